This design comes from an exercise in tuning for small area and a short achievable clock period on the open sky130 flow, not from production work. Where RTL was checked, it was by simulation tests only, not by an equivalence proof against the original. The runs stand in the order in which they began. Some may have run side by side, so a run need not build on the results above it, and the first need not be the original design. Not every run is shown, and edits may drop behaviour that the tests do not exercise. Only the layout flow was run in runs 3 to 8, 13 to 15 and 18 to 21; the RTL was not checked for function there.

==> flow/design.v <==
module fft_test_core #(
  localparam int N  = 64,
  localparam int IW = 12,
  localparam int OW = 19,
  localparam int AW = 43
) (
  input  logic                 aclk,
  input  logic                 aresetn,
  input  logic [IW-1:0]        input_data_ch1,
  output logic signed [OW-1:0] fft_real,
  output logic signed [OW-1:0] fft_imag,
  output logic [AW-1:0]        amp,
  output logic                 fft_out_valid
);
  typedef enum logic [1:0] {ST_CAPTURE, ST_COMPUTE, ST_OUTPUT} state_t;
  state_t     state, state_next;
  logic [7:0] cnt, cnt_next;
  logic signed [OW-1:0] mem_re [N];
  logic signed [OW-1:0] mem_im [N];
  function automatic logic signed [17:0] cos_q(input logic [4:0] k);
    case (k)
      5'd0:    cos_q = 18'sd65536;
      5'd1:    cos_q = 18'sd65220;
      5'd2:    cos_q = 18'sd64277;
      5'd3:    cos_q = 18'sd62714;
      5'd4:    cos_q = 18'sd60547;
      5'd5:    cos_q = 18'sd57798;
      5'd6:    cos_q = 18'sd54491;
      5'd7:    cos_q = 18'sd50660;
      5'd8:    cos_q = 18'sd46341;
      5'd9:    cos_q = 18'sd41576;
      5'd10:   cos_q = 18'sd36410;
      5'd11:   cos_q = 18'sd30893;
      5'd12:   cos_q = 18'sd25080;
      5'd13:   cos_q = 18'sd19024;
      5'd14:   cos_q = 18'sd12785;
      5'd15:   cos_q = 18'sd6424;
      default: cos_q = 18'sd0;
    endcase
  endfunction
  always_ff @(posedge aclk or negedge aresetn) begin
    if (!aresetn) begin
      state <= ST_CAPTURE;
      cnt   <= '0;
    end else begin
      state <= state_next;
      cnt   <= cnt_next;
    end
  end
  always_comb begin
    state_next = state;
    cnt_next   = cnt + 8'd1;
    case (state)
      ST_CAPTURE: if (cnt == 8'd63) begin
        state_next = ST_COMPUTE;
        cnt_next   = '0;
      end
      ST_COMPUTE: if (cnt == 8'd191) begin
        state_next = ST_OUTPUT;
        cnt_next   = '0;
      end
      ST_OUTPUT: if (cnt == 8'd63) begin
        state_next = ST_CAPTURE;
        cnt_next   = '0;
      end
      default: begin
        state_next = ST_CAPTURE;
        cnt_next   = '0;
      end
    endcase
  end
  logic [2:0] stage;
  logic [4:0] bfly;
  logic [5:0] span, pos, top, bot;
  logic [4:0] tw_idx, k_re, k_im;
  logic signed [17:0] wr, wi;
  always_comb begin
    stage  = cnt[7:5];
    bfly   = cnt[4:0];
    span   = 6'd1 << stage;
    pos    = {1'b0, bfly} & (span - 6'd1);
    top    = (({1'b0, bfly} >> stage) << (stage + 3'd1)) | pos;
    bot    = top | span;
    tw_idx = 5'(pos << (3'd5 - stage));
    k_re   = tw_idx[4] ? 5'(6'd32 - {1'b0, tw_idx}) : tw_idx;
    k_im   = tw_idx[4] ? {1'b0, tw_idx[3:0]} : (5'd16 - tw_idx);
    wr     = tw_idx[4] ? -cos_q(k_re) : cos_q(k_re);
    wi     = -cos_q(k_im);
  end
  logic signed [OW-1:0] a_re, a_im, b_re, b_im;
  logic signed [38:0]   p_re_full, p_im_full;
  logic signed [OW-1:0] p_re, p_im;
  logic signed [OW-1:0] top_re, top_im, bot_re, bot_im;
  always_comb begin
    a_re      = mem_re[top];
    a_im      = mem_im[top];
    b_re      = mem_re[bot];
    b_im      = mem_im[bot];
    p_re_full = 39'(b_re) * 39'(wr) - 39'(b_im) * 39'(wi) + 39'sd32768;
    p_im_full = 39'(b_re) * 39'(wi) + 39'(b_im) * 39'(wr) + 39'sd32768;
    p_re      = 19'(p_re_full >>> 16);
    p_im      = 19'(p_im_full >>> 16);
    top_re    = a_re + p_re;
    top_im    = a_im + p_im;
    bot_re    = a_re - p_re;
    bot_im    = a_im - p_im;
  end
  logic [5:0]          cap_addr;
  logic signed [IW-1:0] sample_s;
  assign cap_addr = {cnt[0], cnt[1], cnt[2], cnt[3], cnt[4], cnt[5]};
  assign sample_s = {~input_data_ch1[IW-1], input_data_ch1[IW-2:0]};
  always_ff @(posedge aclk) begin
    if (state == ST_CAPTURE) begin
      mem_re[cap_addr] <= 19'(sample_s);
      mem_im[cap_addr] <= '0;
    end else if (state == ST_COMPUTE) begin
      mem_re[top] <= top_re;
      mem_im[top] <= top_im;
      mem_re[bot] <= bot_re;
      mem_im[bot] <= bot_im;
    end
  end
  logic signed [OW-1:0] rd_re, rd_im;
  logic signed [37:0]   sq_re, sq_im;
  logic [AW-1:0]        amp_next;
  always_comb begin
    rd_re    = mem_re[cnt[5:0]];
    rd_im    = mem_im[cnt[5:0]];
    sq_re    = 38'(rd_re) * 38'(rd_re);
    sq_im    = 38'(rd_im) * 38'(rd_im);
    amp_next = {5'd0, sq_re} + {5'd0, sq_im};
  end
  always_ff @(posedge aclk or negedge aresetn) begin
    if (!aresetn) begin
      fft_real      <= '0;
      fft_imag      <= '0;
      amp           <= '0;
      fft_out_valid <= 1'b0;
    end else if (state == ST_OUTPUT) begin
      fft_real      <= rd_re;
      fft_imag      <= rd_im;
      amp           <= amp_next;
      fft_out_valid <= 1'b1;
    end else begin
      fft_real      <= '0;
      fft_imag      <= '0;
      amp           <= '0;
      fft_out_valid <= 1'b0;
    end
  end
endmodule
==> flow/run.sh <==
#!/bin/bash
# synth_recipe.tcl (not shown) runs the flow's synth.tcl, then flattens the netlist and writes it again
# the make line also repeats each setting of config.mk as NAME=value (left out here)
make -C /OpenROAD-flow-scripts/flow DESIGN_CONFIG=/design/flow/config.mk WORK_HOME=/design/flow/orfs CLKGATE_MAP_FILE= SYNTH_SCRIPT=/design/flow/synth_recipe.tcl finish
==> flow/config.mk <==
export PLATFORM = sky130hd
export DESIGN_NAME = fft_test_core
export DESIGN_NICKNAME = fft_test_core
export VERILOG_FILES = /design/flow/design.v
export SDC_FILE = /design/flow/constraint.sdc
export NUM_CORES = 8
export LEC_CHECK = 0
export CAP_MARGIN = 20
export CORE_MARGIN = 2
export CORE_UTILIZATION = 25
export SETUP_SLACK_MARGIN = 0.3
export SLEW_MARGIN = 20
==> flow/constraint.sdc <==
create_clock -name core_clock -period 16.0 [get_ports {aclk}]
set_input_delay 3.2000 -clock core_clock [delete_from_list [all_inputs] [get_ports {aclk}]]
set_output_delay 3.2000 -clock core_clock [all_outputs]
set_load 0.01 [all_outputs]
==> results.sh, run 1 <==
export IMPL_totalWireLength_um=1234000
export IMPL_grtUsageTotal_pct=24.12
export IMPL_yosysWarnings=1
export IMPL_clock_sinks=2520
export IMPL_nNetsFinal=30420
export IMPL_remaining_drc_errors=0
export IMPL_maxCapViolations=0
export IMPL_final_common_cell="nand2_1"
export IMPL_syn_avg_cell_area_um2=8.773
export IMPL_rrSetupSlack_ns=0.54
export IMPL_period_needed_ns=15.46
export IMPL_numCtsBuffers=312
export IMPL_die_x_um=989.8
export IMPL_final_setup_viol_count=0
export IMPL_cp_startpoint="cnt[5]"
export IMPL_fin_crit_sh_pct=96.64
export IMPL_holdBufCountCts=0
export IMPL_slew_violations=0
export IMPL_cp_arrival_ns=16.17
export IMPL_fp_dieH_um=989.8
export IMPL_synthesis_area_mm2=0.2429
export IMPL_cp_end_kind="register"
export IMPL_overflow=0
export IMPL_io_buffers=91
export IMPL_ant_nets=0
export IMPL_async_flop_share_pct=3.492
export IMPL_start_util_pct=25.04
export IMPL_fin_cells=40840
export IMPL_place_gp_congestion=0.9841
export IMPL_ys_seq_area_share_pct=30.97
export IMPL_most_common_layout_cells="6,526 x nand2_1, 2,432 x edfxtp_1, 2,371 x inv_1"
export IMPL_synthAdderAreaFrac_pct=20.98
export IMPL_synthCells=27690
export IMPL_clk_latency_ns=1.07
export IMPL_wl_per_cell_um=30.21
export IMPL_design_portCount=96
export IMPL_viasPerCell=5.730
export IMPL_drtPass1Iterations=13
export IMPL_synth_compound_area_share_pct=12.07
export IMPL_tightest_slew_ns=1.328
export IMPL_finalHoldViolCount=0
export IMPL_synth_enable_flop_cells=2432
export IMPL_drt_initial_drc_count=40910
export IMPL_synthSimpleGateAreaFrac_pct=19.61
export IMPL_num_fill_cells=100800
export IMPL_grt_max_degree=129
export IMPL_min_to="cnt[6]"
export IMPL_synth_distinct_cells=124
export IMPL_reg2regPathDepth=63
export IMPL_cts_root_buf="clkbuf_16"
export IMPL_htree_levels=5
export IMPL_synth_seq_cells=2520
export IMPL_num_rows=362
export IMPL_holdPathStages=3
export IMPL_min_from="cnt[6]"
export IMPL_synth_comb_area_leader="adder cells"
export IMPL_reg2reg_from="cnt[5]"
export IMPL_timing_rr_end="mem_re[17][16]"
export IMPL_crit_required_ns=16.70
export IMPL_critPathSlowestCell="a222oi_1"
export IMPL_syn2layout_area_growth_pct=16.55
export IMPL_muxShareOfSynthArea_pct=7.588
export IMPL_dpl_cell_count=40170
export IMPL_crit_type="reg2reg"
export IMPL_cts_buffer_depth=4
export IMPL_layout_drive_gt1_share_pct=13.54
export IMPL_antenna_found_initial=81
export IMPL_path_max_fanout=24
export IMPL_rsz0062_at_grt="yes"
export IMPL_status="finished clean"
export IMPL_hpwl_um=819300
export IMPL_yosys_area_share_xor_xnor_pct=1.147
export IMPL_synth_flop_cell="edfxtp_1"
export IMPL_cp_start_kind="register"
export IMPL_tritoncts="built"
export IMPL_grt_pass1_vias=224500
export IMPL_grt_pass1_wl_um=1709000
export IMPL_min_path_type="reg2reg"
export IMPL_core_area_mm2=0.9702
export IMPL_max_stage_delay_ns=0.67
export IMPL_skew_ns=0.1068
export IMPL_fmax_mhz=64.67
export IMPL_vias=234000
export IMPL_relSlewSlack_pct=11.12
export IMPL_dieArea_mm2=0.9797
export IMPL_clk_pin_slew_ns=0.06
export IMPL_cpMostUsedCell="fa_1"
through the flow:
stage | utilization (%) | setup slack (ns) | instance area, um2 | hold WS, ns | setup TNS (ns)
global placement | 27.99 | -0.4420 | 271600 | 0.8201 | -46.48
detailed placement | 28.00 | 0.1269 | 271600 | 0.8203 | 0
CTS | 29.02 | 0.3308 | 281500 | 0.8410 | 0
finish | 29.19 | 0.5372 | 283200 | 0.8212 | 0
floorplan | - | 0.4135 | 243000 | 0.5081 | 0
global route | 29.17 | 0.1654 | 283000 | 0.8462 | 0
logic make-up after synthesis:
group / after synthesis
AOI/OAI and AO/OA: 4892
xor gates and xnor gates: 311
adders and majority gates: 2796
buffers and inverters: 4842
DFF: 2520
muxes: 865
other: 1
and+or+nand+nor: 11460
repair_timing:
action | in CTS | in global routing
resized for setup | 13 | 180
setup buffers | 0 | 27
pin swaps | 0 | 37
endpoints found under the setup margin | 192 | 805
cloned | 0 | 9
hold endpoints to repair | 0 | 0
layout make-up:
class | instances | area, um2 | share of cell area (%)
tap | 12920 | 16170 | 5.710
timing repair buffer | 2037 | 20100 | 7.100
inverter | 2402 | 9034 | 3.190
multi-input combinational | 20330 | 152600 | 53.88
antenna | 77 | 192.7 | 0.06805
clock buffer | 391 | 8293 | 2.929
clock inverter | 155 | 1554 | 0.5488
sequential | 2520 | 75250 | 26.58
worst max-delay path, delay by kind of cell, from the launching register on:
kind | cells | cell delay [ns]
xor gates and xnor gates | 2 | 0.35
adders and majority gates | 10 | 4.81
muxes | 2 | 0.80
and+or+nand+nor | 8 | 1.02
buffers and inverters | 17 | 2.48
AOI/OAI and AO/OA | 24 | 5.15
DFF | 1 | 0.43
state kept, by name, summed over array words and instances (netlist names):
signal	cells
amp	39
mem_im	1216
fft_imag	19
mem_re	1216
state	2
fft_out_valid	1
cnt	8
fft_real	19
synthesized netlist by cell type (21+ instances only):
master	n	share of area (%)
and2_1	361	0.93
a31oi_1	433	1.1
edfxtp_1	2432	30
mux2i_1	74	0.30
nor2b_1	29	0.075
a21boi_0	77	0.24
xnor2_1	244	0.88
inv_1	2376	3.7
clkinv_1	21	0.032
o221ai_1	91	0.33
o21a_1	31	0.096
nor3_1	119	0.25
buf_1	397	0.61
o21ai_1	101	0.21
o21ai_0	1676	3.5
a211oi_1	73	0.23
nand2_1	6562	10
o21ai_2	40	0.14
ha_1	667	3.4
buf_2	152	0.31
clkbuf_1	1856	2.9
nand2b_1	51	0.13
xor2_1	61	0.22
a21o_1	44	0.14
a311oi_1	443	1.6
a21oi_1	1371	2.8
and3_1	205	0.53
a311o_1	26	0.11
fa_1	2129	18
o22ai_1	120	0.31
nand3_1	1814	3.7
o21bai_1	59	0.18
o31ai_1	21	0.065
mux4_2	780	7.2
or2_2	55	0.14
dfrtp_1	88	0.91
nor2_1	2157	3.3
o211ai_1	121	0.37
metal layers:
metal,track usage [%],share of wire [%],vias up
met4,19.14,10,78
met1,29.48,34,113500
met5,0.1068,0.082,-
li1,-,-,93690
met3,9.250,16,5443
met2,33.81,40,21220
worst max-delay path by stage:
stage	end	depth (start not counted)
floorplan	mem_re[10][17]	70
global placement	mem_re[46][18]	72
detailed placement	mem_re[46][18]	68
CTS	mem_re[17][16]	69
global route	mem_re[29][17]	73
finish	mem_re[17][16]	63
Power of run 1 is not shown: the default activity estimate is doubtful for this run.
==> run 2: changes to the inputs <==
==> flow/design.v (replaced) <==
module fft_test_core #(
  localparam int IW = 12,
  localparam int OW = 19,
  localparam int AW = 43
) (
  input  logic                 aclk,
  input  logic                 aresetn,
  input  logic [IW-1:0]        input_data_ch1,
  output logic signed [OW-1:0] fft_real,
  output logic signed [OW-1:0] fft_imag,
  output logic [AW-1:0]        amp,
  output logic                 fft_out_valid
);
  logic [8:0] tau;
  always_ff @(posedge aclk or negedge aresetn) begin
    if (!aresetn) tau <= '0;
    else          tau <= (tau == 9'd319) ? 9'd0 : tau + 9'd1;
  end
  logic signed [IW-1:0] din_r;
  always_ff @(posedge aclk) din_r <= {~input_data_ch1[IW-1], input_data_ch1[IW-2:0]};
  logic [31:0][33:0] r0, r1, r0_n, r1_n;
  logic r4_en, r4_lane;
  logic signed [11:0] x0, x1, x2, x3;
  logic signed [16:0] y0r, y2r, y1r, y1i, y3i;
  assign r4_en   = (tau >= 9'd66) && (tau < 9'd98) && !tau[0];
  assign r4_lane = tau[1];
  assign x0 = r4_lane ? r1[2][11:0] : r0[0][11:0];
  assign x1 = r4_lane ? r1[3][11:0] : r0[1][11:0];
  assign x2 = r4_lane ? r1[4][11:0] : r0[2][11:0];
  assign x3 = r4_lane ? r1[5][11:0] : r0[3][11:0];
  always_comb begin
    logic signed [16:0] u0, u2;
    u0  = 17'(x0) + 17'(x1);
    u2  = 17'(x2) + 17'(x3);
    y0r = u0 + u2;
    y2r = u0 - u2;
    y1r = 17'(x0) - 17'(x1);
    y3i = 17'(x2) - 17'(x3);
    y1i = -y3i;
  end
  logic is2, is3, is4, is5, issq, bf_lane;
  assign is2  = (tau >= 9'd98) && (tau < 9'd130);
  assign is3  = (tau >= 9'd130) && (tau < 9'd162);
  assign is4  = (tau >= 9'd162) && (tau < 9'd194);
  assign is5  = (tau >= 9'd194) && (tau < 9'd226);
  assign issq = (tau >= 9'd254) && (tau < 9'd318);
  assign bf_lane = (is2 & tau[2]) | (is3 & tau[3]) | (is4 & tau[4]);
  logic [4:0] m;
  always_comb begin
    if (is2)      m = {tau[1:0], 3'b000};
    else if (is3) m = {tau[2:0], 2'b00};
    else if (is4) m = {tau[3:0], 1'b0};
    else          m = tau[4:0];
  end
  logic signed [17:0] c1, c2, c3;
  always_comb begin
    case (m)
      5'd0: begin c1 = 18'sd65536; c2 = -18'sd65536; c3 = 18'sd65536; end
      5'd1: begin c1 = 18'sd65220; c2 = -18'sd71644; c3 = 18'sd58796; end
      5'd2: begin c1 = 18'sd64277; c2 = -18'sd77062; c3 = 18'sd51492; end
      5'd3: begin c1 = 18'sd62714; c2 = -18'sd81738; c3 = 18'sd43690; end
      5'd4: begin c1 = 18'sd60547; c2 = -18'sd85627; c3 = 18'sd35467; end
      5'd5: begin c1 = 18'sd57798; c2 = -18'sd88691; c3 = 18'sd26905; end
      5'd6: begin c1 = 18'sd54491; c2 = -18'sd90901; c3 = 18'sd18081; end
      5'd7: begin c1 = 18'sd50660; c2 = -18'sd92236; c3 = 18'sd9084; end
      5'd8: begin c1 = 18'sd46341; c2 = -18'sd92682; c3 = 18'sd0; end
      5'd9: begin c1 = 18'sd41576; c2 = -18'sd92236; c3 = -18'sd9084; end
      5'd10: begin c1 = 18'sd36410; c2 = -18'sd90901; c3 = -18'sd18081; end
      5'd11: begin c1 = 18'sd30893; c2 = -18'sd88691; c3 = -18'sd26905; end
      5'd12: begin c1 = 18'sd25080; c2 = -18'sd85627; c3 = -18'sd35467; end
      5'd13: begin c1 = 18'sd19024; c2 = -18'sd81738; c3 = -18'sd43690; end
      5'd14: begin c1 = 18'sd12785; c2 = -18'sd77062; c3 = -18'sd51492; end
      5'd15: begin c1 = 18'sd6424; c2 = -18'sd71644; c3 = -18'sd58796; end
      5'd16: begin c1 = 18'sd0; c2 = -18'sd65536; c3 = -18'sd65536; end
      5'd17: begin c1 = -18'sd6424; c2 = -18'sd58796; c3 = -18'sd71644; end
      5'd18: begin c1 = -18'sd12785; c2 = -18'sd51492; c3 = -18'sd77062; end
      5'd19: begin c1 = -18'sd19024; c2 = -18'sd43690; c3 = -18'sd81738; end
      5'd20: begin c1 = -18'sd25080; c2 = -18'sd35467; c3 = -18'sd85627; end
      5'd21: begin c1 = -18'sd30893; c2 = -18'sd26905; c3 = -18'sd88691; end
      5'd22: begin c1 = -18'sd36410; c2 = -18'sd18081; c3 = -18'sd90901; end
      5'd23: begin c1 = -18'sd41576; c2 = -18'sd9084; c3 = -18'sd92236; end
      5'd24: begin c1 = -18'sd46341; c2 = 18'sd0; c3 = -18'sd92682; end
      5'd25: begin c1 = -18'sd50660; c2 = 18'sd9084; c3 = -18'sd92236; end
      5'd26: begin c1 = -18'sd54491; c2 = 18'sd18081; c3 = -18'sd90901; end
      5'd27: begin c1 = -18'sd57798; c2 = 18'sd26905; c3 = -18'sd88691; end
      5'd28: begin c1 = -18'sd60547; c2 = 18'sd35467; c3 = -18'sd85627; end
      5'd29: begin c1 = -18'sd62714; c2 = 18'sd43690; c3 = -18'sd81738; end
      5'd30: begin c1 = -18'sd64277; c2 = 18'sd51492; c3 = -18'sd77062; end
      5'd31: begin c1 = -18'sd65220; c2 = 18'sd58796; c3 = -18'sd71644; end
      default: begin c1 = '0; c2 = '0; c3 = '0; end
    endcase
  end
  logic [33:0] bw;
  always_comb begin
    if (is5)          bw = r1[0];
    else if (is2)     bw = bf_lane ? r1[8]  : r0[4];
    else if (is3)     bw = bf_lane ? r1[16] : r0[8];
    else              bw = bf_lane ? r1[0]  : r0[16];
  end
  logic signed [17:0] xs_re, xs_im;
  always_comb begin
    if (tau < 9'd286) begin
      xs_re = {r0[2][16], r0[2][16:0]} + {r1[2][16], r1[2][16:0]};
      xs_im = {r0[2][33], r0[2][33:17]} + {r1[2][33], r1[2][33:17]};
    end else begin
      xs_re = {r0[2][16], r0[2][16:0]} - {r1[2][16], r1[2][16:0]};
      xs_im = {r0[2][33], r0[2][33:17]} - {r1[2][33], r1[2][33:17]};
    end
  end
  logic signed [17:0] ob_re, os, oc1, oc2, oc3;
  logic signed [16:0] ob_im;
  logic               osq;
  always_ff @(posedge aclk) begin
    osq   <= issq;
    ob_im <= bw[33:17];
    oc3   <= c3;
    if (issq) begin
      ob_re <= xs_re;
      os    <= xs_im;
      oc1   <= xs_im;
      oc2   <= xs_re;
    end else begin
      ob_re <= {bw[16], bw[16:0]};
      os    <= {bw[16], bw[16:0]} + {bw[33], bw[33:17]};
      oc1   <= c1;
      oc2   <= c2;
    end
  end
  logic signed [36:0] t_re, t_im;
  always_ff @(posedge aclk) begin
    t_re <= 37'(oc1) * 37'(os) - 37'(oc3) * 37'(ob_im) + 37'sd32768;
    t_im <= 37'(oc1) * 37'(os) + 37'(oc2) * 37'(ob_re) + (osq ? 37'sd0 : 37'sd32768);
  end
  logic [8:0] tw_;
  assign tw_ = tau - 9'd2;
  logic wb2, wb3, wb4, wb5, wb_lane;
  assign wb2 = (tw_ >= 9'd98) && (tw_ < 9'd130) && (tau >= 9'd2);
  assign wb3 = (tw_ >= 9'd130) && (tw_ < 9'd162) && (tau >= 9'd2);
  assign wb4 = (tw_ >= 9'd162) && (tw_ < 9'd194) && (tau >= 9'd2);
  assign wb5 = (tw_ >= 9'd194) && (tw_ < 9'd226) && (tau >= 9'd2);
  assign wb_lane = (wb2 & tw_[2]) | (wb3 & tw_[3]) | (wb4 & tw_[4]);
  logic signed [16:0] p_re, p_im;
  assign p_re = t_re[32:16];
  assign p_im = t_im[32:16];
  logic [33:0] aw;
  always_comb begin
    if (!wb_lane)  aw = r0[30];
    else if (wb2)  aw = r1[2];
    else if (wb3)  aw = r1[6];
    else           aw = r1[14];
  end
  logic signed [16:0] top_re, top_im, bot_re, bot_im;
  assign top_re = aw[16:0]  + p_re;
  assign top_im = aw[33:17] + p_im;
  assign bot_re = aw[16:0]  - p_re;
  assign bot_im = aw[33:17] - p_im;
  logic wb_any;
  assign wb_any = wb2 | wb3 | wb4;
  always_comb begin
    for (int q = 0; q < 32; q++) begin
      r0_n[q] = r0[(q + 1) % 32];
      r1_n[q] = r1[(q + 1) % 32];
    end
    if (r4_en & (r4_lane == 1'b0)) r0_n[0] = {y1i, y1r};
    if (wb2 & !wb_lane) r0_n[1] = {bot_im, bot_re};
    else if (r4_en & (r4_lane == 1'b0)) r0_n[1] = {17'sd0, y2r};
    if (r4_en & (r4_lane == 1'b0)) r0_n[2] = {y3i, y1r};
    else if (tau == 9'd5 || tau == 9'd23) r0_n[2][11:0] = din_r;
    if (tau == 9'd37 || tau == 9'd55) r0_n[3][11:0] = din_r;
    if (wb3 & !wb_lane) r0_n[5] = {bot_im, bot_re};
    if (tau == 9'd11) r0_n[8][11:0] = din_r;
    if (tau == 9'd43) r0_n[9][11:0] = din_r;
    if (tau == 9'd3 || tau == 9'd15 || tau == 9'd25) r0_n[12][11:0] = din_r;
    if (wb4 & !wb_lane) r0_n[13] = {bot_im, bot_re};
    else if (tau == 9'd35 || tau == 9'd47 || tau == 9'd57) r0_n[13][11:0] = din_r;
    if (tau == 9'd7 || tau == 9'd17 || tau == 9'd29) r0_n[16][11:0] = din_r;
    if (tau == 9'd39 || tau == 9'd49 || tau == 9'd61) r0_n[17][11:0] = din_r;
    if (tau == 9'd21) r0_n[20][11:0] = din_r;
    if (tau == 9'd53) r0_n[21][11:0] = din_r;
    if (tau == 9'd9 || tau == 9'd27) r0_n[26][11:0] = din_r;
    if (tau == 9'd41 || tau == 9'd59) r0_n[27][11:0] = din_r;
    if (wb_any & !wb_lane) r0_n[29] = {top_im, top_re};
    if (tau == 9'd1 || tau == 9'd13 || tau == 9'd19 || tau == 9'd31) r0_n[30][11:0] = din_r;
    if (r4_en & (r4_lane == 1'b0)) r0_n[31] = {17'sd0, y0r};
    else if (tau == 9'd33 || tau == 9'd45 || tau == 9'd51 || tau == 9'd63) r0_n[31][11:0] = din_r;
    if (wb2 & wb_lane) r1_n[1] = {top_im, top_re};
    else if (r4_en & (r4_lane == 1'b1)) r1_n[1] = {17'sd0, y0r};
    else if (tau == 9'd6 || tau == 9'd24) r1_n[1][11:0] = din_r;
    if (r4_en & (r4_lane == 1'b1)) r1_n[2] = {y1i, y1r};
    else if (tau == 9'd38 || tau == 9'd56) r1_n[2][11:0] = din_r;
    if (r4_en & (r4_lane == 1'b1)) r1_n[3] = {17'sd0, y2r};
    if (r4_en & (r4_lane == 1'b1)) r1_n[4] = {y3i, y1r};
    if (wb2 & wb_lane) r1_n[5] = {bot_im, bot_re};
    else if (wb3 & wb_lane) r1_n[5] = {top_im, top_re};
    if (tau == 9'd12) r1_n[7][11:0] = din_r;
    if (tau == 9'd44) r1_n[8][11:0] = din_r;
    if (tau == 9'd4 || tau == 9'd16 || tau == 9'd26) r1_n[11][11:0] = din_r;
    if (tau == 9'd36 || tau == 9'd48 || tau == 9'd58) r1_n[12][11:0] = din_r;
    if (wb3 & wb_lane) r1_n[13] = {bot_im, bot_re};
    else if (wb4 & wb_lane) r1_n[13] = {top_im, top_re};
    if (tau == 9'd8 || tau == 9'd18 || tau == 9'd30) r1_n[15][11:0] = din_r;
    if (tau == 9'd40 || tau == 9'd50 || tau == 9'd62) r1_n[16][11:0] = din_r;
    if (tau == 9'd22) r1_n[19][11:0] = din_r;
    if (tau == 9'd54) r1_n[20][11:0] = din_r;
    if (tau == 9'd10 || tau == 9'd28) r1_n[25][11:0] = din_r;
    if (tau == 9'd42 || tau == 9'd60) r1_n[26][11:0] = din_r;
    if (wb4 & wb_lane) r1_n[29] = {bot_im, bot_re};
    else if (wb5) r1_n[29] = {p_im, p_re};
    else if (tau == 9'd2 || tau == 9'd14 || tau == 9'd20 || tau == 9'd32) r1_n[29][11:0] = din_r;
    if (tau == 9'd34 || tau == 9'd46 || tau == 9'd52 || tau == 9'd64) r1_n[30][11:0] = din_r;
  end
  always_ff @(posedge aclk) begin
    r0 <= r0_n;
    r1 <= r1_n;
  end
  logic signed [17:0] xo_re, xo_im;
  always_comb begin
    if (tau < 9'd288) begin
      xo_re = {r0[0][16], r0[0][16:0]} + {r1[0][16], r1[0][16:0]};
      xo_im = {r0[0][33], r0[0][33:17]} + {r1[0][33], r1[0][33:17]};
    end else begin
      xo_re = {r0[0][16], r0[0][16:0]} - {r1[0][16], r1[0][16:0]};
      xo_im = {r0[0][33], r0[0][33:17]} - {r1[0][33], r1[0][33:17]};
    end
  end
  logic out_ph;
  assign out_ph = (tau >= 9'd256);
  always_ff @(posedge aclk or negedge aresetn) begin
    if (!aresetn) begin
      fft_real      <= '0;
      fft_imag      <= '0;
      amp           <= '0;
      fft_out_valid <= 1'b0;
    end else if (out_ph) begin
      fft_real      <= OW'(xo_re);
      fft_imag      <= OW'(xo_im);
      amp           <= AW'(t_im[35:0]);
      fft_out_valid <= 1'b1;
    end else begin
      fft_real      <= '0;
      fft_imag      <= '0;
      amp           <= '0;
      fft_out_valid <= 1'b0;
    end
  end
endmodule
==> run 2 against run 1 <==
Against the previous run:
- still clean
- critical path depth down 23
- routed wire length is 73% lower
- worst setup slack gained 3.5 ns
- clock skew shrank 0.020 ns
- non-clock buffer count fell by 1810
- critical path type unchanged
- critical endpoint is now t_im[35]
==> results.sh, run 2 <==
export IMPL_rrSetupSlack_ns=4.05
export IMPL_clk_latency_ns=0.92
export IMPL_fmax_mhz=83.70
export IMPL_cts_resized=0
export IMPL_synthesis_area_mm2=0.1139
export IMPL_fin_util_pct=28.63
export IMPL_final_setup_viol_count=0
export IMPL_cp_arrival_ns=12.74
export IMPL_layout_drive_gt1_share_pct=8.674
export IMPL_final_common_cell="dfxtp_1"
export IMPL_ys_top_cells_by_area="dfxtp_1 41%, fa_1 18%, ha_1 6.3%"
export IMPL_max_stage_delay_ns=0.88
export IMPL_cts_setup_buffers=0
export IMPL_cpMostUsedCell="fa_1"
export IMPL_most_common_layout_cells="2,349 x dfxtp_1, 1,247 x nand2_1, 1,207 x inv_1"
export IMPL_synth_distinct_cells=104
export IMPL_holdBufCountCts=0
export IMPL_async_flop_share_pct=3.373
export IMPL_min_to="r1[775]"
export IMPL_clk_pin_slew_ns=0.07
export IMPL_slew_violations=0
export IMPL_remaining_drc_errors=0
export IMPL_cts_buffer_depth=4
export IMPL_htree_levels=4
export IMPL_synthCells=10800
export IMPL_vias=74920
export IMPL_tightest_slew_ns=1.315
export IMPL_start_util_pct=25.13
export IMPL_num_fill_cells=46970
export IMPL_grtUsageTotal_pct=14.01
export IMPL_nNetsFinal=12380
export IMPL_grt_pass1_wl_um=489600
export IMPL_ant_nets=0
export IMPL_timing_rr_end="t_im[35]"
export IMPL_die_x_um=678.9
export IMPL_syn2layout_area_growth_pct=13.93
export IMPL_cp_end_kind="register"
export IMPL_place_gp_congestion=0.9369
export IMPL_hpwl_um=246400
export IMPL_tns_ns=0
export IMPL_dieArea_mm2=0.4608
export IMPL_min_path_type="reg2reg"
export IMPL_design_portCount=96
export IMPL_reg2reg_from="oc1[11]"
export IMPL_synth_flop_cell="dfxtp_1"
export IMPL_finalHoldViolCount=0
export IMPL_synth_top_area_share_pct=41.30
export IMPL_synth_seq_cells=2431
export IMPL_antenna_found_initial=12
export IMPL_cts_root_buf="clkbuf_16"
export IMPL_reg2regPathDepth=40
export IMPL_clock_sinks=2431
export IMPL_status="finished clean"
export IMPL_period_needed_ns=11.95
export IMPL_totalWireLength_um=328400
export IMPL_maxCapViolations=0
export IMPL_drt_initial_drc_count=6027
export IMPL_relSlewSlack_pct=11.39
export IMPL_synth_enable_flop_cells=0
export IMPL_viasPerCell=4.420
export IMPL_crit_type="reg2reg"
export IMPL_core_area_mm2=0.4531
export IMPL_tritoncts="built"
export IMPL_path_max_fanout=18
export IMPL_rsz0062_at_grt="no"
export IMPL_num_rows=247
export IMPL_synthTopCellsByCount="2,349 x dfxtp_1, 1,255 x nand2_1, 1,207 x inv_1, 1,027 x fa_1, 574 x ha_1"
export IMPL_syn_avg_cell_area_um2=10.54
export IMPL_top_regs="r0: 1088 flops, r1: 1088 flops"
export IMPL_drtPass1Iterations=6
export IMPL_io_buffers=88
export IMPL_holdPathStages=0
export IMPL_grt_pass1_vias=75260
export IMPL_crit_required_ns=16.80
export IMPL_yosysWarnings=1
export IMPL_yosysMostFrequentCell="dfxtp_1"
export IMPL_numCtsBuffers=237
export IMPL_min_from="r1[809]"
export IMPL_critPathSlowestCell="dfxtp_1"
export IMPL_ys_seq_area_share_pct=43.10
export IMPL_skew_ns=0.08730
export IMPL_fin_crit_sh_pct=74.67
export IMPL_fp_dieH_um=678.9
export IMPL_grt_max_degree=81
export IMPL_synth_area_leader_cell="dfxtp_1"
export IMPL_wl_per_cell_um=19.38
export IMPL_cp_start_kind="register"
export IMPL_overflow=0
==> run 2: cell count changes after synthesis, sizes merged, moves of 1172 or more <==
cell	change
nor2	-1776
nand3	-1693
dfxtp	+2349
edfxtp	-2432
clkbuf	-1440
o21ai	-1300
nand2	-5316
inv	-1172
==> run 2: logic make-up after synthesis <==
group	count (synthesis)	synth area share [%]
fa+ha+maj	1601	24.37
mux	457	4.381
other cells	1	0.003294
xor+xnor	374	2.909
compound gates	1518	8.343
simple gates	2703	11.14
flops	2431	43.10
buf+inv	1718	5.755
==> run 2: routing by layer <==
metal / GRT usage [%] / part of all wire [%]
met1: 18.44 / 43
met2: 22.84 / 46
met3: 2.480 / 6.7
met4: 5.302 / 4.2
met5: 0 / 0
==> run 2: worst max-delay path: cells and delay by family (launching register included) <==
family	cells	cell delay, ns
fa+ha+maj	13	5.78
compound gates	13	3.18
simple gates	6	0.91
flops	1	0.88
xor+xnor	2	0.70
buf+inv	6	0.34
==> run 2: how the worst max path moves through the flow <==
stage / startpoint / end / slack (ns) / depth (start not counted)
finish: oc1[11] / t_im[35] / 4.05 / 40
global placement: os[1] / t_im[35] / 4.16 / 40
floorplan: oc1[10] / t_im[35] / 5.61 / 39
CTS: oc1[11] / t_im[35] / 4.06 / 40
global route: oc1[11] / t_im[35] / 3.48 / 40
detailed placement: oc1[10] / t_im[35] / 4.09 / 40
==> run 2: layout make-up <==
type | count | area [um2] | area share [%]
Inverter | 1212 | 4549 | 3.507
Clock inverter | 107 | 1420 | 1.095
Sequential cell | 2431 | 49080 | 37.84
Multi-Input combinational cell | 6660 | 58520 | 45.11
Timing Repair Buffer | 227 | 1929 | 1.487
Clock buffer | 327 | 6721 | 5.181
Antenna cell | 8 | 20.02 | 0.01543
Tap cell | 5976 | 7477 | 5.764
==> run 2: stage by stage <==
step	hold slack [ns]	setup WS [ns]	cell area, um2	instances
6_report	0.2715	4.053	129700	16950
5_1_grt	0.2849	3.476	129700	16940
4_1_cts	0.2584	4.062	129700	16940
3_5_place_dp	0.3121	4.092	121500	16510
3_3_place_gp	0.3096	4.160	121500	16500
2_1_floorplan	0.3096	5.613	113900	10810
Power of run 2 is not shown: the default activity estimate is doubtful for this run.
## Run 3: large edit since run 2, in outline
flow/design.v: 246 -> 2322 lines; modules unchanged: 0
  fft_test_core: edited, 246 -> 2322 lines, shown in part
==> module fft_test_core, changes in run 3, first 26 of 2206 lines <==
@@ -55,38 +55,38 @@
   logic signed [17:0] c1, c2, c3;
   always_comb begin
     case (m)
-      5'd0: begin c1 = 18'sd65536; c2 = -18'sd65536; c3 = 18'sd65536; end
-      5'd1: begin c1 = 18'sd65220; c2 = -18'sd71644; c3 = 18'sd58796; end
-      5'd2: begin c1 = 18'sd64277; c2 = -18'sd77062; c3 = 18'sd51492; end
-      5'd3: begin c1 = 18'sd62714; c2 = -18'sd81738; c3 = 18'sd43690; end
-      5'd4: begin c1 = 18'sd60547; c2 = -18'sd85627; c3 = 18'sd35467; end
-      5'd5: begin c1 = 18'sd57798; c2 = -18'sd88691; c3 = 18'sd26905; end
-      5'd6: begin c1 = 18'sd54491; c2 = -18'sd90901; c3 = 18'sd18081; end
-      5'd7: begin c1 = 18'sd50660; c2 = -18'sd92236; c3 = 18'sd9084; end
+      5'd0: begin c1 = 18'sd65536; c2 = -18'sd65536; c3 = -18'sd65536; end
+      5'd1: begin c1 = 18'sd65220; c2 = -18'sd71644; c3 = -18'sd58796; end
+      5'd2: begin c1 = 18'sd64277; c2 = -18'sd77062; c3 = -18'sd51492; end
+      5'd3: begin c1 = 18'sd62714; c2 = -18'sd81738; c3 = -18'sd43690; end
+      5'd4: begin c1 = 18'sd60547; c2 = -18'sd85627; c3 = -18'sd35467; end
+      5'd5: begin c1 = 18'sd57798; c2 = -18'sd88691; c3 = -18'sd26905; end
+      5'd6: begin c1 = 18'sd54491; c2 = -18'sd90901; c3 = -18'sd18081; end
+      5'd7: begin c1 = 18'sd50660; c2 = -18'sd92236; c3 = -18'sd9084; end
       5'd8: begin c1 = 18'sd46341; c2 = -18'sd92682; c3 = 18'sd0; end
-      5'd9: begin c1 = 18'sd41576; c2 = -18'sd92236; c3 = -18'sd9084; end
-      5'd10: begin c1 = 18'sd36410; c2 = -18'sd90901; c3 = -18'sd18081; end
-      5'd11: begin c1 = 18'sd30893; c2 = -18'sd88691; c3 = -18'sd26905; end
-      5'd12: begin c1 = 18'sd25080; c2 = -18'sd85627; c3 = -18'sd35467; end
-      5'd13: begin c1 = 18'sd19024; c2 = -18'sd81738; c3 = -18'sd43690; end
==> run 3 against run 2 <==
Against the previous run:
- sequential share of layout area rose by 0.11 points
- area after synthesis rose by 3.2%
- hold slack worse by 0.012 ns
- cell area rose by 3.2%
- first-iteration DRC count grew 55%
- die area rose by 3.2%
- routed wire length grew 21%
- clock skew grew 0.019 ns
- final cell count grew 9.5%
- critical path type unchanged
- critical endpoint is now r1[474]
==> results.sh, run 3 <==
export IMPL_tightest_slew_ns=1.273
export IMPL_crit_type="reg2reg"
export IMPL_period_needed_ns=9.269
export IMPL_drt_initial_drc_count=9353
export IMPL_placedInstanceArea_mm2=0.1244
export IMPL_crit_required_ns=16.85
export IMPL_synth_seq_cells=2516
export IMPL_clock_sinks=2516
export IMPL_grt_max_degree=103
export IMPL_clk_pin_slew_ns=0.07
export IMPL_hpwl_um=292900
export IMPL_fin_crit_sh_pct=57.93
export IMPL_seqCellArea_mm2=0.05083
export IMPL_reg2regPathDepth=26
export IMPL_layout_drive_gt1_share_pct=9.142
export IMPL_synthesis_area_mm2=0.1175
export IMPL_tritoncts="built"
export IMPL_grt_pass1_wl_um=575100
export IMPL_cp_start_kind="register"
export IMPL_path_max_fanout=48
export IMPL_cts_resized=0
export IMPL_antenna_found_initial=22
export IMPL_clk_latency_ns=0.93
export IMPL_ant_nets=0
export IMPL_holdPathStages=0
export IMPL_syn2layout_area_growth_pct=13.95
export IMPL_maxCapViolations=0
export IMPL_synth_area_leader_cell="dfxtp_1"
export IMPL_status="finished clean"
export IMPL_remaining_drc_errors=0
export IMPL_slew_violations=0
export IMPL_multi_input_area_mm2=0.06028
export IMPL_cp_arrival_ns=10.12
export IMPL_numCtsBuffers=269
export IMPL_holdBufCountCts=0
export IMPL_grtUsageTotal_pct=16.20
export IMPL_ys_seq_area_share_pct=43.20
export IMPL_rsz0062_at_grt="no"
export IMPL_totalWireLength_um=398200
export IMPL_fmax_mhz=107.9
export IMPL_synth_top_area_share_pct=41.46
export IMPL_synth_distinct_cells=95
export IMPL_yosysMostFrequentCell="dfxtp_1"
export IMPL_cts_buffer_depth=4
export IMPL_finalHoldViolCount=0
export IMPL_synthCells=12520
export IMPL_final_common_cell="dfxtp_1"
export IMPL_synth_flop_cell="dfxtp_1"
export IMPL_async_flop_share_pct=3.259
export IMPL_most_common_layout_cells="2,402 x dfxtp_1, 1,624 x nand2_1, 823 x inv_1"
export IMPL_yosysWarnings=1
export IMPL_top_regs="r0: 1088 flops, r1: 1088 flops"
export IMPL_cts_root_buf="clkbuf_16"
export IMPL_num_fill_cells=48630
export IMPL_dieArea_mm2=0.4756
export IMPL_design_area_mm2=0.1339
export IMPL_design_portCount=96
export IMPL_skew_ns=0.1065
export IMPL_min_path_type="reg2reg"
export IMPL_endpoint="r1[474]"
export IMPL_place_gp_congestion=0.9355
export IMPL_start_util_pct=25.13
export IMPL_timing_rr_end="r1[474]"
export IMPL_tns_ns=0
export IMPL_nNetsFinal=13180
export IMPL_cts_setup_buffers=0
export IMPL_relSlewSlack_pct=15.11
export IMPL_cp_end_kind="register"
export IMPL_htree_levels=5
export IMPL_die_x_um=689.7
export IMPL_io_buffers=88
export IMPL_grt_pass1_vias=82730
export IMPL_reg2reg_from="tau[2]"
export IMPL_core_area_mm2=0.4676
export IMPL_cp_startpoint="tau[2]"
export IMPL_num_rows=251
export IMPL_viasPerCell=4.784
export IMPL_overflow=0
export IMPL_synthTopCellsByCount="2,434 x dfxtp_1, 1,628 x nand2_1, 828 x nor2_1, 823 x inv_1, 818 x a21oi_1"
export IMPL_syn_avg_cell_area_um2=9.387
export IMPL_final_setup_viol_count=0
export IMPL_drtPass1Iterations=7
export IMPL_ys_top_cells_by_area="dfxtp_1 41%, fa_1 11%, nand2_1 5.2%"
export IMPL_fp_dieH_um=689.7
export IMPL_synth_enable_flop_cells=0
export IMPL_rrSetupSlack_ns=6.73
export IMPL_wl_per_cell_um=21.46
export IMPL_vias=88790
export IMPL_hold_slack_ns=0.2600
[run 3: cell count changes after synthesis, sizes merged, moves of 118 or more]
cell / change
a21oi: +472
nor2: +442
and2: -425
inv: -385
fa: -379
nand2: +373
clkbuf: +326
o21ai: +276
ha: -199
maj3: +160
a211oi: +126
buf: +120
a22oi: +119
o22ai: +118
[run 3: logic make-up after synthesis]
group | count (synthesis) | share of synthesized area, %
AOI/OAI and AO/OA | 2881 | 15.19
muxes | 498 | 4.615
xor gates and xnor gates | 372 | 2.797
DFF | 2516 | 43.20
buffers and inverters | 1786 | 5.772
adders and majority gates | 1183 | 16.39
and+or+nand+nor | 3284 | 12.03
other | 1 | 0.003191
[run 3: routing by layer]
layer,global-route usage [%],vias to the layer above,part of all wire [%]
met1,22.78,43250,45
li1,-,41330,-
met5,0,-,0.013
met4,6.270,8,4.2
met2,24.90,3574,43
met3,2.440,627,7.8
[run 3: layout make-up]
| cell class | count | share of cell area (%) |
|---|---|---|
| Antenna cell | 11 | 0.02055 |
| Inverter | 834 | 2.337 |
| Sequential cell | 2516 | 37.95 |
| Timing Repair Buffer | 293 | 1.811 |
| Clock buffer | 364 | 5.799 |
| Clock inverter | 118 | 1.281 |
| Tap cell | 6198 | 5.790 |
| Multi-Input combinational cell | 8225 | 45.01 |
[run 3: worst max-delay path: stages (launching register included)]
cell	delay, ns
dfrtp_1	0.36
buf_4	0.26
inv_1	0.51
ha_1	0.40
nor4b_4	0.57
nand2b_1	0.32
a211oi_1	0.44
a221oi_2	0.14
nand3_2	0.12
buf_4	0.67
and3_2	0.49
buf_4	0.46
buf_4	0.46
o21ai_0	0.27
fa_1	0.60
ha_1	0.25
a21o_1	0.20
a21oi_1	0.34
o21ai_0	0.22
nand3_1	0.12
nand3_1	0.11
o41ai_1	0.78
o2111ai_1	0.33
a21oi_1	0.25
xnor2_1	0.22
nand2_1	0.10
a22oi_1	0.17
[run 3: worst min-delay path by stage]
stage                     startpoint  endpoint  slack (ns)
after floorplan             r0[1066]  r0[1032]        0.31
after global placement       r0[888]   r0[854]        0.31
after detailed placement     r0[238]   r0[204]        0.31
after CTS                    r0[648]   r0[614]        0.27
after global routing         r0[648]   r0[614]        0.26
final                        r1[379]   r1[345]        0.26
[run 3: metrics by stage]
| stage | instances | util [%] | setup slack, ns |
|---|---|---|---|
| after global placement | 18060 | 26.60 | 7.029 |
| after global routing | 18550 | 28.64 | 6.239 |
| final | 18560 | 28.64 | 6.731 |
| after floorplan | 12530 | - | 8.987 |
| after detailed placement | 18070 | 26.60 | 6.849 |
| after CTS | 18550 | 28.63 | 6.834 |
Power of run 3 is not shown: the default activity estimate is doubtful for this run.
==> run 4: changes to the inputs <==
--- a/flow/config.mk
+++ b/flow/config.mk
@@ -5,8 +5,9 @@
 export SDC_FILE = /design/flow/constraint.sdc
 export NUM_CORES = 8
 export LEC_CHECK = 0
+export ABC_AREA = 1
 export CAP_MARGIN = 20
 export CORE_MARGIN = 2
-export CORE_UTILIZATION = 25
+export CORE_UTILIZATION = 45
 export SETUP_SLACK_MARGIN = 0.3
 export SLEW_MARGIN = 20
==> run 4 against run 3 <==
Against the previous run:
- still clean on timing, DRC and antenna
- global-route usage is 19 points higher
- cell area is 11% lower
- clock-buffer cell count is 44 lower
- routed wire length is 9.2% higher
- core utilization is 22 points higher
- critical endpoint is now r1[203]
- highest routed layer unchanged
==> results.sh, run 4 <==
export IMPL_holdBufCountCts=0
export IMPL_cp_arrival_ns=8.66
export IMPL_start_util_pct=45.28
export IMPL_synth_distinct_cells=71
export IMPL_period_needed_ns=7.852
export IMPL_rrSetupSlack_ns=8.15
export IMPL_hpwl_um=337900
export IMPL_num_fill_cells=21820
export IMPL_layout_drive_gt1_share_pct=6.562
export IMPL_viasPerCell=5.517
export IMPL_grt_pass1_vias=79180
export IMPL_clk_latency_ns=0.94
export IMPL_overflow=0
export IMPL_slew_violations=0
export IMPL_cp_start_kind="register"
export IMPL_htree_levels=4
export IMPL_path_max_fanout=69
export IMPL_cts_setup_buffers=0
export IMPL_cts_root_buf="clkbuf_16"
export IMPL_synth_area_leader_cell="dfxtp_1"
export IMPL_critPathSlowestCell="fa_1"
export IMPL_io_buffers=88
export IMPL_max_stage_delay_ns=0.62
export IMPL_clk_pin_slew_ns=0.07
export IMPL_fmax_mhz=127.4
export IMPL_final_common_cell="dfxtp_1"
export IMPL_cp_end_kind="register"
export IMPL_num_rows=178
export IMPL_grt_max_degree=78
export IMPL_reg2regPathDepth=31
export IMPL_synthCells=11250
export IMPL_final_setup_viol_count=0
export IMPL_dieArea_mm2=0.2408
export IMPL_async_flop_share_pct=3.259
export IMPL_drtPass1Iterations=6
export IMPL_die_x_um=490.7
export IMPL_min_from="r0[512]"
export IMPL_drt_initial_drc_count=8646
export IMPL_ys_top_cells_by_area="dfxtp_1 46%, fa_1 12%, nand2_1 5.9%"
export IMPL_status="finished clean"
export IMPL_synth_top_area_share_pct=45.71
export IMPL_fp_dieH_um=490.7
export IMPL_critPathTopFamily="simple AND/OR/NAND/NOR gates"
export IMPL_rsz0062_at_grt="no"
export IMPL_crit_type="reg2reg"
export IMPL_path_depth=31
export IMPL_core_area_mm2=0.2354
export IMPL_syn2layout_area_growth_pct=12.16
export IMPL_finalHoldViolCount=0
export IMPL_place_gp_congestion=1.021
export IMPL_ys_seq_area_share_pct=47.63
export IMPL_remaining_drc_errors=0
export IMPL_synth_flop_cell="dfxtp_1"
export IMPL_tritoncts="built"
export IMPL_min_to="r0[478]"
export IMPL_grt_pass1_wl_um=606400
export IMPL_skew_ns=0.1256
export IMPL_cpMostUsedCell="nand2_1"
export IMPL_antenna_found_initial=34
export IMPL_relSlewSlack_pct=14.20
export IMPL_maxCapViolations=0
export IMPL_yosysWarnings=1
export IMPL_synthesis_area_mm2=0.1066
export IMPL_vias=80690
export IMPL_top_regs="r0: 1088 flops, r1: 1088 flops"
export IMPL_cts_buffer_depth=3
export IMPL_crit_required_ns=16.81
export IMPL_nNetsFinal=12290
export IMPL_totalWireLength_um=434800
export IMPL_grtUsageTotal_pct=35.57
export IMPL_cts_resized=0
export IMPL_synth_enable_flop_cells=0
export IMPL_clock_sinks=2516
export IMPL_yosysMostFrequentCell="dfxtp_1"
export IMPL_ant_nets=0
export IMPL_wl_per_cell_um=29.73
export IMPL_syn_avg_cell_area_um2=9.479
export IMPL_fin_crit_sh_pct=49.07
export IMPL_numCtsBuffers=240
export IMPL_placedInstanceArea_mm2=0.1108
export IMPL_min_path_type="reg2reg"
export IMPL_timing_rr_end="r1[203]"
export IMPL_path_buf_inv=7
export IMPL_hold_slack_ns=0.2309
export IMPL_most_common_layout_cells="2,434 x dfxtp_1, 1,674 x nand2_1, 1,279 x inv_1"
export IMPL_design_portCount=96
export IMPL_holdPathStages=0
export IMPL_synthTopCellsByCount="2,434 x dfxtp_1, 1,679 x nand2_1, 1,283 x inv_1, 940 x o21ai_0, 670 x xor2_1"
export IMPL_design_area_mm2=0.1196
export IMPL_reg2reg_from="tau[1]"
export IMPL_synth_seq_cells=2516
export IMPL_tns_ns=0
export IMPL_tightest_slew_ns=1.278
run 4: cell types whose count changed in the layout (fill, tap and decap cells not counted), sizes merged, moves of 163 or more:
cell | before | now
o21ai | 794 | 1022
xor2 | 138 | 670
xnor2 | 233 | 56
a21oi | 818 | 582
mux2 | 341 | 6
o22ai | 134 | 435
a211oi | 183 | 20
nor2 | 829 | 581
inv | 853 | 1351
run 4: cells by family after synthesis:
group	after synthesis	share of synthesized area, %
DFF	2516	47.63
xor gates and xnor gates	726	5.965
and+or+nand+nor	2667	10.11
AOI/OAI and AO/OA	2418	12.83
adders and majority gates	1023	16.57
buffers and inverters	1889	6.819
muxes	6	0.06338
other	1	0.003518
run 4: layout make-up:
type / instances / area (um2) / area share [%]
flip-flops and latches: 2516 / 50780 / 42.47
multi-input cells: 6847 / 48730 / 40.76
clock buffers: 320 / 6780 / 5.671
inverters: 1393 / 5236 / 4.379
well taps: 3150 / 3941 / 3.296
repair buffers: 254 / 2140 / 1.789
clock inverters: 130 / 1916 / 1.602
diodes: 16 / 40.04 / 0.03349
run 4: per-layer routing:
| layer | wire length (um) | up-vias | GRT usage, % |
|---|---|---|---|
| li1 | - | 36290 | - |
| met1 | 184200 | 39940 | 47.87 |
| met2 | 187300 | 3598 | 53.50 |
| met3 | 32440 | 854 | 6.357 |
| met4 | 30760 | 6 | 21.17 |
| met5 | 27 | - | 0 |
run 4: how the worst max path moves through the flow:
| stage | from | to | slack, ns |
|---|---|---|---|
| floorplan | tau[1] | r1[203] | 9.85 |
| CTS | tau[1] | r1[203] | 8.24 |
| finish | tau[1] | r1[203] | 8.15 |
| detailed placement | tau[1] | r1[203] | 8.22 |
| global route | tau[1] | r1[203] | 7.79 |
| global placement | tau[1] | r1[203] | 8.10 |
run 4: metrics by stage:
stage | util [%] | worst slack [ns] | std cells
2_1_floorplan | - | 9.850 | 11250
3_5_place_dp | 47.07 | 8.217 | 14160
3_3_place_gp | 47.06 | 8.097 | 14160
4_1_cts | 50.76 | 8.240 | 14610
6_report | 50.79 | 8.148 | 14630
5_1_grt | 50.78 | 7.793 | 14620
Power of run 4 is not shown: the default activity estimate is doubtful for this run.
--- run 5: outline of the changes from run 4 ---
flow/design.v: 2322 -> 3103 lines; modules unchanged: 0
  fft_test_core: edited, 2322 -> 3103 lines, shown in part
==> module fft_test_core, changes in run 5, first 45 of 5032 lines <==
@@ -19,11 +19,57 @@
   logic signed [IW-1:0] din_r;
   always_ff @(posedge aclk) din_r <= {~input_data_ch1[IW-1], input_data_ch1[IW-2:0]};
   logic [31:0][33:0] r0, r1, r0_n, r1_n;
-  logic r4_en, r4_lane;
+  logic [8:0] tau_n, tau_w;
+  assign tau_n = (tau == 9'd319) ? 9'd0 : tau + 9'd1;
+  assign tau_w = tau_n - 9'd2;
+  logic r4_en, r4_lane, is2, is3, is4, is5, issq, sq_sub, bf_lane, wb2, wb3, wb4, wb5, wb_any, wb_lane, out_ph, out_sub;
+  logic [4:0] m;
+  always_ff @(posedge aclk or negedge aresetn) begin
+    if (!aresetn) begin
+      r4_en <= 1'b0;
+      r4_lane <= 1'b0;
+      is2 <= 1'b0;
+      is3 <= 1'b0;
+      is4 <= 1'b0;
+      is5 <= 1'b0;
+      issq <= 1'b0;
+      sq_sub <= 1'b0;
+      bf_lane <= 1'b0;
+      wb2 <= 1'b0;
+      wb3 <= 1'b0;
+      wb4 <= 1'b0;
+      wb5 <= 1'b0;
+      wb_any <= 1'b0;
+      wb_lane <= 1'b0;
+      out_ph <= 1'b0;
+      out_sub <= 1'b0;
+      m <= '0;
+    end else begin
+      r4_en <= (tau_n >= 9'd66) && (tau_n < 9'd98) && !tau_n[0];
+      r4_lane <= tau_n[1];
+      is2 <= (tau_n >= 9'd98) && (tau_n < 9'd130);
+      is3 <= (tau_n >= 9'd130) && (tau_n < 9'd162);
+      is4 <= (tau_n >= 9'd162) && (tau_n < 9'd194);
+      is5 <= (tau_n >= 9'd194) && (tau_n < 9'd226);
+      issq <= (tau_n >= 9'd254) && (tau_n < 9'd318);
+      sq_sub <= (tau_n >= 9'd286);
+      bf_lane <= ((tau_n >= 9'd98) && (tau_n < 9'd130) && tau_n[2]) || ((tau_n >= 9'd130) && (tau_n < 9'd162) && tau_n[3]) || ((tau_n >= 9'd162) && (tau_n < 9'd194) && tau_n[4]);
+      wb2 <= (tau_n >= 9'd100) && (tau_n < 9'd132);
+      wb3 <= (tau_n >= 9'd132) && (tau_n < 9'd164);
+      wb4 <= (tau_n >= 9'd164) && (tau_n < 9'd196);
+      wb5 <= (tau_n >= 9'd196) && (tau_n < 9'd228);
+      wb_any <= (tau_n >= 9'd100) && (tau_n < 9'd196);
--- a/flow/config.mk
+++ b/flow/config.mk
@@ -5,9 +5,8 @@
 export SDC_FILE = /design/flow/constraint.sdc
 export NUM_CORES = 8
 export LEC_CHECK = 0
-export ABC_AREA = 1
 export CAP_MARGIN = 20
 export CORE_MARGIN = 2
-export CORE_UTILIZATION = 45
+export CORE_UTILIZATION = 55
 export SETUP_SLACK_MARGIN = 0.3
 export SLEW_MARGIN = 20
==> run 5 against run 4 <==
Against the previous run:
- clock-buffer cell count increased by 3
- die area down 15%
- core utilization up 10 points
- area after synthesis increased by 3.8%
- hold slack improved by 0.016 ns
- global-route usage shrank 2.3 points
- cell area rose by 2.4%
- first-iteration DRC count shrank 22%
- register-to-register slack improved by 0.50 ns
- fmax grew 6.9%
- critical endpoint is now r1[458]
==> results.sh, run 5 <==
export IMPL_status="finished clean"
export IMPL_finalHoldViolCount=0
export IMPL_synth_distinct_cells=103
export IMPL_layout_drive_gt1_share_pct=9.731
export IMPL_fmax_mhz=136.1
export IMPL_synthesis_area_mm2=0.1106
export IMPL_clock_sinks=2534
export IMPL_rrSetupSlack_ns=8.65
export IMPL_relSlewSlack_pct=22.14
export IMPL_min_path_type="reg2reg"
export IMPL_maxCapViolations=0
export IMPL_path_max_fanout=10
export IMPL_m1WireLength_um=140500
export IMPL_synth_area_leader_cell="dfxtp_1"
export IMPL_synth_flop_cell="dfxtp_1"
export IMPL_ys_seq_area_share_pct=46.31
export IMPL_max_stage_delay_ns=0.78
export IMPL_ys_top_cells_by_area="dfxtp_1 44%, fa_1 16%, and2_1 4.6%"
export IMPL_design_portCount=96
export IMPL_hpwl_um=253900
export IMPL_synth_top_area_share_pct=44.01
export IMPL_yosysWarnings=1
export IMPL_start_util_pct=55.36
export IMPL_grtUsageTotal_pct=33.30
export IMPL_wl_met2_um=156900
export IMPL_overflow=0
export IMPL_holdBufCountCts=0
export IMPL_cts_resized=0
export IMPL_core_area_mm2=0.1999
export IMPL_period_needed_ns=7.347
export IMPL_fin_crit_sh_pct=45.92
export IMPL_drtPass1Iterations=8
export IMPL_cts_setup_buffers=0
export IMPL_critPathTopFamily="compound AO/OA/AOI/OAI gates"
export IMPL_wl_per_cell_um=26.20
export IMPL_totalWireLength_um=342200
export IMPL_nNetsFinal=11460
export IMPL_place_gp_congestion=0.9905
export IMPL_tns_ns=0
export IMPL_holdPathStages=0
export IMPL_remaining_drc_errors=0
export IMPL_num_rows=164
export IMPL_synthCells=10220
export IMPL_path_depth=29
export IMPL_clk_latency_ns=0.92
export IMPL_fp_dieH_um=452.5
export IMPL_syn2layout_area_growth_pct=10.68
export IMPL_synth_enable_flop_cells=0
export IMPL_cts_root_buf="clkbuf_16"
export IMPL_final_setup_viol_count=0
export IMPL_die_x_um=452.5
export IMPL_async_flop_share_pct=4.025
export IMPL_reg2regPathDepth=29
export IMPL_htree_levels=4
export IMPL_grt_pass1_vias=74190
export IMPL_rsz0062_at_grt="no"
export IMPL_antenna_found_initial=40
export IMPL_grt_max_degree=96
export IMPL_yosysMostFrequentCell="dfxtp_1"
export IMPL_viasPerCell=5.642
export IMPL_cp_end_kind="register"
export IMPL_dieArea_mm2=0.2048
export IMPL_clk_pin_slew_ns=0.07
export IMPL_drt_initial_drc_count=6718
export IMPL_cp_start_kind="register"
export IMPL_io_buffers=88
export IMPL_tritoncts="built"
export IMPL_numCtsBuffers=237
export IMPL_cts_buffer_depth=3
export IMPL_grt_pass1_wl_um=497700
export IMPL_top_layer_used="met5"
export IMPL_slew_violations=0
export IMPL_most_common_layout_cells="2,432 x dfxtp_1, 993 x inv_1, 895 x fa_1"
export IMPL_crit_type="reg2reg"
export IMPL_tightest_slew_ns=1.160
export IMPL_routed_wl_met3_um=24920
export IMPL_final_common_cell="dfxtp_1"
export IMPL_synthTopCellsByCount="2,432 x dfxtp_1, 993 x inv_1, 895 x fa_1, 819 x and2_1, 796 x nand2_1"
export IMPL_syn_avg_cell_area_um2=10.83
export IMPL_path_buf_inv=0
export IMPL_cp_arrival_ns=8.07
export IMPL_num_fill_cells=16490
export IMPL_top_regs="r0: 1088 flops, r1: 1088 flops"
export IMPL_skew_ns=0.09991
export IMPL_critPathSlowestCell="nor2_1"
export IMPL_synth_seq_cells=2534
export IMPL_crit_required_ns=16.72
export IMPL_ant_nets=0
export IMPL_vias=73700
[run 5: changes by cell type in the layout (fill, tap and decap cells not counted), moves of 204 or more]
cell / delta
o21ai_0: -376
o22ai_1: -387
nand3_1: -204
mux2_2: +344
inv_1: -286
xor2_1: -572
nand2_1: -886
fa_1: +247
and2_1: +814
[run 5: cells by family after synthesis]
kind of cell | Yosys count | synth area share [%]
compound gates | 1570 | 8.555
xor+xnor | 326 | 2.594
fa+ha+maj | 1260 | 20.32
buf+inv | 1487 | 5.161
flops | 2534 | 46.31
mux | 553 | 5.806
other cells | 1 | 0.003389
simple gates | 2485 | 11.24
[run 5: final cells by class]
type | count | area (um2) | area share (%)
tap | 2656 | 3323 | 2.714
sequential | 2534 | 51270 | 41.87
antenna | 16 | 40.04 | 0.03270
clock inverter | 123 | 1665 | 1.360
inverter | 1000 | 3754 | 3.065
multi-input combinational | 6201 | 53810 | 43.95
timing repair buffer | 208 | 1783 | 1.456
clock buffer | 323 | 6810 | 5.562
[run 5: metal layers]
metal	track usage [%]	up-vias
met5	0	-
met4	17.60	22
met3	5.743	759
met2	52.58	3001
met1	43.95	37060
li1	-	32860
[run 5: final timing paths]
path | start | to
setup / recovery | tim_b[1] | r1[458]
hold / removal | r1[354] | r1[320]
setup reg to reg | tim_b[1] | r1[458]
hold reg to reg | r1[354] | r1[320]
max in group asynchronous | aresetn | bf_lane
min in group asynchronous | aresetn | amp[16]
[run 5: stage by stage]
step	hold WS (ns)	setup slack, ns	cells	utilization [%]	instance area (um2)
floorplan	0.3096	10.21	10220	-	110700
global placement	0.3095	8.706	12600	57.00	113900
detailed placement	0.3121	8.754	12600	57.00	113900
CTS	0.2475	8.734	13050	61.24	122400
global route	0.2582	8.281	13050	61.25	122400
finish	0.2465	8.653	13060	61.27	122500
[run 5: worst register-to-register path: cells and delay by family (launching register included)]
| kind | cells | cell delay (ns) |
|---|---|---|
| flops | 1 | 0.33 |
| fa+ha+maj | 3 | 1.20 |
| compound gates | 17 | 3.71 |
| simple gates | 9 | 1.99 |
Power of run 5 is not shown: the default activity estimate is doubtful for this run.
==> run 6: changes to the inputs <==
--- a/flow/config.mk
+++ b/flow/config.mk
@@ -5,8 +5,9 @@
 export SDC_FILE = /design/flow/constraint.sdc
 export NUM_CORES = 8
 export LEC_CHECK = 0
+export ABC_AREA = 1
 export CAP_MARGIN = 20
 export CORE_MARGIN = 2
-export CORE_UTILIZATION = 55
+export CORE_UTILIZATION = 45
 export SETUP_SLACK_MARGIN = 0.3
 export SLEW_MARGIN = 20
==> run 6 against run 5 <==
Against the previous run:
- still clean on timing, DRC and antenna
- global-route usage down 1.4 points
- routed wire length up 19%
- clock-buffer cell count up 55
- fmax is 10% higher
- via count rose by 14%
- sequential share of layout area fell by 1.1 points
- worst setup slack better by 0.70 ns
- core utilization decreased by 11 points
- area after synthesis is 1.6% higher
- final cell count is 24% higher
- critical endpoint is now r1[67]
==> results.sh, run 6 <==
export IMPL_syn_avg_cell_area_um2=8.908
export IMPL_grtUsageTotal_pct=31.88
export IMPL_final_setup_viol_count=0
export IMPL_crit_type="reg2reg"
export IMPL_design_portCount=96
export IMPL_yosysWarnings=1
export IMPL_die_x_um=503.7
export IMPL_drtPass1Iterations=6
export IMPL_wl_per_cell_um=25.30
export IMPL_cts_root_buf="clkbuf_16"
export IMPL_grt_pass1_vias=84380
export IMPL_cp_arrival_ns=7.41
export IMPL_fin_crit_sh_pct=41.57
export IMPL_min_path_type="reg2reg"
export IMPL_vias=84040
export IMPL_place_gp_congestion=1.006
export IMPL_relSlewSlack_pct=12.75
export IMPL_clock_sinks=2534
export IMPL_fin_cells=16140
export IMPL_path_buf_inv=2
export IMPL_cp_start_kind="register"
export IMPL_clk_latency_ns=0.96
export IMPL_synth_enable_flop_cells=0
export IMPL_final_common_cell="nand2_1"
export IMPL_num_rows=183
export IMPL_reg2regPathDepth=20
export IMPL_critPathTopFamily="compound AO/OA/AOI/OAI gates"
export IMPL_layout_drive_gt1_share_pct=5.722
export IMPL_crit_chain="ha_1 > inv_1 > fa_1 > o21ai_0 > nand2_1 > nand2_1 > a21oi_1 > fa_1 > fa_1 > o21ai_0 > xor2_1 > ha_1 > nand2_1 > inv_1 > a21oi_1 > o21ai_0 > a21oi_1 > nand3_1 > nand3_1 > o31ai_1"
export IMPL_nNetsFinal=13880
export IMPL_pre_cts_slack_ns=9.547
export IMPL_io_buffers=88
export IMPL_path_max_fanout=8
export IMPL_tns_ns=0
export IMPL_period_needed_ns=6.651
export IMPL_synth_area_leader_cell="dfxtp_1"
export IMPL_fp_dieH_um=503.7
export IMPL_drt_initial_drc_count=7915
export IMPL_ant_nets=0
export IMPL_fin_ws_ns=9.349
export IMPL_hpwl_um=310500
export IMPL_clk_pin_slew_ns=0.07
export IMPL_tightest_slew_ns=1.309
export IMPL_start_util_pct=45.24
export IMPL_grt_max_degree=68
export IMPL_remaining_drc_errors=0
export IMPL_syn2layout_area_growth_pct=11.78
export IMPL_maxCapViolations=0
export IMPL_cp_end_kind="register"
export IMPL_most_common_layout_cells="2,693 x nand2_1, 2,432 x dfxtp_1, 2,236 x inv_1"
export IMPL_synth_flop_cell="dfxtp_1"
export IMPL_rsz0062_at_grt="no"
export IMPL_tritoncts="built"
export IMPL_holdBufCountCts=0
export IMPL_totalWireLength_um=408200
export IMPL_yosysMostFrequentCell="nand2_1"
export IMPL_core_area_mm2=0.2484
export IMPL_ys_top_cells_by_area="dfxtp_1 43%, fa_1 16%, nand2_1 9.0%"
export IMPL_viasPerCell=5.207
export IMPL_synthTopCellsByCount="2,699 x nand2_1, 2,432 x dfxtp_1, 2,244 x inv_1, 912 x o21ai_0, 895 x fa_1"
export IMPL_critPathSlowestCell="xor2_1"
export IMPL_fmax_mhz=150.3
export IMPL_skew_ns=0.09387
export IMPL_holdPathStages=0
export IMPL_path_depth=20
export IMPL_htree_levels=5
export IMPL_dpl_cell_count=15650
export IMPL_status="finished clean"
export IMPL_synthCells=12620
export IMPL_synth_seq_cells=2534
export IMPL_synth_distinct_cells=65
export IMPL_finalHoldViolCount=0
export IMPL_cts_setup_buffers=0
export IMPL_top_regs="r0: 1088 flops, r1: 1088 flops"
export IMPL_numCtsBuffers=277
export IMPL_synth_top_area_share_pct=43.32
export IMPL_overflow=0
export IMPL_synthesis_area_mm2=0.1124
export IMPL_cts_resized=0
export IMPL_grt_pass1_wl_um=588500
export IMPL_slew_violations=0
export IMPL_async_flop_share_pct=4.025
export IMPL_ys_seq_area_share_pct=45.59
export IMPL_max_stage_delay_ns=0.91
export IMPL_crit_required_ns=16.75
export IMPL_antenna_found_initial=28
export IMPL_cts_buffer_depth=4
export IMPL_dieArea_mm2=0.2538
## run 6: changes by cell type after synthesis, sizes merged, moves of 68 or more
cell    delta
o21ai    +334
inv     +1260
nand3    +331
nor2     +203
nand2   +1918
a21oi    +205
xnor2    -201
xor2      +79
clkbuf    +77
nor2b     -68
and2     -819
mux2i    -160
mux2     -338
## run 6: cell type report
class                      count  area [um2]
antenna                       16       40.04
clock buffer                 378        7855
clock inverter                91        1072
fill                       23150      122800
inverter                    2268        8519
multi-input combinational   7253       50490
sequential                  2534       51250
tap                         3330        4167
timing repair buffer         268        2233
## run 6: per-stage QoR
step,area [um2],hold slack (ns),utilization (%)
after floorplan,112400,0.3096,-
after global placement,116600,0.3095,46.95
after detailed placement,116700,0.3121,46.95
after CTS,125600,0.2786,50.55
after global routing,125600,0.2812,50.56
final,125600,0.2847,50.57
## run 6: cell families after synthesis
| kind of cell | Yosys count | synth area share [%] |
|---|---|---|
| xor gates and xnor gates | 203 | 1.582 |
| DFF | 2534 | 45.59 |
| buffers and inverters | 2835 | 9.575 |
| adders and majority gates | 1260 | 20.01 |
| and+or+nand+nor | 3881 | 13.84 |
| muxes | 19 | 0.1826 |
| other | 1 | 0.003337 |
| AOI/OAI and AO/OA | 1883 | 9.215 |
## run 6: layer usage
layer / global-route usage (%) / share of wire [%] / vias up
li1: - / - / 38490
met1: 41.89 / 42 / 41370
met2: 49.36 / 44 / 3394
met3: 5.327 / 6.9 / 778
met4: 19.20 / 7.0 / 6
met5: 0 / 0.0093 / -
## run 6: path summary, 6_finish.rpt
kind | end | slack, ns | from
max | r1[67] | 9.35 | tim_a[0]
min | r0[617] | 0.28 | r0[651]
max reg2reg | r1[67] | 9.35 | tim_a[0]
min reg2reg | r0[617] | 0.28 | r0[651]
max in group asynchronous | fft_imag[10] | 12.47 | aresetn
min in group asynchronous | fft_real[1] | 2.29 | aresetn
## run 6: worst reg2reg max path, stage by stage (launching register included)
cell and delay (ns):
dfxtp_1 0.34, ha_1 0.29, inv_1 0.11, fa_1 0.42, o21ai_0 0.32, nand2_1 0.09
nand2_1 0.18, a21oi_1 0.17, fa_1 0.49, fa_1 0.47, o21ai_0 0.38, xor2_1 0.91
ha_1 0.49, nand2_1 0.09, inv_1 0.04, a21oi_1 0.43, o21ai_0 0.42, a21oi_1 0.45
nand3_1 0.21, nand3_1 0.13, o31ai_1 0.08
Power of run 6 is not shown: the default activity estimate is doubtful for this run.
==> run 7: changes to the inputs <==
--- a/flow/design.v
+++ b/flow/design.v
@@ -2999,8 +2999,8 @@
   assign pa_im = tim_a[32:16];
   assign pb_im = tim_b[32:16];
   logic [16:0] p_re, p_im;
-  assign p_re = pa_re + pb_re + 17'(c16_re);
-  assign p_im = pa_im + pb_im + 17'(c16_im);
+  assign p_re = pa_re + pb_re + {16'd0, c16_re};
+  assign p_im = pa_im + pb_im + {16'd0, c16_im};
   logic [33:0] aw;
   always_comb begin
     if (!wb_lane)  aw = r0[30];
@@ -3009,10 +3009,10 @@
     else           aw = r1[14];
   end
   logic [16:0] top_re, top_im, bot_re, bot_im;
-  assign top_re = aw[16:0]  + p_re;
-  assign top_im = aw[33:17] + p_im;
-  assign bot_re = aw[16:0]  - p_re;
-  assign bot_im = aw[33:17] - p_im;
+  assign top_re = aw[16:0]  + pa_re + pb_re + {16'd0, c16_re};
+  assign top_im = aw[33:17] + pa_im + pb_im + {16'd0, c16_im};
+  assign bot_re = aw[16:0]  + ~pa_re + ~pb_re + 17'd1 + {16'd0, ~c16_re};
+  assign bot_im = aw[33:17] + ~pa_im + ~pb_im + 17'd1 + {16'd0, ~c16_im};
   always_comb begin
     for (int q = 0; q < 32; q++) begin
       r0_n[q] = r0[(q + 1) % 32];
==> flow/flow/run.sh (new file) <==
#!/bin/bash
# The standard ORFS layout, with repair_timing aiming for a larger setup slack
# (the clock and constraints stay the design's). Make's full output goes to make.log.
set -euo pipefail
bash standard.sh SETUP_SLACK_MARGIN=${MARGIN:-11} finish > make.log 2>&1
==> flow/standard.sh (new file) <==
#!/bin/bash
# synth_recipe.tcl (not shown) runs the flow's synth.tcl, then flattens the netlist and writes it again
# the make line also repeats each setting of config.mk as NAME=value (left out here)
make -C /OpenROAD-flow-scripts/flow DESIGN_CONFIG=/design/flow/config.mk WORK_HOME=/design/flow/orfs CLKGATE_MAP_FILE= SYNTH_SCRIPT=/design/flow/synth_recipe.tcl "${@:-finish}"
==> flow/config.mk (replaced) <==
export PLATFORM = sky130hd
export DESIGN_NAME = fft_test_core
export DESIGN_NICKNAME = fft_test_core
export VERILOG_FILES = /design/flow/design.v
export SDC_FILE = /design/flow/constraint.sdc
export NUM_CORES = 8
export LEC_CHECK = 0
export CAP_MARGIN = 20
export CORE_MARGIN = 2
export CORE_UTILIZATION = 55
export CTS_BUF_LIST = sky130_fd_sc_hd__clkbuf_8
export CTS_CLUSTER_SIZE = 30
export SLEW_MARGIN = 20
removed: flow/run.sh
==> run 7 against run 6 <==
Against the previous run:
- die area is 19% lower
- clock skew grew 0.017 ns
- sequential cell count is the same
- routed wire length shrank 14%
- core utilization increased by 11 points
- fmax increased by 36%
==> results.sh, run 7 <==
export IMPL_status="finished clean"
export IMPL_clock_sinks=2534
export IMPL_path_max_fanout=18
export IMPL_core_area_mm2=0.1999
export IMPL_die_x_um=452.8
export IMPL_crit_required_ns=16.89
export IMPL_tritoncts="built"
export IMPL_nNetsFinal=11670
export IMPL_num_fill_cells=16450
export IMPL_finalHoldViolCount=0
export IMPL_clk_latency_ns=1.11
export IMPL_syn_avg_cell_area_um2=10.87
export IMPL_drt_initial_drc_count=6482
export IMPL_dpl_cell_count=12560
export IMPL_async_flop_share_pct=4.025
export IMPL_holdBufCountCts=0
export IMPL_relSlewSlack_pct=7.964
export IMPL_synth_distinct_cells=100
export IMPL_rsz0062_at_grt="no"
export IMPL_cp_start_kind="register"
export IMPL_totalWireLength_um=351500
export IMPL_yosysWarnings=1
export IMPL_htree_levels=5
export IMPL_most_common_layout_cells="2,358 x dfxtp_1, 1,217 x nand2_1, 953 x fa_1"
export IMPL_synth_comb_area_leader="adder cells"
export IMPL_grtUsageTotal_pct=34.28
export IMPL_io_buffers=88
export IMPL_yosysMostFrequentCell="dfxtp_1"
export IMPL_overflow=0
export IMPL_synthTopCellsByCount="2,432 x dfxtp_1, 1,226 x nand2_1, 959 x fa_1, 798 x inv_1, 510 x o21ai_0"
export IMPL_yosys_area_share_xor_xnor_pct=2.372
export IMPL_grt_pass1_wl_um=513700
export IMPL_antenna_found_initial=30
export IMPL_viasPerCell=5.661
export IMPL_design_portCount=96
export IMPL_clk_pin_slew_ns=0.07
export IMPL_tns_ns=0
export IMPL_numCtsBuffers=396
export IMPL_synth_flop_cell="dfxtp_1"
export IMPL_slew_violations=0
export IMPL_wl_per_cell_um=26.42
export IMPL_fin_crit_sh_pct=30.66
export IMPL_start_util_pct=55.43
export IMPL_final_setup_viol_count=0
export IMPL_cp_end_kind="register"
export IMPL_syn2layout_area_growth_pct=11.34
export IMPL_synthCells=10190
export IMPL_synth_enable_flop_cells=0
export IMPL_remaining_drc_errors=0
export IMPL_ys_top_cells_by_area="dfxtp_1 44%, fa_1 17%, nand2_1 4.2%"
export IMPL_crit_type="reg2reg"
export IMPL_seqCellArea_mm2=0.05146
export IMPL_hpwl_um=259900
export IMPL_synth_compound_area_share_pct=8.504
export IMPL_synthSimpleGateAreaFrac_pct=10.98
export IMPL_cts_buffer_depth=4
export IMPL_vias=75320
export IMPL_min_path_type="reg2reg"
export IMPL_muxShareOfSynthArea_pct=5.943
export IMPL_ys_seq_area_share_pct=46.26
export IMPL_skew_ns=0.1112
export IMPL_fmax_mhz=203.9
export IMPL_grt_max_degree=85
export IMPL_fp_dieH_um=452.8
export IMPL_num_rows=164
export IMPL_maxCapViolations=0
export IMPL_period_needed_ns=4.905
export IMPL_synth_seq_cells=2534
export IMPL_synth_area_leader_cell="dfxtp_1"
export IMPL_synthesis_area_mm2=0.1108
export IMPL_cp_arrival_ns=5.80
export IMPL_tightest_slew_ns=1.366
export IMPL_layout_drive_gt1_share_pct=12.83
export IMPL_synth_top_area_share_pct=43.95
export IMPL_dieArea_mm2=0.2050
export IMPL_multi_input_area_mm2=0.05513
export IMPL_synthAdderAreaFrac_pct=21.44
export IMPL_place_gp_congestion=0.9732
export IMPL_fin_cells=13310
export IMPL_final_common_cell="dfxtp_1"
export IMPL_drtPass1Iterations=5
export IMPL_ant_nets=0
export IMPL_cts_root_buf="clkbuf_8"
export IMPL_top_regs="r0: 1088 flops, r1: 1088 flops"
export IMPL_grt_pass1_vias=76810
-- run 7: cell count changes after synthesis, moves of 66 or more --
cell,before,now
a21oi_1,618,369
and2_1,2,420
inv_1,2244,798
mux2_2,12,349
mux2i_1,7,183
nand2_1,2699,1226
nand2b_1,0,66
nand3_1,397,91
nor2_1,600,414
nor2b_1,0,71
nor3_1,56,134
o21ai_0,912,510
xnor2_1,26,216
xor2_1,177,84
-- run 7: worst max-delay path: stages, from the launching register on --
cell and delay, ns:
dfrtp_4 0.66, buf_6 0.35, buf_6 0.35, mux4_2 0.26, o21ai_0 0.11, o21ai_1 0.93, ha_1 0.44, and2_1 0.18
a22o_1 0.20, a31oi_1 0.20, a21oi_1 0.19, a311o_1 0.36, a21oi_1 0.19, xor2_1 0.17, mux2i_1 0.09
-- run 7: final timing paths --
| check | to | cells after the start | slack [ns] | start |
|---|---|---|---|---|
| worst max-delay path | os[15] | 14 | 11.10 | bf_lane |
| worst min-delay path | r0[1041] | 0 | 0.26 | r0[1075] |
| worst max register to register | os[15] | 14 | 11.10 | bf_lane |
| worst min register to register | r0[1041] | 0 | 0.26 | r0[1075] |
| max in group asynchronous | wb3 | 2 | 12.60 | aresetn |
| min in group asynchronous | amp[18] | 1 | 2.22 | aresetn |
-- run 7: stage by stage --
stage | worst slack [ns] | hold WS (ns) | cell area (um2) | utilization, %
after floorplan | 11.01 | 0.3096 | 110800 | -
after global placement | 10.06 | 0.3096 | 114200 | 57.13
after CTS | 11.00 | 0.2596 | 122700 | 61.40
final | 11.10 | 0.2645 | 123300 | 61.71
after detailed placement | 9.965 | 0.3121 | 114200 | 57.14
after global routing | 10.99 | 0.2591 | 123300 | 61.71
-- run 7: final cells by class --
cell class              instances  share of cell area, %
diodes                         18                0.03652
clock buffers                 495                  5.524
clock inverters               197                  1.039
inverters                     803                  2.447
multi-input cells            6348                  44.70
flip-flops and latches       2534                  41.72
well taps                    2656                  2.694
repair buffers                254                  1.837
-- run 7: routing by layer --
layer  vias up  GRT usage [%]  routed length (um)
li1      33510              -                   -
met5         -              0                 150
met1     37790          44.45              142400
met3       850          6.395               25260
met4        24          18.68               22080
met2      3150          54.45              161700
-- run 7: logic make-up after synthesis --
logic type               after synthesis
flip-flops                          2534
multiplexers                         569
AND/OR/NAND/NOR                     2624
XOR/XNOR                             300
other                                  1
AO/OA/AOI/OAI                       1525
buffers and inverters               1313
adder cells (fa/ha/maj)             1323
-- run 7: what timing repair did --
action                                  in CTS  in global routing
pin swaps                                    5                 21
setup buffers                                4                 25
endpoints found under the setup margin     324                161
gates cloned                                 2                  0
gates resized for setup                    245                105
Power of run 7 is not shown: the default activity estimate is doubtful for this run.
==> run 8: changes to the inputs <==
--- a/flow/config.mk
+++ b/flow/config.mk
@@ -8,6 +8,4 @@
 export CAP_MARGIN = 20
 export CORE_MARGIN = 2
 export CORE_UTILIZATION = 55
-export CTS_BUF_LIST = sky130_fd_sc_hd__clkbuf_8
-export CTS_CLUSTER_SIZE = 30
 export SLEW_MARGIN = 20
==> run 8 against run 7 <==
Against the previous run:
- sequential cell count unchanged
- first-iteration DRC count shrank 0.23%
- global-route usage decreased by 0.23 points
- cell area about the same
- routed wire length decreased by 0.69%
- core utilization down 0.054 points
- clock-buffer cell count down 159
- area after synthesis stayed put
- register-to-register slack lost 0.04 ns
- die area stayed put
==> results.sh, run 8 <==
export IMPL_grt_pass1_vias=75500
export IMPL_synth_distinct_cells=100
export IMPL_synthCells=10190
export IMPL_drtPass1Iterations=6
export IMPL_synth_top_area_share_pct=43.95
export IMPL_skew_ns=0.07408
export IMPL_tns_ns=0
export IMPL_grt_max_degree=85
export IMPL_yosysMostFrequentCell="dfxtp_1"
export IMPL_remaining_drc_errors=0
export IMPL_cp_arrival_ns=1.76
export IMPL_htree_levels=4
export IMPL_synth_seq_cells=2534
export IMPL_ys_top_cells_by_area="dfxtp_1 44%, fa_1 17%, nand2_1 4.2%"
export IMPL_most_common_layout_cells="2,359 x dfxtp_1, 1,217 x nand2_1, 956 x fa_1"
export IMPL_vias=74350
export IMPL_synth_flop_cell="dfxtp_1"
export IMPL_grt_pass1_wl_um=509800
export IMPL_async_flop_share_pct=4.025
export IMPL_cts_buffer_depth=3
export IMPL_crit_required_ns=12.80
export IMPL_critPathSlowestCell="clkdlybuf4s50_1"
export IMPL_design_area_mm2=0.1232
export IMPL_critPathTopFamily="buffers and inverters"
export IMPL_clk_pin_slew_ns=0.07
export IMPL_cp_start_kind="register"
export IMPL_period_needed_ns=4.961
export IMPL_design_portCount=96
export IMPL_hpwl_um=259900
export IMPL_fmax_mhz=201.6
export IMPL_maxCapViolations=0
export IMPL_syn2layout_area_growth_pct=11.24
export IMPL_numCtsBuffers=240
export IMPL_final_setup_viol_count=0
export IMPL_core_area_mm2=0.1999
export IMPL_dieArea_mm2=0.2050
export IMPL_num_fill_cells=16370
export IMPL_dpl_cell_count=12560
export IMPL_m1WireLength_um=141500
export IMPL_wl_per_cell_um=26.77
export IMPL_nNetsFinal=11510
export IMPL_relSlewSlack_pct=15.33
export IMPL_rsz0062_at_grt="no"
export IMPL_synthesis_area_mm2=0.1108
export IMPL_place_gp_congestion=0.9732
export IMPL_viasPerCell=5.701
export IMPL_routed_wl_met3_um=25250
export IMPL_top_layer_used="met5"
export IMPL_synthTopCellsByCount="2,432 x dfxtp_1, 1,226 x nand2_1, 959 x fa_1, 798 x inv_1, 510 x o21ai_0"
export IMPL_cts_root_buf="clkbuf_16"
export IMPL_slew_violations=0
export IMPL_fin_crit_sh_pct=31.01
export IMPL_wl_met2_um=160300
export IMPL_cp_end_kind="output port"
export IMPL_path_max_fanout=1
export IMPL_finalHoldViolCount=0
export IMPL_final_common_cell="dfxtp_1"
export IMPL_fp_dieH_um=452.8
export IMPL_num_rows=164
export IMPL_overflow=0
export IMPL_start_util_pct=55.43
export IMPL_path_buf_inv=1
export IMPL_ys_seq_area_share_pct=46.26
export IMPL_clock_sinks=2534
export IMPL_min_path_type="reg2reg"
export IMPL_holdBufCountCts=0
export IMPL_syn_avg_cell_area_um2=10.87
export IMPL_antenna_found_initial=24
export IMPL_clk_latency_ns=0.93
export IMPL_drt_initial_drc_count=6467
export IMPL_tritoncts="built"
export IMPL_synth_area_leader_cell="dfxtp_1"
export IMPL_fin_cells=13040
export IMPL_die_x_um=452.8
export IMPL_placedInstanceArea_mm2=0.1142
export IMPL_crit_type="reg2out"
export IMPL_io_buffers=88
export IMPL_totalWireLength_um=349100
export IMPL_ant_nets=0
export IMPL_status="finished clean"
export IMPL_max_stage_delay_ns=0.53
export IMPL_yosysWarnings=1
export IMPL_layout_drive_gt1_share_pct=11.26
export IMPL_synth_enable_flop_cells=0
export IMPL_grtUsageTotal_pct=34.05
export IMPL_crit_chain="clkdlybuf4s50_1"
export IMPL_tightest_slew_ns=1.257
export IMPL_top_regs="r0: 1088 flops, r1: 1088 flops"
==> run 8: cell count changes in the layout (fill, tap and decap cells not counted), moves of 15 or more <==
cell             delta
inv_1             -125
clkbuf_8          -451
dlygate4sd2_1      +21
clkdlybuf4s15_1    -27
clkbuf_1           +49
clkbuf_16         +244
buf_4              -15
==> run 8: cell families after synthesis <==
| logic type | Yosys count | synth area share [%] |
|---|---|---|
| AOI/OAI and AO/OA | 1525 | 8.504 |
| muxes | 569 | 5.943 |
| adders and majority gates | 1323 | 21.44 |
| DFF | 2534 | 46.26 |
| other | 1 | 0.003385 |
| buffers and inverters | 1313 | 4.498 |
| and+or+nand+nor | 2624 | 10.98 |
| xor gates and xnor gates | 300 | 2.372 |
==> run 8: repair_timing <==
action	CTS	global route
hold endpoints to repair	0	0
pin swaps	6	15
setup buffers	3	13
resized for setup	195	98
endpoints found under the setup margin	307	154
gates cloned	1	1
==> run 8: path summary, 6_finish.rpt <==
kind / end / slack (ns) / start / depth (start not counted)
max: amp[27] / 11.04 / amp[27] / 1
max reg2reg: tre_b[20] / 11.06 / oc3[9] / 12
min reg2reg: r1[291] / 0.27 / r1[325] / 0
min in group asynchronous: amp[5] / 2.37 / aresetn / 1
max in group asynchronous: tau[1] / 12.43 / aresetn / 2
min: r1[291] / 0.27 / r1[325] / 0
==> run 8: final cells by class <==
class,count,area (um2),share of cell area [%]
well taps,2656,3323,2.697
diodes,13,32.53,0.02640
inverters,803,3018,2.449
clock inverters,110,1299,1.054
flip-flops and latches,2534,51450,41.75
repair buffers,241,2145,1.740
multi-input cells,6348,55090,44.70
clock buffers,336,6870,5.575
==> run 8: routing by layer <==
layer | GRT usage [%] | up-vias
met5 | 0 | -
met4 | 18.41 | 16
met3 | 5.948 | 795
met2 | 54.18 | 3026
met1 | 44.38 | 37390
li1 | - | 33130
==> run 8: metrics by stage <==
step	util [%]	hold slack, ns	worst slack [ns]
CTS	61.40	0.2688	11.00
finish	61.66	0.2739	11.04
global placement	57.13	0.3096	10.06
global route	61.65	0.2730	10.98
floorplan	-	0.3096	11.01
detailed placement	57.14	0.3121	9.965
Power of run 8 is not shown: the default activity estimate is doubtful for this run.
==> run 9: changes to the inputs <==
--- a/flow/design.v
+++ b/flow/design.v
@@ -124,10 +124,10 @@
   end
   logic [33:0] bw;
   always_comb begin
-    if (is5)          bw = r1[0];
-    else if (is2)     bw = bf_lane ? r1[8]  : r0[4];
-    else if (is3)     bw = bf_lane ? r1[16] : r0[8];
-    else              bw = bf_lane ? r1[0]  : r0[16];
+    if (is5 | bf_lane) bw = r1[0];
+    else if (is2)      bw = r0[4];
+    else if (is3)      bw = r0[8];
+    else               bw = r0[16];
   end
   logic signed [17:0] xs_re, xs_im;
   always_comb begin
@@ -3004,8 +3004,8 @@
   logic [33:0] aw;
   always_comb begin
     if (!wb_lane)  aw = r0[30];
-    else if (wb2)  aw = r1[2];
-    else if (wb3)  aw = r1[6];
+    else if (wb2)  aw = r1[26];
+    else if (wb3)  aw = r1[22];
     else           aw = r1[14];
   end
   logic [16:0] top_re, top_im, bot_re, bot_im;
@@ -3040,28 +3040,26 @@
     if (tau == 9'd1 || tau == 9'd13 || tau == 9'd19 || tau == 9'd31) r0_n[30][11:0] = din_r;
     if (r4_en & (r4_lane == 1'b0)) r0_n[31] = {17'sd0, y0r};
     else if (tau == 9'd33 || tau == 9'd45 || tau == 9'd51 || tau == 9'd63) r0_n[31][11:0] = din_r;
-    if (wb2 & wb_lane) r1_n[1] = {top_im, top_re};
-    else if (r4_en & (r4_lane == 1'b1)) r1_n[1] = {17'sd0, y0r};
+    if (r4_en & (r4_lane == 1'b1)) r1_n[1] = {17'sd0, y0r};
     else if (tau == 9'd6 || tau == 9'd24) r1_n[1][11:0] = din_r;
     if (r4_en & (r4_lane == 1'b1)) r1_n[2] = {y1i, y1r};
     else if (tau == 9'd38 || tau == 9'd56) r1_n[2][11:0] = din_r;
     if (r4_en & (r4_lane == 1'b1)) r1_n[3] = {17'sd0, y2r};
     if (r4_en & (r4_lane == 1'b1)) r1_n[4] = {y3i, y1r};
-    if (wb2 & wb_lane) r1_n[5] = {bot_im, bot_re};
-    else if (wb3 & wb_lane) r1_n[5] = {top_im, top_re};
     if (tau == 9'd12) r1_n[7][11:0] = din_r;
     if (tau == 9'd44) r1_n[8][11:0] = din_r;
     if (tau == 9'd4 || tau == 9'd16 || tau == 9'd26) r1_n[11][11:0] = din_r;
     if (tau == 9'd36 || tau == 9'd48 || tau == 9'd58) r1_n[12][11:0] = din_r;
-    if (wb3 & wb_lane) r1_n[13] = {bot_im, bot_re};
-    else if (wb4 & wb_lane) r1_n[13] = {top_im, top_re};
+    if (wb4 & wb_lane) r1_n[13] = {top_im, top_re};
     if (tau == 9'd8 || tau == 9'd18 || tau == 9'd30) r1_n[15][11:0] = din_r;
     if (tau == 9'd40 || tau == 9'd50 || tau == 9'd62) r1_n[16][11:0] = din_r;
     if (tau == 9'd22) r1_n[19][11:0] = din_r;
     if (tau == 9'd54) r1_n[20][11:0] = din_r;
-    if (tau == 9'd10 || tau == 9'd28) r1_n[25][11:0] = din_r;
+    if (wb3 & wb_lane) r1_n[21] = {top_im, top_re};
+    if (wb2 & wb_lane) r1_n[25] = {top_im, top_re};
+    else if (tau == 9'd10 || tau == 9'd28) r1_n[25][11:0] = din_r;
     if (tau == 9'd42 || tau == 9'd60) r1_n[26][11:0] = din_r;
-    if (wb4 & wb_lane) r1_n[29] = {bot_im, bot_re};
+    if (((wb2 & wb_lane) | (wb3 & wb_lane)) | (wb4 & wb_lane)) r1_n[29] = {bot_im, bot_re};
     else if (wb5) r1_n[29] = {p_im, p_re};
     else if (tau == 9'd2 || tau == 9'd14 || tau == 9'd20 || tau == 9'd32) r1_n[29][11:0] = din_r;
     if (tau == 9'd34 || tau == 9'd46 || tau == 9'd52 || tau == 9'd64) r1_n[30][11:0] = din_r;
==> run 9 against run 8 <==
Against the previous run:
- global-route usage fell by 1.3 points
- clock skew up 0.010 ns
- final cell count decreased by 1.4%
- sequential share of layout area is 0.39 points higher
- critical endpoint is now tim_b[20]
- via count down 4.6%
- clock-buffer cell count fell by 11
- still clean
- area after synthesis decreased by 2.1%
- first-iteration DRC count up 7.8%
==> results.sh, run 9 <==
export IMPL_maxCapViolations=0
export IMPL_most_common_layout_cells="2,371 x dfxtp_1, 1,234 x nand2_1, 952 x fa_1"
export IMPL_num_rows=163
export IMPL_cp_arrival_ns=5.73
export IMPL_design_portCount=96
export IMPL_path_max_fanout=18
export IMPL_endpoint="tim_b[20]"
export IMPL_final_common_cell="dfxtp_1"
export IMPL_crit_chain="nand2_1 > fa_1 > fa_1 > fa_1 > fa_1 > fa_1 > fa_1 > inv_1 > fa_1 > fa_1"
export IMPL_synthTopCellsByCount="2,432 x dfxtp_1, 1,242 x nand2_1, 959 x fa_1, 794 x inv_1, 547 x o21ai_0"
export IMPL_cp_start_kind="register"
export IMPL_min_from="r1[210]"
export IMPL_tns_ns=0
export IMPL_synth_distinct_cells=100
export IMPL_core_area_mm2=0.1966
export IMPL_die_x_um=448.1
export IMPL_grt_pass1_wl_um=479200
export IMPL_drt_initial_drc_count=6973
export IMPL_final_setup_viol_count=0
export IMPL_synthCells=9920
export IMPL_rsz0062_at_grt="yes"
export IMPL_hpwl_um=242600
export IMPL_cpMostUsedCell="fa_1"
export IMPL_nNetsFinal=11320
export IMPL_top_regs="r0: 1088 flops, r1: 1088 flops"
export IMPL_finalHoldViolCount=0
export IMPL_period_needed_ns=4.979
export IMPL_grt_max_degree=89
export IMPL_fin_crit_sh_pct=31.12
export IMPL_viasPerCell=5.518
export IMPL_drtPass1Iterations=6
export IMPL_yosysMostFrequentCell="dfxtp_1"
export IMPL_dieArea_mm2=0.2008
export IMPL_cp_end_kind="register"
export IMPL_synth_area_leader_cell="dfxtp_1"
export IMPL_timing_rr_end="tim_b[20]"
export IMPL_clk_latency_ns=0.93
export IMPL_ys_seq_area_share_pct=47.24
export IMPL_holdBufCountCts=0
export IMPL_tightest_slew_ns=1.165
export IMPL_slew_violations=0
export IMPL_io_buffers=88
export IMPL_fmax_mhz=200.8
export IMPL_yosysWarnings=1
export IMPL_reg2reg_from="oc1[16]"
export IMPL_async_flop_share_pct=4.025
export IMPL_synthesis_area_mm2=0.1085
export IMPL_vias=70950
export IMPL_max_stage_delay_ns=0.63
export IMPL_critPathSlowestCell="dfxtp_2"
export IMPL_num_fill_cells=16110
export IMPL_clk_pin_slew_ns=0.07
export IMPL_relSlewSlack_pct=21.79
export IMPL_skew_ns=0.08424
export IMPL_numCtsBuffers=239
export IMPL_min_path_type="reg2reg"
export IMPL_cts_root_buf="clkbuf_16"
export IMPL_status="finished clean"
export IMPL_tritoncts="built"
export IMPL_fp_dieH_um=448.1
export IMPL_place_gp_congestion=0.9352
export IMPL_synth_enable_flop_cells=0
export IMPL_layout_drive_gt1_share_pct=11.67
export IMPL_wl_per_cell_um=25.32
export IMPL_start_util_pct=55.17
export IMPL_ant_nets=0
export IMPL_clock_sinks=2534
export IMPL_antenna_found_initial=31
export IMPL_crit_required_ns=16.75
export IMPL_remaining_drc_errors=0
export IMPL_htree_levels=4
export IMPL_reg2regPathDepth=10
export IMPL_cts_buffer_depth=3
export IMPL_totalWireLength_um=325600
export IMPL_grt_pass1_vias=71260
export IMPL_crit_type="reg2reg"
export IMPL_overflow=0
export IMPL_synth_seq_cells=2534
export IMPL_grtUsageTotal_pct=32.76
export IMPL_syn_avg_cell_area_um2=10.93
export IMPL_cp_startpoint="oc1[16]"
export IMPL_ys_top_cells_by_area="dfxtp_1 45%, fa_1 18%, nand2_1 4.3%"
export IMPL_syn2layout_area_growth_pct=12.54
export IMPL_rrSetupSlack_ns=11.02
export IMPL_synth_flop_cell="dfxtp_1"
export IMPL_synth_top_area_share_pct=44.88
[run 9: cell types whose count changed after synthesis, sizes merged, moves of 22 or more]
cell	delta
o21ai	+55
nor3	-54
mux4	-35
a31oi	-34
nor2	-34
mux2i	-30
or3	-29
nand2b	-26
xnor2	+23
and3	-22
[run 9: metal layers]
| metal | up-vias | share of wire, % | track usage (%) |
|---|---|---|---|
| li1 | 32030 | - | - |
| met1 | 35590 | 46 | 48.67 |
| met2 | 2762 | 42 | 47.08 |
| met3 | 564 | 8.6 | 7.107 |
| met4 | 4 | 4.0 | 11.60 |
| met5 | - | 0.0080 | 0 |
[run 9: worst max-delay path: cells and delay by family, from the launching register on]
kind | cells | cell delay (ns)
DFF | 1 | 0.63
buffers and inverters | 1 | 0.10
and+or+nand+nor | 1 | 0.15
adders and majority gates | 8 | 3.98
[run 9: how the worst min path moves through the flow]
stage	slack [ns]	depth (start not counted)	endpoint
final	0.29	0	r1[176]
after global routing	0.30	0	r1[176]
after CTS	0.29	0	r1[176]
after detailed placement	0.31	0	r1[0]
after global placement	0.31	0	r0[765]
after floorplan	0.31	0	r0[1032]
[run 9: cells by family after synthesis]
logic type / Yosys count / synth area share (%)
other: 1 / 0.003457
adders and majority gates: 1323 / 21.90
and+or+nand+nor: 2466 / 10.40
DFF: 2534 / 47.24
xor gates and xnor gates: 343 / 2.776
AOI/OAI and AO/OA: 1472 / 8.187
muxes: 496 / 4.983
buffers and inverters: 1285 / 4.515
[run 9: what timing repair did]
item | 4_1_cts | 5_1_grt
pin swaps | 8 | 24
endpoints found under the setup margin | 257 | 116
cloned | 1 | 1
gates resized for setup | 174 | 107
setup buffers | 7 | 59
[run 9: cell type report]
cell class	instances	area [um2]	share of cell area, %
Antenna cell	16	40.04	0.03280
Clock inverter	134	1976	1.618
Tap cell	2640	3303	2.706
Timing Repair Buffer	301	2623	2.148
Inverter	802	3015	2.470
Multi-Input combinational cell	6107	52890	43.32
Sequential cell	2534	51440	42.14
Clock buffer	325	6787	5.559
[run 9: metrics by stage]
stage	setup WS (ns)	hold slack (ns)	utilization, %	instance area (um2)	std cells
after floorplan	11.00	0.3096	-	108500	9926
after global placement	9.867	0.3095	56.96	112000	12320
after global routing	10.92	0.3029	62.07	122000	12840
final	11.02	0.2928	62.09	122100	12860
after detailed placement	9.938	0.3121	56.96	112000	12320
after CTS	11.00	0.2862	61.59	121100	12780
Power of run 9 is not shown: the default activity estimate is doubtful for this run.
==> run 10: changes to the inputs <==
==> flow/flow/run.sh (replaced) <==
#!/bin/bash
# The standard ORFS layout, with repair_timing aiming for a larger setup slack
# (the clock and constraints stay the design's). Make's full output goes to make.log.
set -euo pipefail
bash standard.sh SETUP_SLACK_MARGIN=${MARGIN:-11.5} finish > make.log 2>&1
==> run 10 against run 9 <==
Against the previous run:
- sequential share of layout area decreased by 1.5 points
- via count increased by 2.5%
- clock-buffer cell count increased by 2
- non-clock buffer count increased by 257
- synthesized cell count unchanged
- cell area increased by 3.8%
- final cell count increased by 2.0%
- still clean
- critical path depth increased by 4
- fmax increased by 2.9%
- register-to-register slack improved by 0.14 ns
- highest routed layer unchanged
- worst setup slack improved by 0.14 ns
==> results.sh, run 10 <==
export IMPL_overflow=0
export IMPL_finalHoldViolCount=0
export IMPL_rsz0062_at_grt="yes"
export IMPL_htree_levels=4
export IMPL_critPathTopFamily="adder cells"
export IMPL_viasPerCell=5.547
export IMPL_synth_enable_flop_cells=0
export IMPL_num_fill_cells=15600
export IMPL_hpwl_um=246400
export IMPL_syn2layout_area_growth_pct=16.77
export IMPL_cts_buffer_depth=3
export IMPL_fin_crit_sh_pct=30.25
export IMPL_antenna_found_initial=40
export IMPL_skew_ns=0.09708
export IMPL_clock_sinks=2534
export IMPL_ant_nets=0
export IMPL_synthTopCellsByCount="2,432 x dfxtp_1, 1,242 x nand2_1, 959 x fa_1, 794 x inv_1, 547 x o21ai_0"
export IMPL_design_area_mm2=0.1267
export IMPL_place_gp_congestion=1.012
export IMPL_seqCellArea_mm2=0.05154
export IMPL_async_flop_share_pct=4.025
export IMPL_die_x_um=448.1
export IMPL_io_buffers=88
export IMPL_syn_avg_cell_area_um2=10.93
export IMPL_core_area_mm2=0.1966
export IMPL_design_portCount=96
export IMPL_min_path_type="reg2reg"
export IMPL_grtUsageMet3_pct=8.630
export IMPL_grt_max_degree=99
export IMPL_ys_seq_area_share_pct=47.24
export IMPL_cts_root_buf="clkbuf_16"
export IMPL_min_to="r0[426]"
export IMPL_dieArea_mm2=0.2008
export IMPL_synth_flop_cell="dfxtp_1"
export IMPL_crit_chain="buf_12 > buf_16 > nand2_4 > fa_1 > fa_1 > fa_2 > fa_2 > fa_2 > fa_2 > inv_2 > fa_1 > inv_2 > fa_2 > inv_1"
export IMPL_cp_end_kind="register"
export IMPL_nNetsFinal=11580
export IMPL_cp_start_kind="register"
export IMPL_status="finished clean"
export IMPL_fp_dieH_um=448.1
export IMPL_fmax_mhz=206.6
export IMPL_gr_usage_met2_pct=49.83
export IMPL_clk_latency_ns=0.93
export IMPL_totalWireLength_um=343800
export IMPL_final_common_cell="dfxtp_1"
export IMPL_drtPass1Iterations=7
export IMPL_multi_input_area_mm2=0.05464
export IMPL_reg2regPathDepth=14
export IMPL_rrSetupSlack_ns=11.16
export IMPL_wl_per_cell_um=26.21
export IMPL_maxCapViolations=0
export IMPL_layout_drive_gt1_share_pct=18.74
export IMPL_critPathSlowestCell="fa_2"
export IMPL_numCtsBuffers=239
export IMPL_ys_top_cells_by_area="dfxtp_1 45%, fa_1 18%, nand2_1 4.3%"
export IMPL_synth_seq_cells=2534
export IMPL_reg2reg_from="os[10]"
export IMPL_start_util_pct=55.17
export IMPL_synthCells=9920
export IMPL_remaining_drc_errors=0
export IMPL_vias=72750
export IMPL_clk_pin_slew_ns=0.07
export IMPL_gr_max_usage_layer="met2"
export IMPL_final_setup_viol_count=0
export IMPL_tightest_slew_ns=1.122
export IMPL_num_rows=163
export IMPL_cp_arrival_ns=5.61
export IMPL_max_stage_delay_ns=0.58
export IMPL_synth_distinct_cells=100
export IMPL_top_regs="r0: 1088 flops, r1: 1088 flops"
export IMPL_synth_top_area_share_pct=44.88
export IMPL_slew_violations=0
export IMPL_relSlewSlack_pct=24.44
export IMPL_timing_rr_end="tre_b[19]"
export IMPL_yosysMostFrequentCell="dfxtp_1"
export IMPL_path_buf_inv=5
export IMPL_grt_pass1_vias=73500
export IMPL_most_common_layout_cells="2,339 x dfxtp_1, 1,205 x nand2_1, 786 x fa_1"
export IMPL_synth_area_leader_cell="dfxtp_1"
export IMPL_holdPathStages=0
export IMPL_yosysWarnings=1
export IMPL_tns_ns=0
export IMPL_grt_util_met1_pct=45.82
export IMPL_min_from="r0[460]"
export IMPL_cp_startpoint="os[10]"
export IMPL_holdBufCountCts=0
export IMPL_grt_pass1_wl_um=496300
export IMPL_tritoncts="built"
export IMPL_path_max_fanout=5
export IMPL_grtUsageTotal_pct=34.21
export IMPL_period_needed_ns=4.839
export IMPL_crit_required_ns=16.77
export IMPL_drt_initial_drc_count=6851
export IMPL_synthesis_area_mm2=0.1085
export IMPL_crit_type="reg2reg"
export IMPL_placedInstanceArea_mm2=0.1120
export IMPL_cpMostUsedCell="fa_2"
[run 10: worst register-to-register path, stage by stage (launching register included)]
cell and delay, ns:
dfxtp_4 0.37, buf_12 0.11, buf_16 0.12, nand2_4 0.04, fa_1 0.46, fa_1 0.55, fa_2 0.47, fa_2 0.38
fa_2 0.47, fa_2 0.58, inv_2 0.08, fa_1 0.51, inv_2 0.04, fa_2 0.52, inv_1 0.04
[run 10: cells by family (layout without fill, tap and decap cells)]
logic type | after synthesis | count (layout) | synth area share (%)
mux | 496 | 496 | 4.983
compound gates | 1472 | 1472 | 8.187
other cells | 1 | 29 | 0.003457
simple gates | 2466 | 2466 | 10.40
flops | 2534 | 2534 | 47.24
buf+inv | 1285 | 1812 | 4.515
xor+xnor | 343 | 343 | 2.776
fa+ha+maj | 1323 | 1323 | 21.90
[run 10: worst max-delay path by stage]
| stage | endpoint | slack [ns] | depth (start not counted) |
|---|---|---|---|
| 2_1_floorplan | tim_b[19] | 11.41 | 13 |
| 3_3_place_gp | r1[745] | 9.99 | 20 |
| 3_5_place_dp | r1[745] | 9.94 | 20 |
| 4_1_cts | tim_b[18] | 11.21 | 13 |
| 5_1_grt | tim_b[18] | 11.07 | 13 |
| 6_report | tre_b[19] | 11.16 | 14 |
[run 10: what timing repair did]
item / 4_1_cts / 5_1_grt
hold endpoints to repair: 0 / 0
resized for setup: 910 / 361
gates cloned: 4 / 1
setup endpoints to repair: 468 / 309
pin swaps: 145 / 221
setup buffers: 250 / 86
[run 10: final cells by class]
type	count	share of cell area [%]
inverters	802	2.405
clock buffers	327	5.395
clock inverters	125	1.461
repair buffers	558	4.257
flip-flops and latches	2534	40.69
multi-input cells	6107	43.14
well taps	2640	2.608
diodes	22	0.04346
[run 10: stage by stage]
| stage | utilization, % | setup WS (ns) | hold slack, ns | std cells |
|---|---|---|---|---|
| 2_1_floorplan | - | 11.41 | 0.3096 | 9926 |
| 3_3_place_gp | 56.93 | 9.986 | 0.3095 | 12300 |
| 3_5_place_dp | 56.95 | 9.941 | 0.3121 | 12300 |
| 4_1_cts | 63.29 | 11.21 | 0.2590 | 13010 |
| 5_1_grt | 64.41 | 11.07 | 0.2738 | 13110 |
| 6_report | 64.43 | 11.16 | 0.2662 | 13120 |
[run 10: per-layer routing]
| layer | wire length (um) | share of wire (%) |
|---|---|---|
| met1 | 143600 | 42 |
| met4 | 23760 | 6.9 |
| met3 | 29340 | 8.5 |
| met2 | 147000 | 43 |
| met5 | 68 | 0.020 |
Power of run 10 is not shown: the default activity estimate is doubtful for this run.
==> run 11: changes to the inputs <==
==> flow/flow/run.sh (replaced) <==
#!/bin/bash
# The standard ORFS layout, with repair_timing aiming for a larger setup slack
# (the clock and constraints stay the design's). Make's full output goes to make.log.
set -euo pipefail
bash standard.sh SETUP_SLACK_MARGIN=${MARGIN:-11} finish > make.log 2>&1
--- a/flow/config.mk
+++ b/flow/config.mk
@@ -5,6 +5,7 @@
 export SDC_FILE = /design/flow/constraint.sdc
 export NUM_CORES = 8
 export LEC_CHECK = 0
+export ABC_AREA = 1
 export CAP_MARGIN = 20
 export CORE_MARGIN = 2
 export CORE_UTILIZATION = 55
==> run 11 against run 10 <==
Against the previous run:
- first-iteration DRC count grew 28%
- critical path depth down 3
- cell area fell by 3.3%
- core utilization down 3.1 points
- critical endpoint is now tim_b[20]
- die area up 1.8%
- global-route usage up 3.4 points
- routed wire length increased by 12%
- clock-buffer cell count decreased by 34
==> results.sh, run 11 <==
export IMPL_status="finished clean"
export IMPL_crit_required_ns=16.79
export IMPL_place_gp_congestion=1.004
export IMPL_yosys_area_share_xor_xnor_pct=1.561
export IMPL_remaining_drc_errors=0
export IMPL_cts_root_buf="clkbuf_16"
export IMPL_yosysWarnings=1
export IMPL_path_max_fanout=10
export IMPL_maxCapViolations=0
export IMPL_grtUsageTotal_pct=37.58
export IMPL_drtPass1Iterations=7
export IMPL_max_stage_delay_ns=0.65
export IMPL_totalWireLength_um=384600
export IMPL_synthTopCellsByCount="2,617 x nand2_1, 2,432 x dfxtp_1, 1,696 x inv_1, 959 x fa_1, 869 x o21ai_0"
export IMPL_ys_top_cells_by_area="dfxtp_1 44%, fa_1 17%, nand2_1 8.9%"
export IMPL_grt_pass1_wl_um=557400
export IMPL_muxShareOfSynthArea_pct=0
export IMPL_hold_slack_ns=0.2567
export IMPL_core_area_mm2=0.1997
export IMPL_grt_max_degree=81
export IMPL_relSlewSlack_pct=13.06
export IMPL_design_portCount=96
export IMPL_clock_sinks=2534
export IMPL_fmax_mhz=202.7
export IMPL_cp_end_kind="register"
export IMPL_slew_violations=0
export IMPL_rsz0062_at_grt="yes"
export IMPL_antenna_found_initial=33
export IMPL_skew_ns=0.1637
export IMPL_min_path_type="reg2reg"
export IMPL_num_rows=164
export IMPL_syn2layout_area_growth_pct=10.95
export IMPL_synthSimpleGateAreaFrac_pct=13.58
export IMPL_nNetsFinal=13150
export IMPL_most_common_layout_cells="2,610 x nand2_1, 2,357 x dfxtp_1, 1,691 x inv_1"
export IMPL_synth_flop_cell="dfxtp_1"
export IMPL_overflow=0
export IMPL_cts_buffer_depth=3
export IMPL_drt_initial_drc_count=8738
export IMPL_synth_seq_cells=2534
export IMPL_synth_area_leader_cell="dfxtp_1"
export IMPL_syn_avg_cell_area_um2=9.301
export IMPL_cp_arrival_ns=5.72
export IMPL_clk_latency_ns=0.95
export IMPL_finalHoldViolCount=0
export IMPL_start_util_pct=55.29
export IMPL_async_flop_share_pct=4.025
export IMPL_tns_ns=0
export IMPL_tightest_slew_ns=1.291
export IMPL_vias=82530
export IMPL_synthesis_area_mm2=0.1104
export IMPL_viasPerCell=5.619
export IMPL_cpMostUsedCell="fa_1"
export IMPL_critPathTopFamily="adder cells"
export IMPL_synthCells=11870
export IMPL_io_buffers=88
export IMPL_htree_levels=4
export IMPL_num_fill_cells=16380
export IMPL_numCtsBuffers=233
export IMPL_dieArea_mm2=0.2043
export IMPL_crit_type="reg2reg"
export IMPL_ant_nets=0
export IMPL_hpwl_um=291600
export IMPL_synth_comb_area_leader="adder cells"
export IMPL_synth_distinct_cells=68
export IMPL_fp_dieH_um=452.0
export IMPL_period_needed_ns=4.933
export IMPL_ys_seq_area_share_pct=46.41
export IMPL_layout_drive_gt1_share_pct=6.587
export IMPL_final_setup_viol_count=0
export IMPL_clk_pin_slew_ns=0.07
export IMPL_tritoncts="built"
export IMPL_path_buf_inv=2
export IMPL_synth_enable_flop_cells=0
export IMPL_fin_crit_sh_pct=30.83
export IMPL_holdBufCountCts=0
export IMPL_yosysMostFrequentCell="nand2_1"
export IMPL_synth_compound_area_share_pct=9.168
export IMPL_cp_start_kind="register"
export IMPL_synth_top_area_share_pct=44.10
export IMPL_top_regs="r0: 1088 flops, r1: 1088 flops"
export IMPL_crit_chain="clkbuf_8 > nand2_1 > fa_1 > fa_1 > fa_1 > fa_1 > fa_1 > fa_1 > inv_1 > fa_1 > fa_1"
export IMPL_synthAdderAreaFrac_pct=21.52
export IMPL_critPathSlowestCell="fa_1"
export IMPL_final_common_cell="nand2_1"
export IMPL_die_x_um=452.0
export IMPL_grt_pass1_vias=82710
export IMPL_wl_per_cell_um=26.18
run 11: metrics by stage:
| step | instances | setup WS (ns) | utilization, % | area [um2] |
|---|---|---|---|---|
| after floorplan | 11880 | 11.07 | - | 110400 |
| after global placement | 14200 | 10.11 | 56.77 | 113300 |
| after detailed placement | 14200 | 10.15 | 56.77 | 113400 |
| after CTS | 14640 | 11.00 | 61.05 | 121900 |
| after global routing | 14670 | 10.97 | 61.33 | 122500 |
| final | 14690 | 11.07 | 61.35 | 122500 |
run 11: routing by layer:
metal	vias to the layer above	routed length (um)	track usage, %
li1	36650	-	-
met5	-	131	0
met4	14	21890	18.00
met3	884	39530	9.872
met1	40680	157900	51.12
met2	4296	165100	55.95
run 11: final timing paths:
kind                       startpoint          end  slack (ns)  depth (start not counted)
setup reg to reg               oc1[7]    tim_b[20]       11.07                         11
min in group asynchronous     aresetn  fft_imag[1]        2.34                          1
hold / removal                r1[990]      r1[956]        0.26                          0
setup / recovery               oc1[7]    tim_b[20]       11.07                         11
hold reg to reg               r1[990]      r1[956]        0.26                          0
max in group asynchronous     aresetn       tau[1]       12.39                          2
run 11: repair_timing:
action | in CTS | in global routing
resized for setup | 162 | 96
endpoints found under the setup margin | 167 | 127
pin swaps | 0 | 7
setup buffers | 2 | 28
gates cloned | 0 | 1
run 11: cells by family after synthesis:
kind of cell    after synthesis
flops                      2534
fa+ha+maj                  1323
simple gates               3747
xor+xnor                    195
buf+inv                    2239
other cells                   1
compound gates             1830
run 11: final cells by class:
cell class              count  area, um2  area share [%]
flip-flops and latches   2534      51450           42.00
diodes                     23      57.56         0.04699
clock inverters           139       1917           1.565
inverters                1714       6444           5.261
repair buffers            227       1994           1.628
clock buffers             293       6457           5.272
well taps                2656       3323           2.713
multi-input cells        7102      50840           41.51
Power of run 11 is not shown: the default activity estimate is doubtful for this run.
==> run 12: changes to the inputs <==
==> flow/flow/run.sh (replaced) <==
#!/bin/bash
# The standard ORFS layout, with repair_timing aiming for a larger setup slack
# (the clock and constraints stay the design's) and a clock tree without dummy loads.
# Make's full output goes to make.log.
set -euo pipefail
export CTS_ARGS="-sink_clustering_enable -repair_clock_nets -dont_use_dummy_load"
bash standard.sh SETUP_SLACK_MARGIN=${MARGIN:-11} finish > make.log 2>&1
--- a/flow/config.mk
+++ b/flow/config.mk
@@ -5,7 +5,6 @@
 export SDC_FILE = /design/flow/constraint.sdc
 export NUM_CORES = 8
 export LEC_CHECK = 0
-export ABC_AREA = 1
 export CAP_MARGIN = 20
 export CORE_MARGIN = 2
 export CORE_UTILIZATION = 55
==> run 12 against run 11 <==
Against the previous run:
- still clean
- critical path depth shrank 10
- register-to-register slack is essentially flat
- first-iteration DRC count shrank 25%
- clock skew shrank 0.033 ns
- clock-buffer cell count shrank 54
- area after synthesis shrank 1.7%
- synthesized cell count shrank 16%
- sequential share of layout area grew 1.1 points
- worst setup slack is essentially flat
- core utilization shrank 0.60 points
- sequential cell count is the same
- via count shrank 14%
==> results.sh, run 12 <==
export IMPL_status="finished clean"
export IMPL_tightest_slew_ns=1.174
export IMPL_routed_wl_met3_um=27720
export IMPL_cp_end_kind="output port"
export IMPL_multi_input_area_mm2=0.05290
export IMPL_ys_top_cells_by_area="dfxtp_1 45%, fa_1 18%, nand2_1 4.3%"
export IMPL_remaining_drc_errors=0
export IMPL_synth_area_leader_cell="dfxtp_1"
export IMPL_wl_met2_um=135600
export IMPL_crit_chain="clkdlybuf4s50_1"
export IMPL_max_stage_delay_ns=0.57
export IMPL_core_area_mm2=0.1966
export IMPL_slew_violations=0
export IMPL_place_gp_congestion=0.9352
export IMPL_design_portCount=96
export IMPL_cts_buffer_depth=3
export IMPL_tritoncts="built"
export IMPL_syn2layout_area_growth_pct=10.11
export IMPL_top_layer_used="met5"
export IMPL_pre_cts_slack_ns=9.938
export IMPL_nNetsFinal=11340
export IMPL_synth_enable_flop_cells=0
export IMPL_fin_ws_ns=11.07
export IMPL_dieArea_mm2=0.2008
export IMPL_critPathSlowestCell="clkdlybuf4s50_1"
export IMPL_clk_latency_ns=0.92
export IMPL_viasPerCell=5.588
export IMPL_cp_start_kind="register"
export IMPL_grt_pass1_vias=71030
export IMPL_synth_seq_cells=2534
export IMPL_start_util_pct=55.17
export IMPL_ys_seq_area_share_pct=47.24
export IMPL_grt_max_degree=89
export IMPL_crit_type="reg2out"
export IMPL_synthTopCellsByCount="2,432 x dfxtp_1, 1,242 x nand2_1, 959 x fa_1, 794 x inv_1, 547 x o21ai_0"
export IMPL_numCtsBuffers=239
export IMPL_m1WireLength_um=148300
export IMPL_path_buf_inv=1
export IMPL_yosysWarnings=1
export IMPL_antenna_found_initial=31
export IMPL_fmax_mhz=202.7
export IMPL_synthesis_area_mm2=0.1085
export IMPL_seqCellArea_mm2=0.05145
export IMPL_vias=70650
export IMPL_tns_ns=0
export IMPL_min_path_type="reg2reg"
export IMPL_skew_ns=0.1306
export IMPL_layout_drive_gt1_share_pct=10.26
export IMPL_die_x_um=448.1
export IMPL_fp_dieH_um=448.1
export IMPL_grt_pass1_wl_um=477200
export IMPL_fin_cells=12640
export IMPL_syn_avg_cell_area_um2=10.93
export IMPL_drt_initial_drc_count=6579
export IMPL_clock_sinks=2534
export IMPL_synthCells=9920
export IMPL_wl_per_cell_um=25.66
export IMPL_htree_levels=4
export IMPL_grtUsageTotal_pct=32.64
export IMPL_num_fill_cells=16340
export IMPL_critPathTopFamily="buffers and inverters"
export IMPL_overflow=0
export IMPL_num_rows=163
export IMPL_finalHoldViolCount=0
export IMPL_maxCapViolations=0
export IMPL_cp_arrival_ns=1.73
export IMPL_async_flop_share_pct=4.025
export IMPL_top_regs="r0: 1088 flops, r1: 1088 flops"
export IMPL_final_setup_viol_count=0
export IMPL_fin_crit_sh_pct=30.83
export IMPL_dpl_cell_count=12320
export IMPL_clk_pin_slew_ns=0.06
export IMPL_drtPass1Iterations=6
export IMPL_path_max_fanout=1
export IMPL_rsz0062_at_grt="yes"
export IMPL_period_needed_ns=4.933
export IMPL_totalWireLength_um=324400
export IMPL_yosysMostFrequentCell="dfxtp_1"
export IMPL_most_common_layout_cells="2,370 x dfxtp_1, 1,234 x nand2_1, 954 x fa_1"
export IMPL_final_common_cell="dfxtp_1"
export IMPL_relSlewSlack_pct=21.37
export IMPL_hpwl_um=242600
export IMPL_cts_root_buf="clkbuf_16"
export IMPL_synth_flop_cell="dfxtp_1"
export IMPL_io_buffers=88
export IMPL_fin_util_pct=60.75
export IMPL_crit_required_ns=12.80
export IMPL_synth_top_area_share_pct=44.88
export IMPL_synth_distinct_cells=100
export IMPL_ant_nets=0
## run 12: changes by cell type in the layout (fill, tap and decap cells not counted), sizes merged, moves of 198 or more
cell and delta:
xnor2 +198, mux2 +342, inv -916, nand3 -266, nand2 -1395, o21ai -315
a21oi -210, nor2 -217, and2 +426
## run 12: layer usage
layer / vias up / track usage (%)
met5: - / 0
met4: 2 / 11.82
met3: 562 / 7.078
met2: 2745 / 46.97
met1: 35480 / 48.35
li1: 31870 / -
## run 12: final timing paths
check	startpoint	endpoint	slack (ns)	depth (start not counted)
worst max register to register	os[13]	tim_b[20]	11.08	10
min in group asynchronous	aresetn	amp[0]	2.33	1
worst min-delay path	r0[434]	r0[400]	0.28	0
worst min register to register	r0[434]	r0[400]	0.28	0
worst max-delay path	fft_imag[11]	fft_imag[11]	11.07	1
max in group asynchronous	aresetn	is3	12.21	2
## run 12: cell families after synthesis
group | after synthesis | synth area share (%)
compound gates | 1472 | 8.187
xor+xnor | 343 | 2.776
fa+ha+maj | 1323 | 21.90
buf+inv | 1285 | 4.515
flops | 2534 | 47.24
mux | 496 | 4.983
other cells | 1 | 0.003457
simple gates | 2466 | 10.40
## run 12: metrics by stage
step                      cell area, um2  hold slack [ns]
after floorplan                   108500           0.3096
after global placement            112000           0.3095
after detailed placement          112000           0.3121
after CTS                         118300           0.2677
after global routing              119400           0.2702
final                             119400           0.2764
## run 12: what timing repair did
action | in CTS | in global routing
endpoints found under the setup margin | 210 | 121
setup buffers | 7 | 72
gates cloned | 1 | 1
gates resized for setup | 119 | 130
hold buffers | 0 | 0
pin swaps | 8 | 25
endpoints found under the hold margin | 0 | 0
## run 12: cell type report
type / instances / share of cell area (%)
Sequential cell: 2534 / 43.08
Timing Repair Buffer: 314 / 2.313
Tap cell: 2640 / 2.766
Clock buffer: 239 / 5.008
Antenna cell: 8 / 0.01676
Inverter: 802 / 2.525
Multi-Input combinational cell: 6107 / 44.29
Power of run 12 is not shown: the default activity estimate is doubtful for this run.
==> run 13: changes to the inputs <==
--- a/flow/design.v
+++ b/flow/design.v
@@ -22,67 +22,86 @@
   logic [8:0] tau_n, tau_w;
   assign tau_n = (tau == 9'd319) ? 9'd0 : tau + 9'd1;
   assign tau_w = tau_n - 9'd2;
-  logic r4_en, r4_lane, is2, is3, is4, is5, issq, sq_sub, bf_lane, wb2, wb3, wb4, wb5, wb_any, wb_lane, out_ph, out_sub;
+  logic is0_0, wb0_0, is0_1, wb0_1, is1_0, wb1_0, is1_1, wb1_1, is2_0, wb2_0, is2_1, wb2_1, is3_0, wb3_0, is3_1, wb3_1, is4_0, wb4_0, is4_1, wb4_1, is5_1, wb5_1, issq, sq_sub, out_ph, out_sub;
   logic [4:0] m;
   always_ff @(posedge aclk or negedge aresetn) begin
     if (!aresetn) begin
-      r4_en <= 1'b0;
-      r4_lane <= 1'b0;
-      is2 <= 1'b0;
-      is3 <= 1'b0;
-      is4 <= 1'b0;
-      is5 <= 1'b0;
+      is0_0 <= 1'b0;
+      wb0_0 <= 1'b0;
+      is0_1 <= 1'b0;
+      wb0_1 <= 1'b0;
+      is1_0 <= 1'b0;
+      wb1_0 <= 1'b0;
+      is1_1 <= 1'b0;
+      wb1_1 <= 1'b0;
+      is2_0 <= 1'b0;
+      wb2_0 <= 1'b0;
+      is2_1 <= 1'b0;
+      wb2_1 <= 1'b0;
+      is3_0 <= 1'b0;
+      wb3_0 <= 1'b0;
+      is3_1 <= 1'b0;
+      wb3_1 <= 1'b0;
+      is4_0 <= 1'b0;
+      wb4_0 <= 1'b0;
+      is4_1 <= 1'b0;
+      wb4_1 <= 1'b0;
+      is5_1 <= 1'b0;
+      wb5_1 <= 1'b0;
       issq <= 1'b0;
       sq_sub <= 1'b0;
-      bf_lane <= 1'b0;
-      wb2 <= 1'b0;
-      wb3 <= 1'b0;
-      wb4 <= 1'b0;
-      wb5 <= 1'b0;
-      wb_any <= 1'b0;
-      wb_lane <= 1'b0;
       out_ph <= 1'b0;
       out_sub <= 1'b0;
       m <= '0;
     end else begin
-      r4_en <= (tau_n >= 9'd66) && (tau_n < 9'd98) && !tau_n[0];
-      r4_lane <= tau_n[1];
-      is2 <= (tau_n >= 9'd98) && (tau_n < 9'd130);
-      is3 <= (tau_n >= 9'd130) && (tau_n < 9'd162);
-      is4 <= (tau_n >= 9'd162) && (tau_n < 9'd194);
-      is5 <= (tau_n >= 9'd194) && (tau_n < 9'd226);
+      is0_0 <= (tau_n >= 9'd60) && (tau_n < 9'd92) && (tau_n[0] == 1'b0);
+      wb0_0 <= (tau_n >= 9'd62) && (tau_n < 9'd94) && (tau_w[0] == 1'b0);
+      is0_1 <= (tau_n >= 9'd60) && (tau_n < 9'd92) && (tau_n[0] == 1'b1);
+      wb0_1 <= (tau_n >= 9'd62) && (tau_n < 9'd94) && (tau_w[0] == 1'b1);
+      is1_0 <= (tau_n >= 9'd92) && (tau_n < 9'd124) && (tau_n[1] == 1'b0);
+      wb1_0 <= (tau_n >= 9'd94) && (tau_n < 9'd126) && (tau_w[1] == 1'b0);
+      is1_1 <= (tau_n >= 9'd92) && (tau_n < 9'd124) && (tau_n[1] == 1'b1);
+      wb1_1 <= (tau_n >= 9'd94) && (tau_n < 9'd126) && (tau_w[1] == 1'b1);
+      is2_0 <= (tau_n >= 9'd124) && (tau_n < 9'd156) && (tau_n[2] == 1'b0);
+      wb2_0 <= (tau_n >= 9'd126) && (tau_n < 9'd158) && (tau_w[2] == 1'b0);
+      is2_1 <= (tau_n >= 9'd124) && (tau_n < 9'd156) && (tau_n[2] == 1'b1);
+      wb2_1 <= (tau_n >= 9'd126) && (tau_n < 9'd158) && (tau_w[2] == 1'b1);
+      is3_0 <= (tau_n >= 9'd156) && (tau_n < 9'd188) && (tau_n[3] == 1'b0);
+      wb3_0 <= (tau_n >= 9'd158) && (tau_n < 9'd190) && (tau_w[3] == 1'b0);
+      is3_1 <= (tau_n >= 9'd156) && (tau_n < 9'd188) && (tau_n[3] == 1'b1);
+      wb3_1 <= (tau_n >= 9'd158) && (tau_n < 9'd190) && (tau_w[3] == 1'b1);
+      is4_0 <= (tau_n >= 9'd188) && (tau_n < 9'd220) && (tau_n[4] == 1'b0);
+      wb4_0 <= (tau_n >= 9'd190) && (tau_n < 9'd222) && (tau_w[4] == 1'b0);
+      is4_1 <= (tau_n >= 9'd188) && (tau_n < 9'd220) && (tau_n[4] == 1'b1);
+      wb4_1 <= (tau_n >= 9'd190) && (tau_n < 9'd222) && (tau_w[4] == 1'b1);
+      is5_1 <= (tau_n >= 9'd220) && (tau_n < 9'd252);
+      wb5_1 <= (tau_n >= 9'd222) && (tau_n < 9'd254);
       issq <= (tau_n >= 9'd254) && (tau_n < 9'd318);
       sq_sub <= (tau_n >= 9'd286);
-      bf_lane <= ((tau_n >= 9'd98) && (tau_n < 9'd130) && tau_n[2]) || ((tau_n >= 9'd130) && (tau_n < 9'd162) && tau_n[3]) || ((tau_n >= 9'd162) && (tau_n < 9'd194) && tau_n[4]);
-      wb2 <= (tau_n >= 9'd100) && (tau_n < 9'd132);
-      wb3 <= (tau_n >= 9'd132) && (tau_n < 9'd164);
-      wb4 <= (tau_n >= 9'd164) && (tau_n < 9'd196);
-      wb5 <= (tau_n >= 9'd196) && (tau_n < 9'd228);
-      wb_any <= (tau_n >= 9'd100) && (tau_n < 9'd196);
-      wb_lane <= ((tau_n >= 9'd100) && (tau_n < 9'd132) && tau_w[2]) || ((tau_n >= 9'd132) && (tau_n < 9'd164) && tau_w[3]) || ((tau_n >= 9'd164) && (tau_n < 9'd196) && tau_w[4]);
       out_ph <= (tau_n >= 9'd256);
       out_sub <= (tau_n >= 9'd288);
-      if ((tau_n >= 9'd98) && (tau_n < 9'd130))      m <= {tau_n[1:0], 3'b000};
-      else if ((tau_n >= 9'd130) && (tau_n < 9'd162)) m <= {tau_n[2:0], 2'b00};
-      else if ((tau_n >= 9'd162) && (tau_n < 9'd194)) m <= {tau_n[3:0], 1'b0};
-      else         m <= tau_n[4:0];
+      if ((tau_n >= 9'd60) && (tau_n < 9'd92))      m <= 5'd0;
+      else if ((tau_n >= 9'd92) && (tau_n < 9'd124)) m <= {tau_n[0], 4'b0000};
+      else if ((tau_n >= 9'd124) && (tau_n < 9'd156)) m <= {tau_n[1:0], 3'b000};
+      else if ((tau_n >= 9'd156) && (tau_n < 9'd188)) m <= {tau_n[2:0], 2'b00};
+      else if ((tau_n >= 9'd188) && (tau_n < 9'd220)) m <= {tau_n[3:0], 1'b0};
+      else         m <= tau_n[4:0] + 5'd0;
     end
   end
-  logic signed [11:0] x0, x1, x2, x3;
-  logic signed [16:0] y0r, y2r, y1r, y1i, y3i;
-  assign x0 = r4_lane ? r1[2][11:0] : r0[0][11:0];
-  assign x1 = r4_lane ? r1[3][11:0] : r0[1][11:0];
-  assign x2 = r4_lane ? r1[4][11:0] : r0[2][11:0];
-  assign x3 = r4_lane ? r1[5][11:0] : r0[3][11:0];
+  logic [33:0] bw;
   always_comb begin
-    logic signed [16:0] u0, u2;
-    u0  = 17'(x0) + 17'(x1);
-    u2  = 17'(x2) + 17'(x3);
-    y0r = u0 + u2;
-    y2r = u0 - u2;
-    y1r = 17'(x0) - 17'(x1);
-    y3i = 17'(x2) - 17'(x3);
-    y1i = -y3i;
+    bw = '0;
+    if (is0_0) bw = bw | {17'd0, {5{r0[7][11]}}, r0[7][11:0]};
+    if (is0_1) bw = bw | {17'd0, {5{r1[4][11]}}, r1[4][11:0]};
+    if (is1_0) bw = bw | r0[2];
+    if (is1_1) bw = bw | r1[0];
+    if (is2_0) bw = bw | r0[4];
+    if (is2_1) bw = bw | r1[0];
+    if (is3_0) bw = bw | r0[8];
+    if (is3_1) bw = bw | r1[0];
+    if (is4_0) bw = bw | r0[16];
+    if (is4_1) bw = bw | r1[0];
+    if (is5_1) bw = bw | r1[0];
   end
   logic signed [17:0] c1, c2, c3;
   always_comb begin
@@ -122,13 +141,6 @@
       default: begin c1 = '0; c2 = '0; c3 = '0; end
     endcase
   end
-  logic [33:0] bw;
-  always_comb begin
-    if (is5 | bf_lane) bw = r1[0];
-    else if (is2)      bw = r0[4];
-    else if (is3)      bw = r0[8];
-    else               bw = r0[16];
-  end
   logic signed [17:0] xs_re, xs_im;
   always_comb begin
     if (!sq_sub) begin
@@ -3003,10 +3015,17 @@
   assign p_im = pa_im + pb_im + {16'd0, c16_im};
   logic [33:0] aw;
   always_comb begin
-    if (!wb_lane)  aw = r0[30];
-    else if (wb2)  aw = r1[26];
-    else if (wb3)  aw = r1[22];
-    else           aw = r1[14];
+    aw = '0;
+    if (wb0_0) aw = aw | {17'd0, {5{r0[4][11]}}, r0[4][11:0]};
+    if (wb0_1) aw = aw | {17'd0, {5{r1[1][11]}}, r1[1][11:0]};
+    if (wb1_0) aw = aw | r0[30];
+    if (wb1_1) aw = aw | r1[28];
+    if (wb2_0) aw = aw | r0[30];
+    if (wb2_1) aw = aw | r1[26];
+    if (wb3_0) aw = aw | r0[30];
+    if (wb3_1) aw = aw | r1[22];
+    if (wb4_0) aw = aw | r0[30];
+    if (wb4_1) aw = aw | r1[14];
   end
   logic [16:0] top_re, top_im, bot_re, bot_im;
   assign top_re = aw[16:0]  + pa_re + pb_re + {16'd0, c16_re};
@@ -3018,17 +3037,16 @@
       r0_n[q] = r0[(q + 1) % 32];
       r1_n[q] = r1[(q + 1) % 32];
     end
-    if (r4_en & (r4_lane == 1'b0)) r0_n[0] = {y1i, y1r};
-    if (wb2 & !wb_lane) r0_n[1] = {bot_im, bot_re};
-    else if (r4_en & (r4_lane == 1'b0)) r0_n[1] = {17'sd0, y2r};
-    if (r4_en & (r4_lane == 1'b0)) r0_n[2] = {y3i, y1r};
-    else if (tau == 9'd5 || tau == 9'd23) r0_n[2][11:0] = din_r;
-    if (tau == 9'd37 || tau == 9'd55) r0_n[3][11:0] = din_r;
-    if (wb3 & !wb_lane) r0_n[5] = {bot_im, bot_re};
+    if (wb2_0) r0_n[1] = {bot_im, bot_re};
+    if (tau == 9'd5 || tau == 9'd23) r0_n[2][11:0] = din_r;
+    if (wb0_0) r0_n[3] = {top_im, top_re};
+    else if (tau == 9'd37 || tau == 9'd55) r0_n[3][11:0] = din_r;
+    if (wb0_0) r0_n[4] = {bot_im, bot_re};
+    if (wb3_0) r0_n[5] = {bot_im, bot_re};
     if (tau == 9'd11) r0_n[8][11:0] = din_r;
     if (tau == 9'd43) r0_n[9][11:0] = din_r;
     if (tau == 9'd3 || tau == 9'd15 || tau == 9'd25) r0_n[12][11:0] = din_r;
-    if (wb4 & !wb_lane) r0_n[13] = {bot_im, bot_re};
+    if (wb4_0) r0_n[13] = {bot_im, bot_re};
     else if (tau == 9'd35 || tau == 9'd47 || tau == 9'd57) r0_n[13][11:0] = din_r;
     if (tau == 9'd7 || tau == 9'd17 || tau == 9'd29) r0_n[16][11:0] = din_r;
     if (tau == 9'd39 || tau == 9'd49 || tau == 9'd61) r0_n[17][11:0] = din_r;
@@ -3036,31 +3054,30 @@
     if (tau == 9'd53) r0_n[21][11:0] = din_r;
     if (tau == 9'd9 || tau == 9'd27) r0_n[26][11:0] = din_r;
     if (tau == 9'd41 || tau == 9'd59) r0_n[27][11:0] = din_r;
-    if (wb_any & !wb_lane) r0_n[29] = {top_im, top_re};
+    if (wb1_0 | wb2_0 | wb3_0 | wb4_0) r0_n[29] = {top_im, top_re};
     if (tau == 9'd1 || tau == 9'd13 || tau == 9'd19 || tau == 9'd31) r0_n[30][11:0] = din_r;
-    if (r4_en & (r4_lane == 1'b0)) r0_n[31] = {17'sd0, y0r};
+    if (wb1_0) r0_n[31] = {bot_im, bot_re};
     else if (tau == 9'd33 || tau == 9'd45 || tau == 9'd51 || tau == 9'd63) r0_n[31][11:0] = din_r;
-    if (r4_en & (r4_lane == 1'b1)) r1_n[1] = {17'sd0, y0r};
+    if (wb0_1) r1_n[0] = {top_im, top_re};
+    if (wb0_1) r1_n[1] = {bot_im, bot_re};
     else if (tau == 9'd6 || tau == 9'd24) r1_n[1][11:0] = din_r;
-    if (r4_en & (r4_lane == 1'b1)) r1_n[2] = {y1i, y1r};
-    else if (tau == 9'd38 || tau == 9'd56) r1_n[2][11:0] = din_r;
-    if (r4_en & (r4_lane == 1'b1)) r1_n[3] = {17'sd0, y2r};
-    if (r4_en & (r4_lane == 1'b1)) r1_n[4] = {y3i, y1r};
+    if (tau == 9'd38 || tau == 9'd56) r1_n[2][11:0] = din_r;
     if (tau == 9'd12) r1_n[7][11:0] = din_r;
     if (tau == 9'd44) r1_n[8][11:0] = din_r;
     if (tau == 9'd4 || tau == 9'd16 || tau == 9'd26) r1_n[11][11:0] = din_r;
     if (tau == 9'd36 || tau == 9'd48 || tau == 9'd58) r1_n[12][11:0] = din_r;
-    if (wb4 & wb_lane) r1_n[13] = {top_im, top_re};
+    if (wb4_1) r1_n[13] = {top_im, top_re};
     if (tau == 9'd8 || tau == 9'd18 || tau == 9'd30) r1_n[15][11:0] = din_r;
     if (tau == 9'd40 || tau == 9'd50 || tau == 9'd62) r1_n[16][11:0] = din_r;
     if (tau == 9'd22) r1_n[19][11:0] = din_r;
     if (tau == 9'd54) r1_n[20][11:0] = din_r;
-    if (wb3 & wb_lane) r1_n[21] = {top_im, top_re};
-    if (wb2 & wb_lane) r1_n[25] = {top_im, top_re};
+    if (wb3_1) r1_n[21] = {top_im, top_re};
+    if (wb2_1) r1_n[25] = {top_im, top_re};
     else if (tau == 9'd10 || tau == 9'd28) r1_n[25][11:0] = din_r;
     if (tau == 9'd42 || tau == 9'd60) r1_n[26][11:0] = din_r;
-    if (((wb2 & wb_lane) | (wb3 & wb_lane)) | (wb4 & wb_lane)) r1_n[29] = {bot_im, bot_re};
-    else if (wb5) r1_n[29] = {p_im, p_re};
+    if (wb1_1) r1_n[27] = {top_im, top_re};
+    if (wb1_1 | wb2_1 | wb3_1 | wb4_1) r1_n[29] = {bot_im, bot_re};
+    else if (wb5_1) r1_n[29] = {p_im, p_re};
     else if (tau == 9'd2 || tau == 9'd14 || tau == 9'd20 || tau == 9'd32) r1_n[29][11:0] = din_r;
     if (tau == 9'd34 || tau == 9'd46 || tau == 9'd52 || tau == 9'd64) r1_n[30][11:0] = din_r;
   end
==> run 13 against run 12 <==
Against the previous run:
- synthesized cell count fell by 5.1%
- sequential cell count rose by 11
- area after synthesis fell by 0.81%
- hold slack got worse by 0.026 ns
- clock skew rose by 0.0080 ns
- final cell count fell by 4.3%
- non-clock buffer count fell by 29
- routed wire length fell by 0.19%
- largest cell class is now registers
==> results.sh, run 13 <==
export IMPL_clk_pin_slew_ns=0.06
export IMPL_yosysWarnings=1
export IMPL_cp_start_kind="register"
export IMPL_cp_end_kind="register"
export IMPL_seqCellArea_mm2=0.05172
export IMPL_wl_per_cell_um=26.76
export IMPL_cp_arrival_ns=5.67
export IMPL_place_gp_congestion=0.9895
export IMPL_synthTopCellsByCount="2,432 x dfxtp_1, 1,001 x inv_1, 953 x fa_1, 806 x and2_1, 574 x nand2_1"
export IMPL_status="finished clean"
export IMPL_tritoncts="built"
export IMPL_tightest_slew_ns=1.240
export IMPL_num_rows=162
export IMPL_grtUsageTotal_pct=32.72
export IMPL_min_from="r0[430]"
export IMPL_slew_violations=0
export IMPL_crit_required_ns=16.70
export IMPL_synth_top_area_share_pct=45.25
export IMPL_most_common_layout_cells="2,371 x dfxtp_1, 995 x inv_1, 905 x fa_1"
export IMPL_skew_ns=0.1386
export IMPL_top_layer_used="met5"
export IMPL_grt_max_degree=81
export IMPL_min_path_type="reg2reg"
export IMPL_maxCapViolations=0
export IMPL_reg2reg_from="wb2_0"
export IMPL_ant_nets=0
export IMPL_viasPerCell=5.647
export IMPL_fin_util_pct=60.97
export IMPL_rsz0062_at_grt="yes"
export IMPL_routed_wl_met3_um=22820
export IMPL_clk_latency_ns=0.89
export IMPL_vias=68330
export IMPL_htree_levels=4
export IMPL_ys_seq_area_share_pct=47.88
export IMPL_hpwl_um=236000
export IMPL_drtPass1Iterations=8
export IMPL_totalWireLength_um=323800
export IMPL_timing_rr_end="r1[473]"
export IMPL_synth_area_leader_cell="dfxtp_1"
export IMPL_yosysMostFrequentCell="dfxtp_1"
export IMPL_fmax_mhz=201.2
export IMPL_clock_sinks=2545
export IMPL_synth_distinct_cells=101
export IMPL_fin_crit_sh_pct=31.07
export IMPL_nNetsFinal=10800
export IMPL_numCtsBuffers=240
export IMPL_top_regs="r0: 1088 flops, r1: 1088 flops"
export IMPL_min_to="r0[396]"
export IMPL_grt_pass1_vias=69170
export IMPL_final_common_cell="dfxtp_1"
export IMPL_antenna_found_initial=28
export IMPL_holdBufCountCts=0
export IMPL_remaining_drc_errors=0
export IMPL_synth_seq_cells=2545
export IMPL_num_fill_cells=15860
export IMPL_layout_drive_gt1_share_pct=13.27
export IMPL_synth_flop_cell="dfxtp_1"
export IMPL_holdPathStages=0
export IMPL_rrSetupSlack_ns=11.03
export IMPL_crit_type="reg2reg"
export IMPL_dieArea_mm2=0.1992
export IMPL_io_buffers=88
export IMPL_cts_buffer_depth=3
export IMPL_multi_input_area_mm2=0.05138
export IMPL_period_needed_ns=4.971
export IMPL_drt_initial_drc_count=5711
export IMPL_core_area_mm2=0.1946
export IMPL_relSlewSlack_pct=16.75
export IMPL_synthesis_area_mm2=0.1076
export IMPL_syn2layout_area_growth_pct=10.26
export IMPL_reg2regPathDepth=17
export IMPL_path_max_fanout=7
export IMPL_async_flop_share_pct=4.440
export IMPL_synthCells=9417
export IMPL_design_portCount=96
export IMPL_start_util_pct=55.29
export IMPL_finalHoldViolCount=0
export IMPL_cts_root_buf="clkbuf_16"
export IMPL_die_x_um=446.3
export IMPL_wl_met2_um=142300
export IMPL_ys_top_cells_by_area="dfxtp_1 45%, fa_1 18%, mux2_2 5.8%"
export IMPL_grt_pass1_wl_um=470200
export IMPL_synth_enable_flop_cells=0
export IMPL_overflow=0
export IMPL_fp_dieH_um=446.3
export IMPL_syn_avg_cell_area_um2=11.43
export IMPL_final_setup_viol_count=0
export IMPL_m1WireLength_um=140700
export IMPL_tns_ns=0
==> run 13: cell count changes in the layout (fill, tap and decap cells not counted), sizes merged, moves of 60 or more <==
| cell | before | now |
|---|---|---|
| nand2 | 1244 | 576 |
| and2 | 428 | 807 |
| inv | 796 | 1003 |
| xnor2 | 239 | 179 |
| a21oi | 377 | 312 |
| ha | 364 | 288 |
| mux2 | 342 | 557 |
| a22oi | 10 | 166 |
| o21ai | 573 | 273 |
==> run 13: metal layers <==
| layer | GRT usage, % | up-vias |
|---|---|---|
| met2 | 50.07 | 2601 |
| met5 | 0 | - |
| met4 | 15.20 | 16 |
| met3 | 5.002 | 661 |
| li1 | - | 30310 |
| met1 | 45.86 | 34740 |
==> run 13: critical path, stage by stage, from the launching register on <==
cell      delay [ns]
dfrtp_2         0.53
or4_4           0.65
buf_12          0.17
buf_4           0.19
nand2_1         0.08
and3_1          0.33
inv_1           0.10
fa_1            0.45
ha_1            0.33
nor2b_1         0.14
o21ai_1         0.22
a21boi_2        0.09
o21a_2          0.26
o21a_1          0.22
o21ai_4         0.26
a31oi_4         0.13
or3_4           0.45
a31o_2          0.27
==> run 13: kinds of logic after synthesis <==
kind of cell | share of synthesized area [%]
AO/OA/AOI/OAI | 6.689
XOR/XNOR | 1.996
adder cells (fa/ha/maj) | 21.08
buffers and inverters | 5.047
flip-flops | 47.88
multiplexers | 6.783
other | 0.003485
AND/OR/NAND/NOR | 10.52
==> run 13: timing repair <==
action                                  in CTS  in global routing
endpoints found under the setup margin     259                227
setup buffers                               54                 26
pin swaps                                   33                 86
gates cloned                                 2                  0
gates resized for setup                    164                125
==> run 13: worst max-delay path by stage <==
| stage | start | end | slack [ns] | cells past startpoint |
|---|---|---|---|---|
| 2_1_floorplan | oc1[15] | tre_b[19] | 11.04 | 12 |
| 3_3_place_gp | oc1[6] | tre_b[17] | 10.46 | 11 |
| 3_5_place_dp | wb1_0 | r1[728] | 10.34 | 18 |
| 4_1_cts | fft_imag[7] | fft_imag[7] | 11.00 | 1 |
| 5_1_grt | tim_a[0] | r1[881] | 10.93 | 21 |
| 6_report | wb2_0 | r1[473] | 11.03 | 17 |
==> run 13: layout make-up <==
type,count,share of cell area (%)
sequential,2545,43.60
multi-input combinational,5464,43.31
clock buffer,240,5.062
inverter,1004,3.179
tap,2542,2.681
timing repair buffer,285,2.125
antenna,20,0.04219
==> run 13: stage by stage <==
step                hold slack (ns)  area (um2)  worst slack [ns]  instances
global route                 0.2462      118600             10.93      12090
CTS                          0.2375      117900             11.00      12050
detailed placement           0.3121      111000             10.34      11760
floorplan                    0.3096      107600             11.04       9423
finish                       0.2506      118600             11.03      12100
global placement             0.3096      111000             10.46      11760
Power of run 13 is not shown: the default activity estimate is doubtful for this run.
==> run 14: changes to the inputs <==
--- a/flow/design.v
+++ b/flow/design.v
@@ -16,8 +16,13 @@
     if (!aresetn) tau <= '0;
     else          tau <= (tau == 9'd319) ? 9'd0 : tau + 9'd1;
   end
-  logic signed [IW-1:0] din_r;
-  always_ff @(posedge aclk) din_r <= {~input_data_ch1[IW-1], input_data_ch1[IW-2:0]};
+  logic signed [IW-1:0] din_r, din_rr, cap0, cap1;
+  always_ff @(posedge aclk) begin
+    din_r  <= {~input_data_ch1[IW-1], input_data_ch1[IW-2:0]};
+    din_rr <= din_r;
+  end
+  assign cap0 = tau[0] ? din_r : din_rr;
+  assign cap1 = tau[0] ? din_rr : din_r;
   logic [31:0][33:0] r0, r1, r0_n, r1_n;
   logic [8:0] tau_n, tau_w;
   assign tau_n = (tau == 9'd319) ? 9'd0 : tau + 9'd1;
@@ -3038,48 +3043,34 @@
       r1_n[q] = r1[(q + 1) % 32];
     end
     if (wb2_0) r0_n[1] = {bot_im, bot_re};
-    if (tau == 9'd5 || tau == 9'd23) r0_n[2][11:0] = din_r;
+    if (tau == 9'd5 || tau == 9'd23 || tau == 9'd38 || tau == 9'd56) r0_n[2][11:0] = cap0;
     if (wb0_0) r0_n[3] = {top_im, top_re};
-    else if (tau == 9'd37 || tau == 9'd55) r0_n[3][11:0] = din_r;
     if (wb0_0) r0_n[4] = {bot_im, bot_re};
     if (wb3_0) r0_n[5] = {bot_im, bot_re};
-    if (tau == 9'd11) r0_n[8][11:0] = din_r;
-    if (tau == 9'd43) r0_n[9][11:0] = din_r;
-    if (tau == 9'd3 || tau == 9'd15 || tau == 9'd25) r0_n[12][11:0] = din_r;
+    if (tau == 9'd11 || tau == 9'd44) r0_n[8][11:0] = cap0;
+    if (tau == 9'd3 || tau == 9'd15 || tau == 9'd25 || tau == 9'd36 || tau == 9'd48 || tau == 9'd58) r0_n[12][11:0] = cap0;
     if (wb4_0) r0_n[13] = {bot_im, bot_re};
-    else if (tau == 9'd35 || tau == 9'd47 || tau == 9'd57) r0_n[13][11:0] = din_r;
-    if (tau == 9'd7 || tau == 9'd17 || tau == 9'd29) r0_n[16][11:0] = din_r;
-    if (tau == 9'd39 || tau == 9'd49 || tau == 9'd61) r0_n[17][11:0] = din_r;
-    if (tau == 9'd21) r0_n[20][11:0] = din_r;
-    if (tau == 9'd53) r0_n[21][11:0] = din_r;
-    if (tau == 9'd9 || tau == 9'd27) r0_n[26][11:0] = din_r;
-    if (tau == 9'd41 || tau == 9'd59) r0_n[27][11:0] = din_r;
+    if (tau == 9'd7 || tau == 9'd17 || tau == 9'd29 || tau == 9'd40 || tau == 9'd50 || tau == 9'd62) r0_n[16][11:0] = cap0;
+    if (tau == 9'd21 || tau == 9'd54) r0_n[20][11:0] = cap0;
+    if (tau == 9'd9 || tau == 9'd27 || tau == 9'd42 || tau == 9'd60) r0_n[26][11:0] = cap0;
     if (wb1_0 | wb2_0 | wb3_0 | wb4_0) r0_n[29] = {top_im, top_re};
-    if (tau == 9'd1 || tau == 9'd13 || tau == 9'd19 || tau == 9'd31) r0_n[30][11:0] = din_r;
+    if (tau == 9'd1 || tau == 9'd13 || tau == 9'd19 || tau == 9'd31 || tau == 9'd34 || tau == 9'd46 || tau == 9'd52 || tau == 9'd64) r0_n[30][11:0] = cap0;
     if (wb1_0) r0_n[31] = {bot_im, bot_re};
-    else if (tau == 9'd33 || tau == 9'd45 || tau == 9'd51 || tau == 9'd63) r0_n[31][11:0] = din_r;
     if (wb0_1) r1_n[0] = {top_im, top_re};
     if (wb0_1) r1_n[1] = {bot_im, bot_re};
-    else if (tau == 9'd6 || tau == 9'd24) r1_n[1][11:0] = din_r;
-    if (tau == 9'd38 || tau == 9'd56) r1_n[2][11:0] = din_r;
-    if (tau == 9'd12) r1_n[7][11:0] = din_r;
-    if (tau == 9'd44) r1_n[8][11:0] = din_r;
-    if (tau == 9'd4 || tau == 9'd16 || tau == 9'd26) r1_n[11][11:0] = din_r;
-    if (tau == 9'd36 || tau == 9'd48 || tau == 9'd58) r1_n[12][11:0] = din_r;
+    else if (tau == 9'd6 || tau == 9'd24 || tau == 9'd39 || tau == 9'd57) r1_n[1][11:0] = cap1;
+    if (tau == 9'd12 || tau == 9'd45) r1_n[7][11:0] = cap1;
+    if (tau == 9'd4 || tau == 9'd16 || tau == 9'd26 || tau == 9'd37 || tau == 9'd49 || tau == 9'd59) r1_n[11][11:0] = cap1;
     if (wb4_1) r1_n[13] = {top_im, top_re};
-    if (tau == 9'd8 || tau == 9'd18 || tau == 9'd30) r1_n[15][11:0] = din_r;
-    if (tau == 9'd40 || tau == 9'd50 || tau == 9'd62) r1_n[16][11:0] = din_r;
-    if (tau == 9'd22) r1_n[19][11:0] = din_r;
-    if (tau == 9'd54) r1_n[20][11:0] = din_r;
+    if (tau == 9'd8 || tau == 9'd18 || tau == 9'd30 || tau == 9'd41 || tau == 9'd51 || tau == 9'd63) r1_n[15][11:0] = cap1;
+    if (tau == 9'd22 || tau == 9'd55) r1_n[19][11:0] = cap1;
     if (wb3_1) r1_n[21] = {top_im, top_re};
     if (wb2_1) r1_n[25] = {top_im, top_re};
-    else if (tau == 9'd10 || tau == 9'd28) r1_n[25][11:0] = din_r;
-    if (tau == 9'd42 || tau == 9'd60) r1_n[26][11:0] = din_r;
+    else if (tau == 9'd10 || tau == 9'd28 || tau == 9'd43 || tau == 9'd61) r1_n[25][11:0] = cap1;
     if (wb1_1) r1_n[27] = {top_im, top_re};
     if (wb1_1 | wb2_1 | wb3_1 | wb4_1) r1_n[29] = {bot_im, bot_re};
     else if (wb5_1) r1_n[29] = {p_im, p_re};
-    else if (tau == 9'd2 || tau == 9'd14 || tau == 9'd20 || tau == 9'd32) r1_n[29][11:0] = din_r;
-    if (tau == 9'd34 || tau == 9'd46 || tau == 9'd52 || tau == 9'd64) r1_n[30][11:0] = din_r;
+    else if (tau == 9'd2 || tau == 9'd14 || tau == 9'd20 || tau == 9'd32 || tau == 9'd35 || tau == 9'd47 || tau == 9'd53 || tau == 9'd65) r1_n[29][11:0] = cap1;
   end
   always_ff @(posedge aclk) begin
     r0 <= r0_n;
==> flow/flow/run.sh (replaced) <==
#!/bin/bash
# The standard ORFS layout, with repair_timing aiming for a larger setup slack
# (the clock and constraints stay the design's) and a clock tree without dummy loads.
# Make's full output goes to make.log.
set -euo pipefail
export CTS_ARGS="-sink_clustering_enable -repair_clock_nets -dont_use_dummy_load -sink_clustering_size 30 -sink_clustering_max_diameter 50"
bash standard.sh SETUP_SLACK_MARGIN=${MARGIN:-11} finish > make.log 2>&1
==> run 14 against run 13 <==
Against the previous run:
- clock-buffer cell count fell by 58
- critical path depth fell by 4
- register-to-register slack got worse by 0.04 ns
- sequential cell count rose by 12
- highest routed layer unchanged
- critical endpoint is now tim_b[21]
- synthesized cell count fell by 2.0%
==> results.sh, run 14 <==
export IMPL_antenna_found_initial=26
export IMPL_critPathSlowestCell="fa_1"
export IMPL_status="finished clean"
export IMPL_yosysMostFrequentCell="dfxtp_1"
export IMPL_drtPass1Iterations=7
export IMPL_overflow=0
export IMPL_cp_arrival_ns=5.70
export IMPL_tritoncts="built"
export IMPL_cpMostUsedCell="fa_1"
export IMPL_clk_latency_ns=0.88
export IMPL_path_max_fanout=10
export IMPL_crit_required_ns=16.69
export IMPL_fin_util_pct=60.79
export IMPL_io_buffers=88
export IMPL_grt_max_degree=92
export IMPL_fp_dieH_um=441.5
export IMPL_ys_top_cells_by_area="dfxtp_1 46%, fa_1 18%, and2_1 4.8%"
export IMPL_tns_ns=0
export IMPL_synthTopCellsByCount="2,444 x dfxtp_1, 955 x inv_1, 953 x fa_1, 807 x and2_1, 515 x nand2_1"
export IMPL_crit_chain="buf_12 > and2_4 > fa_1 > inv_2 > fa_1 > fa_1 > fa_2 > fa_1 > fa_2 > buf_6 > fa_1 > inv_1 > fa_2"
export IMPL_layout_drive_gt1_share_pct=11.20
export IMPL_fin_crit_sh_pct=31.29
export IMPL_remaining_drc_errors=0
export IMPL_numCtsBuffers=182
export IMPL_htree_levels=4
export IMPL_reg2reg_from="os[13]"
export IMPL_die_x_um=441.5
export IMPL_slew_violations=0
export IMPL_endpoint="tim_b[21]"
export IMPL_crit_type="reg2reg"
export IMPL_grt_pass1_vias=66430
export IMPL_cp_start_kind="register"
export IMPL_start_util_pct=55.37
export IMPL_wl_per_cell_um=25.86
export IMPL_relSlewSlack_pct=26.14
export IMPL_num_rows=160
export IMPL_syn2layout_area_growth_pct=9.790
export IMPL_cts_buffer_depth=3
export IMPL_final_setup_viol_count=0
export IMPL_fin_cells=11900
export IMPL_top_regs="r0: 1088 flops, r1: 1088 flops"
export IMPL_totalWireLength_um=307700
export IMPL_ys_seq_area_share_pct=49.15
export IMPL_clk_pin_slew_ns=0.07
export IMPL_synth_top_area_share_pct=46.47
export IMPL_max_stage_delay_ns=0.58
export IMPL_rsz0062_at_grt="yes"
export IMPL_skew_ns=0.1406
export IMPL_maxCapViolations=0
export IMPL_min_path_type="reg2reg"
export IMPL_drt_initial_drc_count=5636
export IMPL_fmax_mhz=199.7
export IMPL_timing_rr_end="tim_b[21]"
export IMPL_dieArea_mm2=0.1950
export IMPL_period_needed_ns=5.006
export IMPL_design_portCount=96
export IMPL_rrSetupSlack_ns=10.99
export IMPL_yosysWarnings=1
export IMPL_dpl_cell_count=11570
export IMPL_final_common_cell="dfxtp_1"
export IMPL_synth_area_leader_cell="dfxtp_1"
export IMPL_tightest_slew_ns=1.100
export IMPL_synthCells=9225
export IMPL_cts_root_buf="clkbuf_16"
export IMPL_async_flop_share_pct=4.419
export IMPL_synth_flop_cell="dfxtp_1"
export IMPL_synth_enable_flop_cells=0
export IMPL_vias=65780
export IMPL_cp_startpoint="os[13]"
export IMPL_synthesis_area_mm2=0.1053
export IMPL_finalHoldViolCount=0
export IMPL_grt_pass1_wl_um=445200
export IMPL_hpwl_um=223400
export IMPL_core_area_mm2=0.1902
export IMPL_syn_avg_cell_area_um2=11.41
export IMPL_reg2regPathDepth=13
export IMPL_place_gp_congestion=0.9913
export IMPL_nNetsFinal=10620
export IMPL_synth_distinct_cells=95
export IMPL_num_fill_cells=15560
export IMPL_grtUsageTotal_pct=31.47
export IMPL_clock_sinks=2557
export IMPL_most_common_layout_cells="2,377 x dfxtp_1, 949 x inv_1, 910 x fa_1"
export IMPL_synth_seq_cells=2557
export IMPL_cp_end_kind="register"
export IMPL_ant_nets=0
export IMPL_viasPerCell=5.529
[run 14: cell count changes after synthesis, moves of 46 or more]
| cell | delta |
|---|---|
| mux2_2 | -190 |
| a21oi_1 | +92 |
| mux2i_1 | -48 |
| nor2_1 | +110 |
| nand2_1 | -59 |
| inv_1 | -46 |
[run 14: worst min-delay path by stage]
stage / startpoint / to / slack [ns] / depth (start not counted)
floorplan: r0[34] / r0[0] / 0.31 / 0
global placement: r1[397] / r1[363] / 0.31 / 0
detailed placement: r0[1073] / r0[1039] / 0.31 / 0
CTS: r1[987] / r1[953] / 0.27 / 0
global route: r1[987] / r1[953] / 0.28 / 0
finish: r1[987] / r1[953] / 0.27 / 0
[run 14: logic make-up (layout without fill, tap and decap cells)]
family | after synthesis | count (layout) | synth area share [%]
compound gates | 1211 | 1211 | 7.170
xor+xnor | 253 | 253 | 2.126
fa+ha+maj | 1241 | 1241 | 21.54
buf+inv | 1326 | 1461 | 4.783
flops | 2557 | 2557 | 49.15
mux | 418 | 418 | 4.411
other cells | 1 | 26 | 0.003561
simple gates | 2218 | 2219 | 10.81
[run 14: routing by layer]
layer  vias to the layer above  track usage [%]  part of all wire (%)
li1                      29650                -                     -
met1                     33310            45.31                    45
met2                      2264            47.89                    44
met3                       561            4.599                   6.8
met4                         8            12.74                   4.7
met5                         -                0                 0.015
[run 14: area by class of cell]
| class | count | area, um2 | area share (%) |
|---|---|---|---|
| Sequential cell | 2557 | 52000 | 44.98 |
| Multi-Input combinational cell | 5349 | 49270 | 42.62 |
| Clock buffer | 182 | 4554 | 3.940 |
| Inverter | 957 | 3592 | 3.107 |
| Tap cell | 2511 | 3142 | 2.718 |
| Timing Repair Buffer | 322 | 2994 | 2.590 |
| Antenna cell | 19 | 47.55 | 0.04113 |
[run 14: repair_timing]
item / in CTS / in global routing
setup buffers: 49 / 68
gates cloned: 3 / 6
hold buffers: 0 / 0
resized for setup: 206 / 119
setup endpoints to repair: 371 / 249
pin swaps: 42 / 78
[run 14: metrics by stage]
stage               hold WS (ns)  area [um2]  setup slack [ns]
finish                    0.2727      115600             10.99
global route              0.2764      115600             10.90
CTS                       0.2686      114400             10.89
detailed placement        0.3121      108900             10.16
global placement          0.3095      108800             10.27
floorplan                 0.3096      105300             11.04
[run 14: critical path, delay by kind of cell (launching register included)]
family / cells / cell delay, ns
flops: 1 / 0.32
fa+ha+maj: 8 / 4.05
buf+inv: 4 / 0.40
simple gates: 1 / 0.15
Power of run 14 is not shown: the default activity estimate is doubtful for this run.
==> run 15: changes to the inputs <==
==> flow/flow/run.sh (replaced) <==
#!/bin/bash
# The standard ORFS layout, with repair_timing aiming for a larger setup slack
# (the clock and constraints stay the design's) and a clock tree without dummy loads.
# Make's full output goes to make.log.
set -euo pipefail
export CTS_ARGS="-sink_clustering_enable -repair_clock_nets -dont_use_dummy_load -sink_clustering_size 25 -sink_clustering_max_diameter 70"
bash standard.sh SETUP_SLACK_MARGIN=${MARGIN:-11} finish > make.log 2>&1
==> run 15 against run 14 <==
Against the previous run:
- global-route usage fell by 0.16 points
- first-iteration DRC count shrank 6.4%
- area after synthesis stayed put
- synthesized cell count stayed put
- clock skew barely moved
- via count down 0.22%
- sequential cell count is the same
- cell area shrank 0.66%
- die area stayed put
- routed wire length is essentially flat
- critical endpoint is now r0[1002]
- largest cell class unchanged
- highest routed layer unchanged
==> results.sh, run 15 <==
export IMPL_critPathTopFamily="compound AO/OA/AOI/OAI gates"
export IMPL_synth_enable_flop_cells=0
export IMPL_design_portCount=96
export IMPL_holdBufCountCts=0
export IMPL_remaining_drc_errors=0
export IMPL_crit_required_ns=16.69
export IMPL_cts_root_buf="clkbuf_16"
export IMPL_max_stage_delay_ns=0.56
export IMPL_skew_ns=0.1406
export IMPL_start_util_pct=55.37
export IMPL_cp_arrival_ns=5.70
export IMPL_rsz0062_at_grt="yes"
export IMPL_slew_violations=0
export IMPL_critPathSlowestCell="or4_4"
export IMPL_fin_crit_sh_pct=31.28
export IMPL_synth_area_leader_cell="dfxtp_1"
export IMPL_numCtsBuffers=147
export IMPL_ys_seq_area_share_pct=49.15
export IMPL_drtPass1Iterations=5
export IMPL_nNetsFinal=10610
export IMPL_ys_top_cells_by_area="dfxtp_1 46%, fa_1 18%, and2_1 4.8%"
export IMPL_synthesis_area_mm2=0.1053
export IMPL_hold_slack_ns=0.2822
export IMPL_multi_input_area_mm2=0.04925
export IMPL_fp_dieH_um=441.5
export IMPL_top_regs="r0: 1088 flops, r1: 1088 flops"
export IMPL_syn_avg_cell_area_um2=11.41
export IMPL_finalHoldViolCount=0
export IMPL_grt_pass1_vias=66270
export IMPL_clk_pin_slew_ns=0.09
export IMPL_path_buf_inv=4
export IMPL_grtUsageMet3_pct=5.733
export IMPL_synthTopCellsByCount="2,444 x dfxtp_1, 955 x inv_1, 953 x fa_1, 807 x and2_1, 515 x nand2_1"
export IMPL_final_setup_viol_count=0
export IMPL_tns_ns=0
export IMPL_viasPerCell=5.528
export IMPL_synth_distinct_cells=95
export IMPL_min_path_type="reg2reg"
export IMPL_crit_chain="buf_12 > or4_4 > buf_12 > buf_6 > nand2_4 > and4_4 > inv_2 > fa_1 > ha_2 > fa_2 > a21o_1 > a21o_1 > a2111oi_4 > o211ai_1 > nand2_1 > o2111ai_2 > a21oi_2 > xnor2_2 > mux2_4"
export IMPL_synthCells=9225
export IMPL_yosysWarnings=1
export IMPL_clk_latency_ns=0.85
export IMPL_gr_usage_met2_pct=47.11
export IMPL_tritoncts="built"
export IMPL_path_max_fanout=7
export IMPL_place_gp_congestion=0.9913
export IMPL_tightest_slew_ns=1.157
export IMPL_seqCellArea_mm2=0.05200
export IMPL_num_fill_cells=15630
export IMPL_hpwl_um=223400
export IMPL_wl_per_cell_um=25.92
export IMPL_syn2layout_area_growth_pct=9.065
export IMPL_cp_start_kind="register"
export IMPL_async_flop_share_pct=4.419
export IMPL_totalWireLength_um=307700
export IMPL_period_needed_ns=5.005
export IMPL_synth_seq_cells=2557
export IMPL_grtUsageTotal_pct=31.31
export IMPL_vias=65640
export IMPL_crit_type="reg2reg"
export IMPL_maxCapViolations=0
export IMPL_grt_util_met1_pct=44.32
export IMPL_overflow=0
export IMPL_final_common_cell="dfxtp_1"
export IMPL_synth_top_area_share_pct=46.47
export IMPL_ant_nets=0
export IMPL_io_buffers=88
export IMPL_drt_initial_drc_count=5275
export IMPL_grt_max_degree=92
export IMPL_yosysMostFrequentCell="dfxtp_1"
export IMPL_fmax_mhz=199.8
export IMPL_gr_max_usage_layer="met2"
export IMPL_clock_sinks=2557
export IMPL_grt_pass1_wl_um=442400
export IMPL_cp_end_kind="register"
export IMPL_relSlewSlack_pct=22.28
export IMPL_antenna_found_initial=31
export IMPL_status="finished clean"
export IMPL_htree_levels=4
export IMPL_layout_drive_gt1_share_pct=11.14
export IMPL_core_area_mm2=0.1902
export IMPL_num_rows=160
export IMPL_most_common_layout_cells="2,375 x dfxtp_1, 948 x inv_1, 906 x fa_1"
export IMPL_synth_flop_cell="dfxtp_1"
export IMPL_die_x_um=441.5
export IMPL_dieArea_mm2=0.1950
export IMPL_cts_buffer_depth=3
==> run 15: cell types whose count changed in the layout (fill, tap and decap cells not counted), sizes merged <==
| cell | before | now |
|---|---|---|
| buf | 224 | 242 |
| bufbuf | 2 | 1 |
| clkbuf | 191 | 155 |
| clkdlybuf4s50 | 71 | 79 |
| diode | 19 | 15 |
| dlygate4sd2 | 13 | 6 |
| dlymetal6s2s | 3 | 2 |
==> run 15: cell type report <==
type                       instances  share of cell area (%)
timing repair buffer             338                   2.733
tap                             2511                   2.736
inverter                         957                   3.128
antenna                           15                 0.03269
multi-input combinational       5349                   42.88
sequential                      2557                   45.28
clock buffer                     147                   3.203
==> run 15: final timing paths <==
path,cells after the start,end,slack (ns),from
setup reg to reg,19,r0[1002],11.00,wb1_0
min in group asynchronous,1,fft_real[1],2.36,aresetn
hold / removal,0,r0[821],0.28,r0[855]
setup / recovery,19,r0[1002],11.00,wb1_0
hold reg to reg,0,r0[821],0.28,r0[855]
max in group asynchronous,2,wb2_1,12.20,aresetn
==> run 15: logic make-up (layout without fill, tap and decap cells) <==
group	after synthesis	after routing	share of synthesized area (%)
flops	2557	2557	49.15
other cells	1	22	0.003561
xor+xnor	253	253	2.126
compound gates	1211	1211	7.170
fa+ha+maj	1241	1241	21.54
buf+inv	1326	1442	4.783
simple gates	2218	2219	10.81
mux	418	418	4.411
==> run 15: worst register-to-register path: cells and delay by family (launching register included) <==
| kind | cells | cell delay (ns) |
|---|---|---|
| flops | 1 | 0.44 |
| compound gates | 6 | 1.46 |
| fa+ha+maj | 3 | 0.99 |
| xor+xnor | 1 | 0.16 |
| mux | 1 | 0.29 |
| simple gates | 4 | 1.07 |
| buf+inv | 4 | 0.44 |
==> run 15: timing repair <==
action	4_1_cts	5_1_grt
endpoints found under the hold margin	0	0
resized for setup	200	124
setup buffers	44	90
endpoints found under the setup margin	347	229
pin swaps	45	78
gates cloned	2	6
==> run 15: layer usage <==
metal | share of wire [%] | routed length [um] | vias up
met2 | 44 | 134400 | 2282
met5 | 0.020 | 62 | -
met1 | 44 | 135600 | 33200
met4 | 5.0 | 15370 | 10
met3 | 7.3 | 22390 | 551
li1 | - | - | 29600
==> run 15: per-stage QoR <==
step | instance area (um2) | setup slack, ns | std cells | utilization, %
finish | 114800 | 11.00 | 11870 | 60.38
global route | 114800 | 10.90 | 11860 | 60.37
CTS | 113500 | 10.90 | 11760 | 59.68
detailed placement | 108900 | 10.16 | 11570 | 57.24
global placement | 108800 | 10.27 | 11570 | 57.23
floorplan | 105300 | 11.04 | 9231 | -
Power of run 15 is not shown: the default activity estimate is doubtful for this run.
## Run 16: large edit since run 15, in outline
flow/design.v: 3109 -> 3128 lines; modules unchanged: 0
  fft_test_core: edited, 3109 -> 3109 lines, shown in part
  fft_fa: new, 10 lines
  fft_ha: new, 9 lines
==> module fft_test_core as of run 16, first 58 of 3109 lines <==
module fft_test_core #(
  localparam int IW = 12,
  localparam int OW = 19,
  localparam int AW = 43
) (
  input  logic                 aclk,
  input  logic                 aresetn,
  input  logic [IW-1:0]        input_data_ch1,
  output logic signed [OW-1:0] fft_real,
  output logic signed [OW-1:0] fft_imag,
  output logic [AW-1:0]        amp,
  output logic                 fft_out_valid
);
  logic [8:0] tau;
  always_ff @(posedge aclk or negedge aresetn) begin
    if (!aresetn) tau <= '0;
    else          tau <= (tau == 9'd319) ? 9'd0 : tau + 9'd1;
  end
  logic signed [IW-1:0] din_r, din_rr, cap0, cap1;
  always_ff @(posedge aclk) begin
    din_r  <= {~input_data_ch1[IW-1], input_data_ch1[IW-2:0]};
    din_rr <= din_r;
  end
  assign cap0 = tau[0] ? din_r : din_rr;
  assign cap1 = tau[0] ? din_rr : din_r;
  logic [31:0][33:0] r0, r1, r0_n, r1_n;
  logic [8:0] tau_n, tau_w;
  assign tau_n = (tau == 9'd319) ? 9'd0 : tau + 9'd1;
  assign tau_w = tau_n - 9'd2;
  logic is0_0, wb0_0, is0_1, wb0_1, is1_0, wb1_0, is1_1, wb1_1, is2_0, wb2_0, is2_1, wb2_1, is3_0, wb3_0, is3_1, wb3_1, is4_0, wb4_0, is4_1, wb4_1, is5_1, wb5_1, issq, sq_sub, out_ph, out_sub;
  logic [4:0] m;
  always_ff @(posedge aclk or negedge aresetn) begin
    if (!aresetn) begin
      is0_0 <= 1'b0;
      wb0_0 <= 1'b0;
      is0_1 <= 1'b0;
      wb0_1 <= 1'b0;
      is1_0 <= 1'b0;
      wb1_0 <= 1'b0;
      is1_1 <= 1'b0;
      wb1_1 <= 1'b0;
      is2_0 <= 1'b0;
      wb2_0 <= 1'b0;
      is2_1 <= 1'b0;
      wb2_1 <= 1'b0;
      is3_0 <= 1'b0;
      wb3_0 <= 1'b0;
      is3_1 <= 1'b0;
      wb3_1 <= 1'b0;
      is4_0 <= 1'b0;
      wb4_0 <= 1'b0;
      is4_1 <= 1'b0;
      wb4_1 <= 1'b0;
      is5_1 <= 1'b0;
      wb5_1 <= 1'b0;
      issq <= 1'b0;
      sq_sub <= 1'b0;
      out_ph <= 1'b0;
==> module fft_fa as of run 16 <==
module fft_fa (
  input  logic a,
  input  logic b,
  input  logic c,
  output logic s,
  output logic co
);
  assign s  = a ^ b ^ c;
  assign co = (a & b) | (c & (a ^ b));
endmodule
==> module fft_ha as of run 16 <==
module fft_ha (
  input  logic a,
  input  logic b,
  output logic s,
  output logic co
);
  assign s  = a ^ b;
  assign co = a & b;
endmodule
--- a/flow/flow/run.sh
+++ b/flow/flow/run.sh
@@ -4,4 +4,4 @@
 # Make's full output goes to make.log.
 set -euo pipefail
 export CTS_ARGS="-sink_clustering_enable -repair_clock_nets -dont_use_dummy_load -sink_clustering_size 25 -sink_clustering_max_diameter 70"
-bash standard.sh SETUP_SLACK_MARGIN=${MARGIN:-11} finish > make.log 2>&1
+bash standard.sh SETUP_SLACK_MARGIN=${MARGIN:-11.3} finish > make.log 2>&1
--- a/flow/config.mk
+++ b/flow/config.mk
@@ -7,5 +7,7 @@
 export LEC_CHECK = 0
 export CAP_MARGIN = 20
 export CORE_MARGIN = 2
-export CORE_UTILIZATION = 55
+export CORE_UTILIZATION = 65
 export SLEW_MARGIN = 20
+export SYNTH_HIERARCHICAL = 1
+export SYNTH_MINIMUM_KEEP_SIZE = 0
==> run 16 against run 15 <==
Against the previous run:
- largest cell class unchanged
- still clean
- fmax increased by 1.1%
- critical endpoint is now r0[132]
- cell area down 2.5%
- routed wire length is 3.5% lower
- highest routed layer unchanged
- hold slack improved by 0.015 ns
- worst setup slack gained 0.056 ns
- synthesized cell count decreased by 8.7%
- die area is 17% lower
- final cell count down 11%
- core utilization grew 11 points
- clock skew is 0.017 ns lower
- critical path depth shrank 1
==> results.sh, run 16 <==
export IMPL_grtUsageTotal_pct=36.97
export IMPL_core_area_mm2=0.1578
export IMPL_fin_crit_sh_pct=30.93
export IMPL_tns_ns=0
export IMPL_wl_per_cell_um=28.04
export IMPL_tightest_slew_ns=1.195
export IMPL_reg2regPathDepth=18
export IMPL_rsz0062_at_grt="yes"
export IMPL_slew_violations=0
export IMPL_nNetsFinal=9767
export IMPL_vias=64210
export IMPL_top_regs="r0: 1088 flops, r1: 1088 flops"
export IMPL_drtPass1Iterations=8
export IMPL_final_setup_viol_count=0
export IMPL_synth_flop_cell="dfxtp_1"
export IMPL_tritoncts="built"
export IMPL_path_buf_inv=4
export IMPL_clock_sinks=2558
export IMPL_design_portCount=96
export IMPL_synth_seq_cells=2558
export IMPL_die_x_um=401.9
export IMPL_syn2layout_area_growth_pct=8.793
export IMPL_endpoint="r0[132]"
export IMPL_ys_seq_area_share_pct=50.31
export IMPL_max_stage_delay_ns=0.58
export IMPL_crit_chain="buf_12 > or4_4 > buf_12 > buf_16 > nand2_4 > and3_4 > inv_4 > fa_1 > ha_1 > a21o_1 > a21oi_2 > o21bai_1 > a2111o_1 > a311oi_4 > o21bai_1 > a21oi_2 > xnor2_2 > mux2_4"
export IMPL_final_common_cell="dfxtp_1"
export IMPL_start_util_pct=65.21
export IMPL_remaining_drc_errors=0
export IMPL_synth_distinct_cells=94
export IMPL_rrSetupSlack_ns=11.05
export IMPL_critPathTopFamily="compound AO/OA/AOI/OAI gates"
export IMPL_grt_max_degree=79
export IMPL_io_buffers=88
export IMPL_yosysMostFrequentCell="dfxtp_1"
export IMPL_viasPerCell=6.064
export IMPL_most_common_layout_cells="2,360 x dfxtp_1, 886 x fa_1, 866 x and2_1"
export IMPL_place_gp_congestion=0.9723
export IMPL_synthTopCellsByCount="2,445 x dfxtp_1, 956 x fa_1, 870 x and2_1, 436 x nand2_1, 406 x nor2_1"
export IMPL_dieArea_mm2=0.1615
export IMPL_cts_root_buf="clkbuf_16"
export IMPL_holdBufCountCts=0
export IMPL_num_rows=146
export IMPL_htree_levels=4
export IMPL_crit_type="reg2reg"
export IMPL_synth_top_area_share_pct=47.56
export IMPL_synthesis_area_mm2=0.1029
export IMPL_crit_required_ns=16.68
export IMPL_layout_drive_gt1_share_pct=12.84
export IMPL_clk_latency_ns=0.84
export IMPL_drt_initial_drc_count=6698
export IMPL_async_flop_share_pct=4.418
export IMPL_synth_area_leader_cell="dfxtp_1"
export IMPL_synth_enable_flop_cells=0
export IMPL_syn_avg_cell_area_um2=12.21
export IMPL_critPathSlowestCell="fa_1"
export IMPL_skew_ns=0.1231
export IMPL_period_needed_ns=4.949
export IMPL_cp_end_kind="register"
export IMPL_path_depth=18
export IMPL_hpwl_um=210500
export IMPL_path_max_fanout=7
export IMPL_grt_pass1_wl_um=436800
export IMPL_cts_buffer_depth=3
export IMPL_reg2reg_from="wb1_0"
export IMPL_cp_start_kind="register"
export IMPL_timing_rr_end="r0[132]"
export IMPL_numCtsBuffers=142
export IMPL_antenna_found_initial=16
export IMPL_clk_pin_slew_ns=0.09
export IMPL_overflow=0
export IMPL_cp_arrival_ns=5.63
export IMPL_grt_pass1_vias=65560
export IMPL_cp_startpoint="wb1_0"
export IMPL_status="finished clean"
export IMPL_relSlewSlack_pct=19.71
export IMPL_totalWireLength_um=296900
export IMPL_fp_dieH_um=401.9
export IMPL_yosysWarnings=7
export IMPL_synthCells=8426
export IMPL_maxCapViolations=0
export IMPL_ys_top_cells_by_area="dfxtp_1 48%, fa_1 19%, and2_1 5.3%"
export IMPL_fmax_mhz=202.0
export IMPL_min_path_type="reg2reg"
export IMPL_ant_nets=0
export IMPL_finalHoldViolCount=0
## run 16: cell families (layout without fill, tap and decap cells)
group           after synthesis  count (layout)  synth area share (%)
flops                      2558            2558                 50.31
buf+inv                     585             658                 2.203
mux                         511             511                 5.483
compound gates             1130            1130                 6.860
simple gates               2151            2152                 10.95
other cells                   1              17              0.003644
xor+xnor                    245             245                 2.085
fa+ha+maj                  1245            1245                 22.11
## run 16: layer usage
| layer | up-vias | track usage (%) | routed length [um] |
|---|---|---|---|
| li1 | 27870 | - | - |
| met1 | 32560 | 52.39 | 124400 |
| met2 | 3084 | 54.05 | 128500 |
| met3 | 683 | 8.231 | 27460 |
| met4 | 6 | 18.10 | 16430 |
| met5 | - | 0.4460 | 134 |
## run 16: area by class of cell
type                    count  area (um2)
inverters                 225       855.8
well taps                2072        2592
multi-input cells        5290       50110
diodes                     10       25.02
fillers                 10870       45860
flip-flops and latches   2558       52050
clock buffers             142        3553
repair buffers            291        2775
## run 16: worst min path at each step
stage                       start  slack [ns]       to  cells after the start
after CTS                 r0[805]        0.29  r0[771]                      0
after global placement    r1[226]        0.31  r1[192]                      0
after floorplan            r0[34]        0.31    r0[0]                      0
after global routing      r0[805]        0.30  r0[771]                      0
after detailed placement  r0[894]        0.31  r0[860]                      0
final                     r0[338]        0.30  r0[304]                      0
## run 16: repair_timing
action	in CTS	in global routing
resized for setup	373	200
setup buffers	68	56
pin swaps	80	117
endpoints found under the setup margin	495	214
cloned	7	0
## run 16: per-module statistics from Yosys, one instance, submodules excluded
module	flip-flops and latches	cells inside
fft_fa	0	1
fft_ha	0	1
fft_test_core	2558	7499
## run 16: metrics by stage
step                cells  instance area, um2  util [%]  setup WS, ns  hold WS (ns)
floorplan            8432              102900         -         11.34        0.3096
global placement    10310              105600     66.93         10.09        0.3095
detailed placement  10310              105600     66.94         9.940        0.3121
CTS                 10520              110700     70.15         11.24        0.2941
global route        10580              112000     70.93         10.92        0.2983
finish              10590              112000     70.94         11.05        0.2972
Power of run 16 is not shown: the default activity estimate is doubtful for this run.
==> run 17: changes to the inputs <==
--- a/flow/config.mk
+++ b/flow/config.mk
@@ -7,7 +7,7 @@
 export LEC_CHECK = 0
 export CAP_MARGIN = 20
 export CORE_MARGIN = 2
-export CORE_UTILIZATION = 65
+export CORE_UTILIZATION = 55
 export SLEW_MARGIN = 20
 export SYNTH_HIERARCHICAL = 1
 export SYNTH_MINIMUM_KEEP_SIZE = 0
==> run 17 against run 16 <==
Against the previous run:
- synthesized cell count unchanged
- non-clock buffer count up 29
- hold slack worse by 0.013 ns
- cell area up 0.96%
- die area up 18%
- via count down 1.5%
- final cell count up 4.2%
- critical endpoint is now tre_b[21]
==> results.sh, run 17 <==
export IMPL_status="finished clean"
export IMPL_wl_per_cell_um=27.58
export IMPL_clk_latency_ns=0.85
export IMPL_remaining_drc_errors=0
export IMPL_antenna_found_initial=23
export IMPL_clock_sinks=2558
export IMPL_cp_end_kind="register"
export IMPL_top_layer_used="met5"
export IMPL_synth_flop_cell="dfxtp_1"
export IMPL_muxShareOfSynthArea_pct=5.483
export IMPL_timing_rr_end="tre_b[21]"
export IMPL_totalWireLength_um=304200
export IMPL_reg2reg_from="oc1[5]"
export IMPL_fmax_mhz=208.2
export IMPL_cpMostUsedCell="fa_1"
export IMPL_grtUsageTotal_pct=32.10
export IMPL_synth_compound_area_share_pct=6.860
export IMPL_crit_required_ns=16.69
export IMPL_cp_arrival_ns=5.49
export IMPL_drtPass1Iterations=8
export IMPL_cts_root_buf="clkbuf_16"
export IMPL_yosysMostFrequentCell="dfxtp_1"
export IMPL_wl_met2_um=129200
export IMPL_dieArea_mm2=0.1906
export IMPL_synth_comb_area_leader="adder cells"
export IMPL_syn_avg_cell_area_um2=12.21
export IMPL_tightest_slew_ns=1.210
export IMPL_numCtsBuffers=145
export IMPL_cp_start_kind="register"
export IMPL_m1WireLength_um=136500
export IMPL_drt_initial_drc_count=5985
export IMPL_max_stage_delay_ns=0.69
export IMPL_yosys_area_share_xor_xnor_pct=2.085
export IMPL_maxCapViolations=0
export IMPL_layout_drive_gt1_share_pct=13.40
export IMPL_nNetsFinal=9798
export IMPL_min_path_type="reg2reg"
export IMPL_fin_ws_ns=11.20
export IMPL_num_fill_cells=14930
export IMPL_htree_levels=4
export IMPL_synthTopCellsByCount="2,445 x dfxtp_1, 956 x fa_1, 870 x and2_1, 436 x nand2_1, 406 x nor2_1"
export IMPL_final_setup_viol_count=0
export IMPL_die_x_um=436.6
export IMPL_place_gp_congestion=0.9665
export IMPL_ys_top_cells_by_area="dfxtp_1 48%, fa_1 19%, and2_1 5.3%"
export IMPL_core_area_mm2=0.1856
export IMPL_crit_type="reg2reg"
export IMPL_most_common_layout_cells="2,354 x dfxtp_1, 880 x fa_1, 856 x and2_1"
export IMPL_start_util_pct=55.44
export IMPL_relSlewSlack_pct=18.74
export IMPL_synth_distinct_cells=94
export IMPL_overflow=0
export IMPL_crit_chain="buf_4 > and2_4 > fa_1 > fa_1 > fa_2 > fa_2 > fa_1 > fa_2 > fa_1 > fa_1"
export IMPL_async_flop_share_pct=4.418
export IMPL_synthesis_area_mm2=0.1029
export IMPL_yosysWarnings=7
export IMPL_min_to="r0[491]"
export IMPL_critPathTopFamily="adder cells"
export IMPL_top_regs="r0: 1088 flops, r1: 1088 flops"
export IMPL_synthSimpleGateAreaFrac_pct=10.95
export IMPL_syn2layout_area_growth_pct=9.836
export IMPL_slew_violations=0
export IMPL_clk_pin_slew_ns=0.09
export IMPL_hpwl_um=218400
export IMPL_tns_ns=0
export IMPL_synth_seq_cells=2558
export IMPL_final_common_cell="dfxtp_1"
export IMPL_tritoncts="built"
export IMPL_pre_cts_slack_ns=10.04
export IMPL_synth_enable_flop_cells=0
export IMPL_reg2regPathDepth=10
export IMPL_holdBufCountCts=0
export IMPL_rrSetupSlack_ns=11.20
export IMPL_design_portCount=96
export IMPL_path_max_fanout=7
export IMPL_fp_dieH_um=436.6
export IMPL_cp_startpoint="oc1[5]"
export IMPL_synthAdderAreaFrac_pct=22.11
export IMPL_critPathSlowestCell="fa_2"
export IMPL_viasPerCell=5.732
export IMPL_ant_nets=0
export IMPL_routed_wl_met3_um=22240
export IMPL_finalHoldViolCount=0
export IMPL_io_buffers=88
export IMPL_cts_buffer_depth=3
export IMPL_vias=63230
export IMPL_ys_seq_area_share_pct=50.31
export IMPL_synth_top_area_share_pct=47.56
export IMPL_min_from="r0[525]"
export IMPL_synthCells=8426
export IMPL_rsz0062_at_grt="yes"
export IMPL_skew_ns=0.1073
export IMPL_period_needed_ns=4.803
export IMPL_fin_crit_sh_pct=30.02
export IMPL_holdPathStages=0
export IMPL_grt_max_degree=78
export IMPL_synth_area_leader_cell="dfxtp_1"
export IMPL_grt_pass1_vias=64580
export IMPL_grt_pass1_wl_um=445300
export IMPL_num_rows=158
export IMPL_path_buf_inv=1
-- run 17: cell counts after synthesis --
Identical to the previous run, type by type.
-- run 17: metal layers --
layer	vias up	global-route usage, %
met1	32390	47.19
li1	27940	-
met4	4	15.23
met3	529	4.744
met2	2366	46.72
met5	-	0
-- run 17: layout make-up --
cell class	instances	area (um2)	area share [%]
sequential	2558	52070	46.06
multi-input combinational	5289	50260	44.46
clock buffer	145	3628	3.210
tap	2480	3103	2.745
timing repair buffer	320	3097	2.739
inverter	225	845.8	0.7482
antenna	14	35.03	0.03099
-- run 17: cells by family (layout without fill, tap and decap cells) --
family | count (synthesis) | after routing
flip-flops | 2558 | 2558
AND/OR/NAND/NOR | 2151 | 2151
adder cells (fa/ha/maj) | 1245 | 1245
AO/OA/AOI/OAI | 1130 | 1130
buffers and inverters | 585 | 690
multiplexers | 511 | 511
XOR/XNOR | 245 | 245
other | 1 | 21
-- run 17: worst reg2reg max path: stages, from the launching register on --
cell     delay [ns]
dfxtp_4        0.44
buf_4          0.23
and2_4         0.17
fa_1           0.42
fa_1           0.54
fa_2           0.47
fa_2           0.35
fa_1           0.46
fa_2           0.69
fa_1           0.48
fa_1           0.45
-- run 17: timing repair --
item / 4_1_cts / 5_1_grt
pin swaps: 103 / 106
setup endpoints to repair: 492 / 226
resized for setup: 501 / 188
setup buffers: 109 / 30
gates cloned: 5 / 0
hold endpoints to repair: 0 / 0
-- run 17: modules after synthesis, one instance, submodules excluded --
module         cells inside  flip-flops and latches
fft_test_core          7499                    2558
fft_fa                    1                       0
fft_ha                    1                       0
-- run 17: through the flow --
| stage | hold WS [ns] | std cells | util [%] | instance area [um2] |
|---|---|---|---|---|
| final | 0.2845 | 11030 | 60.90 | 113000 |
| after global routing | 0.2836 | 11030 | 60.89 | 113000 |
| after CTS | 0.2850 | 10990 | 60.32 | 112000 |
| after detailed placement | 0.3121 | 10730 | 57.25 | 106300 |
| after global placement | 0.3095 | 10730 | 57.25 | 106300 |
| after floorplan | 0.3096 | 8432 | - | 102900 |
-- run 17: worst max-delay path by stage --
stage          cells past startpoint  slack, ns         to
2_1_floorplan                     11      11.34  tim_b[18]
3_5_place_dp                      17      10.04   r0[1001]
4_1_cts                           22      11.14     r1[50]
6_report                          10      11.20  tre_b[21]
3_3_place_gp                      20      10.04   r0[1001]
5_1_grt                           22      11.09     r1[50]
Power of run 17 is not shown: the default activity estimate is doubtful for this run.
==> run 18: changes to the inputs <==
--- a/flow/design.v
+++ b/flow/design.v
@@ -26,7 +26,7 @@
   logic [31:0][33:0] r0, r1, r0_n, r1_n;
   logic [8:0] tau_n, tau_w;
   assign tau_n = (tau == 9'd319) ? 9'd0 : tau + 9'd1;
-  assign tau_w = tau_n - 9'd2;
+  assign tau_w = tau_n - 9'd3;
   logic is0_0, wb0_0, is0_1, wb0_1, is1_0, wb1_0, is1_1, wb1_1, is2_0, wb2_0, is2_1, wb2_1, is3_0, wb3_0, is3_1, wb3_1, is4_0, wb4_0, is4_1, wb4_1, is5_1, wb5_1, issq, sq_sub, out_ph, out_sub;
   logic [4:0] m;
   always_ff @(posedge aclk or negedge aresetn) begin
@@ -60,27 +60,27 @@
       m <= '0;
     end else begin
       is0_0 <= (tau_n >= 9'd60) && (tau_n < 9'd92) && (tau_n[0] == 1'b0);
-      wb0_0 <= (tau_n >= 9'd62) && (tau_n < 9'd94) && (tau_w[0] == 1'b0);
+      wb0_0 <= (tau_n >= 9'd63) && (tau_n < 9'd95) && (tau_w[0] == 1'b0);
       is0_1 <= (tau_n >= 9'd60) && (tau_n < 9'd92) && (tau_n[0] == 1'b1);
-      wb0_1 <= (tau_n >= 9'd62) && (tau_n < 9'd94) && (tau_w[0] == 1'b1);
+      wb0_1 <= (tau_n >= 9'd63) && (tau_n < 9'd95) && (tau_w[0] == 1'b1);
       is1_0 <= (tau_n >= 9'd92) && (tau_n < 9'd124) && (tau_n[1] == 1'b0);
-      wb1_0 <= (tau_n >= 9'd94) && (tau_n < 9'd126) && (tau_w[1] == 1'b0);
+      wb1_0 <= (tau_n >= 9'd95) && (tau_n < 9'd127) && (tau_w[1] == 1'b0);
       is1_1 <= (tau_n >= 9'd92) && (tau_n < 9'd124) && (tau_n[1] == 1'b1);
-      wb1_1 <= (tau_n >= 9'd94) && (tau_n < 9'd126) && (tau_w[1] == 1'b1);
+      wb1_1 <= (tau_n >= 9'd95) && (tau_n < 9'd127) && (tau_w[1] == 1'b1);
       is2_0 <= (tau_n >= 9'd124) && (tau_n < 9'd156) && (tau_n[2] == 1'b0);
-      wb2_0 <= (tau_n >= 9'd126) && (tau_n < 9'd158) && (tau_w[2] == 1'b0);
+      wb2_0 <= (tau_n >= 9'd127) && (tau_n < 9'd159) && (tau_w[2] == 1'b0);
       is2_1 <= (tau_n >= 9'd124) && (tau_n < 9'd156) && (tau_n[2] == 1'b1);
-      wb2_1 <= (tau_n >= 9'd126) && (tau_n < 9'd158) && (tau_w[2] == 1'b1);
+      wb2_1 <= (tau_n >= 9'd127) && (tau_n < 9'd159) && (tau_w[2] == 1'b1);
       is3_0 <= (tau_n >= 9'd156) && (tau_n < 9'd188) && (tau_n[3] == 1'b0);
-      wb3_0 <= (tau_n >= 9'd158) && (tau_n < 9'd190) && (tau_w[3] == 1'b0);
+      wb3_0 <= (tau_n >= 9'd159) && (tau_n < 9'd191) && (tau_w[3] == 1'b0);
       is3_1 <= (tau_n >= 9'd156) && (tau_n < 9'd188) && (tau_n[3] == 1'b1);
-      wb3_1 <= (tau_n >= 9'd158) && (tau_n < 9'd190) && (tau_w[3] == 1'b1);
+      wb3_1 <= (tau_n >= 9'd159) && (tau_n < 9'd191) && (tau_w[3] == 1'b1);
       is4_0 <= (tau_n >= 9'd188) && (tau_n < 9'd220) && (tau_n[4] == 1'b0);
-      wb4_0 <= (tau_n >= 9'd190) && (tau_n < 9'd222) && (tau_w[4] == 1'b0);
+      wb4_0 <= (tau_n >= 9'd191) && (tau_n < 9'd223) && (tau_w[4] == 1'b0);
       is4_1 <= (tau_n >= 9'd188) && (tau_n < 9'd220) && (tau_n[4] == 1'b1);
-      wb4_1 <= (tau_n >= 9'd190) && (tau_n < 9'd222) && (tau_w[4] == 1'b1);
+      wb4_1 <= (tau_n >= 9'd191) && (tau_n < 9'd223) && (tau_w[4] == 1'b1);
       is5_1 <= (tau_n >= 9'd220) && (tau_n < 9'd252);
-      wb5_1 <= (tau_n >= 9'd222) && (tau_n < 9'd254);
+      wb5_1 <= (tau_n >= 9'd223) && (tau_n < 9'd255);
       issq <= (tau_n >= 9'd254) && (tau_n < 9'd318);
       sq_sub <= (tau_n >= 9'd286);
       out_ph <= (tau_n >= 9'd256);
@@ -96,8 +96,8 @@
   logic [33:0] bw;
   always_comb begin
     bw = '0;
-    if (is0_0) bw = bw | {17'd0, {5{r0[7][11]}}, r0[7][11:0]};
-    if (is0_1) bw = bw | {17'd0, {5{r1[4][11]}}, r1[4][11:0]};
+    if (is0_0) bw = bw | {17'd0, {5{r0[9][11]}}, r0[9][11:0]};
+    if (is0_1) bw = bw | {17'd0, {5{r1[24][11]}}, r1[24][11:0]};
     if (is1_0) bw = bw | r0[2];
     if (is1_1) bw = bw | r1[0];
     if (is2_0) bw = bw | r0[4];
@@ -3010,67 +3010,64 @@
   assign lo_im = 17'(tim_a[15:0]) + 17'(tim_b[15:0]);
   assign c16_re = lo_re[16];
   assign c16_im = lo_im[16];
-  logic [16:0] pa_re, pb_re, pa_im, pb_im;
-  assign pa_re = tre_a[32:16];
-  assign pb_re = tre_b[32:16];
-  assign pa_im = tim_a[32:16];
-  assign pb_im = tim_b[32:16];
   logic [16:0] p_re, p_im;
-  assign p_re = pa_re + pb_re + {16'd0, c16_re};
-  assign p_im = pa_im + pb_im + {16'd0, c16_im};
+  always_ff @(posedge aclk) begin
+    p_re <= tre_a[32:16] + tre_b[32:16] + {16'd0, c16_re};
+    p_im <= tim_a[32:16] + tim_b[32:16] + {16'd0, c16_im};
+  end
   logic [33:0] aw;
   always_comb begin
     aw = '0;
-    if (wb0_0) aw = aw | {17'd0, {5{r0[4][11]}}, r0[4][11:0]};
-    if (wb0_1) aw = aw | {17'd0, {5{r1[1][11]}}, r1[1][11:0]};
-    if (wb1_0) aw = aw | r0[30];
-    if (wb1_1) aw = aw | r1[28];
-    if (wb2_0) aw = aw | r0[30];
-    if (wb2_1) aw = aw | r1[26];
-    if (wb3_0) aw = aw | r0[30];
-    if (wb3_1) aw = aw | r1[22];
-    if (wb4_0) aw = aw | r0[30];
-    if (wb4_1) aw = aw | r1[14];
+    if (wb0_0) aw = aw | {17'd0, {5{r0[5][11]}}, r0[5][11:0]};
+    if (wb0_1) aw = aw | {17'd0, {5{r1[20][11]}}, r1[20][11:0]};
+    if (wb1_0) aw = aw | r0[29];
+    if (wb1_1) aw = aw | r1[27];
+    if (wb2_0) aw = aw | r0[29];
+    if (wb2_1) aw = aw | r1[25];
+    if (wb3_0) aw = aw | r0[29];
+    if (wb3_1) aw = aw | r1[21];
+    if (wb4_0) aw = aw | r0[29];
+    if (wb4_1) aw = aw | r1[13];
   end
   logic [16:0] top_re, top_im, bot_re, bot_im;
-  assign top_re = aw[16:0]  + pa_re + pb_re + {16'd0, c16_re};
-  assign top_im = aw[33:17] + pa_im + pb_im + {16'd0, c16_im};
-  assign bot_re = aw[16:0]  + ~pa_re + ~pb_re + 17'd1 + {16'd0, ~c16_re};
-  assign bot_im = aw[33:17] + ~pa_im + ~pb_im + 17'd1 + {16'd0, ~c16_im};
+  assign top_re = aw[16:0]  + p_re;
+  assign top_im = aw[33:17] + p_im;
+  assign bot_re = aw[16:0]  - p_re;
+  assign bot_im = aw[33:17] - p_im;
   always_comb begin
     for (int q = 0; q < 32; q++) begin
       r0_n[q] = r0[(q + 1) % 32];
       r1_n[q] = r1[(q + 1) % 32];
     end
-    if (wb2_0) r0_n[1] = {bot_im, bot_re};
+    if (wb2_0) r0_n[0] = {bot_im, bot_re};
     if (tau == 9'd5 || tau == 9'd23 || tau == 9'd38 || tau == 9'd56) r0_n[2][11:0] = cap0;
-    if (wb0_0) r0_n[3] = {top_im, top_re};
-    if (wb0_0) r0_n[4] = {bot_im, bot_re};
-    if (wb3_0) r0_n[5] = {bot_im, bot_re};
+    if (wb0_0) r0_n[4] = {top_im, top_re};
+    else if (wb3_0) r0_n[4] = {bot_im, bot_re};
+    if (wb0_0) r0_n[5] = {bot_im, bot_re};
     if (tau == 9'd11 || tau == 9'd44) r0_n[8][11:0] = cap0;
-    if (tau == 9'd3 || tau == 9'd15 || tau == 9'd25 || tau == 9'd36 || tau == 9'd48 || tau == 9'd58) r0_n[12][11:0] = cap0;
-    if (wb4_0) r0_n[13] = {bot_im, bot_re};
+    if (wb4_0) r0_n[12] = {bot_im, bot_re};
+    else if (tau == 9'd3 || tau == 9'd15 || tau == 9'd25 || tau == 9'd36 || tau == 9'd48 || tau == 9'd58) r0_n[12][11:0] = cap0;
     if (tau == 9'd7 || tau == 9'd17 || tau == 9'd29 || tau == 9'd40 || tau == 9'd50 || tau == 9'd62) r0_n[16][11:0] = cap0;
     if (tau == 9'd21 || tau == 9'd54) r0_n[20][11:0] = cap0;
     if (tau == 9'd9 || tau == 9'd27 || tau == 9'd42 || tau == 9'd60) r0_n[26][11:0] = cap0;
-    if (wb1_0 | wb2_0 | wb3_0 | wb4_0) r0_n[29] = {top_im, top_re};
-    if (tau == 9'd1 || tau == 9'd13 || tau == 9'd19 || tau == 9'd31 || tau == 9'd34 || tau == 9'd46 || tau == 9'd52 || tau == 9'd64) r0_n[30][11:0] = cap0;
-    if (wb1_0) r0_n[31] = {bot_im, bot_re};
-    if (wb0_1) r1_n[0] = {top_im, top_re};
-    if (wb0_1) r1_n[1] = {bot_im, bot_re};
-    else if (tau == 9'd6 || tau == 9'd24 || tau == 9'd39 || tau == 9'd57) r1_n[1][11:0] = cap1;
+    if (wb1_0 | wb2_0 | wb3_0 | wb4_0) r0_n[28] = {top_im, top_re};
+    if (wb1_0) r0_n[30] = {bot_im, bot_re};
+    else if (tau == 9'd1 || tau == 9'd13 || tau == 9'd19 || tau == 9'd31 || tau == 9'd34 || tau == 9'd46 || tau == 9'd52 || tau == 9'd64) r0_n[30][11:0] = cap0;
+    if (tau == 9'd6 || tau == 9'd24 || tau == 9'd39 || tau == 9'd57) r1_n[1][11:0] = cap1;
     if (tau == 9'd12 || tau == 9'd45) r1_n[7][11:0] = cap1;
     if (tau == 9'd4 || tau == 9'd16 || tau == 9'd26 || tau == 9'd37 || tau == 9'd49 || tau == 9'd59) r1_n[11][11:0] = cap1;
-    if (wb4_1) r1_n[13] = {top_im, top_re};
+    if (wb4_1) r1_n[12] = {top_im, top_re};
     if (tau == 9'd8 || tau == 9'd18 || tau == 9'd30 || tau == 9'd41 || tau == 9'd51 || tau == 9'd63) r1_n[15][11:0] = cap1;
-    if (tau == 9'd22 || tau == 9'd55) r1_n[19][11:0] = cap1;
-    if (wb3_1) r1_n[21] = {top_im, top_re};
-    if (wb2_1) r1_n[25] = {top_im, top_re};
-    else if (tau == 9'd10 || tau == 9'd28 || tau == 9'd43 || tau == 9'd61) r1_n[25][11:0] = cap1;
-    if (wb1_1) r1_n[27] = {top_im, top_re};
-    if (wb1_1 | wb2_1 | wb3_1 | wb4_1) r1_n[29] = {bot_im, bot_re};
-    else if (wb5_1) r1_n[29] = {p_im, p_re};
-    else if (tau == 9'd2 || tau == 9'd14 || tau == 9'd20 || tau == 9'd32 || tau == 9'd35 || tau == 9'd47 || tau == 9'd53 || tau == 9'd65) r1_n[29][11:0] = cap1;
+    if (wb0_1) r1_n[19] = {top_im, top_re};
+    else if (tau == 9'd22 || tau == 9'd55) r1_n[19][11:0] = cap1;
+    if (wb0_1) r1_n[20] = {bot_im, bot_re};
+    else if (wb3_1) r1_n[20] = {top_im, top_re};
+    if (wb2_1) r1_n[24] = {top_im, top_re};
+    if (tau == 9'd10 || tau == 9'd28 || tau == 9'd43 || tau == 9'd61) r1_n[25][11:0] = cap1;
+    if (wb1_1) r1_n[26] = {top_im, top_re};
+    if (wb1_1 | wb2_1 | wb3_1 | wb4_1) r1_n[28] = {bot_im, bot_re};
+    else if (wb5_1) r1_n[28] = {p_im, p_re};
+    if (tau == 9'd2 || tau == 9'd14 || tau == 9'd20 || tau == 9'd32 || tau == 9'd35 || tau == 9'd47 || tau == 9'd53 || tau == 9'd65) r1_n[29][11:0] = cap1;
   end
   always_ff @(posedge aclk) begin
     r0 <= r0_n;
==> run 18 against run 17 <==
Against the previous run:
- first-iteration DRC count down 8.9%
- sequential cell count is 34 higher
- critical endpoint is now r1[710]
- core utilization decreased by 1.3 points
==> results.sh, run 18 <==
export IMPL_grt_pass1_wl_um=433200
export IMPL_slew_violations=0
export IMPL_crit_required_ns=16.71
export IMPL_synthAdderAreaFrac_pct=20.99
export IMPL_nNetsFinal=9906
export IMPL_synth_area_leader_cell="dfxtp_1"
export IMPL_maxCapViolations=0
export IMPL_min_path_type="reg2reg"
export IMPL_period_needed_ns=4.743
export IMPL_overflow=0
export IMPL_start_util_pct=55.28
export IMPL_grt_pass1_vias=63890
export IMPL_clock_sinks=2592
export IMPL_synth_flop_cell="dfxtp_1"
export IMPL_grtUsageTotal_pct=31.24
export IMPL_fmax_mhz=210.8
export IMPL_synth_enable_flop_cells=0
export IMPL_place_gp_congestion=0.9392
export IMPL_wl_per_cell_um=26.53
export IMPL_rrSetupSlack_ns=11.26
export IMPL_finalHoldViolCount=0
export IMPL_cp_start_kind="register"
export IMPL_synthCells=8728
export IMPL_totalWireLength_um=297100
export IMPL_syn2layout_area_growth_pct=7.775
export IMPL_synth_distinct_cells=90
export IMPL_layout_drive_gt1_share_pct=7.761
export IMPL_fp_dieH_um=435.3
export IMPL_htree_levels=4
export IMPL_final_setup_viol_count=0
export IMPL_viasPerCell=5.687
export IMPL_dieArea_mm2=0.1895
export IMPL_synth_comb_area_leader="adder cells"
export IMPL_holdBufCountCts=0
export IMPL_numCtsBuffers=145
export IMPL_rsz0062_at_grt="yes"
export IMPL_remaining_drc_errors=0
export IMPL_top_regs="r0: 1088 flops, r1: 1088 flops"
export IMPL_ys_seq_area_share_pct=51.28
export IMPL_design_portCount=96
export IMPL_tightest_slew_ns=1.143
export IMPL_antenna_found_initial=19
export IMPL_relSlewSlack_pct=23.01
export IMPL_vias=63710
export IMPL_syn_avg_cell_area_um2=11.72
export IMPL_path_max_fanout=13
export IMPL_die_x_um=435.3
export IMPL_tns_ns=0
export IMPL_clk_pin_slew_ns=0.09
export IMPL_synthesis_area_mm2=0.1023
export IMPL_drtPass1Iterations=6
export IMPL_drt_initial_drc_count=5453
export IMPL_synth_top_area_share_pct=48.51
export IMPL_skew_ns=0.1109
export IMPL_crit_type="reg2reg"
export IMPL_synthSimpleGateAreaFrac_pct=12.33
export IMPL_ys_top_cells_by_area="dfxtp_1 49%, fa_1 17%, and2_1 5.3%"
export IMPL_status="finished clean"
export IMPL_num_fill_cells=15310
export IMPL_yosysMostFrequentCell="dfxtp_1"
export IMPL_final_common_cell="dfxtp_1"
export IMPL_yosysWarnings=7
export IMPL_yosys_area_share_xor_xnor_pct=2.063
export IMPL_core_area_mm2=0.1850
export IMPL_async_flop_share_pct=4.360
export IMPL_cp_arrival_ns=5.46
export IMPL_cts_buffer_depth=3
export IMPL_synth_compound_area_share_pct=8.546
export IMPL_hpwl_um=216700
export IMPL_most_common_layout_cells="2,386 x dfxtp_1, 868 x and2_1, 847 x fa_1"
export IMPL_muxShareOfSynthArea_pct=2.496
export IMPL_ant_nets=0
export IMPL_tritoncts="built"
export IMPL_fin_crit_sh_pct=29.65
export IMPL_synthTopCellsByCount="2,479 x dfxtp_1, 892 x fa_1, 870 x and2_1, 574 x nor2_1, 504 x a21oi_1"
export IMPL_synth_seq_cells=2592
export IMPL_io_buffers=88
export IMPL_clk_latency_ns=0.85
export IMPL_grt_max_degree=90
export IMPL_cp_end_kind="register"
export IMPL_num_rows=158
export IMPL_cts_root_buf="clkbuf_16"
==> run 18: cell count changes in the layout (fill, tap and decap cells not counted), sizes merged, moves of 25 or more <==
cell,before,now
mux2,422,125
nor2,407,574
a21oi,390,504
o21ai,219,308
buf,243,173
fa,956,892
nand2,436,491
nor2b,41,82
dfxtp,2445,2479
inv,221,187
a211oi,41,73
clkdlybuf4s15,53,27
dlygate4sd2,7,33
nor3,86,111
==> run 18: critical path, cell delays in order, from the launching register on <==
cell and delay [ns]:
dfrtp_2 0.61, or4_4 0.62, buf_12 0.17, buf_4 0.17, nand2_1 0.07, nand3_1 0.14
ha_1 0.43, nor3b_1 0.18, a211o_1 0.27, a21oi_1 0.37, a211oi_2 0.21, o21ai_0 0.35
xor2_1 0.67, a211oi_1 0.17, a21o_1 0.20
==> run 18: area by class of cell <==
class	count	area [um2]	area share (%)
multi-input combinational	5536	47910	43.46
tap	2480	3103	2.815
timing repair buffer	247	2105	1.909
clock buffer	145	3628	3.291
inverter	190	713.2	0.6469
sequential	2592	52760	47.86
antenna	12	30.03	0.02724
==> run 18: worst paths after layout <==
path | start | to | cells past startpoint
min in group asynchronous | aresetn | amp[9] | 1
setup / recovery | wb2_0 | r1[710] | 14
setup reg to reg | wb2_0 | r1[710] | 14
hold / removal | r1[540] | r1[506] | 0
hold reg to reg | r1[540] | r1[506] | 0
max in group asynchronous | aresetn | wb3_1 | 2
==> run 18: routing by layer <==
layer	global-route usage [%]	part of all wire (%)	wire length, um
met5	0	0.0030	9
met1	43.79	44	129400
met3	4.070	6.2	18480
met4	15.30	5.5	16360
met2	48.12	45	132900
==> run 18: logic make-up (layout without fill, tap and decap cells) <==
| group | Yosys count | after routing |
|---|---|---|
| other | 1 | 19 |
| DFF | 2592 | 2592 |
| muxes | 237 | 237 |
| and+or+nand+nor | 2460 | 2462 |
| xor gates and xnor gates | 241 | 241 |
| adders and majority gates | 1181 | 1181 |
| buffers and inverters | 608 | 582 |
| AOI/OAI and AO/OA | 1408 | 1408 |
==> run 18: Yosys stat by module (local to each module, per instance) <==
module / flip-flops and latches / copies in the design / cells inside / cell area, um2
fft_ha: 0 / 49 / 1 / 12.51
fft_test_core: 2592 / 1 / 7801 / 84110
fft_fa: 0 / 878 / 1 / 20.02
==> run 18: metrics by stage <==
stage	instances	cell area [um2]	utilization [%]	hold WS, ns	worst slack (ns)
2_1_floorplan	8734	102300	-	0.3096	11.34
3_3_place_gp	10960	105300	56.93	0.3095	10.57
3_5_place_dp	10960	105400	56.94	0.3121	10.52
4_1_cts	11160	109700	59.30	0.2540	11.28
5_1_grt	11190	110200	59.57	0.2537	11.20
6_report	11200	110200	59.58	0.2684	11.26
==> run 18: timing repair <==
action,4_1_cts,5_1_grt
endpoints found under the setup margin,309,114
resized for setup,322,68
pin swaps,8,22
cloned,2,0
endpoints found under the hold margin,0,0
setup buffers,53,33
Power of run 18 is not shown: the default activity estimate is doubtful for this run.
==> run 19: changes to the inputs <==
--- a/flow/flow/run.sh
+++ b/flow/flow/run.sh
@@ -4,4 +4,4 @@
 # Make's full output goes to make.log.
 set -euo pipefail
 export CTS_ARGS="-sink_clustering_enable -repair_clock_nets -dont_use_dummy_load -sink_clustering_size 25 -sink_clustering_max_diameter 70"
-bash standard.sh SETUP_SLACK_MARGIN=${MARGIN:-11.3} finish > make.log 2>&1
+bash standard.sh SETUP_SLACK_MARGIN=${MARGIN:-11.5} finish > make.log 2>&1
==> run 19 against run 18 <==
Against the previous run:
- die area is the same
- non-clock buffer count up 76
- area after synthesis did not move
- clock skew shrank 0.016 ns
- core utilization grew 0.54 points
- routed wire length grew 0.82%
- register-to-register slack improved by 0.05 ns
- clock-buffer cell count unchanged
- highest routed layer unchanged
==> results.sh, run 19 <==
export IMPL_grt_pass1_wl_um=436300
export IMPL_period_needed_ns=4.691
export IMPL_tns_ns=0
export IMPL_clk_pin_slew_ns=0.09
export IMPL_finalHoldViolCount=0
export IMPL_synth_flop_cell="dfxtp_1"
export IMPL_hpwl_um=218700
export IMPL_grtUsageTotal_pct=31.46
export IMPL_synth_top_area_share_pct=48.51
export IMPL_synth_enable_flop_cells=0
export IMPL_antenna_found_initial=22
export IMPL_nNetsFinal=9981
export IMPL_start_util_pct=55.28
export IMPL_num_fill_cells=15250
export IMPL_wl_per_cell_um=26.57
export IMPL_numCtsBuffers=145
export IMPL_synth_seq_cells=2592
export IMPL_synth_distinct_cells=90
export IMPL_dieArea_mm2=0.1895
export IMPL_cp_arrival_ns=5.32
export IMPL_ys_top_cells_by_area="dfxtp_1 49%, fa_1 17%, and2_1 5.3%"
export IMPL_drt_initial_drc_count=6091
export IMPL_vias=63760
export IMPL_layout_drive_gt1_share_pct=10.60
export IMPL_tritoncts="built"
export IMPL_maxCapViolations=0
export IMPL_yosysMostFrequentCell="dfxtp_1"
export IMPL_synth_area_leader_cell="dfxtp_1"
export IMPL_synthTopCellsByCount="2,479 x dfxtp_1, 892 x fa_1, 870 x and2_1, 574 x nor2_1, 504 x a21oi_1"
export IMPL_holdBufCountCts=0
export IMPL_cp_start_kind="register"
export IMPL_ys_seq_area_share_pct=51.28
export IMPL_grt_max_degree=90
export IMPL_ant_nets=0
export IMPL_status="finished clean"
export IMPL_fin_crit_sh_pct=29.32
export IMPL_rsz0062_at_grt="yes"
export IMPL_core_area_mm2=0.1850
export IMPL_relSlewSlack_pct=21.03
export IMPL_yosysWarnings=7
export IMPL_dpl_cell_count=10970
export IMPL_design_portCount=96
export IMPL_fmax_mhz=213.2
export IMPL_top_regs="r0: 1088 flops, r1: 1088 flops"
export IMPL_cp_end_kind="register"
export IMPL_io_buffers=88
export IMPL_max_stage_delay_ns=0.57
export IMPL_cts_root_buf="clkbuf_16"
export IMPL_overflow=0
export IMPL_syn2layout_area_growth_pct=8.751
export IMPL_slew_violations=0
export IMPL_path_max_fanout=4
export IMPL_htree_levels=4
export IMPL_fp_dieH_um=435.3
export IMPL_die_x_um=435.3
export IMPL_async_flop_share_pct=4.360
export IMPL_tightest_slew_ns=1.176
export IMPL_critPathSlowestCell="fa_2"
export IMPL_syn_avg_cell_area_um2=11.72
export IMPL_final_setup_viol_count=0
export IMPL_clock_sinks=2592
export IMPL_drtPass1Iterations=7
export IMPL_synthCells=8728
export IMPL_min_path_type="reg2reg"
export IMPL_cpMostUsedCell="fa_2"
export IMPL_crit_required_ns=16.63
export IMPL_num_rows=158
export IMPL_crit_chain="buf_12 > and2_4 > fa_2 > fa_1 > fa_1 > fa_2 > fa_2 > fa_2 > fa_2 > fa_2"
export IMPL_place_gp_congestion=0.9335
export IMPL_crit_type="reg2reg"
export IMPL_most_common_layout_cells="2,381 x dfxtp_1, 860 x and2_1, 768 x fa_1"
export IMPL_skew_ns=0.09469
export IMPL_remaining_drc_errors=0
export IMPL_fin_cells=11270
export IMPL_final_common_cell="dfxtp_1"
export IMPL_cts_buffer_depth=3
export IMPL_totalWireLength_um=299600
export IMPL_synthesis_area_mm2=0.1023
export IMPL_grt_pass1_vias=64220
export IMPL_viasPerCell=5.656
export IMPL_rrSetupSlack_ns=11.31
export IMPL_clk_latency_ns=0.83
[run 19: path summary, 6_finish.rpt]
path                              start         to  cells past startpoint
worst max-delay path             oc1[5]  tre_b[17]                     10
worst min-delay path            r0[856]    r0[822]                      0
worst max register to register   oc1[5]  tre_b[17]                     10
worst min register to register  r0[856]    r0[822]                      0
max in group asynchronous       aresetn      wb3_1                      2
min in group asynchronous       aresetn       m[1]                      1
[run 19: layout make-up]
type	instances	area, um2	share of cell area, %
antenna	8	20.02	0.01800
clock buffer	145	3628	3.262
inverter	190	713.2	0.6411
multi-input combinational	5535	48330	43.45
sequential	2592	52800	47.46
tap	2480	3103	2.789
timing repair buffer	323	2649	2.381
[run 19: cells by family after synthesis]
kind of cell | Yosys count | synth area share, %
flip-flops | 2592 | 51.28
AND/OR/NAND/NOR | 2460 | 12.33
AO/OA/AOI/OAI | 1408 | 8.546
adder cells (fa/ha/maj) | 1181 | 20.99
buffers and inverters | 608 | 2.295
XOR/XNOR | 241 | 2.063
multiplexers | 237 | 2.496
other | 1 | 0.003666
[run 19: repair_timing]
action,CTS,global route
resized for setup,623,108
setup endpoints to repair,324,247
pin swaps,39,54
gates cloned,1,0
setup buffers,88,63
[run 19: modules after synthesis, one instance, submodules excluded]
module,cell area [um2],flip-flops and latches
fft_test_core,84110,2592
fft_ha,12.51,0
fft_fa,20.02,0
[run 19: layer usage]
layer  wire length (um)  track usage [%]
met1             129400            43.52
met2             135500            49.02
met3              18360            4.435
met4              16210            15.08
met5                 33                0
[run 19: critical path: cells and delay by family (launching register included)]
kind          cells  cell delay [ns]
fa+ha+maj         8             3.89
buf+inv           1             0.13
flops             1             0.37
simple gates      1             0.15
[run 19: per-stage QoR]
step | area, um2 | util, % | setup slack, ns | hold slack (ns)
final | 111200 | 60.12 | 11.31 | 0.2775
after global routing | 111200 | 60.11 | 11.24 | 0.2843
after CTS | 110300 | 59.60 | 11.28 | 0.2791
after detailed placement | 105400 | 56.98 | 10.72 | 0.3121
after global placement | 105400 | 56.96 | 10.72 | 0.3095
after floorplan | 102300 | - | 11.50 | 0.3096
Power of run 19 is not shown: the default activity estimate is doubtful for this run.
--- run 20: outline of the changes from run 19 ---
flow/design.v: 3125 -> 2566 lines; modules unchanged: 2
  fft_test_core: edited, 3106 -> 2547 lines, shown in part
==> module fft_test_core as of run 20, first 58 of 2547 lines <==
module fft_test_core #(
  localparam int IW = 12,
  localparam int OW = 19,
  localparam int AW = 43
) (
  input  logic                 aclk,
  input  logic                 aresetn,
  input  logic [IW-1:0]        input_data_ch1,
  output logic signed [OW-1:0] fft_real,
  output logic signed [OW-1:0] fft_imag,
  output logic [AW-1:0]        amp,
  output logic                 fft_out_valid
);
  logic [8:0] tau;
  always_ff @(posedge aclk or negedge aresetn) begin
    if (!aresetn) tau <= '0;
    else          tau <= (tau == 9'd319) ? 9'd0 : tau + 9'd1;
  end
  logic signed [IW-1:0] din_r, din_rr, cap0, cap1;
  always_ff @(posedge aclk) begin
    din_r  <= {~input_data_ch1[IW-1], input_data_ch1[IW-2:0]};
    din_rr <= din_r;
  end
  assign cap0 = tau[0] ? din_r : din_rr;
  assign cap1 = tau[0] ? din_rr : din_r;
  logic [31:0][33:0] r0, r1, r0_n, r1_n;
  logic [8:0] tau_n, tau_w;
  assign tau_n = (tau == 9'd319) ? 9'd0 : tau + 9'd1;
  assign tau_w = tau_n - 9'd3;
  logic is0_0, wb0_0, is0_1, wb0_1, is1_0, wb1_0, is1_1, wb1_1, is2_0, wb2_0, is2_1, wb2_1, is3_0, wb3_0, is3_1, wb3_1, is4_0, wb4_0, is4_1, wb4_1, is5_1, wb5_1, issq, sq_sub, out_ph, out_sub;
  logic [4:0] m;
  always_ff @(posedge aclk or negedge aresetn) begin
    if (!aresetn) begin
      is0_0 <= 1'b0;
      wb0_0 <= 1'b0;
      is0_1 <= 1'b0;
      wb0_1 <= 1'b0;
      is1_0 <= 1'b0;
      wb1_0 <= 1'b0;
      is1_1 <= 1'b0;
      wb1_1 <= 1'b0;
      is2_0 <= 1'b0;
      wb2_0 <= 1'b0;
      is2_1 <= 1'b0;
      wb2_1 <= 1'b0;
      is3_0 <= 1'b0;
      wb3_0 <= 1'b0;
      is3_1 <= 1'b0;
      wb3_1 <= 1'b0;
      is4_0 <= 1'b0;
      wb4_0 <= 1'b0;
      is4_1 <= 1'b0;
      wb4_1 <= 1'b0;
      is5_1 <= 1'b0;
      wb5_1 <= 1'b0;
      issq <= 1'b0;
      sq_sub <= 1'b0;
      out_ph <= 1'b0;
==> run 20 against run 19 <==
Against the previous run:
- core utilization is 0.82 points higher
- cell area down 0.67%
- clock-buffer cell count fell by 1
- first-iteration DRC count rose by 18%
- clock skew increased by 0.025 ns
- worst setup slack improved by 0.030 ns
- synthesized cell count rose by 6.9%
- non-clock buffer count grew 120
- final cell count rose by 3.5%
- sequential cell count up 1
- global-route usage up 0.61 points
- hold slack lost 0.034 ns
==> results.sh, run 20 <==
export IMPL_relSlewSlack_pct=27.57
export IMPL_vias=68690
export IMPL_remaining_drc_errors=0
export IMPL_die_x_um=431.6
export IMPL_overflow=0
export IMPL_path_max_fanout=2
export IMPL_num_fill_cells=14850
export IMPL_clk_latency_ns=0.85
export IMPL_fin_ws_ns=11.34
export IMPL_synth_seq_cells=2593
export IMPL_grt_max_degree=72
export IMPL_timing_rr_end="p_im[15]"
export IMPL_rrSetupSlack_ns=11.34
export IMPL_rsz0062_at_grt="yes"
export IMPL_crit_type="reg2reg"
export IMPL_most_common_layout_cells="2,457 x dfxtp_1, 681 x nor2_1, 616 x o21ai_0"
export IMPL_pre_cts_slack_ns=10.49
export IMPL_skew_ns=0.1201
export IMPL_holdPathStages=0
export IMPL_top_regs="r0: 1088 flops, r1: 1088 flops"
export IMPL_nNetsFinal=10090
export IMPL_period_needed_ns=4.661
export IMPL_min_from="r1[46]"
export IMPL_reg2regPathDepth=20
export IMPL_totalWireLength_um=307400
export IMPL_multi_input_area_mm2=0.04644
export IMPL_antenna_found_initial=15
export IMPL_numCtsBuffers=144
export IMPL_tns_ns=0
export IMPL_seqCellArea_mm2=0.05257
export IMPL_syn2layout_area_growth_pct=9.865
export IMPL_hpwl_um=223100
export IMPL_htree_levels=4
export IMPL_fp_dieH_um=431.6
export IMPL_ys_top_cells_by_area="dfxtp_1 49%, fa_1 9.6%, xor2_1 4.2%"
export IMPL_fin_crit_sh_pct=29.13
export IMPL_dieArea_mm2=0.1863
export IMPL_tritoncts="built"
export IMPL_finalHoldViolCount=0
export IMPL_final_common_cell="dfxtp_1"
export IMPL_maxCapViolations=0
export IMPL_layout_drive_gt1_share_pct=11.15
export IMPL_design_portCount=96
export IMPL_yosysMostFrequentCell="dfxtp_1"
export IMPL_synth_top_area_share_pct=49.36
export IMPL_num_rows=156
export IMPL_core_area_mm2=0.1813
export IMPL_grt_pass1_wl_um=439500
export IMPL_cts_root_buf="clkbuf_16"
export IMPL_crit_chain="ha_4 > fa_2 > a21o_1 > a21o_1 > a2111oi_4 > nor3_2 > o21ai_2 > a21oi_2 > o21ai_2 > a21oi_2 > nand2b_4 > fa_2 > a21o_1 > a21oi_4 > o21ai_2 > a221o_1 > a21oi_2 > nor2b_2 > o41a_1 > xor2_2"
export IMPL_clk_pin_slew_ns=0.09
export IMPL_cp_start_kind="register"
export IMPL_start_util_pct=55.47
export IMPL_cp_end_kind="register"
export IMPL_syn_avg_cell_area_um2=10.79
export IMPL_critPathSlowestCell="a2111oi_4"
export IMPL_max_stage_delay_ns=0.45
export IMPL_synthTopCellsByCount="2,480 x dfxtp_1, 698 x nor2_1, 693 x o21ai_0, 615 x a21oi_1, 528 x a22oi_1"
export IMPL_clock_sinks=2593
export IMPL_min_path_type="reg2reg"
export IMPL_synthesis_area_mm2=0.1006
export IMPL_yosysWarnings=7
export IMPL_cts_buffer_depth=3
export IMPL_drt_initial_drc_count=7212
export IMPL_tightest_slew_ns=1.056
export IMPL_synth_flop_cell="dfxtp_1"
export IMPL_synth_area_leader_cell="dfxtp_1"
export IMPL_ant_nets=0
export IMPL_grt_pass1_vias=64710
export IMPL_slew_violations=0
export IMPL_crit_required_ns=16.64
export IMPL_synth_distinct_cells=96
export IMPL_status="finished clean"
export IMPL_min_to="r1[12]"
export IMPL_cp_arrival_ns=5.30
export IMPL_final_setup_viol_count=0
export IMPL_place_gp_congestion=0.9489
export IMPL_synth_enable_flop_cells=0
export IMPL_fmax_mhz=214.5
export IMPL_synthCells=9326
export IMPL_wl_per_cell_um=26.35
export IMPL_grtUsageTotal_pct=32.07
export IMPL_ys_seq_area_share_pct=52.17
export IMPL_io_buffers=88
export IMPL_viasPerCell=5.886
export IMPL_async_flop_share_pct=4.358
export IMPL_reg2reg_from="tim_b[0]"
export IMPL_drtPass1Iterations=6
==> run 20: cell count changes in the layout (fill, tap and decap cells not counted), sizes merged, moves of 105 or more <==
cell   before  now
and2      871   43
fa        892  484
xor2       71  478
o21ai     308  699
a22oi     168  529
nor2      574  699
a21oi     504  616
buf       309  414
==> run 20: cell type report <==
cell class	instances	area share, %
antenna	14	0.03170
clock buffer	144	3.261
inverter	211	0.7201
multi-input combinational	5895	42.02
sequential	2593	47.58
tap	2370	2.683
timing repair buffer	443	3.702
==> run 20: worst max-delay path by stage <==
stage	start	end	slack, ns
finish	tim_b[0]	p_im[15]	11.34
floorplan	oc3[15]	tre_b[20]	11.51
detailed placement	oc3[7]	tre_b[19]	10.49
CTS	fft_real[17]	fft_real[18]	11.35
global route	tim_b[0]	p_im[15]	11.20
global placement	oc3[7]	tre_b[18]	10.51
==> run 20: what timing repair did <==
item                                    CTS  global route
gates resized for setup                 545           297
hold buffers                              0             0
endpoints found under the setup margin  388           275
setup buffers                            44           108
gates cloned                              4            13
pin swaps                                38            93
==> run 20: metrics by stage <==
| stage | instance area, um2 | hold slack [ns] | util (%) | instances |
|---|---|---|---|---|
| 3_5_place_dp | 103500 | 0.3121 | 57.10 | 11340 |
| 5_1_grt | 110500 | 0.2510 | 60.94 | 11670 |
| 3_3_place_gp | 103500 | 0.3095 | 57.07 | 11340 |
| 4_1_cts | 108200 | 0.2397 | 59.67 | 11530 |
| 6_report | 110500 | 0.2435 | 60.94 | 11670 |
| 2_1_floorplan | 100600 | 0.3096 | - | 9332 |
==> run 20: cells by family after synthesis <==
family / after synthesis / share of synthesized area, %
DFF: 2593 / 52.17
AOI/OAI and AO/OA: 2326 / 14.33
and+or+nand+nor: 1871 / 8.519
buffers and inverters: 847 / 3.221
adders and majority gates: 791 / 13.45
xor gates and xnor gates: 666 / 5.807
muxes: 231 / 2.494
other: 1 / 0.003728
==> run 20: worst max-delay path, delay by kind of cell (launching register included) <==
kind | cells | cell delay (ns)
AOI/OAI and AO/OA | 13 | 2.73
adders and majority gates | 3 | 0.84
DFF | 1 | 0.34
and+or+nand+nor | 3 | 0.34
xor gates and xnor gates | 1 | 0.26
==> run 20: per-module statistics from Yosys, one instance, submodules excluded <==
module,cells,times used,area [um2],flops+latches
fft_fa,1,470,20.02,0
fft_test_core,8796,1,90420,2593
fft_ha,1,60,12.51,0
==> run 20: routing by layer <==
metal,part of all wire [%],up-vias,GRT usage [%],wire (um)
li1,-,31620,-,-
met2,44,2649,48.75,134400
met5,0.0094,-,0,29
met1,44,33900,45.28,134800
met4,5.6,6,15.33,17210
met3,6.8,514,4.426,21010
Power of run 20 is not shown: the default activity estimate is doubtful for this run.
==> run 21: changes to the inputs <==
--- a/flow/flow/run.sh
+++ b/flow/flow/run.sh
@@ -4,4 +4,4 @@
 # Make's full output goes to make.log.
 set -euo pipefail
 export CTS_ARGS="-sink_clustering_enable -repair_clock_nets -dont_use_dummy_load -sink_clustering_size 25 -sink_clustering_max_diameter 70"
-bash standard.sh SETUP_SLACK_MARGIN=${MARGIN:-11.5} finish > make.log 2>&1
+bash standard.sh SETUP_SLACK_MARGIN=${MARGIN:-11.7} finish > make.log 2>&1
==> run 21 against run 20 <==
Against the previous run:
- synthesized cell count did not move
- final cell count up 1.4%
- fmax increased by 1.7%
- register-to-register slack better by 0.16 ns
- area after synthesis unchanged
- non-clock buffer count up 170
- clock-buffer cell count is 1 higher
- critical path type is now reg2out
- critical endpoint is now fft_imag[17]
==> results.sh, run 21 <==
export IMPL_synth_top_area_share_pct=49.36
export IMPL_tns_ns=0
export IMPL_synth_area_leader_cell="dfxtp_1"
export IMPL_status="finished clean"
export IMPL_most_common_layout_cells="2,442 x dfxtp_1, 672 x nor2_1, 592 x a21oi_1"
export IMPL_synth_enable_flop_cells=0
export IMPL_cp_startpoint="fft_imag[17]"
export IMPL_clock_sinks=2593
export IMPL_pre_cts_slack_ns=10.34
export IMPL_die_x_um=431.6
export IMPL_final_setup_viol_count=0
export IMPL_fin_util_pct=62.71
export IMPL_tritoncts="built"
export IMPL_ys_seq_area_share_pct=52.17
export IMPL_maxCapViolations=0
export IMPL_cp_start_kind="register"
export IMPL_hpwl_um=222200
export IMPL_async_flop_share_pct=4.358
export IMPL_multi_input_area_mm2=0.04761
export IMPL_path_buf_inv=1
export IMPL_endpoint="fft_imag[17]"
export IMPL_totalWireLength_um=312100
export IMPL_grt_pass1_vias=65900
export IMPL_hold_slack_ns=0.2695
export IMPL_crit_required_ns=12.80
export IMPL_skew_ns=0.1042
export IMPL_ant_nets=0
export IMPL_reg2regPathDepth=11
export IMPL_timing_rr_end="tre_b[17]"
export IMPL_finalHoldViolCount=0
export IMPL_period_needed_ns=4.585
export IMPL_critPathTopFamily="flip-flops"
export IMPL_num_rows=156
export IMPL_dieArea_mm2=0.1863
export IMPL_layout_drive_gt1_share_pct=15.48
export IMPL_min_path_type="reg2reg"
export IMPL_design_portCount=96
export IMPL_path_depth=1
export IMPL_remaining_drc_errors=0
export IMPL_crit_chain="buf_2"
export IMPL_viasPerCell=5.892
export IMPL_drt_initial_drc_count=7094
export IMPL_fin_ws_ns=11.42
export IMPL_cts_buffer_depth=3
export IMPL_io_buffers=88
export IMPL_grt_max_degree=72
export IMPL_ys_top_cells_by_area="dfxtp_1 49%, fa_1 9.6%, xor2_1 4.2%"
export IMPL_synth_seq_cells=2593
export IMPL_place_gp_congestion=0.9564
export IMPL_final_common_cell="dfxtp_1"
export IMPL_synth_distinct_cells=96
export IMPL_wl_per_cell_um=26.37
export IMPL_synth_flop_cell="dfxtp_1"
export IMPL_htree_levels=4
export IMPL_grt_pass1_wl_um=448500
export IMPL_grtUsageTotal_pct=32.74
export IMPL_numCtsBuffers=145
export IMPL_cp_end_kind="output port"
export IMPL_fp_dieH_um=431.6
export IMPL_critPathSlowestCell="dfrtp_1"
export IMPL_top_regs="r0: 1088 flops, r1: 1088 flops"
export IMPL_fin_crit_sh_pct=28.66
export IMPL_vias=69720
export IMPL_tightest_slew_ns=1.271
export IMPL_syn_avg_cell_area_um2=10.79
export IMPL_num_fill_cells=14520
export IMPL_nNetsFinal=10260
export IMPL_cp_arrival_ns=1.38
export IMPL_relSlewSlack_pct=15.25
export IMPL_max_stage_delay_ns=0.41
export IMPL_clk_latency_ns=0.84
export IMPL_yosysMostFrequentCell="dfxtp_1"
export IMPL_syn2layout_area_growth_pct=13.06
export IMPL_synthCells=9326
export IMPL_rsz0062_at_grt="yes"
export IMPL_cts_root_buf="clkbuf_16"
export IMPL_fmax_mhz=218.1
export IMPL_overflow=0
export IMPL_synthTopCellsByCount="2,480 x dfxtp_1, 698 x nor2_1, 693 x o21ai_0, 615 x a21oi_1, 528 x a22oi_1"
export IMPL_path_max_fanout=2
export IMPL_reg2reg_from="oc1[11]"
export IMPL_synthesis_area_mm2=0.1006
export IMPL_slew_violations=0
export IMPL_start_util_pct=55.47
export IMPL_rrSetupSlack_ns=11.50
export IMPL_yosysWarnings=7
export IMPL_core_area_mm2=0.1813
export IMPL_seqCellArea_mm2=0.05261
export IMPL_crit_type="reg2out"
export IMPL_clk_pin_slew_ns=0.09
export IMPL_drtPass1Iterations=11
export IMPL_antenna_found_initial=14
run 21: cell count changes in the layout (fill, tap and decap cells not counted), sizes merged:
cell / delta
buf: +166
bufbuf: +13
clkbuf: -8
diode: -6
nor2: -1
or4: -1
run 21: cell type report:
cell class | instances | area share, %
sequential | 2593 | 46.27
multi-input combinational | 5893 | 41.87
timing repair buffer | 613 | 5.349
clock buffer | 145 | 3.191
tap | 2370 | 2.608
inverter | 211 | 0.7020
antenna | 8 | 0.01760
run 21: what timing repair did:
action / 4_1_cts / 5_1_grt
endpoints found under the setup margin: 471 / 313
pin swaps: 172 / 191
gates cloned: 17 / 5
setup buffers: 193 / 121
resized for setup: 901 / 379
hold buffers: 0 / 0
run 21: per-module statistics from Yosys (local to each module, per instance):
module / cell area, um2 / flops+latches / cells inside
fft_fa: 20.02 / 0 / 1
fft_ha: 12.51 / 0 / 1
fft_test_core: 90420 / 2593 / 8796
run 21: per-stage QoR:
stage	instances	area, um2
6_report	11830	113700
2_1_floorplan	9332	100800
3_3_place_gp	11340	103600
3_5_place_dp	11340	103600
4_1_cts	11700	111300
5_1_grt	11830	113700
run 21: logic make-up after synthesis:
family | after synthesis | synth area share (%)
DFF | 2593 | 52.17
AOI/OAI and AO/OA | 2326 | 14.33
muxes | 231 | 2.494
xor gates and xnor gates | 666 | 5.807
other | 1 | 0.003728
buffers and inverters | 847 | 3.221
adders and majority gates | 791 | 13.45
and+or+nand+nor | 1871 | 8.519
run 21: layer usage:
layer / global-route usage (%) / wire [um] / vias to the layer above / share of wire, %
met3: 5.439 / 22190 / 615 / 7.1
met1: 45.47 / 135100 / 34320 / 43
met5: 0 / 15 / - / 0.0048
met4: 16.43 / 18090 / 2 / 5.8
met2: 49.58 / 136600 / 2789 / 44
li1: - / - / 32000 / -
run 21: how the worst min path moves through the flow:
| stage | endpoint | startpoint | slack [ns] | depth (start not counted) |
|---|---|---|---|---|
| detailed placement | r0[912] | r0[946] | 0.31 | 0 |
| floorplan | r0[1000] | r0[1034] | 0.31 | 0 |
| finish | r1[324] | r1[358] | 0.27 | 0 |
| global route | r1[86] | r1[120] | 0.25 | 0 |
| global placement | r1[259] | r1[293] | 0.31 | 0 |
| CTS | r1[324] | r1[358] | 0.27 | 0 |
Power of run 21 is not shown: the default activity estimate is doubtful for this run.
==> run 22: changes to the inputs <==
--- a/flow/design.v
+++ b/flow/design.v
@@ -27,7 +27,7 @@
   logic [8:0] tau_n, tau_w;
   assign tau_n = (tau == 9'd319) ? 9'd0 : tau + 9'd1;
   assign tau_w = tau_n - 9'd3;
-  logic is0_0, wb0_0, is0_1, wb0_1, is1_0, wb1_0, is1_1, wb1_1, is2_0, wb2_0, is2_1, wb2_1, is3_0, wb3_0, is3_1, wb3_1, is4_0, wb4_0, is4_1, wb4_1, is5_1, wb5_1, issq, sq_sub, out_ph, out_sub;
+  logic is0_0, wb0_0, is0_1, wb0_1, is1_0, wb1_0, is1_1, wb1_1, is2_0, wb2_0, is2_1, wb2_1, is3_0, wb3_0, is3_1, wb3_1, is4_0, wb4_0, is4_1, wb4_1, is5_1, wb5_1, issq, sq_sub, out_ph;
   logic [4:0] m;
   always_ff @(posedge aclk or negedge aresetn) begin
     if (!aresetn) begin
@@ -56,7 +56,6 @@
       issq <= 1'b0;
       sq_sub <= 1'b0;
       out_ph <= 1'b0;
-      out_sub <= 1'b0;
       m <= '0;
     end else begin
       is0_0 <= (tau_n >= 9'd60) && (tau_n < 9'd92) && (tau_n[0] == 1'b0);
@@ -84,7 +83,6 @@
       issq <= (tau_n >= 9'd254) && (tau_n < 9'd318);
       sq_sub <= (tau_n >= 9'd286);
       out_ph <= (tau_n >= 9'd256);
-      out_sub <= (tau_n >= 9'd288);
       if ((tau_n >= 9'd60) && (tau_n < 9'd92))      m <= 5'd0;
       else if ((tau_n >= 9'd92) && (tau_n < 9'd124)) m <= {tau_n[0], 4'b0000};
       else if ((tau_n >= 9'd124) && (tau_n < 9'd156)) m <= {tau_n[1:0], 3'b000};
@@ -2445,16 +2443,14 @@
     tim_a <= {ti_c2788, ti_c2785, ti_c2782, ti_c2779, ti_c2776, ti_c2773, ti_c2770, ti_c2767, ti_c2764, ti_c2761, ti_c2758, ti_c2755, ti_c2752, ti_c2749, ti_c2746, ti_c2743, ti_c2740, ti_c2737, ti_c2734, ti_c2731, ti_c2728, ti_c2725, ti_c2722, ti_c2719, ti_c2716, ti_c2713, ti_c2710, ti_c2707, ti_c2704, ti_c2701, ti_c2698, ti_c2695, ti_c2692, ti_c2689, ti_c2686, ti_s2685};
     tim_b <= {ti_s2790, ti_s2787, ti_s2784, ti_s2781, ti_s2778, ti_s2775, ti_s2772, ti_s2769, ti_s2766, ti_s2763, ti_s2760, ti_s2757, ti_s2754, ti_s2751, ti_s2748, ti_s2745, ti_s2742, ti_s2739, ti_s2736, ti_s2733, ti_s2730, ti_s2727, ti_s2724, ti_s2721, ti_s2718, ti_s2715, ti_s2712, ti_s2709, ti_s2706, ti_s2703, ti_s2700, ti_s2697, ti_s2694, ti_s2691, ti_s2688, ti_s2583};
   end
-  logic [16:0] lo_re, lo_im;
-  logic        c16_re, c16_im;
-  assign lo_re = 17'(tre_a[15:0]) + 17'(tre_b[15:0]);
-  assign lo_im = 17'(tim_a[15:0]) + 17'(tim_b[15:0]);
-  assign c16_re = lo_re[16];
-  assign c16_im = lo_im[16];
+  logic [32:0] tre_s;
+  logic [35:0] tim_s;
+  assign tre_s = tre_a + tre_b;
+  assign tim_s = tim_a + tim_b;
   logic [16:0] p_re, p_im;
   always_ff @(posedge aclk) begin
-    p_re <= tre_a[32:16] + tre_b[32:16] + {16'd0, c16_re};
-    p_im <= tim_a[32:16] + tim_b[32:16] + {16'd0, c16_im};
+    p_re <= tre_s[32:16];
+    p_im <= tim_s[32:16];
   end
   logic [33:0] aw;
   always_comb begin
@@ -2515,17 +2511,10 @@
     r1 <= r1_n;
   end
   logic signed [17:0] xo_re, xo_im;
-  always_comb begin
-    if (!out_sub) begin
-      xo_re = {r0[0][16], r0[0][16:0]} + {r1[0][16], r1[0][16:0]};
-      xo_im = {r0[0][33], r0[0][33:17]} + {r1[0][33], r1[0][33:17]};
-    end else begin
-      xo_re = {r0[0][16], r0[0][16:0]} - {r1[0][16], r1[0][16:0]};
-      xo_im = {r0[0][33], r0[0][33:17]} - {r1[0][33], r1[0][33:17]};
-    end
+  always_ff @(posedge aclk) begin
+    xo_re <= ob_re;
+    xo_im <= os;
   end
-  logic [35:0] amp_s;
-  assign amp_s = tim_a + tim_b;
   always_ff @(posedge aclk or negedge aresetn) begin
     if (!aresetn) begin
       fft_real      <= '0;
@@ -2535,7 +2524,7 @@
     end else if (out_ph) begin
       fft_real      <= OW'(xo_re);
       fft_imag      <= OW'(xo_im);
-      amp           <= AW'(amp_s);
+      amp           <= AW'(tim_s);
       fft_out_valid <= 1'b1;
     end else begin
       fft_real      <= '0;
--- a/flow/flow/run.sh
+++ b/flow/flow/run.sh
@@ -4,4 +4,4 @@
 # Make's full output goes to make.log.
 set -euo pipefail
 export CTS_ARGS="-sink_clustering_enable -repair_clock_nets -dont_use_dummy_load -sink_clustering_size 25 -sink_clustering_max_diameter 70"
-bash standard.sh SETUP_SLACK_MARGIN=${MARGIN:-11.7} finish > make.log 2>&1
+bash standard.sh SETUP_SLACK_MARGIN=${MARGIN:-11.65} finish > make.log 2>&1
==> run 22 against run 21 <==
Against the previous run:
- still clean
- hold slack improved by 0.021 ns
- critical path depth unchanged
- global-route usage decreased by 0.24 points
- fmax increased by 0.36%
- core utilization decreased by 0.57 points
- sequential cell count increased by 35
- non-clock buffer count decreased by 62
- synthesized cell count decreased by 3.7%
- cell area decreased by 2.4%
- clock skew decreased by 0.0063 ns
- area after synthesis decreased by 1.7%
- critical path type unchanged
- critical endpoint is now amp[34]
==> results.sh, run 22 <==
export IMPL_ant_nets=0
export IMPL_fp_dieH_um=428.1
export IMPL_htree_levels=4
export IMPL_syn2layout_area_growth_pct=12.24
export IMPL_path_buf_inv=1
export IMPL_nNetsFinal=9829
export IMPL_cts_root_buf="clkbuf_16"
export IMPL_grtUsageTotal_pct=32.50
export IMPL_die_x_um=428.1
export IMPL_async_flop_share_pct=4.262
export IMPL_dieArea_mm2=0.1832
export IMPL_core_area_mm2=0.1786
export IMPL_hpwl_um=205800
export IMPL_overflow=0
export IMPL_cp_start_kind="register"
export IMPL_start_util_pct=55.37
export IMPL_finalHoldViolCount=0
export IMPL_layout_drive_gt1_share_pct=14.24
export IMPL_most_common_layout_cells="2,478 x dfxtp_1, 523 x nor2_1, 518 x o21ai_0"
export IMPL_remaining_drc_errors=0
export IMPL_skew_ns=0.09786
export IMPL_final_common_cell="dfxtp_1"
export IMPL_grt_pass1_vias=64620
export IMPL_yosysWarnings=7
export IMPL_max_stage_delay_ns=0.46
export IMPL_holdBufCountCts=0
export IMPL_ys_seq_area_share_pct=53.76
export IMPL_cp_end_kind="output port"
export IMPL_grt_max_degree=89
export IMPL_yosysMostFrequentCell="dfxtp_1"
export IMPL_clock_sinks=2628
export IMPL_synth_enable_flop_cells=0
export IMPL_totalWireLength_um=304500
export IMPL_path_max_fanout=1
export IMPL_min_path_type="reg2reg"
export IMPL_tritoncts="built"
export IMPL_drt_initial_drc_count=6443
export IMPL_synth_distinct_cells=89
export IMPL_synthTopCellsByCount="2,516 x dfxtp_1, 644 x o21ai_0, 552 x nor2_1, 533 x a22oi_1, 505 x a21oi_1"
export IMPL_ys_top_cells_by_area="dfxtp_1 51%, fa_1 9.7%, a22oi_1 4.0%"
export IMPL_syn_avg_cell_area_um2=11.02
export IMPL_synthesis_area_mm2=0.09890
export IMPL_top_regs="r0: 1088 flops, r1: 1088 flops"
export IMPL_cp_arrival_ns=1.37
export IMPL_tightest_slew_ns=1.213
export IMPL_viasPerCell=5.880
export IMPL_synth_flop_cell="dfxtp_1"
export IMPL_status="finished clean"
export IMPL_rsz0062_at_grt="yes"
export IMPL_num_rows=155
export IMPL_crit_chain="buf_6"
export IMPL_synth_top_area_share_pct=50.93
export IMPL_numCtsBuffers=145
export IMPL_final_setup_viol_count=0
export IMPL_relSlewSlack_pct=18.28
export IMPL_clk_pin_slew_ns=0.09
export IMPL_period_needed_ns=4.569
export IMPL_crit_type="reg2out"
export IMPL_slew_violations=0
export IMPL_synth_area_leader_cell="dfxtp_1"
export IMPL_maxCapViolations=0
export IMPL_clk_latency_ns=0.83
export IMPL_wl_per_cell_um=26.66
export IMPL_io_buffers=88
export IMPL_synthCells=8977
export IMPL_critPathSlowestCell="dfrtp_2"
export IMPL_grt_pass1_wl_um=438300
export IMPL_antenna_found_initial=18
export IMPL_design_portCount=96
export IMPL_synth_seq_cells=2628
export IMPL_critPathTopFamily="flip-flops"
export IMPL_place_gp_congestion=0.9468
export IMPL_fin_crit_sh_pct=28.55
export IMPL_num_fill_cells=14530
export IMPL_tns_ns=0
export IMPL_cts_buffer_depth=3
export IMPL_crit_required_ns=12.80
export IMPL_vias=67170
export IMPL_drtPass1Iterations=6
export IMPL_fmax_mhz=218.9
-- run 22: cell types whose count changed in the layout (fill, tap and decap cells not counted), moves of 37 or more --
cell and delta:
fa_2 -37, xnor2_1 -42, and2_1 +56, a21oi_1 -101
o21ai_0 -40, nor3_1 -37, buf_6 -43, nor2_1 -149
buf_4 -37, o21ai_1 +95
-- run 22: final timing paths --
| check | slack (ns) | cells past startpoint | end | startpoint |
|---|---|---|---|---|
| hold / removal | 0.29 | 0 | r0[679] | r0[713] |
| setup / recovery | 11.43 | 1 | amp[34] | amp[34] |
| min in group asynchronous | 2.41 | 1 | fft_real[0] | aresetn |
| setup reg to reg | 11.50 | 13 | tim_b[19] | oc1[7] |
| hold reg to reg | 0.29 | 0 | r0[679] | r0[713] |
| max in group asynchronous | 12.26 | 2 | issq | aresetn |
-- run 22: layout make-up --
type                       count  area [um2]  area share (%)
antenna                        4       10.01        0.009017
clock buffer                 145        3628           3.269
inverter                     196       739.5          0.6661
multi-input combinational   5543       44810           40.36
sequential                  2628       53300           48.02
tap                         2355        2947           2.654
timing repair buffer         551        5573           5.020
-- run 22: cells by family (layout without fill, tap and decap cells) --
kind of cell / after synthesis / in the layout / synth area share [%]
fa+ha+maj: 751 / 751 / 13.13
flops: 2628 / 2628 / 53.76
simple gates: 1695 / 1699 / 7.950
xor+xnor: 595 / 596 / 5.284
other cells: 1 / 11 / 0.003792
compound gates: 2260 / 2260 / 14.23
buf+inv: 817 / 892 / 3.145
mux: 230 / 230 / 2.499
-- run 22: what timing repair did --
item | in CTS | in global routing
setup buffers | 172 | 83
gates resized for setup | 804 | 292
endpoints found under the setup margin | 436 | 286
cloned | 25 | 8
pin swaps | 125 | 144
-- run 22: per-stage QoR --
stage               worst slack [ns]  std cells  util (%)  instance area, um2  hold slack (ns)
floorplan                      11.65       8983         -               99030           0.3096
CTS                            11.39      11330     61.09              109100           0.2891
global placement               10.26      10990     57.05              101900           0.3096
finish                         11.43      11420     62.15              111000           0.2906
detailed placement             10.21      10990     57.07              101900           0.3121
global route                   11.35      11420     62.14              111000           0.2913
-- run 22: per-layer routing --
layer	vias to the layer above	wire length, um	GRT usage [%]
li1	30730	-	-
met1	33120	128700	43.88
met2	2643	135700	50.30
met3	665	19540	4.591
met4	4	20480	18.63
met5	-	23	0
-- run 22: per-module statistics from Yosys (local to each module, per instance) --
module	flip-flops and latches	cell area, um2	times used
fft_fa	0	20.02	470
fft_test_core	2628	88740	1
fft_ha	0	12.51	60
Power of run 22 is not shown: the default activity estimate is doubtful for this run.
==> run 23: changes to the inputs <==
--- a/flow/flow/run.sh
+++ b/flow/flow/run.sh
@@ -4,4 +4,4 @@
 # Make's full output goes to make.log.
 set -euo pipefail
 export CTS_ARGS="-sink_clustering_enable -repair_clock_nets -dont_use_dummy_load -sink_clustering_size 25 -sink_clustering_max_diameter 70"
-bash standard.sh SETUP_SLACK_MARGIN=${MARGIN:-11.65} finish > make.log 2>&1
+bash standard.sh SETUP_SLACK_MARGIN=${MARGIN:-11.5} finish > make.log 2>&1
==> run 23 against run 22 <==
Against the previous run:
- fmax fell by 0.48%
- die area did not move
- cell area fell by 2.3%
- via count fell by 0.96%
- critical path type unchanged
- critical endpoint is now fft_imag[18]
==> results.sh, run 23 <==
export IMPL_syn2layout_area_growth_pct=9.679
export IMPL_fmax_mhz=217.8
export IMPL_cp_start_kind="register"
export IMPL_critPathSlowestCell="dfrtp_1"
export IMPL_ys_top_cells_by_area="dfxtp_1 51%, fa_1 9.7%, a22oi_1 4.0%"
export IMPL_status="finished clean"
export IMPL_relSlewSlack_pct=22.32
export IMPL_most_common_layout_cells="2,492 x dfxtp_1, 568 x o21ai_0, 530 x nor2_1"
export IMPL_slew_violations=0
export IMPL_viasPerCell=5.891
export IMPL_maxCapViolations=0
export IMPL_crit_type="reg2out"
export IMPL_core_area_mm2=0.1786
export IMPL_grt_pass1_wl_um=434900
export IMPL_vias=66520
export IMPL_rsz0062_at_grt="yes"
export IMPL_grt_max_degree=77
export IMPL_clk_latency_ns=0.84
export IMPL_start_util_pct=55.37
export IMPL_synth_top_area_share_pct=50.93
export IMPL_synth_distinct_cells=89
export IMPL_overflow=0
export IMPL_hpwl_um=213600
export IMPL_final_setup_viol_count=0
export IMPL_synth_area_leader_cell="dfxtp_1"
export IMPL_path_buf_inv=1
export IMPL_antenna_found_initial=28
export IMPL_crit_chain="buf_2"
export IMPL_critPathTopFamily="flip-flops"
export IMPL_top_regs="r0: 1088 flops, r1: 1088 flops"
export IMPL_cts_buffer_depth=3
export IMPL_htree_levels=4
export IMPL_nNetsFinal=9690
export IMPL_synth_flop_cell="dfxtp_1"
export IMPL_synthCells=8977
export IMPL_clock_sinks=2628
export IMPL_dieArea_mm2=0.1832
export IMPL_place_gp_congestion=0.9465
export IMPL_drt_initial_drc_count=6587
export IMPL_synthTopCellsByCount="2,516 x dfxtp_1, 644 x o21ai_0, 552 x nor2_1, 533 x a22oi_1, 505 x a21oi_1"
export IMPL_io_buffers=88
export IMPL_hold_slack_ns=0.2686
export IMPL_crit_required_ns=12.80
export IMPL_grtUsageTotal_pct=32.16
export IMPL_tns_ns=0
export IMPL_final_common_cell="dfxtp_1"
export IMPL_cts_root_buf="clkbuf_16"
export IMPL_remaining_drc_errors=0
export IMPL_cp_end_kind="output port"
export IMPL_synth_enable_flop_cells=0
export IMPL_tightest_slew_ns=1.157
export IMPL_grt_pass1_vias=63930
export IMPL_totalWireLength_um=302500
export IMPL_max_stage_delay_ns=0.44
export IMPL_tritoncts="built"
export IMPL_num_fill_cells=14610
export IMPL_yosysWarnings=7
export IMPL_ys_seq_area_share_pct=53.76
export IMPL_min_path_type="reg2reg"
export IMPL_ant_nets=0
export IMPL_cp_arrival_ns=1.39
export IMPL_numCtsBuffers=144
export IMPL_fin_crit_sh_pct=28.69
export IMPL_path_max_fanout=2
export IMPL_skew_ns=0.09201
export IMPL_num_rows=155
export IMPL_fp_dieH_um=428.1
export IMPL_yosysMostFrequentCell="dfxtp_1"
export IMPL_period_needed_ns=4.590
export IMPL_synthesis_area_mm2=0.09890
export IMPL_wl_per_cell_um=26.79
export IMPL_syn_avg_cell_area_um2=11.02
export IMPL_die_x_um=428.1
export IMPL_fin_util_pct=60.73
export IMPL_layout_drive_gt1_share_pct=11.06
export IMPL_drtPass1Iterations=6
export IMPL_finalHoldViolCount=0
export IMPL_async_flop_share_pct=4.262
export IMPL_synth_seq_cells=2628
export IMPL_clk_pin_slew_ns=0.09
export IMPL_design_portCount=96
[run 23: cell counts after synthesis]
No cell type changed its count.
[run 23: path summary, 6_finish.rpt]
path	start	to	slack, ns	depth (start not counted)
setup / recovery	fft_imag[17]	fft_imag[18]	11.41	1
setup reg to reg	oc1[5]	tim_b[17]	11.54	13
max in group asynchronous	aresetn	fft_imag[16]	12.36	2
hold reg to reg	r0[479]	r0[445]	0.27	0
min in group asynchronous	aresetn	fft_real[4]	2.41	1
hold / removal	r0[479]	r0[445]	0.27	0
[run 23: layer usage]
metal / track usage [%] / vias up / share of wire, %
met3: 4.242 / 570 / 6.1
met5: 0 / - / 0.019
met4: 16.11 / 8 / 5.7
met1: 44.27 / 32980 / 43
met2: 50.07 / 2539 / 45
li1: - / 30420 / -
[run 23: what timing repair did]
action,in CTS,in global routing
setup endpoints to repair,371,241
hold buffers,0,0
pin swaps,40,56
gates resized for setup,589,204
setup buffers,59,63
cloned,8,15
[run 23: area by class of cell]
cell class              instances  area (um2)  area share, %
inverters                     196       739.5         0.6817
multi-input cells            5543       43960          40.53
clock buffers                 144        3603          3.322
diodes                         13       32.53        0.02999
well taps                    2355        2947          2.716
repair buffers                413        3918          3.611
flip-flops and latches       2628       53270          49.11
[run 23: stage by stage]
| stage | cells | worst slack [ns] | instance area (um2) |
|---|---|---|---|
| final | 11290 | 11.41 | 108500 |
| after global routing | 11280 | 11.38 | 108500 |
| after CTS | 11200 | 11.36 | 106900 |
| after detailed placement | 10990 | 10.33 | 102000 |
| after global placement | 10990 | 10.36 | 101900 |
| after floorplan | 8983 | 11.52 | 98930 |
[run 23: cells by family after synthesis]
group	share of synthesized area, %
flops	53.76
fa+ha+maj	13.13
mux	2.499
buf+inv	3.145
xor+xnor	5.284
simple gates	7.950
other cells	0.003792
compound gates	14.23
[run 23: per-module statistics from Yosys (local to each module, per instance)]
module	cells inside	copies in the design	cell area, um2	flip-flops and latches
fft_test_core	8447	1	88740	2628
fft_fa	1	470	20.02	0
fft_ha	1	60	12.51	0
Power of run 23 is not shown: the default activity estimate is doubtful for this run.
==> run 24: changes to the inputs <==
--- a/flow/config.mk
+++ b/flow/config.mk
@@ -7,7 +7,7 @@
 export LEC_CHECK = 0
 export CAP_MARGIN = 20
 export CORE_MARGIN = 2
-export CORE_UTILIZATION = 55
+export CORE_UTILIZATION = 50
 export SLEW_MARGIN = 20
 export SYNTH_HIERARCHICAL = 1
 export SYNTH_MINIMUM_KEEP_SIZE = 0
==> run 24 against run 23 <==
Against the previous run:
- global-route usage is 3.1 points lower
- critical path depth is the same
- sequential share of layout area shrank 0.12 points
- first-iteration DRC count is 6.9% lower
- non-clock buffer count is 6 lower
- via count fell by 0.71%
- register-to-register slack worse by 0.04 ns
- area after synthesis stayed put
- still clean
- highest routed layer unchanged
- final cell count rose by 2.5%
- clock-buffer cell count up 1
==> results.sh, run 24 <==
export IMPL_cp_arrival_ns=1.34
export IMPL_design_portCount=96
export IMPL_clock_sinks=2628
export IMPL_syn_avg_cell_area_um2=11.02
export IMPL_timing_rr_end="tre_b[18]"
export IMPL_grt_max_degree=68
export IMPL_grtUsageMet3_pct=4.245
export IMPL_totalWireLength_um=300600
export IMPL_status="finished clean"
export IMPL_hpwl_um=210400
export IMPL_grt_pass1_vias=63830
export IMPL_synth_flop_cell="dfxtp_1"
export IMPL_pre_cts_slack_ns=10.40
export IMPL_fin_ws_ns=11.46
export IMPL_min_from="r0[756]"
export IMPL_ys_top_cells_by_area="dfxtp_1 51%, fa_1 9.7%, a22oi_1 4.0%"
export IMPL_num_fill_cells=16970
export IMPL_synth_seq_cells=2628
export IMPL_synthCells=8977
export IMPL_reg2reg_from="oc1[3]"
export IMPL_rrSetupSlack_ns=11.50
export IMPL_wl_per_cell_um=25.98
export IMPL_reg2regPathDepth=12
export IMPL_antenna_found_initial=21
export IMPL_nNetsFinal=9683
export IMPL_numCtsBuffers=145
export IMPL_ys_seq_area_share_pct=53.76
export IMPL_start_util_pct=50.20
export IMPL_die_x_um=448.8
export IMPL_syn2layout_area_growth_pct=9.923
export IMPL_crit_required_ns=12.80
export IMPL_path_buf_inv=1
export IMPL_yosysWarnings=7
export IMPL_rsz0062_at_grt="yes"
export IMPL_vias=66050
export IMPL_gr_usage_met2_pct=45.49
export IMPL_path_max_fanout=2
export IMPL_drt_initial_drc_count=6130
export IMPL_layout_drive_gt1_share_pct=10.78
export IMPL_critPathTopFamily="flip-flops"
export IMPL_tns_ns=0
export IMPL_grtUsageTotal_pct=29.06
export IMPL_htree_levels=4
export IMPL_ant_nets=0
export IMPL_gr_max_usage_layer="met2"
export IMPL_cts_root_buf="clkbuf_16"
export IMPL_critPathSlowestCell="dfrtp_1"
export IMPL_synth_area_leader_cell="dfxtp_1"
export IMPL_holdPathStages=0
export IMPL_tritoncts="built"
export IMPL_relSlewSlack_pct=21.42
export IMPL_period_needed_ns=4.540
export IMPL_synthesis_area_mm2=0.09890
export IMPL_final_setup_viol_count=0
export IMPL_maxCapViolations=0
export IMPL_drtPass1Iterations=6
export IMPL_overflow=0
export IMPL_synth_distinct_cells=89
export IMPL_dieArea_mm2=0.2014
export IMPL_cp_start_kind="register"
export IMPL_fmax_mhz=220.3
export IMPL_core_area_mm2=0.1970
export IMPL_remaining_drc_errors=0
export IMPL_clk_latency_ns=0.85
export IMPL_max_stage_delay_ns=0.43
export IMPL_top_regs="r0: 1088 flops, r1: 1088 flops"
export IMPL_crit_chain="buf_2"
export IMPL_grt_pass1_wl_um=434100
export IMPL_io_buffers=88
export IMPL_place_gp_congestion=0.9439
export IMPL_most_common_layout_cells="2,492 x dfxtp_1, 569 x o21ai_0, 532 x nor2_1"
export IMPL_min_path_type="reg2reg"
export IMPL_yosysMostFrequentCell="dfxtp_1"
export IMPL_cts_buffer_depth=3
export IMPL_synth_top_area_share_pct=50.93
export IMPL_skew_ns=0.1371
export IMPL_slew_violations=0
export IMPL_final_common_cell="dfxtp_1"
export IMPL_fin_crit_sh_pct=28.37
export IMPL_num_rows=163
export IMPL_viasPerCell=5.709
export IMPL_crit_type="reg2out"
export IMPL_synth_enable_flop_cells=0
export IMPL_grt_util_met1_pct=39.25
export IMPL_tightest_slew_ns=1.169
export IMPL_async_flop_share_pct=4.262
export IMPL_fp_dieH_um=448.8
export IMPL_finalHoldViolCount=0
export IMPL_cp_startpoint="fft_real[17]"
export IMPL_cp_end_kind="output port"
export IMPL_synthTopCellsByCount="2,516 x dfxtp_1, 644 x o21ai_0, 552 x nor2_1, 533 x a22oi_1, 505 x a21oi_1"
export IMPL_clk_pin_slew_ns=0.09
export IMPL_min_to="r0[722]"
[run 24: per-stage QoR]
| step | hold WS [ns] | instances | util, % | area (um2) |
|---|---|---|---|---|
| after detailed placement | 0.3121 | 11270 | 51.92 | 102300 |
| final | 0.2681 | 11570 | 55.18 | 108700 |
| after global placement | 0.3095 | 11270 | 51.91 | 102300 |
| after global routing | 0.2686 | 11560 | 55.17 | 108700 |
| after floorplan | 0.3096 | 8983 | - | 98930 |
| after CTS | 0.2678 | 11480 | 54.41 | 107200 |
[run 24: final cells by class]
type | count | area, um2 | area share [%]
Sequential cell | 2628 | 53260 | 48.99
Multi-Input combinational cell | 5541 | 43930 | 40.41
Timing Repair Buffer | 407 | 3817 | 3.511
Clock buffer | 145 | 3628 | 3.338
Tap cell | 2640 | 3303 | 3.038
Inverter | 196 | 743.2 | 0.6836
Antenna cell | 13 | 32.53 | 0.02992
[run 24: per-module statistics from Yosys, one instance, submodules excluded]
module | flops+latches | copies in the design
fft_ha | 0 | 60
fft_fa | 0 | 470
fft_test_core | 2628 | 1
[run 24: repair_timing]
item | 4_1_cts | 5_1_grt
hold buffers | 0 | 0
setup buffers | 57 | 63
gates resized for setup | 554 | 229
setup endpoints to repair | 399 | 267
gates cloned | 6 | 12
pin swaps | 34 | 50
[run 24: per-layer routing]
layer	part of all wire [%]	routed length [um]
met1	43	128200
met2	45	134500
met3	6.4	19380
met4	6.1	18410
met5	0.019	58
[run 24: how the worst max path moves through the flow]
stage                   end  slack [ns]  depth (start not counted)
3_5_place_dp        r1[713]       10.40                         16
2_1_floorplan     tim_b[19]       11.52                         14
6_report       fft_real[18]       11.46                          1
3_3_place_gp        r1[713]       10.39                         16
4_1_cts        fft_real[17]       11.40                          1
5_1_grt             amp[18]       11.39                          1
[run 24: logic make-up after synthesis]
logic type / count (synthesis) / synth area share (%)
flip-flops: 2628 / 53.76
XOR/XNOR: 595 / 5.284
multiplexers: 230 / 2.499
AND/OR/NAND/NOR: 1695 / 7.950
other: 1 / 0.003792
buffers and inverters: 817 / 3.145
AO/OA/AOI/OAI: 2260 / 14.23
adder cells (fa/ha/maj): 751 / 13.13
Power of run 24 is not shown: the default activity estimate is doubtful for this run.
==> run 25: changes to the inputs <==
==> flow/flow/run.sh (replaced) <==
#!/bin/bash
# The standard ORFS layout, with repair_timing aiming for a larger setup slack
# (the clock and constraints stay the design's) and a clock tree without dummy loads.
# Make's full output goes to make.log.
set -euo pipefail
export CTS_ARGS="-sink_clustering_enable -repair_clock_nets -dont_use_dummy_load -sink_clustering_size 20 -sink_clustering_max_diameter 60"
bash standard.sh SETUP_SLACK_MARGIN=${MARGIN:-11.5} finish > make.log 2>&1
--- a/flow/config.mk
+++ b/flow/config.mk
@@ -7,7 +7,7 @@
 export LEC_CHECK = 0
 export CAP_MARGIN = 20
 export CORE_MARGIN = 2
-export CORE_UTILIZATION = 50
+export CORE_UTILIZATION = 55
 export SLEW_MARGIN = 20
 export SYNTH_HIERARCHICAL = 1
 export SYNTH_MINIMUM_KEEP_SIZE = 0
==> run 25 against run 24 <==
Against the previous run:
- still clean on timing, DRC and antenna
- clock skew decreased by 0.012 ns
- die area is 9.0% lower
- global-route usage increased by 3.3 points
- hold slack worse by 0.0020 ns
- routed wire length increased by 1.5%
- worst setup slack lost 0.052 ns
- register-to-register slack better by 0.02 ns
- via count grew 1.7%
- critical path type unchanged
==> results.sh, run 25 <==
export IMPL_crit_required_ns=12.80
export IMPL_final_setup_viol_count=0
export IMPL_top_layer_used="met5"
export IMPL_fp_dieH_um=428.1
export IMPL_remaining_drc_errors=0
export IMPL_crit_chain="buf_6"
export IMPL_synthesis_area_mm2=0.09890
export IMPL_path_depth=1
export IMPL_vias=67150
export IMPL_async_flop_share_pct=4.262
export IMPL_min_to="r1[330]"
export IMPL_maxCapViolations=0
export IMPL_routed_wl_met3_um=20700
export IMPL_max_stage_delay_ns=0.47
export IMPL_final_common_cell="dfxtp_1"
export IMPL_cp_end_kind="output port"
export IMPL_synth_flop_cell="dfxtp_1"
export IMPL_overflow=0
export IMPL_numCtsBuffers=169
export IMPL_min_path_type="reg2reg"
export IMPL_cts_root_buf="clkbuf_16"
export IMPL_synth_enable_flop_cells=0
export IMPL_nNetsFinal=9736
export IMPL_holdPathStages=0
export IMPL_antenna_found_initial=25
export IMPL_io_buffers=88
export IMPL_totalWireLength_um=305100
export IMPL_synthCells=8977
export IMPL_synth_seq_cells=2628
export IMPL_tightest_slew_ns=1.205
export IMPL_critPathTopFamily="flip-flops"
export IMPL_clk_latency_ns=0.86
export IMPL_crit_type="reg2out"
export IMPL_design_portCount=96
export IMPL_clk_pin_slew_ns=0.07
export IMPL_grtUsageTotal_pct=32.34
export IMPL_grt_max_degree=77
export IMPL_timing_rr_end="r0[1036]"
export IMPL_die_x_um=428.1
export IMPL_min_from="r1[364]"
export IMPL_synthTopCellsByCount="2,516 x dfxtp_1, 644 x o21ai_0, 552 x nor2_1, 533 x a22oi_1, 505 x a21oi_1"
export IMPL_relSlewSlack_pct=19.12
export IMPL_fin_crit_sh_pct=28.70
export IMPL_place_gp_congestion=0.9465
export IMPL_dieArea_mm2=0.1832
export IMPL_cp_start_kind="register"
export IMPL_num_rows=155
export IMPL_cp_startpoint="fft_imag[16]"
export IMPL_cp_arrival_ns=1.39
export IMPL_synth_distinct_cells=89
export IMPL_finalHoldViolCount=0
export IMPL_ys_top_cells_by_area="dfxtp_1 51%, fa_1 9.7%, a22oi_1 4.0%"
export IMPL_path_max_fanout=1
export IMPL_tns_ns=0
export IMPL_wl_met2_um=136400
export IMPL_syn2layout_area_growth_pct=10.70
export IMPL_hpwl_um=213600
export IMPL_holdBufCountCts=0
export IMPL_core_area_mm2=0.1786
export IMPL_wl_per_cell_um=26.90
export IMPL_start_util_pct=55.37
export IMPL_most_common_layout_cells="2,489 x dfxtp_1, 554 x o21ai_0, 531 x nor2_1"
export IMPL_fmax_mhz=217.8
export IMPL_layout_drive_gt1_share_pct=11.63
export IMPL_skew_ns=0.1251
export IMPL_reg2regPathDepth=18
export IMPL_ant_nets=0
export IMPL_rsz0062_at_grt="yes"
export IMPL_viasPerCell=5.920
export IMPL_clock_sinks=2628
export IMPL_synth_top_area_share_pct=50.93
export IMPL_syn_avg_cell_area_um2=11.02
export IMPL_rrSetupSlack_ns=11.52
export IMPL_period_needed_ns=4.592
export IMPL_grt_pass1_wl_um=437600
export IMPL_slew_violations=0
export IMPL_m1WireLength_um=130400
export IMPL_critPathSlowestCell="dfrtp_2"
export IMPL_tritoncts="built"
export IMPL_htree_levels=4
export IMPL_top_regs="r0: 1088 flops, r1: 1088 flops"
export IMPL_grt_pass1_vias=64390
export IMPL_ys_seq_area_share_pct=53.76
export IMPL_drt_initial_drc_count=6722
export IMPL_cts_buffer_depth=3
export IMPL_yosysWarnings=7
export IMPL_yosysMostFrequentCell="dfxtp_1"
export IMPL_reg2reg_from="wb2_0"
export IMPL_num_fill_cells=14490
export IMPL_path_buf_inv=1
export IMPL_status="finished clean"
export IMPL_synth_area_leader_cell="dfxtp_1"
export IMPL_drtPass1Iterations=6
==> run 25: layer usage <==
layer,vias to the layer above,GRT usage (%)
met1,33250,44.46
li1,30560,-
met2,2716,50.31
met3,623,4.388
met4,6,16.24
met5,-,0
==> run 25: logic make-up (layout without fill, tap and decap cells) <==
| family | count (synthesis) | after routing | share of synthesized area [%] |
|---|---|---|---|
| adder cells (fa/ha/maj) | 751 | 751 | 13.13 |
| AO/OA/AOI/OAI | 2260 | 2260 | 14.23 |
| AND/OR/NAND/NOR | 1695 | 1700 | 7.950 |
| other | 1 | 25 | 0.003792 |
| XOR/XNOR | 595 | 595 | 5.284 |
| flip-flops | 2628 | 2628 | 53.76 |
| buffers and inverters | 817 | 799 | 3.145 |
| multiplexers | 230 | 230 | 2.499 |
==> run 25: cell type report <==
type                       instances  area, um2  area share (%)
sequential                      2628      53280           48.66
tap                             2355       2947           2.691
clock buffer                     169       4229           3.863
timing repair buffer             434       4247           3.879
antenna                           18      45.04         0.04114
multi-input combinational       5543      43990           40.18
inverter                         196      743.2          0.6788
==> run 25: worst max path at each step <==
stage / slack (ns) / end
3_5_place_dp: 10.33 / r1[713]
6_report: 11.41 / fft_imag[16]
5_1_grt: 11.37 / r1[696]
2_1_floorplan: 11.52 / tim_b[19]
3_3_place_gp: 10.36 / r1[713]
4_1_cts: 11.36 / fft_imag[18]
==> run 25: Yosys stat by module (local to each module, per instance) <==
module	cells inside	copies in the design	cell area, um2	flops+latches
fft_fa	1	470	20.02	0
fft_ha	1	60	12.51	0
fft_test_core	8447	1	88740	2628
==> run 25: repair_timing <==
item	in CTS	in global routing
cloned	13	16
setup endpoints to repair	377	221
resized for setup	583	246
setup buffers	73	64
pin swaps	41	76
==> run 25: metrics by stage <==
step                      cells  util [%]  area, um2  setup slack (ns)  hold WS [ns]
after floorplan            8983         -      98930             11.52        0.3096
after global placement    10990     57.06     101900             10.36        0.3095
after detailed placement  10990     57.08     102000             10.33        0.3121
after CTS                 11250     60.38     107900             11.36        0.2698
after global routing      11330     61.28     109500             11.37        0.2625
final                     11340     61.30     109500             11.41        0.2661
Power of run 25 is not shown: the default activity estimate is doubtful for this run.
==> run 26: changes to the inputs <==
==> flow/flow/run.sh (replaced) <==
#!/bin/bash
# The standard ORFS layout, with repair_timing aiming for a larger setup slack
# (the clock and constraints stay the design's) and a clock tree without dummy loads.
# Make's full output goes to make.log.
set -euo pipefail
export CTS_ARGS="-sink_clustering_enable -repair_clock_nets -dont_use_dummy_load -sink_clustering_size 25 -sink_clustering_max_diameter 70"
bash standard.sh SETUP_SLACK_MARGIN=${MARGIN:-11.65} finish > make.log 2>&1
--- a/flow/config.mk
+++ b/flow/config.mk
@@ -5,6 +5,7 @@
 export SDC_FILE = /design/flow/constraint.sdc
 export NUM_CORES = 8
 export LEC_CHECK = 0
+export ABC_AREA = 1
 export CAP_MARGIN = 20
 export CORE_MARGIN = 2
 export CORE_UTILIZATION = 55
==> run 26 against run 25 <==
Against the previous run:
- via count up 2.2%
- cell area down 2.0%
- global-route usage up 1.8 points
- fmax up 0.33%
- hold slack worse by 0.010 ns
- clock-buffer cell count down 22
- clock skew down 0.010 ns
- first-iteration DRC count up 13%
- critical endpoint is now fft_imag[17]
==> results.sh, run 26 <==
export IMPL_relSlewSlack_pct=18.59
export IMPL_die_x_um=424.2
export IMPL_critPathSlowestCell="dfrtp_1"
export IMPL_drtPass1Iterations=6
export IMPL_period_needed_ns=4.577
export IMPL_syn2layout_area_growth_pct=10.54
export IMPL_ys_top_cells_by_area="dfxtp_1 52%, fa_1 9.9%, nand2_1 5.9%"
export IMPL_slew_violations=0
export IMPL_finalHoldViolCount=0
export IMPL_fp_dieH_um=424.2
export IMPL_yosys_area_share_xor_xnor_pct=5.367
export IMPL_grt_pass1_wl_um=445700
export IMPL_synth_enable_flop_cells=0
export IMPL_layout_drive_gt1_share_pct=10.26
export IMPL_final_common_cell="dfxtp_1"
export IMPL_maxCapViolations=0
export IMPL_seqCellArea_mm2=0.05332
export IMPL_overflow=0
export IMPL_totalWireLength_um=314100
export IMPL_tritoncts="built"
export IMPL_cp_arrival_ns=1.38
export IMPL_muxShareOfSynthArea_pct=0.1856
export IMPL_pre_cts_slack_ns=10.47
export IMPL_synth_comb_area_leader="adder cells"
export IMPL_num_fill_cells=14600
export IMPL_crit_required_ns=12.80
export IMPL_max_stage_delay_ns=0.42
export IMPL_synthAdderAreaFrac_pct=13.36
export IMPL_ant_nets=0
export IMPL_synth_area_leader_cell="dfxtp_1"
export IMPL_final_setup_viol_count=0
export IMPL_vias=68600
export IMPL_skew_ns=0.1149
export IMPL_cp_end_kind="output port"
export IMPL_wl_per_cell_um=26.36
export IMPL_synth_top_area_share_pct=51.87
export IMPL_path_max_fanout=2
export IMPL_nNetsFinal=10330
export IMPL_yosysMostFrequentCell="dfxtp_1"
export IMPL_synth_distinct_cells=64
export IMPL_clock_sinks=2628
export IMPL_numCtsBuffers=147
export IMPL_place_gp_congestion=1.041
export IMPL_remaining_drc_errors=0
export IMPL_num_rows=154
export IMPL_tns_ns=0
export IMPL_synthCells=9472
export IMPL_start_util_pct=55.25
export IMPL_synthesis_area_mm2=0.09710
export IMPL_drt_initial_drc_count=7619
export IMPL_most_common_layout_cells="2,448 x dfxtp_1, 1,495 x nand2_1, 738 x o21ai_0"
export IMPL_cts_buffer_depth=3
export IMPL_synthTopCellsByCount="2,516 x dfxtp_1, 1,526 x nand2_1, 766 x o21ai_0, 700 x inv_1, 490 x xnor2_1"
export IMPL_synth_compound_area_share_pct=11.68
export IMPL_dpl_cell_count=11600
export IMPL_io_buffers=88
export IMPL_grt_max_degree=60
export IMPL_top_regs="r0: 1088 flops, r1: 1088 flops"
export IMPL_clk_pin_slew_ns=0.09
export IMPL_fin_crit_sh_pct=28.61
export IMPL_synth_flop_cell="dfxtp_1"
export IMPL_status="finished clean"
export IMPL_rsz0062_at_grt="yes"
export IMPL_fin_cells=11920
export IMPL_grt_pass1_vias=65120
export IMPL_grtUsageTotal_pct=34.17
export IMPL_syn_avg_cell_area_um2=10.25
export IMPL_tightest_slew_ns=1.221
export IMPL_holdBufCountCts=0
export IMPL_core_area_mm2=0.1757
export IMPL_synthSimpleGateAreaFrac_pct=10.07
export IMPL_antenna_found_initial=19
export IMPL_critPathTopFamily="flip-flops"
export IMPL_viasPerCell=5.756
export IMPL_fmax_mhz=218.5
export IMPL_crit_chain="buf_2"
export IMPL_synth_seq_cells=2628
export IMPL_dieArea_mm2=0.1799
export IMPL_ys_seq_area_share_pct=54.76
export IMPL_fin_ws_ns=11.42
export IMPL_min_path_type="reg2reg"
export IMPL_cts_root_buf="clkbuf_16"
export IMPL_yosysWarnings=7
export IMPL_cp_start_kind="register"
export IMPL_multi_input_area_mm2=0.04129
export IMPL_clk_latency_ns=0.86
export IMPL_path_buf_inv=1
export IMPL_design_portCount=96
export IMPL_hpwl_um=232300
export IMPL_async_flop_share_pct=4.262
export IMPL_crit_type="reg2out"
export IMPL_htree_levels=4
run 26: modules after synthesis (local to each module, per instance):
| module | cells | copies in the design | flops+latches |
|---|---|---|---|
| fft_ha | 1 | 60 | 0 |
| fft_test_core | 8942 | 1 | 2628 |
| fft_fa | 1 | 470 | 0 |
run 26: repair_timing:
item / CTS / global route
pin swaps: 28 / 55
cloned: 5 / 10
setup buffers: 60 / 81
resized for setup: 670 / 253
endpoints found under the setup margin: 404 / 298
hold endpoints to repair: 0 / 0
run 26: through the flow:
stage               util, %  instance area [um2]  hold WS, ns
finish                61.08               107300       0.2559
CTS                   59.99               105400       0.2555
detailed placement    57.04               100200       0.3121
global route          61.07               107300       0.2564
global placement      57.03               100200       0.3095
floorplan                 -                97140       0.3096
run 26: cells by family after synthesis:
| family | Yosys count |
|---|---|
| compound gates | 1934 |
| xor+xnor | 595 |
| simple gates | 2393 |
| fa+ha+maj | 750 |
| buf+inv | 1153 |
| mux | 18 |
| flops | 2628 |
| other cells | 1 |
run 26: final cells by class:
| class | count | area share, % |
|---|---|---|
| sequential | 2628 | 49.68 |
| tap | 2340 | 2.728 |
| inverter | 732 | 2.661 |
| multi-input combinational | 5699 | 38.46 |
| antenna | 12 | 0.02798 |
| timing repair buffer | 356 | 2.995 |
| clock buffer | 147 | 3.427 |
| timing repair inverter | 3 | 0.01632 |
run 26: path summary, 6_finish.rpt:
kind / startpoint / endpoint / slack (ns) / cells past startpoint
setup / recovery: fft_imag[17] / fft_imag[17] / 11.42 / 1
setup reg to reg: oc1[5] / tre_b[23] / 11.58 / 14
hold reg to reg: r1[1070] / r1[1036] / 0.26 / 0
max in group asynchronous: aresetn / fft_imag[2] / 12.20 / 2
min in group asynchronous: aresetn / wb2_1 / 2.53 / 1
hold / removal: r1[1070] / r1[1036] / 0.26 / 0
run 26: routing by layer:
metal | share of wire [%] | up-vias | global-route usage [%]
met1 | 43 | 33470 | 46.96
met5 | 0.0083 | - | 0
met4 | 5.9 | 4 | 17.81
met3 | 8.3 | 684 | 6.452
met2 | 43 | 3232 | 51.51
li1 | - | 31210 | -
Power of run 26 is not shown: the default activity estimate is doubtful for this run.
==> run 27: changes to the inputs <==
--- a/flow/flow/run.sh
+++ b/flow/flow/run.sh
@@ -4,4 +4,4 @@
 # Make's full output goes to make.log.
 set -euo pipefail
 export CTS_ARGS="-sink_clustering_enable -repair_clock_nets -dont_use_dummy_load -sink_clustering_size 25 -sink_clustering_max_diameter 70"
-bash standard.sh SETUP_SLACK_MARGIN=${MARGIN:-11.65} finish > make.log 2>&1
+bash standard.sh SETUP_SLACK_MARGIN=${MARGIN:-11.4} finish > make.log 2>&1
==> run 27 against run 26 <==
Against the previous run:
- still clean on timing, DRC and antenna
- hold slack better by 0.011 ns
- critical path depth unchanged
- fmax is 0.65% higher
- die area did not move
- clock skew is 0.0030 ns lower
- register-to-register slack worse by 0.12 ns
==> results.sh, run 27 <==
export IMPL_drtPass1Iterations=6
export IMPL_final_common_cell="dfxtp_1"
export IMPL_most_common_layout_cells="2,486 x dfxtp_1, 1,505 x nand2_1, 746 x o21ai_0"
export IMPL_cts_buffer_depth=3
export IMPL_design_portCount=96
export IMPL_synth_distinct_cells=64
export IMPL_critPathTopFamily="flip-flops"
export IMPL_holdBufCountCts=0
export IMPL_hold_slack_ns=0.2670
export IMPL_die_x_um=424.2
export IMPL_numCtsBuffers=146
export IMPL_critPathSlowestCell="dfrtp_1"
export IMPL_placedInstanceArea_mm2=0.1001
export IMPL_grtUsageTotal_pct=34.09
export IMPL_io_buffers=88
export IMPL_wl_met2_um=137300
export IMPL_core_area_mm2=0.1757
export IMPL_cp_start_kind="register"
export IMPL_totalWireLength_um=312100
export IMPL_syn_avg_cell_area_um2=10.25
export IMPL_path_buf_inv=1
export IMPL_viasPerCell=5.752
export IMPL_synth_top_area_share_pct=51.87
export IMPL_grt_max_degree=65
export IMPL_vias=67880
export IMPL_start_util_pct=55.25
export IMPL_cp_end_kind="output port"
export IMPL_rsz0062_at_grt="yes"
export IMPL_top_regs="r0: 1088 flops, r1: 1088 flops"
export IMPL_layout_drive_gt1_share_pct=6.822
export IMPL_nNetsFinal=10220
export IMPL_finalHoldViolCount=0
export IMPL_pre_cts_slack_ns=10.38
export IMPL_m1WireLength_um=133100
export IMPL_path_max_fanout=1
export IMPL_yosysWarnings=7
export IMPL_ys_top_cells_by_area="dfxtp_1 52%, fa_1 9.9%, nand2_1 5.9%"
export IMPL_max_stage_delay_ns=0.35
export IMPL_grt_pass1_vias=65220
export IMPL_remaining_drc_errors=0
export IMPL_synthCells=9472
export IMPL_async_flop_share_pct=4.262
export IMPL_status="finished clean"
export IMPL_routed_wl_met3_um=25420
export IMPL_period_needed_ns=4.548
export IMPL_syn2layout_area_growth_pct=8.038
export IMPL_yosysMostFrequentCell="dfxtp_1"
export IMPL_min_path_type="reg2reg"
export IMPL_crit_required_ns=12.80
export IMPL_tightest_slew_ns=1.293
export IMPL_clk_latency_ns=0.84
export IMPL_crit_chain="clkdlybuf4s15_1"
export IMPL_cp_arrival_ns=1.35
export IMPL_hpwl_um=235400
export IMPL_fmax_mhz=219.9
export IMPL_num_rows=154
export IMPL_synthTopCellsByCount="2,516 x dfxtp_1, 1,526 x nand2_1, 766 x o21ai_0, 700 x inv_1, 490 x xnor2_1"
export IMPL_synth_area_leader_cell="dfxtp_1"
export IMPL_tritoncts="built"
export IMPL_clk_pin_slew_ns=0.08
export IMPL_grt_pass1_wl_um=446300
export IMPL_fin_ws_ns=11.45
export IMPL_maxCapViolations=0
export IMPL_synth_flop_cell="dfxtp_1"
export IMPL_synthesis_area_mm2=0.09710
export IMPL_top_layer_used="met5"
export IMPL_fp_dieH_um=424.2
export IMPL_drt_initial_drc_count=7731
export IMPL_overflow=0
export IMPL_slew_violations=0
export IMPL_ant_nets=0
export IMPL_antenna_found_initial=27
export IMPL_htree_levels=4
export IMPL_synth_enable_flop_cells=0
export IMPL_synth_seq_cells=2628
export IMPL_dieArea_mm2=0.1799
export IMPL_crit_type="reg2out"
export IMPL_fin_crit_sh_pct=28.42
export IMPL_clock_sinks=2628
export IMPL_skew_ns=0.1119
export IMPL_relSlewSlack_pct=12.45
export IMPL_place_gp_congestion=1.005
export IMPL_design_area_mm2=0.1049
export IMPL_wl_per_cell_um=26.45
export IMPL_tns_ns=0
export IMPL_ys_seq_area_share_pct=54.76
export IMPL_cts_root_buf="clkbuf_16"
export IMPL_final_setup_viol_count=0
[run 27: cell types whose count changed in the layout (fill, tap and decap cells not counted), moves of 12 or more]
cell     previous run  this run
fa_1              412       471
o22ai_2            64        33
ha_1              258       272
dfxtp_2            46        18
xor2_2             20         8
nor2_4             18         6
o22ai_1           387       432
fa_2               66         7
xor2_1             82        95
buf_4             221       129
buf_2              43        60
o22ai_4            14         0
buf_6              51        18
dfxtp_1          2448      2486
[run 27: final cells by class]
cell class              instances  area, um2
fillers                     14850      70830
flip-flops and latches       2628      53250
multi-input cells            5697      40170
clock buffers                 146       3654
well taps                    2340       2928
inverters                     732       2815
repair buffers                251       2067
diodes                          6      15.01
repair inverters                1      5.005
[run 27: stage by stage]
stage,cells,util (%)
final,11800,59.70
after global routing,11800,59.69
after CTS,11760,59.29
after detailed placement,11590,56.99
after global placement,11590,56.96
after floorplan,9478,-
[run 27: metal layers]
layer / up-vias / track usage (%)
li1: 30950 / -
met1: 33210 / 47.52
met2: 3119 / 52.23
met3: 579 / 5.751
met4: 12 / 15.46
met5: - / 0
[run 27: cell families (layout without fill, tap and decap cells)]
family / count (synthesis) / count (layout) / share of synthesized area (%)
multiplexers: 18 / 18 / 0.1856
AO/OA/AOI/OAI: 1934 / 1934 / 11.68
XOR/XNOR: 595 / 595 / 5.367
flip-flops: 2628 / 2628 / 54.76
adder cells (fa/ha/maj): 750 / 750 / 13.36
other: 1 / 13 / 0.003862
buffers and inverters: 1153 / 1130 / 4.565
AND/OR/NAND/NOR: 2393 / 2393 / 10.07
[run 27: what timing repair did]
item / CTS / global route
hold endpoints to repair: 0 / 0
resized for setup: 427 / 112
endpoints found under the setup margin: 454 / 230
pin swaps: 1 / 9
cloned: 0 / 3
setup buffers: 19 / 34
[run 27: final timing paths]
check / slack (ns) / depth (start not counted) / from / end
min in group asynchronous: 2.51 / 1 / aresetn / m[1]
hold / removal: 0.27 / 0 / r0[790] / r0[756]
max in group asynchronous: 12.12 / 2 / aresetn / amp[35]
setup / recovery: 11.45 / 1 / amp[2] / amp[2]
hold reg to reg: 0.27 / 0 / r0[790] / r0[756]
setup reg to reg: 11.46 / 13 / wb2_1 / r0[974]
[run 27: Yosys stat by module, one instance, submodules excluded]
module | flops+latches | times used | cells
fft_test_core | 2628 | 1 | 8942
fft_fa | 0 | 470 | 1
fft_ha | 0 | 60 | 1
Power of run 27 is not shown: the default activity estimate is doubtful for this run.
==> run 28: changes to the inputs <==
--- a/flow/flow/run.sh
+++ b/flow/flow/run.sh
@@ -4,4 +4,4 @@
 # Make's full output goes to make.log.
 set -euo pipefail
 export CTS_ARGS="-sink_clustering_enable -repair_clock_nets -dont_use_dummy_load -sink_clustering_size 25 -sink_clustering_max_diameter 70"
-bash standard.sh SETUP_SLACK_MARGIN=${MARGIN:-11.4} finish > make.log 2>&1
+bash standard.sh SETUP_SLACK_MARGIN=${MARGIN:-11.5} finish > make.log 2>&1
==> run 28 against run 27 <==
Against the previous run:
- still clean on timing, DRC and antenna
- hold slack is essentially flat
- routed wire length grew 0.42%
- via count grew 0.53%
- global-route usage grew 0.10 points
- clock skew shrank 0.00061 ns
- final cell count grew 0.20%
- die area is the same
- core utilization grew 0.40 points
- sequential share of layout area shrank 0.31 points
- non-clock buffer count grew 22
- area after synthesis is the same
- critical path type unchanged
==> results.sh, run 28 <==
export IMPL_status="finished clean"
export IMPL_synth_area_leader_cell="dfxtp_1"
export IMPL_tritoncts="built"
export IMPL_synth_seq_cells=2628
export IMPL_hpwl_um=235400
export IMPL_most_common_layout_cells="2,475 x dfxtp_1, 1,503 x nand2_1, 743 x o21ai_0"
export IMPL_cp_end_kind="output port"
export IMPL_vias=68240
export IMPL_io_buffers=88
export IMPL_clk_pin_slew_ns=0.08
export IMPL_grt_pass1_wl_um=447500
export IMPL_die_x_um=424.2
export IMPL_clk_latency_ns=0.86
export IMPL_async_flop_share_pct=4.262
export IMPL_syn_avg_cell_area_um2=10.25
export IMPL_crit_required_ns=12.80
export IMPL_clock_sinks=2628
export IMPL_finalHoldViolCount=0
export IMPL_synth_top_area_share_pct=51.87
export IMPL_maxCapViolations=0
export IMPL_path_max_fanout=2
export IMPL_slew_violations=0
export IMPL_cp_startpoint="fft_imag[17]"
export IMPL_start_util_pct=55.25
export IMPL_synthTopCellsByCount="2,516 x dfxtp_1, 1,526 x nand2_1, 766 x o21ai_0, 700 x inv_1, 490 x xnor2_1"
export IMPL_num_fill_cells=14760
export IMPL_dieArea_mm2=0.1799
export IMPL_grt_pass1_vias=65270
export IMPL_critPathSlowestCell="dfrtp_1"
export IMPL_max_stage_delay_ns=0.40
export IMPL_totalWireLength_um=313400
export IMPL_core_area_mm2=0.1757
export IMPL_synth_enable_flop_cells=0
export IMPL_rrSetupSlack_ns=11.53
export IMPL_fmax_mhz=219.3
export IMPL_ys_top_cells_by_area="dfxtp_1 52%, fa_1 9.9%, nand2_1 5.9%"
export IMPL_drtPass1Iterations=7
export IMPL_period_needed_ns=4.560
export IMPL_place_gp_congestion=1.005
export IMPL_ys_seq_area_share_pct=54.76
export IMPL_design_portCount=96
export IMPL_grtUsageTotal_pct=34.20
export IMPL_cts_buffer_depth=3
export IMPL_layout_drive_gt1_share_pct=7.723
export IMPL_tns_ns=0
export IMPL_synthesis_area_mm2=0.09710
export IMPL_synth_distinct_cells=64
export IMPL_nNetsFinal=10240
export IMPL_syn2layout_area_growth_pct=8.754
export IMPL_cts_root_buf="clkbuf_16"
export IMPL_critPathTopFamily="flip-flops"
export IMPL_viasPerCell=5.771
export IMPL_remaining_drc_errors=0
export IMPL_overflow=0
export IMPL_min_from="r0[790]"
export IMPL_holdBufCountCts=0
export IMPL_crit_chain="buf_2"
export IMPL_antenna_found_initial=26
export IMPL_cp_start_kind="register"
export IMPL_top_regs="r0: 1088 flops, r1: 1088 flops"
export IMPL_cp_arrival_ns=1.36
export IMPL_numCtsBuffers=146
export IMPL_grt_max_degree=65
export IMPL_tightest_slew_ns=1.260
export IMPL_skew_ns=0.1113
export IMPL_path_buf_inv=1
export IMPL_fp_dieH_um=424.2
export IMPL_wl_per_cell_um=26.50
export IMPL_final_common_cell="dfxtp_1"
export IMPL_rsz0062_at_grt="yes"
export IMPL_synth_flop_cell="dfxtp_1"
export IMPL_reg2reg_from="wb3_0"
export IMPL_min_path_type="reg2reg"
export IMPL_ant_nets=0
export IMPL_relSlewSlack_pct=14.67
export IMPL_crit_type="reg2out"
export IMPL_yosysWarnings=7
export IMPL_yosysMostFrequentCell="dfxtp_1"
export IMPL_fin_crit_sh_pct=28.50
export IMPL_num_rows=154
export IMPL_final_setup_viol_count=0
export IMPL_htree_levels=4
export IMPL_drt_initial_drc_count=7889
export IMPL_synthCells=9472
-- run 28: logic make-up after synthesis --
kind of cell / count (synthesis) / synth area share, %
DFF: 2628 / 54.76
and+or+nand+nor: 2393 / 10.07
AOI/OAI and AO/OA: 1934 / 11.68
buffers and inverters: 1153 / 4.565
adders and majority gates: 750 / 13.36
xor gates and xnor gates: 595 / 5.367
muxes: 18 / 0.1856
other: 1 / 0.003862
-- run 28: final timing paths --
path	end	cells after the start
min in group asynchronous	m[1]	1
max in group asynchronous	amp[35]	2
max reg2reg	r0[983]	16
min reg2reg	r0[756]	0
min	r0[756]	0
max	fft_imag[18]	1
-- run 28: timing repair --
action	in CTS	in global routing
cloned	2	5
setup buffers	31	41
endpoints found under the setup margin	477	244
pin swaps	4	30
resized for setup	534	159
-- run 28: layer usage --
metal / up-vias / routed length (um) / track usage [%]
met3: 627 / 25950 / 5.397
met5: - / 63 / 0
met1: 33490 / 133300 / 47.88
li1: 31000 / - / -
met4: 10 / 16590 / 15.75
met2: 3112 / 137500 / 52.31
-- run 28: layout make-up --
cell class / instances / area (um2) / share of cell area [%]
timing repair inverter: 2 / 10.01 / 0.009479
sequential: 2628 / 53280 / 50.46
antenna: 7 / 17.52 / 0.01659
timing repair buffer: 273 / 2477 / 2.346
tap: 2340 / 2928 / 2.773
clock buffer: 146 / 3654 / 3.460
multi-input combinational: 5697 / 40420 / 38.27
inverter: 732 / 2815 / 2.666
-- run 28: per-module statistics from Yosys (local to each module, per instance) --
| module | flops+latches | cells inside |
|---|---|---|
| fft_test_core | 2628 | 8942 |
| fft_fa | 0 | 1 |
| fft_ha | 0 | 1 |
-- run 28: metrics by stage --
stage                     utilization, %  std cells  setup slack (ns)  hold WS (ns)  area [um2]
after detailed placement           56.99      11590             10.38        0.3121      100100
after floorplan                        -       9478             11.51        0.3096       97120
after CTS                          59.49      11770             11.38        0.2677      104500
after global placement             56.96      11590             10.41        0.3095      100100
after global routing               60.08      11820             11.39        0.2607      105600
final                              60.09      11830             11.44        0.2669      105600
Power of run 28 is not shown: the default activity estimate is doubtful for this run.
==> run 29: changes to the inputs <==
--- a/flow/config.mk
+++ b/flow/config.mk
@@ -12,3 +12,4 @@
 export SLEW_MARGIN = 20
 export SYNTH_HIERARCHICAL = 1
 export SYNTH_MINIMUM_KEEP_SIZE = 0
+export TNS_END_PERCENT = 10
==> run 29 against run 28 <==
Against the previous run:
- still clean on timing, DRC and antenna
- hold slack is essentially flat
- register-to-register slack lost 0.10 ns
- routed wire length shrank 0.40%
- cell area shrank 0.77%
- final cell count shrank 0.38%
- first-iteration DRC count shrank 0.96%
- non-clock buffer count shrank 42
- largest cell class unchanged
- highest routed layer unchanged
==> results.sh, run 29 <==
export IMPL_status="finished clean"
export IMPL_ys_top_cells_by_area="dfxtp_1 52%, fa_1 9.9%, nand2_1 5.9%"
export IMPL_tritoncts="built"
export IMPL_synth_flop_cell="dfxtp_1"
export IMPL_final_common_cell="dfxtp_1"
export IMPL_final_setup_viol_count=0
export IMPL_hpwl_um=235400
export IMPL_io_buffers=88
export IMPL_holdPathStages=0
export IMPL_synthCells=9472
export IMPL_min_to="r0[756]"
export IMPL_start_util_pct=55.25
export IMPL_min_from="r0[790]"
export IMPL_yosysWarnings=7
export IMPL_num_rows=154
export IMPL_grt_max_degree=65
export IMPL_rsz0062_at_grt="yes"
export IMPL_die_x_um=424.2
export IMPL_syn_avg_cell_area_um2=10.25
export IMPL_fin_crit_sh_pct=28.68
export IMPL_synth_distinct_cells=64
export IMPL_maxCapViolations=0
export IMPL_grt_util_met1_pct=47.82
export IMPL_cp_end_kind="output port"
export IMPL_drtPass1Iterations=8
export IMPL_crit_chain="clkdlybuf4s15_2"
export IMPL_totalWireLength_um=312200
export IMPL_path_max_fanout=1
export IMPL_relSlewSlack_pct=17.15
export IMPL_nNetsFinal=10200
export IMPL_drt_initial_drc_count=7813
export IMPL_cp_start_kind="register"
export IMPL_skew_ns=0.1080
export IMPL_path_buf_inv=1
export IMPL_grt_pass1_vias=65270
export IMPL_max_stage_delay_ns=0.37
export IMPL_vias=67940
export IMPL_cp_arrival_ns=1.39
export IMPL_grt_pass1_wl_um=446900
export IMPL_most_common_layout_cells="2,489 x dfxtp_1, 1,505 x nand2_1, 748 x o21ai_0"
export IMPL_synthesis_area_mm2=0.09710
export IMPL_dieArea_mm2=0.1799
export IMPL_synth_top_area_share_pct=51.87
export IMPL_grtUsageTotal_pct=34.14
export IMPL_reg2regPathDepth=13
export IMPL_synth_enable_flop_cells=0
export IMPL_tightest_slew_ns=1.239
export IMPL_numCtsBuffers=146
export IMPL_gr_max_usage_layer="met2"
export IMPL_overflow=0
export IMPL_crit_required_ns=12.80
export IMPL_holdBufCountCts=0
export IMPL_min_path_type="reg2reg"
export IMPL_fmax_mhz=218.0
export IMPL_design_portCount=96
export IMPL_period_needed_ns=4.588
export IMPL_rrSetupSlack_ns=11.43
export IMPL_core_area_mm2=0.1757
export IMPL_slew_violations=0
export IMPL_htree_levels=4
export IMPL_yosysMostFrequentCell="dfxtp_1"
export IMPL_timing_rr_end="tre_b[16]"
export IMPL_viasPerCell=5.767
export IMPL_antenna_found_initial=26
export IMPL_ys_seq_area_share_pct=54.76
export IMPL_cts_root_buf="clkbuf_16"
export IMPL_grtUsageMet3_pct=5.376
export IMPL_reg2reg_from="oc3[9]"
export IMPL_synth_seq_cells=2628
export IMPL_async_flop_share_pct=4.262
export IMPL_critPathTopFamily="flip-flops"
export IMPL_clk_latency_ns=0.85
export IMPL_clk_pin_slew_ns=0.09
export IMPL_critPathSlowestCell="dfrtp_1"
export IMPL_syn2layout_area_growth_pct=7.911
export IMPL_place_gp_congestion=1.005
export IMPL_tns_ns=0
export IMPL_layout_drive_gt1_share_pct=6.371
export IMPL_synth_area_leader_cell="dfxtp_1"
export IMPL_ant_nets=0
export IMPL_crit_type="reg2out"
export IMPL_synthTopCellsByCount="2,516 x dfxtp_1, 1,526 x nand2_1, 766 x o21ai_0, 700 x inv_1, 490 x xnor2_1"
export IMPL_fp_dieH_um=424.2
export IMPL_wl_per_cell_um=26.50
export IMPL_finalHoldViolCount=0
export IMPL_top_regs="r0: 1088 flops, r1: 1088 flops"
export IMPL_remaining_drc_errors=0
export IMPL_cts_buffer_depth=3
export IMPL_gr_usage_met2_pct=52.29
export IMPL_clock_sinks=2628
-- run 29: how the worst max path moves through the flow --
stage / slack, ns / endpoint / cells after the start / from
floorplan: 11.51 / tim_b[19] / 12 / oc1[7]
global placement: 10.41 / tim_b[21] / 11 / oc2[11]
detailed placement: 10.38 / tim_b[25] / 11 / oc1[7]
CTS: 11.38 / fft_imag[18] / 1 / fft_imag[17]
global route: 11.24 / tim_b[21] / 12 / oc2[9]
finish: 11.41 / fft_real[13] / 1 / fft_real[13]
-- run 29: area by class of cell --
| class | instances | area [um2] |
|---|---|---|
| tap | 2340 | 2928 |
| antenna | 6 | 15.01 |
| clock buffer | 146 | 3654 |
| multi-input combinational | 5697 | 40080 |
| timing repair buffer | 231 | 2066 |
| sequential | 2628 | 53250 |
| inverter | 732 | 2791 |
| fill | 14840 | 70950 |
-- run 29: routing by layer --
layer	share of wire, %	up-vias
met2	44	3074
met1	43	33340
met3	8.0	581
met5	0.021	-
met4	5.2	10
li1	-	30930
-- run 29: stage by stage --
| stage | hold slack [ns] | std cells | instance area (um2) | setup slack (ns) | util (%) |
|---|---|---|---|---|---|
| final | 0.2670 | 11780 | 104800 | 11.41 | 59.63 |
| after floorplan | 0.3096 | 9478 | 97120 | 11.51 | - |
| after global routing | 0.2607 | 11780 | 104800 | 11.24 | 59.62 |
| after global placement | 0.3095 | 11590 | 100100 | 10.41 | 56.96 |
| after CTS | 0.2677 | 11770 | 104500 | 11.38 | 59.49 |
| after detailed placement | 0.3121 | 11590 | 100100 | 10.38 | 56.99 |
-- run 29: cells by family (layout without fill, tap and decap cells) --
| logic type | Yosys count | count (layout) | synth area share [%] |
|---|---|---|---|
| flip-flops | 2628 | 2628 | 54.76 |
| AND/OR/NAND/NOR | 2393 | 2393 | 10.07 |
| AO/OA/AOI/OAI | 1934 | 1934 | 11.68 |
| buffers and inverters | 1153 | 1109 | 4.565 |
| adder cells (fa/ha/maj) | 750 | 750 | 13.36 |
| XOR/XNOR | 595 | 595 | 5.367 |
| multiplexers | 18 | 18 | 0.1856 |
| other | 1 | 13 | 0.003862 |
-- run 29: modules after synthesis, one instance, submodules excluded --
module	cell area, um2	times used
fft_fa	20.02	470
fft_ha	12.51	60
fft_test_core	86940	1
-- run 29: worst reg2reg max path, delay by kind of cell (launching register included) --
kind | cells | cell delay [ns]
compound gates | 1 | 0.20
fa+ha+maj | 6 | 2.89
buf+inv | 3 | 0.51
flops | 1 | 0.47
simple gates | 3 | 0.38
-- run 29: timing repair --
item	in CTS	in global routing
setup buffers	29	3
cloned	1	2
endpoints found under the hold margin	0	0
pin swaps	4	2
setup endpoints to repair	477	339
resized for setup	446	40
Power of run 29 is not shown: the default activity estimate is doubtful for this run.
==> run 30: changes to the inputs <==
--- a/flow/config.mk
+++ b/flow/config.mk
@@ -12,4 +12,4 @@
 export SLEW_MARGIN = 20
 export SYNTH_HIERARCHICAL = 1
 export SYNTH_MINIMUM_KEEP_SIZE = 0
-export TNS_END_PERCENT = 10
+export TNS_END_PERCENT = 30
==> run 30 against run 29 <==
Against the previous run:
- via count rose by 0.37%
- hold slack barely moved
- synthesized cell count did not move
- die area did not move
- worst setup slack improved by 0.00080 ns
- clock skew rose by 0.0025 ns
- first-iteration DRC count rose by 0.61%
- critical endpoint unchanged
- sequential share of layout area fell by 0.37 points
- clock-buffer cell count did not move
- critical path type unchanged
- area after synthesis did not move
- register-to-register slack improved by 0.09 ns
- fmax barely moved
==> results.sh, run 30 <==
export IMPL_ant_nets=0
export IMPL_top_regs="r0: 1088 flops, r1: 1088 flops"
export IMPL_wl_per_cell_um=26.50
export IMPL_timing_rr_end="tim_b[15]"
export IMPL_min_path_type="reg2reg"
export IMPL_synth_comb_area_leader="adder cells"
export IMPL_synthCells=9472
export IMPL_start_util_pct=55.25
export IMPL_muxShareOfSynthArea_pct=0.1856
export IMPL_htree_levels=4
export IMPL_period_needed_ns=4.587
export IMPL_numCtsBuffers=146
export IMPL_drt_initial_drc_count=7861
export IMPL_async_flop_share_pct=4.262
export IMPL_min_from="r0[790]"
export IMPL_dpl_cell_count=11590
export IMPL_design_area_mm2=0.1056
export IMPL_status="finished clean"
export IMPL_reg2regPathDepth=12
export IMPL_vias=68190
export IMPL_yosysWarnings=7
export IMPL_totalWireLength_um=313300
export IMPL_critPathTopFamily="flip-flops"
export IMPL_reg2reg_from="oc1[11]"
export IMPL_maxCapViolations=0
export IMPL_ys_top_cells_by_area="dfxtp_1 52%, fa_1 9.9%, nand2_1 5.9%"
export IMPL_slew_violations=0
export IMPL_rsz0062_at_grt="yes"
export IMPL_grt_pass1_vias=65290
export IMPL_tritoncts="built"
export IMPL_dieArea_mm2=0.1799
export IMPL_cp_start_kind="register"
export IMPL_cts_buffer_depth=3
export IMPL_final_setup_viol_count=0
export IMPL_syn2layout_area_growth_pct=8.765
export IMPL_hpwl_um=235400
export IMPL_relSlewSlack_pct=13.04
export IMPL_yosys_area_share_xor_xnor_pct=5.367
export IMPL_synthesis_area_mm2=0.09710
export IMPL_path_max_fanout=1
export IMPL_synthSimpleGateAreaFrac_pct=10.07
export IMPL_seqCellArea_mm2=0.05328
export IMPL_final_common_cell="dfxtp_1"
export IMPL_synth_seq_cells=2628
export IMPL_crit_type="reg2out"
export IMPL_core_area_mm2=0.1757
export IMPL_skew_ns=0.1106
export IMPL_finalHoldViolCount=0
export IMPL_holdPathStages=0
export IMPL_synth_distinct_cells=64
export IMPL_rrSetupSlack_ns=11.52
export IMPL_drtPass1Iterations=6
export IMPL_ys_seq_area_share_pct=54.76
export IMPL_synthTopCellsByCount="2,516 x dfxtp_1, 1,526 x nand2_1, 766 x o21ai_0, 700 x inv_1, 490 x xnor2_1"
export IMPL_synth_area_leader_cell="dfxtp_1"
export IMPL_place_gp_congestion=1.005
export IMPL_clock_sinks=2628
export IMPL_overflow=0
export IMPL_synth_enable_flop_cells=0
export IMPL_nNetsFinal=10240
export IMPL_yosysMostFrequentCell="dfxtp_1"
export IMPL_most_common_layout_cells="2,475 x dfxtp_1, 1,504 x nand2_1, 745 x o21ai_0"
export IMPL_fmax_mhz=218.0
export IMPL_synthAdderAreaFrac_pct=13.36
export IMPL_path_depth=1
export IMPL_grt_pass1_wl_um=447500
export IMPL_multi_input_area_mm2=0.04039
export IMPL_grt_max_degree=65
export IMPL_remaining_drc_errors=0
export IMPL_critPathSlowestCell="dfrtp_1"
export IMPL_fin_cells=11830
export IMPL_tightest_slew_ns=1.284
export IMPL_num_rows=154
export IMPL_tns_ns=0
export IMPL_antenna_found_initial=26
export IMPL_max_stage_delay_ns=0.37
export IMPL_syn_avg_cell_area_um2=10.25
export IMPL_synth_flop_cell="dfxtp_1"
export IMPL_design_portCount=96
export IMPL_fp_dieH_um=424.2
export IMPL_viasPerCell=5.767
export IMPL_fin_crit_sh_pct=28.67
export IMPL_min_to="r0[756]"
export IMPL_layout_drive_gt1_share_pct=7.512
export IMPL_synth_top_area_share_pct=51.87
export IMPL_crit_chain="clkdlybuf4s15_2"
export IMPL_hold_slack_ns=0.2668
export IMPL_placedInstanceArea_mm2=0.1001
export IMPL_cp_end_kind="output port"
export IMPL_crit_required_ns=12.80
export IMPL_clk_pin_slew_ns=0.09
export IMPL_clk_latency_ns=0.86
export IMPL_cts_root_buf="clkbuf_16"
export IMPL_synth_compound_area_share_pct=11.68
export IMPL_io_buffers=88
export IMPL_num_fill_cells=14770
export IMPL_die_x_um=424.2
export IMPL_cp_arrival_ns=1.39
export IMPL_path_buf_inv=1
export IMPL_grtUsageTotal_pct=34.20
## run 30: repair_timing
item                                    4_1_cts  5_1_grt
pin swaps                                     4       30
endpoints found under the hold margin         0        0
resized for setup                           450      143
gates cloned                                  2        5
setup buffers                                31       41
hold buffers                                  0        0
endpoints found under the setup margin      477      257
## run 30: metal layers
layer / global-route usage (%) / part of all wire (%) / vias to the layer above / wire (um)
met5: 0 / 0.020 / - / 63
met3: 5.393 / 8.1 / 604 / 25440
met2: 52.32 / 44 / 3127 / 137400
met4: 15.75 / 5.3 / 10 / 16560
li1: - / - / 31010 / -
met1: 47.88 / 43 / 33440 / 133900
## run 30: through the flow
step | util, % | setup slack [ns]
final | 60.10 | 11.41
after global routing | 60.09 | 11.36
after CTS | 59.53 | 11.38
after detailed placement | 56.99 | 10.38
after global placement | 56.96 | 10.41
after floorplan | - | 11.51
## run 30: worst max-delay path by stage
stage / end / start
final: fft_real[13] / fft_real[13]
after global routing: fft_real[13] / fft_real[13]
after CTS: fft_imag[18] / fft_imag[17]
after detailed placement: tim_b[25] / oc1[7]
after global placement: tim_b[21] / oc2[11]
after floorplan: tim_b[19] / oc1[7]
## run 30: modules after synthesis (local to each module, per instance)
module / copies in the design / flops+latches
fft_fa: 470 / 0
fft_ha: 60 / 0
fft_test_core: 1 / 2628
## run 30: cell families (layout without fill, tap and decap cells)
group	Yosys count	count (layout)
other	1	14
DFF	2628	2628
muxes	18	18
adders and majority gates	750	750
buffers and inverters	1153	1153
xor gates and xnor gates	595	595
AOI/OAI and AO/OA	1934	1934
and+or+nand+nor	2393	2393
## run 30: final cells by class
type	instances	area share, %
diodes	7	0.01659
clock buffers	146	3.459
inverters	732	2.666
multi-input cells	5697	38.25
flip-flops and latches	2628	50.45
well taps	2340	2.772
repair buffers	273	2.378
repair inverters	2	0.009478
Power of run 30 is not shown: the default activity estimate is doubtful for this run.
==> run 31: changes to the inputs <==
--- a/flow/config.mk
+++ b/flow/config.mk
@@ -9,7 +9,7 @@
 export CAP_MARGIN = 20
 export CORE_MARGIN = 2
 export CORE_UTILIZATION = 55
+export PLACE_DENSITY = 0.5
 export SLEW_MARGIN = 20
 export SYNTH_HIERARCHICAL = 1
 export SYNTH_MINIMUM_KEEP_SIZE = 0
-export TNS_END_PERCENT = 30
==> run 31 against run 30 <==
Against the previous run:
- non-clock buffer count grew 19
- core utilization is essentially flat
- sequential share of layout area is essentially flat
- clock skew shrank 0.0062 ns
- global-route usage is essentially flat
- synthesized cell count is the same
- routed wire length is essentially flat
- via count shrank 0.15%
- highest routed layer unchanged
==> results.sh, run 31 <==
export IMPL_slew_violations=0
export IMPL_maxCapViolations=0
export IMPL_tightest_slew_ns=1.385
export IMPL_start_util_pct=55.25
export IMPL_syn2layout_area_growth_pct=8.801
export IMPL_path_buf_inv=1
export IMPL_cp_start_kind="register"
export IMPL_path_max_fanout=2
export IMPL_min_path_type="reg2reg"
export IMPL_hpwl_um=235400
export IMPL_final_setup_viol_count=0
export IMPL_status="finished clean"
export IMPL_io_buffers=88
export IMPL_synth_top_area_share_pct=51.87
export IMPL_grt_max_degree=60
export IMPL_grt_util_met1_pct=47.39
export IMPL_synthesis_area_mm2=0.09710
export IMPL_clock_sinks=2628
export IMPL_synth_enable_flop_cells=0
export IMPL_min_to="r1[1047]"
export IMPL_timing_rr_end="tim_b[23]"
export IMPL_die_x_um=424.2
export IMPL_vias=68090
export IMPL_synth_distinct_cells=64
export IMPL_ant_nets=0
export IMPL_yosysMostFrequentCell="dfxtp_1"
export IMPL_cp_arrival_ns=1.39
export IMPL_min_from="r1[1081]"
export IMPL_dieArea_mm2=0.1799
export IMPL_drtPass1Iterations=9
export IMPL_drt_initial_drc_count=7183
export IMPL_finalHoldViolCount=0
export IMPL_crit_chain="buf_2"
export IMPL_nNetsFinal=10260
export IMPL_fin_cells=11840
export IMPL_fin_crit_sh_pct=28.70
export IMPL_top_regs="r0: 1088 flops, r1: 1088 flops"
export IMPL_holdPathStages=0
export IMPL_grt_pass1_vias=64980
export IMPL_clk_latency_ns=0.86
export IMPL_grtUsageMet3_pct=5.855
export IMPL_critPathSlowestCell="dfrtp_1"
export IMPL_synthCells=9472
export IMPL_tritoncts="built"
export IMPL_cp_end_kind="output port"
export IMPL_max_stage_delay_ns=0.43
export IMPL_ys_top_cells_by_area="dfxtp_1 52%, fa_1 9.9%, nand2_1 5.9%"
export IMPL_syn_avg_cell_area_um2=10.25
export IMPL_seqCellArea_mm2=0.05329
export IMPL_fmax_mhz=217.8
export IMPL_rrSetupSlack_ns=11.56
export IMPL_gr_usage_met2_pct=51.89
export IMPL_tns_ns=0
export IMPL_crit_required_ns=12.80
export IMPL_antenna_found_initial=19
export IMPL_relSlewSlack_pct=6.694
export IMPL_synth_flop_cell="dfxtp_1"
export IMPL_num_fill_cells=14810
export IMPL_fin_ws_ns=11.41
export IMPL_period_needed_ns=4.592
export IMPL_overflow=0
export IMPL_cts_buffer_depth=3
export IMPL_htree_levels=4
export IMPL_wl_per_cell_um=26.45
export IMPL_remaining_drc_errors=0
export IMPL_reg2regPathDepth=11
export IMPL_cts_root_buf="clkbuf_16"
export IMPL_synth_seq_cells=2628
export IMPL_pre_cts_slack_ns=10.37
export IMPL_path_depth=1
export IMPL_yosysWarnings=7
export IMPL_num_rows=154
export IMPL_skew_ns=0.1044
export IMPL_numCtsBuffers=143
export IMPL_most_common_layout_cells="2,461 x dfxtp_1, 1,502 x nand2_1, 746 x o21ai_0"
export IMPL_layout_drive_gt1_share_pct=8.101
export IMPL_rsz0062_at_grt="yes"
export IMPL_viasPerCell=5.752
export IMPL_async_flop_share_pct=4.262
export IMPL_critPathTopFamily="flip-flops"
export IMPL_core_area_mm2=0.1757
export IMPL_ys_seq_area_share_pct=54.76
export IMPL_clk_pin_slew_ns=0.09
export IMPL_synthTopCellsByCount="2,516 x dfxtp_1, 1,526 x nand2_1, 766 x o21ai_0, 700 x inv_1, 490 x xnor2_1"
export IMPL_synth_area_leader_cell="dfxtp_1"
export IMPL_design_portCount=96
export IMPL_totalWireLength_um=313100
export IMPL_grt_pass1_wl_um=446100
export IMPL_multi_input_area_mm2=0.04051
export IMPL_reg2reg_from="oc1[5]"
export IMPL_final_common_cell="dfxtp_1"
export IMPL_dpl_cell_count=11600
export IMPL_fp_dieH_um=424.2
export IMPL_gr_max_usage_layer="met2"
export IMPL_hold_slack_ns=0.2868
export IMPL_grtUsageTotal_pct=34.19
export IMPL_crit_type="reg2out"
export IMPL_place_gp_congestion=1.028
export IMPL_holdBufCountCts=0
==> run 31: cell counts after synthesis <==
Identical to the previous run, type by type.
==> run 31: area by class of cell <==
class | count | share of cell area, %
sequential | 2628 | 50.44
multi-input combinational | 5698 | 38.35
clock buffer | 143 | 3.387
tap | 2340 | 2.771
inverter | 732 | 2.652
timing repair buffer | 292 | 2.389
antenna | 5 | 0.01184
==> run 31: repair_timing <==
action                     CTS  global route
setup endpoints to repair  275           204
gates cloned                 1             3
pin swaps                    6            27
setup buffers               23            65
resized for setup          550           164
==> run 31: worst max-delay path by stage <==
| stage | startpoint | to | slack, ns |
|---|---|---|---|
| 2_1_floorplan | oc1[7] | tim_b[19] | 11.51 |
| 3_3_place_gp | oc1[3] | tim_b[20] | 10.42 |
| 3_5_place_dp | oc1[5] | tim_b[19] | 10.37 |
| 4_1_cts | fft_real[17] | fft_real[17] | 11.33 |
| 5_1_grt | fft_real[17] | fft_real[17] | 11.36 |
| 6_report | fft_real[17] | fft_real[17] | 11.41 |
==> run 31: Yosys stat by module, one instance, submodules excluded <==
module / cells / cell area [um2] / flip-flops and latches
fft_test_core: 8942 / 86940 / 2628
fft_fa: 1 / 20.02 / 0
fft_ha: 1 / 12.51 / 0
==> run 31: kinds of logic (layout without fill, tap and decap cells) <==
kind of cell    after synthesis  after routing  share of synthesized area, %
other cells                   1             12                      0.003862
simple gates               2393           2394                         10.07
compound gates             1934           1934                         11.68
flops                      2628           2628                         54.76
mux                          18             18                        0.1856
fa+ha+maj                   750            750                         13.36
buf+inv                    1153           1167                         4.565
xor+xnor                    595            595                         5.367
==> run 31: through the flow <==
stage	util (%)	area (um2)
finish	60.12	105600
global route	60.11	105600
detailed placement	57.00	100200
floorplan	-	97120
CTS	59.42	104400
global placement	56.99	100100
==> run 31: worst register-to-register path, cell delays in order, from the launching register on <==
cell and delay, ns:
dfxtp_4 0.37, buf_4 0.17, xnor2_2 0.18, nor2_4 0.07, buf_4 0.13, o21ai_1 0.50, fa_1 0.55, fa_1 0.45
fa_1 0.52, fa_1 0.47, fa_1 0.52, fa_1 0.42
==> run 31: layer usage <==
metal / vias up / wire length, um
li1: 31040 / -
met1: 33430 / 133700
met2: 2973 / 136900
met3: 642 / 25090
met4: 10 / 17380
met5: - / 64
Power of run 31 is not shown: the default activity estimate is doubtful for this run.
==> run 32: changes to the inputs <==
--- a/flow/config.mk
+++ b/flow/config.mk
@@ -9,7 +9,7 @@
 export CAP_MARGIN = 20
 export CORE_MARGIN = 2
 export CORE_UTILIZATION = 55
-export PLACE_DENSITY = 0.5
+export PLACE_DENSITY = 0.7
 export SLEW_MARGIN = 20
 export SYNTH_HIERARCHICAL = 1
 export SYNTH_MINIMUM_KEEP_SIZE = 0
==> run 32 against run 31 <==
Against the previous run:
- sequential share of layout area fell by 0.19 points
- first-iteration DRC count is 1.5% lower
- largest cell class unchanged
- still clean on timing, DRC and antenna
- non-clock buffer count grew 17
- highest routed layer unchanged
- final cell count increased by 0.24%
- cell area is 0.37% higher
- clock-buffer cell count increased by 2
- clock skew up 0.013 ns
- critical path depth unchanged
- sequential cell count unchanged
==> results.sh, run 32 <==
export IMPL_holdPathStages=0
export IMPL_grt_pass1_wl_um=455500
export IMPL_fp_dieH_um=424.2
export IMPL_tns_ns=0
export IMPL_max_stage_delay_ns=0.40
export IMPL_syn_avg_cell_area_um2=10.25
export IMPL_fin_crit_sh_pct=28.55
export IMPL_nNetsFinal=10280
export IMPL_cts_buffer_depth=3
export IMPL_synthesis_area_mm2=0.09710
export IMPL_async_flop_share_pct=4.262
export IMPL_hpwl_um=238500
export IMPL_synthTopCellsByCount="2,516 x dfxtp_1, 1,526 x nand2_1, 766 x o21ai_0, 700 x inv_1, 490 x xnor2_1"
export IMPL_timing_rr_end="tim_b[24]"
export IMPL_yosysMostFrequentCell="dfxtp_1"
export IMPL_critPathTopFamily="flip-flops"
export IMPL_drt_initial_drc_count=7073
export IMPL_synth_top_area_share_pct=51.87
export IMPL_min_from="r0[492]"
export IMPL_tightest_slew_ns=1.194
export IMPL_finalHoldViolCount=0
export IMPL_vias=68100
export IMPL_ys_top_cells_by_area="dfxtp_1 52%, fa_1 9.9%, nand2_1 5.9%"
export IMPL_grt_max_degree=68
export IMPL_cp_arrival_ns=1.37
export IMPL_wl_met2_um=142600
export IMPL_clk_pin_slew_ns=0.09
export IMPL_synth_seq_cells=2628
export IMPL_final_common_cell="dfxtp_1"
export IMPL_place_gp_congestion=1.010
export IMPL_cts_root_buf="clkbuf_16"
export IMPL_m1WireLength_um=131400
export IMPL_remaining_drc_errors=0
export IMPL_crit_chain="buf_6"
export IMPL_path_buf_inv=1
export IMPL_start_util_pct=55.25
export IMPL_numCtsBuffers=145
export IMPL_io_buffers=88
export IMPL_ys_seq_area_share_pct=54.76
export IMPL_rsz0062_at_grt="yes"
export IMPL_final_setup_viol_count=0
export IMPL_reg2reg_from="oc1[11]"
export IMPL_drtPass1Iterations=6
export IMPL_num_rows=154
export IMPL_wl_per_cell_um=26.88
export IMPL_grtUsageTotal_pct=34.87
export IMPL_yosysWarnings=7
export IMPL_grt_pass1_vias=66930
export IMPL_die_x_um=424.2
export IMPL_cp_end_kind="output port"
export IMPL_rrSetupSlack_ns=11.54
export IMPL_totalWireLength_um=318900
export IMPL_htree_levels=4
export IMPL_fmax_mhz=218.9
export IMPL_min_to="r0[458]"
export IMPL_top_regs="r0: 1088 flops, r1: 1088 flops"
export IMPL_design_portCount=96
export IMPL_overflow=0
export IMPL_status="finished clean"
export IMPL_top_layer_used="met5"
export IMPL_most_common_layout_cells="2,473 x dfxtp_1, 1,502 x nand2_1, 752 x o21ai_0"
export IMPL_viasPerCell=5.739
export IMPL_routed_wl_met3_um=24500
export IMPL_skew_ns=0.1170
export IMPL_tritoncts="built"
export IMPL_cp_start_kind="register"
export IMPL_ant_nets=0
export IMPL_min_path_type="reg2reg"
export IMPL_clock_sinks=2628
export IMPL_core_area_mm2=0.1757
export IMPL_maxCapViolations=0
export IMPL_clk_latency_ns=0.87
export IMPL_relSlewSlack_pct=18.14
export IMPL_period_needed_ns=4.569
export IMPL_crit_required_ns=12.80
export IMPL_layout_drive_gt1_share_pct=8.353
export IMPL_path_max_fanout=1
export IMPL_reg2regPathDepth=12
export IMPL_synthCells=9472
export IMPL_holdBufCountCts=0
export IMPL_synth_distinct_cells=64
export IMPL_synth_flop_cell="dfxtp_1"
export IMPL_slew_violations=0
export IMPL_synth_enable_flop_cells=0
export IMPL_synth_area_leader_cell="dfxtp_1"
export IMPL_antenna_found_initial=17
export IMPL_dieArea_mm2=0.1799
export IMPL_critPathSlowestCell="dfrtp_1"
export IMPL_crit_type="reg2out"
export IMPL_syn2layout_area_growth_pct=9.202
[run 32: cell counts after synthesis]
No cell type changed its count.
[run 32: worst max-delay path by stage]
stage / from / end / slack (ns) / cells past startpoint
CTS: fft_imag[9] / fft_imag[9] / 11.37 / 1
detailed placement: oc1[7] / tim_b[17] / 10.37 / 10
global route: fft_imag[9] / fft_imag[9] / 11.38 / 1
global placement: oc1[7] / tim_b[17] / 10.39 / 11
floorplan: oc1[7] / tim_b[19] / 11.51 / 12
finish: fft_imag[9] / fft_imag[9] / 11.43 / 1
[run 32: layout make-up]
cell class,instances,area [um2]
Multi-Input combinational cell,5700,40560
Sequential cell,2628,53280
Timing Repair inverter,3,21.27
Clock buffer,145,3628
Fill cell,14680,69700
Antenna cell,9,22.52
Inverter,732,2805
Tap cell,2340,2928
Timing Repair Buffer,309,2780
[run 32: stage by stage]
step / hold WS (ns) / cell area [um2] / worst slack (ns) / cells / util [%]
floorplan: 0.3096 / 97120 / 11.51 / 9478 / -
global placement: 0.3095 / 100200 / 10.39 / 11600 / 56.99
detailed placement: 0.3121 / 100200 / 10.37 / 11600 / 57.00
CTS: 0.2675 / 104600 / 11.37 / 11780 / 59.51
global route: 0.2760 / 106000 / 11.38 / 11860 / 60.33
finish: 0.2686 / 106000 / 11.43 / 11870 / 60.34
[run 32: metal layers]
layer / vias up / GRT usage [%]
met5: - / 0
met2: 3012 / 54.74
met3: 700 / 6.012
met1: 33280 / 46.09
met4: 14 / 19.02
li1: 31100 / -
[run 32: repair_timing]
item	in CTS	in global routing
cloned	2	12
pin swaps	8	44
gates resized for setup	549	196
setup buffers	37	62
setup endpoints to repair	243	250
[run 32: cells by family (layout without fill, tap and decap cells)]
family | Yosys count | in the layout | synth area share (%)
DFF | 2628 | 2628 | 54.76
and+or+nand+nor | 2393 | 2396 | 10.07
AOI/OAI and AO/OA | 1934 | 1934 | 11.68
buffers and inverters | 1153 | 1189 | 4.565
adders and majority gates | 750 | 750 | 13.36
xor gates and xnor gates | 595 | 595 | 5.367
muxes | 18 | 18 | 0.1856
other | 1 | 16 | 0.003862
[run 32: modules after synthesis (local to each module, per instance)]
| module | copies in the design | cells inside | flip-flops and latches |
|---|---|---|---|
| fft_test_core | 1 | 8942 | 2628 |
| fft_fa | 470 | 1 | 0 |
| fft_ha | 60 | 1 | 0 |
Power of run 32 is not shown: the default activity estimate is doubtful for this run.
==> run 33: too many edits to list; what changed since run 32 <==
flow/design.v: 2555 -> 3095 lines; modules unchanged: 2
  fft_test_core: edited, 2536 -> 3067 lines, shown in part
  fft_bsel: new, 9 lines
==> module fft_test_core as of run 33, first 59 of 3067 lines <==
module fft_test_core #(
  localparam int IW = 12,
  localparam int OW = 19,
  localparam int AW = 43
) (
  input  logic                 aclk,
  input  logic                 aresetn,
  input  logic [IW-1:0]        input_data_ch1,
  output logic signed [OW-1:0] fft_real,
  output logic signed [OW-1:0] fft_imag,
  output logic [AW-1:0]        amp,
  output logic                 fft_out_valid
);
  logic [8:0] tau;
  always_ff @(posedge aclk or negedge aresetn) begin
    if (!aresetn) tau <= '0;
    else          tau <= (tau == 9'd319) ? 9'd0 : tau + 9'd1;
  end
  logic signed [IW-1:0] din_r, din_rr, cap0, cap1;
  always_ff @(posedge aclk) begin
    din_r  <= {~input_data_ch1[IW-1], input_data_ch1[IW-2:0]};
    din_rr <= din_r;
  end
  assign cap0 = tau[0] ? din_r : din_rr;
  assign cap1 = tau[0] ? din_rr : din_r;
  logic [31:0][33:0] r0, r1, r0_n, r1_n;
  logic [8:0] tau_n, tau_w;
  assign tau_n = (tau == 9'd319) ? 9'd0 : tau + 9'd1;
  assign tau_w = tau_n - 9'd3;
  logic is0_0, wb0_0, is0_1, wb0_1, is1_0, wb1_0, is1_1, wb1_1, is2_0, wb2_0, is2_1, wb2_1, is3_0, wb3_0, is3_1, wb3_1, is4_0, wb4_0, is4_1, wb4_1, is5_1, wb5_1, issq, sq_sub, out_ph;
  logic [4:0] m;
  always_ff @(posedge aclk or negedge aresetn) begin
    if (!aresetn) begin
      is0_0 <= 1'b0;
      wb0_0 <= 1'b0;
      is0_1 <= 1'b0;
      wb0_1 <= 1'b0;
      is1_0 <= 1'b0;
      wb1_0 <= 1'b0;
      is1_1 <= 1'b0;
      wb1_1 <= 1'b0;
      is2_0 <= 1'b0;
      wb2_0 <= 1'b0;
      is2_1 <= 1'b0;
      wb2_1 <= 1'b0;
      is3_0 <= 1'b0;
      wb3_0 <= 1'b0;
      is3_1 <= 1'b0;
      wb3_1 <= 1'b0;
      is4_0 <= 1'b0;
      wb4_0 <= 1'b0;
      is4_1 <= 1'b0;
      wb4_1 <= 1'b0;
      is5_1 <= 1'b0;
      wb5_1 <= 1'b0;
      issq <= 1'b0;
      sq_sub <= 1'b0;
      out_ph <= 1'b0;
      m <= '0;
==> module fft_bsel as of run 33 <==
module fft_bsel (
  input  logic one,
  input  logic a,
  input  logic two,
  input  logic b,
  output logic y
);
  assign y = (one & a) | (two & b);
endmodule
--- a/flow/config.mk
+++ b/flow/config.mk
@@ -5,11 +5,9 @@
 export SDC_FILE = /design/flow/constraint.sdc
 export NUM_CORES = 8
 export LEC_CHECK = 0
-export ABC_AREA = 1
 export CAP_MARGIN = 20
 export CORE_MARGIN = 2
 export CORE_UTILIZATION = 55
-export PLACE_DENSITY = 0.7
 export SLEW_MARGIN = 20
 export SYNTH_HIERARCHICAL = 1
 export SYNTH_MINIMUM_KEEP_SIZE = 0
==> run 33 against run 32 <==
Against the previous run:
- still clean
- hold slack better by 0.0025 ns
- first-iteration DRC count shrank 26%
- register-to-register slack got worse by 0.04 ns
- global-route usage shrank 3.1 points
- sequential share of layout area is 0.30 points higher
- synthesized cell count shrank 14%
- non-clock buffer count increased by 56
- fmax is 0.77% lower
- critical path type unchanged
- largest cell class unchanged
- highest routed layer unchanged
==> results.sh, run 33 <==
export IMPL_synthAdderAreaFrac_pct=13.58
export IMPL_grt_pass1_vias=60060
export IMPL_fin_crit_sh_pct=28.77
export IMPL_vias=60610
export IMPL_timing_rr_end="r1[713]"
export IMPL_maxCapViolations=0
export IMPL_cts_root_buf="clkbuf_16"
export IMPL_layout_drive_gt1_share_pct=10.23
export IMPL_drt_initial_drc_count=5247
export IMPL_yosysMostFrequentCell="dfxtp_1"
export IMPL_grtUsageTotal_pct=31.73
export IMPL_num_rows=152
export IMPL_synth_distinct_cells=86
export IMPL_final_common_cell="dfxtp_1"
export IMPL_synth_flop_cell="dfxtp_1"
export IMPL_rsz0062_at_grt="yes"
export IMPL_core_area_mm2=0.1721
export IMPL_synth_top_area_share_pct=52.71
export IMPL_grt_pass1_wl_um=405900
export IMPL_ys_seq_area_share_pct=55.64
export IMPL_final_setup_viol_count=0
export IMPL_synthTopCellsByCount="2,516 x dfxtp_1, 547 x xor2_1, 546 x nor2_1, 511 x a21oi_1, 506 x a22o_1"
export IMPL_ant_nets=0
export IMPL_num_fill_cells=14020
export IMPL_crit_chain="buf_6 > buf_6"
export IMPL_ys_top_cells_by_area="dfxtp_1 53%, fa_1 10%, xor2_1 5.0%"
export IMPL_yosys_area_share_xor_xnor_pct=6.361
export IMPL_drtPass1Iterations=6
export IMPL_remaining_drc_errors=0
export IMPL_fmax_mhz=217.2
export IMPL_synth_area_leader_cell="dfxtp_1"
export IMPL_slew_violations=0
export IMPL_async_flop_share_pct=4.262
export IMPL_muxShareOfSynthArea_pct=1.909
export IMPL_clk_latency_ns=0.83
export IMPL_crit_type="reg2out"
export IMPL_hold_slack_ns=0.2712
export IMPL_nNetsFinal=9028
export IMPL_syn_avg_cell_area_um2=11.73
export IMPL_htree_levels=4
export IMPL_synthCells=8147
export IMPL_place_gp_congestion=0.9680
export IMPL_crit_required_ns=12.80
export IMPL_min_from="r0[255]"
export IMPL_path_max_fanout=2
export IMPL_synth_seq_cells=2628
export IMPL_syn2layout_area_growth_pct=10.30
export IMPL_cpMostUsedCell="buf_6"
export IMPL_design_area_mm2=0.1054
export IMPL_cp_arrival_ns=1.40
export IMPL_relSlewSlack_pct=20.47
export IMPL_period_needed_ns=4.604
export IMPL_cp_end_kind="output port"
export IMPL_critPathTopFamily="flip-flops"
export IMPL_path_buf_inv=2
export IMPL_cp_start_kind="register"
export IMPL_synth_compound_area_share_pct=13.39
export IMPL_finalHoldViolCount=0
export IMPL_grt_max_degree=88
export IMPL_clock_sinks=2628
export IMPL_placedInstanceArea_mm2=0.09927
export IMPL_dieArea_mm2=0.1771
export IMPL_totalWireLength_um=282900
export IMPL_tightest_slew_ns=1.184
export IMPL_fp_dieH_um=420.8
export IMPL_rrSetupSlack_ns=11.50
export IMPL_antenna_found_initial=17
export IMPL_reg2regPathDepth=13
export IMPL_skew_ns=0.1151
export IMPL_start_util_pct=55.52
export IMPL_synth_enable_flop_cells=0
export IMPL_max_stage_delay_ns=0.39
export IMPL_tns_ns=0
export IMPL_most_common_layout_cells="2,473 x dfxtp_1, 541 x nor2_1, 522 x xor2_1"
export IMPL_synth_comb_area_leader="adder cells"
export IMPL_numCtsBuffers=143
export IMPL_overflow=0
export IMPL_clk_pin_slew_ns=0.09
export IMPL_holdPathStages=0
export IMPL_critPathSlowestCell="dfrtp_1"
export IMPL_yosysWarnings=7
export IMPL_io_buffers=88
export IMPL_reg2reg_from="wb4_0"
export IMPL_hpwl_um=204400
export IMPL_synthSimpleGateAreaFrac_pct=6.619
export IMPL_design_portCount=96
export IMPL_cts_buffer_depth=3
export IMPL_top_regs="r0: 1088 flops, r1: 1088 flops"
export IMPL_synthesis_area_mm2=0.09556
export IMPL_min_path_type="reg2reg"
export IMPL_viasPerCell=5.725
export IMPL_tritoncts="built"
export IMPL_min_to="r0[221]"
export IMPL_die_x_um=420.8
export IMPL_wl_per_cell_um=26.72
export IMPL_status="finished clean"
-- run 33: cell type report --
class / count / area [um2] / area share [%]
inverters: 221 / 829.5 / 0.7871
well taps: 2310 / 2890 / 2.742
multi-input cells: 4905 / 41360 / 39.24
diodes: 15 / 37.54 / 0.03561
repair buffers: 365 / 3426 / 3.250
flip-flops and latches: 2628 / 53280 / 50.55
clock buffers: 143 / 3578 / 3.395
-- run 33: worst max-delay path by stage --
stage / start / to / slack [ns] / cells after the start
2_1_floorplan: oc2[9] / tim_b[19] / 11.50 / 10
3_3_place_gp: wb1_0 / r1[713] / 10.08 / 18
3_5_place_dp: wb1_0 / r1[713] / 10.07 / 18
4_1_cts: fft_real[17] / fft_real[18] / 11.34 / 2
5_1_grt: fft_real[17] / fft_real[18] / 11.34 / 2
6_report: fft_real[17] / fft_real[18] / 11.40 / 2
-- run 33: per-layer routing --
| metal | wire (um) | vias to the layer above | GRT usage, % |
|---|---|---|---|
| li1 | - | 27850 | - |
| met4 | 18020 | 2 | 17.57 |
| met1 | 114800 | 30210 | 39.75 |
| met3 | 14720 | 588 | 3.782 |
| met5 | 13 | - | 0 |
| met2 | 135300 | 1966 | 53.50 |
-- run 33: kinds of logic (layout without fill, tap and decap cells) --
group | count (synthesis) | count (layout)
other cells | 1 | 22
xor+xnor | 694 | 695
simple gates | 1407 | 1409
fa+ha+maj | 750 | 750
compound gates | 1873 | 1875
mux | 169 | 169
flops | 2628 | 2628
buf+inv | 625 | 729
-- run 33: through the flow --
stage               std cells  utilization (%)  setup WS [ns]
global route            10570            61.21          11.34
CTS                     10510            60.55          11.34
global placement        10270            57.68          10.08
detailed placement      10270            57.68          10.07
finish                  10590            61.24          11.40
floorplan                8153                -          11.50
-- run 33: repair_timing --
action | 4_1_cts | 5_1_grt
pin swaps | 38 | 45
endpoints found under the setup margin | 395 | 212
endpoints found under the hold margin | 0 | 0
gates cloned | 5 | 8
resized for setup | 458 | 137
setup buffers | 92 | 54
hold buffers | 0 | 0
-- run 33: worst reg2reg max path, cell delays in order, from the launching register on --
cell and delay (ns):
dfrtp_2 0.43, buf_12 0.17, or4_2 1.04, nand2_1 0.17, nand3_1 0.17, ha_1 0.54, nor3b_1 0.61, nor2_1 0.21
a31oi_4 0.26, o21bai_4 0.10, o31ai_2 0.20, xor2_1 0.19, buf_4 0.17, o221ai_1 0.11
-- run 33: modules after synthesis, one instance, submodules excluded --
| module | cells | flip-flops and latches |
|---|---|---|
| fft_test_core | 7114 | 2628 |
| fft_ha | 1 | 0 |
| fft_bsel | 1 | 0 |
| fft_fa | 1 | 0 |
Power of run 33 is not shown: the default activity estimate is doubtful for this run.
==> run 34: changes to the inputs <==
--- a/flow/flow/run.sh
+++ b/flow/flow/run.sh
@@ -4,4 +4,4 @@
 # Make's full output goes to make.log.
 set -euo pipefail
 export CTS_ARGS="-sink_clustering_enable -repair_clock_nets -dont_use_dummy_load -sink_clustering_size 25 -sink_clustering_max_diameter 70"
-bash standard.sh SETUP_SLACK_MARGIN=${MARGIN:-11.5} finish > make.log 2>&1
+bash standard.sh SETUP_SLACK_MARGIN=${MARGIN:-11.35} finish > make.log 2>&1
==> run 34 against run 33 <==
Against the previous run:
- register-to-register slack worse by 0.10 ns
- critical endpoint is now amp[8]
- sequential share of layout area up 0.44 points
- via count down 0.41%
- critical path type unchanged
- routed wire length about the same
- sequential cell count unchanged
- highest routed layer unchanged
==> results.sh, run 34 <==
export IMPL_maxCapViolations=0
export IMPL_ys_seq_area_share_pct=55.64
export IMPL_vias=60370
export IMPL_synthCells=8147
export IMPL_crit_chain="buf_2"
export IMPL_grt_pass1_wl_um=405100
export IMPL_hpwl_um=206600
export IMPL_fp_dieH_um=420.8
export IMPL_path_buf_inv=1
export IMPL_grtUsageTotal_pct=31.74
export IMPL_reg2regPathDepth=12
export IMPL_synth_seq_cells=2628
export IMPL_num_rows=152
export IMPL_wl_per_cell_um=26.86
export IMPL_io_buffers=88
export IMPL_ant_nets=0
export IMPL_final_common_cell="dfxtp_1"
export IMPL_critPathTopFamily="flip-flops"
export IMPL_drtPass1Iterations=8
export IMPL_status="finished clean"
export IMPL_relSlewSlack_pct=19.77
export IMPL_clk_latency_ns=0.85
export IMPL_crit_type="reg2out"
export IMPL_dieArea_mm2=0.1771
export IMPL_yosysWarnings=7
export IMPL_grt_pass1_vias=59800
export IMPL_remaining_drc_errors=0
export IMPL_numCtsBuffers=145
export IMPL_synthTopCellsByCount="2,516 x dfxtp_1, 547 x xor2_1, 546 x nor2_1, 511 x a21oi_1, 506 x a22o_1"
export IMPL_critPathSlowestCell="dfrtp_1"
export IMPL_core_area_mm2=0.1721
export IMPL_synth_top_area_share_pct=52.71
export IMPL_min_to="r1[1003]"
export IMPL_synthesis_area_mm2=0.09556
export IMPL_holdBufCountCts=0
export IMPL_period_needed_ns=4.618
export IMPL_cp_arrival_ns=1.42
export IMPL_min_from="r1[1037]"
export IMPL_timing_rr_end="oc1[14]"
export IMPL_cts_root_buf="clkbuf_16"
export IMPL_synth_distinct_cells=86
export IMPL_crit_required_ns=12.80
export IMPL_tritoncts="built"
export IMPL_design_portCount=96
export IMPL_slew_violations=0
export IMPL_place_gp_congestion=0.9514
export IMPL_cp_end_kind="output port"
export IMPL_layout_drive_gt1_share_pct=8.659
export IMPL_max_stage_delay_ns=0.46
export IMPL_overflow=0
export IMPL_finalHoldViolCount=0
export IMPL_cp_start_kind="register"
export IMPL_synth_flop_cell="dfxtp_1"
export IMPL_antenna_found_initial=13
export IMPL_start_util_pct=55.52
export IMPL_totalWireLength_um=282800
export IMPL_path_max_fanout=1
export IMPL_yosysMostFrequentCell="dfxtp_1"
export IMPL_htree_levels=4
export IMPL_clk_pin_slew_ns=0.09
export IMPL_top_regs="r0: 1088 flops, r1: 1088 flops"
export IMPL_min_path_type="reg2reg"
export IMPL_synth_enable_flop_cells=0
export IMPL_cts_buffer_depth=3
export IMPL_fin_crit_sh_pct=28.86
export IMPL_synth_area_leader_cell="dfxtp_1"
export IMPL_grt_max_degree=86
export IMPL_die_x_um=420.8
export IMPL_reg2reg_from="sq_sub"
export IMPL_rsz0062_at_grt="yes"
export IMPL_async_flop_share_pct=4.262
export IMPL_viasPerCell=5.733
export IMPL_nNetsFinal=8977
export IMPL_most_common_layout_cells="2,504 x dfxtp_1, 542 x nor2_1, 521 x xor2_1"
export IMPL_rrSetupSlack_ns=11.40
export IMPL_skew_ns=0.1301
export IMPL_final_setup_viol_count=0
export IMPL_syn_avg_cell_area_um2=11.73
export IMPL_drt_initial_drc_count=5100
export IMPL_ys_top_cells_by_area="dfxtp_1 53%, fa_1 10%, xor2_1 5.0%"
export IMPL_clock_sinks=2628
export IMPL_syn2layout_area_growth_pct=9.258
export IMPL_tightest_slew_ns=1.195
export IMPL_tns_ns=0
export IMPL_holdPathStages=0
export IMPL_fmax_mhz=216.6
## run 34: worst max-delay path by stage
stage | startpoint | end | depth (start not counted)
5_1_grt | wb4_0 | r0[166] | 16
3_5_place_dp | wb4_0 | r0[152] | 18
3_3_place_gp | wb4_0 | r1[693] | 17
2_1_floorplan | oc2[17] | tim_b[19] | 9
6_report | amp[8] | amp[8] | 1
4_1_cts | wb3_0 | r1[696] | 19
## run 34: what timing repair did
action,CTS,global route
cloned,2,4
pin swaps,19,27
setup buffers,47,39
setup endpoints to repair,394,141
resized for setup,331,80
hold endpoints to repair,0,0
## run 34: cell families after synthesis
group,synth area share (%)
other,0.003924
DFF,55.64
and+or+nand+nor,6.619
adders and majority gates,13.58
muxes,1.909
AOI/OAI and AO/OA,13.39
xor gates and xnor gates,6.361
buffers and inverters,2.497
## run 34: per-stage QoR
step           instances  hold WS [ns]  setup WS (ns)  area [um2]  utilization, %
2_1_floorplan       8153        0.3096          11.35       95840               -
3_3_place_gp       10280        0.3097          10.10       99220           57.65
3_5_place_dp       10280        0.3121          10.16       99240           57.66
6_report           10530        0.2667          11.38      104400           60.66
5_1_grt            10520        0.2665          11.29      104400           60.65
4_1_cts            10480        0.2704          11.31      103600           60.17
## run 34: Yosys stat by module, one instance, submodules excluded
module / cells / area, um2 / flip-flops and latches
fft_test_core: 7114 / 80990 / 2628
fft_bsel: 1 / 8.758 / 0
fft_ha: 1 / 12.51 / 0
fft_fa: 1 / 20.02 / 0
## run 34: layout make-up
class / instances / area, um2
antenna: 9 / 22.52
clock buffer: 145 / 3628
fill: 14090 / 67710
inverter: 221 / 829.5
multi-input combinational: 4902 / 41070
sequential: 2628 / 53230
tap: 2310 / 2890
timing repair buffer: 315 / 2734
## run 34: per-layer routing
layer / global-route usage, % / routed length [um] / vias to the layer above
met1: 38.63 / 111000 / 29980
met2: 54.02 / 137000 / 2003
met3: 4.749 / 16220 / 644
li1: - / - / 27730
met5: 0 / 59 / -
met4: 17.73 / 18510 / 8
Power of run 34 is not shown: the default activity estimate is doubtful for this run.
==> run 35: changes to the inputs <==
--- a/flow/flow/run.sh
+++ b/flow/flow/run.sh
@@ -4,4 +4,4 @@
 # Make's full output goes to make.log.
 set -euo pipefail
 export CTS_ARGS="-sink_clustering_enable -repair_clock_nets -dont_use_dummy_load -sink_clustering_size 25 -sink_clustering_max_diameter 70"
-bash standard.sh SETUP_SLACK_MARGIN=${MARGIN:-11.35} finish > make.log 2>&1
+bash standard.sh SETUP_SLACK_MARGIN=${MARGIN:-11.5} finish > make.log 2>&1
--- a/flow/config.mk
+++ b/flow/config.mk
@@ -8,6 +8,7 @@
 export CAP_MARGIN = 20
 export CORE_MARGIN = 2
 export CORE_UTILIZATION = 55
+export PLACE_DENSITY = 0.7
 export SLEW_MARGIN = 20
 export SYNTH_HIERARCHICAL = 1
 export SYNTH_MINIMUM_KEEP_SIZE = 0
==> run 35 against run 34 <==
Against the previous run:
- core utilization increased by 0.42 points
- via count increased by 2.2%
- non-clock buffer count increased by 24
- final cell count increased by 0.33%
- critical path type unchanged
==> results.sh, run 35 <==
export IMPL_status="finished clean"
export IMPL_syn_avg_cell_area_um2=11.73
export IMPL_crit_required_ns=12.80
export IMPL_period_needed_ns=4.619
export IMPL_drt_initial_drc_count=5898
export IMPL_synthCells=8147
export IMPL_grtUsageTotal_pct=30.16
export IMPL_ys_seq_area_share_pct=55.64
export IMPL_num_rows=152
export IMPL_tritoncts="built"
export IMPL_multi_input_area_mm2=0.04128
export IMPL_synthesis_area_mm2=0.09556
export IMPL_clock_sinks=2628
export IMPL_fin_cells=10570
export IMPL_synth_compound_area_share_pct=13.39
export IMPL_io_buffers=88
export IMPL_overflow=0
export IMPL_viasPerCell=5.838
export IMPL_fmax_mhz=216.5
export IMPL_hold_slack_ns=0.2823
export IMPL_slew_violations=0
export IMPL_tightest_slew_ns=1.356
export IMPL_cp_arrival_ns=1.42
export IMPL_place_gp_congestion=0.9724
export IMPL_fp_dieH_um=420.8
export IMPL_maxCapViolations=0
export IMPL_tns_ns=0
export IMPL_cp_start_kind="register"
export IMPL_htree_levels=4
export IMPL_crit_type="reg2out"
export IMPL_path_max_fanout=1
export IMPL_hpwl_um=190200
export IMPL_yosysMostFrequentCell="dfxtp_1"
export IMPL_fin_ws_ns=11.38
export IMPL_wl_per_cell_um=25.56
export IMPL_synth_area_leader_cell="dfxtp_1"
export IMPL_drtPass1Iterations=7
export IMPL_totalWireLength_um=270000
export IMPL_vias=61680
export IMPL_pre_cts_slack_ns=10.78
export IMPL_die_x_um=420.8
export IMPL_remaining_drc_errors=0
export IMPL_synthTopCellsByCount="2,516 x dfxtp_1, 547 x xor2_1, 546 x nor2_1, 511 x a21oi_1, 506 x a22o_1"
export IMPL_path_buf_inv=1
export IMPL_grt_max_degree=88
export IMPL_clk_latency_ns=0.84
export IMPL_core_area_mm2=0.1721
export IMPL_ys_top_cells_by_area="dfxtp_1 53%, fa_1 10%, xor2_1 5.0%"
export IMPL_cts_buffer_depth=3
export IMPL_async_flop_share_pct=4.262
export IMPL_finalHoldViolCount=0
export IMPL_synthAdderAreaFrac_pct=13.58
export IMPL_synth_enable_flop_cells=0
export IMPL_final_common_cell="dfxtp_1"
export IMPL_synthSimpleGateAreaFrac_pct=6.619
export IMPL_layout_drive_gt1_share_pct=9.840
export IMPL_relSlewSlack_pct=8.969
export IMPL_skew_ns=0.1044
export IMPL_final_setup_viol_count=0
export IMPL_min_path_type="reg2reg"
export IMPL_ant_nets=0
export IMPL_critPathSlowestCell="dfrtp_1"
export IMPL_synth_flop_cell="dfxtp_1"
export IMPL_crit_chain="buf_2"
export IMPL_grt_pass1_wl_um=391500
export IMPL_holdBufCountCts=0
export IMPL_synth_comb_area_leader="adder cells"
export IMPL_seqCellArea_mm2=0.05328
export IMPL_antenna_found_initial=22
export IMPL_start_util_pct=55.52
export IMPL_critPathTopFamily="flip-flops"
export IMPL_syn2layout_area_growth_pct=10.01
export IMPL_muxShareOfSynthArea_pct=1.909
export IMPL_num_fill_cells=13580
export IMPL_synth_distinct_cells=86
export IMPL_dieArea_mm2=0.1771
export IMPL_yosysWarnings=7
export IMPL_rsz0062_at_grt="yes"
export IMPL_cp_end_kind="output port"
export IMPL_synth_seq_cells=2628
export IMPL_top_regs="r0: 1088 flops, r1: 1088 flops"
export IMPL_nNetsFinal=8998
export IMPL_numCtsBuffers=142
export IMPL_max_stage_delay_ns=0.43
export IMPL_grt_pass1_vias=60340
export IMPL_dpl_cell_count=10260
export IMPL_cts_root_buf="clkbuf_16"
export IMPL_synth_top_area_share_pct=52.71
export IMPL_yosys_area_share_xor_xnor_pct=6.361
export IMPL_design_portCount=96
export IMPL_clk_pin_slew_ns=0.09
export IMPL_most_common_layout_cells="2,477 x dfxtp_1, 545 x nor2_1, 517 x xor2_1"
export IMPL_fin_crit_sh_pct=28.87
==> run 35: changes by cell type in the layout (fill, tap and decap cells not counted), sizes merged <==
cell | before | now
clkdlybuf4s15 | 22 | 0
diode | 9 | 23
dlygate4sd2 | 2 | 0
clkinv | 4 | 3
o21ai | 305 | 306
bufbuf | 0 | 6
clkbuf | 156 | 145
inv | 217 | 218
or4 | 8 | 6
buf | 268 | 318
xor2 | 547 | 548
==> run 35: metrics by stage <==
step | instance area (um2) | utilization [%]
floorplan | 96040 | -
global placement | 99240 | 57.66
detailed placement | 99250 | 57.67
CTS | 104000 | 60.41
global route | 105100 | 61.05
finish | 105100 | 61.08
==> run 35: worst paths after layout <==
check / end / slack (ns) / cells after the start / from
max: amp[10] / 11.38 / 1 / amp[10]
max reg2reg: tre_b[18] / 11.49 / 8 / os[1]
min: r0[805] / 0.28 / 0 / r0[839]
min reg2reg: r0[805] / 0.28 / 0 / r0[839]
min in group asynchronous: amp[10] / 2.34 / 1 / aresetn
max in group asynchronous: wb4_1 / 12.34 / 2 / aresetn
==> run 35: timing repair <==
| action | in CTS | in global routing |
|---|---|---|
| setup buffers | 79 | 47 |
| gates cloned | 6 | 6 |
| resized for setup | 442 | 122 |
| pin swaps | 35 | 27 |
| endpoints found under the setup margin | 263 | 207 |
==> run 35: logic make-up after synthesis <==
group / Yosys count
AOI/OAI and AO/OA: 1873
adders and majority gates: 750
muxes: 169
other: 1
and+or+nand+nor: 1407
buffers and inverters: 625
xor gates and xnor gates: 694
DFF: 2628
==> run 35: metal layers <==
metal,wire (um),track usage (%)
met5,61,0
met4,18440,17.74
met3,20090,5.419
met2,121900,47.39
met1,109500,39.17
==> run 35: per-module statistics from Yosys (local to each module, per instance) <==
module | area (um2) | copies in the design | cells inside | flip-flops and latches
fft_test_core | 80990 | 1 | 7114 | 2628
fft_bsel | 8.758 | 503 | 1 | 0
fft_fa | 20.02 | 470 | 1 | 0
fft_ha | 12.51 | 60 | 1 | 0
==> run 35: worst register-to-register path, stage by stage (launching register included) <==
cell and delay, ns:
dfxtp_1 0.92, xor2_1 0.18, a22o_1 0.29, fa_1 0.40
fa_1 0.54, fa_1 0.44, fa_2 0.67, fa_1 0.48
fa_1 0.46
==> run 35: final cells by class <==
class / count / area share (%)
timing repair buffer: 339 / 3.064
tap: 2310 / 2.749
sequential: 2628 / 50.69
inverter: 221 / 0.7891
multi-input combinational: 4902 / 39.27
antenna: 23 / 0.05475
clock buffer: 142 / 3.380
Power of run 35 is not shown: the default activity estimate is doubtful for this run.
==> run 36: changes to the inputs <==
--- a/flow/config.mk
+++ b/flow/config.mk
@@ -7,7 +7,7 @@
 export LEC_CHECK = 0
 export CAP_MARGIN = 20
 export CORE_MARGIN = 2
-export CORE_UTILIZATION = 55
+export CORE_UTILIZATION = 45
 export PLACE_DENSITY = 0.7
 export SLEW_MARGIN = 20
 export SYNTH_HIERARCHICAL = 1
==> run 36 against run 35 <==
Against the previous run:
- still clean on timing, DRC and antenna
- clock-buffer cell count unchanged
- first-iteration DRC count decreased by 2.8%
- fmax up 0.70%
- global-route usage decreased by 6.2 points
- area after synthesis is the same
- non-clock buffer count fell by 13
- critical path depth is the same
- final cell count grew 4.7%
- register-to-register slack gained 0.02 ns
- sequential cell count unchanged
- core utilization decreased by 11 points
- clock skew up 0.0061 ns
- critical endpoint is now amp[3]
==> results.sh, run 36 <==
export IMPL_status="finished clean"
export IMPL_num_rows=169
export IMPL_place_gp_congestion=0.9504
export IMPL_syn2layout_area_growth_pct=10.19
export IMPL_wl_per_cell_um=23.96
export IMPL_cts_root_buf="clkbuf_16"
export IMPL_final_setup_viol_count=0
export IMPL_max_stage_delay_ns=0.41
export IMPL_timing_rr_end="tre_b[20]"
export IMPL_maxCapViolations=0
export IMPL_finalHoldViolCount=0
export IMPL_reg2regPathDepth=8
export IMPL_ys_top_cells_by_area="dfxtp_1 53%, fa_1 10%, xor2_1 5.0%"
export IMPL_async_flop_share_pct=4.262
export IMPL_synthesis_area_mm2=0.09556
export IMPL_syn_avg_cell_area_um2=11.73
export IMPL_rsz0062_at_grt="yes"
export IMPL_remaining_drc_errors=0
export IMPL_crit_type="reg2out"
export IMPL_synth_enable_flop_cells=0
export IMPL_holdBufCountCts=0
export IMPL_synth_flop_cell="dfxtp_1"
export IMPL_synth_top_area_share_pct=52.71
export IMPL_top_regs="r0: 1088 flops, r1: 1088 flops"
export IMPL_layout_drive_gt1_share_pct=9.331
export IMPL_min_from="r1[958]"
export IMPL_ys_seq_area_share_pct=55.64
export IMPL_design_portCount=96
export IMPL_tightest_slew_ns=1.177
export IMPL_most_common_layout_cells="2,482 x dfxtp_1, 545 x nor2_1, 520 x xor2_1"
export IMPL_drt_initial_drc_count=5731
export IMPL_crit_chain="buf_2"
export IMPL_fin_crit_sh_pct=28.67
export IMPL_yosysMostFrequentCell="dfxtp_1"
export IMPL_seqCellArea_mm2=0.05326
export IMPL_cp_arrival_ns=1.39
export IMPL_slew_violations=0
export IMPL_path_buf_inv=1
export IMPL_relSlewSlack_pct=19.28
export IMPL_cp_start_kind="register"
export IMPL_skew_ns=0.1104
export IMPL_grt_pass1_vias=60340
export IMPL_grt_pass1_wl_um=387200
export IMPL_fp_dieH_um=464.8
export IMPL_die_x_um=464.8
export IMPL_grt_max_degree=88
export IMPL_min_path_type="reg2reg"
export IMPL_path_max_fanout=1
export IMPL_synthCells=8147
export IMPL_htree_levels=4
export IMPL_overflow=0
export IMPL_nNetsFinal=8986
export IMPL_vias=61240
export IMPL_hpwl_um=189800
export IMPL_clk_pin_slew_ns=0.09
export IMPL_core_area_mm2=0.2117
export IMPL_viasPerCell=5.535
export IMPL_rrSetupSlack_ns=11.51
export IMPL_critPathTopFamily="flip-flops"
export IMPL_dieArea_mm2=0.2160
export IMPL_antenna_found_initial=25
export IMPL_synthTopCellsByCount="2,516 x dfxtp_1, 547 x xor2_1, 546 x nor2_1, 511 x a21oi_1, 506 x a22o_1"
export IMPL_tritoncts="built"
export IMPL_start_util_pct=45.15
export IMPL_critPathSlowestCell="dfrtp_1"
export IMPL_grtUsageTotal_pct=23.97
export IMPL_io_buffers=88
export IMPL_cts_buffer_depth=3
export IMPL_min_to="r1[924]"
export IMPL_final_common_cell="dfxtp_1"
export IMPL_yosysWarnings=7
export IMPL_tns_ns=0
export IMPL_numCtsBuffers=142
export IMPL_synth_distinct_cells=86
export IMPL_clock_sinks=2628
export IMPL_synth_seq_cells=2628
export IMPL_ant_nets=0
export IMPL_holdPathStages=0
export IMPL_period_needed_ns=4.587
export IMPL_crit_required_ns=12.80
export IMPL_totalWireLength_um=265000
export IMPL_cp_end_kind="output port"
export IMPL_multi_input_area_mm2=0.04125
export IMPL_drtPass1Iterations=6
export IMPL_hold_slack_ns=0.2517
export IMPL_num_fill_cells=18340
export IMPL_synth_area_leader_cell="dfxtp_1"
export IMPL_clk_latency_ns=0.85
export IMPL_fmax_mhz=218.0
export IMPL_reg2reg_from="ob_im[9]"
run 36: cell counts after synthesis:
No cell type changed its count.
run 36: modules after synthesis (local to each module, per instance):
module | flip-flops and latches | cell area, um2 | cells inside | times used
fft_test_core | 2628 | 80990 | 7114 | 1
fft_bsel | 0 | 8.758 | 1 | 503
fft_fa | 0 | 20.02 | 1 | 470
fft_ha | 0 | 12.51 | 1 | 60
run 36: worst max-delay path by stage:
stage | startpoint | depth (start not counted) | endpoint | slack, ns
6_report | amp[3] | 1 | amp[3] | 11.41
3_3_place_gp | wb4_1 | 17 | r1[713] | 10.79
5_1_grt | amp[3] | 1 | amp[3] | 11.37
2_1_floorplan | oc2[9] | 10 | tim_b[19] | 11.50
4_1_cts | amp[3] | 1 | amp[3] | 11.35
3_5_place_dp | wb4_1 | 15 | r0[168] | 10.86
run 36: through the flow:
| step | worst slack [ns] | utilization [%] | cell area (um2) | std cells |
|---|---|---|---|---|
| after CTS | 11.35 | 49.19 | 104100 | 10960 |
| after global routing | 11.37 | 49.73 | 105300 | 11050 |
| after detailed placement | 10.86 | 47.14 | 99780 | 10760 |
| after global placement | 10.79 | 47.13 | 99770 | 10760 |
| final | 11.41 | 49.74 | 105300 | 11060 |
| after floorplan | 11.50 | - | 96040 | 8153 |
run 36: repair_timing:
item | 4_1_cts | 5_1_grt
setup buffers | 58 | 79
pin swaps | 33 | 36
gates resized for setup | 429 | 98
setup endpoints to repair | 258 | 237
cloned | 3 | 2
run 36: cells by family after synthesis:
logic type      Yosys count  share of synthesized area, %
compound gates         1873                         13.39
mux                     169                         1.909
simple gates           1407                         6.619
fa+ha+maj               750                         13.58
other cells               1                      0.003924
flops                  2628                         55.64
xor+xnor                694                         6.361
buf+inv                 625                         2.497
run 36: final cells by class:
class                           count  share of cell area (%)
Inverter                          221                  0.7879
Multi-Input combinational cell   4903                   39.18
Tap cell                         2821                   3.352
Timing Repair Buffer              326                   2.670
Sequential cell                  2628                   50.58
Antenna cell                       22                 0.05229
Clock buffer                      142                   3.375
run 36: routing by layer:
layer	vias to the layer above	share of wire, %	track usage [%]	wire length [um]
li1	27800	-	-	-
met1	30470	41	30.98	109700
met2	2335	46	38.46	121900
met3	613	6.9	4.404	18390
met4	22	5.7	12.17	14990
met5	-	0.049	0	130
Power of run 36 is not shown: the default activity estimate is doubtful for this run.
==> run 37: changes to the inputs <==
--- a/flow/config.mk
+++ b/flow/config.mk
@@ -7,7 +7,7 @@
 export LEC_CHECK = 0
 export CAP_MARGIN = 20
 export CORE_MARGIN = 2
-export CORE_UTILIZATION = 45
+export CORE_UTILIZATION = 60
 export PLACE_DENSITY = 0.7
 export SLEW_MARGIN = 20
 export SYNTH_HIERARCHICAL = 1
==> run 37 against run 36 <==
Against the previous run:
- clock-buffer cell count up 2
- cell area down 0.87%
- sequential cell count unchanged
- clock skew up 0.00097 ns
- register-to-register slack better by 0.03 ns
- largest cell class unchanged
==> results.sh, run 37 <==
export IMPL_holdBufCountCts=0
export IMPL_placedInstanceArea_mm2=0.09875
export IMPL_yosysWarnings=7
export IMPL_num_rows=146
export IMPL_core_area_mm2=0.1582
export IMPL_tightest_slew_ns=1.275
export IMPL_slew_violations=0
export IMPL_grt_pass1_wl_um=390200
export IMPL_synthTopCellsByCount="2,516 x dfxtp_1, 547 x xor2_1, 546 x nor2_1, 511 x a21oi_1, 506 x a22o_1"
export IMPL_num_fill_cells=11970
export IMPL_synthCells=8147
export IMPL_remaining_drc_errors=0
export IMPL_cts_root_buf="clkbuf_16"
export IMPL_fmax_mhz=219.0
export IMPL_syn_avg_cell_area_um2=11.73
export IMPL_synth_seq_cells=2628
export IMPL_reg2regPathDepth=13
export IMPL_top_regs="r0: 1088 flops, r1: 1088 flops"
export IMPL_vias=60910
export IMPL_synthesis_area_mm2=0.09556
export IMPL_async_flop_share_pct=4.262
export IMPL_period_needed_ns=4.566
export IMPL_syn2layout_area_growth_pct=9.224
export IMPL_path_buf_inv=1
export IMPL_cp_end_kind="output port"
export IMPL_antenna_found_initial=19
export IMPL_htree_levels=4
export IMPL_crit_type="reg2out"
export IMPL_synth_distinct_cells=86
export IMPL_layout_drive_gt1_share_pct=9.020
export IMPL_holdPathStages=0
export IMPL_cts_buffer_depth=3
export IMPL_final_common_cell="dfxtp_1"
export IMPL_place_gp_congestion=0.9899
export IMPL_ys_top_cells_by_area="dfxtp_1 53%, fa_1 10%, xor2_1 5.0%"
export IMPL_rsz0062_at_grt="yes"
export IMPL_seqCellArea_mm2=0.05325
export IMPL_critPathSlowestCell="dfrtp_1"
export IMPL_fp_dieH_um=403.1
export IMPL_maxCapViolations=0
export IMPL_totalWireLength_um=269000
export IMPL_synth_enable_flop_cells=0
export IMPL_fin_crit_sh_pct=28.53
export IMPL_numCtsBuffers=144
export IMPL_clk_pin_slew_ns=0.09
export IMPL_die_x_um=403.1
export IMPL_synth_flop_cell="dfxtp_1"
export IMPL_tns_ns=0
export IMPL_hold_slack_ns=0.2607
export IMPL_finalHoldViolCount=0
export IMPL_ant_nets=0
export IMPL_critPathTopFamily="flip-flops"
export IMPL_dieArea_mm2=0.1625
export IMPL_yosysMostFrequentCell="dfxtp_1"
export IMPL_relSlewSlack_pct=13.94
export IMPL_crit_chain="buf_2"
export IMPL_min_path_type="reg2reg"
export IMPL_multi_input_area_mm2=0.04128
export IMPL_drt_initial_drc_count=6041
export IMPL_clock_sinks=2628
export IMPL_start_util_pct=60.40
export IMPL_ys_seq_area_share_pct=55.64
export IMPL_synth_area_leader_cell="dfxtp_1"
export IMPL_tritoncts="built"
export IMPL_final_setup_viol_count=0
export IMPL_synth_top_area_share_pct=52.71
export IMPL_path_depth=1
export IMPL_clk_latency_ns=0.82
export IMPL_most_common_layout_cells="2,487 x dfxtp_1, 545 x nor2_1, 522 x xor2_1"
export IMPL_io_buffers=88
export IMPL_max_stage_delay_ns=0.42
export IMPL_wl_per_cell_um=26.16
export IMPL_cp_arrival_ns=1.37
export IMPL_cp_start_kind="register"
export IMPL_path_max_fanout=2
export IMPL_drtPass1Iterations=6
export IMPL_overflow=0
export IMPL_fin_util_pct=65.98
export IMPL_hpwl_um=194500
export IMPL_grt_max_degree=86
export IMPL_viasPerCell=5.923
export IMPL_status="finished clean"
export IMPL_grt_pass1_vias=59680
export IMPL_grtUsageTotal_pct=32.59
export IMPL_design_area_mm2=0.1044
export IMPL_nNetsFinal=8970
export IMPL_crit_required_ns=12.80
export IMPL_skew_ns=0.1114
export IMPL_design_portCount=96
==> run 37: worst paths after layout <==
path,slack (ns),startpoint,to
setup / recovery,11.43,fft_imag[17],fft_imag[18]
hold / removal,0.26,r1[1072],r1[1038]
setup reg to reg,11.54,wb2_0,r0[974]
hold reg to reg,0.26,r1[1072],r1[1038]
max in group asynchronous,12.41,aresetn,fft_imag[0]
min in group asynchronous,2.40,aresetn,wb1_0
==> run 37: final cells by class <==
| type | count | share of cell area, % |
|---|---|---|
| inverter | 221 | 0.7948 |
| antenna | 8 | 0.01918 |
| sequential | 2628 | 51.02 |
| clock buffer | 144 | 3.453 |
| timing repair buffer | 304 | 2.681 |
| tap | 2072 | 2.484 |
| multi-input combinational | 4907 | 39.55 |
==> run 37: Yosys stat by module, one instance, submodules excluded <==
| module | flops+latches | copies in the design | cell area (um2) | cells |
|---|---|---|---|---|
| fft_fa | 0 | 470 | 20.02 | 1 |
| fft_ha | 0 | 60 | 12.51 | 1 |
| fft_test_core | 2628 | 1 | 80990 | 7114 |
| fft_bsel | 0 | 503 | 8.758 | 1 |
==> run 37: kinds of logic (layout without fill, tap and decap cells) <==
group,Yosys count,in the layout,synth area share [%]
buffers and inverters,625,669,2.497
AO/OA/AOI/OAI,1873,1876,13.39
other,1,15,0.003924
multiplexers,169,169,1.909
XOR/XNOR,694,695,6.361
flip-flops,2628,2628,55.64
AND/OR/NAND/NOR,1407,1410,6.619
adder cells (fa/ha/maj),750,750,13.58
==> run 37: repair_timing <==
action | 4_1_cts | 5_1_grt
setup endpoints to repair | 298 | 227
pin swaps | 33 | 32
setup buffers | 65 | 53
resized for setup | 428 | 102
gates cloned | 4 | 7
==> run 37: stage by stage <==
step	setup WS, ns	cells
2_1_floorplan	11.50	8153
3_3_place_gp	10.79	10000
3_5_place_dp	10.74	10000
4_1_cts	11.37	10220
5_1_grt	11.38	10280
6_report	11.43	10280
==> run 37: routing by layer <==
layer	vias up	GRT usage (%)	share of wire, %
met3	597	5.373	7.1
met2	2411	50.74	45
li1	27700	-	-
met5	-	0	0.010
met4	4	16.97	6.0
met1	30200	44.11	42
Power of run 37 is not shown: the default activity estimate is doubtful for this run.

[afterwards: timing with drivers on the ports]
In the flow no input, the clock included, has a driving cell. The finished layouts below were timed again as built, in two steps. Step 1 sets driving cells, clkbuf_16 on the clock port and buf_2 on the other inputs (assumed; they add their load-dependent delay and slew). Step 2 adds t to the input delays and takes it off the output delays; t is the mean of the earliest and latest rising clock arrival at the registers after step 1. Input paths then give back, and output paths get back, about the clock's delay inside the block. Slacks: no drivers / after step 1 / after step 2; pairs: no drivers / after step 1.
run | t, ns | setup WS [ns] | worst setup path at the end | worst register clock-pin slew, ns
run 1 | 1.179 | 0.537 / 0.537 / 0.537 | register to register | 0.07 / 0.07
run 2 | 0.974 | 4.053 / 4.053 / 4.053 | register to register | 0.08 / 0.08
run 3 | 0.984 | 6.731 / 6.731 / 6.731 | register to register | 0.07 / 0.07
run 4 | 0.983 | 8.148 / 8.148 / 8.148 | register to register | 0.07 / 0.07
run 5 | 0.958 | 8.653 / 8.653 / 8.653 | register to register | 0.07 / 0.07
run 6 | 1.004 | 9.349 / 9.349 / 9.349 | register to register | 0.07 / 0.07
run 7 | 1.137 | 11.095 / 11.012 / 11.095 | register to register | 0.08 / 0.08
run 8 | 0.970 | 11.039 / 10.958 / 11.059 | register to register | 0.08 / 0.08
run 9 | 0.983 | 11.021 / 10.974 / 11.021 | register to register | 0.08 / 0.08
run 10 | 0.964 | 11.161 / 11.161 / 11.161 | register to register | 0.07 / 0.07
run 11 | 0.970 | 11.067 / 10.975 / 11.067 | register to register | 0.07 / 0.07
run 12 | 0.954 | 11.067 / 10.970 / 11.077 | register to register | 0.07 / 0.07
run 13 | 0.912 | 11.029 / 10.972 / 11.029 | register to register | 0.07 / 0.07
run 14 | 0.892 | 10.994 / 10.966 / 10.994 | register to register | 0.11 / 0.11
run 15 | 0.869 | 10.995 / 10.955 / 10.995 | register to register | 0.10 / 0.10
run 16 | 0.862 | 11.051 / 11.051 / 11.051 | register to register | 0.10 / 0.10
run 17 | 0.890 | 11.197 / 11.197 / 11.197 | register to register | 0.10 / 0.10
run 18 | 0.881 | 11.257 / 11.257 / 11.257 | register to register | 0.10 / 0.10
run 19 | 0.875 | 11.309 / 11.309 / 11.309 | register to register | 0.10 / 0.10
run 20 | 0.875 | 11.339 / 11.316 / 11.275 | input, reset recovery | 0.10 / 0.10
run 21 | 0.873 | 11.415 / 11.329 / 11.247 | input, reset recovery | 0.10 / 0.10
run 22 | 0.858 | 11.432 / 11.350 / 11.447 | input, reset recovery | 0.10 / 0.10
run 23 | 0.883 | 11.410 / 11.322 / 11.527 | input, reset recovery | 0.10 / 0.10
run 24 | 0.863 | 11.460 / 11.376 / 11.426 | input, reset recovery | 0.10 / 0.10
run 25 | 0.883 | 11.408 / 11.314 / 11.519 | register to register | 0.08 / 0.08
run 26 | 0.892 | 11.423 / 11.332 / 11.378 | input, reset recovery | 0.10 / 0.10
run 27 | 0.880 | 11.452 / 11.358 / 11.309 | input, reset recovery | 0.10 / 0.10
run 28 | 0.883 | 11.440 / 11.359 / 11.311 | input, reset recovery | 0.10 / 0.10
run 29 | 0.881 | 11.412 / 11.331 / 11.322 | input, reset recovery | 0.10 / 0.10
run 30 | 0.884 | 11.413 / 11.331 / 11.299 | input, reset recovery | 0.10 / 0.10
run 31 | 0.892 | 11.408 / 11.317 / 11.397 | input, reset recovery | 0.10 / 0.10
run 32 | 0.894 | 11.431 / 11.343 / 11.450 | input, reset recovery | 0.10 / 0.10
run 33 | 0.855 | 11.396 / 11.315 / 11.178 | input, reset recovery | 0.10 / 0.10
run 34 | 0.881 | 11.382 / 11.292 / 11.195 | input, reset recovery | 0.10 / 0.10
run 35 | 0.867 | 11.381 / 11.298 / 11.486 | register to register | 0.10 / 0.10
run 36 | 0.875 | 11.413 / 11.328 / 11.510 | register to register | 0.10 / 0.10
run 37 | 0.855 | 11.434 / 11.353 / 11.543 | register to register | 0.10 / 0.10
After both steps setup and hold are still met in every run listed. For run 33, which loses most, drivers alone change the setup slack by -0.081 ns; drivers and shift together by -0.218 ns. Setup slack includes reset recovery checks.
